This design comes from an exercise in tuning for small area, a short achievable clock period and few clock cycles per item on the open sky130 flow, not from production work. Where RTL was checked, it was by simulation tests only, not by an equivalence proof against the original. Order is by start time. A run may have started before the one above it ended, and the first run may already hold edits. The series may have gaps, and a smaller design here may also do less where the tests do not look. No functional check of the RTL was part of runs 6, 8 to 13, 18, 20, 22, 23, 25 to 27, 30 and 35.

--- flow/design.v ---
`timescale 1ns/1ns
`default_nettype none
module frame_memory (
  input  logic      clock,
  input  logic      enable,
  input  logic      write,
  input  logic [7-1:0] address,
  input  logic [8-1:0]    write_data,
  output logic [8-1:0]    read_data
);
  logic [8-1:0] storage [(8 * 16)];
  always_ff @(posedge clock) begin
    if (enable) begin
      if (write) begin
        storage[address] <= write_data;
      end else begin
        read_data <= storage[address];
      end
    end
  end
endmodule
`default_nettype wire
`timescale 1ns/1ns
`default_nettype none
module mem_arbiter (
  input  logic               clock,
  input  logic               reset,
  input  logic               load_req,
  input  logic               load_we,
  input  logic [7-1:0]          load_addr,
  input  logic [8-1:0]             load_wdata,
  output logic               load_gnt,
  output logic [8-1:0]             load_rdata,
  output logic               load_rdata_valid,
  input  logic               fetch_req,
  input  logic               fetch_we,
  input  logic [7-1:0]          fetch_addr,
  input  logic [8-1:0]             fetch_wdata,
  output logic               fetch_gnt,
  output logic [8-1:0]             fetch_rdata,
  output logic               fetch_rdata_valid,
  output logic               mem_enable,
  output logic               mem_write,
  output logic [7-1:0]          mem_address,
  output logic [8-1:0]             mem_write_data,
  input  logic [8-1:0]             mem_read_data
);
  logic [1:0] read_owner;
  assign load_gnt  = load_req;
  assign fetch_gnt = fetch_req && !load_req;
  always_comb begin
    mem_enable = load_gnt || fetch_gnt;
    if (load_gnt) begin
      mem_write      = load_we;
      mem_address    = load_addr;
      mem_write_data = load_wdata;
    end else begin
      mem_write      = fetch_gnt && fetch_we;
      mem_address    = fetch_addr;
      mem_write_data = fetch_wdata;
    end
  end
  always_ff @(posedge clock) begin
    if (reset) begin
      read_owner <= 2'd0;
    end else if (load_gnt && !load_we) begin
      read_owner <= 2'd1;
    end else if (fetch_gnt && !fetch_we) begin
      read_owner <= 2'd2;
    end else begin
      read_owner <= 2'd0;
    end
  end
  assign load_rdata        = mem_read_data;
  assign fetch_rdata       = mem_read_data;
  assign load_rdata_valid  = (read_owner == 2'd1);
  assign fetch_rdata_valid = (read_owner == 2'd2);
endmodule
`default_nettype wire
`timescale 1ns/1ns
`default_nettype none
module pixel_loader (
  input  logic           clock,
  input  logic           reset,
  input  logic           pix_write,
  input  logic [4-1:0]       pix_col,
  input  logic [3-1:0]       pix_row,
  input  logic [3*8-1:0]           pix_rgb,
  output logic           mem_req,
  output logic           mem_we,
  output logic [7-1:0]      mem_addr,
  output logic [8-1:0]         mem_wdata,
  input  logic           mem_gnt
);
  logic [8-1:0] red;
  logic [8-1:0] green;
  logic [8-1:0] blue;
  logic [8-1:0] grey;
  assign red   = pix_rgb[3*8-1:2*8];
  assign green = pix_rgb[2*8-1:8];
  assign blue  = pix_rgb[8-1:0];
  assign grey = (red >> 2) + (green >> 1) + (blue >> 2);
  always_ff @(posedge clock) begin
    if (reset) begin
      mem_req <= 1'b0;
    end else if (pix_write) begin
      mem_req <= 1'b1;
    end else if (mem_gnt) begin
      mem_req <= 1'b0;
    end
  end
  always_ff @(posedge clock) begin
    if (pix_write) begin
      mem_addr  <= {pix_col, pix_row};
      mem_wdata <= grey;
    end
  end
  assign mem_we = 1'b1;
endmodule
`default_nettype wire
`timescale 1ns/1ns
`default_nettype none
module column_fetch (
  input  logic           clock,
  input  logic           reset,
  input  logic           start,
  output logic           busy,
  output logic           mem_req,
  output logic           mem_we,
  output logic [7-1:0]      mem_addr,
  output logic [8-1:0]         mem_wdata,
  input  logic           mem_gnt,
  input  logic [8-1:0]         mem_rdata,
  input  logic           mem_rdata_valid,
  output logic [8*8-1:0]        column,
  output logic           column_strobe,
  output logic           column_pad
);
  localparam logic [3-1:0] LAST_ROW = 3'(8 - 1);
  localparam logic [4-1:0] LAST_COL = 4'(16 - 1);
  logic [1:0] state;
  logic [4-1:0]     col;
  logic [3-1:0]     req_row;
  logic [3-1:0]     ret_row;
  logic         read_pending;
  logic         pad;
  assign mem_req   = read_pending;
  assign mem_we    = 1'b0;
  assign mem_wdata = '0;
  assign mem_addr  = {col, req_row};
  always_ff @(posedge clock) begin
    if (reset) begin
      state        <= 2'd0;
      col          <= '0;
      req_row      <= '0;
      ret_row      <= '0;
      read_pending <= 1'b0;
      pad          <= 1'b0;
    end else begin
      case (state)
        2'd0: begin
          if (start) begin
            state        <= 2'd1;
            col          <= '0;
            req_row      <= '0;
            ret_row      <= '0;
            read_pending <= 1'b1;
            pad          <= 1'b0;
          end
        end
        2'd1: begin
          if (mem_req && mem_gnt) begin
            if (req_row == LAST_ROW) begin
              read_pending <= 1'b0;
            end else begin
              req_row <= req_row + 1'b1;
            end
          end
          if (mem_rdata_valid) begin
            if (ret_row == LAST_ROW) begin
              ret_row <= '0;
              state   <= 2'd2;
            end else begin
              ret_row <= ret_row + 1'b1;
            end
          end
        end
        2'd2: begin
          if (pad) begin
            pad   <= 1'b0;
            state <= 2'd0;
          end else if (col == LAST_COL) begin
            pad <= 1'b1;
          end else begin
            col          <= col + 1'b1;
            req_row      <= '0;
            read_pending <= 1'b1;
            state        <= 2'd1;
          end
        end
        default: state <= 2'd0;
      endcase
    end
  end
  always_ff @(posedge clock) begin
    if (state == 2'd1 && mem_rdata_valid) begin
      column[ret_row*8 +: 8] <= mem_rdata;
    end else if (state == 2'd2 && !pad && col == LAST_COL) begin
      column <= '0;
    end
  end
  assign busy          = (state != 2'd0);
  assign column_strobe = (state == 2'd2);
  assign column_pad    = (state == 2'd2) && pad;
endmodule
`default_nettype wire
`timescale 1ns/1ns
`default_nettype none
module blur_mask_stage (
  input  logic     clock,
  input  logic     reset,
  input  logic [8*8-1:0]  column,
  input  logic     column_strobe,
  input  logic     column_pad,
  output logic     mask_valid,
  output logic [4-1:0] mask_col,
  output logic [8-1:0]    mask_bits,
  output logic     done
);
  localparam int SUM_BITS = 8 + 2;
  logic [8*8-1:0]  left_col;
  logic [8*8-1:0]  centre_col;
  logic     first;
  logic [4-1:0] out_count;
  logic [(8+2)*8-1:0] left_pad;
  logic [(8+2)*8-1:0] centre_pad;
  logic [(8+2)*8-1:0] right_pad;
  logic [SUM_BITS-1:0] blur_sum [8];
  logic [8-1:0] mask_next;
  assign left_pad   = {8'(0), left_col, 8'(0)};
  assign centre_pad = {8'(0), centre_col, 8'(0)};
  assign right_pad  = {8'(0), column, 8'(0)};
  always_comb begin
    for (int r = 1; r <= 8; r++) begin
      blur_sum[r-1] = SUM_BITS'(left_pad[(r-1)*8 +: 8] >> 4) + SUM_BITS'(left_pad[(r)*8 +: 8] >> 3)
                    + SUM_BITS'(left_pad[(r+1)*8 +: 8] >> 4) + SUM_BITS'(centre_pad[(r-1)*8 +: 8] >> 3)
                    + SUM_BITS'(centre_pad[(r)*8 +: 8] >> 2) + SUM_BITS'(centre_pad[(r+1)*8 +: 8] >> 3)
                    + SUM_BITS'(right_pad[(r-1)*8 +: 8] >> 4) + SUM_BITS'(right_pad[(r)*8 +: 8] >> 3)
                    + SUM_BITS'(right_pad[(r+1)*8 +: 8] >> 4);
      mask_next[r-1] = (blur_sum[r-1] > SUM_BITS'(32));
    end
  end
  always_ff @(posedge clock) begin
    if (reset) begin
      first      <= 1'b1;
      out_count  <= '0;
      mask_valid <= 1'b0;
      mask_col   <= '0;
      done       <= 1'b0;
    end else begin
      mask_valid <= column_strobe && !first;
      done       <= column_strobe && !first && column_pad;
      if (column_strobe) begin
        if (first) begin
          first <= 1'b0;
        end else begin
          mask_col  <= out_count;
          out_count <= out_count + 1'b1;
          if (column_pad) begin
            first     <= 1'b1;
            out_count <= '0;
          end
        end
      end
    end
  end
  always_ff @(posedge clock) begin
    if (column_strobe) begin
      left_col   <= first ? '0 : centre_col;
      centre_col <= column;
      mask_bits  <= mask_next;
    end
  end
endmodule
`default_nettype wire
`timescale 1ns/1ns
`default_nettype none
module blur_mask_top (
  input  logic     clock,
  input  logic     reset,
  input  logic     pix_write,
  input  logic [4-1:0] pix_col,
  input  logic [3-1:0] pix_row,
  input  logic [3*8-1:0]     pix_rgb,
  input  logic     start,
  output logic     busy,
  output logic     mask_valid,
  output logic [4-1:0] mask_col,
  output logic [8-1:0]    mask_bits,
  output logic     done
);
  logic      load_req, load_we, load_gnt, load_rdata_valid;
  logic [7-1:0] load_addr;
  logic [8-1:0]    load_wdata, load_rdata;
  logic      fetch_req, fetch_we, fetch_gnt, fetch_rdata_valid;
  logic [7-1:0] fetch_addr;
  logic [8-1:0]    fetch_wdata, fetch_rdata;
  logic      mem_enable;
  logic      mem_write;
  logic [7-1:0] mem_address;
  logic [8-1:0]    mem_write_data;
  logic [8-1:0]    mem_read_data;
  logic [8*8-1:0]   column;
  logic      column_strobe;
  logic      column_pad;
  pixel_loader loader_i (
    .clock     (clock),
    .reset     (reset),
    .pix_write (pix_write),
    .pix_col   (pix_col),
    .pix_row   (pix_row),
    .pix_rgb   (pix_rgb),
    .mem_req   (load_req),
    .mem_we    (load_we),
    .mem_addr  (load_addr),
    .mem_wdata (load_wdata),
    .mem_gnt   (load_gnt)
  );
  column_fetch fetch_i (
    .clock         (clock),
    .reset         (reset),
    .start         (start),
    .busy          (busy),
    .mem_req       (fetch_req),
    .mem_we        (fetch_we),
    .mem_addr      (fetch_addr),
    .mem_wdata     (fetch_wdata),
    .mem_gnt       (fetch_gnt),
    .mem_rdata     (fetch_rdata),
    .mem_rdata_valid (fetch_rdata_valid),
    .column        (column),
    .column_strobe (column_strobe),
    .column_pad    (column_pad)
  );
  mem_arbiter arbiter_i (
    .clock          (clock),
    .reset          (reset),
    .load_req          (load_req),
    .load_we           (load_we),
    .load_addr         (load_addr),
    .load_wdata        (load_wdata),
    .load_gnt          (load_gnt),
    .load_rdata        (load_rdata),
    .load_rdata_valid  (load_rdata_valid),
    .fetch_req         (fetch_req),
    .fetch_we          (fetch_we),
    .fetch_addr        (fetch_addr),
    .fetch_wdata       (fetch_wdata),
    .fetch_gnt         (fetch_gnt),
    .fetch_rdata       (fetch_rdata),
    .fetch_rdata_valid (fetch_rdata_valid),
    .mem_enable     (mem_enable),
    .mem_write      (mem_write),
    .mem_address    (mem_address),
    .mem_write_data (mem_write_data),
    .mem_read_data  (mem_read_data)
  );
  frame_memory memory_i (
    .clock      (clock),
    .enable     (mem_enable),
    .write      (mem_write),
    .address    (mem_address),
    .write_data (mem_write_data),
    .read_data  (mem_read_data)
  );
  blur_mask_stage stage_i (
    .clock         (clock),
    .reset         (reset),
    .column        (column),
    .column_strobe (column_strobe),
    .column_pad    (column_pad),
    .mask_valid    (mask_valid),
    .mask_col      (mask_col),
    .mask_bits     (mask_bits),
    .done          (done)
  );
endmodule
`default_nettype wire
--- flow/run.sh ---
#!/bin/bash
# synth_recipe.tcl (not shown) runs the flow's synth.tcl, then flattens the netlist and writes it again
# the make line also repeats each setting of config.mk as NAME=value (left out here)
make -C /OpenROAD-flow-scripts/flow DESIGN_CONFIG=/design/flow/config.mk WORK_HOME=/design/flow/orfs CLKGATE_MAP_FILE= SYNTH_SCRIPT=/design/flow/synth_recipe.tcl finish
--- flow/config.mk ---
export PLATFORM = sky130hd
export DESIGN_NAME = blur_mask_top
export DESIGN_NICKNAME = blur_mask_top
export VERILOG_FILES = /design/flow/design.v
export SDC_FILE = /design/flow/constraint.sdc
export NUM_CORES = 4
export LEC_CHECK = 0
export CAP_MARGIN = 20
export CORE_MARGIN = 2
export CORE_UTILIZATION = 40
export SLEW_MARGIN = 20
--- flow/constraint.sdc ---
create_clock -name core_clock -period 6.0 [get_ports {clock}]
set_input_delay 1.2000 -clock core_clock [delete_from_list [all_inputs] [get_ports {clock}]]
set_output_delay 1.2000 -clock core_clock [all_outputs]
set_load 0.01 [all_outputs]
==> results of run 1 <==
==> cells in the mapped netlist (5+ instances only) <==
library cell / number
inv_1: 311
mux2i_1: 31
nor2b_1: 43
o32ai_1: 7
a31oi_1: 12
fa_1: 214
edfxtp_1: 931
a21oi_1: 57
a221oi_1: 8
o32a_1: 5
and2_1: 10
nand3_1: 15
nor3_1: 9
nor4_1: 16
xor2_1: 13
or4_1: 15
nand2b_1: 19
o21ai_0: 20
and3_1: 5
nor2_1: 235
nor4b_1: 6
a22oi_1: 391
o22ai_1: 22
a21o_1: 25
buf_6: 17
ha_1: 161
a41oi_1: 84
nand2_1: 68
buf_4: 16
buf_2: 45
nand4b_1: 5
nor3b_1: 5
clkbuf_1: 66
dfxtp_1: 27
xnor2_1: 26
o21a_1: 9
nand4_1: 6
==> registers in the layout, summed over array words and instances, names as in the netlist, 2 cells and up <==
name,cells
memory_i.storage,768
fetch_i.column,48
stage_i.centre_col,48
stage_i.left_col,40
stage_i.mask_bits,8
loader_i.mem_addr,7
loader_i.mem_wdata,6
memory_i.read_data,6
fetch_i.col,4
stage_i.mask_col,4
stage_i.out_count,4
fetch_i.req_row,3
fetch_i.ret_row,3
fetch_i.state,2
==> metrics by stage <==
step | cell area [um^2] | std cells | hold slack [ns] | setup WS (ns) | util
3_3_place_gp | 46600 | 4434 | 0.442 | 0.452 | 0.421
4_1_cts | 50000 | 4614 | 0.460 | 0.403 | 0.452
3_5_place_dp | 46600 | 4434 | 0.449 | 0.410 | 0.421
5_1_grt | 50000 | 4614 | 0.473 | 0.0922 | 0.452
6_report | 50000 | 4614 | 0.457 | 0.376 | 0.452
2_1_floorplan | 44700 | 3001 | 0.427 | 0.759 | -
==> layout by cell type, fill, tap and decap left out, types with 57 or more instances in the layout <==
master and n:
a21oi_1 57, a22oi_1 391, a41oi_1 84, clkbuf_16 102, edfxtp_1 931, fa_1 214
ha_1 161, inv_1 310, nand2_1 67, nor2_1 235
==> per-layer routing <==
metal	up-vias	track usage	share of wire
met2	820	0.302	0.48
met5	-	0	0.00010
met4	2	0.0529	0.025
li1	11400	-	-
met1	13000	0.261	0.44
met3	186	0.0303	0.064
==> cell families (layout without fill, tap and decap cells) <==
kind of cell	count (synthesis)	count (layout)	synth area share
adder cells (fa/ha/maj)	375	375	0.141
AND/OR/NAND/NOR	469	469	0.0499
XOR/XNOR	39	39	0.00764
multiplexers	33	33	0.00745
buffers and inverters	456	581	0.0440
flip-flops	958	958	0.638
AO/OA/AOI/OAI	671	671	0.112
==> worst max path at each step <==
stage	from	slack, ns	endpoint	cells after the start
floorplan	stage_i.left_col[20]	0.76	stage_i.mask_bits[3]	20
global placement	stage_i.left_col[20]	0.45	stage_i.mask_bits[3]	20
detailed placement	stage_i.left_col[20]	0.41	stage_i.mask_bits[3]	20
CTS	stage_i.left_col[20]	0.40	stage_i.mask_bits[3]	20
global route	stage_i.left_col[20]	0.09	stage_i.mask_bits[3]	20
finish	stage_i.left_col[20]	0.38	stage_i.mask_bits[3]	20
==> final cells by class <==
cell class	instances	area, um^2	share of cell area
multi-input cells	1587	14300	0.286
repair buffers	90	798	0.0160
inverters	311	1170	0.0234
well taps	1488	1860	0.0373
clock buffers	116	2610	0.0521
flip-flops and latches	958	28500	0.570
clock inverters	64	737	0.0147
==> results.json, run 1 <==
{
  "relSlewSlack": 0.233,
  "worstReg2RegStart": "stage_i.left_col[20]",
  "r2r-end": "stage_i.mask_bits[3]",
  "synth_edf_count": 931,
  "rows": 122,
  "finalHoldViolCount": 0,
  "die_w_um": 338,
  "min_path_cells": 0,
  "drv_cap": 0,
  "hp-start": "fetch_i.column[2]",
  "cp_top_family": "adder cells",
  "grt_max_degree": 79,
  "finalCritPeriodShare": 0.937,
  "setup_tns_ns": 0,
  "grt_pass1_vias": 25500,
  "cts-root-buf": "clkbuf_16",
  "ys_warn_count": 6,
  "critPathLaunchType": "register",
  "clock.fmax_mhz": 178,
  "path_cells": "ha_1, fa_1, xor2_1, fa_1, inv_1, fa_1, inv_1, fa_1, inv_1, fa_1, inv_1, ha_1, fa_1, nor4_1, o21ai_0, o22a_1, nor2_1, a21oi_1, o32ai_1, nand2_1",
  "synth-main-ff-cell": "edfxtp_1",
  "rsz0062_at_grt": "no",
  "drc": 0,
  "ys_seq_area_frac": 0.638,
  "path_clk_slew_ns": 0.06,
  "core_region_area_mm2": 0.111,
  "areaGrowthSynthToFinish_pct": 11.8,
  "worst_path_max_delay_cell": "fa_1",
  "tightest_slew_ns": 1.14,
  "h-tree-depth": 3,
  "fin_crit_ns": 5.62,
  "synth_async_sr_flop_share": 0,
  "synth_area_per_cell_um2": 14.9,
  "start_util": 0.404,
  "antenna_left": 0,
  "nFillCells": 9727,
  "drtIter0Drc": 2078,
  "drt-pass1-iter-count": 5,
  "num_vias": 25400,
  "vias_per_cell": 5.51,
  "grt_pass1_wl_um": 163000,
  "globalplace.congestion": 0.823,
  "slew_viol_final": 0,
  "postCtsSetupRepairBufs": 0,
  "diodes": 0,
  "wirelength_um": 107000,
  "hp-class": "register to register",
  "ys_ff_latch": 958,
  "min_to": "stage_i.centre_col[2]",
  "avgRoutedWirePerCell_um": 23.3,
  "synth_area_mm2": 0.0447,
  "cts_buffers": 100,
  "synth_area_leaders": "edfxtp_1, fa_1, a22oi_1, ha_1, inv_1",
  "cts_tree": "built",
  "r2r_cells": 20,
  "die_area_mm2": 0.114,
  "syn_inst": 3001,
  "path_buf_inv": 4,
  "cp_max_fo": 5,
  "crit_arrival_ns": 6.03,
  "clkLatencyLatePin_ns": 0.71,
  "clockBufferDepth": 3,
  "grt_usage": 0.187,
  "worst_clock_skew_ns": 0.0497,
  "synth_top_cell_by_area": "edfxtp_1",
  "clock_sinks": 958,
  "io_buffers": 44,
  "grt.overflow.total": 0,
  "crit_type": "register to register",
  "synth_nets": 3411,
  "cpPeakStageDelay_ns": 0.53,
  "end_kind": "register",
  "hold_buffers": 0,
  "ctsResizeCount": 0,
  "rrSetupSlack_ns": 0.38,
  "io_pins": 50,
  "required_ns": 6.41,
  "antenna_found_initial": 2,
  "synth_top_area_frac": 0.626,
  "setup_viol": 0,
  "cpMostUsedCell": "fa_1",
  "status": "complete, no violations",
  "nNetsFinal": 3458,
  "die_y_um": 338,
  "dp_hpwl_um": 67800,
  "yosysUniqueCellTypes": 62,
  "drive_gt1_frac": 0.0710
}
Testbench counts, summed over its fixed seeds: cycles 13,920, frames 48.
Power of run 1 is not shown: the default activity estimate is doubtful for this run.
==> run 2: changes to the inputs <==
==> flow/design.v (replaced) <==
`timescale 1ns/1ns
`default_nettype none
module frame_memory (
  input  logic                                 clock,
  input  logic                                 wr_valid,
  input  logic [7-1:0]                wr_addr,
  input  logic [6-1:0]               wr_data,
  input  logic [16-1:0]               rd_sel,
  output logic [8*6-1:0]   rd_column
);
  localparam int COL_W = 8 * 6;
  logic [16*COL_W-1:0] storage;
  for (genvar a = 0; a < 16 * 8; a++) begin : g_word
    always_ff @(posedge clock) begin
      if (wr_valid && wr_addr == 7'(a)) begin
        storage[a*6 +: 6] <= wr_data;
      end
    end
  end
  always_comb begin
    rd_column = '0;
    for (int c = 0; c < 16; c++) begin
      rd_column = rd_column | (storage[c*COL_W +: COL_W] & {COL_W{rd_sel[c]}});
    end
  end
endmodule
`default_nettype wire
`timescale 1ns/1ns
`default_nettype none
module pixel_loader (
  input  logic                     clock,
  input  logic                     pix_write,
  input  logic [4-1:0]     pix_col,
  input  logic [3-1:0]     pix_row,
  input  logic [3*8-1:0] pix_rgb,
  output logic                     wr_valid,
  output logic [7-1:0]    wr_addr,
  output logic [6-1:0]   wr_data
);
  logic [8-1:0] grey;
  assign grey = (pix_rgb[23:16] >> 2) + (pix_rgb[15:8] >> 1) + (pix_rgb[7:0] >> 2);
  always_ff @(posedge clock) begin
    wr_valid <= pix_write;
    if (pix_write) begin
      wr_addr <= {pix_col, pix_row};
      wr_data <= grey[8-1:2];
    end
  end
endmodule
`default_nettype wire
`timescale 1ns/1ns
`default_nettype none
module column_fetch (
  input  logic                     clock,
  input  logic                     reset,
  input  logic                     start,
  input  logic                     wr_valid,
  input  logic [4-1:0]     wr_col,
  output logic                     busy,
  output logic [16-1:0]   rd_sel,
  output logic                     first_col,
  output logic                     mask_valid,
  output logic [4-1:0]     mask_col,
  output logic                     done
);
  logic [16:0] sel;
  assign rd_sel    = sel[16-1:0];
  assign first_col = sel[0];
  always_ff @(posedge clock) begin
    if (reset) begin
      busy       <= 1'b0;
      sel        <= (16+1)'(1);
      mask_valid <= 1'b0;
      done       <= 1'b0;
    end else if (!busy) begin
      mask_valid <= 1'b0;
      done       <= 1'b0;
      if (start) begin
        busy <= 1'b1;
        if (!(wr_valid && wr_col == '0)) sel <= sel << 1;
      end
    end else begin
      mask_valid <= !sel[0];
      done       <= sel[16];
      if (sel[16]) begin
        busy <= 1'b0;
        sel  <= (16+1)'(1);
      end else begin
        sel <= sel << 1;
      end
    end
  end
  always_ff @(posedge clock) begin
    for (int b = 0; b < 4; b++) begin
      logic v;
      v = 1'b0;
      for (int k = 1; k <= 16; k++) begin
        if (((k - 1) >> b) & 1) v = v | sel[k];
      end
      mask_col[b] <= v;
    end
  end
endmodule
`default_nettype wire
`timescale 1ns/1ns
`default_nettype none
module blur_mask_stage (
  input  logic                               clock,
  input  logic [8*6-1:0] column,
  input  logic                               first_col,
  output logic [8-1:0]             mask_bits
);
  localparam int SW = 6;
  localparam logic [5:0] SAT = 6'(32 + 1);
  logic [5:0] side_prev [8];
  logic [5:0] part      [8];
  logic [SW-1:0] pix [8+2];
  logic [5:0] side [8];
  logic [6:0] centre [8];
  logic [7:0] part_full [8];
  logic [6:0] total [8];
  always_comb begin
    pix[0] = '0;
    pix[8+1] = '0;
    for (int r = 0; r < 8; r++) pix[r+1] = column[r*SW +: SW];
    for (int r = 0; r < 8; r++) begin
      side[r]   = 6'(pix[r] >> 2) + 6'(pix[r+1] >> 1) + 6'(pix[r+2] >> 2);
      centre[r] = 7'(pix[r] >> 1) + 7'(pix[r+1]) + 7'(pix[r+2] >> 1);
      part_full[r] = 8'(first_col ? 6'd0 : side_prev[r]) + 8'(centre[r]);
      total[r] = 7'(part[r]) + 7'(side[r]);
    end
  end
  always_ff @(posedge clock) begin
    for (int r = 0; r < 8; r++) begin
      side_prev[r] <= side[r];
      part[r]      <= (part_full[r] > 8'(SAT)) ? SAT : part_full[r][5:0];
      mask_bits[r] <= (total[r] > 7'(32));
    end
  end
endmodule
`default_nettype wire
`timescale 1ns/1ns
`default_nettype none
module blur_mask_top (
  input  logic                     clock,
  input  logic                     reset,
  input  logic                     pix_write,
  input  logic [4-1:0]     pix_col,
  input  logic [3-1:0]     pix_row,
  input  logic [3*8-1:0] pix_rgb,
  input  logic                     start,
  output logic                     busy,
  output logic                     mask_valid,
  output logic [4-1:0]     mask_col,
  output logic [8-1:0]   mask_bits,
  output logic                     done
);
  logic                                wr_valid;
  logic [7-1:0]               wr_addr;
  logic [6-1:0]              wr_data;
  logic [16-1:0]              rd_sel;
  logic                                first_col;
  logic [8*6-1:0]  column;
  pixel_loader loader_i (
    .clock     (clock),
    .pix_write (pix_write),
    .pix_col   (pix_col),
    .pix_row   (pix_row),
    .pix_rgb   (pix_rgb),
    .wr_valid  (wr_valid),
    .wr_addr   (wr_addr),
    .wr_data   (wr_data)
  );
  frame_memory memory_i (
    .clock     (clock),
    .wr_valid  (wr_valid),
    .wr_addr   (wr_addr),
    .wr_data   (wr_data),
    .rd_sel    (rd_sel),
    .rd_column (column)
  );
  column_fetch fetch_i (
    .clock      (clock),
    .reset      (reset),
    .start      (start),
    .wr_valid   (wr_valid),
    .wr_col     (wr_addr[7-1:3]),
    .busy       (busy),
    .rd_sel     (rd_sel),
    .first_col  (first_col),
    .mask_valid (mask_valid),
    .mask_col   (mask_col),
    .done       (done)
  );
  blur_mask_stage stage_i (
    .clock     (clock),
    .column    (column),
    .first_col (first_col),
    .mask_bits (mask_bits)
  );
endmodule
`default_nettype wire
==> results.json, run 2 <==
{
  "status": "complete, no violations",
  "rows": 115,
  "worst_clock_skew_ns": 0.0234,
  "ctsResizeCount": 0,
  "postCtsSetupRepairBufs": 0,
  "path_buf_inv": 3,
  "grt_max_degree": 85,
  "crit_type": "register to register",
  "synth-main-ff-cell": "edfxtp_1",
  "cp_max_fo": 19,
  "crit_arrival_ns": 5.63,
  "finalCritPeriodShare": 0.847,
  "drc": 0,
  "areaGrowthSynthToFinish_pct": 12.5,
  "relSlewSlack": 0.359,
  "cts_tree": "built",
  "ys_warn_count": 11,
  "clock.fmax_mhz": 197,
  "grt_usage": 0.199,
  "io_pins": 50,
  "path_clk_slew_ns": 0.06,
  "drive_gt1_frac": 0.0862,
  "layout_commonest_cell": "edfxtp_1",
  "synth_top_area_frac": 0.593,
  "die_area_mm2": 0.101,
  "grt_pass1_vias": 24100,
  "slew_viol_final": 0,
  "hp-class": "register to register",
  "synth_area_mm2": 0.0396,
  "grt.overflow.total": 0,
  "setup_viol": 0,
  "cts_buffers": 95,
  "syn_inst": 2733,
  "vias_per_cell": 5.70,
  "rrSetupSlack_ns": 0.92,
  "reg_top3": "memory_i.storage (768), stage_i.part (48), stage_i.side_prev (48)",
  "diodes": 0,
  "largest_reg_flops": 768,
  "fin_util": 0.453,
  "clockBufferDepth": 3,
  "synth_top_cell_by_area": "edfxtp_1",
  "h-tree-depth": 3,
  "grt_pass1_wl_um": 152000,
  "antenna_found_initial": 3,
  "globalplace.congestion": 0.835,
  "synth_area_leaders": "edfxtp_1, dfxtp_1, ha_1, fa_1, a22oi_1",
  "clock_sinks": 910,
  "nFillCells": 8484,
  "cts-root-buf": "clkbuf_16",
  "setup_tns_ns": 0,
  "cpPeakStageDelay_ns": 0.52,
  "ys_ff_latch": 910,
  "critPathLaunchType": "register",
  "clkLatencyLatePin_ns": 0.68,
  "wirelength_um": 102000,
  "top_register": "memory_i.storage",
  "cp_top_family": "compound AO/OA/AOI/OAI gates",
  "tightest_slew_ns": 0.961,
  "synth_edf_count": 781,
  "start_util": 0.403,
  "io_buffers": 44,
  "die_y_um": 319,
  "required_ns": 6.55,
  "synth_nets": 3027,
  "avgRoutedWirePerCell_um": 24.4,
  "path_cells": "buf_4, a22o_2, a221oi_1, and4_1, inv_1, xnor2_1, xor2_1, fa_1, inv_1, ha_1, fa_1, a21o_1, a21oi_1, or4b_1, a311oi_1, o21ai_1, or2_2",
  "num_vias": 23700,
  "worst_path_max_delay_cell": "fa_1",
  "ys_seq_area_frac": 0.658,
  "drt-pass1-iter-count": 5,
  "fin_crit_ns": 5.08,
  "synth_async_sr_flop_share": 0,
  "finalHoldViolCount": 0,
  "die_w_um": 319,
  "final_cell_mix": "edfxtp_1, nor2_1, ha_1",
  "dp_hpwl_um": 65400,
  "nNetsFinal": 3094,
  "synth_common_cells": "edfxtp_1, nor2_1, ha_1",
  "rsz0062_at_grt": "no",
  "antenna_left": 0,
  "yosysUniqueCellTypes": 66,
  "drv_cap": 0,
  "synth_area_per_cell_um2": 14.5,
  "end_kind": "register",
  "synth.most_common_cell": "edfxtp_1",
  "hold_buffers": 0,
  "drtIter0Drc": 2129,
  "core_region_area_mm2": 0.0983
}
==> run 2: cell count changes after synthesis, moves of 71 or more <==
cell / previous run / this run
xnor2_1: 26 / 97
a41oi_1: 84 / 0
a221oi_1: 8 / 105
a22o_1: 0 / 103
a22oi_1: 391 / 172
inv_1: 311 / 143
edfxtp_1: 931 / 781
dfxtp_1: 27 / 129
fa_1: 214 / 66
==> run 2: final cells by class <==
type                       instances  area (um^2)  share of cell area
sequential                       910        26100               0.585
multi-input combinational       1552        12300               0.276
clock buffer                     116         2460              0.0552
clock inverter                    59          633              0.0142
inverter                         145          544              0.0122
timing repair buffer              96          918              0.0206
tap                             1287         1610              0.0362
==> run 2: worst min-delay path, stage by stage, from the launching register on <==
cell and delay (ns):
dfxtp_1 0.31, ha_1 0.13, a221o_1 0.09
==> run 2: cell families (layout without fill, tap and decap cells) <==
group | count (synthesis) | after routing | synth area share
AOI/OAI and AO/OA | 611 | 611 | 0.118
xor gates and xnor gates | 139 | 139 | 0.0313
adders and majority gates | 268 | 268 | 0.0967
buffers and inverters | 271 | 416 | 0.0313
DFF | 910 | 910 | 0.658
and+or+nand+nor | 534 | 534 | 0.0653
==> run 2: path summary, 6_finish.rpt <==
check	depth (start not counted)	to	from
setup reg to reg	17	stage_i.part[6][0]	fetch_i.sel[14]
hold reg to reg	2	stage_i.mask_bits[1]	stage_i.part[1][5]
setup / recovery	17	stage_i.part[6][0]	fetch_i.sel[14]
hold / removal	2	stage_i.mask_bits[1]	stage_i.part[1][5]
==> run 2: metrics by stage <==
step	hold WS, ns	setup slack (ns)	std cells	instance area [um^2]
floorplan	0.464	1.29	2733	39600
global placement	0.549	0.966	3990	41400
detailed placement	0.561	0.944	3990	41400
CTS	0.575	0.921	4165	44500
global route	0.606	0.567	4165	44500
finish	0.564	0.921	4165	44500
==> run 2: routing by layer <==
layer / share of wire / vias to the layer above / track usage
met1: 0.43 / 12000 / 0.274
met4: 0.027 / 4 / 0.0645
li1: - / 10500 / -
met2: 0.47 / 956 / 0.325
met5: 0.00023 / - / 0
met3: 0.071 / 185 / 0.0313
Power of run 2 is not shown: the default activity estimate is doubtful for this run.
==> run 3: changes to the inputs <==
--- a/flow/design.v
+++ b/flow/design.v
@@ -63,13 +63,20 @@
   output logic [4-1:0]     mask_col,
   output logic                     done
 );
-  logic [16:0] sel;
-  assign rd_sel    = sel[16-1:0];
-  assign first_col = sel[0];
+  localparam int N = 16;
+  logic [N+1:0] sel;
+  logic held_first;
+  logic held_last;
+  assign rd_sel    = sel[N-1:0];
+  assign first_col = held_first;
+  always_ff @(posedge clock) begin
+    held_first <= sel[0];
+    held_last  <= sel[N];
+  end
   always_ff @(posedge clock) begin
     if (reset) begin
       busy       <= 1'b0;
-      sel        <= (16+1)'(1);
+      sel        <= (N+2)'(1);
       mask_valid <= 1'b0;
       done       <= 1'b0;
     end else if (!busy) begin
@@ -80,25 +87,14 @@
         if (!(wr_valid && wr_col == '0)) sel <= sel << 1;
       end
     end else begin
-      mask_valid <= !sel[0];
-      done       <= sel[16];
-      if (sel[16]) begin
-        busy <= 1'b0;
-        sel  <= (16+1)'(1);
-      end else begin
-        sel <= sel << 1;
-      end
-    end
-  end
-  always_ff @(posedge clock) begin
-    for (int b = 0; b < 4; b++) begin
-      logic v;
-      v = 1'b0;
-      for (int k = 1; k <= 16; k++) begin
-        if (((k - 1) >> b) & 1) v = v | sel[k];
-      end
-      mask_col[b] <= v;
-    end
+      mask_valid <= !held_first;
+      done       <= held_last;
+      if (held_last) busy <= 1'b0;
+      sel <= sel[N+1] ? (N+2)'(1) : sel << 1;
+    end
+  end
+  always_ff @(posedge clock) begin
+    mask_col <= mask_valid ? mask_col + 1'b1 : '0;
   end
 endmodule
 `default_nettype wire
@@ -112,29 +108,31 @@
 );
   localparam int SW = 6;
   localparam logic [5:0] SAT = 6'(32 + 1);
+  logic [5:0] side      [8];
+  logic [1:0] extra     [8];
   logic [5:0] side_prev [8];
-  logic [5:0] part      [8];
-  logic [SW-1:0] pix [8+2];
-  logic [5:0] side [8];
-  logic [6:0] centre [8];
-  logic [7:0] part_full [8];
-  logic [6:0] total [8];
+  logic [5:0] need      [8];
+  logic [SW-1:0] q [8+2];
+  logic [5:0] side_next [8];
+  logic [1:0] extra_next [8];
+  logic [7:0] part [8];
   always_comb begin
-    pix[0] = '0;
-    pix[8+1] = '0;
-    for (int r = 0; r < 8; r++) pix[r+1] = column[r*SW +: SW];
+    q[0] = '0;
+    q[8+1] = '0;
+    for (int r = 0; r < 8; r++) q[r+1] = column[r*SW +: SW];
     for (int r = 0; r < 8; r++) begin
-      side[r]   = 6'(pix[r] >> 2) + 6'(pix[r+1] >> 1) + 6'(pix[r+2] >> 2);
-      centre[r] = 7'(pix[r] >> 1) + 7'(pix[r+1]) + 7'(pix[r+2] >> 1);
-      part_full[r] = 8'(first_col ? 6'd0 : side_prev[r]) + 8'(centre[r]);
-      total[r] = 7'(part[r]) + 7'(side[r]);
+      side_next[r]  = 6'(q[r][5:2]) + 6'({q[r+1][5:2], q[r+1][1]}) + 6'(q[r+2][5:2]);
+      extra_next[r] = 2'(q[r][1]) + 2'(q[r+1][0]) + 2'(q[r+2][1]);
+      part[r] = 8'(first_col ? 6'd0 : side_prev[r]) + 8'({side[r], 1'b0}) + 8'(extra[r]);
     end
   end
   always_ff @(posedge clock) begin
     for (int r = 0; r < 8; r++) begin
+      side[r]      <= side_next[r];
+      extra[r]     <= extra_next[r];
       side_prev[r] <= side[r];
-      part[r]      <= (part_full[r] > 8'(SAT)) ? SAT : part_full[r][5:0];
-      mask_bits[r] <= (total[r] > 7'(32));
+      need[r]      <= (part[r] >= 8'(SAT)) ? 6'd0 : SAT - part[r][5:0];
+      mask_bits[r] <= (side[r] >= need[r]);
     end
   end
 endmodule
==> results.json, run 3 <==
{
  "status": "complete, no violations",
  "crit_arrival_ns": 4.49,
  "final_critical_path_setup_slack_ns": 2.10,
  "synth_top_area_frac": 0.595,
  "synth_async_sr_flop_share": 0,
  "h-tree-depth": 3,
  "synth_area_mm2": 0.0394,
  "finalCritPeriodShare": 0.649,
  "nFillCells": 8372,
  "synth_nets": 2944,
  "synthXorXnorAreaFrac": 0.0207,
  "die_area_mm2": 0.101,
  "synth.most_common_cell": "edfxtp_1",
  "critPathLaunchType": "register",
  "synthAdderAreaFrac": 0.0847,
  "clock_sinks": 977,
  "ctsResizeCount": 0,
  "grt.overflow.total": 0,
  "drt-pass1-iter-count": 6,
  "areaGrowthSynthToFinish_pct": 13.2,
  "cp_max_fo": 26,
  "io_pins": 50,
  "cts-root-buf": "clkbuf_16",
  "tightest_slew_ns": 1.10,
  "wirelength_um": 96500,
  "synth_area_per_cell_um2": 14.8,
  "grt_usage": 0.190,
  "grt_pass1_vias": 23300,
  "vias_per_cell": 5.59,
  "worstReg2RegStart": "fetch_i.sel[4]",
  "clkLatencyLatePin_ns": 0.68,
  "ys_ff_latch": 977,
  "slew_viol_final": 0,
  "synth.area.mux_share": 0,
  "layout_commonest_cell": "edfxtp_1",
  "path_cells": "buf_4, a22o_1, a221oi_1, nand3_1, nor2_1, xor2_1, ha_1, or2_2, ha_1, a21o_1, a21oi_1, xnor2_1",
  "cpPeakStageDelay_ns": 0.68,
  "multi_input_area_mm2": 0.0110,
  "synth_edf_count": 781,
  "synth_comb_area_leader": "compound AO/OA/AOI/OAI gates",
  "clock.fmax_mhz": 257,
  "top_register": "memory_i.storage",
  "synth-compound-area-share": 0.107,
  "syn_inst": 2669,
  "pre_cts_slack_ns": 2.17,
  "rsz0062_at_grt": "no",
  "start_util": 0.402,
  "synth-main-ff-cell": "edfxtp_1",
  "ys_seq_area_frac": 0.694,
  "largest_reg_flops": 768,
  "yosysUniqueCellTypes": 59,
  "crit_type": "register to register",
  "drtIter0Drc": 2012,
  "globalplace.congestion": 0.817,
  "seqCellArea_mm2": 0.0274,
  "setup_tns_ns": 0,
  "synth_area_leaders": "edfxtp_1, dfxtp_1, ha_1, a22oi_1, nor2_1",
  "postCtsSetupRepairBufs": 0,
  "die_y_um": 318,
  "relSlewSlack": 0.265,
  "cts_tree": "built",
  "fin_crit_ns": 3.90,
  "grt_pass1_wl_um": 145000,
  "drv_cap": 0,
  "clockBufferDepth": 3,
  "worst_path_max_delay_cell": "nor2_1",
  "antenna_left": 0,
  "finalHoldViolCount": 0,
  "hold_buffers": 0,
  "diodes": 0,
  "final_cell_mix": "edfxtp_1, nor2_1, ha_1",
  "setup_viol": 0,
  "grt_max_degree": 109,
  "cp-startpoint": "fetch_i.sel[4]",
  "cts_buffers": 98,
  "die_w_um": 318,
  "r2r_cells": 12,
  "endpoint": "stage_i.side[6][4]",
  "io_buffers": 44,
  "core_region_area_mm2": 0.0980,
  "synth_common_cells": "edfxtp_1, nor2_1, ha_1",
  "synthSimpleGateAreaFrac": 0.0664,
  "drive_gt1_frac": 0.0844,
  "avgRoutedWirePerCell_um": 23.4,
  "rows": 115,
  "antenna_found_initial": 1,
  "nNetsFinal": 3024,
  "synth_top_cell_by_area": "edfxtp_1",
  "dp_hpwl_um": 61000,
  "worst_clock_skew_ns": 0.0266,
  "path_clk_slew_ns": 0.06,
  "drc": 0,
  "rrSetupSlack_ns": 2.10,
  "hp-class": "register to register",
  "cpMostUsedCell": "ha_1",
  "end_kind": "register",
  "num_vias": 23000,
  "required_ns": 6.60,
  "ys_warn_count": 12,
  "r2r-end": "stage_i.side[6][4]"
}
-- run 3: logic make-up (layout without fill, tap and decap cells) --
group,Yosys count,in the layout
compound gates,551,551
flops,977,977
buf+inv,256,419
fa+ha+maj,243,243
simple gates,549,549
xor+xnor,93,93
-- run 3: per-stage QoR --
stage / cells / util / instance area [um^2] / hold slack (ns)
2_1_floorplan: 2669 / - / 39400 / 0.350
3_3_place_gp: 3935 / 0.422 / 41400 / 0.360
3_5_place_dp: 3935 / 0.422 / 41400 / 0.361
4_1_cts: 4118 / 0.455 / 44600 / 0.370
5_1_grt: 4119 / 0.455 / 44600 / 0.384
6_report: 4119 / 0.455 / 44600 / 0.368
-- run 3: cell type report --
| cell class | instances | area share |
|---|---|---|
| clock buffers | 118 | 0.0600 |
| inverters | 146 | 0.0123 |
| flip-flops and latches | 977 | 0.614 |
| multi-input cells | 1436 | 0.247 |
| repair buffers | 90 | 0.0181 |
| well taps | 1287 | 0.0361 |
| clock inverters | 65 | 0.0128 |
-- run 3: routing by layer --
metal  share of wire  GRT usage  vias to the layer above  wire length, um
met5               0          0                        -                0
met4           0.024     0.0582                        0             2310
met3           0.085     0.0354                      155             8160
met2            0.48      0.316                      948            46600
met1            0.41      0.252                    11600            39400
li1                -          -                    10300                -
-- run 3: how the worst min path moves through the flow --
stage | depth (start not counted) | from | slack [ns] | end
4_1_cts | 0 | fetch_i.sel[16] | 0.37 | fetch_i.held_last
6_report | 0 | fetch_i.sel[16] | 0.37 | fetch_i.held_last
3_5_place_dp | 0 | fetch_i.sel[16] | 0.36 | fetch_i.held_last
2_1_floorplan | 0 | fetch_i.sel[16] | 0.35 | fetch_i.held_last
5_1_grt | 0 | fetch_i.sel[16] | 0.38 | fetch_i.held_last
3_3_place_gp | 0 | fetch_i.sel[16] | 0.36 | fetch_i.held_last
-- run 3: critical path, delay by kind of cell (launching register included) --
family                   cells  cell delay [ns]
AO/OA/AOI/OAI                4             0.96
XOR/XNOR                     2             0.28
adder cells (fa/ha/maj)      2             0.53
buffers and inverters        1             0.36
flip-flops                   1             0.58
AND/OR/NAND/NOR              3             1.10
Testbench counts for the RTL of run 3, summed over its fixed seeds: cycles 7,008, frames 48.
Power of run 3 is not shown: the default activity estimate is doubtful for this run.
==> run 4: changes to the inputs <==
--- a/flow/config.mk
+++ b/flow/config.mk
@@ -5,7 +5,9 @@
 export SDC_FILE = /design/flow/constraint.sdc
 export NUM_CORES = 4
 export LEC_CHECK = 0
+export ABC_CLOCK_PERIOD_IN_PS = 2500
 export CAP_MARGIN = 20
 export CORE_MARGIN = 2
 export CORE_UTILIZATION = 40
+export SETUP_SLACK_MARGIN = 3.5
 export SLEW_MARGIN = 20
==> results.json, run 4 <==
{
  "status": "complete, no violations",
  "fin_crit_ns": 3.02,
  "synth_top_cell_by_area": "edfxtp_1",
  "hp-class": "register to register",
  "synth_area_mm2": 0.0394,
  "cpPeakStageDelay_ns": 0.60,
  "syn_inst": 2669,
  "grt_max_degree": 98,
  "layout_commonest_cell": "edfxtp_1",
  "clock_sinks": 977,
  "rsz0062_at_grt": "yes",
  "ys_seq_area_frac": 0.694,
  "setup_viol": 0,
  "relSlewSlack": 0.266,
  "avgRoutedWirePerCell_um": 25.7,
  "dp_hpwl_um": 60800,
  "ys_warn_count": 12,
  "crit_arrival_ns": 3.56,
  "drive_gt1_frac": 0.231,
  "die_w_um": 318,
  "drc": 0,
  "critPathLaunchType": "register",
  "end_kind": "register",
  "worst_path_max_delay_cell": "fa_1",
  "diodes": 0,
  "wirelength_um": 111000,
  "cts_buffers": 97,
  "final_cell_mix": "edfxtp_1, nor2_1, dfxtp_1",
  "tightest_slew_ns": 1.10,
  "worst_clock_skew_ns": 0.0397,
  "largest_reg_flops": 768,
  "hold_buffers": 0,
  "clkLatencyLatePin_ns": 0.68,
  "grt_pass1_wl_um": 160000,
  "io_pins": 50,
  "drt-pass1-iter-count": 5,
  "globalplace.congestion": 0.810,
  "clock.fmax_mhz": 331,
  "drv_cap": 0,
  "synth_common_cells": "edfxtp_1, nor2_1, ha_1",
  "antenna_left": 0,
  "die_y_um": 318,
  "cts-root-buf": "clkbuf_16",
  "core_region_area_mm2": 0.0980,
  "required_ns": 6.54,
  "rows": 115,
  "cts_tree": "built",
  "synth_nets": 2944,
  "grt.overflow.total": 0,
  "drtIter0Drc": 2533,
  "finalHoldViolCount": 0,
  "io_buffers": 44,
  "synth_top_area_frac": 0.595,
  "setup_tns_ns": 0,
  "synth_async_sr_flop_share": 0,
  "num_vias": 24400,
  "antenna_found_initial": 1,
  "crit_type": "register to register",
  "clockBufferDepth": 3,
  "vias_per_cell": 5.67,
  "yosysUniqueCellTypes": 59,
  "synth_area_leaders": "edfxtp_1, dfxtp_1, ha_1, a22oi_1, nor2_1",
  "grt_usage": 0.214,
  "finalCritPeriodShare": 0.504,
  "nNetsFinal": 3223,
  "top_register": "memory_i.storage",
  "synth.most_common_cell": "edfxtp_1",
  "start_util": 0.402,
  "die_area_mm2": 0.101,
  "path_cells": "buf_12, a22o_1, a221oi_2, nand3_1, nor2_4, inv_2, fa_1, ha_4, inv_2, fa_2, inv_1",
  "h-tree-depth": 3,
  "cp_max_fo": 8,
  "areaGrowthSynthToFinish_pct": 23.6,
  "slew_viol_final": 0,
  "synth_area_per_cell_um2": 14.8,
  "ys_ff_latch": 977,
  "cpMostUsedCell": "inv_2",
  "synth-main-ff-cell": "edfxtp_1",
  "synth_edf_count": 781,
  "path_clk_slew_ns": 0.06,
  "grt_pass1_vias": 24600
}
==> run 4: cells by family after synthesis <==
kind of cell / share of synthesized area
AOI/OAI and AO/OA: 0.107
xor gates and xnor gates: 0.0207
adders and majority gates: 0.0847
buffers and inverters: 0.0266
DFF: 0.694
and+or+nand+nor: 0.0664
==> run 4: path summary, 6_finish.rpt <==
check        slack (ns)             from                  to  cells past startpoint
max                2.98  fetch_i.sel[15]  stage_i.side[1][2]                     11
max reg2reg        2.98  fetch_i.sel[15]  stage_i.side[1][2]                     11
min                0.37  fetch_i.sel[16]   fetch_i.held_last                      0
min reg2reg        0.37  fetch_i.sel[16]   fetch_i.held_last                      0
==> run 4: layer usage <==
| layer | vias up | part of all wire | track usage |
|---|---|---|---|
| li1 | 10700 | - | - |
| met1 | 12300 | 0.39 | 0.272 |
| met2 | 1143 | 0.48 | 0.353 |
| met3 | 266 | 0.091 | 0.0471 |
| met4 | 0 | 0.042 | 0.0903 |
| met5 | - | 0 | 0 |
==> run 4: what timing repair did <==
item,in CTS,in global routing
pin swaps,147,116
setup endpoints to repair,154,202
setup buffers,157,34
gates cloned,10,3
gates resized for setup,296,135
==> run 4: area by class of cell <==
type,count,area (um^2)
clock buffer,117,2570
clock inverter,60,678
fill,7920,49200
inverter,146,558
multi-input combinational,1436,12600
sequential,977,27400
tap,1287,1610
timing repair buffer,290,3260
==> run 4: critical path, delay by kind of cell, from the launching register on <==
kind            cells  cell delay (ns)
simple gates        2             0.40
fa+ha+maj           3             1.26
flops               1             0.41
compound gates      2             0.49
buf+inv             4             0.30
==> run 4: stage by stage <==
step                      hold slack [ns]   util  std cells  setup WS, ns  instance area [um^2]
after floorplan                     0.350      -       2669          3.08                 40300
after global placement              0.357  0.425       3932          2.41                 41700
after detailed placement            0.361  0.425       3932          2.37                 41700
after CTS                           0.369  0.489       4276          3.03                 47900
after global routing                0.380  0.498       4313          2.92                 48800
final                               0.373  0.498       4313          2.98                 48800
Power of run 4 is not shown: the default activity estimate is doubtful for this run.
==> run 5: changes to the inputs <==
--- a/flow/config.mk
+++ b/flow/config.mk
@@ -5,7 +5,6 @@
 export SDC_FILE = /design/flow/constraint.sdc
 export NUM_CORES = 4
 export LEC_CHECK = 0
-export ABC_CLOCK_PERIOD_IN_PS = 2500
 export CAP_MARGIN = 20
 export CORE_MARGIN = 2
 export CORE_UTILIZATION = 40
==> results.json, run 5 <==
{
  "status": "complete, no violations",
  "fin_util": 0.498,
  "cp_max_fo": 8,
  "clock_sinks": 977,
  "cts_tree": "built",
  "final_cell_mix": "edfxtp_1, nor2_1, dfxtp_1",
  "clock.fmax_mhz": 331,
  "yosysUniqueCellTypes": 59,
  "relSlewSlack": 0.266,
  "hold_slack_ns": 0.373,
  "num_vias": 24400,
  "nFillCells": 7920,
  "rsz0062_at_grt": "yes",
  "grt_max_degree": 98,
  "wirelength_um": 111000,
  "synth_area_mm2": 0.0394,
  "ys_warn_count": 12,
  "worst_clock_skew_ns": 0.0397,
  "die_y_um": 318,
  "crit_type": "register to register",
  "synth_top_area_frac": 0.595,
  "die_area_mm2": 0.101,
  "rrSetupSlack_ns": 2.98,
  "synth-main-ff-cell": "edfxtp_1",
  "diodes": 0,
  "antenna_found_initial": 1,
  "setup_viol": 0,
  "grt_usage": 0.214,
  "synth_nets": 2944,
  "synth_area_per_cell_um2": 14.8,
  "synth.area.mux_share": 0,
  "critPathLaunchType": "register",
  "layout_commonest_cell": "edfxtp_1",
  "drtIter0Drc": 2533,
  "cts-root-buf": "clkbuf_16",
  "multi_input_area_mm2": 0.0126,
  "nNetsFinal": 3223,
  "synthXorXnorAreaFrac": 0.0207,
  "tightest_slew_ns": 1.10,
  "grt.overflow.total": 0,
  "synth_common_cells": "edfxtp_1, nor2_1, ha_1",
  "slew_viol_final": 0,
  "final_critical_path_setup_slack_ns": 2.98,
  "hp-class": "register to register",
  "die_w_um": 318,
  "path_clk_slew_ns": 0.06,
  "synth_area_leaders": "edfxtp_1, dfxtp_1, ha_1, a22oi_1, nor2_1",
  "top_register": "memory_i.storage",
  "finalCritPeriodShare": 0.504,
  "synth_edf_count": 781,
  "areaGrowthSynthToFinish_pct": 23.6,
  "crit_arrival_ns": 3.56,
  "antenna_left": 0,
  "start_util": 0.402,
  "drv_cap": 0,
  "vias_per_cell": 5.67,
  "fin_crit_ns": 3.02,
  "core_region_area_mm2": 0.0980,
  "finalHoldViolCount": 0,
  "setup_tns_ns": 0,
  "synth_comb_area_leader": "compound AO/OA/AOI/OAI gates",
  "drive_gt1_frac": 0.231,
  "seqCellArea_mm2": 0.0274,
  "ys_seq_area_frac": 0.694,
  "synthAdderAreaFrac": 0.0847,
  "hold_buffers": 0,
  "globalplace.congestion": 0.810,
  "synth_async_sr_flop_share": 0,
  "largest_reg_flops": 768,
  "ys_ff_latch": 977,
  "grt_pass1_vias": 24600,
  "synth_top_cell_by_area": "edfxtp_1",
  "drt-pass1-iter-count": 5,
  "rows": 115,
  "pre_cts_slack_ns": 2.37,
  "dp_hpwl_um": 60800,
  "clkLatencyLatePin_ns": 0.68,
  "grt_pass1_wl_um": 160000,
  "drc": 0,
  "end_kind": "register",
  "avgRoutedWirePerCell_um": 25.7,
  "required_ns": 6.54,
  "synthSimpleGateAreaFrac": 0.0664,
  "synth-compound-area-share": 0.107,
  "io_pins": 50,
  "io_buffers": 44,
  "h-tree-depth": 3,
  "cts_buffers": 97,
  "synth.most_common_cell": "edfxtp_1",
  "clockBufferDepth": 3,
  "syn_inst": 2669
}
run 5: metal layers:
layer	vias up	track usage	part of all wire
met2	1143	0.353	0.48
met5	-	0	0
met4	0	0.0903	0.042
met1	12300	0.272	0.39
li1	10700	-	-
met3	266	0.0471	0.091
run 5: what timing repair did:
item                                    in CTS  in global routing
gates cloned                                10                  3
pin swaps                                  147                116
endpoints found under the setup margin     154                202
gates resized for setup                    296                135
setup buffers                              157                 34
run 5: final timing paths:
check,depth (start not counted),to,from
setup / recovery,11,stage_i.side[1][2],fetch_i.sel[15]
hold / removal,0,fetch_i.held_last,fetch_i.sel[16]
setup reg to reg,11,stage_i.side[1][2],fetch_i.sel[15]
hold reg to reg,0,fetch_i.held_last,fetch_i.sel[16]
run 5: layout make-up:
| type | instances | area share |
|---|---|---|
| Timing Repair Buffer | 290 | 0.0669 |
| Multi-Input combinational cell | 1436 | 0.259 |
| Inverter | 146 | 0.0114 |
| Sequential cell | 977 | 0.563 |
| Clock buffer | 117 | 0.0528 |
| Tap cell | 1287 | 0.0330 |
| Clock inverter | 60 | 0.0139 |
run 5: critical path: stages (launching register included):
cell	delay, ns
dfxtp_4	0.41
buf_12	0.17
a22o_1	0.21
a221oi_2	0.28
nand3_1	0.19
nor2_4	0.21
inv_2	0.06
fa_1	0.60
ha_4	0.15
inv_2	0.03
fa_2	0.51
inv_1	0.04
run 5: cell families (layout without fill, tap and decap cells):
kind of cell / count (synthesis) / count (layout)
buffers and inverters: 256 / 613
AND/OR/NAND/NOR: 549 / 549
AO/OA/AOI/OAI: 551 / 551
XOR/XNOR: 93 / 93
adder cells (fa/ha/maj): 243 / 243
flip-flops: 977 / 977
run 5: metrics by stage:
step                instance area, um^2  instances
finish                            48800       4313
global route                      48800       4313
CTS                               47900       4276
detailed placement                41700       3932
global placement                  41700       3932
floorplan                         40300       2669
Power of run 5 is not shown: the default activity estimate is doubtful for this run.
==> run 6: changes to the inputs <==
--- a/flow/design.v
+++ b/flow/design.v
@@ -64,19 +64,38 @@
   output logic                     done
 );
   localparam int N = 16;
-  logic [N+1:0] sel;
+  logic [N+2:0] sel;
+  logic first_d;
   logic held_first;
+  logic last_d;
   logic held_last;
+  logic due;
+  logic due_d;
+  logic held_due;
+  assign due = busy && |sel[N:1];
   assign rd_sel    = sel[N-1:0];
   assign first_col = held_first;
   always_ff @(posedge clock) begin
-    held_first <= sel[0];
-    held_last  <= sel[N];
+    if (reset) begin
+      first_d    <= 1'b1;
+      held_first <= 1'b1;
+      last_d     <= 1'b0;
+      held_last  <= 1'b0;
+      due_d      <= 1'b0;
+      held_due   <= 1'b0;
+    end else begin
+      due_d      <= due;
+      held_due   <= due_d;
+      first_d    <= sel[0];
+      held_first <= first_d;
+      last_d     <= sel[N];
+      held_last  <= last_d;
+    end
   end
   always_ff @(posedge clock) begin
     if (reset) begin
       busy       <= 1'b0;
-      sel        <= (N+2)'(1);
+      sel        <= (N+3)'(1);
       mask_valid <= 1'b0;
       done       <= 1'b0;
     end else if (!busy) begin
@@ -87,10 +106,10 @@
         if (!(wr_valid && wr_col == '0)) sel <= sel << 1;
       end
     end else begin
-      mask_valid <= !held_first;
-      done       <= held_last;
-      if (held_last) busy <= 1'b0;
-      sel <= sel[N+1] ? (N+2)'(1) : sel << 1;
+      mask_valid <= held_due;
+      done       <= held_due && held_last;
+      if (held_due && held_last) busy <= 1'b0;
+      sel <= sel[N+2] ? (N+3)'(1) : sel << 1;
     end
   end
   always_ff @(posedge clock) begin
@@ -108,28 +127,30 @@
 );
   localparam int SW = 6;
   localparam logic [5:0] SAT = 6'(32 + 1);
+  logic [8*SW-1:0] column_q;
   logic [5:0] side      [8];
-  logic [1:0] extra     [8];
+  logic [6:0] centre    [8];
   logic [5:0] side_prev [8];
   logic [5:0] need      [8];
   logic [SW-1:0] q [8+2];
   logic [5:0] side_next [8];
-  logic [1:0] extra_next [8];
+  logic [6:0] centre_next [8];
   logic [7:0] part [8];
   always_comb begin
     q[0] = '0;
     q[8+1] = '0;
-    for (int r = 0; r < 8; r++) q[r+1] = column[r*SW +: SW];
+    for (int r = 0; r < 8; r++) q[r+1] = column_q[r*SW +: SW];
     for (int r = 0; r < 8; r++) begin
-      side_next[r]  = 6'(q[r][5:2]) + 6'({q[r+1][5:2], q[r+1][1]}) + 6'(q[r+2][5:2]);
-      extra_next[r] = 2'(q[r][1]) + 2'(q[r+1][0]) + 2'(q[r+2][1]);
-      part[r] = 8'(first_col ? 6'd0 : side_prev[r]) + 8'({side[r], 1'b0}) + 8'(extra[r]);
-    end
-  end
-  always_ff @(posedge clock) begin
+      side_next[r]   = 6'(q[r] >> 2) + 6'(q[r+1] >> 1) + 6'(q[r+2] >> 2);
+      centre_next[r] = 7'(q[r] >> 1) + 7'(q[r+1]) + 7'(q[r+2] >> 1);
+      part[r] = 8'(first_col ? 6'd0 : side_prev[r]) + 8'(centre[r]);
+    end
+  end
+  always_ff @(posedge clock) begin
+    column_q <= column;
     for (int r = 0; r < 8; r++) begin
       side[r]      <= side_next[r];
-      extra[r]     <= extra_next[r];
+      centre[r]    <= centre_next[r];
       side_prev[r] <= side[r];
       need[r]      <= (part[r] >= 8'(SAT)) ? 6'd0 : SAT - part[r][5:0];
       mask_bits[r] <= (side[r] >= need[r]);
==> results.json, run 6 <==
{
  "layout_commonest_cell": "edfxtp_1",
  "drive_gt1_frac": 0.161,
  "worst_clock_skew_ns": 0.0240,
  "cts-root-buf": "clkbuf_16",
  "crit_type": "register to register",
  "reg_top3": "memory_i.storage (768), stage_i.centre (56)",
  "rsz0062_at_grt": "yes",
  "cts_tree": "built",
  "ys_ff_latch": 1070,
  "dp_hpwl_um": 61000,
  "antenna_found_initial": 0,
  "worstReg2RegStart": "fetch_i.held_first",
  "hp-start": "stage_i.side[0][5]",
  "areaGrowthSynthToFinish_pct": 16.8,
  "io_pins": 50,
  "hp-class": "register to register",
  "path_clk_slew_ns": 0.06,
  "num_vias": 24300,
  "relSlewSlack": 0.319,
  "status": "complete, no violations",
  "h-tree-depth": 3,
  "nNetsFinal": 3180,
  "ys_seq_area_frac": 0.696,
  "yosysUniqueCellTypes": 54,
  "synth_top_cell_by_area": "edfxtp_1",
  "clock_sinks": 1070,
  "finalHoldViolCount": 0,
  "io_buffers": 44,
  "cp_max_fo": 7,
  "r2r_cells": 12,
  "antenna_left": 0,
  "synth_common_cells": "edfxtp_1, dfxtp_1, a221oi_1",
  "top_register": "memory_i.storage",
  "drt-pass1-iter-count": 5,
  "start_util": 0.405,
  "synth_nets": 3068,
  "clockBufferDepth": 3,
  "end_kind": "register",
  "finalCritPeriodShare": 0.432,
  "die_y_um": 328,
  "ys_warn_count": 12,
  "crit_arrival_ns": 3.16,
  "drtIter0Drc": 2312,
  "slew_viol_final": 0,
  "wirelength_um": 101000,
  "synth_top_area_frac": 0.559,
  "globalplace.congestion": 0.811,
  "cp-startpoint": "fetch_i.held_first",
  "hold_buffers": 0,
  "rows": 118,
  "syn_inst": 2822,
  "tightest_slew_ns": 1.02,
  "drv_cap": 0,
  "critPathLaunchType": "register",
  "grt_pass1_wl_um": 150000,
  "final_cell_mix": "edfxtp_1, dfxtp_1, a221oi_1",
  "synth_area_mm2": 0.0420,
  "die_w_um": 328,
  "cts_buffers": 104,
  "r2r-end": "stage_i.need[7][4]",
  "min_to": "stage_i.side_prev[0][5]",
  "largest_reg_flops": 768,
  "clkLatencyLatePin_ns": 0.68,
  "rrSetupSlack_ns": 3.41,
  "clock.fmax_mhz": 386,
  "required_ns": 6.57,
  "vias_per_cell": 5.51,
  "synth.most_common_cell": "edfxtp_1",
  "grt_pass1_vias": 24600,
  "min_path_cells": 0,
  "die_area_mm2": 0.108,
  "avgRoutedWirePerCell_um": 22.9,
  "core_region_area_mm2": 0.104,
  "drc": 0,
  "grt_max_degree": 89,
  "synth-main-ff-cell": "edfxtp_1",
  "setup_tns_ns": 0,
  "synth_edf_count": 781,
  "synth_area_per_cell_um2": 14.9,
  "setup_viol": 0,
  "synth_async_sr_flop_share": 0,
  "synth_area_leaders": "edfxtp_1, dfxtp_1, ha_1, a221oi_1, a22o_1",
  "fin_crit_ns": 2.59,
  "grt_usage": 0.183,
  "grt.overflow.total": 0
}
==> run 6: cell count changes in the layout (fill, tap and decap cells not counted), sizes merged, moves of 21 or more <==
cell / change
a22oi: -176
buf: -163
dfxtp: +93
a221oi: +92
nor2: -89
a22o: +88
ha: -48
nand3: -48
inv: +47
nand4: +30
nor3: +26
nand2b: +21
==> run 6: per-stage QoR <==
step | hold slack, ns | util | instances | setup WS [ns] | cell area, um^2
floorplan | 0.331 | - | 2822 | 3.07 | 42000
global placement | 0.349 | 0.424 | 4159 | 2.54 | 44000
detailed placement | 0.356 | 0.424 | 4159 | 2.53 | 44000
CTS | 0.363 | 0.465 | 4380 | 3.27 | 48200
global route | 0.367 | 0.472 | 4404 | 3.32 | 49000
finish | 0.361 | 0.472 | 4405 | 3.41 | 49000
==> run 6: kinds of logic after synthesis <==
| kind of cell | after synthesis | share of synthesized area |
|---|---|---|
| compound gates | 604 | 0.115 |
| xor+xnor | 85 | 0.0177 |
| fa+ha+maj | 211 | 0.0736 |
| buf+inv | 310 | 0.0289 |
| flops | 1070 | 0.696 |
| mux | 8 | 0.00191 |
| simple gates | 534 | 0.0662 |
==> run 6: cell type report <==
| cell class | count | area, um^2 |
|---|---|---|
| flip-flops and latches | 1070 | 29300 |
| clock inverters | 70 | 702 |
| clock buffers | 126 | 2930 |
| inverters | 188 | 706 |
| well taps | 1380 | 1730 |
| multi-input cells | 1442 | 12500 |
| repair buffers | 128 | 1170 |
| diodes | 1 | 2.50 |
| fillers | 8744 | 54800 |
==> run 6: worst max-delay path by stage <==
stage | depth (start not counted) | slack (ns) | to
after floorplan | 7 | 3.07 | loader_i.wr_data[4]
after global placement | 8 | 2.54 | loader_i.wr_data[4]
after detailed placement | 8 | 2.53 | loader_i.wr_data[4]
after CTS | 1 | 3.27 | busy
after global routing | 12 | 3.32 | stage_i.need[7][4]
final | 12 | 3.41 | stage_i.need[7][4]
==> run 6: per-layer routing <==
layer / up-vias / part of all wire / global-route usage
met3: 138 / 0.079 / 0.0362
li1: 11000 / - / -
met5: - / 0 / 0
met4: 0 / 0.021 / 0.0496
met2: 890 / 0.48 / 0.298
met1: 12200 / 0.42 / 0.250
==> run 6: worst max-delay path: stages, from the launching register on <==
cell	delay [ns]
dfxtp_4	0.36
buf_12	0.14
buf_16	0.15
nor2b_4	0.12
ha_4	0.14
inv_2	0.03
fa_2	0.33
nand2b_4	0.17
a21oi_4	0.18
buf_4	0.14
xnor2_1	0.08
or3_1	0.40
a211oi_2	0.25
==> run 6: what timing repair did <==
item / 4_1_cts / 5_1_grt
gates cloned: 3 / 1
pin swaps: 44 / 82
endpoints found under the setup margin: 262 / 120
setup buffers: 22 / 23
resized for setup: 141 / 138
Power of run 6 is not shown: the default activity estimate is doubtful for this run.
==> run 7: changes to the inputs <==
==> flow/design.v: back to that of run 3 <==
--- a/flow/config.mk
+++ b/flow/config.mk
@@ -7,6 +7,6 @@
 export LEC_CHECK = 0
 export CAP_MARGIN = 20
 export CORE_MARGIN = 2
-export CORE_UTILIZATION = 40
+export CORE_UTILIZATION = 60
 export SETUP_SLACK_MARGIN = 3.5
 export SLEW_MARGIN = 20
==> results.json, run 7 <==
{
  "largest_reg_flops": 768,
  "setup_tns_ns": 0,
  "crit_arrival_ns": 3.57,
  "yosysUniqueCellTypes": 59,
  "synth_nets": 2944,
  "synthSimpleGateAreaFrac": 0.0664,
  "top_register": "memory_i.storage",
  "worst_clock_skew_ns": 0.0358,
  "finalHoldViolCount": 0,
  "core_region_area_mm2": 0.0647,
  "clock_sinks": 977,
  "antenna_left": 0,
  "cp_max_fo": 5,
  "globalplace.congestion": 0.814,
  "relSlewSlack": 0.234,
  "clkLatencyLatePin_ns": 0.67,
  "tightest_slew_ns": 1.15,
  "start_util": 0.610,
  "finalCritPeriodShare": 0.506,
  "clock.fmax_mhz": 330,
  "drtIter0Drc": 3001,
  "synth-main-ff-cell": "edfxtp_1",
  "path_clk_slew_ns": 0.06,
  "synth_area_leaders": "edfxtp_1, dfxtp_1, ha_1, a22oi_1, nor2_1",
  "synth_comb_area_leader": "compound AO/OA/AOI/OAI gates",
  "required_ns": 6.53,
  "rows": 93,
  "grt_usage": 0.319,
  "antenna_found_initial": 0,
  "io_pins": 50,
  "wirelength_um": 109000,
  "ys_ff_latch": 977,
  "grt_pass1_vias": 24200,
  "drc": 0,
  "synth_area_per_cell_um2": 14.8,
  "syn_inst": 2669,
  "synth_top_cell_by_area": "edfxtp_1",
  "drv_cap": 0,
  "status": "complete, no violations",
  "diodes": 0,
  "synth_area_mm2": 0.0394,
  "die_y_um": 260,
  "rsz0062_at_grt": "yes",
  "synthAdderAreaFrac": 0.0847,
  "num_vias": 24800,
  "clockBufferDepth": 3,
  "die_area_mm2": 0.0678,
  "drt-pass1-iter-count": 5,
  "cts_tree": "built",
  "drive_gt1_frac": 0.237,
  "fin_crit_ns": 3.03,
  "ys_seq_area_frac": 0.694,
  "end_kind": "register",
  "h-tree-depth": 3,
  "synth_async_sr_flop_share": 0,
  "hold_slack_ns": 0.380,
  "final_cell_mix": "edfxtp_1, nor2_1, dfxtp_1",
  "synthXorXnorAreaFrac": 0.0207,
  "dp_hpwl_um": 59000,
  "avgRoutedWirePerCell_um": 27.9,
  "io_buffers": 44,
  "ys_warn_count": 12,
  "slew_viol_final": 0,
  "layout_commonest_cell": "edfxtp_1",
  "synth.area.mux_share": 0,
  "grt.overflow.total": 0,
  "cts_buffers": 95,
  "die_w_um": 260,
  "vias_per_cell": 6.37,
  "synth_common_cells": "edfxtp_1, nor2_1, ha_1",
  "synth_top_area_frac": 0.595,
  "grt_max_degree": 99,
  "crit_type": "register to register",
  "synth_edf_count": 781,
  "setup_viol": 0,
  "hp-class": "register to register",
  "synth-compound-area-share": 0.107,
  "synth.most_common_cell": "edfxtp_1",
  "grt_pass1_wl_um": 157000,
  "critPathLaunchType": "register",
  "areaGrowthSynthToFinish_pct": 22.5,
  "cts-root-buf": "clkbuf_16",
  "nNetsFinal": 3236
}
run 7: cell count changes after synthesis, sizes merged, moves of 30 or more:
cell    before  now
nand3       36   84
nand4       49   19
ha         151  199
a221oi     196  104
inv        188  146
clkbuf     104   32
buf         18   78
nor2       164  253
dfxtp      289  196
a22o       192  104
a22oi        0  176
run 7: what timing repair did:
action,in CTS,in global routing
resized for setup,296,151
setup endpoints to repair,201,181
pin swaps,132,99
setup buffers,165,44
endpoints found under the hold margin,0,0
cloned,12,1
hold buffers,0,0
run 7: worst paths after layout:
kind,startpoint,endpoint,slack [ns],depth (start not counted)
max,fetch_i.sel[4],stage_i.side[4][5],2.97,11
min,stage_i.side[4][1],stage_i.side_prev[4][1],0.38,0
max reg2reg,fetch_i.sel[4],stage_i.side[4][5],2.97,11
min reg2reg,stage_i.side[4][1],stage_i.side_prev[4][1],0.38,0
run 7: per-stage QoR:
stage	cell area, um^2	setup WS [ns]	util	instances
5_1_grt	48300	2.92	0.747	3889
6_report	48300	2.97	0.747	3889
3_3_place_gp	41100	2.26	0.636	3495
4_1_cts	47100	3.08	0.729	3842
3_5_place_dp	41100	2.27	0.636	3495
2_1_floorplan	40300	3.08	-	2669
run 7: area by class of cell:
class	instances	area, um^2
clock buffers	124	2530
repair buffers	305	3450
inverters	146	558
well taps	855	1070
flip-flops and latches	977	27400
clock inverters	46	430
multi-input cells	1436	12800
fillers	4016	16400
run 7: critical path, stage by stage (launching register included):
cell	delay (ns)
dfxtp_4	0.42
buf_12	0.15
a22o_1	0.23
a221oi_2	0.30
nand3_1	0.19
nor2_4	0.25
xor2_1	0.18
ha_2	0.31
ha_4	0.18
fa_2	0.35
a21o_1	0.16
a21o_1	0.17
run 7: logic make-up (layout without fill, tap and decap cells):
kind of cell / count (synthesis) / after routing
AND/OR/NAND/NOR: 549 / 549
AO/OA/AOI/OAI: 551 / 551
flip-flops: 977 / 977
buffers and inverters: 256 / 621
adder cells (fa/ha/maj): 243 / 243
XOR/XNOR: 93 / 93
run 7: metal layers:
layer / share of wire / vias up / track usage
met2: 0.47 / 1356 / 0.506
met4: 0.042 / 0 / 0.125
met1: 0.38 / 12400 / 0.440
met3: 0.11 / 282 / 0.0640
li1: - / 10800 / -
met5: 0 / - / 0
Testbench counts for the RTL of run 7, summed over its fixed seeds: cycles 7,008, frames 48.
Power of run 7 is not shown: the default activity estimate is doubtful for this run.
==> run 8: changes to the inputs <==
--- a/flow/design.v
+++ b/flow/design.v
@@ -58,25 +58,41 @@
   input  logic [4-1:0]     wr_col,
   output logic                     busy,
   output logic [16-1:0]   rd_sel,
-  output logic                     first_col,
+  output logic                     first_next,
   output logic                     mask_valid,
   output logic [4-1:0]     mask_col,
   output logic                     done
 );
   localparam int N = 16;
-  logic [N+1:0] sel;
-  logic held_first;
+  logic [N+2:0] sel;
+  logic first_d;
+  logic last_d;
   logic held_last;
+  logic due;
+  logic due_d;
+  logic held_due;
+  assign due = busy && |sel[N:1];
   assign rd_sel    = sel[N-1:0];
-  assign first_col = held_first;
-  always_ff @(posedge clock) begin
-    held_first <= sel[0];
-    held_last  <= sel[N];
+  assign first_next = first_d;
+  always_ff @(posedge clock) begin
+    if (reset) begin
+      first_d    <= 1'b1;
+      last_d     <= 1'b0;
+      held_last  <= 1'b0;
+      due_d      <= 1'b0;
+      held_due   <= 1'b0;
+    end else begin
+      due_d      <= due;
+      held_due   <= due_d;
+      first_d    <= sel[0];
+      last_d     <= sel[N];
+      held_last  <= last_d;
+    end
   end
   always_ff @(posedge clock) begin
     if (reset) begin
       busy       <= 1'b0;
-      sel        <= (N+2)'(1);
+      sel        <= (N+3)'(1);
       mask_valid <= 1'b0;
       done       <= 1'b0;
     end else if (!busy) begin
@@ -87,10 +103,10 @@
         if (!(wr_valid && wr_col == '0)) sel <= sel << 1;
       end
     end else begin
-      mask_valid <= !held_first;
-      done       <= held_last;
-      if (held_last) busy <= 1'b0;
-      sel <= sel[N+1] ? (N+2)'(1) : sel << 1;
+      mask_valid <= held_due;
+      done       <= held_due && held_last;
+      if (held_due && held_last) busy <= 1'b0;
+      sel <= sel[N+2] ? (N+3)'(1) : sel << 1;
     end
   end
   always_ff @(posedge clock) begin
@@ -103,36 +119,40 @@
 module blur_mask_stage (
   input  logic                               clock,
   input  logic [8*6-1:0] column,
-  input  logic                               first_col,
+  input  logic                               first_next,
   output logic [8-1:0]             mask_bits
 );
   localparam int SW = 6;
   localparam logic [5:0] SAT = 6'(32 + 1);
+  logic [8*SW-1:0] column_q;
   logic [5:0] side      [8];
-  logic [1:0] extra     [8];
+  logic [6:0] centre    [8];
   logic [5:0] side_prev [8];
-  logic [5:0] need      [8];
+  logic [5:0] part_sat  [8];
   logic [SW-1:0] q [8+2];
   logic [5:0] side_next [8];
-  logic [1:0] extra_next [8];
+  logic [6:0] centre_next [8];
   logic [7:0] part [8];
+  logic [6:0] total [8];
   always_comb begin
     q[0] = '0;
     q[8+1] = '0;
-    for (int r = 0; r < 8; r++) q[r+1] = column[r*SW +: SW];
+    for (int r = 0; r < 8; r++) q[r+1] = column_q[r*SW +: SW];
     for (int r = 0; r < 8; r++) begin
-      side_next[r]  = 6'(q[r][5:2]) + 6'({q[r+1][5:2], q[r+1][1]}) + 6'(q[r+2][5:2]);
-      extra_next[r] = 2'(q[r][1]) + 2'(q[r+1][0]) + 2'(q[r+2][1]);
-      part[r] = 8'(first_col ? 6'd0 : side_prev[r]) + 8'({side[r], 1'b0}) + 8'(extra[r]);
-    end
-  end
-  always_ff @(posedge clock) begin
+      side_next[r]   = 6'(q[r] >> 2) + 6'(q[r+1] >> 1) + 6'(q[r+2] >> 2);
+      centre_next[r] = 7'(q[r] >> 1) + 7'(q[r+1]) + 7'(q[r+2] >> 1);
+      part[r]  = 8'(side_prev[r]) + 8'(centre[r]);
+      total[r] = 7'(part_sat[r]) + 7'(side[r]);
+    end
+  end
+  always_ff @(posedge clock) begin
+    column_q <= column;
     for (int r = 0; r < 8; r++) begin
       side[r]      <= side_next[r];
-      extra[r]     <= extra_next[r];
-      side_prev[r] <= side[r];
-      need[r]      <= (part[r] >= 8'(SAT)) ? 6'd0 : SAT - part[r][5:0];
-      mask_bits[r] <= (side[r] >= need[r]);
+      centre[r]    <= centre_next[r];
+      side_prev[r] <= first_next ? 6'd0 : side[r];
+      part_sat[r]  <= (part[r] >= 8'(SAT)) ? SAT : part[r][5:0];
+      mask_bits[r] <= (total[r] >= 7'(SAT));
     end
   end
 endmodule
@@ -157,7 +177,7 @@
   logic [7-1:0]               wr_addr;
   logic [6-1:0]              wr_data;
   logic [16-1:0]              rd_sel;
-  logic                                first_col;
+  logic                                first_next;
   logic [8*6-1:0]  column;
   pixel_loader loader_i (
     .clock     (clock),
@@ -185,7 +205,7 @@
     .wr_col     (wr_addr[7-1:3]),
     .busy       (busy),
     .rd_sel     (rd_sel),
-    .first_col  (first_col),
+    .first_next  (first_next),
     .mask_valid (mask_valid),
     .mask_col   (mask_col),
     .done       (done)
@@ -193,7 +213,7 @@
   blur_mask_stage stage_i (
     .clock     (clock),
     .column    (column),
-    .first_col (first_col),
+    .first_next (first_next),
     .mask_bits (mask_bits)
   );
 endmodule
--- a/flow/config.mk
+++ b/flow/config.mk
@@ -7,6 +7,6 @@
 export LEC_CHECK = 0
 export CAP_MARGIN = 20
 export CORE_MARGIN = 2
-export CORE_UTILIZATION = 60
-export SETUP_SLACK_MARGIN = 3.5
+export CORE_UTILIZATION = 40
+export SETUP_SLACK_MARGIN = 4.0
 export SLEW_MARGIN = 20
==> results.json, run 8 <==
{
  "clock.fmax_mhz": 427,
  "start_util": 0.402,
  "crit_type": "register to output pin",
  "cts_buffers": 109,
  "ys_warn_count": 13,
  "layout_commonest_cell": "edfxtp_1",
  "yosysUniqueCellTypes": 58,
  "synth.most_common_cell": "edfxtp_1",
  "slew_viol_final": 0,
  "synth_area_per_cell_um2": 14.9,
  "syn_inst": 2826,
  "synth-main-ff-cell": "edfxtp_1",
  "synth_top_cell_by_area": "edfxtp_1",
  "num_vias": 25100,
  "cpPeakStageDelay_ns": 0.35,
  "die_y_um": 328,
  "reg_top3": "memory_i.storage (768), stage_i.centre (56)",
  "clock_sinks": 1069,
  "grt_pass1_wl_um": 153000,
  "synth_edf_count": 781,
  "ys_ff_latch": 1069,
  "cp_top_family": "flip-flops",
  "synth_common_cells": "edfxtp_1, dfxtp_1, nor2_1",
  "clkLatencyLatePin_ns": 0.68,
  "drt-pass1-iter-count": 8,
  "nNetsFinal": 3234,
  "io_pins": 50,
  "grt_usage": 0.188,
  "rows": 119,
  "avgRoutedWirePerCell_um": 23.2,
  "h-tree-depth": 3,
  "drive_gt1_frac": 0.258,
  "tightest_slew_ns": 1.21,
  "final_cell_mix": "edfxtp_1, dfxtp_1, a22o_1",
  "synth_area_leaders": "edfxtp_1, dfxtp_1, ha_1, a221oi_1, a22o_1",
  "grt_max_degree": 103,
  "drtIter0Drc": 2088,
  "hp-start": "fetch_i.held_last",
  "rrSetupSlack_ns": 3.84,
  "min_path_cells": 2,
  "largest_reg_flops": 768,
  "grt.overflow.total": 0,
  "crit_arrival_ns": 1.14,
  "wirelength_um": 104000,
  "rsz0062_at_grt": "yes",
  "globalplace.congestion": 0.830,
  "hp-class": "register to register",
  "worstReg2RegStart": "loader_i.wr_addr[5]",
  "fin_crit_ns": 2.34,
  "critPathLaunchType": "register",
  "grt_pass1_vias": 25300,
  "path_cells": "buf_6",
  "antenna_found_initial": 0,
  "core_region_area_mm2": 0.105,
  "die_w_um": 328,
  "cts_tree": "built",
  "diodes": 0,
  "drv_cap": 0,
  "synth_nets": 3072,
  "final-instance-count-excl-fill": 4471,
  "end_kind": "output pin",
  "r2r-end": "fetch_i.sel[14]",
  "worst_clock_skew_ns": 0.0267,
  "vias_per_cell": 5.61,
  "ys_seq_area_frac": 0.694,
  "r2r_cells": 6,
  "synth_async_sr_flop_share": 0,
  "worst_path_max_delay_cell": "dfxtp_4",
  "min_to": "fetch_i.done",
  "finalCritPeriodShare": 0.390,
  "synth_area_mm2": 0.0421,
  "fin_util": 0.485,
  "antenna_left": 0,
  "drc": 0,
  "synth_top_area_frac": 0.557,
  "io_buffers": 44,
  "top_register": "memory_i.storage",
  "setup_tns_ns": 0,
  "dpl.cell_count": 4167,
  "dp_hpwl_um": 62600,
  "required_ns": 4.80,
  "status": "complete, no violations",
  "areaGrowthSynthToFinish_pct": 20.7,
  "relSlewSlack": 0.194,
  "path_clk_slew_ns": 0.05,
  "cp_max_fo": 5,
  "clockBufferDepth": 3,
  "cts-root-buf": "clkbuf_16",
  "path_buf_inv": 1,
  "setup_viol": 0,
  "finalHoldViolCount": 0,
  "die_area_mm2": 0.108
}
run 8: cell types whose count changed in the layout (fill, tap and decap cells not counted), sizes merged, moves of 40 or more:
cell	previous run	this run
ha	199	143
a221oi	104	194
a22o	104	192
nand3	84	44
a22oi	176	0
nor2	253	206
buf	257	148
dfxtp	196	288
run 8: tightest hold or removal path, cell delays in order (launching register included):
cell and delay (ns):
dfxtp_1 0.31, nand2_1 0.05, nor2_1 0.03
run 8: timing repair:
item                                    4_1_cts  5_1_grt
hold buffers                                  0        0
pin swaps                                    77      108
setup buffers                                50       45
resized for setup                           519      233
gates cloned                                  1        5
endpoints found under the setup margin     1023     1124
run 8: kinds of logic after synthesis:
kind of cell,after synthesis,share of synthesized area
fa+ha+maj,211,0.0748
buf+inv,267,0.0250
compound gates,619,0.118
flops,1069,0.694
mux,1,0.000238
xor+xnor,105,0.0218
simple gates,554,0.0665
run 8: layout make-up:
cell class              instances  area (um^2)
fillers                      8837        54000
clock buffers                 148         3070
flip-flops and latches       1069        29400
clock inverters                55          551
multi-input cells            1493        14000
inverters                     144          546
repair buffers                171         1530
well taps                    1391         1740
run 8: per-layer routing:
metal  vias to the layer above  track usage  part of all wire
met5                         -            0                 0
met4                         0       0.0574             0.020
met3                       154       0.0323             0.071
met2                       975        0.315              0.49
met1                     12700        0.249              0.41
li1                      11200            -                 -
run 8: through the flow:
step	area [um^2]	hold WS [ns]	setup slack, ns
after floorplan	42200	0.410	3.26
after global placement	44200	0.426	2.69
after detailed placement	44200	0.424	2.67
after CTS	49400	0.437	3.62
after global routing	50800	0.459	3.62
final	50800	0.434	3.66
run 8: worst max path at each step:
stage,start,to,slack [ns],depth (start not counted)
global route,fetch_i.mask_valid,mask_valid,3.62,1
detailed placement,pix_rgb[4],loader_i.wr_data[3],2.67,8
finish,fetch_i.mask_valid,mask_valid,3.66,1
floorplan,pix_rgb[4],loader_i.wr_data[3],3.26,7
global placement,pix_rgb[4],loader_i.wr_data[5],2.69,9
CTS,fetch_i.mask_valid,mask_valid,3.62,1
Power of run 8 is not shown: the default activity estimate is doubtful for this run.
==> run 9: changes to the inputs <==
--- a/flow/config.mk
+++ b/flow/config.mk
@@ -8,5 +8,5 @@
 export CAP_MARGIN = 20
 export CORE_MARGIN = 2
 export CORE_UTILIZATION = 40
-export SETUP_SLACK_MARGIN = 4.0
+export SETUP_SLACK_MARGIN = 3.5
 export SLEW_MARGIN = 20
==> results.json, run 9 <==
{
  "status": "complete, no violations",
  "grt_pass1_wl_um": 150000,
  "ys_ff_latch": 1069,
  "stdcell_area_mm2": 0.0476,
  "ys_seq_area_frac": 0.694,
  "synth_area_leaders": "edfxtp_1, dfxtp_1, ha_1, a221oi_1, a22o_1",
  "clkLatencyLatePin_ns": 0.69,
  "clockBufferDepth": 3,
  "largest_reg_flops": 768,
  "end_kind": "register",
  "diodes": 0,
  "relSlewSlack": 0.296,
  "required_ns": 6.29,
  "drive_gt1_frac": 0.103,
  "antenna_left": 0,
  "drt-pass1-iter-count": 5,
  "synth_common_cells": "edfxtp_1, dfxtp_1, nor2_1",
  "cts_tree": "built",
  "final_cell_mix": "edfxtp_1, dfxtp_1, a221oi_1",
  "h-tree-depth": 3,
  "grt_pass1_vias": 24600,
  "hp-start": "fetch_i.mask_col[0]",
  "setup_viol": 0,
  "synth_top_area_frac": 0.557,
  "die_y_um": 328,
  "pre_cts_slack_ns": 2.66,
  "clock_sinks": 1069,
  "worstReg2RegStart": "loader_i.wr_addr[0]",
  "synth_nets": 3072,
  "finalHoldViolCount": 0,
  "top_register": "memory_i.storage",
  "yosysUniqueCellTypes": 58,
  "syn_inst": 2826,
  "globalplace.congestion": 0.825,
  "cpPeakStageDelay_ns": 0.68,
  "min_to": "fetch_i.mask_col[0]",
  "avgRoutedWirePerCell_um": 22.6,
  "rrSetupSlack_ns": 3.47,
  "hp-class": "register to register",
  "drc": 0,
  "dpl.cell_count": 4167,
  "synth_area_per_cell_um2": 14.9,
  "grt_max_degree": 101,
  "final_critical_path_setup_slack_ns": 3.47,
  "core_region_area_mm2": 0.105,
  "placed_cell_area_mm2": 0.0441,
  "synth_area_mm2": 0.0421,
  "areaGrowthSynthToFinish_pct": 13.0,
  "wirelength_um": 98800,
  "crit_type": "register to register",
  "num_vias": 24300,
  "synth-main-ff-cell": "edfxtp_1",
  "synth_top_cell_by_area": "edfxtp_1",
  "ys_warn_count": 13,
  "fin_crit_ns": 2.53,
  "path_cells": "nor2b_1, nand2_1, nor2_1",
  "io_pins": 50,
  "antenna_found_initial": 1,
  "start_util": 0.402,
  "nNetsFinal": 3134,
  "synth.most_common_cell": "edfxtp_1",
  "io_buffers": 44,
  "critPathLaunchType": "register",
  "clock.fmax_mhz": 395,
  "path_clk_slew_ns": 0.06,
  "drv_cap": 0,
  "layout_commonest_cell": "edfxtp_1",
  "worst_clock_skew_ns": 0.0331,
  "drtIter0Drc": 2380,
  "die_w_um": 328,
  "setup_tns_ns": 0,
  "cts-root-buf": "clkbuf_16",
  "r2r_cells": 3,
  "rsz0062_at_grt": "yes",
  "r2r-end": "memory_i.storage[320]",
  "rows": 119,
  "tightest_slew_ns": 1.06,
  "reg_top3": "memory_i.storage (768), stage_i.centre (56)",
  "grt_usage": 0.182,
  "die_area_mm2": 0.108,
  "dp_hpwl_um": 62000,
  "worst_path_max_delay_cell": "nor2_1",
  "final-instance-count-excl-fill": 4366,
  "slew_viol_final": 0,
  "vias_per_cell": 5.56,
  "crit_arrival_ns": 2.82,
  "min_path_cells": 1,
  "grt.overflow.total": 0,
  "synth_edf_count": 781,
  "finalCritPeriodShare": 0.422,
  "hold_buffers": 0,
  "cp_max_fo": 8,
  "synth_async_sr_flop_share": 0,
  "cts_buffers": 103
}
run 9: cell counts after synthesis:
Identical to the previous run, type by type.
run 9: worst max-delay path, delay by kind of cell, from the launching register on:
family,cells,cell delay [ns]
and+or+nand+nor,3,1.61
DFF,1,0.51
run 9: routing by layer:
metal  track usage  up-vias  wire length, um
met5             0        -                0
met4        0.0480        0             1990
met3        0.0291      142             7720
met2         0.301      917            47100
met1         0.251    12200            42100
li1              -    11000                -
run 9: stage by stage:
stage	hold WS, ns	util
2_1_floorplan	0.410	-
3_3_place_gp	0.432	0.420
3_5_place_dp	0.440	0.420
4_1_cts	0.432	0.453
5_1_grt	0.443	0.454
6_report	0.427	0.454
run 9: timing repair:
item / CTS / global route
endpoints found under the setup margin: 65 / 391
pin swaps: 10 / 10
setup buffers: 6 / 1
resized for setup: 59 / 54
run 9: how the worst max path moves through the flow:
| stage | startpoint | endpoint | slack, ns | cells past startpoint |
|---|---|---|---|---|
| floorplan | pix_rgb[4] | loader_i.wr_data[3] | 3.26 | 7 |
| global placement | pix_rgb[4] | loader_i.wr_data[5] | 2.69 | 9 |
| detailed placement | pix_rgb[4] | loader_i.wr_data[5] | 2.66 | 9 |
| CTS | fetch_i.busy | busy | 3.29 | 1 |
| global route | loader_i.wr_addr[0] | memory_i.storage[610] | 3.37 | 3 |
| finish | loader_i.wr_addr[0] | memory_i.storage[320] | 3.47 | 3 |
run 9: logic make-up after synthesis:
kind of cell	share of synthesized area
compound gates	0.118
xor+xnor	0.0218
fa+ha+maj	0.0748
buf+inv	0.0250
flops	0.694
mux	0.000238
simple gates	0.0665
run 9: area by class of cell:
class                   instances  area, um^2
repair buffers                 80         709
multi-input cells            1490       12000
fillers                      9068       57200
well taps                    1391        1740
flip-flops and latches       1069       29300
inverters                     144         541
clock buffers                 128        2750
clock inverters                64         593
Power of run 9 is not shown: the default activity estimate is doubtful for this run.
==> run 10: changes to the inputs <==
--- a/flow/design.v
+++ b/flow/design.v
@@ -2,8 +2,8 @@
 `default_nettype none
 module frame_memory (
   input  logic                                 clock,
-  input  logic                                 wr_valid,
-  input  logic [7-1:0]                wr_addr,
+  input  logic [16-1:0]               wr_col_hot,
+  input  logic [8-1:0]               wr_row_hot,
   input  logic [6-1:0]               wr_data,
   input  logic [16-1:0]               rd_sel,
   output logic [8*6-1:0]   rd_column
@@ -12,7 +12,7 @@
   logic [16*COL_W-1:0] storage;
   for (genvar a = 0; a < 16 * 8; a++) begin : g_word
     always_ff @(posedge clock) begin
-      if (wr_valid && wr_addr == 7'(a)) begin
+      if (wr_col_hot[a / 8] && wr_row_hot[a % 8]) begin
         storage[a*6 +: 6] <= wr_data;
       end
     end
@@ -33,18 +33,16 @@
   input  logic [4-1:0]     pix_col,
   input  logic [3-1:0]     pix_row,
   input  logic [3*8-1:0] pix_rgb,
-  output logic                     wr_valid,
-  output logic [7-1:0]    wr_addr,
+  output logic [16-1:0]   wr_col_hot,
+  output logic [8-1:0]   wr_row_hot,
   output logic [6-1:0]   wr_data
 );
   logic [8-1:0] grey;
   assign grey = (pix_rgb[23:16] >> 2) + (pix_rgb[15:8] >> 1) + (pix_rgb[7:0] >> 2);
   always_ff @(posedge clock) begin
-    wr_valid <= pix_write;
-    if (pix_write) begin
-      wr_addr <= {pix_col, pix_row};
-      wr_data <= grey[8-1:2];
-    end
+    for (int c = 0; c < 16; c++) wr_col_hot[c] <= pix_write && pix_col == 4'(c);
+    for (int r = 0; r < 8; r++) wr_row_hot[r] <= pix_row == 3'(r);
+    wr_data <= grey[8-1:2];
   end
 endmodule
 `default_nettype wire
@@ -54,8 +52,7 @@
   input  logic                     clock,
   input  logic                     reset,
   input  logic                     start,
-  input  logic                     wr_valid,
-  input  logic [4-1:0]     wr_col,
+  input  logic                     wr_col0,
   output logic                     busy,
   output logic [16-1:0]   rd_sel,
   output logic                     first_next,
@@ -100,7 +97,7 @@
       done       <= 1'b0;
       if (start) begin
         busy <= 1'b1;
-        if (!(wr_valid && wr_col == '0)) sel <= sel << 1;
+        if (!wr_col0) sel <= sel << 1;
       end
     end else begin
       mask_valid <= held_due;
@@ -173,8 +170,8 @@
   output logic [8-1:0]   mask_bits,
   output logic                     done
 );
-  logic                                wr_valid;
-  logic [7-1:0]               wr_addr;
+  logic [16-1:0]              wr_col_hot;
+  logic [8-1:0]              wr_row_hot;
   logic [6-1:0]              wr_data;
   logic [16-1:0]              rd_sel;
   logic                                first_next;
@@ -185,14 +182,14 @@
     .pix_col   (pix_col),
     .pix_row   (pix_row),
     .pix_rgb   (pix_rgb),
-    .wr_valid  (wr_valid),
-    .wr_addr   (wr_addr),
-    .wr_data   (wr_data)
+    .wr_col_hot (wr_col_hot),
+    .wr_row_hot (wr_row_hot),
+    .wr_data    (wr_data)
   );
   frame_memory memory_i (
     .clock     (clock),
-    .wr_valid  (wr_valid),
-    .wr_addr   (wr_addr),
+    .wr_col_hot (wr_col_hot),
+    .wr_row_hot (wr_row_hot),
     .wr_data   (wr_data),
     .rd_sel    (rd_sel),
     .rd_column (column)
@@ -201,8 +198,7 @@
     .clock      (clock),
     .reset      (reset),
     .start      (start),
-    .wr_valid   (wr_valid),
-    .wr_col     (wr_addr[7-1:3]),
+    .wr_col0    (wr_col_hot[0]),
     .busy       (busy),
     .rd_sel     (rd_sel),
     .first_next  (first_next),
==> results.json, run 10 <==
{
  "status": "complete, no violations",
  "clkLatencyLatePin_ns": 0.68,
  "reg_top3": "memory_i.storage (768), stage_i.centre (56)",
  "hp-start": "fetch_i.mask_col[0]",
  "synth_top_area_frac": 0.542,
  "ys_ff_latch": 1085,
  "synth-main-ff-cell": "edfxtp_1",
  "placed_cell_area_mm2": 0.0445,
  "required_ns": 4.80,
  "core_region_area_mm2": 0.105,
  "grt_pass1_wl_um": 155000,
  "worst_path_max_delay_cell": "dfxtp_4",
  "drt-pass1-iter-count": 17,
  "avgRoutedWirePerCell_um": 23.4,
  "grt_max_degree": 104,
  "stdcell_area_mm2": 0.0482,
  "relSlewSlack": 0.296,
  "top_register": "memory_i.storage",
  "grt.overflow.total": 0,
  "slew_viol_final": 0,
  "final_cell_mix": "edfxtp_1, dfxtp_1, a221oi_1",
  "vias_per_cell": 5.58,
  "io_pins": 50,
  "dp_hpwl_um": 63600,
  "h-tree-depth": 3,
  "drc": 0,
  "synth_top_cell_by_area": "edfxtp_1",
  "cp_max_fo": 2,
  "grt_pass1_vias": 25000,
  "critPathLaunchType": "register",
  "synth.most_common_cell": "edfxtp_1",
  "antenna_found_initial": 7,
  "synth_area_mm2": 0.0426,
  "drive_gt1_frac": 0.0933,
  "path_buf_inv": 1,
  "rrSetupSlack_ns": 3.63,
  "highest_layer": "met4",
  "min_path_cells": 1,
  "layout_commonest_cell": "edfxtp_1",
  "grt_usage": 0.189,
  "min_to": "fetch_i.mask_col[0]",
  "wl_met3_um": 7680,
  "path_cells": "clkdlybuf4s15_2",
  "r2r-end": "stage_i.part_sat[0][0]",
  "areaGrowthSynthToFinish_pct": 13.2,
  "finalCritPeriodShare": 0.408,
  "cp_top_family": "flip-flops",
  "hp-class": "register to register",
  "hold_buffers": 0,
  "cts_tree": "built",
  "synth_nets": 3079,
  "end_kind": "output pin",
  "wirelength_um": 103000,
  "m1WireLength_um": 44000,
  "wl_met2_um": 48800,
  "start_util": 0.404,
  "worst_clock_skew_ns": 0.0316,
  "cts-root-buf": "clkbuf_16",
  "setup_viol": 0,
  "r2r_cells": 8,
  "die_area_mm2": 0.109,
  "largest_reg_flops": 768,
  "worstReg2RegStart": "stage_i.centre[0][0]",
  "globalplace.congestion": 0.813,
  "cts_buffers": 107,
  "synth_common_cells": "edfxtp_1, dfxtp_1, a221oi_1",
  "finalHoldViolCount": 0,
  "path_clk_slew_ns": 0.06,
  "synth_edf_count": 768,
  "drv_cap": 0,
  "fin_crit_ns": 2.45,
  "setup_tns_ns": 0,
  "synth_area_leaders": "edfxtp_1, dfxtp_1, ha_1, a221oi_1, a22o_1",
  "crit_type": "register to output pin",
  "synth_async_sr_flop_share": 0,
  "clock.fmax_mhz": 409,
  "rsz0062_at_grt": "no",
  "ys_seq_area_frac": 0.691,
  "yosysUniqueCellTypes": 59,
  "ys_warn_count": 13,
  "syn_inst": 2833,
  "die_y_um": 330,
  "io_buffers": 44,
  "tightest_slew_ns": 1.06,
  "clockBufferDepth": 3,
  "antenna_left": 0,
  "clock_sinks": 1085,
  "synth_area_per_cell_um2": 15.0,
  "die_w_um": 330,
  "nNetsFinal": 3143,
  "num_vias": 24500,
  "crit_arrival_ns": 1.25,
  "rows": 119,
  "drtIter0Drc": 2309,
  "cpPeakStageDelay_ns": 0.35
}
run 10: cell types whose count changed after synthesis, sizes merged, moves of 10 or more:
cell / change
buf: -10
nor2: -111
and2: +125
edfxtp: -13
dfxtp: +29
nand2: -16
run 10: kinds of logic after synthesis:
group	after synthesis	synth area share
AO/OA/AOI/OAI	619	0.117
adder cells (fa/ha/maj)	211	0.0740
AND/OR/NAND/NOR	549	0.0727
XOR/XNOR	105	0.0216
flip-flops	1085	0.691
multiplexers	2	0.000470
buffers and inverters	262	0.0231
run 10: worst max path at each step:
| stage | depth (start not counted) | slack [ns] | startpoint | to |
|---|---|---|---|---|
| after floorplan | 7 | 3.28 | pix_rgb[21] | loader_i.wr_data[5] |
| after global placement | 9 | 2.72 | pix_rgb[4] | loader_i.wr_data[5] |
| after detailed placement | 9 | 2.70 | pix_rgb[4] | loader_i.wr_data[5] |
| after CTS | 1 | 3.36 | fetch_i.mask_valid | mask_valid |
| after global routing | 8 | 3.48 | stage_i.centre[5][0] | stage_i.part_sat[5][0] |
| final | 1 | 3.55 | fetch_i.busy | busy |
run 10: cell type report:
cell class / count / area [um^2]
antenna: 3 / 7.51
tap: 1391 / 1740
sequential: 1085 / 29500
multi-input combinational: 1486 / 12200
timing repair buffer: 72 / 659
clock buffer: 154 / 3080
inverter: 145 / 544
clock inverter: 49 / 478
fill: 9195 / 57200
run 10: per-layer routing:
metal,vias up,global-route usage
li1,11000,-
met1,12400,0.261
met2,899,0.309
met3,143,0.0301
met4,0,0.0530
met5,-,0
run 10: metrics by stage:
step | worst slack (ns) | std cells | utilization | hold WS [ns]
floorplan | 3.28 | 2833 | - | 0.410
global placement | 2.72 | 4172 | 0.423 | 0.427
detailed placement | 2.70 | 4172 | 0.423 | 0.428
CTS | 3.36 | 4379 | 0.457 | 0.439
global route | 3.48 | 4383 | 0.457 | 0.448
finish | 3.55 | 4385 | 0.457 | 0.435
run 10: timing repair:
item,in CTS,in global routing
endpoints found under the setup margin,17,11
gates resized for setup,47,15
pin swaps,5,7
setup buffers,4,2
Power of run 10 is not shown: the default activity estimate is doubtful for this run.
==> run 11: changes to the inputs <==
--- a/flow/config.mk
+++ b/flow/config.mk
@@ -8,5 +8,7 @@
 export CAP_MARGIN = 20
 export CORE_MARGIN = 2
 export CORE_UTILIZATION = 40
-export SETUP_SLACK_MARGIN = 3.5
+export CTS_BUF_LIST = sky130_fd_sc_hd__clkbuf_8
+export CTS_CLUSTER_SIZE = 30
+export SETUP_SLACK_MARGIN = 4.0
 export SLEW_MARGIN = 20
==> results.json, run 11 <==
{
  "path_cells": "buf_6",
  "final-instance-count-excl-fill": 4553,
  "yosysUniqueCellTypes": 59,
  "drive_gt1_frac": 0.193,
  "cts_tree": "built",
  "dp_hpwl_um": 63700,
  "largest_reg_flops": 768,
  "min_path_cells": 2,
  "tightest_slew_ns": 1.12,
  "grt_pass1_wl_um": 157000,
  "synth_async_sr_flop_share": 0,
  "clock.fmax_mhz": 390,
  "path_buf_inv": 1,
  "start_util": 0.404,
  "finalHoldViolCount": 0,
  "synth_area_mm2": 0.0426,
  "ys_ff_latch": 1085,
  "synth.most_common_cell": "edfxtp_1",
  "synth_top_area_frac": 0.542,
  "cpPeakStageDelay_ns": 0.41,
  "r2r-end": "stage_i.part_sat[6][0]",
  "drt-pass1-iter-count": 17,
  "hp-class": "register to register",
  "synth_area_per_cell_um2": 15.0,
  "io_pins": 50,
  "fin_util": 0.468,
  "required_ns": 4.80,
  "rsz0062_at_grt": "yes",
  "reg_top3": "memory_i.storage (768), stage_i.centre (56)",
  "crit_type": "register to output pin",
  "core_region_area_mm2": 0.105,
  "fin_crit_ns": 2.56,
  "areaGrowthSynthToFinish_pct": 15.9,
  "rows": 119,
  "h-tree-depth": 4,
  "antenna_left": 0,
  "path_clk_slew_ns": 0.06,
  "die_w_um": 330,
  "io_buffers": 44,
  "cts_buffers": 171,
  "clock_sinks": 1085,
  "drtIter0Drc": 2135,
  "clockBufferDepth": 3,
  "drv_cap": 0,
  "vias_per_cell": 5.54,
  "cts-root-buf": "clkbuf_8",
  "min_to": "fetch_i.done",
  "synth-main-ff-cell": "edfxtp_1",
  "grt_usage": 0.194,
  "synth_top_cell_by_area": "edfxtp_1",
  "drc": 0,
  "crit_arrival_ns": 1.36,
  "slew_viol_final": 0,
  "die_y_um": 330,
  "wirelength_um": 106000,
  "synth_area_leaders": "edfxtp_1, dfxtp_1, ha_1, a221oi_1, a22o_1",
  "final_cell_mix": "edfxtp_1, dfxtp_1, a22o_1, a221oi_1, clkbuf_8",
  "critPathLaunchType": "register",
  "finalCritPeriodShare": 0.427,
  "worstReg2RegStart": "stage_i.side_prev[6][0]",
  "globalplace.congestion": 0.810,
  "grt_max_degree": 98,
  "ys_warn_count": 13,
  "end_kind": "output pin",
  "cp_top_family": "flip-flops",
  "r2r_cells": 8,
  "status": "complete, no violations",
  "synth_common_cells": "edfxtp_1, dfxtp_1, a221oi_1",
  "rrSetupSlack_ns": 3.89,
  "synth_edf_count": 768,
  "setup_viol": 0,
  "nNetsFinal": 3262,
  "dpl.cell_count": 4171,
  "layout_commonest_cell": "edfxtp_1",
  "worst_path_max_delay_cell": "dfxtp_4",
  "grt_pass1_vias": 25800,
  "syn_inst": 2833,
  "avgRoutedWirePerCell_um": 23.3,
  "clkLatencyLatePin_ns": 0.84,
  "worst_clock_skew_ns": 0.0493,
  "synth_nets": 3079,
  "grt.overflow.total": 0,
  "die_area_mm2": 0.109,
  "top_register": "memory_i.storage",
  "ys_seq_area_frac": 0.691,
  "num_vias": 25200,
  "hp-start": "fetch_i.held_last",
  "setup_tns_ns": 0,
  "antenna_found_initial": 10,
  "cp_max_fo": 6,
  "relSlewSlack": 0.254
}
## run 11: cell types whose count changed in the layout (fill, tap and decap cells not counted), sizes merged
cell and change:
buf +74, inv +69, clkbuf +38, clkdlybuf4s50 -9
clkinv +6, clkdlybuf4s15 -4, dlymetal6s2s -4, dlygate4sd2 -3
bufinv +1, clkinvlp -1, diode +1
## run 11: final cells by class
cell class	count	area [um^2]
repair buffers	127	1110
multi-input cells	1486	13000
flip-flops and latches	1085	29600
well taps	1391	1740
fillers	9128	56100
clock inverters	124	772
diodes	4	10.0
inverters	145	547
clock buffers	191	2630
## run 11: tightest hold or removal path, cell delays in order (launching register included)
cell,delay [ns]
dfxtp_1,0.31
nand2_1,0.05
nor2_1,0.04
## run 11: logic make-up after synthesis
kind of cell / share of synthesized area
DFF: 0.691
AOI/OAI and AO/OA: 0.117
and+or+nand+nor: 0.0727
buffers and inverters: 0.0231
adders and majority gates: 0.0740
xor gates and xnor gates: 0.0216
muxes: 0.000470
## run 11: through the flow
| step | worst slack (ns) | hold slack (ns) | instance area, um^2 |
|---|---|---|---|
| 4_1_cts | 3.37 | 0.441 | 48700 |
| 2_1_floorplan | 3.28 | 0.410 | 42600 |
| 5_1_grt | 3.37 | 0.463 | 49400 |
| 3_3_place_gp | 2.70 | 0.426 | 44600 |
| 6_report | 3.44 | 0.436 | 49400 |
| 3_5_place_dp | 2.74 | 0.433 | 44600 |
## run 11: how the worst max path moves through the flow
stage	start	to	slack, ns	cells after the start
floorplan	pix_rgb[21]	loader_i.wr_data[5]	3.28	7
global placement	pix_rgb[4]	loader_i.wr_data[5]	2.70	9
detailed placement	pix_rgb[4]	loader_i.wr_data[5]	2.74	9
CTS	fetch_i.mask_valid	mask_valid	3.37	1
global route	fetch_i.mask_valid	mask_valid	3.37	1
finish	fetch_i.mask_valid	mask_valid	3.44	1
## run 11: layer usage
layer / GRT usage / wire (um) / up-vias / share of wire
met1: 0.258 / 44500 / 12700 / 0.42
met3: 0.0459 / 8470 / 206 / 0.080
met2: 0.311 / 50100 / 1007 / 0.47
met5: 0 / 22 / - / 0.00021
met4: 0.0677 / 2980 / 4 / 0.028
li1: - / - / 11300 / -
## run 11: repair_timing
action / CTS / global route
gates resized for setup: 277 / 131
hold buffers: 0 / 0
setup buffers: 35 / 28
setup endpoints to repair: 127 / 149
pin swaps: 84 / 85
gates cloned: 0 / 0
Power of run 11 is not shown: the default activity estimate is doubtful for this run.
==> run 12: changes to the inputs <==
--- a/flow/design.v
+++ b/flow/design.v
@@ -123,12 +123,12 @@
   localparam logic [5:0] SAT = 6'(32 + 1);
   logic [8*SW-1:0] column_q;
   logic [5:0] side      [8];
-  logic [6:0] centre    [8];
+  logic [1:0] extra     [8];
   logic [5:0] side_prev [8];
   logic [5:0] part_sat  [8];
   logic [SW-1:0] q [8+2];
   logic [5:0] side_next [8];
-  logic [6:0] centre_next [8];
+  logic [1:0] extra_next [8];
   logic [7:0] part [8];
   logic [6:0] total [8];
   always_comb begin
@@ -137,8 +137,8 @@
     for (int r = 0; r < 8; r++) q[r+1] = column_q[r*SW +: SW];
     for (int r = 0; r < 8; r++) begin
       side_next[r]   = 6'(q[r] >> 2) + 6'(q[r+1] >> 1) + 6'(q[r+2] >> 2);
-      centre_next[r] = 7'(q[r] >> 1) + 7'(q[r+1]) + 7'(q[r+2] >> 1);
-      part[r]  = 8'(side_prev[r]) + 8'(centre[r]);
+      extra_next[r]  = 2'(q[r][1]) + 2'(q[r+1][0]) + 2'(q[r+2][1]);
+      part[r]  = 8'(side_prev[r]) + 8'({side[r], 1'b0}) + 8'(extra[r]);
       total[r] = 7'(part_sat[r]) + 7'(side[r]);
     end
   end
@@ -146,7 +146,7 @@
     column_q <= column;
     for (int r = 0; r < 8; r++) begin
       side[r]      <= side_next[r];
-      centre[r]    <= centre_next[r];
+      extra[r]     <= extra_next[r];
       side_prev[r] <= first_next ? 6'd0 : side[r];
       part_sat[r]  <= (part[r] >= 8'(SAT)) ? SAT : part[r][5:0];
       mask_bits[r] <= (total[r] >= 7'(SAT));
--- a/flow/config.mk
+++ b/flow/config.mk
@@ -8,7 +8,5 @@
 export CAP_MARGIN = 20
 export CORE_MARGIN = 2
 export CORE_UTILIZATION = 40
-export CTS_BUF_LIST = sky130_fd_sc_hd__clkbuf_8
-export CTS_CLUSTER_SIZE = 30
 export SETUP_SLACK_MARGIN = 4.0
 export SLEW_MARGIN = 20
==> results.json, run 12 <==
{
  "status": "complete, no violations",
  "setup_tns_ns": 0,
  "final_cell_mix": "edfxtp_1, dfxtp_1, a22o_1",
  "grt_usage": 0.189,
  "crit_arrival_ns": 3.03,
  "h-tree-depth": 3,
  "worst_clock_skew_ns": 0.0380,
  "synth_area_mm2": 0.0410,
  "final-instance-count-excl-fill": 4173,
  "antenna_left": 0,
  "nFillCells": 8701,
  "hold_buffers": 0,
  "worstReg2RegStart": "stage_i.side_prev[4][1]",
  "grt_pass1_wl_um": 148000,
  "dpl.cell_count": 3933,
  "finalHoldViolCount": 0,
  "drtIter0Drc": 1869,
  "cts_tree": "built",
  "cp_top_family": "adder cells",
  "areaGrowthSynthToFinish_pct": 15.8,
  "ys_warn_count": 13,
  "cts_buffers": 104,
  "clock_sinks": 1045,
  "antenna_found_initial": 5,
  "tightest_slew_ns": 1.09,
  "ys_seq_area_frac": 0.697,
  "clock.fmax_mhz": 400,
  "synth_common_cells": "edfxtp_1, dfxtp_1, a221oi_1, a22o_1, ha_1",
  "core_region_area_mm2": 0.102,
  "drive_gt1_frac": 0.163,
  "grt_max_degree": 89,
  "cpPeakStageDelay_ns": 0.52,
  "multi_input_area_mm2": 0.0123,
  "die_y_um": 324,
  "synth_area_per_cell_um2": 15.7,
  "io_pins": 50,
  "fin_crit_ns": 2.50,
  "cp-startpoint": "stage_i.side_prev[4][1]",
  "critPathLaunchType": "register",
  "wirelength_um": 99200,
  "hp-start": "fetch_i.held_last",
  "avgRoutedWirePerCell_um": 23.8,
  "synth_top_area_frac": 0.562,
  "num_vias": 23100,
  "relSlewSlack": 0.275,
  "largest_reg_flops": 768,
  "nNetsFinal": 2990,
  "start_util": 0.403,
  "dp_hpwl_um": 61000,
  "setup_viol": 0,
  "grt_pass1_vias": 23900,
  "slew_viol_final": 0,
  "synth.most_common_cell": "edfxtp_1",
  "cts-root-buf": "clkbuf_16",
  "die_w_um": 324,
  "hp-class": "register to register",
  "grt.overflow.total": 0,
  "drc": 0,
  "ys_ff_latch": 1045,
  "yosysUniqueCellTypes": 67,
  "rsz0062_at_grt": "yes",
  "path_cells": "fa_1, ha_4, fa_2, a21o_1, a21oi_4, xor2_1, a22oi_2, or3_1",
  "synth_edf_count": 768,
  "vias_per_cell": 5.55,
  "crit_type": "register to register",
  "io_buffers": 44,
  "hold_slack_ns": 0.431,
  "drt-pass1-iter-count": 5,
  "syn_inst": 2615,
  "required_ns": 6.53,
  "seqCellArea_mm2": 0.0288,
  "synth-main-ff-cell": "edfxtp_1",
  "synth_nets": 2895,
  "die_area_mm2": 0.105,
  "clockBufferDepth": 3,
  "synth_async_sr_flop_share": 0,
  "path_buf_inv": 0,
  "path_clk_slew_ns": 0.06,
  "globalplace.congestion": 0.800,
  "cp_max_fo": 3,
  "drv_cap": 0,
  "synth_area_leaders": "edfxtp_1, dfxtp_1, ha_1, a221oi_1, a22o_1",
  "layout_commonest_cell": "edfxtp_1",
  "fin_util": 0.467,
  "clkLatencyLatePin_ns": 0.67,
  "worst_path_max_delay_cell": "fa_1",
  "rows": 117,
  "top_register": "memory_i.storage",
  "synth_top_cell_by_area": "edfxtp_1",
  "finalCritPeriodShare": 0.416,
  "end_kind": "register"
}
run 12: through the flow:
step	area (um^2)	setup slack [ns]
2_1_floorplan	41200	3.18
3_3_place_gp	43100	2.67
3_5_place_dp	43100	2.67
4_1_cts	47100	3.54
5_1_grt	47500	3.43
6_report	47500	3.50
run 12: timing repair:
item / in CTS / in global routing
endpoints found under the setup margin: 125 / 253
pin swaps: 57 / 51
gates resized for setup: 232 / 82
gates cloned: 0 / 0
setup buffers: 25 / 14
run 12: worst paths after layout:
kind | endpoint | slack (ns) | cells past startpoint
setup reg to reg | stage_i.part_sat[4][0] | 3.50 | 8
hold / removal | fetch_i.done | 0.43 | 2
hold reg to reg | fetch_i.done | 0.43 | 2
setup / recovery | stage_i.part_sat[4][0] | 3.50 | 8
run 12: logic make-up (layout without fill, tap and decap cells):
family	after synthesis	count (layout)	share of synthesized area
AO/OA/AOI/OAI	597	597	0.117
XOR/XNOR	73	73	0.0156
adder cells (fa/ha/maj)	245	245	0.0871
buffers and inverters	207	393	0.0192
flip-flops	1045	1045	0.697
multiplexers	1	1	0.000274
other	0	4	0
AND/OR/NAND/NOR	447	447	0.0633
run 12: worst reg2reg max path, stage by stage, from the launching register on:
cell,delay (ns)
dfxtp_2,0.32
fa_1,0.52
ha_4,0.19
fa_2,0.34
a21o_1,0.20
a21oi_4,0.18
xor2_1,0.19
a22oi_2,0.11
or3_1,0.34
run 12: final cells by class:
cell class,count,share of cell area
flip-flops and latches,1045,0.605
multi-input cells,1363,0.258
clock buffers,146,0.0608
well taps,1368,0.0360
repair buffers,104,0.0201
clock inverters,51,0.0116
inverters,92,0.00727
diodes,4,0.000211
run 12: metal layers:
layer	track usage	up-vias	part of all wire	routed length, um
li1	-	10400	-	-
met1	0.259	11800	0.42	41900
met2	0.317	818	0.48	48000
met3	0.0278	112	0.074	7370
met4	0.0472	0	0.019	1840
met5	0	-	0	0
Power of run 12 is not shown: the default activity estimate is doubtful for this run.
==> run 13: changes to the inputs <==
--- a/flow/config.mk
+++ b/flow/config.mk
@@ -8,5 +8,7 @@
 export CAP_MARGIN = 20
 export CORE_MARGIN = 2
 export CORE_UTILIZATION = 40
+export CTS_CLUSTER_DIAMETER = 100
+export CTS_CLUSTER_SIZE = 30
 export SETUP_SLACK_MARGIN = 4.0
 export SLEW_MARGIN = 20
==> results.json, run 13 <==
{
  "status": "complete, no violations",
  "finalHoldViolCount": 0,
  "antenna_left": 0,
  "synth-main-ff-cell": "edfxtp_1",
  "ys_ff_latch": 1045,
  "rows": 117,
  "grt_max_degree": 89,
  "yosysUniqueCellTypes": 67,
  "avgRoutedWirePerCell_um": 24.1,
  "vias_per_cell": 5.64,
  "globalplace.congestion": 0.800,
  "synth_top_area_frac": 0.562,
  "crit_type": "register to register",
  "clockBufferDepth": 3,
  "grt_pass1_wl_um": 146000,
  "ys_seq_area_frac": 0.697,
  "drc": 0,
  "slew_viol_final": 0,
  "critPathLaunchType": "register",
  "io_pins": 50,
  "synth_area_mm2": 0.0410,
  "start_util": 0.403,
  "required_ns": 6.50,
  "synth_common_cells": "edfxtp_1, dfxtp_1, a221oi_1, a22o_1, ha_1",
  "synthXorXnorAreaFrac": 0.0156,
  "synth_edf_count": 768,
  "ys_warn_count": 13,
  "end_kind": "register",
  "io_buffers": 44,
  "setup_tns_ns": 0,
  "dp_hpwl_um": 61000,
  "synth.most_common_cell": "edfxtp_1",
  "grt.overflow.total": 0,
  "path_buf_inv": 0,
  "drive_gt1_frac": 0.135,
  "synth_nets": 2895,
  "die_w_um": 324,
  "areaGrowthSynthToFinish_pct": 10.6,
  "synthSimpleGateAreaFrac": 0.0633,
  "cpPeakStageDelay_ns": 0.47,
  "layout_commonest_cell": "edfxtp_1",
  "worst_path_max_delay_cell": "fa_1",
  "clock.fmax_mhz": 405,
  "hold_buffers": 0,
  "synth_area_leaders": "edfxtp_1, dfxtp_1, ha_1, a221oi_1, a22o_1",
  "drv_cap": 0,
  "grt_usage": 0.186,
  "cts-root-buf": "clkbuf_16",
  "grt_pass1_vias": 23300,
  "h-tree-depth": 2,
  "worst_clock_skew_ns": 0.0282,
  "rsz0062_at_grt": "yes",
  "path_cells": "fa_1, ha_2, fa_2, a21o_1, a21oi_4, a31o_2, o21ai_1, or3_1",
  "synth_comb_area_leader": "compound AO/OA/AOI/OAI gates",
  "largest_reg_flops": 768,
  "wirelength_um": 97700,
  "syn_inst": 2615,
  "synth_top_cell_by_area": "edfxtp_1",
  "drt-pass1-iter-count": 5,
  "num_vias": 22900,
  "relSlewSlack": 0.287,
  "final_cell_mix": "edfxtp_1, dfxtp_1, a22o_1",
  "nNetsFinal": 2935,
  "synthAdderAreaFrac": 0.0871,
  "synth_area_per_cell_um2": 15.7,
  "antenna_found_initial": 3,
  "core_region_area_mm2": 0.102,
  "cts_buffers": 41,
  "cp_top_family": "adder cells",
  "crit_arrival_ns": 2.97,
  "synth.area.mux_share": 0.000274,
  "drtIter0Drc": 1974,
  "top_register": "memory_i.storage",
  "synth_async_sr_flop_share": 0,
  "setup_viol": 0,
  "fin_crit_ns": 2.47,
  "hp-class": "register to register",
  "path_clk_slew_ns": 0.11,
  "die_y_um": 324,
  "finalCritPeriodShare": 0.412,
  "clock_sinks": 1045,
  "die_area_mm2": 0.105,
  "cts_tree": "built",
  "clkLatencyLatePin_ns": 0.62,
  "synth-compound-area-share": 0.117,
  "tightest_slew_ns": 1.07,
  "cp_max_fo": 4
}
==> run 13: through the flow <==
stage / util / std cells / instance area [um^2] / worst slack (ns) / hold slack [ns]
5_1_grt: 0.446 / 4056 / 45400 / 3.44 / 0.467
3_3_place_gp: 0.424 / 3933 / 43100 / 2.67 / 0.420
6_report: 0.446 / 4058 / 45400 / 3.53 / 0.462
4_1_cts: 0.442 / 4039 / 45000 / 3.54 / 0.458
2_1_floorplan: - / 2615 / 41200 / 3.18 / 0.410
3_5_place_dp: 0.424 / 3933 / 43100 / 2.67 / 0.435
==> run 13: area by class of cell <==
cell class | count | area, um^2
diodes | 2 | 5.00
repair buffers | 112 | 1010
clock inverters | 8 | 82.6
flip-flops and latches | 1045 | 28800
inverters | 92 | 345
clock buffers | 68 | 1170
multi-input cells | 1363 | 12300
well taps | 1368 | 1710
fillers | 8915 | 56300
==> run 13: metal layers <==
layer	up-vias	global-route usage	part of all wire
met5	-	0	0
met4	0	0.0301	0.014
met3	81	0.0241	0.065
met2	730	0.318	0.49
met1	11800	0.257	0.43
li1	10200	-	-
==> run 13: path summary, 6_finish.rpt <==
| path | startpoint | end | slack, ns | cells after the start |
|---|---|---|---|---|
| worst max-delay path | stage_i.side_prev[4][1] | stage_i.part_sat[4][0] | 3.53 | 8 |
| worst min-delay path | fetch_i.due_d | fetch_i.held_due | 0.46 | 1 |
| worst max register to register | stage_i.side_prev[4][1] | stage_i.part_sat[4][0] | 3.53 | 8 |
| worst min register to register | fetch_i.due_d | fetch_i.held_due | 0.46 | 1 |
==> run 13: worst reg2reg max path: stages, from the launching register on <==
cell and delay (ns):
dfxtp_2 0.34, fa_1 0.47, ha_2 0.20, fa_2 0.35, a21o_1 0.21, a21oi_4 0.16
a31o_2 0.17, o21ai_1 0.14, or3_1 0.33
==> run 13: repair_timing <==
action / CTS / global route
setup endpoints to repair: 129 / 232
setup buffers: 30 / 17
resized for setup: 248 / 69
cloned: 0 / 0
pin swaps: 66 / 49
==> run 13: logic make-up after synthesis <==
group	Yosys count
compound gates	597
xor+xnor	73
fa+ha+maj	245
buf+inv	207
flops	1045
mux	1
simple gates	447
Power of run 13 is not shown: the default activity estimate is doubtful for this run.
==> run 14: changes to the inputs <==
--- a/flow/design.v
+++ b/flow/design.v
@@ -55,7 +55,7 @@
   input  logic                     wr_col0,
   output logic                     busy,
   output logic [16-1:0]   rd_sel,
-  output logic                     first_next,
+  output logic                     first_col,
   output logic                     mask_valid,
   output logic [4-1:0]     mask_col,
   output logic                     done
@@ -70,7 +70,7 @@
   logic held_due;
   assign due = busy && |sel[N:1];
   assign rd_sel    = sel[N-1:0];
-  assign first_next = first_d;
+  assign first_col = first_d;
   always_ff @(posedge clock) begin
     if (reset) begin
       first_d    <= 1'b1;
@@ -116,19 +116,18 @@
 module blur_mask_stage (
   input  logic                               clock,
   input  logic [8*6-1:0] column,
-  input  logic                               first_next,
+  input  logic                               first_col,
   output logic [8-1:0]             mask_bits
 );
   localparam int SW = 6;
   localparam logic [5:0] SAT = 6'(32 + 1);
   logic [8*SW-1:0] column_q;
   logic [5:0] side      [8];
-  logic [1:0] extra     [8];
-  logic [5:0] side_prev [8];
+  logic [6:0] fold      [8];
   logic [5:0] part_sat  [8];
   logic [SW-1:0] q [8+2];
   logic [5:0] side_next [8];
-  logic [1:0] extra_next [8];
+  logic [1:0] extra [8];
   logic [7:0] part [8];
   logic [6:0] total [8];
   always_comb begin
@@ -136,18 +135,17 @@
     q[8+1] = '0;
     for (int r = 0; r < 8; r++) q[r+1] = column_q[r*SW +: SW];
     for (int r = 0; r < 8; r++) begin
-      side_next[r]   = 6'(q[r] >> 2) + 6'(q[r+1] >> 1) + 6'(q[r+2] >> 2);
-      extra_next[r]  = 2'(q[r][1]) + 2'(q[r+1][0]) + 2'(q[r+2][1]);
-      part[r]  = 8'(side_prev[r]) + 8'({side[r], 1'b0}) + 8'(extra[r]);
-      total[r] = 7'(part_sat[r]) + 7'(side[r]);
+      side_next[r] = 6'(q[r] >> 2) + 6'(q[r+1] >> 1) + 6'(q[r+2] >> 2);
+      extra[r]     = 2'(q[r][1]) + 2'(q[r+1][0]) + 2'(q[r+2][1]);
+      part[r]      = 8'(fold[r]) + 8'({side[r], 1'b0});
+      total[r]     = 7'(part_sat[r]) + 7'(side[r]);
     end
   end
   always_ff @(posedge clock) begin
     column_q <= column;
     for (int r = 0; r < 8; r++) begin
       side[r]      <= side_next[r];
-      extra[r]     <= extra_next[r];
-      side_prev[r] <= first_next ? 6'd0 : side[r];
+      fold[r]      <= 7'(first_col ? 6'd0 : side[r]) + 7'(extra[r]);
       part_sat[r]  <= (part[r] >= 8'(SAT)) ? SAT : part[r][5:0];
       mask_bits[r] <= (total[r] >= 7'(SAT));
     end
@@ -174,7 +172,7 @@
   logic [8-1:0]              wr_row_hot;
   logic [6-1:0]              wr_data;
   logic [16-1:0]              rd_sel;
-  logic                                first_next;
+  logic                                first_col;
   logic [8*6-1:0]  column;
   pixel_loader loader_i (
     .clock     (clock),
@@ -201,7 +199,7 @@
     .wr_col0    (wr_col_hot[0]),
     .busy       (busy),
     .rd_sel     (rd_sel),
-    .first_next  (first_next),
+    .first_col  (first_col),
     .mask_valid (mask_valid),
     .mask_col   (mask_col),
     .done       (done)
@@ -209,7 +207,7 @@
   blur_mask_stage stage_i (
     .clock     (clock),
     .column    (column),
-    .first_next (first_next),
+    .first_col (first_col),
     .mask_bits (mask_bits)
   );
 endmodule
==> results.json, run 14 <==
{
  "avgRoutedWirePerCell_um": 24.5,
  "clock_sinks": 1037,
  "grt_pass1_vias": 23800,
  "die_w_um": 324,
  "clockBufferDepth": 3,
  "synth_async_sr_flop_share": 0,
  "worst_path_max_delay_cell": "dfxtp_4",
  "io_buffers": 44,
  "drc": 0,
  "synth_top_area_frac": 0.563,
  "grt_usage": 0.190,
  "yosysUniqueCellTypes": 53,
  "synth_area_leaders": "edfxtp_1, dfxtp_1, ha_1, a221oi_1, a22o_1",
  "pre_cts_slack_ns": 2.63,
  "start_util": 0.403,
  "drive_gt1_frac": 0.158,
  "end_kind": "output pin",
  "largest_reg_flops": 768,
  "areaGrowthSynthToFinish_pct": 12.4,
  "path_buf_inv": 1,
  "finalHoldViolCount": 0,
  "critPathLaunchType": "register",
  "io_pins": 50,
  "multi_input_area_mm2": 0.0127,
  "drtIter0Drc": 2370,
  "hp-class": "register to register",
  "synth.most_common_cell": "edfxtp_1",
  "ys_warn_count": 12,
  "cts_buffers": 43,
  "status": "complete, no violations",
  "dp_hpwl_um": 61400,
  "cp_top_family": "flip-flops",
  "tightest_slew_ns": 0.951,
  "drt-pass1-iter-count": 6,
  "synth_top_cell_by_area": "edfxtp_1",
  "worst_clock_skew_ns": 0.0325,
  "nFillCells": 8714,
  "synth-main-ff-cell": "edfxtp_1",
  "top_register": "memory_i.storage",
  "finalCritPeriodShare": 0.405,
  "grt_pass1_wl_um": 149000,
  "fin_util": 0.453,
  "crit_type": "register to output pin",
  "grt_max_degree": 89,
  "crit_arrival_ns": 1.23,
  "seqCellArea_mm2": 0.0286,
  "globalplace.congestion": 0.835,
  "clock.fmax_mhz": 412,
  "ys_seq_area_frac": 0.695,
  "wirelength_um": 101000,
  "antenna_found_initial": 3,
  "nNetsFinal": 2985,
  "relSlewSlack": 0.365,
  "cp_max_fo": 2,
  "reg_top3": "memory_i.storage (768), stage_i.fold (56)",
  "setup_viol": 0,
  "rows": 117,
  "synth_nets": 2925,
  "worstReg2RegStart": "stage_i.side[2][0]",
  "cp-startpoint": "fetch_i.mask_valid",
  "ys_ff_latch": 1037,
  "synth_edf_count": 768,
  "core_region_area_mm2": 0.102,
  "cts_tree": "built",
  "antenna_left": 0,
  "syn_inst": 2673,
  "vias_per_cell": 5.69,
  "path_cells": "buf_6",
  "final_cell_mix": "edfxtp_1, a22o_1, a221oi_1",
  "cpPeakStageDelay_ns": 0.46,
  "cts-root-buf": "clkbuf_16",
  "synth_common_cells": "edfxtp_1, dfxtp_1, a221oi_1",
  "path_clk_slew_ns": 0.11,
  "grt.overflow.total": 0,
  "synth_area_per_cell_um2": 15.3,
  "hold_buffers": 0,
  "synth_area_mm2": 0.0410,
  "layout_commonest_cell": "edfxtp_1",
  "required_ns": 4.80,
  "hp-start": "fetch_i.last_d",
  "slew_viol_final": 0,
  "fin_crit_ns": 2.43,
  "num_vias": 23500,
  "setup_tns_ns": 0,
  "die_y_um": 324,
  "clkLatencyLatePin_ns": 0.63,
  "final_critical_path_setup_slack_ns": 3.57,
  "die_area_mm2": 0.105,
  "h-tree-depth": 2,
  "drv_cap": 0,
  "rsz0062_at_grt": "yes"
}
==> run 14: cell count changes in the layout (fill, tap and decap cells not counted), moves of 8 or more <==
cell / previous run / this run
ha_4: 10 / 26
fa_2: 28 / 38
a211oi_1: 10 / 18
buf_4: 48 / 57
xor2_1: 25 / 44
nand3_1: 30 / 42
fa_1: 40 / 30
nand2_1: 28 / 38
nor2_1: 48 / 70
nor2b_1: 61 / 23
ha_1: 155 / 112
nand2b_1: 10 / 19
dfxtp_1: 202 / 187
==> run 14: final timing paths <==
kind / end / slack [ns] / cells after the start
max reg2reg: stage_i.part_sat[2][0] / 3.73 / 8
min: fetch_i.held_last / 0.44 / 1
max: mask_valid / 3.57 / 1
min reg2reg: fetch_i.held_last / 0.44 / 1
==> run 14: metrics by stage <==
stage | cell area, um^2 | instances | hold WS (ns)
after detailed placement | 43000 | 3991 | 0.425
final | 46100 | 4138 | 0.444
after floorplan | 41100 | 2673 | 0.410
after global routing | 46000 | 4136 | 0.465
after global placement | 43000 | 3991 | 0.422
after CTS | 45300 | 4118 | 0.445
==> run 14: per-layer routing <==
| metal | track usage | vias to the layer above | routed length (um) |
|---|---|---|---|
| li1 | - | 10500 | - |
| met1 | 0.261 | 12100 | 42700 |
| met2 | 0.322 | 816 | 49700 |
| met3 | 0.0320 | 97 | 7430 |
| met4 | 0.0331 | 0 | 1510 |
| met5 | 0 | - | 0 |
==> run 14: cell families after synthesis <==
family                   Yosys count  share of synthesized area
flip-flops                      1037                      0.695
AO/OA/AOI/OAI                    616                      0.119
AND/OR/NAND/NOR                  489                     0.0663
adder cells (fa/ha/maj)          217                     0.0787
buffers and inverters            214                     0.0196
XOR/XNOR                         100                     0.0214
==> run 14: cell type report <==
type	count	share of cell area
Clock inverter	12	0.00424
Inverter	97	0.00796
Timing Repair Buffer	132	0.0277
Tap cell	1368	0.0372
Antenna cell	2	0.000109
Sequential cell	1037	0.622
Clock buffer	68	0.0259
Multi-Input combinational cell	1422	0.275
==> run 14: repair_timing <==
item                                    4_1_cts  5_1_grt
setup buffers                                45       18
pin swaps                                    60       77
gates resized for setup                     272      143
cloned                                        2        0
endpoints found under the setup margin      141      295
Testbench counts for the RTL of run 14, summed over its fixed seeds: cycles 7,056, frames 48.
Power of run 14 is not shown: the default activity estimate is doubtful for this run.
==> run 15: changes to the inputs <==
--- a/flow/config.mk
+++ b/flow/config.mk
@@ -8,7 +8,7 @@
 export CAP_MARGIN = 20
 export CORE_MARGIN = 2
 export CORE_UTILIZATION = 40
-export CTS_CLUSTER_DIAMETER = 100
-export CTS_CLUSTER_SIZE = 30
+export CTS_CLUSTER_DIAMETER = 80
+export CTS_CLUSTER_SIZE = 24
 export SETUP_SLACK_MARGIN = 4.0
 export SLEW_MARGIN = 20
==> results.json, run 15 <==
{
  "ys_seq_area_frac": 0.695,
  "nFillCells": 8682,
  "antenna_found_initial": 2,
  "cpPeakStageDelay_ns": 0.45,
  "path_buf_inv": 1,
  "cts_buffers": 53,
  "wirelength_um": 101000,
  "synth_edf_count": 768,
  "antenna_left": 0,
  "ys_warn_count": 12,
  "grt_pass1_vias": 23900,
  "io_buffers": 44,
  "fin_util": 0.455,
  "vias_per_cell": 5.67,
  "fin_crit_ns": 2.44,
  "ys_ff_latch": 1037,
  "finalCritPeriodShare": 0.407,
  "rows": 117,
  "clockBufferDepth": 3,
  "cts_tree": "built",
  "drive_gt1_frac": 0.159,
  "rsz0062_at_grt": "yes",
  "relSlewSlack": 0.330,
  "synth_area_leaders": "edfxtp_1, dfxtp_1, ha_1, a221oi_1, a22o_1",
  "end_kind": "output pin",
  "worst_clock_skew_ns": 0.0336,
  "diodes": 0,
  "num_vias": 23600,
  "setup_viol": 0,
  "synth_async_sr_flop_share": 0,
  "die_w_um": 324,
  "top_register": "memory_i.storage",
  "clock_sinks": 1037,
  "clock.fmax_mhz": 410,
  "synth.most_common_cell": "edfxtp_1",
  "io_pins": 50,
  "grt_max_degree": 89,
  "final_critical_path_setup_slack_ns": 3.56,
  "drv_cap": 0,
  "nNetsFinal": 2997,
  "h-tree-depth": 2,
  "status": "complete, no violations",
  "tightest_slew_ns": 1.01,
  "path_clk_slew_ns": 0.10,
  "required_ns": 4.80,
  "worst_path_max_delay_cell": "dfxtp_4",
  "drt-pass1-iter-count": 5,
  "start_util": 0.403,
  "synth_area_mm2": 0.0410,
  "core_region_area_mm2": 0.102,
  "globalplace.congestion": 0.835,
  "synth_area_per_cell_um2": 15.3,
  "setup_tns_ns": 0,
  "path_cells": "buf_6",
  "hold_slack_ns": 0.446,
  "pre_cts_slack_ns": 2.63,
  "drtIter0Drc": 2129,
  "syn_inst": 2673,
  "areaGrowthSynthToFinish_pct": 13.0,
  "finalHoldViolCount": 0,
  "reg_top3": "memory_i.storage (768), stage_i.fold (56)",
  "synth_nets": 2925,
  "cp_top_family": "flip-flops",
  "slew_viol_final": 0,
  "grt_usage": 0.191,
  "cp_max_fo": 2,
  "die_y_um": 324,
  "synth_top_cell_by_area": "edfxtp_1",
  "synth_top_area_frac": 0.563,
  "avgRoutedWirePerCell_um": 24.3,
  "drc": 0,
  "yosysUniqueCellTypes": 53,
  "synth-main-ff-cell": "edfxtp_1",
  "hp-class": "register to register",
  "final_cell_mix": "edfxtp_1, a22o_1, a221oi_1",
  "critPathLaunchType": "register",
  "die_area_mm2": 0.105,
  "dp_hpwl_um": 61400,
  "clkLatencyLatePin_ns": 0.65,
  "cts-root-buf": "clkbuf_16",
  "synth_common_cells": "edfxtp_1, dfxtp_1, a221oi_1",
  "crit_arrival_ns": 1.24,
  "largest_reg_flops": 768,
  "layout_commonest_cell": "edfxtp_1",
  "grt.overflow.total": 0,
  "grt_pass1_wl_um": 150000,
  "crit_type": "register to output pin",
  "hold_buffers": 0
}
-- run 15: worst reg2reg max path, cell delays in order, from the launching register on --
cell     delay, ns
dfxtp_4       0.37
ha_4          0.16
inv_2         0.05
fa_2          0.19
nor2b_1       0.05
o21a_1        0.19
or4b_4        0.50
a311o_1       0.36
or3_1         0.33
-- run 15: area by class of cell --
cell class,instances,area (um^2),share of cell area
repair buffers,134,1290,0.0278
clock inverters,15,171,0.00370
flip-flops and latches,1037,28600,0.619
multi-input cells,1422,12600,0.273
well taps,1368,1710,0.0370
inverters,97,364,0.00787
clock buffers,85,1500,0.0324
-- run 15: path summary, 6_finish.rpt --
kind	from	endpoint	slack (ns)	depth (start not counted)
max reg2reg	stage_i.side[2][0]	stage_i.part_sat[2][0]	3.70	8
min	fetch_i.last_d	fetch_i.held_last	0.45	1
max	fetch_i.mask_valid	mask_valid	3.56	1
min reg2reg	fetch_i.last_d	fetch_i.held_last	0.45	1
-- run 15: layer usage --
metal | up-vias | share of wire | track usage | wire length, um
met4 | 0 | 0.018 | 0.0373 | 1820
met5 | - | 0 | 0 | 0
li1 | 10500 | - | - | -
met3 | 119 | 0.075 | 0.0335 | 7600
met2 | 814 | 0.49 | 0.322 | 49200
met1 | 12100 | 0.42 | 0.260 | 42600
-- run 15: cells by family after synthesis --
kind of cell               Yosys count  synth area share
buffers and inverters              214            0.0196
DFF                               1037             0.695
xor gates and xnor gates           100            0.0214
adders and majority gates          217            0.0787
and+or+nand+nor                    489            0.0663
AOI/OAI and AO/OA                  616             0.119
-- run 15: repair_timing --
action	in CTS	in global routing
setup buffers	41	24
resized for setup	256	143
pin swaps	57	77
endpoints found under the setup margin	135	314
gates cloned	2	0
-- run 15: metrics by stage --
step	cells	cell area (um^2)
after detailed placement	3991	43000
after global placement	3991	43000
after CTS	4134	45500
after global routing	4158	46300
final	4158	46300
after floorplan	2673	41100
Power of run 15 is not shown: the default activity estimate is doubtful for this run.
==> run 16: changes to the inputs <==
--- a/flow/config.mk
+++ b/flow/config.mk
@@ -7,8 +7,8 @@
 export LEC_CHECK = 0
 export CAP_MARGIN = 20
 export CORE_MARGIN = 2
-export CORE_UTILIZATION = 40
-export CTS_CLUSTER_DIAMETER = 80
-export CTS_CLUSTER_SIZE = 24
+export CORE_UTILIZATION = 65
+export CTS_CLUSTER_DIAMETER = 100
+export CTS_CLUSTER_SIZE = 30
 export SETUP_SLACK_MARGIN = 4.0
 export SLEW_MARGIN = 20
==> results.json, run 16 <==
{
  "synth_async_sr_flop_share": 0,
  "grt.overflow.total": 0,
  "worstReg2RegStart": "stage_i.side[2][0]",
  "cp_max_fo": 5,
  "grt_pass1_wl_um": 143000,
  "grt_pass1_vias": 23100,
  "required_ns": 4.80,
  "wirelength_um": 97400,
  "hp-start": "fetch_i.held_last",
  "clock.fmax_mhz": 419,
  "num_vias": 23700,
  "clock_sinks": 1037,
  "rows": 92,
  "cts_tree": "built",
  "io_buffers": 44,
  "final_cell_mix": "edfxtp_1, a22o_1, dfxtp_1",
  "drtIter0Drc": 2726,
  "areaGrowthSynthToFinish_pct": 10.3,
  "worst_clock_skew_ns": 0.0287,
  "drv_cap": 0,
  "grt_usage": 0.300,
  "antenna_found_initial": 10,
  "nNetsFinal": 2996,
  "io_pins": 50,
  "synth-main-ff-cell": "edfxtp_1",
  "clockBufferDepth": 3,
  "path_clk_slew_ns": 0.12,
  "cts-root-buf": "clkbuf_16",
  "synth_top_cell_by_area": "edfxtp_1",
  "synth_top_area_frac": 0.563,
  "drc": 0,
  "layout_commonest_cell": "edfxtp_1",
  "cts_buffers": 41,
  "globalplace.congestion": 0.837,
  "synth.most_common_cell": "edfxtp_1",
  "clkLatencyLatePin_ns": 0.61,
  "vias_per_cell": 6.53,
  "die_area_mm2": 0.0650,
  "end_kind": "output pin",
  "reg_top3": "memory_i.storage (768), stage_i.fold (56)",
  "relSlewSlack": 0.322,
  "synth_common_cells": "edfxtp_1, dfxtp_1, a221oi_1",
  "die_y_um": 255,
  "synth_area_mm2": 0.0410,
  "crit_type": "register to output pin",
  "antenna_left": 0,
  "top_register": "memory_i.storage",
  "drt-pass1-iter-count": 5,
  "dp_hpwl_um": 58900,
  "hold_slack_ns": 0.434,
  "finalHoldViolCount": 0,
  "avgRoutedWirePerCell_um": 26.9,
  "fin_crit_ns": 2.38,
  "status": "complete, no violations",
  "critPathLaunchType": "register",
  "ys_seq_area_frac": 0.695,
  "h-tree-depth": 2,
  "path_cells": "buf_6",
  "finalCritPeriodShare": 0.397,
  "cpPeakStageDelay_ns": 0.46,
  "synth_edf_count": 768,
  "rsz0062_at_grt": "yes",
  "hold_buffers": 0,
  "core_region_area_mm2": 0.0627,
  "cp-startpoint": "fetch_i.mask_valid",
  "yosysUniqueCellTypes": 53,
  "synth_nets": 2925,
  "grt_max_degree": 97,
  "synth_area_per_cell_um2": 15.3,
  "hp-class": "register to register",
  "syn_inst": 2673,
  "start_util": 0.653,
  "nFillCells": 3998,
  "die_w_um": 255,
  "path_buf_inv": 1,
  "largest_reg_flops": 768,
  "crit_arrival_ns": 1.18,
  "setup_tns_ns": 0,
  "slew_viol_final": 0,
  "tightest_slew_ns": 1.02,
  "ys_warn_count": 12,
  "drive_gt1_frac": 0.152,
  "cp_top_family": "flip-flops",
  "synth_area_leaders": "edfxtp_1, dfxtp_1, ha_1, a221oi_1, a22o_1",
  "ys_ff_latch": 1037,
  "setup_viol": 0,
  "worst_path_max_delay_cell": "dfxtp_4"
}
[run 16: cell counts after synthesis]
No cell type changed its count.
[run 16: what timing repair did]
action | 4_1_cts | 5_1_grt
endpoints found under the setup margin | 160 | 120
gates resized for setup | 269 | 118
gates cloned | 1 | 0
pin swaps | 66 | 65
setup buffers | 52 | 24
[run 16: cells by family after synthesis]
kind of cell | count (synthesis) | share of synthesized area
and+or+nand+nor | 489 | 0.0663
xor gates and xnor gates | 100 | 0.0214
AOI/OAI and AO/OA | 616 | 0.119
adders and majority gates | 217 | 0.0787
buffers and inverters | 214 | 0.0196
DFF | 1037 | 0.695
[run 16: final cells by class]
cell class | count | area, um^2 | share of cell area
Sequential cell | 1037 | 28600 | 0.633
Multi-Input combinational cell | 1422 | 12600 | 0.278
Timing Repair Buffer | 145 | 1360 | 0.0300
Clock buffer | 68 | 1130 | 0.0249
Tap cell | 846 | 1060 | 0.0234
Inverter | 97 | 368 | 0.00814
Clock inverter | 7 | 75.1 | 0.00166
Antenna cell | 3 | 7.51 | 0.000166
[run 16: metal layers]
layer	routed length, um	global-route usage	up-vias
met1	38500	0.420	12000
met3	9400	0.0606	107
met2	47500	0.491	1029
met4	1950	0.0707	2
li1	-	-	10500
met5	13	0	-
[run 16: worst reg2reg max path: stages (launching register included)]
cell and delay (ns):
dfxtp_4 0.38, ha_4 0.16, inv_2 0.05, fa_2 0.20
nor2b_1 0.05, o21a_1 0.19, or4b_4 0.51, a311o_1 0.34
or3_1 0.32
[run 16: final timing paths]
path | cells after the start | endpoint | slack (ns)
worst max-delay path | 1 | mask_valid | 3.62
worst max register to register | 8 | stage_i.part_sat[2][0] | 3.70
worst min register to register | 2 | fetch_i.done | 0.43
worst min-delay path | 2 | fetch_i.done | 0.43
[run 16: stage by stage]
| stage | util | instances | area (um^2) | setup slack, ns |
|---|---|---|---|---|
| 3_5_place_dp | 0.676 | 3470 | 42400 | 2.65 |
| 2_1_floorplan | - | 2673 | 41100 | 3.19 |
| 4_1_cts | 0.710 | 3598 | 44500 | 3.59 |
| 3_3_place_gp | 0.676 | 3470 | 42400 | 2.68 |
| 5_1_grt | 0.720 | 3622 | 45200 | 3.57 |
| 6_report | 0.720 | 3625 | 45200 | 3.62 |
Power of run 16 is not shown: the default activity estimate is doubtful for this run.
==> run 17: changes to the inputs <==
--- a/flow/config.mk
+++ b/flow/config.mk
@@ -7,8 +7,8 @@
 export LEC_CHECK = 0
 export CAP_MARGIN = 20
 export CORE_MARGIN = 2
-export CORE_UTILIZATION = 65
+export CORE_UTILIZATION = 40
 export CTS_CLUSTER_DIAMETER = 100
 export CTS_CLUSTER_SIZE = 30
-export SETUP_SLACK_MARGIN = 4.0
+export SETUP_SLACK_MARGIN = 3.7
 export SLEW_MARGIN = 20
==> results.json, run 17 <==
{
  "ys_seq_area_frac": 0.695,
  "drtIter0Drc": 2425,
  "synth_common_cells": "edfxtp_1, dfxtp_1, a221oi_1",
  "layout_commonest_cell": "edfxtp_1",
  "multi_input_area_mm2": 0.0119,
  "antenna_left": 0,
  "status": "complete, no violations",
  "drive_gt1_frac": 0.0803,
  "ys_warn_count": 12,
  "hp-class": "register to register",
  "worst_clock_skew_ns": 0.0382,
  "syn_inst": 2673,
  "fin_util": 0.439,
  "cp_max_fo": 2,
  "clock_sinks": 1037,
  "critPathLaunchType": "register",
  "globalplace.congestion": 0.803,
  "io_pins": 50,
  "synth-main-ff-cell": "edfxtp_1",
  "drv_cap": 0,
  "drt-pass1-iter-count": 7,
  "reg_top3": "memory_i.storage (768), stage_i.fold (56)",
  "cts-root-buf": "clkbuf_16",
  "wirelength_um": 99900,
  "setup_tns_ns": 0,
  "final_cell_mix": "edfxtp_1, dfxtp_1, a221oi_1",
  "worst_path_max_delay_cell": "dfxtp_4",
  "cts_buffers": 42,
  "die_area_mm2": 0.105,
  "synth_edf_count": 768,
  "top_register": "memory_i.storage",
  "finalHoldViolCount": 0,
  "antenna_found_initial": 4,
  "path_clk_slew_ns": 0.11,
  "synth_area_leaders": "edfxtp_1, dfxtp_1, ha_1, a221oi_1, a22o_1",
  "required_ns": 4.80,
  "largest_reg_flops": 768,
  "grt_pass1_wl_um": 148000,
  "io_buffers": 44,
  "r2r_cells": 9,
  "synth_async_sr_flop_share": 0,
  "synth_area_per_cell_um2": 15.3,
  "tightest_slew_ns": 1.05,
  "worst-path-stages": 1,
  "ys_ff_latch": 1037,
  "cp_top_family": "flip-flops",
  "relSlewSlack": 0.297,
  "rows": 117,
  "die_y_um": 324,
  "avgRoutedWirePerCell_um": 24.4,
  "dp_hpwl_um": 61700,
  "crit_type": "register to output pin",
  "wl_met3_um": 7200,
  "nFillCells": 8901,
  "synth_top_cell_by_area": "edfxtp_1",
  "h-tree-depth": 2,
  "yosysUniqueCellTypes": 53,
  "synth_area_mm2": 0.0410,
  "setup_viol": 0,
  "m1WireLength_um": 42800,
  "vias_per_cell": 5.66,
  "synth_top_area_frac": 0.563,
  "slew_viol_final": 0,
  "fin_crit_ns": 2.42,
  "clkLatencyLatePin_ns": 0.65,
  "grt_usage": 0.190,
  "cts_tree": "built",
  "path_cells": "buf_6",
  "seqCellArea_mm2": 0.0285,
  "num_vias": 23200,
  "hold_buffers": 0,
  "highest_layer": "met4",
  "end_kind": "output pin",
  "die_w_um": 324,
  "rsz0062_at_grt": "yes",
  "clock.fmax_mhz": 414,
  "clockBufferDepth": 3,
  "wl_met2_um": 47700,
  "start_util": 0.403,
  "grt.overflow.total": 0,
  "cpPeakStageDelay_ns": 0.45,
  "drc": 0,
  "finalCritPeriodShare": 0.403,
  "nNetsFinal": 2944,
  "core_region_area_mm2": 0.102,
  "grt_max_degree": 94,
  "grt_pass1_vias": 23400,
  "min_path_cells": 2,
  "crit_arrival_ns": 1.22,
  "path_buf_inv": 1,
  "areaGrowthSynthToFinish_pct": 9.01,
  "synth.most_common_cell": "edfxtp_1",
  "synth_nets": 2925
}
==> run 17: cell counts after synthesis <==
No cell type changed its count.
==> run 17: path summary, 6_finish.rpt <==
kind,start,to,slack (ns)
max,fetch_i.mask_valid,mask_valid,3.58
min,fetch_i.held_last,fetch_i.done,0.45
max reg2reg,stage_i.side[2][0],stage_i.part_sat[2][5],3.63
min reg2reg,fetch_i.held_last,fetch_i.done,0.45
==> run 17: per-layer routing <==
metal | track usage | vias up
met3 | 0.0292 | 105
li1 | - | 10400
met1 | 0.263 | 11900
met4 | 0.0444 | 0
met2 | 0.314 | 773
met5 | 0 | -
==> run 17: tightest hold or removal path, cell delays in order, from the launching register on <==
cell and delay, ns:
dfxtp_1 0.33, nand2_1 0.05, nor2_1 0.04
==> run 17: layout make-up <==
type                            count  share of cell area
Antenna cell                        2            0.000112
Clock buffer                       70              0.0266
Clock inverter                      8             0.00303
Inverter                           97             0.00815
Multi-Input combinational cell   1422               0.267
Sequential cell                  1037               0.639
Tap cell                         1368              0.0383
Timing Repair Buffer               92              0.0179
==> run 17: cells by family after synthesis <==
kind of cell | Yosys count | share of synthesized area
AND/OR/NAND/NOR | 489 | 0.0663
flip-flops | 1037 | 0.695
adder cells (fa/ha/maj) | 217 | 0.0787
XOR/XNOR | 100 | 0.0214
buffers and inverters | 214 | 0.0196
AO/OA/AOI/OAI | 616 | 0.119
==> run 17: timing repair <==
action                     CTS  global route
pin swaps                   21            23
setup endpoints to repair   50            46
resized for setup          138            54
setup buffers               17            10
cloned                       0             0
==> run 17: metrics by stage <==
stage               setup slack (ns)  std cells  area [um^2]  hold WS (ns)
floorplan                       3.19       2673        41000         0.410
global placement                2.65       3989        42900         0.426
global route                    3.49       4094        44600         0.464
finish                          3.58       4096        44700         0.445
detailed placement              2.63       3989        42900         0.440
CTS                             3.51       4084        44400         0.449
Power of run 17 is not shown: the default activity estimate is doubtful for this run.
==> run 18: changes to the inputs <==
--- a/flow/design.v
+++ b/flow/design.v
@@ -2,8 +2,8 @@
 `default_nettype none
 module frame_memory (
   input  logic                                 clock,
-  input  logic [16-1:0]               wr_col_hot,
-  input  logic [8-1:0]               wr_row_hot,
+  input  logic [16-1:0]               wr_col_n,
+  input  logic [8-1:0]               wr_row_n,
   input  logic [6-1:0]               wr_data,
   input  logic [16-1:0]               rd_sel,
   output logic [8*6-1:0]   rd_column
@@ -12,7 +12,7 @@
   logic [16*COL_W-1:0] storage;
   for (genvar a = 0; a < 16 * 8; a++) begin : g_word
     always_ff @(posedge clock) begin
-      if (wr_col_hot[a / 8] && wr_row_hot[a % 8]) begin
+      if (!wr_col_n[a / 8] && !wr_row_n[a % 8]) begin
         storage[a*6 +: 6] <= wr_data;
       end
     end
@@ -33,17 +33,26 @@
   input  logic [4-1:0]     pix_col,
   input  logic [3-1:0]     pix_row,
   input  logic [3*8-1:0] pix_rgb,
-  output logic [16-1:0]   wr_col_hot,
-  output logic [8-1:0]   wr_row_hot,
+  output logic [16-1:0]   wr_col_n,
+  output logic [8-1:0]   wr_row_n,
   output logic [6-1:0]   wr_data
 );
-  logic [8-1:0] grey;
-  assign grey = (pix_rgb[23:16] >> 2) + (pix_rgb[15:8] >> 1) + (pix_rgb[7:0] >> 2);
-  always_ff @(posedge clock) begin
-    for (int c = 0; c < 16; c++) wr_col_hot[c] <= pix_write && pix_col == 4'(c);
-    for (int r = 0; r < 8; r++) wr_row_hot[r] <= pix_row == 3'(r);
-    wr_data <= grey[8-1:2];
-  end
+  logic [3:0] low;
+  logic [3:0] red_hi;
+  logic [4:0] green_hi;
+  logic [3:0] blue_hi;
+  logic [1:0] carry;
+  assign low = 4'(pix_rgb[19:18]) + 4'(pix_rgb[10:9]) + 4'(pix_rgb[3:2]);
+  always_ff @(posedge clock) begin
+    for (int c = 0; c < 16; c++) wr_col_n[c] <= !(pix_write && pix_col == 4'(c));
+    for (int r = 0; r < 8; r++) wr_row_n[r] <= !(pix_row == 3'(r));
+    red_hi   <= pix_rgb[23:20];
+    green_hi <= pix_rgb[15:11];
+    blue_hi  <= pix_rgb[7:4];
+    carry    <= low[3:2];
+  end
+  assign wr_data = 6'(red_hi) + 6'(green_hi) + 6'(blue_hi)
+                 + 6'(carry);
 endmodule
 `default_nettype wire
 `timescale 1ns/1ns
@@ -168,8 +177,8 @@
   output logic [8-1:0]   mask_bits,
   output logic                     done
 );
-  logic [16-1:0]              wr_col_hot;
-  logic [8-1:0]              wr_row_hot;
+  logic [16-1:0]              wr_col_n;
+  logic [8-1:0]              wr_row_n;
   logic [6-1:0]              wr_data;
   logic [16-1:0]              rd_sel;
   logic                                first_col;
@@ -180,14 +189,14 @@
     .pix_col   (pix_col),
     .pix_row   (pix_row),
     .pix_rgb   (pix_rgb),
-    .wr_col_hot (wr_col_hot),
-    .wr_row_hot (wr_row_hot),
+    .wr_col_n (wr_col_n),
+    .wr_row_n (wr_row_n),
     .wr_data    (wr_data)
   );
   frame_memory memory_i (
     .clock     (clock),
-    .wr_col_hot (wr_col_hot),
-    .wr_row_hot (wr_row_hot),
+    .wr_col_n (wr_col_n),
+    .wr_row_n (wr_row_n),
     .wr_data   (wr_data),
     .rd_sel    (rd_sel),
     .rd_column (column)
@@ -196,7 +205,7 @@
     .clock      (clock),
     .reset      (reset),
     .start      (start),
-    .wr_col0    (wr_col_hot[0]),
+    .wr_col0    (!wr_col_n[0]),
     .busy       (busy),
     .rd_sel     (rd_sel),
     .first_col  (first_col),
--- a/flow/config.mk
+++ b/flow/config.mk
@@ -7,8 +7,8 @@
 export LEC_CHECK = 0
 export CAP_MARGIN = 20
 export CORE_MARGIN = 2
-export CORE_UTILIZATION = 40
+export CORE_UTILIZATION = 65
 export CTS_CLUSTER_DIAMETER = 100
 export CTS_CLUSTER_SIZE = 30
-export SETUP_SLACK_MARGIN = 3.7
+export SETUP_SLACK_MARGIN = 4.0
 export SLEW_MARGIN = 20
==> results.json, run 18 <==
{
  "status": "complete, no violations",
  "finalHoldViolCount": 0,
  "finalCritPeriodShare": 0.521,
  "required_ns": 6.37,
  "final_critical_path_setup_slack_ns": 2.87,
  "wirelength_um": 110000,
  "antenna_left": 0,
  "clock_sinks": 1046,
  "ys_warn_count": 12,
  "worst_path_max_delay_cell": "fa_1",
  "start_util": 0.653,
  "nNetsFinal": 3162,
  "die_y_um": 255,
  "synth_area_leaders": "edfxtp_1, dfxtp_1, ha_1, a221oi_1, a22o_1",
  "cts_tree": "built",
  "syn_inst": 2725,
  "rows": 92,
  "path_cells": "fa_1, fa_1, ha_4, inv_2, fa_2, inv_2, a21o_1, a21oi_4, xnor2_4, buf_12, buf_16",
  "drv_cap": 0,
  "synth_top_area_frac": 0.563,
  "tightest_slew_ns": 1.00,
  "layout_commonest_cell": "edfxtp_1",
  "globalplace.congestion": 0.826,
  "grt_usage": 0.326,
  "largest_reg_flops": 768,
  "antenna_found_initial": 4,
  "rsz0062_at_grt": "yes",
  "cts-root-buf": "clkbuf_16",
  "drive_gt1_frac": 0.194,
  "synth_async_sr_flop_share": 0,
  "cts_buffers": 41,
  "grt_pass1_wl_um": 153000,
  "num_vias": 25000,
  "areaGrowthSynthToFinish_pct": 17.7,
  "drtIter0Drc": 2892,
  "hp-class": "register to register",
  "crit_type": "register to register",
  "core_region_area_mm2": 0.0627,
  "nFillCells": 3677,
  "grt_max_degree": 66,
  "h-tree-depth": 2,
  "drt-pass1-iter-count": 7,
  "synth-main-ff-cell": "edfxtp_1",
  "synth_area_per_cell_um2": 15.0,
  "top_register": "memory_i.storage",
  "setup_tns_ns": 0,
  "min_path_cells": 1,
  "vias_per_cell": 6.61,
  "clkLatencyLatePin_ns": 0.64,
  "crit_arrival_ns": 3.50,
  "end_kind": "register",
  "clockBufferDepth": 3,
  "die_w_um": 255,
  "grt_pass1_vias": 23900,
  "ys_seq_area_frac": 0.699,
  "final_cell_mix": "edfxtp_1, nor2_1, dfxtp_1",
  "synth_common_cells": "edfxtp_1, dfxtp_1, nor2_1",
  "synth.most_common_cell": "edfxtp_1",
  "drc": 0,
  "fin_crit_ns": 3.13,
  "synth_top_cell_by_area": "edfxtp_1",
  "critPathLaunchType": "register",
  "synth_edf_count": 768,
  "relSlewSlack": 0.332,
  "dp_hpwl_um": 58400,
  "cp_max_fo": 25,
  "rrSetupSlack_ns": 2.87,
  "path_clk_slew_ns": 0.11,
  "cpPeakStageDelay_ns": 0.57,
  "pre_cts_slack_ns": 2.06,
  "min_to": "stage_i.part_sat[1][0]",
  "synth_nets": 2982,
  "io_buffers": 44,
  "hp-start": "stage_i.fold[1][0]",
  "slew_viol_final": 0,
  "worst_clock_skew_ns": 0.0348,
  "clock.fmax_mhz": 320,
  "io_pins": 50,
  "yosysUniqueCellTypes": 54,
  "r2r-end": "memory_i.storage[359]",
  "worstReg2RegStart": "loader_i.green_hi[1]",
  "stdcell_area_mm2": 0.0482,
  "setup_viol": 0,
  "grt.overflow.total": 0,
  "ys_ff_latch": 1046,
  "synth_area_mm2": 0.0410,
  "placed_cell_area_mm2": 0.0423,
  "die_area_mm2": 0.0651,
  "reg_top3": "memory_i.storage (768), stage_i.fold (56)",
  "r2r_cells": 11,
  "avgRoutedWirePerCell_um": 29.0
}
run 18: layer usage:
metal	routed length, um	share of wire	global-route usage
met1	39700	0.36	0.440
met5	36	0.00033	0
met4	4490	0.041	0.111
met3	12000	0.11	0.0615
met2	53300	0.49	0.540
run 18: logic make-up (layout without fill, tap and decap cells):
group	Yosys count	count (layout)	synth area share
multiplexers	1	1	0.000244
adder cells (fa/ha/maj)	222	222	0.0804
AND/OR/NAND/NOR	526	526	0.0610
buffers and inverters	244	450	0.0225
flip-flops	1046	1046	0.699
XOR/XNOR	103	109	0.0220
other	0	1	0
AO/OA/AOI/OAI	583	583	0.115
run 18: what timing repair did:
action | 4_1_cts | 5_1_grt
pin swaps | 46 | 85
resized for setup | 324 | 244
setup buffers | 88 | 52
gates cloned | 47 | 22
setup endpoints to repair | 844 | 793
hold buffers | 0 | 0
run 18: cell type report:
type / instances / area (um^2) / share of cell area
inverters: 102 / 409 / 0.00848
diodes: 1 / 2.50 / 0.0000519
repair buffers: 267 / 4060 / 0.0842
clock inverters: 5 / 50.0 / 0.00104
flip-flops and latches: 1046 / 28800 / 0.597
multi-input cells: 1441 / 12600 / 0.261
repair inverters: 6 / 111 / 0.00231
well taps: 846 / 1060 / 0.0219
clock buffers: 70 / 1180 / 0.0244
run 18: worst max path at each step:
stage / slack [ns] / from / endpoint
2_1_floorplan: 2.16 / loader_i.carry[1] / memory_i.storage[101]
3_3_place_gp: 2.14 / loader_i.carry[1] / memory_i.storage[251]
3_5_place_dp: 2.06 / loader_i.carry[1] / memory_i.storage[251]
4_1_cts: 2.95 / loader_i.carry[1] / memory_i.storage[299]
5_1_grt: 2.80 / loader_i.green_hi[1] / memory_i.storage[521]
6_report: 2.87 / loader_i.green_hi[1] / memory_i.storage[359]
run 18: worst max-delay path, delay by kind of cell (launching register included):
family,cells,cell delay (ns)
AOI/OAI and AO/OA,2,0.25
adders and majority gates,4,1.60
DFF,1,0.34
buffers and inverters,4,0.46
xor gates and xnor gates,1,0.21
run 18: stage by stage:
| step | hold slack (ns) | cells | utilization |
|---|---|---|---|
| after CTS | 0.439 | 3709 | 0.740 |
| after detailed placement | 0.425 | 3499 | 0.674 |
| final | 0.448 | 3784 | 0.769 |
| after global placement | 0.418 | 3499 | 0.674 |
| after floorplan | 0.410 | 2725 | - |
| after global routing | 0.462 | 3783 | 0.769 |
Power of run 18 is not shown: the default activity estimate is doubtful for this run.
==> run 19: changes to the inputs <==
--- a/flow/design.v
+++ b/flow/design.v
@@ -37,22 +37,13 @@
   output logic [8-1:0]   wr_row_n,
   output logic [6-1:0]   wr_data
 );
-  logic [3:0] low;
-  logic [3:0] red_hi;
-  logic [4:0] green_hi;
-  logic [3:0] blue_hi;
-  logic [1:0] carry;
-  assign low = 4'(pix_rgb[19:18]) + 4'(pix_rgb[10:9]) + 4'(pix_rgb[3:2]);
+  logic [8-1:0] grey;
+  assign grey = (pix_rgb[23:16] >> 2) + (pix_rgb[15:8] >> 1) + (pix_rgb[7:0] >> 2);
   always_ff @(posedge clock) begin
     for (int c = 0; c < 16; c++) wr_col_n[c] <= !(pix_write && pix_col == 4'(c));
     for (int r = 0; r < 8; r++) wr_row_n[r] <= !(pix_row == 3'(r));
-    red_hi   <= pix_rgb[23:20];
-    green_hi <= pix_rgb[15:11];
-    blue_hi  <= pix_rgb[7:4];
-    carry    <= low[3:2];
-  end
-  assign wr_data = 6'(red_hi) + 6'(green_hi) + 6'(blue_hi)
-                 + 6'(carry);
+    wr_data <= grey[8-1:2];
+  end
 endmodule
 `default_nettype wire
 `timescale 1ns/1ns
--- a/flow/config.mk
+++ b/flow/config.mk
@@ -7,8 +7,8 @@
 export LEC_CHECK = 0
 export CAP_MARGIN = 20
 export CORE_MARGIN = 2
-export CORE_UTILIZATION = 65
+export CORE_UTILIZATION = 40
 export CTS_CLUSTER_DIAMETER = 100
 export CTS_CLUSTER_SIZE = 30
-export SETUP_SLACK_MARGIN = 4.0
+export SETUP_SLACK_MARGIN = 3.7
 export SLEW_MARGIN = 20
==> results.json, run 19 <==
{
  "diodes": 0,
  "placed_cell_area_mm2": 0.0426,
  "rows": 117,
  "largest_reg_flops": 768,
  "wirelength_um": 98900,
  "globalplace.congestion": 0.816,
  "grt_usage": 0.187,
  "setup_viol": 0,
  "drive_gt1_frac": 0.0716,
  "slew_viol_final": 0,
  "clock_sinks": 1037,
  "vias_per_cell": 5.64,
  "avgRoutedWirePerCell_um": 24.1,
  "synth_common_cells": "edfxtp_1, dfxtp_1, nor2_1",
  "die_area_mm2": 0.105,
  "clockBufferDepth": 3,
  "path_buf_inv": 1,
  "status": "complete, no violations",
  "grt_pass1_vias": 23200,
  "io_pins": 50,
  "cts_buffers": 42,
  "synth_top_cell_by_area": "edfxtp_1",
  "final_cell_mix": "edfxtp_1, dfxtp_1, nor2_1",
  "hp-start": "fetch_i.held_last",
  "clkLatencyLatePin_ns": 0.62,
  "io_buffers": 44,
  "die_w_um": 323,
  "antenna_found_initial": 3,
  "drv_cap": 0,
  "worstReg2RegStart": "stage_i.side[1][0]",
  "synth_area_per_cell_um2": 15.0,
  "finalCritPeriodShare": 0.395,
  "nNetsFinal": 2956,
  "end_kind": "output pin",
  "grt_busiest_layer": "met2",
  "rrSetupSlack_ns": 3.74,
  "core_region_area_mm2": 0.101,
  "cp_max_fo": 5,
  "path_clk_slew_ns": 0.11,
  "num_vias": 23200,
  "synth_nets": 2969,
  "worst_path_max_delay_cell": "dfxtp_4",
  "grt.overflow.total": 0,
  "areaGrowthSynthToFinish_pct": 8.50,
  "cp_top_family": "flip-flops",
  "critPathLaunchType": "register",
  "setup_tns_ns": 0,
  "grt_pass1_wl_um": 146000,
  "top_register": "memory_i.storage",
  "start_util": 0.402,
  "cp-startpoint": "fetch_i.mask_valid",
  "hold_buffers": 0,
  "crit_type": "register to output pin",
  "synth-main-ff-cell": "edfxtp_1",
  "drt-pass1-iter-count": 6,
  "dp_hpwl_um": 61400,
  "h-tree-depth": 2,
  "fin_crit_ns": 2.37,
  "synth_async_sr_flop_share": 0,
  "drc": 0,
  "synth_top_area_frac": 0.565,
  "cts-root-buf": "clkbuf_16",
  "ys_warn_count": 12,
  "finalHoldViolCount": 0,
  "worst_clock_skew_ns": 0.0187,
  "drtIter0Drc": 2300,
  "synth.most_common_cell": "edfxtp_1",
  "antenna_left": 0,
  "cpPeakStageDelay_ns": 0.43,
  "reg_top3": "memory_i.storage (768), stage_i.fold (56)",
  "ys_seq_area_frac": 0.697,
  "synth_area_mm2": 0.0408,
  "path_cells": "buf_6",
  "syn_inst": 2717,
  "cts_tree": "built",
  "tightest_slew_ns": 1.10,
  "hp-class": "register to register",
  "grt_max_degree": 99,
  "synth_edf_count": 768,
  "gr-usage-met2": 0.316,
  "relSlewSlack": 0.264,
  "crit_arrival_ns": 1.17,
  "clock.fmax_mhz": 422,
  "met3_usage": 0.0301,
  "ys_ff_latch": 1037,
  "synth_area_leaders": "edfxtp_1, dfxtp_1, ha_1, a221oi_1, a22o_1",
  "use_met1": 0.254,
  "die_y_um": 323,
  "rsz0062_at_grt": "yes",
  "yosysUniqueCellTypes": 55,
  "layout_commonest_cell": "edfxtp_1",
  "stdcell_area_mm2": 0.0443,
  "required_ns": 4.80
}
-- run 19: cell types whose count changed in the layout (fill, tap and decap cells not counted), moves of 14 or more --
cell	delta
fa_1	+27
nor3_1	+21
ha_1	+24
nor2_1	-17
a21oi_1	+17
ha_2	-17
buf_6	-50
dfxtp_2	-24
dfxtp_1	+27
clkbuf_16	-14
buf_12	-44
buf_16	-40
buf_4	-18
fa_2	-28
-- run 19: final timing paths --
check / to / depth (start not counted)
worst min-delay path: fetch_i.done / 2
worst max-delay path: mask_valid / 1
worst min register to register: fetch_i.done / 2
worst max register to register: stage_i.part_sat[1][2] / 8
-- run 19: routing by layer --
metal	vias up	part of all wire	routed length [um]
li1	10400	-	-
met1	11800	0.42	41600
met2	816	0.48	47900
met3	113	0.074	7280
met4	2	0.022	2130
met5	-	0.00013	13
-- run 19: through the flow --
stage,setup slack [ns],utilization,hold WS (ns),cells
after floorplan,3.32,-,0.410,2717
after global placement,2.74,0.420,0.421,4006
after detailed placement,2.73,0.420,0.427,4006
after CTS,3.58,0.435,0.442,4096
after global routing,3.59,0.436,0.458,4106
final,3.63,0.436,0.437,4106
-- run 19: cell type report --
cell class	instances	area, um^2
multi-input cells	1439	11600
fillers	8831	57200
inverters	97	364
clock buffers	71	1220
flip-flops and latches	1037	28500
repair buffers	87	768
clock inverters	7	96.3
well taps	1368	1710
-- run 19: tightest hold or removal path: stages (launching register included) --
cell     delay [ns]
dfxtp_1        0.33
nand2_1        0.05
nor2_1         0.03
-- run 19: kinds of logic after synthesis --
logic type | synth area share
AND/OR/NAND/NOR | 0.0651
buffers and inverters | 0.0223
multiplexers | 0.000981
adder cells (fa/ha/maj) | 0.0790
AO/OA/AOI/OAI | 0.113
XOR/XNOR | 0.0230
flip-flops | 0.697
-- run 19: what timing repair did --
item                                    in CTS  in global routing
cloned                                       0                  1
endpoints found under the setup margin      49                 39
setup buffers                               12                  9
pin swaps                                   15                 20
gates resized for setup                    127                 38
Testbench counts for the RTL of run 19, summed over its fixed seeds: cycles 7,056, frames 48.
Power of run 19 is not shown: the default activity estimate is doubtful for this run.
==> run 20: changes to the inputs <==
--- a/flow/design.v
+++ b/flow/design.v
@@ -124,12 +124,11 @@
   logic [8*SW-1:0] column_q;
   logic [5:0] side      [8];
   logic [6:0] fold      [8];
-  logic [5:0] part_sat  [8];
+  logic [5:0] need      [8];
   logic [SW-1:0] q [8+2];
   logic [5:0] side_next [8];
   logic [1:0] extra [8];
-  logic [7:0] part [8];
-  logic [6:0] total [8];
+  logic [8:0] short [8];
   always_comb begin
     q[0] = '0;
     q[8+1] = '0;
@@ -137,8 +136,7 @@
     for (int r = 0; r < 8; r++) begin
       side_next[r] = 6'(q[r] >> 2) + 6'(q[r+1] >> 1) + 6'(q[r+2] >> 2);
       extra[r]     = 2'(q[r][1]) + 2'(q[r+1][0]) + 2'(q[r+2][1]);
-      part[r]      = 8'(fold[r]) + 8'({side[r], 1'b0});
-      total[r]     = 7'(part_sat[r]) + 7'(side[r]);
+      short[r]     = 9'(SAT + 2) + {2'b11, ~fold[r]} + {2'b11, ~side[r], 1'b1};
     end
   end
   always_ff @(posedge clock) begin
@@ -146,8 +144,8 @@
     for (int r = 0; r < 8; r++) begin
       side[r]      <= side_next[r];
       fold[r]      <= 7'(first_col ? 6'd0 : side[r]) + 7'(extra[r]);
-      part_sat[r]  <= (part[r] >= 8'(SAT)) ? SAT : part[r][5:0];
-      mask_bits[r] <= (total[r] >= 7'(SAT));
+      need[r]      <= short[r][8] ? 6'd0 : short[r][5:0];
+      mask_bits[r] <= (side[r] >= need[r]);
     end
   end
 endmodule
==> results.json, run 20 <==
{
  "crit_arrival_ns": 2.88,
  "nFillCells": 8932,
  "worst_clock_skew_ns": 0.0382,
  "diodes": 0,
  "num_vias": 22600,
  "required_ns": 6.53,
  "rows": 116,
  "finalCritPeriodShare": 0.392,
  "clockBufferDepth": 3,
  "core_region_area_mm2": 0.100,
  "cts_tree": "built",
  "synth_common_cells": "edfxtp_1, dfxtp_1, inv_1",
  "drv_cap": 0,
  "grt_pass1_vias": 22800,
  "synth_top_area_frac": 0.567,
  "worst_path_max_delay_cell": "fa_2",
  "drtIter0Drc": 1965,
  "die_w_um": 323,
  "avgRoutedWirePerCell_um": 23.4,
  "ys_warn_count": 11,
  "setup_viol": 0,
  "wirelength_um": 96100,
  "grt_max_degree": 93,
  "final-instance-count-excl-fill": 4104,
  "finalHoldViolCount": 0,
  "start_util": 0.405,
  "cts-root-buf": "clkbuf_16",
  "rrSetupSlack_ns": 3.77,
  "synth_nets": 3008,
  "largest_reg_flops": 768,
  "path_clk_slew_ns": 0.11,
  "relSlewSlack": 0.210,
  "ys_seq_area_frac": 0.700,
  "grt.overflow.total": 0,
  "io_buffers": 44,
  "final_cell_mix": "edfxtp_1, inv_1, dfxtp_1",
  "clock.fmax_mhz": 425,
  "reg_top3": "memory_i.storage (768), stage_i.fold (56)",
  "worst-path-stages": 8,
  "fin_crit_ns": 2.35,
  "fin_util": 0.437,
  "setup_tns_ns": 0,
  "end_kind": "register",
  "grt_pass1_wl_um": 143000,
  "die_area_mm2": 0.104,
  "r2r-end": "stage_i.side[1][5]",
  "drt-pass1-iter-count": 7,
  "cp-startpoint": "pix_rgb[23]",
  "areaGrowthSynthToFinish_pct": 8.01,
  "ys_ff_latch": 1037,
  "synth_area_per_cell_um2": 14.9,
  "synth_area_leaders": "edfxtp_1, dfxtp_1, ha_1, a221oi_1, a22o_1",
  "clkLatencyLatePin_ns": 0.64,
  "h-tree-depth": 2,
  "die_y_um": 323,
  "crit_type": "input port to register",
  "path_buf_inv": 2,
  "endpoint": "loader_i.wr_data[4]",
  "antenna_left": 0,
  "antenna_found_initial": 1,
  "path_cells": "dlygate4sd2_1, fa_2, ha_4, buf_4, nor2b_1, a31oi_1, o311a_1, o311ai_2",
  "cp_max_fo": 4,
  "cp_top_family": "adder cells",
  "drc": 0,
  "synth-main-ff-cell": "edfxtp_1",
  "hp-class": "register to register",
  "cts_buffers": 42,
  "cpPeakStageDelay_ns": 0.41,
  "nNetsFinal": 2997,
  "globalplace.congestion": 0.821,
  "clock_sinks": 1037,
  "synth_area_mm2": 0.0407,
  "synth_edf_count": 768,
  "tightest_slew_ns": 1.18,
  "drive_gt1_frac": 0.0721,
  "dp_hpwl_um": 59300,
  "rsz0062_at_grt": "yes",
  "layout_commonest_cell": "edfxtp_1",
  "synth_async_sr_flop_share": 0,
  "synth_top_cell_by_area": "edfxtp_1",
  "synth.most_common_cell": "edfxtp_1",
  "status": "complete, no violations",
  "grt_usage": 0.184,
  "io_pins": 50,
  "syn_inst": 2724,
  "vias_per_cell": 5.50,
  "dpl.cell_count": 4008,
  "yosysUniqueCellTypes": 43,
  "hold_slack_ns": 0.388,
  "top_register": "memory_i.storage",
  "slew_viol_final": 0,
  "critPathLaunchType": "input port",
  "hold_buffers": 0,
  "worstReg2RegStart": "stage_i.column_q[7]",
  "r2r_cells": 9
}
run 20: cell types whose count changed in the layout (fill, tap and decap cells not counted), moves of 8 or more:
cell and change:
nor3_1 -20, fa_1 -12, nand3_1 -16, xnor2_1 -27
xor2_1 -20, nor3b_1 -9, ha_1 +37, a31o_2 +8
inv_1 +142, a211oi_1 -16, nor4_1 -10, o21bai_1 -17
run 20: repair_timing:
| action | 4_1_cts | 5_1_grt |
|---|---|---|
| hold endpoints to repair | 0 | 0 |
| resized for setup | 129 | 36 |
| setup buffers | 16 | 2 |
| pin swaps | 14 | 19 |
| setup endpoints to repair | 43 | 24 |
run 20: cell type report:
type / instances / area, um^2 / share of cell area
clock buffer: 70 / 1220 / 0.0278
sequential: 1037 / 28500 / 0.649
inverter: 238 / 893 / 0.0203
multi-input combinational: 1308 / 10700 / 0.244
clock inverter: 8 / 110 / 0.00251
tap: 1357 / 1700 / 0.0387
timing repair buffer: 86 / 747 / 0.0170
run 20: worst min path at each step:
stage                  startpoint                  to  slack (ns)  depth (start not counted)
3_5_place_dp   stage_i.fold[2][0]  stage_i.need[2][0]        0.37                          1
4_1_cts        stage_i.fold[2][0]  stage_i.need[2][0]        0.39                          1
2_1_floorplan  stage_i.fold[0][0]  stage_i.need[0][0]        0.37                          1
5_1_grt        stage_i.fold[2][0]  stage_i.need[2][0]        0.41                          1
3_3_place_gp   stage_i.fold[7][0]  stage_i.need[7][0]        0.37                          1
6_report       stage_i.fold[6][0]  stage_i.need[6][0]        0.39                          1
run 20: logic make-up (layout without fill, tap and decap cells):
| kind of cell | count (synthesis) | count (layout) | share of synthesized area |
|---|---|---|---|
| compound gates | 536 | 536 | 0.106 |
| xor+xnor | 60 | 60 | 0.0129 |
| fa+ha+maj | 249 | 249 | 0.0877 |
| buf+inv | 379 | 402 | 0.0403 |
| flops | 1037 | 1037 | 0.700 |
| simple gates | 463 | 463 | 0.0535 |
run 20: per-layer routing:
metal / routed length (um) / track usage
met5: 0 / 0
met3: 7530 / 0.0265
met1: 40900 / 0.256
met4: 2080 / 0.0440
met2: 45500 / 0.304
run 20: per-stage QoR:
step	instance area, um^2	setup slack [ns]
after floorplan	40700	3.22
after global placement	42300	2.70
after detailed placement	42300	2.70
after CTS	43800	3.65
after global routing	43900	3.65
final	43900	3.65
Power of run 20 is not shown: the default activity estimate is doubtful for this run.
==> run 21: changes to the inputs <==
--- a/flow/design.v
+++ b/flow/design.v
@@ -124,11 +124,12 @@
   logic [8*SW-1:0] column_q;
   logic [5:0] side      [8];
   logic [6:0] fold      [8];
-  logic [5:0] need      [8];
+  logic [5:0] part_sat  [8];
   logic [SW-1:0] q [8+2];
   logic [5:0] side_next [8];
   logic [1:0] extra [8];
-  logic [8:0] short [8];
+  logic [7:0] part [8];
+  logic [6:0] total [8];
   always_comb begin
     q[0] = '0;
     q[8+1] = '0;
@@ -136,7 +137,8 @@
     for (int r = 0; r < 8; r++) begin
       side_next[r] = 6'(q[r] >> 2) + 6'(q[r+1] >> 1) + 6'(q[r+2] >> 2);
       extra[r]     = 2'(q[r][1]) + 2'(q[r+1][0]) + 2'(q[r+2][1]);
-      short[r]     = 9'(SAT + 2) + {2'b11, ~fold[r]} + {2'b11, ~side[r], 1'b1};
+      part[r]      = 8'(fold[r]) + 8'({side[r], 1'b0});
+      total[r]     = 7'(part_sat[r]) + 7'(side[r]);
     end
   end
   always_ff @(posedge clock) begin
@@ -144,8 +146,8 @@
     for (int r = 0; r < 8; r++) begin
       side[r]      <= side_next[r];
       fold[r]      <= 7'(first_col ? 6'd0 : side[r]) + 7'(extra[r]);
-      need[r]      <= short[r][8] ? 6'd0 : short[r][5:0];
-      mask_bits[r] <= (side[r] >= need[r]);
+      part_sat[r]  <= (part[r] >= 8'(SAT)) ? SAT : part[r][5:0];
+      mask_bits[r] <= (total[r] >= 7'(SAT));
     end
   end
 endmodule
--- a/flow/config.mk
+++ b/flow/config.mk
@@ -7,7 +7,7 @@
 export LEC_CHECK = 0
 export CAP_MARGIN = 20
 export CORE_MARGIN = 2
-export CORE_UTILIZATION = 40
+export CORE_UTILIZATION = 55
 export CTS_CLUSTER_DIAMETER = 100
 export CTS_CLUSTER_SIZE = 30
 export SETUP_SLACK_MARGIN = 3.7
==> results.json, run 21 <==
{
  "status": "complete, no violations",
  "required_ns": 6.51,
  "syn_inst": 2717,
  "synth_nets": 2969,
  "relSlewSlack": 0.288,
  "die_y_um": 276,
  "seqCellArea_mm2": 0.0285,
  "drive_gt1_frac": 0.0643,
  "end_kind": "register",
  "synth_top_cell_by_area": "edfxtp_1",
  "ys_seq_area_frac": 0.697,
  "setup_tns_ns": 0,
  "drv_cap": 0,
  "areaGrowthSynthToFinish_pct": 6.72,
  "tightest_slew_ns": 1.07,
  "grt_max_degree": 93,
  "die_w_um": 276,
  "hp-class": "register to register",
  "diodes": 0,
  "ys_ff_latch": 1037,
  "slew_viol_final": 0,
  "drc": 0,
  "critPathLaunchType": "input port",
  "core_region_area_mm2": 0.0732,
  "io_pins": 50,
  "synth_area_leaders": "edfxtp_1, dfxtp_1, ha_1, a221oi_1, a22o_1",
  "cp_max_fo": 5,
  "synth_async_sr_flop_share": 0,
  "die_area_mm2": 0.0764,
  "clkLatencyLatePin_ns": 0.64,
  "io_buffers": 44,
  "yosysUniqueCellTypes": 55,
  "cts-root-buf": "clkbuf_16",
  "avgRoutedWirePerCell_um": 26.8,
  "synth-main-ff-cell": "edfxtp_1",
  "largest_reg_flops": 768,
  "grt_pass1_wl_um": 146000,
  "worst_clock_skew_ns": 0.0363,
  "finalHoldViolCount": 0,
  "globalplace.congestion": 0.837,
  "path_clk_slew_ns": 0.11,
  "setup_viol": 0,
  "antenna_left": 0,
  "clockBufferDepth": 3,
  "synth_edf_count": 768,
  "synth_common_cells": "edfxtp_1, dfxtp_1, nor2_1",
  "top_register": "memory_i.storage",
  "grt_pass1_vias": 22900,
  "grt.overflow.total": 0,
  "nFillCells": 5542,
  "final_cell_mix": "edfxtp_1, dfxtp_1, nor2_1",
  "synth_area_per_cell_um2": 15.0,
  "synth_top_area_frac": 0.565,
  "multi_input_area_mm2": 0.0116,
  "cts_buffers": 41,
  "ys_warn_count": 12,
  "rsz0062_at_grt": "yes",
  "crit_arrival_ns": 2.84,
  "cts_tree": "built",
  "nNetsFinal": 2943,
  "num_vias": 23300,
  "hold_buffers": 0,
  "start_util": 0.558,
  "vias_per_cell": 6.32,
  "finalCritPeriodShare": 0.388,
  "fin_crit_ns": 2.33,
  "clock.fmax_mhz": 430,
  "rows": 99,
  "dp_hpwl_um": 60600,
  "antenna_found_initial": 2,
  "synth.most_common_cell": "edfxtp_1",
  "reg_top3": "memory_i.storage (768), stage_i.fold (56)",
  "grt_usage": 0.256,
  "drt-pass1-iter-count": 5,
  "synth_area_mm2": 0.0408,
  "clock_sinks": 1037,
  "h-tree-depth": 2,
  "crit_type": "input port to register",
  "layout_commonest_cell": "edfxtp_1",
  "wirelength_um": 98500,
  "drtIter0Drc": 2511
}
## run 21: cell count changes after synthesis, moves of 10 or more
cell and change:
a211oi_1 +17, nand3_1 +15, inv_1 -141, o21bai_1 +17, buf_2 -44, buf_6 -17, clkbuf_1 +64, ha_1 -40
nor3_1 +19, nor4_1 +10, xor2_1 +20, nor3b_1 +10, xnor2_1 +27
## run 21: logic make-up after synthesis
logic type,synth area share
xor gates and xnor gates,0.0230
and+or+nand+nor,0.0651
AOI/OAI and AO/OA,0.113
muxes,0.000981
buffers and inverters,0.0223
adders and majority gates,0.0790
DFF,0.697
## run 21: path summary, 6_finish.rpt
check        slack, ns  cells after the start             start                   end
max               3.67                      6        pix_rgb[7]   loader_i.wr_data[4]
min               0.45                      2  fetch_i.held_due    fetch_i.mask_valid
max reg2reg       3.76                      3    fetch_i.sel[2]  stage_i.column_q[19]
min reg2reg       0.45                      2  fetch_i.held_due    fetch_i.mask_valid
## run 21: area by class of cell
type / count / area share
Tap cell: 959 / 0.0275
Sequential cell: 1037 / 0.655
Clock inverter: 7 / 0.00230
Timing Repair Buffer: 75 / 0.0151
Inverter: 97 / 0.00836
Multi-Input combinational cell: 1439 / 0.266
Clock buffer: 68 / 0.0259
## run 21: critical path, stage by stage
cell and delay, ns:
clkdlybuf4s50_1 0.43, fa_1 0.61, ha_4 0.24, and3_1 0.17, mux2i_1 0.12, nand3_1 0.07
## run 21: metrics by stage
step                      setup WS [ns]  instance area (um^2)  instances  hold slack, ns   util
after floorplan                    3.32                 40800       2717           0.410      -
after global placement             2.74                 42100       3595           0.421  0.576
after detailed placement           2.75                 42100       3595           0.426  0.576
after CTS                          3.62                 43500       3682           0.438  0.594
after global routing               3.64                 43600       3682           0.463  0.595
final                              3.67                 43600       3682           0.448  0.595
## run 21: metal layers
metal / track usage / up-vias / routed length (um)
li1: - / 10400 / -
met1: 0.364 / 11900 / 41600
met2: 0.412 / 876 / 46200
met3: 0.0429 / 132 / 8230
met4: 0.0702 / 2 / 2530
met5: 0 / - / 10
## run 21: what timing repair did
item	CTS	global route
setup endpoints to repair	44	33
pin swaps	13	10
cloned	1	0
gates resized for setup	106	36
setup buffers	11	0
hold endpoints to repair	0	0
Testbench counts for the RTL of run 21, summed over its fixed seeds: cycles 7,056, frames 48.
Power of run 21 is not shown: the default activity estimate is doubtful for this run.
==> run 22: changes to the inputs <==
--- a/flow/design.v
+++ b/flow/design.v
@@ -106,8 +106,10 @@
       sel <= sel[N+2] ? (N+3)'(1) : sel << 1;
     end
   end
-  always_ff @(posedge clock) begin
-    mask_col <= mask_valid ? mask_col + 1'b1 : '0;
+  logic showing;
+  always_ff @(posedge clock) begin
+    showing  <= !reset && held_due;
+    mask_col <= showing ? mask_col + 1'b1 : '0;
   end
 endmodule
 `default_nettype wire
--- a/flow/config.mk
+++ b/flow/config.mk
@@ -7,8 +7,9 @@
 export LEC_CHECK = 0
 export CAP_MARGIN = 20
 export CORE_MARGIN = 2
-export CORE_UTILIZATION = 55
+export CORE_UTILIZATION = 65
 export CTS_CLUSTER_DIAMETER = 100
 export CTS_CLUSTER_SIZE = 30
 export SETUP_SLACK_MARGIN = 3.7
 export SLEW_MARGIN = 20
+export TNS_END_PERCENT = 10
==> results.json, run 22 <==
{
  "status": "complete, no violations",
  "worst_clock_skew_ns": 0.0343,
  "clock.fmax_mhz": 420,
  "required_ns": 6.49,
  "worst_path_max_delay_cell": "clkdlybuf4s50_1",
  "r2r-end": "stage_i.fold[4][4]",
  "placed_cell_area_mm2": 0.0420,
  "largest_reg_flops": 768,
  "cp-startpoint": "pix_rgb[7]",
  "h-tree-depth": 2,
  "min_path_cells": 2,
  "io_pins": 50,
  "start_util": 0.659,
  "hold_buffers": 0,
  "die_area_mm2": 0.0648,
  "worstReg2RegStart": "fetch_i.first_d",
  "crit_arrival_ns": 2.87,
  "stdcell_area_mm2": 0.0433,
  "min_to": "fetch_i.done",
  "ys_warn_count": 12,
  "grt_pass1_wl_um": 137000,
  "vias_per_cell": 6.53,
  "path_buf_inv": 2,
  "setup_viol": 0,
  "yosysUniqueCellTypes": 55,
  "wirelength_um": 91800,
  "synth_area_leaders": "edfxtp_1, dfxtp_1, ha_1, a221oi_1, a22o_1",
  "io_buffers": 44,
  "antenna_left": 0,
  "syn_inst": 2719,
  "avgRoutedWirePerCell_um": 25.8,
  "cp_max_fo": 6,
  "hp-start": "fetch_i.held_last",
  "cts-root-buf": "clkbuf_16",
  "rrSetupSlack_ns": 3.72,
  "finalCritPeriodShare": 0.397,
  "critPathLaunchType": "input port",
  "synth.most_common_cell": "edfxtp_1",
  "top_register": "memory_i.storage",
  "cts_buffers": 40,
  "cp_top_family": "adder cells",
  "finalHoldViolCount": 0,
  "drt-pass1-iter-count": 6,
  "ys_seq_area_frac": 0.698,
  "drv_cap": 0,
  "dp_hpwl_um": 57300,
  "synth_area_mm2": 0.0408,
  "globalplace.congestion": 0.846,
  "ys_ff_latch": 1038,
  "reg_top3": "memory_i.storage (768), stage_i.fold (56)",
  "die_y_um": 255,
  "synth_area_per_cell_um2": 15.0,
  "fin_crit_ns": 2.38,
  "clkLatencyLatePin_ns": 0.63,
  "final_cell_mix": "edfxtp_1, dfxtp_1, nor2_1",
  "r2r_cells": 8,
  "cts_tree": "built",
  "cpPeakStageDelay_ns": 0.43,
  "num_vias": 23300,
  "layout_commonest_cell": "edfxtp_1",
  "grt_pass1_vias": 22700,
  "hp-class": "register to register",
  "core_region_area_mm2": 0.0619,
  "grt_max_degree": 113,
  "rows": 91,
  "final-instance-count-excl-fill": 3563,
  "setup_tns_ns": 0,
  "synth_top_area_frac": 0.565,
  "rsz0062_at_grt": "yes",
  "end_kind": "register",
  "slew_viol_final": 0,
  "drtIter0Drc": 2465,
  "cpMostUsedCell": "nand3_1",
  "relSlewSlack": 0.275,
  "clockBufferDepth": 3,
  "nNetsFinal": 2947,
  "synth_edf_count": 768,
  "synth_nets": 2971,
  "die_w_um": 255,
  "synth_common_cells": "edfxtp_1, dfxtp_1, nor2_1",
  "clock_sinks": 1038,
  "dpl.cell_count": 3481,
  "tightest_slew_ns": 1.09,
  "synth_top_cell_by_area": "edfxtp_1",
  "grt.overflow.total": 0,
  "synth_async_sr_flop_share": 0,
  "crit_type": "input port to register",
  "grt_usage": 0.287,
  "drc": 0,
  "drive_gt1_frac": 0.0602,
  "antenna_found_initial": 2,
  "synth-main-ff-cell": "edfxtp_1",
  "path_cells": "clkdlybuf4s50_1, fa_1, ha_1, inv_2, nand3_1, a21oi_1, a41oi_1, nand3_1",
  "diodes": 0,
  "areaGrowthSynthToFinish_pct": 6.03,
  "path_clk_slew_ns": 0.11
}
run 22: cell count changes after synthesis, sizes merged, moves of 6 or more:
| cell | previous run | this run |
|---|---|---|
| a211o | 3 | 11 |
| a21oi | 63 | 71 |
| nand3 | 54 | 60 |
| nor2 | 216 | 227 |
| nor3 | 35 | 26 |
| nor3b | 14 | 5 |
| nor4 | 14 | 8 |
| o21ai | 31 | 24 |
| or2 | 6 | 12 |
run 22: routing by layer:
layer	up-vias	wire [um]	share of wire	track usage
met5	-	11	0.00012	0
met4	2	2610	0.028	0.0802
met3	157	9370	0.10	0.0634
met2	1069	43200	0.47	0.462
met1	11700	36600	0.40	0.401
li1	10400	-	-	-
run 22: repair_timing:
item,4_1_cts,5_1_grt
gates resized for setup,88,20
endpoints found under the hold margin,0,0
setup buffers,8,1
gates cloned,0,0
setup endpoints to repair,46,38
pin swaps,11,9
run 22: layout make-up:
cell class | count | area [um^2]
clock inverters | 3 | 30.0
fillers | 4196 | 18700
multi-input cells | 1437 | 11500
inverters | 101 | 379
repair buffers | 77 | 628
well taps | 837 | 1050
flip-flops and latches | 1038 | 28500
clock buffers | 70 | 1160
run 22: how the worst max path moves through the flow:
stage / end / slack (ns) / cells after the start
global route: mask_bits[6] / 3.59 / 1
finish: loader_i.wr_data[4] / 3.62 / 8
detailed placement: loader_i.wr_data[5] / 2.72 / 9
global placement: loader_i.wr_data[5] / 2.79 / 9
floorplan: loader_i.wr_data[5] / 3.32 / 8
CTS: mask_bits[2] / 3.60 / 1
run 22: kinds of logic after synthesis:
kind of cell               count (synthesis)  share of synthesized area
DFF                                     1038                      0.698
adders and majority gates                217                     0.0790
buffers and inverters                    244                     0.0226
AOI/OAI and AO/OA                        589                      0.116
and+or+nand+nor                          527                     0.0622
xor gates and xnor gates                 102                     0.0219
muxes                                      2                   0.000491
run 22: worst min-delay path, cell delays in order, from the launching register on:
cell and delay [ns]:
dfxtp_1 0.33, nand2_1 0.05, nor2_1 0.03
run 22: through the flow:
stage	utilization	hold WS, ns	setup WS, ns
5_1_grt	0.699	0.450	3.59
2_1_floorplan	-	0.410	3.32
3_5_place_dp	0.678	0.424	2.72
6_report	0.699	0.433	3.62
4_1_cts	0.698	0.434	3.60
3_3_place_gp	0.678	0.418	2.79
Power of run 22 is not shown: the default activity estimate is doubtful for this run.
==> run 23: changes to the inputs <==
--- a/flow/config.mk
+++ b/flow/config.mk
@@ -12,4 +12,3 @@
 export CTS_CLUSTER_SIZE = 30
 export SETUP_SLACK_MARGIN = 3.7
 export SLEW_MARGIN = 20
-export TNS_END_PERCENT = 10
==> results.json, run 23 <==
{
  "synth.most_common_cell": "edfxtp_1",
  "die_area_mm2": 0.0648,
  "h-tree-depth": 2,
  "end_kind": "register",
  "largest_reg_flops": 768,
  "worst_path_max_delay_cell": "clkdlybuf4s50_1",
  "worst_clock_skew_ns": 0.0339,
  "critPathLaunchType": "input port",
  "min_path_cells": 2,
  "clkLatencyLatePin_ns": 0.63,
  "cts_tree": "built",
  "rsz0062_at_grt": "yes",
  "crit_arrival_ns": 2.82,
  "nNetsFinal": 2950,
  "synth_edf_count": 768,
  "cts_buffers": 40,
  "synth.area.mux_share": 0.000491,
  "grt_pass1_wl_um": 137000,
  "grt_usage": 0.288,
  "layout_commonest_cell": "edfxtp_1",
  "wirelength_um": 92300,
  "vias_per_cell": 6.54,
  "die_y_um": 255,
  "finalCritPeriodShare": 0.387,
  "dpl.cell_count": 3481,
  "synth-main-ff-cell": "edfxtp_1",
  "fin_crit_ns": 2.32,
  "drtIter0Drc": 2479,
  "clock_sinks": 1038,
  "finalHoldViolCount": 0,
  "drv_cap": 0,
  "synth_comb_area_leader": "compound AO/OA/AOI/OAI gates",
  "rows": 91,
  "final_cell_mix": "edfxtp_1, dfxtp_1, nor2_1",
  "cpPeakStageDelay_ns": 0.47,
  "drc": 0,
  "reg_top3": "memory_i.storage (768), stage_i.fold (56)",
  "synth_top_cell_by_area": "edfxtp_1",
  "syn_inst": 2719,
  "die_w_um": 255,
  "worst-path-stages": 7,
  "hold_buffers": 0,
  "grt_pass1_vias": 22700,
  "hp-class": "register to register",
  "synthSimpleGateAreaFrac": 0.0622,
  "grt.overflow.total": 0,
  "relSlewSlack": 0.270,
  "globalplace.congestion": 0.846,
  "synth_common_cells": "edfxtp_1, dfxtp_1, nor2_1",
  "synth_area_mm2": 0.0408,
  "io_buffers": 44,
  "num_vias": 23300,
  "io_pins": 50,
  "drt-pass1-iter-count": 5,
  "top_register": "memory_i.storage",
  "setup_tns_ns": 0,
  "ys_warn_count": 12,
  "antenna_found_initial": 2,
  "core_region_area_mm2": 0.0619,
  "clock.fmax_mhz": 431,
  "areaGrowthSynthToFinish_pct": 6.31,
  "synth-compound-area-share": 0.116,
  "crit_type": "input port to register",
  "required_ns": 6.50,
  "tightest_slew_ns": 1.09,
  "synth_area_per_cell_um2": 15.0,
  "final-instance-count-excl-fill": 3568,
  "synthAdderAreaFrac": 0.0790,
  "cts-root-buf": "clkbuf_16",
  "drive_gt1_frac": 0.0678,
  "cp_max_fo": 4,
  "path_cells": "clkdlybuf4s50_1, fa_1, ha_4, o21ai_1, nand2b_1, a21oi_2, o21bai_1",
  "setup_viol": 0,
  "grt_max_degree": 113,
  "final_critical_path_setup_slack_ns": 3.68,
  "start_util": 0.659,
  "ys_seq_area_frac": 0.698,
  "status": "complete, no violations",
  "avgRoutedWirePerCell_um": 25.9,
  "synth_nets": 2971,
  "synthXorXnorAreaFrac": 0.0219,
  "pre_cts_slack_ns": 2.72,
  "yosysUniqueCellTypes": 55,
  "ys_ff_latch": 1038,
  "antenna_left": 0,
  "cp_top_family": "adder cells",
  "synth_area_leaders": "edfxtp_1, dfxtp_1, ha_1, a221oi_1, a22o_1",
  "clockBufferDepth": 3,
  "path_clk_slew_ns": 0.11,
  "slew_viol_final": 0,
  "synth_async_sr_flop_share": 0,
  "dp_hpwl_um": 57300,
  "path_buf_inv": 1,
  "synth_top_area_frac": 0.565,
  "r2r_cells": 7
}
[run 23: cell types whose count changed in the layout (fill, tap and decap cells not counted), sizes merged]
cell           before  now
dlygate4sd2         5    6
dlymetal6s2s        0    2
clkbuf             76   71
clkdlybuf4s15       3    2
diode               0    2
clkdlybuf4s50      18   13
buf                45   56
[run 23: cells by family after synthesis]
group / Yosys count
flip-flops: 1038
AO/OA/AOI/OAI: 589
AND/OR/NAND/NOR: 527
buffers and inverters: 244
adder cells (fa/ha/maj): 217
XOR/XNOR: 102
multiplexers: 2
[run 23: through the flow]
| step | instance area [um^2] | hold slack, ns | util |
|---|---|---|---|
| after global placement | 42000 | 0.418 | 0.678 |
| after detailed placement | 42000 | 0.424 | 0.678 |
| after CTS | 43300 | 0.434 | 0.699 |
| final | 43400 | 0.438 | 0.700 |
| after global routing | 43400 | 0.450 | 0.700 |
| after floorplan | 40800 | 0.410 | - |
[run 23: final timing paths]
check                                         from                     end  slack (ns)
worst min register to register   fetch_i.held_last            fetch_i.done        0.44
worst max-delay path                   pix_rgb[13]     loader_i.wr_data[5]        3.68
worst max register to register  stage_i.side[4][0]  stage_i.part_sat[4][4]        3.78
worst min-delay path             fetch_i.held_last            fetch_i.done        0.44
[run 23: area by class of cell]
cell class,count,area [um^2]
flip-flops and latches,1038,28500
fillers,4160,18600
multi-input cells,1437,11500
clock buffers,70,1160
well taps,837,1050
repair buffers,80,686
inverters,101,379
clock inverters,3,30.0
diodes,2,5.00
[run 23: routing by layer]
| layer | track usage | share of wire |
|---|---|---|
| met3 | 0.0633 | 0.098 |
| met2 | 0.463 | 0.47 |
| met1 | 0.401 | 0.40 |
| met4 | 0.0802 | 0.025 |
| met5 | 0 | 0 |
[run 23: worst register-to-register path: cells and delay by family (launching register included)]
kind,cells,cell delay (ns)
simple gates,3,0.78
fa+ha+maj,2,0.64
compound gates,2,0.38
flops,1,0.36
[run 23: timing repair]
item                                   4_1_cts  5_1_grt
setup endpoints to repair                   46       36
setup buffers                               10        2
gates resized for setup                    119       30
pin swaps                                   13       14
endpoints found under the hold margin        0        0
Power of run 23 is not shown: the default activity estimate is doubtful for this run.
==> run 24: changes to the inputs <==
--- a/flow/design.v
+++ b/flow/design.v
@@ -106,10 +106,8 @@
       sel <= sel[N+2] ? (N+3)'(1) : sel << 1;
     end
   end
-  logic showing;
-  always_ff @(posedge clock) begin
-    showing  <= !reset && held_due;
-    mask_col <= showing ? mask_col + 1'b1 : '0;
+  always_ff @(posedge clock) begin
+    mask_col <= mask_valid ? mask_col + 1'b1 : '0;
   end
 endmodule
 `default_nettype wire
==> results.json, run 24 <==
{
  "status": "complete, no violations",
  "grt_pass1_wl_um": 141000,
  "ys_warn_count": 12,
  "crit_type": "register to output pin",
  "wirelength_um": 95200,
  "io_pins": 50,
  "synth_edf_count": 768,
  "nFillCells": 4193,
  "nNetsFinal": 2945,
  "required_ns": 4.80,
  "critPathLaunchType": "register",
  "synth.most_common_cell": "edfxtp_1",
  "worstReg2RegStart": "fetch_i.first_d",
  "tightest_slew_ns": 1.11,
  "drtIter0Drc": 2588,
  "min_path_cells": 2,
  "synth_area_leaders": "edfxtp_1, dfxtp_1, ha_1, a221oi_1, a22o_1",
  "end_kind": "output pin",
  "rows": 91,
  "top_register": "memory_i.storage",
  "setup_tns_ns": 0,
  "io_buffers": 44,
  "fin_crit_ns": 2.29,
  "synth_area_mm2": 0.0408,
  "num_vias": 23500,
  "cts_buffers": 41,
  "die_area_mm2": 0.0648,
  "cts-root-buf": "clkbuf_16",
  "finalHoldViolCount": 0,
  "yosysUniqueCellTypes": 55,
  "avgRoutedWirePerCell_um": 26.7,
  "cpPeakStageDelay_ns": 0.36,
  "h-tree-depth": 2,
  "drive_gt1_frac": 0.0675,
  "antenna_found_initial": 2,
  "drt-pass1-iter-count": 5,
  "ys_seq_area_frac": 0.697,
  "worst_path_max_delay_cell": "dfxtp_4",
  "diodes": 0,
  "drc": 0,
  "hp-start": "fetch_i.held_last",
  "relSlewSlack": 0.259,
  "slew_viol_final": 0,
  "pre_cts_slack_ns": 2.74,
  "clock.fmax_mhz": 436,
  "ys_ff_latch": 1037,
  "clock_sinks": 1037,
  "synth_top_cell_by_area": "edfxtp_1",
  "reg_top3": "memory_i.storage (768), stage_i.fold (56)",
  "crit_arrival_ns": 1.09,
  "die_y_um": 255,
  "start_util": 0.659,
  "clkLatencyLatePin_ns": 0.62,
  "hold_buffers": 0,
  "final_cell_mix": "edfxtp_1, dfxtp_1, nor2_1",
  "synth_common_cells": "edfxtp_1, dfxtp_1, nor2_1",
  "layout_commonest_cell": "edfxtp_1",
  "syn_inst": 2717,
  "core_region_area_mm2": 0.0619,
  "grt.overflow.total": 0,
  "antenna_left": 0,
  "worst-path-stages": 1,
  "clockBufferDepth": 3,
  "synth-main-ff-cell": "edfxtp_1",
  "dp_hpwl_um": 58300,
  "hold_slack_ns": 0.430,
  "r2r_cells": 8,
  "path_cells": "buf_6",
  "synth_async_sr_flop_share": 0,
  "vias_per_cell": 6.60,
  "cts_tree": "built",
  "finalCritPeriodShare": 0.382,
  "fin_util": 0.702,
  "largest_reg_flops": 768,
  "cp_top_family": "flip-flops",
  "grt_usage": 0.298,
  "cp_max_fo": 2,
  "synth_nets": 2969,
  "cp-startpoint": "fetch_i.busy",
  "path_buf_inv": 1,
  "die_w_um": 255,
  "grt_max_degree": 99,
  "areaGrowthSynthToFinish_pct": 6.61,
  "rsz0062_at_grt": "yes",
  "worst_clock_skew_ns": 0.0227,
  "setup_viol": 0,
  "hp-class": "register to register",
  "final_critical_path_setup_slack_ns": 3.71,
  "grt_pass1_vias": 22900,
  "globalplace.congestion": 0.823,
  "synth_area_per_cell_um2": 15.0,
  "synth_top_area_frac": 0.565,
  "drv_cap": 0,
  "path_clk_slew_ns": 0.11
}
run 24: cell families after synthesis:
family | Yosys count | synth area share
DFF | 1037 | 0.697
adders and majority gates | 217 | 0.0790
muxes | 4 | 0.000981
and+or+nand+nor | 536 | 0.0651
buffers and inverters | 241 | 0.0223
AOI/OAI and AO/OA | 575 | 0.113
xor gates and xnor gates | 107 | 0.0230
run 24: tightest hold or removal path, delay by kind of cell, from the launching register on:
family           cells  cell delay, ns
DFF                  1            0.33
and+or+nand+nor      2            0.08
run 24: cell type report:
type / count / area, um^2 / area share
Tap cell: 837 / 1050 / 0.0241
Clock buffer: 70 / 1190 / 0.0273
Sequential cell: 1037 / 28500 / 0.655
Timing Repair Buffer: 77 / 691 / 0.0159
Clock inverter: 6 / 86.3 / 0.00198
Inverter: 97 / 364 / 0.00837
Multi-Input combinational cell: 1439 / 11600 / 0.267
run 24: path summary, 6_finish.rpt:
check / endpoint / slack, ns
max reg2reg: stage_i.fold[5][4] / 3.78
max: busy / 3.71
min reg2reg: fetch_i.done / 0.43
min: fetch_i.done / 0.43
run 24: stage by stage:
stage	area, um^2	cells
5_1_grt	43500	3563
4_1_cts	43400	3562
3_3_place_gp	42000	3476
6_report	43500	3563
2_1_floorplan	40800	2717
3_5_place_dp	42000	3476
run 24: layer usage:
layer	track usage	up-vias	routed length (um)
met4	0.0805	0	2560
met5	0	-	0
met1	0.420	11800	37600
li1	-	10400	-
met2	0.477	1150	45000
met3	0.0633	141	10100
run 24: timing repair:
item / CTS / global route
pin swaps: 15 / 14
setup buffers: 9 / 1
hold endpoints to repair: 0 / 0
gates resized for setup: 112 / 47
cloned: 1 / 0
endpoints found under the setup margin: 44 / 46
Testbench counts for the RTL of run 24, summed over its fixed seeds: cycles 7,056, frames 48.
Power of run 24 is not shown: the default activity estimate is doubtful for this run.
==> run 25: changes to the inputs <==
--- a/flow/design.v
+++ b/flow/design.v
@@ -86,28 +86,31 @@
       held_last  <= last_d;
     end
   end
+  logic step;
+  assign step = busy || (start && !wr_col0);
+  always_ff @(posedge clock) begin
+    sel[0] <= reset || (busy ? sel[N+2] : !step);
+    for (int i = 1; i <= N + 2; i++) sel[i] <= !reset && step && sel[i-1];
+  end
   always_ff @(posedge clock) begin
     if (reset) begin
       busy       <= 1'b0;
-      sel        <= (N+3)'(1);
       mask_valid <= 1'b0;
       done       <= 1'b0;
     end else if (!busy) begin
       mask_valid <= 1'b0;
       done       <= 1'b0;
-      if (start) begin
-        busy <= 1'b1;
-        if (!wr_col0) sel <= sel << 1;
-      end
+      if (start) busy <= 1'b1;
     end else begin
       mask_valid <= held_due;
       done       <= held_due && held_last;
       if (held_due && held_last) busy <= 1'b0;
-      sel <= sel[N+2] ? (N+3)'(1) : sel << 1;
-    end
-  end
-  always_ff @(posedge clock) begin
-    mask_col <= mask_valid ? mask_col + 1'b1 : '0;
+    end
+  end
+  logic showing;
+  always_ff @(posedge clock) begin
+    showing  <= !reset && held_due;
+    mask_col <= showing ? mask_col + 1'b1 : '0;
   end
 endmodule
 `default_nettype wire
@@ -124,7 +127,8 @@
   logic [8*SW-1:0] column_q;
   logic [5:0] side      [8];
   logic [6:0] fold      [8];
-  logic [5:0] part_sat  [8];
+  logic [5:0] part_low  [8];
+  logic       part_big  [8];
   logic [SW-1:0] q [8+2];
   logic [5:0] side_next [8];
   logic [1:0] extra [8];
@@ -138,7 +142,7 @@
       side_next[r] = 6'(q[r] >> 2) + 6'(q[r+1] >> 1) + 6'(q[r+2] >> 2);
       extra[r]     = 2'(q[r][1]) + 2'(q[r+1][0]) + 2'(q[r+2][1]);
       part[r]      = 8'(fold[r]) + 8'({side[r], 1'b0});
-      total[r]     = 7'(part_sat[r]) + 7'(side[r]);
+      total[r]     = 7'(part_low[r]) + 7'(side[r]);
     end
   end
   always_ff @(posedge clock) begin
@@ -146,8 +150,9 @@
     for (int r = 0; r < 8; r++) begin
       side[r]      <= side_next[r];
       fold[r]      <= 7'(first_col ? 6'd0 : side[r]) + 7'(extra[r]);
-      part_sat[r]  <= (part[r] >= 8'(SAT)) ? SAT : part[r][5:0];
-      mask_bits[r] <= (total[r] >= 7'(SAT));
+      part_low[r]  <= part[r][5:0];
+      part_big[r]  <= |part[r][7:6];
+      mask_bits[r] <= part_big[r] || (total[r] >= 7'(SAT));
     end
   end
 endmodule
==> results.json, run 25 <==
{
  "status": "complete, no violations",
  "synth_area_per_cell_um2": 15.5,
  "synthAdderAreaFrac": 0.0791,
  "yosysUniqueCellTypes": 52,
  "avgRoutedWirePerCell_um": 25.5,
  "crit_arrival_ns": 2.79,
  "start_util": 0.659,
  "hold_slack_ns": 0.336,
  "synth.most_common_cell": "edfxtp_1",
  "grt_max_degree": 89,
  "nFillCells": 4128,
  "ys_ff_latch": 1046,
  "cp_max_fo": 5,
  "top_register": "memory_i.storage",
  "antenna_left": 0,
  "synth_top_area_frac": 0.566,
  "die_area_mm2": 0.0647,
  "tightest_slew_ns": 1.01,
  "synth_async_sr_flop_share": 0,
  "synth-compound-area-share": 0.109,
  "clock_sinks": 1046,
  "fin_util": 0.696,
  "cts-root-buf": "clkbuf_16",
  "finalHoldViolCount": 0,
  "rows": 91,
  "ys_seq_area_frac": 0.702,
  "drv_cap": 0,
  "setup_viol": 0,
  "clkLatencyLatePin_ns": 0.63,
  "required_ns": 6.48,
  "synth-main-ff-cell": "edfxtp_1",
  "fin_crit_ns": 2.30,
  "io_buffers": 44,
  "worstReg2RegStart": "fetch_i.sel[15]",
  "reg_top3": "memory_i.storage (768), stage_i.fold (56)",
  "relSlewSlack": 0.326,
  "final-instance-count-excl-fill": 3489,
  "synth_top_cell_by_area": "edfxtp_1",
  "nNetsFinal": 2870,
  "setup_tns_ns": 0,
  "hp-class": "register to register",
  "grt_pass1_wl_um": 133000,
  "layout_commonest_cell": "edfxtp_1",
  "dp_hpwl_um": 56000,
  "synth_area_leaders": "edfxtp_1, dfxtp_1, ha_1, a22o_1, a221oi_1",
  "synth_nets": 2881,
  "largest_reg_flops": 768,
  "finalCritPeriodShare": 0.383,
  "cts_buffers": 41,
  "vias_per_cell": 6.41,
  "core_region_area_mm2": 0.0618,
  "crit_type": "input port to register",
  "hp-start": "stage_i.fold[1][0]",
  "ys_warn_count": 13,
  "wirelength_um": 89000,
  "grt.overflow.total": 0,
  "final_cell_mix": "edfxtp_1, dfxtp_1, nor2_1",
  "cp-startpoint": "pix_rgb[14]",
  "slew_viol_final": 0,
  "clockBufferDepth": 3,
  "synthXorXnorAreaFrac": 0.0202,
  "io_pins": 50,
  "drc": 0,
  "antenna_found_initial": 2,
  "die_y_um": 254,
  "synth.area.mux_share": 0.000246,
  "areaGrowthSynthToFinish_pct": 5.57,
  "cts_tree": "built",
  "synth_area_mm2": 0.0408,
  "globalplace.congestion": 0.845,
  "path_clk_slew_ns": 0.10,
  "grt_pass1_vias": 21900,
  "drtIter0Drc": 2235,
  "hold_buffers": 0,
  "end_kind": "register",
  "drt-pass1-iter-count": 7,
  "rsz0062_at_grt": "yes",
  "synth_comb_area_leader": "compound AO/OA/AOI/OAI gates",
  "clock.fmax_mhz": 435,
  "die_w_um": 254,
  "syn_inst": 2629,
  "critPathLaunchType": "input port",
  "synth_edf_count": 768,
  "drive_gt1_frac": 0.0698,
  "h-tree-depth": 2,
  "worst_clock_skew_ns": 0.0331,
  "dpl.cell_count": 3399,
  "synthSimpleGateAreaFrac": 0.0576,
  "num_vias": 22400,
  "grt_usage": 0.280,
  "synth_common_cells": "edfxtp_1, dfxtp_1, nor2_1"
}
-- run 25: metrics by stage --
stage / worst slack (ns) / cell area (um^2)
after floorplan: 3.32 / 40800
after global placement: 2.77 / 41600
after detailed placement: 2.76 / 41600
after CTS: 3.67 / 42900
after global routing: 3.68 / 43000
final: 3.70 / 43000
-- run 25: per-layer routing --
metal / wire length [um] / track usage
met5: 0 / 0
met4: 1960 / 0.0640
met3: 7620 / 0.0400
met1: 36800 / 0.405
met2: 42600 / 0.457
-- run 25: path summary, 6_finish.rpt --
| check | slack [ns] | depth (start not counted) | end |
|---|---|---|---|
| setup / recovery | 3.70 | 6 | loader_i.wr_data[4] |
| hold / removal | 0.34 | 0 | stage_i.part_low[1][0] |
| setup reg to reg | 3.79 | 4 | stage_i.column_q[45] |
| hold reg to reg | 0.34 | 0 | stage_i.part_low[1][0] |
-- run 25: timing repair --
| item | 4_1_cts | 5_1_grt |
|---|---|---|
| resized for setup | 110 | 29 |
| setup buffers | 13 | 0 |
| endpoints found under the setup margin | 43 | 23 |
| pin swaps | 15 | 9 |
-- run 25: critical path: stages --
cell and delay [ns]:
clkdlybuf4s50_1 0.47, fa_1 0.45, ha_4 0.26, and3_1 0.17
mux2i_1 0.15, nand3_1 0.09
-- run 25: cell type report --
type / count / area, um^2 / share of cell area
Sequential cell: 1046 / 28700 / 0.667
Multi-Input combinational cell: 1340 / 11000 / 0.255
Clock buffer: 71 / 1200 / 0.0279
Tap cell: 837 / 1050 / 0.0243
Timing Repair Buffer: 80 / 663 / 0.0154
Inverter: 109 / 409 / 0.00951
Clock inverter: 5 / 46.3 / 0.00108
Antenna cell: 1 / 2.50 / 0.0000582
-- run 25: cell families after synthesis --
family / after synthesis
flops: 1046
compound gates: 539
simple gates: 489
buf+inv: 243
fa+ha+maj: 217
xor+xnor: 94
mux: 1
Power of run 25 is not shown: the default activity estimate is doubtful for this run.
==> run 26: changes to the inputs <==
--- a/flow/design.v
+++ b/flow/design.v
@@ -127,13 +127,12 @@
   logic [8*SW-1:0] column_q;
   logic [5:0] side      [8];
   logic [6:0] fold      [8];
-  logic [5:0] part_low  [8];
-  logic       part_big  [8];
+  logic [5:0] need      [8];
+  logic       passed    [8];
   logic [SW-1:0] q [8+2];
   logic [5:0] side_next [8];
   logic [1:0] extra [8];
-  logic [7:0] part [8];
-  logic [6:0] total [8];
+  logic [8:0] short [8];
   always_comb begin
     q[0] = '0;
     q[8+1] = '0;
@@ -141,8 +140,7 @@
     for (int r = 0; r < 8; r++) begin
       side_next[r] = 6'(q[r] >> 2) + 6'(q[r+1] >> 1) + 6'(q[r+2] >> 2);
       extra[r]     = 2'(q[r][1]) + 2'(q[r+1][0]) + 2'(q[r+2][1]);
-      part[r]      = 8'(fold[r]) + 8'({side[r], 1'b0});
-      total[r]     = 7'(part_low[r]) + 7'(side[r]);
+      short[r]     = 9'(SAT + 2) + {2'b11, ~fold[r]} + {2'b11, ~side[r], 1'b1};
     end
   end
   always_ff @(posedge clock) begin
@@ -150,9 +148,9 @@
     for (int r = 0; r < 8; r++) begin
       side[r]      <= side_next[r];
       fold[r]      <= 7'(first_col ? 6'd0 : side[r]) + 7'(extra[r]);
-      part_low[r]  <= part[r][5:0];
-      part_big[r]  <= |part[r][7:6];
-      mask_bits[r] <= part_big[r] || (total[r] >= 7'(SAT));
+      need[r]      <= short[r][5:0];
+      passed[r]    <= short[r][8];
+      mask_bits[r] <= passed[r] || (side[r] >= need[r]);
     end
   end
 endmodule
==> results.json, run 26 <==
{
  "synth_comb_area_leader": "compound AO/OA/AOI/OAI gates",
  "placed_cell_area_mm2": 0.0415,
  "synth_top_cell_by_area": "edfxtp_1",
  "synth_async_sr_flop_share": 0,
  "synth-compound-area-share": 0.103,
  "synth_area_leaders": "edfxtp_1, dfxtp_1, ha_1, a221oi_1, a22o_1",
  "grt.overflow.total": 0,
  "top_register": "memory_i.storage",
  "reg_top3": "memory_i.storage (768), stage_i.fold (56)",
  "final_critical_path_setup_slack_ns": 3.64,
  "die_area_mm2": 0.0641,
  "path_cells": "clkdlybuf4s15_1, fa_2, ha_4, clkinvlp_4, and3_4, a2111oi_4, o311ai_2",
  "drive_gt1_frac": 0.0643,
  "drtIter0Drc": 2626,
  "wirelength_um": 90300,
  "wl_met3_um": 8790,
  "synth-main-ff-cell": "edfxtp_1",
  "ys_ff_latch": 1046,
  "drc": 0,
  "stdcell_area_mm2": 0.0429,
  "dp_hpwl_um": 55600,
  "wl_met2_um": 42700,
  "synthSimpleGateAreaFrac": 0.0479,
  "slew_viol_final": 0,
  "setup_viol": 0,
  "crit_arrival_ns": 2.85,
  "worst_clock_skew_ns": 0.0254,
  "antenna_found_initial": 1,
  "synth_area_per_cell_um2": 15.3,
  "io_pins": 50,
  "synth_top_area_frac": 0.571,
  "cp_top_family": "adder cells",
  "setup_tns_ns": 0,
  "synth_nets": 2921,
  "synthXorXnorAreaFrac": 0.0154,
  "antenna_left": 0,
  "core_region_area_mm2": 0.0616,
  "areaGrowthSynthToFinish_pct": 6.39,
  "hp-class": "register to register",
  "synth_area_mm2": 0.0404,
  "clockBufferDepth": 3,
  "cts-root-buf": "clkbuf_16",
  "relSlewSlack": 0.232,
  "path_clk_slew_ns": 0.11,
  "diodes": 0,
  "drt-pass1-iter-count": 5,
  "globalplace.congestion": 0.837,
  "pre_cts_slack_ns": 2.69,
  "finalHoldViolCount": 0,
  "m1WireLength_um": 36100,
  "drv_cap": 0,
  "cts_tree": "built",
  "vias_per_cell": 6.34,
  "synth.area.mux_share": 0,
  "avgRoutedWirePerCell_um": 25.8,
  "nFillCells": 4050,
  "die_y_um": 253,
  "clkLatencyLatePin_ns": 0.62,
  "rows": 91,
  "ys_seq_area_frac": 0.709,
  "multi_input_area_mm2": 0.0104,
  "clock_sinks": 1046,
  "synth.most_common_cell": "edfxtp_1",
  "grt_pass1_wl_um": 134000,
  "ys_warn_count": 12,
  "die_w_um": 253,
  "tightest_slew_ns": 1.15,
  "end_kind": "register",
  "largest_reg_flops": 768,
  "finalCritPeriodShare": 0.393,
  "synthAdderAreaFrac": 0.0883,
  "required_ns": 6.50,
  "crit_type": "input port to register",
  "rsz0062_at_grt": "yes",
  "path_buf_inv": 2,
  "grt_max_degree": 105,
  "num_vias": 22200,
  "hold_buffers": 0,
  "cpPeakStageDelay_ns": 0.38,
  "cp_max_fo": 4,
  "seqCellArea_mm2": 0.0287,
  "critPathLaunchType": "input port",
  "nNetsFinal": 2912,
  "cts_buffers": 41,
  "worst_path_max_delay_cell": "fa_2",
  "clock.fmax_mhz": 424,
  "layout_commonest_cell": "edfxtp_1",
  "status": "complete, no violations",
  "highest_layer": "met4",
  "yosysUniqueCellTypes": 43,
  "io_buffers": 44,
  "synth_common_cells": "edfxtp_1, dfxtp_1, inv_1",
  "h-tree-depth": 2,
  "syn_inst": 2637,
  "synth_edf_count": 768,
  "grt_usage": 0.286,
  "final_cell_mix": "edfxtp_1, dfxtp_1, inv_1",
  "fin_crit_ns": 2.36,
  "grt_pass1_vias": 21700,
  "start_util": 0.655
}
-- run 26: cell count changes after synthesis, moves of 13 or more --
cell	previous run	this run
buf_2	15	50
buf_6	44	0
clkbuf_1	55	72
ha_1	149	189
inv_1	109	238
nor2_1	226	174
nor3_1	24	10
o21bai_1	13	0
xor2_1	36	10
-- run 26: worst paths after layout --
kind / slack, ns / to / cells past startpoint / start
setup / recovery: 3.64 / loader_i.wr_data[4] / 7 / pix_rgb[14]
hold / removal: 0.37 / stage_i.need[0][0] / 1 / stage_i.fold[0][0]
setup reg to reg: 3.73 / stage_i.column_q[10] / 4 / fetch_i.sel[14]
hold reg to reg: 0.37 / stage_i.need[0][0] / 1 / stage_i.fold[0][0]
-- run 26: stage by stage --
step           cells   util  hold slack, ns
2_1_floorplan   2637      -           0.338
3_3_place_gp    3404  0.674           0.342
3_5_place_dp    3404  0.674           0.341
4_1_cts         3492  0.695           0.363
5_1_grt         3496  0.697           0.374
6_report        3496  0.697           0.366
-- run 26: final cells by class --
class / instances / area share
Sequential cell: 1046 / 0.668
Multi-Input combinational cell: 1218 / 0.243
Inverter: 238 / 0.0209
Clock inverter: 6 / 0.00146
Tap cell: 837 / 0.0244
Timing Repair Buffer: 83 / 0.0158
Clock buffer: 68 / 0.0262
-- run 26: per-layer routing --
| metal | vias to the layer above | global-route usage |
|---|---|---|
| li1 | 9847 | - |
| met1 | 11200 | 0.400 |
| met2 | 990 | 0.460 |
| met3 | 142 | 0.0573 |
| met4 | 0 | 0.0828 |
| met5 | - | 0 |
-- run 26: cells by family after synthesis --
family                   Yosys count
flip-flops                      1046
XOR/XNOR                          71
adder cells (fa/ha/maj)          249
buffers and inverters            373
AND/OR/NAND/NOR                  397
AO/OA/AOI/OAI                    501
-- run 26: timing repair --
| item | 4_1_cts | 5_1_grt |
|---|---|---|
| setup endpoints to repair | 42 | 37 |
| pin swaps | 19 | 12 |
| resized for setup | 119 | 29 |
| setup buffers | 14 | 4 |
Power of run 26 is not shown: the default activity estimate is doubtful for this run.
==> run 27: changes to the inputs <==
--- a/flow/design.v
+++ b/flow/design.v
@@ -38,11 +38,19 @@
   output logic [6-1:0]   wr_data
 );
   logic [8-1:0] grey;
+  logic                   wr_valid;
+  logic [4-1:0]   wr_col;
+  logic [3-1:0]   wr_row;
   assign grey = (pix_rgb[23:16] >> 2) + (pix_rgb[15:8] >> 1) + (pix_rgb[7:0] >> 2);
   always_ff @(posedge clock) begin
-    for (int c = 0; c < 16; c++) wr_col_n[c] <= !(pix_write && pix_col == 4'(c));
-    for (int r = 0; r < 8; r++) wr_row_n[r] <= !(pix_row == 3'(r));
-    wr_data <= grey[8-1:2];
+    wr_valid <= pix_write;
+    wr_col   <= pix_col;
+    wr_row   <= pix_row;
+    wr_data  <= grey[8-1:2];
+  end
+  always_comb begin
+    for (int c = 0; c < 16; c++) wr_col_n[c] = !(wr_valid && wr_col == 4'(c));
+    for (int r = 0; r < 8; r++) wr_row_n[r] = !(wr_row == 3'(r));
   end
 endmodule
 `default_nettype wire
==> results.json, run 27 <==
{
  "crit_arrival_ns": 3.18,
  "synthXorXnorAreaFrac": 0.0151,
  "rows": 90,
  "path_clk_slew_ns": 0.11,
  "die_y_um": 252,
  "cts-root-buf": "clkbuf_16",
  "hp-start": "stage_i.fold[4][0]",
  "drc": 0,
  "ys_ff_latch": 1030,
  "reg_top3": "memory_i.storage (768), stage_i.fold (56)",
  "avgRoutedWirePerCell_um": 26.2,
  "synth_top_cell_by_area": "edfxtp_1",
  "synth-compound-area-share": 0.105,
  "drtIter0Drc": 2460,
  "synth_common_cells": "edfxtp_1, dfxtp_1, inv_1",
  "nFillCells": 3979,
  "areaGrowthSynthToFinish_pct": 7.95,
  "dp_hpwl_um": 55800,
  "synth_area_mm2": 0.0399,
  "critPathLaunchType": "input port",
  "final_cell_mix": "edfxtp_1, inv_1, dfxtp_1",
  "required_ns": 6.57,
  "hold_buffers": 0,
  "synth_async_sr_flop_share": 0,
  "antenna_found_initial": 2,
  "ys_warn_count": 12,
  "grt_pass1_wl_um": 133000,
  "finalHoldViolCount": 0,
  "slew_viol_final": 0,
  "layout_commonest_cell": "edfxtp_1",
  "synth-main-ff-cell": "edfxtp_1",
  "synth_comb_area_leader": "compound AO/OA/AOI/OAI gates",
  "setup_viol": 0,
  "synthSimpleGateAreaFrac": 0.0484,
  "cp-startpoint": "pix_rgb[4]",
  "h-tree-depth": 2,
  "start_util": 0.659,
  "synth_edf_count": 768,
  "fin_crit_ns": 2.61,
  "synthAdderAreaFrac": 0.0893,
  "r2r_cells": 3,
  "wirelength_um": 90000,
  "grt_usage": 0.286,
  "cts_buffers": 40,
  "nNetsFinal": 2909,
  "largest_reg_flops": 768,
  "vias_per_cell": 6.42,
  "setup_tns_ns": 0,
  "io_pins": 50,
  "globalplace.congestion": 0.845,
  "relSlewSlack": 0.344,
  "io_buffers": 44,
  "seqCellArea_mm2": 0.0284,
  "rsz0062_at_grt": "yes",
  "synth.most_common_cell": "edfxtp_1",
  "hp-class": "register to register",
  "grt_max_degree": 109,
  "clkLatencyLatePin_ns": 0.62,
  "antenna_left": 0,
  "end_kind": "register",
  "worst_clock_skew_ns": 0.0218,
  "grt_pass1_vias": 21500,
  "cts_tree": "built",
  "synth_nets": 2888,
  "core_region_area_mm2": 0.0606,
  "status": "complete, no violations",
  "top_register": "memory_i.storage",
  "finalCritPeriodShare": 0.435,
  "num_vias": 22100,
  "min_path_cells": 1,
  "yosysUniqueCellTypes": 45,
  "drive_gt1_frac": 0.122,
  "ys_seq_area_frac": 0.709,
  "worstReg2RegStart": "loader_i.wr_col[3]",
  "tightest_slew_ns": 0.983,
  "diodes": 0,
  "drv_cap": 0,
  "cp_max_fo": 2,
  "multi_input_area_mm2": 0.0108,
  "synth_top_area_frac": 0.577,
  "clockBufferDepth": 3,
  "clock.fmax_mhz": 383,
  "synth_area_leaders": "edfxtp_1, dfxtp_1, ha_1, a221oi_1, a22o_1",
  "syn_inst": 2604,
  "die_w_um": 252,
  "synth.area.mux_share": 0,
  "clock_sinks": 1030,
  "grt.overflow.total": 0,
  "die_area_mm2": 0.0635,
  "drt-pass1-iter-count": 6,
  "synth_area_per_cell_um2": 15.3,
  "crit_type": "input port to register"
}
-- run 27: through the flow --
stage | hold WS (ns) | std cells | worst slack [ns] | util | area [um^2]
2_1_floorplan | 0.338 | 2604 | 3.02 | - | 40000
4_1_cts | 0.369 | 3426 | 3.37 | 0.704 | 42700
5_1_grt | 0.384 | 3438 | 3.35 | 0.712 | 43100
3_5_place_dp | 0.343 | 3337 | 2.47 | 0.679 | 41100
6_report | 0.367 | 3438 | 3.39 | 0.712 | 43100
3_3_place_gp | 0.339 | 3337 | 2.49 | 0.679 | 41100
-- run 27: layer usage --
metal	vias up	routed length (um)	GRT usage
li1	9841	-	-
met3	144	8200	0.0438
met4	0	2340	0.0717
met2	1013	42900	0.465
met5	-	0	0
met1	11100	36600	0.411
-- run 27: critical path: stages --
cell and delay, ns:
buf_6 0.09, fa_2 0.59, ha_4 0.20, and3_4 0.16, a221o_1 0.31, or4_1 0.52, nand3_1 0.09
-- run 27: path summary, 6_finish.rpt --
path	slack, ns	end
worst min-delay path	0.37	stage_i.need[4][0]
worst max-delay path	3.39	loader_i.wr_data[4]
worst max register to register	3.55	memory_i.storage[535]
worst min register to register	0.37	stage_i.need[4][0]
-- run 27: timing repair --
item / in CTS / in global routing
setup buffers: 15 / 11
gates resized for setup: 195 / 110
endpoints found under the setup margin: 769 / 628
pin swaps: 18 / 17
cloned: 1 / 1
-- run 27: cell type report --
class                      instances  area share
sequential                      1030       0.658
multi-input combinational       1220       0.251
clock buffer                      68      0.0261
tap                              782      0.0227
inverter                         238      0.0207
timing repair buffer              95      0.0201
clock inverter                     5     0.00102
-- run 27: logic make-up (layout without fill, tap and decap cells) --
kind of cell	Yosys count	count (layout)
xor gates and xnor gates	69	69
buffers and inverters	354	406
AOI/OAI and AO/OA	506	506
adders and majority gates	249	249
and+or+nand+nor	396	396
DFF	1030	1030
Power of run 27 is not shown: the default activity estimate is doubtful for this run.
==> run 28: changes to the inputs <==
--- a/flow/design.v
+++ b/flow/design.v
@@ -35,23 +35,35 @@
   input  logic [3*8-1:0] pix_rgb,
   output logic [16-1:0]   wr_col_n,
   output logic [8-1:0]   wr_row_n,
-  output logic [6-1:0]   wr_data
-);
+  output logic [6-1:0]   wr_data,
+  output logic                     taken_col0,
+  output logic                     taken_col1,
+  output logic                     landing_col0
+);
+  logic                   taken;
+  logic [4-1:0]   taken_col;
+  logic [3-1:0]   taken_row;
+  logic [5:0]             red;
+  logic [6:0]             green;
+  logic [5:0]             blue;
   logic [8-1:0] grey;
-  logic                   wr_valid;
-  logic [4-1:0]   wr_col;
-  logic [3-1:0]   wr_row;
-  assign grey = (pix_rgb[23:16] >> 2) + (pix_rgb[15:8] >> 1) + (pix_rgb[7:0] >> 2);
-  always_ff @(posedge clock) begin
-    wr_valid <= pix_write;
-    wr_col   <= pix_col;
-    wr_row   <= pix_row;
-    wr_data  <= grey[8-1:2];
-  end
-  always_comb begin
-    for (int c = 0; c < 16; c++) wr_col_n[c] = !(wr_valid && wr_col == 4'(c));
-    for (int r = 0; r < 8; r++) wr_row_n[r] = !(wr_row == 3'(r));
-  end
+  always_ff @(posedge clock) begin
+    taken     <= pix_write;
+    taken_col <= pix_col;
+    taken_row <= pix_row;
+    red       <= pix_rgb[23:18];
+    green     <= pix_rgb[15:9];
+    blue      <= pix_rgb[7:2];
+  end
+  assign grey = 8'(red) + 8'(green) + 8'(blue);
+  always_ff @(posedge clock) begin
+    for (int c = 0; c < 16; c++) wr_col_n[c] <= !(taken && taken_col == 4'(c));
+    for (int r = 0; r < 8; r++) wr_row_n[r] <= !(taken_row == 3'(r));
+    wr_data <= grey[8-1:2];
+  end
+  assign taken_col0   = taken && taken_col == 4'(0);
+  assign taken_col1   = taken && taken_col == 4'(1);
+  assign landing_col0 = !wr_col_n[0];
 endmodule
 `default_nettype wire
 `timescale 1ns/1ns
@@ -60,7 +72,9 @@
   input  logic                     clock,
   input  logic                     reset,
   input  logic                     start,
-  input  logic                     wr_col0,
+  input  logic                     taken_col0,
+  input  logic                     taken_col1,
+  input  logic                     landing_col0,
   output logic                     busy,
   output logic [16-1:0]   rd_sel,
   output logic                     first_col,
@@ -95,9 +109,13 @@
     end
   end
   logic step;
-  assign step = busy || (start && !wr_col0);
-  always_ff @(posedge clock) begin
-    sel[0] <= reset || (busy ? sel[N+2] : !step);
+  logic hold;
+  assign step = (busy && !hold) || (start && !taken_col0 && !taken_col1 && !landing_col0);
+  always_ff @(posedge clock) begin
+    hold <= !reset && !busy && start && taken_col0;
+  end
+  always_ff @(posedge clock) begin
+    sel[0] <= reset || (step ? sel[N+2] : sel[0]);
     for (int i = 1; i <= N + 2; i++) sel[i] <= !reset && step && sel[i-1];
   end
   always_ff @(posedge clock) begin
@@ -182,6 +200,9 @@
   logic [16-1:0]              wr_col_n;
   logic [8-1:0]              wr_row_n;
   logic [6-1:0]              wr_data;
+  logic                                taken_col0;
+  logic                                taken_col1;
+  logic                                landing_col0;
   logic [16-1:0]              rd_sel;
   logic                                first_col;
   logic [8*6-1:0]  column;
@@ -193,7 +214,10 @@
     .pix_rgb   (pix_rgb),
     .wr_col_n (wr_col_n),
     .wr_row_n (wr_row_n),
-    .wr_data    (wr_data)
+    .wr_data    (wr_data),
+    .taken_col0   (taken_col0),
+    .taken_col1   (taken_col1),
+    .landing_col0 (landing_col0)
   );
   frame_memory memory_i (
     .clock     (clock),
@@ -207,7 +231,9 @@
     .clock      (clock),
     .reset      (reset),
     .start      (start),
-    .wr_col0    (!wr_col_n[0]),
+    .taken_col0   (taken_col0),
+    .taken_col1   (taken_col1),
+    .landing_col0 (landing_col0),
     .busy       (busy),
     .rd_sel     (rd_sel),
     .first_col  (first_col),
==> results.json, run 28 <==
{
  "status": "complete, no violations",
  "die_w_um": 255,
  "reg_top3": "memory_i.storage (768), stage_i.fold (56)",
  "wirelength_um": 90800,
  "synth_area_leaders": "edfxtp_1, dfxtp_1, ha_1, a221oi_1, a22o_1",
  "vias_per_cell": 6.29,
  "fin_util": 0.695,
  "grt.overflow.total": 0,
  "h-tree-depth": 2,
  "nNetsFinal": 2939,
  "multi_input_area_mm2": 0.0104,
  "io_buffers": 44,
  "clockBufferDepth": 3,
  "yosysUniqueCellTypes": 47,
  "crit_arrival_ns": 1.10,
  "syn_inst": 2672,
  "cts-root-buf": "clkbuf_16",
  "largest_reg_flops": 768,
  "clock.fmax_mhz": 434,
  "antenna_left": 0,
  "synthAdderAreaFrac": 0.0871,
  "worst_clock_skew_ns": 0.0361,
  "setup_viol": 0,
  "synth_top_area_frac": 0.563,
  "synth_comb_area_leader": "compound AO/OA/AOI/OAI gates",
  "synthXorXnorAreaFrac": 0.0145,
  "rows": 92,
  "cpPeakStageDelay_ns": 0.36,
  "synth-main-ff-cell": "edfxtp_1",
  "path_cells": "buf_6",
  "placed_cell_area_mm2": 0.0421,
  "synth.area.mux_share": 0,
  "clkLatencyLatePin_ns": 0.64,
  "nFillCells": 4278,
  "top_register": "memory_i.storage",
  "dp_hpwl_um": 55900,
  "grt_pass1_vias": 21900,
  "antenna_found_initial": 0,
  "path_buf_inv": 1,
  "die_area_mm2": 0.0650,
  "seqCellArea_mm2": 0.0292,
  "required_ns": 4.80,
  "cp_top_family": "flip-flops",
  "drtIter0Drc": 2470,
  "diodes": 0,
  "hold_buffers": 0,
  "avgRoutedWirePerCell_um": 25.7,
  "relSlewSlack": 0.263,
  "grt_pass1_wl_um": 134000,
  "drt-pass1-iter-count": 6,
  "core_region_area_mm2": 0.0626,
  "synth_edf_count": 768,
  "setup_tns_ns": 0,
  "final_critical_path_setup_slack_ns": 3.70,
  "finalHoldViolCount": 0,
  "drive_gt1_frac": 0.0580,
  "grt_usage": 0.284,
  "worst_path_max_delay_cell": "dfxtp_4",
  "slew_viol_final": 0,
  "grt_max_degree": 99,
  "crit_type": "register to output pin",
  "drc": 0,
  "critPathLaunchType": "register",
  "layout_commonest_cell": "edfxtp_1",
  "die_y_um": 255,
  "synth_area_per_cell_um2": 15.3,
  "ys_warn_count": 12,
  "wl_met3_um": 9870,
  "hp-class": "register to register",
  "io_pins": 50,
  "finalCritPeriodShare": 0.384,
  "stdcell_area_mm2": 0.0435,
  "synthSimpleGateAreaFrac": 0.0480,
  "drv_cap": 0,
  "ys_seq_area_frac": 0.713,
  "num_vias": 22200,
  "final_cell_mix": "edfxtp_1, dfxtp_1, inv_1",
  "cts_buffers": 42,
  "globalplace.congestion": 0.832,
  "wl_met2_um": 42500,
  "ys_ff_latch": 1074,
  "synth_area_mm2": 0.0409,
  "clock_sinks": 1074,
  "end_kind": "output pin",
  "start_util": 0.654,
  "synth_common_cells": "edfxtp_1, dfxtp_1, inv_1",
  "synth_async_sr_flop_share": 0,
  "synth_nets": 2956,
  "synth-compound-area-share": 0.102,
  "pre_cts_slack_ns": 3.23,
  "m1WireLength_um": 36300,
  "synth_top_cell_by_area": "edfxtp_1",
  "fin_crit_ns": 2.30,
  "path_clk_slew_ns": 0.11,
  "areaGrowthSynthToFinish_pct": 6.25,
  "synth.most_common_cell": "edfxtp_1",
  "cts_tree": "built",
  "rsz0062_at_grt": "yes",
  "cp_max_fo": 2,
  "highest_layer": "met4",
  "tightest_slew_ns": 1.11
}
==> run 28: per-stage QoR <==
step / hold WS, ns / std cells
floorplan: 0.338 / 2672
global placement: 0.340 / 3447
detailed placement: 0.341 / 3447
CTS: 0.369 / 3534
global route: 0.380 / 3535
finish: 0.367 / 3535
==> run 28: cell families after synthesis <==
logic type / Yosys count
AND/OR/NAND/NOR: 395
buffers and inverters: 378
XOR/XNOR: 68
flip-flops: 1074
AO/OA/AOI/OAI: 508
adder cells (fa/ha/maj): 249
==> run 28: what timing repair did <==
item,in CTS,in global routing
setup buffers,9,1
resized for setup,71,21
endpoints found under the hold margin,0,0
setup endpoints to repair,46,21
pin swaps,0,2
==> run 28: path summary, 6_finish.rpt <==
kind	startpoint	end	slack [ns]	cells past startpoint
max	fetch_i.busy	busy	3.70	1
min	stage_i.fold[7][0]	stage_i.need[7][0]	0.37	1
max reg2reg	fetch_i.sel[0]	stage_i.column_q[12]	3.78	4
min reg2reg	stage_i.fold[7][0]	stage_i.need[7][0]	0.37	1
==> run 28: cell type report <==
| class | count | area share |
|---|---|---|
| Timing Repair Buffer | 77 | 0.0152 |
| Inverter | 240 | 0.0207 |
| Sequential cell | 1074 | 0.672 |
| Clock inverter | 5 | 0.00161 |
| Tap cell | 846 | 0.0243 |
| Multi-Input combinational cell | 1220 | 0.238 |
| Clock buffer | 73 | 0.0276 |
==> run 28: metal layers <==
metal  GRT usage  vias to the layer above
li1            -                     9943
met1       0.397                    11100
met2       0.454                     1011
met3      0.0729                      147
met4      0.0680                        0
met5           0                        -
Testbench counts for the RTL of run 28, summed over its fixed seeds: cycles 7,056, frames 48.
Power of run 28 is not shown: the default activity estimate is doubtful for this run.
==> run 29: changes to the inputs <==
--- a/flow/config.mk
+++ b/flow/config.mk
@@ -7,7 +7,7 @@
 export LEC_CHECK = 0
 export CAP_MARGIN = 20
 export CORE_MARGIN = 2
-export CORE_UTILIZATION = 65
+export CORE_UTILIZATION = 70
 export CTS_CLUSTER_DIAMETER = 100
 export CTS_CLUSTER_SIZE = 30
 export SETUP_SLACK_MARGIN = 3.7
==> results.json, run 29 <==
{
  "synth.most_common_cell": "edfxtp_1",
  "path_buf_inv": 1,
  "clock.fmax_mhz": 434,
  "grt_usage": 0.301,
  "vias_per_cell": 6.48,
  "path_cells": "buf_6",
  "yosysUniqueCellTypes": 47,
  "cts_buffers": 41,
  "grt.overflow.total": 0,
  "relSlewSlack": 0.262,
  "start_util": 0.708,
  "synth_edf_count": 768,
  "grt_pass1_vias": 22500,
  "rows": 88,
  "drc": 0,
  "areaGrowthSynthToFinish_pct": 5.99,
  "die_area_mm2": 0.0604,
  "drt-pass1-iter-count": 6,
  "finalCritPeriodShare": 0.384,
  "antenna_found_initial": 0,
  "io_buffers": 44,
  "slew_viol_final": 0,
  "avgRoutedWirePerCell_um": 25.7,
  "h-tree-depth": 2,
  "drive_gt1_frac": 0.0577,
  "ys_warn_count": 12,
  "nNetsFinal": 2939,
  "hp-class": "register to register",
  "hold_slack_ns": 0.357,
  "drv_cap": 0,
  "final_cell_mix": "edfxtp_1, dfxtp_1, inv_1",
  "reg_top3": "memory_i.storage (768), stage_i.fold (56)",
  "ys_ff_latch": 1074,
  "diodes": 0,
  "io_pins": 50,
  "globalplace.congestion": 0.828,
  "layout_commonest_cell": "edfxtp_1",
  "wirelength_um": 88700,
  "clock_sinks": 1074,
  "placed_cell_area_mm2": 0.0420,
  "status": "complete, no violations",
  "syn_inst": 2672,
  "final-instance-count-excl-fill": 3452,
  "synth_async_sr_flop_share": 0,
  "worst_path_max_delay_cell": "dfxtp_4",
  "end_kind": "output pin",
  "finalHoldViolCount": 0,
  "core_region_area_mm2": 0.0578,
  "setup_viol": 0,
  "antenna_left": 0,
  "cp_max_fo": 2,
  "grt_pass1_wl_um": 134000,
  "ys_seq_area_frac": 0.713,
  "largest_reg_flops": 768,
  "dp_hpwl_um": 54900,
  "hold_buffers": 0,
  "synth_area_per_cell_um2": 15.3,
  "num_vias": 22400,
  "tightest_slew_ns": 1.11,
  "setup_tns_ns": 0,
  "die_w_um": 246,
  "rsz0062_at_grt": "yes",
  "die_y_um": 246,
  "synth_area_mm2": 0.0409,
  "crit_type": "register to output pin",
  "synth-main-ff-cell": "edfxtp_1",
  "crit_arrival_ns": 1.11,
  "top_register": "memory_i.storage",
  "synth_common_cells": "edfxtp_1, dfxtp_1, inv_1",
  "synth_top_cell_by_area": "edfxtp_1",
  "dpl.cell_count": 3366,
  "clockBufferDepth": 3,
  "required_ns": 4.80,
  "grt_max_degree": 112,
  "drtIter0Drc": 2385,
  "clkLatencyLatePin_ns": 0.64,
  "cts_tree": "built",
  "stdcell_area_mm2": 0.0434,
  "cp_top_family": "flip-flops",
  "worst_clock_skew_ns": 0.0263,
  "synth_area_leaders": "edfxtp_1, dfxtp_1, ha_1, a221oi_1, a22o_1",
  "cts-root-buf": "clkbuf_16",
  "cpPeakStageDelay_ns": 0.36,
  "fin_crit_ns": 2.31,
  "synth_nets": 2956,
  "path_clk_slew_ns": 0.11,
  "synth_top_area_frac": 0.563,
  "critPathLaunchType": "register"
}
==> run 29: cell count changes in the layout (fill, tap and decap cells not counted), moves of 2 or more <==
| cell | before | now |
|---|---|---|
| buf_6 | 6 | 11 |
| buf_2 | 9 | 5 |
| dfxtp_1 | 273 | 270 |
| dfxtp_2 | 25 | 28 |
| clkinv_8 | 2 | 0 |
| ha_1 | 186 | 188 |
| ha_2 | 2 | 0 |
==> run 29: cell families (layout without fill, tap and decap cells) <==
family,after synthesis,in the layout,share of synthesized area
simple gates,395,395,0.0480
compound gates,508,508,0.102
buf+inv,378,393,0.0351
xor+xnor,68,68,0.0145
flops,1074,1074,0.713
fa+ha+maj,249,249,0.0871
==> run 29: path summary, 6_finish.rpt <==
kind	from	endpoint	slack, ns	depth (start not counted)
setup / recovery	fetch_i.busy	busy	3.69	1
hold / removal	stage_i.fold[0][0]	stage_i.need[0][0]	0.36	1
setup reg to reg	loader_i.blue[2]	loader_i.wr_data[4]	3.77	6
hold reg to reg	stage_i.fold[0][0]	stage_i.need[0][0]	0.36	1
==> run 29: final cells by class <==
class / count / area (um^2)
Sequential cell: 1074 / 29300
Fill cell: 3521 / 14400
Multi-Input combinational cell: 1220 / 10400
Clock buffer: 73 / 1190
Tap cell: 765 / 957
Inverter: 240 / 901
Timing Repair Buffer: 78 / 699
Clock inverter: 2 / 38.8
==> run 29: per-layer routing <==
metal  vias up  GRT usage  wire length [um]
met5         -          0                 0
met4         0     0.0897              2890
met3       186     0.0726              9810
met2      1135      0.478             41600
met1     11100      0.418             34300
li1       9954          -                 -
==> run 29: repair_timing <==
action                                  CTS  global route
gates resized for setup                  78            20
endpoints found under the setup margin   45            25
pin swaps                                 0             2
setup buffers                             7             4
==> run 29: through the flow <==
step	util	setup WS, ns
finish	0.751	3.69
global route	0.751	3.65
CTS	0.749	3.65
detailed placement	0.727	3.32
global placement	0.727	3.31
floorplan	-	3.73
Power of run 29 is not shown: the default activity estimate is doubtful for this run.
==> run 30: changes to the inputs <==
--- a/flow/design.v
+++ b/flow/design.v
@@ -149,34 +149,37 @@
   output logic [8-1:0]             mask_bits
 );
   localparam int SW = 6;
-  localparam logic [5:0] SAT = 6'(32 + 1);
   logic [8*SW-1:0] column_q;
-  logic [5:0] side      [8];
-  logic [6:0] fold      [8];
-  logic [5:0] need      [8];
-  logic       passed    [8];
+  logic [5:0] side   [8];
+  logic [1:0] extra  [8];
+  logic [5:0] side_1  [8];
+  logic [1:0] extra_1 [8];
+  logic [5:0] side_2  [8];
+  logic       first_1;
   logic [SW-1:0] q [8+2];
   logic [5:0] side_next [8];
-  logic [1:0] extra [8];
-  logic [8:0] short [8];
+  logic [1:0] extra_next [8];
+  logic [7:0] total [8];
   always_comb begin
     q[0] = '0;
     q[8+1] = '0;
     for (int r = 0; r < 8; r++) q[r+1] = column_q[r*SW +: SW];
     for (int r = 0; r < 8; r++) begin
-      side_next[r] = 6'(q[r] >> 2) + 6'(q[r+1] >> 1) + 6'(q[r+2] >> 2);
-      extra[r]     = 2'(q[r][1]) + 2'(q[r+1][0]) + 2'(q[r+2][1]);
-      short[r]     = 9'(SAT + 2) + {2'b11, ~fold[r]} + {2'b11, ~side[r], 1'b1};
+      side_next[r]  = 6'(q[r] >> 2) + 6'(q[r+1] >> 1) + 6'(q[r+2] >> 2);
+      extra_next[r] = 2'(q[r][1]) + 2'(q[r+1][0]) + 2'(q[r+2][1]);
+      total[r] = 8'(side_2[r]) + 8'({side_1[r], 1'b0}) + 8'(extra_1[r]) + 8'(side[r]);
     end
   end
   always_ff @(posedge clock) begin
     column_q <= column;
+    first_1  <= first_col;
     for (int r = 0; r < 8; r++) begin
       side[r]      <= side_next[r];
-      fold[r]      <= 7'(first_col ? 6'd0 : side[r]) + 7'(extra[r]);
-      need[r]      <= short[r][5:0];
-      passed[r]    <= short[r][8];
-      mask_bits[r] <= passed[r] || (side[r] >= need[r]);
+      extra[r]     <= extra_next[r];
+      side_1[r]    <= side[r];
+      extra_1[r]   <= extra[r];
+      side_2[r]    <= first_1 ? 6'd0 : side_1[r];
+      mask_bits[r] <= (total[r] > 8'(32));
     end
   end
 endmodule
--- a/flow/config.mk
+++ b/flow/config.mk
@@ -7,8 +7,8 @@
 export LEC_CHECK = 0
 export CAP_MARGIN = 20
 export CORE_MARGIN = 2
-export CORE_UTILIZATION = 70
+export CORE_UTILIZATION = 65
 export CTS_CLUSTER_DIAMETER = 100
 export CTS_CLUSTER_SIZE = 30
-export SETUP_SLACK_MARGIN = 3.7
+export SETUP_SLACK_MARGIN = 3.8
 export SLEW_MARGIN = 20
==> results.json, run 30 <==
{
  "status": "complete, no violations",
  "areaGrowthSynthToFinish_pct": 6.38,
  "avgRoutedWirePerCell_um": 26.4,
  "drtIter0Drc": 2422,
  "grt_pass1_wl_um": 134000,
  "crit_type": "register to register",
  "antenna_found_initial": 3,
  "vias_per_cell": 6.41,
  "synth_top_cell_by_area": "edfxtp_1",
  "relSlewSlack": 0.286,
  "required_ns": 6.51,
  "nNetsFinal": 2756,
  "stdcell_area_mm2": 0.0431,
  "h-tree-depth": 2,
  "rsz0062_at_grt": "yes",
  "hold_slack_ns": 0.336,
  "globalplace.congestion": 0.821,
  "die_area_mm2": 0.0644,
  "drive_gt1_frac": 0.0706,
  "worst_path_max_delay_cell": "fa_1",
  "ys_ff_latch": 1091,
  "min_path_cells": 0,
  "drt-pass1-iter-count": 5,
  "wirelength_um": 89500,
  "grt.overflow.total": 0,
  "finalCritPeriodShare": 0.409,
  "path_cells": "inv_2, fa_1, inv_2, fa_2, a21o_1, a21oi_2, buf_4, xor2_1, nand3_1, a2111o_1",
  "ys_seq_area_frac": 0.728,
  "io_buffers": 44,
  "rows": 91,
  "drv_cap": 0,
  "path_clk_slew_ns": 0.11,
  "synth_area_leaders": "edfxtp_1, dfxtp_1, fa_1, a221oi_1, a22o_1",
  "synth_nets": 2770,
  "setup_viol": 0,
  "critPathLaunchType": "register",
  "grt_max_degree": 97,
  "die_w_um": 254,
  "placed_cell_area_mm2": 0.0418,
  "final_cell_mix": "edfxtp_1, dfxtp_1, a22o_1",
  "finalHoldViolCount": 0,
  "slew_viol_final": 0,
  "setup_tns_ns": 0,
  "cts_tree": "built",
  "cpMostUsedCell": "inv_2",
  "clkLatencyLatePin_ns": 0.62,
  "clock.fmax_mhz": 407,
  "synth_area_per_cell_um2": 16.0,
  "hp-class": "register to register",
  "antenna_left": 0,
  "end_kind": "register",
  "synth_async_sr_flop_share": 0,
  "crit_arrival_ns": 2.97,
  "largest_reg_flops": 768,
  "cpPeakStageDelay_ns": 0.54,
  "synth_area_mm2": 0.0406,
  "die_y_um": 254,
  "clock_sinks": 1091,
  "io_pins": 50,
  "worst_clock_skew_ns": 0.0202,
  "syn_inst": 2530,
  "synth-main-ff-cell": "edfxtp_1",
  "nFillCells": 4090,
  "fin_util": 0.699,
  "cts_buffers": 42,
  "start_util": 0.657,
  "synth_top_area_frac": 0.569,
  "synth_edf_count": 768,
  "r2r_cells": 10,
  "fin_crit_ns": 2.46,
  "tightest_slew_ns": 1.07,
  "core_region_area_mm2": 0.0617,
  "top_register": "memory_i.storage",
  "synth_common_cells": "edfxtp_1, dfxtp_1, a221oi_1, a22o_1, nor2_1",
  "drc": 0,
  "clockBufferDepth": 3,
  "cp_max_fo": 2,
  "ys_warn_count": 13,
  "layout_commonest_cell": "edfxtp_1",
  "grt_usage": 0.285,
  "synth.most_common_cell": "edfxtp_1",
  "cts-root-buf": "clkbuf_16",
  "dp_hpwl_um": 54900,
  "num_vias": 21700,
  "grt_pass1_vias": 21500,
  "hold_buffers": 0,
  "yosysUniqueCellTypes": 53
}
[run 30: cell count changes after synthesis, moves of 10 or more]
| cell | previous run | this run |
|---|---|---|
| ha_1 | 189 | 105 |
| o21a_1 | 18 | 2 |
| fa_1 | 60 | 100 |
| and2_4 | 10 | 0 |
| nand2b_1 | 25 | 14 |
| xor2_1 | 10 | 21 |
| nor2b_1 | 31 | 58 |
| dfxtp_1 | 306 | 323 |
| xnor2_1 | 58 | 33 |
| inv_1 | 240 | 119 |
| and2_1 | 10 | 24 |
| nor2_1 | 174 | 164 |
| o21ai_0 | 18 | 32 |
[run 30: critical path: cells and delay by family (launching register included)]
kind                       cells  cell delay [ns]
AOI/OAI and AO/OA              3             0.69
xor gates and xnor gates       1             0.13
adders and majority gates      2             0.88
buffers and inverters          3             0.21
DFF                            1             0.34
and+or+nand+nor                1             0.10
[run 30: cell families after synthesis]
group | Yosys count | share of synthesized area
buf+inv | 253 | 0.0234
fa+ha+maj | 205 | 0.0818
simple gates | 399 | 0.0497
flops | 1091 | 0.728
xor+xnor | 54 | 0.0117
compound gates | 528 | 0.105
[run 30: layout make-up]
class / count / area [um^2] / share of cell area
multi-input cells: 1186 / 10200 / 0.236
clock buffers: 72 / 1180 / 0.0275
inverters: 119 / 447 / 0.0104
diodes: 1 / 2.50 / 0.0000580
flip-flops and latches: 1091 / 29600 / 0.686
well taps: 837 / 1050 / 0.0243
repair buffers: 76 / 668 / 0.0155
clock inverters: 4 / 33.8 / 0.000783
[run 30: per-stage QoR]
| stage | worst slack, ns | std cells |
|---|---|---|
| after floorplan | 3.66 | 2530 |
| after global placement | 3.37 | 3299 |
| after detailed placement | 3.35 | 3299 |
| after CTS | 3.55 | 3384 |
| after global routing | 3.46 | 3385 |
| final | 3.54 | 3386 |
[run 30: final timing paths]
check	start	to	slack, ns
worst max-delay path	stage_i.side_2[0][1]	stage_i.mask_bits[0]	3.54
worst min-delay path	stage_i.extra[3][0]	stage_i.extra_1[3][0]	0.34
worst max register to register	stage_i.side_2[0][1]	stage_i.mask_bits[0]	3.54
worst min register to register	stage_i.extra[3][0]	stage_i.extra_1[3][0]	0.34
[run 30: metal layers]
layer / vias to the layer above / track usage / part of all wire
met5: - / 0 / 0
met4: 0 / 0.0654 / 0.024
met3: 130 / 0.0506 / 0.097
met2: 964 / 0.453 / 0.47
met1: 11000 / 0.417 / 0.41
li1: 9582 / - / -
[run 30: timing repair]
action | CTS | global route
setup buffers | 9 | 1
cloned | 0 | 0
gates resized for setup | 88 | 27
setup endpoints to repair | 23 | 28
pin swaps | 21 | 20
Power of run 30 is not shown: the default activity estimate is doubtful for this run.
==> run 31: changes to the inputs <==
--- a/flow/design.v
+++ b/flow/design.v
@@ -149,37 +149,34 @@
   output logic [8-1:0]             mask_bits
 );
   localparam int SW = 6;
+  localparam logic [5:0] SAT = 6'(32 + 1);
   logic [8*SW-1:0] column_q;
-  logic [5:0] side   [8];
-  logic [1:0] extra  [8];
-  logic [5:0] side_1  [8];
-  logic [1:0] extra_1 [8];
-  logic [5:0] side_2  [8];
-  logic       first_1;
+  logic [5:0] side      [8];
+  logic [6:0] fold      [8];
+  logic [5:0] need      [8];
+  logic       passed    [8];
   logic [SW-1:0] q [8+2];
   logic [5:0] side_next [8];
-  logic [1:0] extra_next [8];
-  logic [7:0] total [8];
+  logic [1:0] extra [8];
+  logic [8:0] short [8];
   always_comb begin
     q[0] = '0;
     q[8+1] = '0;
     for (int r = 0; r < 8; r++) q[r+1] = column_q[r*SW +: SW];
     for (int r = 0; r < 8; r++) begin
-      side_next[r]  = 6'(q[r] >> 2) + 6'(q[r+1] >> 1) + 6'(q[r+2] >> 2);
-      extra_next[r] = 2'(q[r][1]) + 2'(q[r+1][0]) + 2'(q[r+2][1]);
-      total[r] = 8'(side_2[r]) + 8'({side_1[r], 1'b0}) + 8'(extra_1[r]) + 8'(side[r]);
+      side_next[r] = 6'(q[r] >> 2) + 6'(q[r+1] >> 1) + 6'(q[r+2] >> 2);
+      extra[r]     = 2'(q[r][1]) + 2'(q[r+1][0]) + 2'(q[r+2][1]);
+      short[r]     = 9'(SAT + 2) + {2'b11, ~fold[r]} + {2'b11, ~side[r], 1'b1};
     end
   end
   always_ff @(posedge clock) begin
     column_q <= column;
-    first_1  <= first_col;
     for (int r = 0; r < 8; r++) begin
       side[r]      <= side_next[r];
-      extra[r]     <= extra_next[r];
-      side_1[r]    <= side[r];
-      extra_1[r]   <= extra[r];
-      side_2[r]    <= first_1 ? 6'd0 : side_1[r];
-      mask_bits[r] <= (total[r] > 8'(32));
+      fold[r]      <= 7'(first_col ? 6'd0 : side[r]) + 7'(extra[r]);
+      need[r]      <= short[r][5:0];
+      passed[r]    <= short[r][8];
+      mask_bits[r] <= passed[r] || (side[r] >= need[r]);
     end
   end
 endmodule
==> results.json, run 31 <==
{
  "status": "complete, no violations",
  "grt_pass1_wl_um": 134000,
  "vias_per_cell": 6.28,
  "worstReg2RegStart": "loader_i.red[2]",
  "fin_util": 0.694,
  "syn_inst": 2672,
  "fin_crit_ns": 2.29,
  "drv_cap": 0,
  "h-tree-depth": 2,
  "rsz0062_at_grt": "yes",
  "worst_path_max_delay_cell": "dfxtp_4",
  "crit_arrival_ns": 1.09,
  "drtIter0Drc": 2301,
  "synth_async_sr_flop_share": 0,
  "yosysUniqueCellTypes": 47,
  "die_y_um": 255,
  "wirelength_um": 89500,
  "largest_reg_flops": 768,
  "top_register": "memory_i.storage",
  "drt-pass1-iter-count": 5,
  "synth_common_cells": "edfxtp_1, dfxtp_1, inv_1",
  "synth_edf_count": 768,
  "clockBufferDepth": 3,
  "clock_sinks": 1074,
  "antenna_left": 0,
  "num_vias": 22200,
  "drive_gt1_frac": 0.0611,
  "stdcell_area_mm2": 0.0435,
  "worst_clock_skew_ns": 0.0365,
  "crit_type": "register to output pin",
  "nNetsFinal": 2938,
  "cts_buffers": 41,
  "core_region_area_mm2": 0.0626,
  "die_w_um": 255,
  "placed_cell_area_mm2": 0.0421,
  "clock.fmax_mhz": 436,
  "hold_buffers": 0,
  "r2r_cells": 6,
  "cp_max_fo": 2,
  "rows": 92,
  "path_cells": "buf_6",
  "rrSetupSlack_ns": 3.83,
  "r2r-end": "loader_i.wr_data[4]",
  "grt.overflow.total": 0,
  "areaGrowthSynthToFinish_pct": 6.15,
  "drc": 0,
  "synth-main-ff-cell": "edfxtp_1",
  "hp-class": "register to register",
  "cpPeakStageDelay_ns": 0.36,
  "critPathLaunchType": "register",
  "io_pins": 50,
  "grt_busiest_layer": "met2",
  "globalplace.congestion": 0.819,
  "synth_area_mm2": 0.0409,
  "ys_seq_area_frac": 0.713,
  "avgRoutedWirePerCell_um": 25.3,
  "grt_max_degree": 103,
  "hp-start": "stage_i.fold[3][0]",
  "die_area_mm2": 0.0650,
  "reg_top3": "memory_i.storage (768), stage_i.fold (56)",
  "path_buf_inv": 1,
  "ys_warn_count": 12,
  "path_clk_slew_ns": 0.11,
  "antenna_found_initial": 2,
  "required_ns": 4.80,
  "synth_area_leaders": "edfxtp_1, dfxtp_1, ha_1, a221oi_1, a22o_1",
  "start_util": 0.654,
  "layout_commonest_cell": "edfxtp_1",
  "hold_slack_ns": 0.368,
  "met3_usage": 0.0516,
  "slew_viol_final": 0,
  "cts-root-buf": "clkbuf_16",
  "grt_pass1_vias": 21600,
  "cp_top_family": "flip-flops",
  "use_met1": 0.404,
  "setup_tns_ns": 0,
  "setup_viol": 0,
  "gr-usage-met2": 0.446,
  "synth_area_per_cell_um2": 15.3,
  "finalHoldViolCount": 0,
  "clkLatencyLatePin_ns": 0.64,
  "synth_nets": 2956,
  "tightest_slew_ns": 1.13,
  "end_kind": "output pin",
  "min_path_cells": 1,
  "ys_ff_latch": 1074,
  "relSlewSlack": 0.244,
  "io_buffers": 44,
  "synth_top_cell_by_area": "edfxtp_1",
  "diodes": 0,
  "min_to": "stage_i.need[3][0]",
  "grt_usage": 0.280,
  "cts_tree": "built",
  "finalCritPeriodShare": 0.382,
  "synth_top_area_frac": 0.563,
  "dp_hpwl_um": 55600,
  "final_cell_mix": "edfxtp_1, dfxtp_1, inv_1",
  "synth.most_common_cell": "edfxtp_1"
}
-- run 31: layout make-up --
| cell class | count | area [um^2] |
|---|---|---|
| fillers | 4251 | 19200 |
| inverters | 240 | 901 |
| repair buffers | 77 | 676 |
| flip-flops and latches | 1074 | 29300 |
| clock buffers | 70 | 1130 |
| well taps | 846 | 1060 |
| clock inverters | 4 | 50.0 |
| multi-input cells | 1220 | 10400 |
-- run 31: worst max-delay path by stage --
| stage | slack, ns | from | depth (start not counted) | endpoint |
|---|---|---|---|---|
| 6_report | 3.71 | fetch_i.busy | 1 | busy |
| 5_1_grt | 3.67 | fetch_i.busy | 1 | busy |
| 4_1_cts | 3.68 | fetch_i.busy | 1 | busy |
| 3_5_place_dp | 3.28 | fetch_i.first_d | 8 | stage_i.fold[4][4] |
| 3_3_place_gp | 3.31 | fetch_i.first_d | 8 | stage_i.fold[4][4] |
| 2_1_floorplan | 3.75 | fetch_i.first_d | 9 | stage_i.fold[4][4] |
-- run 31: timing repair --
item | in CTS | in global routing
endpoints found under the setup margin | 47 | 27
setup buffers | 9 | 1
pin swaps | 1 | 1
cloned | 0 | 0
resized for setup | 79 | 22
-- run 31: cells by family (layout without fill, tap and decap cells) --
logic type	after synthesis	in the layout	share of synthesized area
AO/OA/AOI/OAI	508	508	0.102
XOR/XNOR	68	68	0.0145
adder cells (fa/ha/maj)	249	249	0.0871
buffers and inverters	378	391	0.0351
flip-flops	1074	1074	0.713
AND/OR/NAND/NOR	395	395	0.0480
-- run 31: metrics by stage --
stage                     setup slack [ns]  std cells
final                                 3.71       3531
after global routing                  3.67       3531
after CTS                             3.68       3530
after detailed placement              3.28       3447
after global placement                3.31       3447
after floorplan                       3.75       2672
-- run 31: worst register-to-register path, delay by kind of cell, from the launching register on --
family / cells / cell delay [ns]
and+or+nand+nor: 3 / 0.67
adders and majority gates: 2 / 0.78
DFF: 1 / 0.33
AOI/OAI and AO/OA: 1 / 0.32
-- run 31: metal layers --
layer,vias up,wire (um)
li1,9953,-
met1,11100,37600
met2,950,41900
met3,135,7730
met4,4,2260
met5,-,26
Testbench counts for the RTL of run 31, summed over its fixed seeds: cycles 7,056, frames 48.
Power of run 31 is not shown: the default activity estimate is doubtful for this run.
==> run 32: changes to the inputs <==
--- a/flow/config.mk
+++ b/flow/config.mk
@@ -5,10 +5,10 @@
 export SDC_FILE = /design/flow/constraint.sdc
 export NUM_CORES = 4
 export LEC_CHECK = 0
-export CAP_MARGIN = 20
+export CAP_MARGIN = 5
 export CORE_MARGIN = 2
 export CORE_UTILIZATION = 65
 export CTS_CLUSTER_DIAMETER = 100
 export CTS_CLUSTER_SIZE = 30
 export SETUP_SLACK_MARGIN = 3.8
-export SLEW_MARGIN = 20
+export SLEW_MARGIN = 5
==> results.json, run 32 <==
{
  "ys_ff_latch": 1074,
  "cts_buffers": 41,
  "areaGrowthSynthToFinish_pct": 6.15,
  "nFillCells": 4251,
  "start_util": 0.654,
  "cpPeakStageDelay_ns": 0.36,
  "grt_usage": 0.280,
  "wl_met3_um": 7730,
  "antenna_left": 0,
  "final_cell_mix": "edfxtp_1, dfxtp_1, inv_1",
  "die_area_mm2": 0.0650,
  "m1WireLength_um": 37600,
  "synth_common_cells": "edfxtp_1, dfxtp_1, inv_1",
  "cts_tree": "built",
  "synth_async_sr_flop_share": 0,
  "vias_per_cell": 6.28,
  "synth_area_per_cell_um2": 15.3,
  "syn_inst": 2672,
  "io_pins": 50,
  "final-instance-count-excl-fill": 3531,
  "rsz0062_at_grt": "yes",
  "globalplace.congestion": 0.819,
  "critPathLaunchType": "register",
  "finalCritPeriodShare": 0.382,
  "synth-main-ff-cell": "edfxtp_1",
  "wl_met2_um": 41900,
  "dpl.cell_count": 3447,
  "die_y_um": 255,
  "wirelength_um": 89500,
  "tightest_slew_ns": 1.13,
  "top_register": "memory_i.storage",
  "finalHoldViolCount": 0,
  "clockBufferDepth": 3,
  "path_cells": "buf_6",
  "grt_pass1_wl_um": 134000,
  "hp-class": "register to register",
  "grt_pass1_vias": 21600,
  "synth_top_cell_by_area": "edfxtp_1",
  "ys_warn_count": 12,
  "worst_path_max_delay_cell": "dfxtp_4",
  "hold_buffers": 0,
  "slew_viol_final": 0,
  "synth_top_area_frac": 0.563,
  "drtIter0Drc": 2301,
  "synth_area_mm2": 0.0409,
  "synth_area_leaders": "edfxtp_1, dfxtp_1, ha_1, a221oi_1, a22o_1",
  "setup_tns_ns": 0,
  "core_region_area_mm2": 0.0626,
  "clock_sinks": 1074,
  "end_kind": "output pin",
  "required_ns": 4.80,
  "cp_max_fo": 2,
  "die_w_um": 255,
  "status": "complete, no violations",
  "drc": 0,
  "drive_gt1_frac": 0.0611,
  "h-tree-depth": 2,
  "drt-pass1-iter-count": 5,
  "diodes": 0,
  "synth.most_common_cell": "edfxtp_1",
  "clkLatencyLatePin_ns": 0.64,
  "avgRoutedWirePerCell_um": 25.3,
  "antenna_found_initial": 2,
  "io_buffers": 44,
  "layout_commonest_cell": "edfxtp_1",
  "highest_layer": "met5",
  "crit_arrival_ns": 1.09,
  "path_buf_inv": 1,
  "cts-root-buf": "clkbuf_16",
  "synth_nets": 2956,
  "ys_seq_area_frac": 0.713,
  "crit_type": "register to output pin",
  "dp_hpwl_um": 55600,
  "fin_crit_ns": 2.29,
  "largest_reg_flops": 768,
  "worst_clock_skew_ns": 0.0365,
  "grt.overflow.total": 0,
  "setup_viol": 0,
  "cp_top_family": "flip-flops",
  "num_vias": 22200,
  "synth_edf_count": 768,
  "nNetsFinal": 2938,
  "path_clk_slew_ns": 0.11,
  "drv_cap": 0,
  "yosysUniqueCellTypes": 47,
  "relSlewSlack": 0.244,
  "reg_top3": "memory_i.storage (768), stage_i.fold (56)",
  "grt_max_degree": 103,
  "clock.fmax_mhz": 436,
  "rows": 92
}
-- run 32: area by class of cell --
| cell class | count | area [um^2] | area share |
|---|---|---|---|
| Sequential cell | 1074 | 29300 | 0.673 |
| Tap cell | 846 | 1060 | 0.0244 |
| Clock buffer | 70 | 1130 | 0.0261 |
| Timing Repair Buffer | 77 | 676 | 0.0155 |
| Clock inverter | 4 | 50.0 | 0.00115 |
| Inverter | 240 | 901 | 0.0207 |
| Multi-Input combinational cell | 1220 | 10400 | 0.239 |
-- run 32: path summary, 6_finish.rpt --
path | from | end | slack [ns] | cells after the start
worst max-delay path | fetch_i.busy | busy | 3.71 | 1
worst min-delay path | stage_i.fold[3][0] | stage_i.need[3][0] | 0.37 | 1
worst max register to register | loader_i.red[2] | loader_i.wr_data[4] | 3.83 | 6
worst min register to register | stage_i.fold[3][0] | stage_i.need[3][0] | 0.37 | 1
-- run 32: logic make-up after synthesis --
| kind of cell | after synthesis | share of synthesized area |
|---|---|---|
| buffers and inverters | 378 | 0.0351 |
| DFF | 1074 | 0.713 |
| xor gates and xnor gates | 68 | 0.0145 |
| adders and majority gates | 249 | 0.0871 |
| and+or+nand+nor | 395 | 0.0480 |
| AOI/OAI and AO/OA | 508 | 0.102 |
-- run 32: metrics by stage --
step / worst slack [ns] / utilization / hold WS, ns / area, um^2
2_1_floorplan: 3.75 / - / 0.338 / 41000
3_3_place_gp: 3.31 / 0.673 / 0.340 / 42100
3_5_place_dp: 3.28 / 0.673 / 0.341 / 42100
4_1_cts: 3.68 / 0.693 / 0.368 / 43400
5_1_grt: 3.67 / 0.694 / 0.377 / 43500
6_report: 3.71 / 0.694 / 0.368 / 43500
-- run 32: repair_timing --
action	4_1_cts	5_1_grt
pin swaps	1	1
setup buffers	9	1
resized for setup	79	22
endpoints found under the setup margin	47	27
-- run 32: per-layer routing --
metal | GRT usage | vias to the layer above
li1 | - | 9953
met1 | 0.404 | 11100
met2 | 0.446 | 950
met3 | 0.0516 | 135
met4 | 0.0739 | 4
met5 | 0 | -
Power of run 32 is not shown: the default activity estimate is doubtful for this run.
==> run 33: changes to the inputs <==
--- a/flow/config.mk
+++ b/flow/config.mk
@@ -5,10 +5,11 @@
 export SDC_FILE = /design/flow/constraint.sdc
 export NUM_CORES = 4
 export LEC_CHECK = 0
-export CAP_MARGIN = 5
+export CAP_MARGIN = 20
 export CORE_MARGIN = 2
 export CORE_UTILIZATION = 65
 export CTS_CLUSTER_DIAMETER = 100
 export CTS_CLUSTER_SIZE = 30
+export PLACE_DENSITY = 0.8
 export SETUP_SLACK_MARGIN = 3.8
-export SLEW_MARGIN = 5
+export SLEW_MARGIN = 20
==> results.json, run 33 <==
{
  "cp-startpoint": "fetch_i.busy",
  "status": "complete, no violations",
  "rsz0062_at_grt": "yes",
  "grt_pass1_vias": 22600,
  "nNetsFinal": 2947,
  "ys_warn_count": 12,
  "dpl.cell_count": 3447,
  "dp_hpwl_um": 55000,
  "tightest_slew_ns": 1.13,
  "clkLatencyLatePin_ns": 0.62,
  "antenna_found_initial": 3,
  "ys_ff_latch": 1074,
  "rows": 92,
  "clock_sinks": 1074,
  "crit_arrival_ns": 1.08,
  "grt.overflow.total": 0,
  "grt_max_degree": 113,
  "grt_pass1_wl_um": 135000,
  "cp_max_fo": 2,
  "core_region_area_mm2": 0.0626,
  "fin_crit_ns": 2.28,
  "worst_clock_skew_ns": 0.0243,
  "final-instance-count-excl-fill": 3540,
  "clockBufferDepth": 3,
  "slew_viol_final": 0,
  "diodes": 0,
  "top_register": "memory_i.storage",
  "end_kind": "output pin",
  "synth_area_per_cell_um2": 15.3,
  "hold_slack_ns": 0.368,
  "cpPeakStageDelay_ns": 0.36,
  "vias_per_cell": 6.42,
  "synth-main-ff-cell": "edfxtp_1",
  "clock.fmax_mhz": 438,
  "syn_inst": 2672,
  "r2r-end": "loader_i.wr_data[4]",
  "synth_common_cells": "edfxtp_1, dfxtp_1, inv_1",
  "die_w_um": 255,
  "io_buffers": 44,
  "avgRoutedWirePerCell_um": 25.3,
  "hp-start": "stage_i.fold[1][0]",
  "path_clk_slew_ns": 0.10,
  "h-tree-depth": 2,
  "drive_gt1_frac": 0.0664,
  "final_cell_mix": "edfxtp_1, dfxtp_1, inv_1",
  "cp_top_family": "flip-flops",
  "globalplace.congestion": 0.844,
  "synth_area_mm2": 0.0409,
  "setup_viol": 0,
  "worst_path_max_delay_cell": "dfxtp_4",
  "hold_buffers": 0,
  "r2r_cells": 6,
  "die_y_um": 255,
  "synth_edf_count": 768,
  "wirelength_um": 89500,
  "synth_top_cell_by_area": "edfxtp_1",
  "fin_util": 0.696,
  "crit_type": "register to output pin",
  "nFillCells": 3961,
  "required_ns": 4.80,
  "rrSetupSlack_ns": 3.79,
  "drtIter0Drc": 2749,
  "antenna_left": 0,
  "yosysUniqueCellTypes": 47,
  "cts_tree": "built",
  "path_cells": "buf_6",
  "largest_reg_flops": 768,
  "drc": 0,
  "io_pins": 50,
  "finalHoldViolCount": 0,
  "reg_top3": "memory_i.storage (768), stage_i.fold (56)",
  "worstReg2RegStart": "loader_i.red[3]",
  "layout_commonest_cell": "edfxtp_1",
  "cts_buffers": 41,
  "drt-pass1-iter-count": 6,
  "hp-class": "register to register",
  "worst-path-stages": 1,
  "finalCritPeriodShare": 0.380,
  "synth.most_common_cell": "edfxtp_1",
  "synth_top_area_frac": 0.563,
  "endpoint": "busy",
  "drv_cap": 0,
  "ys_seq_area_frac": 0.713,
  "relSlewSlack": 0.246,
  "start_util": 0.654,
  "path_buf_inv": 1,
  "cts-root-buf": "clkbuf_16",
  "synth_async_sr_flop_share": 0,
  "setup_tns_ns": 0,
  "die_area_mm2": 0.0650,
  "grt_usage": 0.280,
  "synth_nets": 2956,
  "num_vias": 22700,
  "synth_area_leaders": "edfxtp_1, dfxtp_1, ha_1, a221oi_1, a22o_1",
  "areaGrowthSynthToFinish_pct": 6.46,
  "critPathLaunchType": "register"
}
-- run 33: cell types whose count changed in the layout (fill, tap and decap cells not counted), moves of 2 or more --
cell,previous run,this run
dfxtp_2,29,32
clkinv_8,2,0
buf_4,32,37
dfxtp_1,269,266
buf_6,8,12
-- run 33: metrics by stage --
stage	cell area, um^2	worst slack (ns)
2_1_floorplan	41000	3.75
3_3_place_gp	42100	3.24
3_5_place_dp	42100	3.16
4_1_cts	43500	3.70
5_1_grt	43600	3.68
6_report	43600	3.72
-- run 33: routing by layer --
metal / vias to the layer above / global-route usage / part of all wire
met5: - / 0 / 0.00015
met4: 2 / 0.0969 / 0.035
met3: 205 / 0.0579 / 0.11
met2: 1364 / 0.456 / 0.48
met1: 11200 / 0.381 / 0.37
li1: 9958 / - / -
-- run 33: cell type report --
cell class | count | area [um^2] | area share
clock buffers | 71 | 1150 | 0.0263
clock inverters | 3 | 47.5 | 0.00109
multi-input cells | 1220 | 10400 | 0.239
inverters | 240 | 901 | 0.0207
well taps | 846 | 1060 | 0.0243
repair buffers | 86 | 778 | 0.0179
flip-flops and latches | 1074 | 29300 | 0.671
-- run 33: worst min-delay path by stage --
stage,endpoint,depth (start not counted),slack [ns]
final,stage_i.need[1][0],1,0.37
after global routing,stage_i.need[5][0],1,0.38
after CTS,stage_i.need[3][0],1,0.37
after detailed placement,stage_i.need[7][0],1,0.34
after global placement,stage_i.need[3][0],1,0.34
after floorplan,stage_i.need[0][0],1,0.34
-- run 33: what timing repair did --
item / in CTS / in global routing
pin swaps: 1 / 9
endpoints found under the hold margin: 0 / 0
gates resized for setup: 91 / 18
setup buffers: 10 / 8
cloned: 0 / 1
endpoints found under the setup margin: 51 / 30
-- run 33: logic make-up (layout without fill, tap and decap cells) --
| kind of cell | after synthesis | count (layout) | synth area share |
|---|---|---|---|
| fa+ha+maj | 249 | 249 | 0.0871 |
| compound gates | 508 | 508 | 0.102 |
| simple gates | 395 | 395 | 0.0480 |
| buf+inv | 378 | 400 | 0.0351 |
| xor+xnor | 68 | 68 | 0.0145 |
| flops | 1074 | 1074 | 0.713 |
Power of run 33 is not shown: the default activity estimate is doubtful for this run.
==> run 34: changes to the inputs <==
--- a/flow/design.v
+++ b/flow/design.v
@@ -43,19 +43,21 @@
   logic                   taken;
   logic [4-1:0]   taken_col;
   logic [3-1:0]   taken_row;
-  logic [5:0]             red;
-  logic [6:0]             green;
-  logic [5:0]             blue;
+  logic [6:0]             red_t, green_t, blue_t;
+  logic [6:0]             sum_bits;
+  logic [5:0]             carry_bits;
   logic [8-1:0] grey;
+  assign red_t   = 7'(pix_rgb[23:18]);
+  assign green_t = pix_rgb[15:9];
+  assign blue_t  = 7'(pix_rgb[7:2]);
   always_ff @(posedge clock) begin
     taken     <= pix_write;
     taken_col <= pix_col;
     taken_row <= pix_row;
-    red       <= pix_rgb[23:18];
-    green     <= pix_rgb[15:9];
-    blue      <= pix_rgb[7:2];
-  end
-  assign grey = 8'(red) + 8'(green) + 8'(blue);
+    sum_bits   <= red_t ^ green_t ^ blue_t;
+    carry_bits <= 6'((red_t & green_t) | (red_t & blue_t) | (green_t & blue_t));
+  end
+  assign grey = 8'(sum_bits) + {1'b0, carry_bits, 1'b0};
   always_ff @(posedge clock) begin
     for (int c = 0; c < 16; c++) wr_col_n[c] <= !(taken && taken_col == 4'(c));
     for (int r = 0; r < 8; r++) wr_row_n[r] <= !(taken_row == 3'(r));
==> results.json, run 34 <==
{
  "ys_seq_area_frac": 0.712,
  "grt_pass1_wl_um": 134000,
  "areaGrowthSynthToFinish_pct": 6.23,
  "critPathLaunchType": "register",
  "h-tree-depth": 2,
  "relSlewSlack": 0.278,
  "min_path_cells": 1,
  "wirelength_um": 88800,
  "clockBufferDepth": 3,
  "synth_area_mm2": 0.0408,
  "globalplace.congestion": 0.855,
  "required_ns": 4.80,
  "dpl.cell_count": 3450,
  "clock.fmax_mhz": 438,
  "synth_common_cells": "edfxtp_1, dfxtp_1, inv_1",
  "end_kind": "output pin",
  "drive_gt1_frac": 0.0634,
  "diodes": 0,
  "synth_area_per_cell_um2": 15.2,
  "core_region_area_mm2": 0.0619,
  "ys_ff_latch": 1067,
  "crit_arrival_ns": 1.09,
  "nFillCells": 3917,
  "reg_top3": "memory_i.storage (768), stage_i.fold (56)",
  "final_cell_mix": "edfxtp_1, dfxtp_1, inv_1",
  "finalHoldViolCount": 0,
  "avgRoutedWirePerCell_um": 25.1,
  "path_clk_slew_ns": 0.11,
  "worst-path-stages": 1,
  "synth-main-ff-cell": "edfxtp_1",
  "crit_type": "register to output pin",
  "hold_slack_ns": 0.366,
  "cp_max_fo": 2,
  "synth_area_leaders": "edfxtp_1, dfxtp_1, ha_1, a221oi_1, a22o_1",
  "grt_pass1_vias": 22900,
  "ys_warn_count": 12,
  "seqCellArea_mm2": 0.0291,
  "clock_sinks": 1067,
  "num_vias": 22800,
  "top_register": "memory_i.storage",
  "syn_inst": 2684,
  "hold_buffers": 0,
  "hp-class": "register to register",
  "slew_viol_final": 0,
  "start_util": 0.659,
  "synth_edf_count": 768,
  "worst_clock_skew_ns": 0.0238,
  "die_w_um": 255,
  "finalCritPeriodShare": 0.381,
  "drv_cap": 0,
  "synth_top_cell_by_area": "edfxtp_1",
  "cp_top_family": "flip-flops",
  "drc": 0,
  "fin_crit_ns": 2.29,
  "vias_per_cell": 6.44,
  "worst_path_max_delay_cell": "dfxtp_4",
  "cpPeakStageDelay_ns": 0.36,
  "status": "complete, no violations",
  "io_pins": 50,
  "synth_nets": 2967,
  "r2r_cells": 4,
  "path_cells": "buf_6",
  "nNetsFinal": 2951,
  "largest_reg_flops": 768,
  "antenna_left": 0,
  "cts_tree": "built",
  "antenna_found_initial": 1,
  "layout_commonest_cell": "edfxtp_1",
  "tightest_slew_ns": 1.08,
  "use_met1": 0.371,
  "rsz0062_at_grt": "yes",
  "grt_max_degree": 103,
  "drt-pass1-iter-count": 6,
  "cts_buffers": 41,
  "cts-root-buf": "clkbuf_16",
  "gr-usage-met2": 0.459,
  "synth_top_area_frac": 0.565,
  "synth.most_common_cell": "edfxtp_1",
  "drtIter0Drc": 2820,
  "rows": 91,
  "grt.overflow.total": 0,
  "met3_usage": 0.0580,
  "multi_input_area_mm2": 0.0104,
  "path_buf_inv": 1,
  "setup_viol": 0,
  "setup_tns_ns": 0,
  "yosysUniqueCellTypes": 48,
  "dp_hpwl_um": 55500,
  "grt_busiest_layer": "met2",
  "clkLatencyLatePin_ns": 0.62,
  "grt_usage": 0.278,
  "final-instance-count-excl-fill": 3535,
  "die_y_um": 255,
  "synth_async_sr_flop_share": 0,
  "io_buffers": 44,
  "die_area_mm2": 0.0648
}
[run 34: layout make-up]
class	instances	share of cell area
repair buffers	79	0.0163
flip-flops and latches	1067	0.672
clock inverters	2	0.000751
clock buffers	71	0.0268
well taps	837	0.0242
inverters	239	0.0207
multi-input cells	1240	0.240
[run 34: what timing repair did]
action | CTS | global route
endpoints found under the hold margin | 0 | 0
setup buffers | 9 | 3
pin swaps | 0 | 3
resized for setup | 80 | 26
endpoints found under the setup margin | 49 | 26
[run 34: cell families after synthesis]
logic type                 after synthesis  synth area share
AOI/OAI and AO/OA                      505             0.101
xor gates and xnor gates                69            0.0148
adders and majority gates              249            0.0873
buffers and inverters                  377            0.0351
DFF                                   1067             0.712
muxes                                    1          0.000245
and+or+nand+nor                        416            0.0500
[run 34: path summary, 6_finish.rpt]
kind	startpoint	slack, ns	end
hold reg to reg	stage_i.fold[1][0]	0.37	stage_i.need[1][0]
setup reg to reg	fetch_i.sel[4]	3.80	stage_i.column_q[1]
hold / removal	stage_i.fold[1][0]	0.37	stage_i.need[1][0]
setup / recovery	fetch_i.busy	3.71	busy
[run 34: through the flow]
| stage | utilization | cell area [um^2] | setup slack [ns] |
|---|---|---|---|
| floorplan | - | 40800 | 3.76 |
| global placement | 0.678 | 42000 | 3.22 |
| detailed placement | 0.678 | 42000 | 3.21 |
| CTS | 0.698 | 43300 | 3.69 |
| global route | 0.700 | 43300 | 3.69 |
| finish | 0.700 | 43300 | 3.71 |
[run 34: layer usage]
metal | vias up | part of all wire | wire (um)
met1 | 11200 | 0.36 | 32300
met2 | 1370 | 0.48 | 42600
met4 | 0 | 0.037 | 3290
li1 | 9970 | - | -
met3 | 224 | 0.12 | 10600
met5 | - | 0 | 0
Testbench counts for the RTL of run 34, summed over its fixed seeds: cycles 7,056, frames 48.
Power of run 34 is not shown: the default activity estimate is doubtful for this run.
==> run 35: changes to the inputs <==
--- a/flow/design.v
+++ b/flow/design.v
@@ -58,10 +58,18 @@
     carry_bits <= 6'((red_t & green_t) | (red_t & blue_t) | (green_t & blue_t));
   end
   assign grey = 8'(sum_bits) + {1'b0, carry_bits, 1'b0};
-  always_ff @(posedge clock) begin
-    for (int c = 0; c < 16; c++) wr_col_n[c] <= !(taken && taken_col == 4'(c));
-    for (int r = 0; r < 8; r++) wr_row_n[r] <= !(taken_row == 3'(r));
-    wr_data <= grey[8-1:2];
+  logic                 landing;
+  logic [4-1:0] landing_col;
+  logic [3-1:0] landing_row;
+  always_ff @(posedge clock) begin
+    landing     <= taken;
+    landing_col <= taken_col;
+    landing_row <= taken_row;
+    wr_data     <= grey[8-1:2];
+  end
+  always_comb begin
+    for (int c = 0; c < 16; c++) wr_col_n[c] = !(landing && landing_col == 4'(c));
+    for (int r = 0; r < 8; r++) wr_row_n[r] = !(landing_row == 3'(r));
   end
   assign taken_col0   = taken && taken_col == 4'(0);
   assign taken_col1   = taken && taken_col == 4'(1);
==> results.json, run 35 <==
{
  "grt_max_degree": 105,
  "drt-pass1-iter-count": 7,
  "synth_area_per_cell_um2": 15.4,
  "drv_cap": 0,
  "rrSetupSlack_ns": 3.60,
  "ys_warn_count": 12,
  "end_kind": "register",
  "cpPeakStageDelay_ns": 0.59,
  "clkLatencyLatePin_ns": 0.65,
  "vias_per_cell": 6.43,
  "synth_common_cells": "edfxtp_1, dfxtp_1, inv_1",
  "cts_tree": "built",
  "top_register": "memory_i.storage",
  "grt_pass1_wl_um": 134000,
  "fin_crit_ns": 2.40,
  "antenna_left": 0,
  "ys_ff_latch": 1051,
  "num_vias": 22500,
  "grt_pass1_vias": 22800,
  "synth.most_common_cell": "edfxtp_1",
  "hp-class": "register to register",
  "synth_edf_count": 768,
  "path_buf_inv": 0,
  "rsz0062_at_grt": "yes",
  "synth_top_area_frac": 0.569,
  "syn_inst": 2628,
  "globalplace.congestion": 0.850,
  "synth_async_sr_flop_share": 0,
  "tightest_slew_ns": 1.11,
  "cp_top_family": "simple AND/OR/NAND/NOR gates",
  "grt.overflow.total": 0,
  "areaGrowthSynthToFinish_pct": 7.87,
  "critPathLaunchType": "register",
  "die_w_um": 254,
  "nNetsFinal": 2922,
  "drc": 0,
  "dp_hpwl_um": 54300,
  "antenna_found_initial": 0,
  "cts-root-buf": "clkbuf_16",
  "io_pins": 50,
  "path_cells": "nand2_1, nor2_1, nand3_2, nor2_2",
  "synth_top_cell_by_area": "edfxtp_1",
  "drive_gt1_frac": 0.126,
  "start_util": 0.657,
  "setup_tns_ns": 0,
  "synth_nets": 2911,
  "finalHoldViolCount": 0,
  "nFillCells": 3865,
  "cp_max_fo": 8,
  "synth-main-ff-cell": "edfxtp_1",
  "grt_usage": 0.281,
  "path_clk_slew_ns": 0.11,
  "h-tree-depth": 2,
  "finalCritPeriodShare": 0.400,
  "crit_type": "register to register",
  "status": "complete, no violations",
  "relSlewSlack": 0.258,
  "wirelength_um": 88600,
  "diodes": 0,
  "reg_top3": "memory_i.storage (768), stage_i.fold (56)",
  "layout_commonest_cell": "edfxtp_1",
  "final_cell_mix": "edfxtp_1, dfxtp_1, inv_1",
  "rows": 91,
  "slew_viol_final": 0,
  "clockBufferDepth": 3,
  "drtIter0Drc": 2783,
  "avgRoutedWirePerCell_um": 25.2,
  "cts_buffers": 41,
  "clock_sinks": 1051,
  "synth_area_mm2": 0.0406,
  "die_area_mm2": 0.0644,
  "worst_clock_skew_ns": 0.0380,
  "die_y_um": 254,
  "setup_viol": 0,
  "largest_reg_flops": 768,
  "worst_path_max_delay_cell": "nand3_2",
  "ys_seq_area_frac": 0.708,
  "yosysUniqueCellTypes": 50,
  "clock.fmax_mhz": 417,
  "io_buffers": 44,
  "core_region_area_mm2": 0.0617,
  "required_ns": 6.28,
  "synth_area_leaders": "edfxtp_1, dfxtp_1, ha_1, a221oi_1, a22o_1",
  "crit_arrival_ns": 2.68
}
-- run 35: through the flow --
stage	setup slack, ns	hold WS [ns]	instance area (um^2)	utilization	instances
after CTS	3.45	0.340	43300	0.702	3504
after detailed placement	3.31	0.317	41700	0.675	3416
final	3.60	0.335	43800	0.709	3509
after floorplan	3.77	0.310	40600	-	2628
after global routing	3.57	0.356	43800	0.709	3509
after global placement	3.32	0.321	41700	0.675	3416
-- run 35: worst paths after layout --
kind / startpoint / endpoint / cells after the start
worst min-delay path: loader_i.taken_row[2] / loader_i.landing_row[2] / 0
worst min register to register: loader_i.taken_row[2] / loader_i.landing_row[2] / 0
worst max register to register: loader_i.landing_col[3] / memory_i.storage[531] / 4
worst max-delay path: loader_i.landing_col[3] / memory_i.storage[531] / 4
-- run 35: logic make-up after synthesis --
kind of cell | Yosys count | share of synthesized area
flip-flops | 1051 | 0.708
multiplexers | 1 | 0.000247
AO/OA/AOI/OAI | 507 | 0.103
adder cells (fa/ha/maj) | 249 | 0.0878
XOR/XNOR | 69 | 0.0149
AND/OR/NAND/NOR | 397 | 0.0483
buffers and inverters | 354 | 0.0371
-- run 35: timing repair --
| action | in CTS | in global routing |
|---|---|---|
| setup buffers | 12 | 5 |
| pin swaps | 1 | 7 |
| resized for setup | 203 | 102 |
| setup endpoints to repair | 803 | 762 |
| hold buffers | 0 | 0 |
-- run 35: worst reg2reg max path: cells and delay by family (launching register included) --
| kind | cells | cell delay (ns) |
|---|---|---|
| AND/OR/NAND/NOR | 4 | 1.64 |
| flip-flops | 1 | 0.42 |
-- run 35: area by class of cell --
cell class | instances | area, um^2 | area share
Inverter | 238 | 893 | 0.0204
Sequential cell | 1051 | 28800 | 0.658
Tap cell | 837 | 1050 | 0.0239
Timing Repair Buffer | 84 | 758 | 0.0173
Multi-Input combinational cell | 1223 | 11000 | 0.252
Clock buffer | 71 | 1160 | 0.0265
Clock inverter | 5 | 75.1 | 0.00172
-- run 35: layer usage --
| layer | up-vias | wire length, um | track usage |
|---|---|---|---|
| met4 | 0 | 2940 | 0.0968 |
| met1 | 11100 | 33100 | 0.378 |
| met5 | - | 0 | 0 |
| met3 | 192 | 9950 | 0.0675 |
| met2 | 1329 | 42600 | 0.454 |
| li1 | 9892 | - | - |
Power of run 35 is not shown: the default activity estimate is doubtful for this run.
==> run 36: changes to the inputs <==
--- a/flow/design.v
+++ b/flow/design.v
@@ -58,18 +58,10 @@
     carry_bits <= 6'((red_t & green_t) | (red_t & blue_t) | (green_t & blue_t));
   end
   assign grey = 8'(sum_bits) + {1'b0, carry_bits, 1'b0};
-  logic                 landing;
-  logic [4-1:0] landing_col;
-  logic [3-1:0] landing_row;
-  always_ff @(posedge clock) begin
-    landing     <= taken;
-    landing_col <= taken_col;
-    landing_row <= taken_row;
-    wr_data     <= grey[8-1:2];
-  end
-  always_comb begin
-    for (int c = 0; c < 16; c++) wr_col_n[c] = !(landing && landing_col == 4'(c));
-    for (int r = 0; r < 8; r++) wr_row_n[r] = !(landing_row == 3'(r));
+  always_ff @(posedge clock) begin
+    for (int c = 0; c < 16; c++) wr_col_n[c] <= !(taken && taken_col == 4'(c));
+    for (int r = 0; r < 8; r++) wr_row_n[r] <= !(taken_row == 3'(r));
+    wr_data <= grey[8-1:2];
   end
   assign taken_col0   = taken && taken_col == 4'(0);
   assign taken_col1   = taken && taken_col == 4'(1);
--- a/flow/config.mk
+++ b/flow/config.mk
@@ -8,7 +8,7 @@
 export CAP_MARGIN = 20
 export CORE_MARGIN = 2
 export CORE_UTILIZATION = 65
-export CTS_CLUSTER_DIAMETER = 100
+export CTS_CLUSTER_DIAMETER = 150
 export CTS_CLUSTER_SIZE = 30
 export PLACE_DENSITY = 0.8
 export SETUP_SLACK_MARGIN = 3.8
==> results.json, run 36 <==
{
  "status": "complete, no violations",
  "synth-main-ff-cell": "edfxtp_1",
  "cts-root-buf": "clkbuf_16",
  "stdcell_area_mm2": 0.0433,
  "top_register": "memory_i.storage",
  "crit_type": "register to output pin",
  "drive_gt1_frac": 0.0634,
  "grt.overflow.total": 0,
  "layout_commonest_cell": "edfxtp_1",
  "cp_max_fo": 2,
  "die_w_um": 255,
  "largest_reg_flops": 768,
  "crit_arrival_ns": 1.09,
  "end_kind": "output pin",
  "required_ns": 4.80,
  "rrSetupSlack_ns": 3.80,
  "synth_async_sr_flop_share": 0,
  "worst_clock_skew_ns": 0.0238,
  "drv_cap": 0,
  "clock_sinks": 1067,
  "setup_viol": 0,
  "synth_top_area_frac": 0.565,
  "rows": 91,
  "synth_top_cell_by_area": "edfxtp_1",
  "synth_nets": 2967,
  "drtIter0Drc": 2820,
  "grt_pass1_vias": 22900,
  "tightest_slew_ns": 1.08,
  "cp_top_family": "flip-flops",
  "path_cells": "buf_6",
  "synth_area_mm2": 0.0408,
  "die_y_um": 255,
  "dp_hpwl_um": 55500,
  "synth_area_per_cell_um2": 15.2,
  "synth_area_leaders": "edfxtp_1, dfxtp_1, ha_1, a221oi_1, a22o_1",
  "io_pins": 50,
  "num_vias": 22800,
  "finalCritPeriodShare": 0.381,
  "yosysUniqueCellTypes": 48,
  "diodes": 0,
  "setup_tns_ns": 0,
  "ys_seq_area_frac": 0.712,
  "path_buf_inv": 1,
  "synth.most_common_cell": "edfxtp_1",
  "clock.fmax_mhz": 438,
  "syn_inst": 2684,
  "io_buffers": 44,
  "grt_usage": 0.278,
  "wirelength_um": 88800,
  "clockBufferDepth": 3,
  "nFillCells": 3917,
  "placed_cell_area_mm2": 0.0420,
  "relSlewSlack": 0.278,
  "antenna_found_initial": 1,
  "nNetsFinal": 2951,
  "antenna_left": 0,
  "path_clk_slew_ns": 0.11,
  "cts_buffers": 41,
  "avgRoutedWirePerCell_um": 25.1,
  "reg_top3": "memory_i.storage (768), stage_i.fold (56)",
  "ys_ff_latch": 1067,
  "drt-pass1-iter-count": 6,
  "worst_path_max_delay_cell": "dfxtp_4",
  "drc": 0,
  "hold_slack_ns": 0.366,
  "rsz0062_at_grt": "yes",
  "slew_viol_final": 0,
  "vias_per_cell": 6.44,
  "synth_edf_count": 768,
  "cts_tree": "built",
  "grt_max_degree": 103,
  "finalHoldViolCount": 0,
  "grt_pass1_wl_um": 134000,
  "die_area_mm2": 0.0648,
  "cpPeakStageDelay_ns": 0.36,
  "final_cell_mix": "edfxtp_1, dfxtp_1, inv_1",
  "areaGrowthSynthToFinish_pct": 6.23,
  "hold_buffers": 0,
  "globalplace.congestion": 0.855,
  "core_region_area_mm2": 0.0619,
  "fin_crit_ns": 2.29,
  "synth_common_cells": "edfxtp_1, dfxtp_1, inv_1",
  "ys_warn_count": 12,
  "clkLatencyLatePin_ns": 0.62,
  "start_util": 0.659,
  "critPathLaunchType": "register",
  "h-tree-depth": 2,
  "hp-class": "register to register"
}
[run 36: changes by cell type after synthesis, moves of 7 or more]
cell      change
nand2b_1      -8
and2_4       +10
clkbuf_8     -12
and2_1        +7
o31ai_1       -8
and2_2       -18
o211ai_1      +8
nand2_1      +15
buf_1        +14
o21a_1       -17
a211o_1       -8
dfxtp_1      +16
clkbuf_1     +29
o21ai_0      +18
[run 36: layer usage]
layer  track usage  share of wire  vias to the layer above
met5             0              0                        -
met4        0.0991          0.037                        0
met3        0.0580           0.12                      224
met2         0.459           0.48                     1370
met1         0.371           0.36                    11200
li1              -              -                     9970
[run 36: area by class of cell]
class | instances | area (um^2) | share of cell area
clock inverters | 2 | 32.5 | 0.000751
flip-flops and latches | 1067 | 29100 | 0.672
repair buffers | 79 | 708 | 0.0163
well taps | 837 | 1050 | 0.0242
inverters | 239 | 897 | 0.0207
clock buffers | 71 | 1160 | 0.0268
multi-input cells | 1240 | 10400 | 0.240
[run 36: logic make-up (layout without fill, tap and decap cells)]
logic type / after synthesis / after routing / share of synthesized area
mux: 1 / 1 / 0.000245
buf+inv: 377 / 391 / 0.0351
compound gates: 505 / 505 / 0.101
flops: 1067 / 1067 / 0.712
simple gates: 416 / 416 / 0.0500
fa+ha+maj: 249 / 249 / 0.0873
xor+xnor: 69 / 69 / 0.0148
[run 36: worst paths after layout]
path,depth (start not counted),end,start
worst max-delay path,1,busy,fetch_i.busy
worst min-delay path,1,stage_i.need[1][0],stage_i.fold[1][0]
worst max register to register,4,stage_i.column_q[1],fetch_i.sel[4]
worst min register to register,1,stage_i.need[1][0],stage_i.fold[1][0]
[run 36: timing repair]
item                       4_1_cts  5_1_grt
setup buffers                    9        3
resized for setup               80       26
setup endpoints to repair       49       26
hold endpoints to repair         0        0
pin swaps                        0        3
[run 36: metrics by stage]
stage               setup slack (ns)  utilization  std cells
floorplan                       3.76            -       2684
finish                          3.71        0.700       3535
CTS                             3.69        0.698       3532
global route                    3.69        0.700       3535
detailed placement              3.21        0.678       3450
global placement                3.22        0.678       3450
Testbench counts for the RTL of run 36, summed over its fixed seeds: cycles 7,056, frames 48.
Power of run 36 is not shown: the default activity estimate is doubtful for this run.
==> run 37: changes to the inputs <==
--- a/flow/config.mk
+++ b/flow/config.mk
@@ -8,7 +8,7 @@
 export CAP_MARGIN = 20
 export CORE_MARGIN = 2
 export CORE_UTILIZATION = 65
-export CTS_CLUSTER_DIAMETER = 150
+export CTS_CLUSTER_DIAMETER = 60
 export CTS_CLUSTER_SIZE = 30
 export PLACE_DENSITY = 0.8
 export SETUP_SLACK_MARGIN = 3.8
==> results.json, run 37 <==
{
  "grt_pass1_vias": 23100,
  "core_region_area_mm2": 0.0619,
  "r2r_cells": 4,
  "io_pins": 50,
  "clock.fmax_mhz": 433,
  "synthAdderAreaFrac": 0.0873,
  "path_cells": "buf_6",
  "diodes": 0,
  "hp-class": "register to register",
  "ys_seq_area_frac": 0.712,
  "tightest_slew_ns": 1.10,
  "avgRoutedWirePerCell_um": 25.3,
  "hold_buffers": 0,
  "die_y_um": 255,
  "top_register": "memory_i.storage",
  "finalCritPeriodShare": 0.385,
  "synthXorXnorAreaFrac": 0.0148,
  "h-tree-depth": 2,
  "grt_pass1_wl_um": 136000,
  "nFillCells": 3787,
  "min_path_cells": 1,
  "path_clk_slew_ns": 0.10,
  "cts-root-buf": "clkbuf_16",
  "relSlewSlack": 0.265,
  "synth_async_sr_flop_share": 0,
  "dp_hpwl_um": 55500,
  "yosysUniqueCellTypes": 48,
  "worst_clock_skew_ns": 0.0411,
  "synth_top_area_frac": 0.565,
  "drive_gt1_frac": 0.0786,
  "worst-path-stages": 1,
  "stdcell_area_mm2": 0.0440,
  "vias_per_cell": 6.45,
  "synth_comb_area_leader": "compound AO/OA/AOI/OAI gates",
  "crit_arrival_ns": 1.11,
  "areaGrowthSynthToFinish_pct": 7.93,
  "die_area_mm2": 0.0648,
  "rows": 91,
  "antenna_left": 0,
  "synth-compound-area-share": 0.101,
  "synth_area_per_cell_um2": 15.2,
  "start_util": 0.659,
  "finalHoldViolCount": 0,
  "status": "complete, no violations",
  "path_buf_inv": 1,
  "crit_type": "register to output pin",
  "layout_commonest_cell": "edfxtp_1",
  "cts_buffers": 52,
  "drt-pass1-iter-count": 5,
  "final_cell_mix": "edfxtp_1, dfxtp_1, inv_1",
  "setup_tns_ns": 0,
  "worst_path_max_delay_cell": "dfxtp_4",
  "end_kind": "output pin",
  "synth_common_cells": "edfxtp_1, dfxtp_1, inv_1",
  "synth_top_cell_by_area": "edfxtp_1",
  "grt_max_degree": 103,
  "drc": 0,
  "clockBufferDepth": 3,
  "required_ns": 4.80,
  "wirelength_um": 90200,
  "fin_crit_ns": 2.31,
  "nNetsFinal": 2962,
  "drtIter0Drc": 2508,
  "num_vias": 22900,
  "synth-main-ff-cell": "edfxtp_1",
  "drv_cap": 0,
  "synthSimpleGateAreaFrac": 0.0500,
  "synth.most_common_cell": "edfxtp_1",
  "cpPeakStageDelay_ns": 0.36,
  "largest_reg_flops": 768,
  "cp_top_family": "flip-flops",
  "placed_cell_area_mm2": 0.0420,
  "antenna_found_initial": 2,
  "reg_top3": "memory_i.storage (768), stage_i.fold (56)",
  "syn_inst": 2684,
  "die_w_um": 255,
  "synth_area_leaders": "edfxtp_1, dfxtp_1, ha_1, a221oi_1, a22o_1",
  "globalplace.congestion": 0.855,
  "setup_viol": 0,
  "clock_sinks": 1067,
  "slew_viol_final": 0,
  "io_buffers": 44,
  "grt_usage": 0.282,
  "critPathLaunchType": "register",
  "clkLatencyLatePin_ns": 0.65,
  "synth_edf_count": 768,
  "synth_area_mm2": 0.0408,
  "cts_tree": "built",
  "ys_ff_latch": 1067,
  "rsz0062_at_grt": "yes",
  "ys_warn_count": 12,
  "synth.area.mux_share": 0.000245,
  "synth_nets": 2967,
  "cp_max_fo": 2,
  "rrSetupSlack_ns": 3.82,
  "grt.overflow.total": 0
}
-- run 37: cell families after synthesis --
kind of cell               count (synthesis)
xor gates and xnor gates                  69
DFF                                     1067
muxes                                      1
and+or+nand+nor                          416
adders and majority gates                249
buffers and inverters                    377
AOI/OAI and AO/OA                        505
-- run 37: path summary, 6_finish.rpt --
kind / to / from
setup / recovery: busy / fetch_i.busy
hold / removal: stage_i.need[7][0] / stage_i.fold[7][0]
setup reg to reg: stage_i.column_q[21] / fetch_i.sel[12]
hold reg to reg: stage_i.need[7][0] / stage_i.fold[7][0]
-- run 37: layer usage --
| metal | track usage | wire length (um) | up-vias |
|---|---|---|---|
| met1 | 0.376 | 33400 | 11300 |
| met3 | 0.0561 | 9970 | 232 |
| li1 | - | - | 10000 |
| met5 | 0.00752 | 65 | - |
| met4 | 0.103 | 3490 | 2 |
| met2 | 0.465 | 43300 | 1387 |
-- run 37: stage by stage --
step | instances | setup WS [ns] | hold slack, ns | utilization
5_1_grt | 3558 | 3.66 | 0.380 | 0.711
4_1_cts | 3555 | 3.66 | 0.367 | 0.709
2_1_floorplan | 2684 | 3.76 | 0.338 | -
3_3_place_gp | 3450 | 3.22 | 0.340 | 0.678
6_report | 3558 | 3.69 | 0.365 | 0.711
3_5_place_dp | 3450 | 3.21 | 0.343 | 0.678
-- run 37: layout make-up --
class                      count  area [um^2]  area share
multi-input combinational   1240        10400       0.236
clock inverter                32          462      0.0105
sequential                  1067        29100       0.661
tap                          837         1050      0.0238
clock buffer                  64         1420      0.0322
inverter                     239          897      0.0204
timing repair buffer          79          716      0.0163
-- run 37: what timing repair did --
action,in CTS,in global routing
setup buffers,9,3
pin swaps,1,6
hold endpoints to repair,0,0
gates resized for setup,81,26
endpoints found under the setup margin,51,28
Power of run 37 is not shown: the default activity estimate is doubtful for this run.
==> run 38: changes to the inputs <==
--- a/flow/config.mk
+++ b/flow/config.mk
@@ -8,8 +8,8 @@
 export CAP_MARGIN = 20
 export CORE_MARGIN = 2
 export CORE_UTILIZATION = 65
-export CTS_CLUSTER_DIAMETER = 60
+export CTS_CLUSTER_DIAMETER = 100
 export CTS_CLUSTER_SIZE = 30
 export PLACE_DENSITY = 0.8
-export SETUP_SLACK_MARGIN = 3.8
+export SETUP_SLACK_MARGIN = 3.6
 export SLEW_MARGIN = 20
==> results.json, run 38 <==
{
  "wirelength_um": 88900,
  "status": "complete, no violations",
  "synth_edf_count": 768,
  "synth_common_cells": "edfxtp_1, dfxtp_1, inv_1",
  "synth_top_cell_by_area": "edfxtp_1",
  "crit_type": "register to output pin",
  "nFillCells": 3885,
  "drive_gt1_frac": 0.0501,
  "setup_tns_ns": 0,
  "cp_top_family": "flip-flops",
  "avgRoutedWirePerCell_um": 25.2,
  "ys_seq_area_frac": 0.712,
  "grt_pass1_vias": 22800,
  "io_pins": 50,
  "synth.most_common_cell": "edfxtp_1",
  "tightest_slew_ns": 1.08,
  "start_util": 0.659,
  "core_region_area_mm2": 0.0619,
  "cts-root-buf": "clkbuf_16",
  "path_cells": "clkdlybuf4s15_1",
  "synth-main-ff-cell": "edfxtp_1",
  "yosysUniqueCellTypes": 48,
  "synth_area_leaders": "edfxtp_1, dfxtp_1, ha_1, a221oi_1, a22o_1",
  "grt.overflow.total": 0,
  "multi_input_area_mm2": 0.0103,
  "slew_viol_final": 0,
  "clkLatencyLatePin_ns": 0.62,
  "drv_cap": 0,
  "cpPeakStageDelay_ns": 0.32,
  "die_y_um": 255,
  "seqCellArea_mm2": 0.0291,
  "layout_commonest_cell": "edfxtp_1",
  "diodes": 0,
  "worst_path_max_delay_cell": "dfxtp_1",
  "synth_area_per_cell_um2": 15.2,
  "vias_per_cell": 6.41,
  "ys_ff_latch": 1067,
  "cts_buffers": 41,
  "path_clk_slew_ns": 0.11,
  "die_area_mm2": 0.0648,
  "synth_async_sr_flop_share": 0,
  "cp_max_fo": 1,
  "finalHoldViolCount": 0,
  "setup_viol": 0,
  "nNetsFinal": 2946,
  "clockBufferDepth": 3,
  "crit_arrival_ns": 1.15,
  "required_ns": 4.80,
  "rows": 91,
  "cts_tree": "built",
  "grt_max_degree": 105,
  "drc": 0,
  "critPathLaunchType": "register",
  "num_vias": 22600,
  "drt-pass1-iter-count": 5,
  "worst_clock_skew_ns": 0.0173,
  "synth_area_mm2": 0.0408,
  "areaGrowthSynthToFinish_pct": 5.90,
  "drtIter0Drc": 3168,
  "synth_top_area_frac": 0.565,
  "synth_nets": 2967,
  "grt_usage": 0.282,
  "fin_crit_ns": 2.35,
  "h-tree-depth": 2,
  "finalCritPeriodShare": 0.392,
  "grt_pass1_wl_um": 135000,
  "final_cell_mix": "edfxtp_1, dfxtp_1, inv_1",
  "reg_top3": "memory_i.storage (768), stage_i.fold (56)",
  "antenna_left": 0,
  "end_kind": "output pin",
  "ys_warn_count": 12,
  "relSlewSlack": 0.282,
  "largest_reg_flops": 768,
  "die_w_um": 255,
  "clock_sinks": 1067,
  "path_buf_inv": 1,
  "syn_inst": 2684,
  "top_register": "memory_i.storage",
  "clock.fmax_mhz": 425,
  "rsz0062_at_grt": "no",
  "globalplace.congestion": 0.877,
  "dp_hpwl_um": 55800,
  "io_buffers": 44,
  "antenna_found_initial": 2,
  "hp-class": "register to register"
}
run 38: layout make-up:
| cell class | instances | share of cell area |
|---|---|---|
| clock inverter | 3 | 0.000579 |
| sequential | 1067 | 0.674 |
| timing repair buffer | 74 | 0.0145 |
| clock buffer | 72 | 0.0274 |
| tap | 837 | 0.0242 |
| inverter | 239 | 0.0208 |
| multi-input combinational | 1240 | 0.239 |
run 38: cell families (layout without fill, tap and decap cells):
kind of cell               count (synthesis)  after routing  share of synthesized area
AOI/OAI and AO/OA                        505            505                      0.101
xor gates and xnor gates                  69             69                     0.0148
adders and majority gates                249            249                     0.0873
buffers and inverters                    377            388                     0.0351
DFF                                     1067           1067                      0.712
muxes                                      1              1                   0.000245
and+or+nand+nor                          416            416                     0.0500
run 38: repair_timing:
action,CTS,global route
hold buffers,0,0
pin swaps,0,0
endpoints found under the setup margin,38,10
setup buffers,5,2
cloned,0,0
gates resized for setup,56,6
run 38: path summary, 6_finish.rpt:
kind | cells past startpoint | to | slack (ns) | startpoint
worst min-delay path | 1 | stage_i.need[0][0] | 0.37 | stage_i.fold[0][0]
worst min register to register | 1 | stage_i.need[0][0] | 0.37 | stage_i.fold[0][0]
worst max-delay path | 1 | mask_bits[7] | 3.65 | stage_i.mask_bits[7]
worst max register to register | 4 | stage_i.column_q[10] | 3.66 | fetch_i.sel[11]
run 38: metrics by stage:
| step | setup slack (ns) | util | hold WS [ns] | area (um^2) | instances |
|---|---|---|---|---|---|
| finish | 3.65 | 0.698 | 0.367 | 43200 | 3532 |
| global route | 3.60 | 0.698 | 0.382 | 43200 | 3532 |
| CTS | 3.59 | 0.698 | 0.369 | 43200 | 3530 |
| detailed placement | 3.25 | 0.678 | 0.343 | 42000 | 3450 |
| global placement | 3.30 | 0.678 | 0.340 | 42000 | 3450 |
| floorplan | 3.60 | - | 0.338 | 40800 | 2684 |
run 38: routing by layer:
layer	wire, um	vias up	track usage	share of wire
met2	43100	1289	0.471	0.48
met4	3040	2	0.0907	0.034
met5	18	-	0	0.00020
li1	-	9961	-	-
met3	9950	214	0.0545	0.11
met1	32800	11200	0.377	0.37
Power of run 38 is not shown: the default activity estimate is doubtful for this run.
==> run 39: changes to the inputs <==
--- a/flow/config.mk
+++ b/flow/config.mk
@@ -11,5 +11,5 @@
 export CTS_CLUSTER_DIAMETER = 100
 export CTS_CLUSTER_SIZE = 30
 export PLACE_DENSITY = 0.8
-export SETUP_SLACK_MARGIN = 3.6
+export SETUP_SLACK_MARGIN = 3.2
 export SLEW_MARGIN = 20
==> results.json, run 39 <==
{
  "wirelength_um": 88000,
  "synth_area_mm2": 0.0408,
  "largest_reg_flops": 768,
  "cp_max_fo": 3,
  "dp_hpwl_um": 55400,
  "drtIter0Drc": 2651,
  "num_vias": 22600,
  "path_clk_slew_ns": 0.11,
  "start_util": 0.659,
  "setup_tns_ns": 0,
  "drive_gt1_frac": 0.0413,
  "finalCritPeriodShare": 0.457,
  "cp_top_family": "buffers and inverters",
  "synth-main-ff-cell": "edfxtp_1",
  "top_register": "memory_i.storage",
  "synth_top_area_frac": 0.565,
  "min_path_cells": 1,
  "ys_seq_area_frac": 0.712,
  "vias_per_cell": 6.41,
  "setup_viol": 0,
  "synth.most_common_cell": "edfxtp_1",
  "finalHoldViolCount": 0,
  "status": "complete, no violations",
  "grt_pass1_wl_um": 133000,
  "antenna_left": 0,
  "end_kind": "output pin",
  "nNetsFinal": 2939,
  "grt.overflow.total": 0,
  "nFillCells": 3997,
  "r2r-end": "stage_i.fold[6][4]",
  "slew_viol_final": 0,
  "clockBufferDepth": 3,
  "worst_clock_skew_ns": 0.0208,
  "synth_edf_count": 768,
  "antenna_found_initial": 1,
  "synth_nets": 2967,
  "cts_tree": "built",
  "ys_warn_count": 12,
  "synth_area_leaders": "edfxtp_1, dfxtp_1, ha_1, a221oi_1, a22o_1",
  "syn_inst": 2684,
  "critPathLaunchType": "register",
  "drt-pass1-iter-count": 6,
  "hp-start": "stage_i.fold[3][0]",
  "required_ns": 4.80,
  "areaGrowthSynthToFinish_pct": 5.96,
  "postCtsSetupRepairBufs": 0,
  "min_to": "stage_i.need[3][0]",
  "worstReg2RegStart": "fetch_i.first_d",
  "grt_max_degree": 109,
  "worst_path_max_delay_cell": "clkdlybuf4s50_1",
  "io_pins": 50,
  "io_buffers": 44,
  "grt_usage": 0.277,
  "avgRoutedWirePerCell_um": 25.0,
  "clkLatencyLatePin_ns": 0.62,
  "synth_comb_area_leader": "compound AO/OA/AOI/OAI gates",
  "path_buf_inv": 1,
  "crit_type": "register to output pin",
  "synth_top_cell_by_area": "edfxtp_1",
  "rsz0062_at_grt": "no",
  "reg_top3": "memory_i.storage (768), stage_i.fold (56)",
  "drc": 0,
  "die_y_um": 255,
  "synth_async_sr_flop_share": 0,
  "synth_common_cells": "edfxtp_1, dfxtp_1, inv_1",
  "hold_buffers": 0,
  "diodes": 0,
  "tightest_slew_ns": 1.12,
  "h-tree-depth": 2,
  "cts_buffers": 41,
  "clock.fmax_mhz": 365,
  "die_area_mm2": 0.0648,
  "synthAdderAreaFrac": 0.0873,
  "grt_pass1_vias": 22600,
  "relSlewSlack": 0.254,
  "crit_arrival_ns": 1.54,
  "synthXorXnorAreaFrac": 0.0148,
  "cpPeakStageDelay_ns": 0.55,
  "synth_area_per_cell_um2": 15.2,
  "clock_sinks": 1067,
  "final_cell_mix": "edfxtp_1, dfxtp_1, inv_1",
  "drv_cap": 0,
  "r2r_cells": 7,
  "path_cells": "clkdlybuf4s50_1",
  "synthSimpleGateAreaFrac": 0.0500,
  "rrSetupSlack_ns": 3.59,
  "yosysUniqueCellTypes": 48,
  "hp-class": "register to register",
  "cts-root-buf": "clkbuf_16",
  "synth.area.mux_share": 0.000245,
  "layout_commonest_cell": "edfxtp_1",
  "core_region_area_mm2": 0.0619,
  "globalplace.congestion": 0.856,
  "worst-path-stages": 1,
  "synth-compound-area-share": 0.101,
  "die_w_um": 255,
  "fin_crit_ns": 2.74,
  "rows": 91,
  "ys_ff_latch": 1067
}
## run 39: cell counts after synthesis
Identical to the previous run, type by type.
## run 39: how the worst max path moves through the flow
stage,startpoint,to,slack (ns)
2_1_floorplan,fetch_i.first_d,stage_i.fold[3][4],3.51
3_3_place_gp,fetch_i.first_d,stage_i.fold[1][4],3.39
3_5_place_dp,fetch_i.first_d,stage_i.fold[1][4],3.34
4_1_cts,fetch_i.busy,busy,3.20
5_1_grt,fetch_i.mask_col[2],mask_col[2],3.20
6_report,fetch_i.mask_col[2],mask_col[2],3.26
## run 39: area by class of cell
type                    instances  area (um^2)  area share
inverters                     239          897      0.0207
well taps                     837         1050      0.0242
repair buffers                 67          616      0.0142
clock inverters                 3         46.3     0.00107
clock buffers                  72         1210      0.0279
multi-input cells            1240        10300       0.239
flip-flops and latches       1067        29100       0.673
## run 39: cell families (layout without fill, tap and decap cells)
group	Yosys count	after routing
AO/OA/AOI/OAI	505	505
XOR/XNOR	69	69
adder cells (fa/ha/maj)	249	249
buffers and inverters	377	381
flip-flops	1067	1067
multiplexers	1	1
AND/OR/NAND/NOR	416	416
## run 39: what timing repair did
| item | in CTS | in global routing |
|---|---|---|
| endpoints found under the setup margin | 2 | 2 |
| gates cloned | 0 | 0 |
| gates resized for setup | 2 | 3 |
## run 39: worst reg2reg max path: cells and delay by family, from the launching register on
kind	cells	cell delay, ns
xor gates and xnor gates	1	0.15
adders and majority gates	3	1.19
DFF	1	0.63
and+or+nand+nor	3	0.33
## run 39: stage by stage
step / hold slack [ns] / util / instance area, um^2 / cells / setup slack, ns
after floorplan: 0.338 / - / 40800 / 2684 / 3.51
after global placement: 0.340 / 0.678 / 42000 / 3450 / 3.39
after detailed placement: 0.344 / 0.678 / 42000 / 3450 / 3.34
after CTS: 0.370 / 0.698 / 43200 / 3525 / 3.20
after global routing: 0.385 / 0.698 / 43200 / 3525 / 3.20
final: 0.368 / 0.698 / 43200 / 3525 / 3.26
## run 39: per-layer routing
metal / part of all wire / track usage / up-vias / wire, um
met5: 0 / 0 / - / 0
met4: 0.039 / 0.101 / 0 / 3430
met3: 0.12 / 0.0570 / 229 / 10300
met2: 0.48 / 0.453 / 1266 / 41900
met1: 0.37 / 0.373 / 11200 / 32400
li1: - / - / 9935 / -
Power of run 39 is not shown: the default activity estimate is doubtful for this run.
==> run 40: changes to the inputs <==
--- a/flow/config.mk
+++ b/flow/config.mk
@@ -11,5 +11,5 @@
 export CTS_CLUSTER_DIAMETER = 100
 export CTS_CLUSTER_SIZE = 30
 export PLACE_DENSITY = 0.8
-export SETUP_SLACK_MARGIN = 3.2
+export SETUP_SLACK_MARGIN = 4.0
 export SLEW_MARGIN = 20
==> results.json, run 40 <==
{
  "finalCritPeriodShare": 0.383,
  "avgRoutedWirePerCell_um": 25.1,
  "nNetsFinal": 2973,
  "clockBufferDepth": 3,
  "worst_path_max_delay_cell": "dfxtp_4",
  "cpPeakStageDelay_ns": 0.36,
  "ys_seq_area_frac": 0.712,
  "grt_pass1_vias": 22800,
  "die_w_um": 255,
  "core_region_area_mm2": 0.0619,
  "relSlewSlack": 0.318,
  "dp_hpwl_um": 56200,
  "wirelength_um": 89600,
  "layout_commonest_cell": "edfxtp_1",
  "cp_top_family": "flip-flops",
  "rsz0062_at_grt": "yes",
  "worst_clock_skew_ns": 0.0276,
  "io_pins": 50,
  "crit_arrival_ns": 1.10,
  "status": "complete, no violations",
  "cp_max_fo": 2,
  "finalHoldViolCount": 0,
  "synth_async_sr_flop_share": 0,
  "crit_type": "register to output pin",
  "hp-class": "register to register",
  "synth_edf_count": 768,
  "path_buf_inv": 1,
  "clock.fmax_mhz": 435,
  "num_vias": 22800,
  "grt.overflow.total": 0,
  "drtIter0Drc": 2766,
  "tightest_slew_ns": 1.02,
  "drc": 0,
  "largest_reg_flops": 768,
  "synth_common_cells": "edfxtp_1, dfxtp_1, inv_1",
  "start_util": 0.659,
  "fin_crit_ns": 2.30,
  "grt_max_degree": 115,
  "clkLatencyLatePin_ns": 0.63,
  "synth_area_per_cell_um2": 15.2,
  "grt_usage": 0.280,
  "antenna_found_initial": 3,
  "critPathLaunchType": "register",
  "grt_pass1_wl_um": 135000,
  "cts-root-buf": "clkbuf_16",
  "final_cell_mix": "edfxtp_1, dfxtp_1, inv_1",
  "dpl.cell_count": 3450,
  "setup_viol": 0,
  "nFillCells": 3849,
  "io_buffers": 44,
  "end_kind": "output pin",
  "drv_cap": 0,
  "stdcell_area_mm2": 0.0439,
  "hold_buffers": 0,
  "top_register": "memory_i.storage",
  "synth_area_leaders": "edfxtp_1, dfxtp_1, ha_1, a221oi_1, a22o_1",
  "rrSetupSlack_ns": 3.94,
  "cts_tree": "built",
  "syn_inst": 2684,
  "drive_gt1_frac": 0.0910,
  "synth.most_common_cell": "edfxtp_1",
  "synth_top_cell_by_area": "edfxtp_1",
  "path_cells": "buf_6",
  "cts_buffers": 42,
  "die_y_um": 255,
  "synth_top_area_frac": 0.565,
  "drt-pass1-iter-count": 5,
  "synth_area_mm2": 0.0408,
  "areaGrowthSynthToFinish_pct": 7.55,
  "synth_nets": 2967,
  "reg_top3": "memory_i.storage (768), stage_i.fold (56)",
  "yosysUniqueCellTypes": 48,
  "slew_viol_final": 0,
  "globalplace.congestion": 0.857,
  "clock_sinks": 1067,
  "path_clk_slew_ns": 0.11,
  "fin_util": 0.709,
  "required_ns": 4.80,
  "h-tree-depth": 2,
  "placed_cell_area_mm2": 0.0421,
  "final-instance-count-excl-fill": 3562,
  "rows": 91,
  "ys_warn_count": 12,
  "ys_ff_latch": 1067,
  "die_area_mm2": 0.0648,
  "antenna_left": 0,
  "setup_tns_ns": 0,
  "synth-main-ff-cell": "edfxtp_1",
  "vias_per_cell": 6.41
}
-- run 40: cell count changes in the layout (fill, tap and decap cells not counted), sizes merged, moves of 2 or more --
cell	previous run	this run
buf	23	70
clkdlybuf4s50	43	29
clkinv	0	2
inv	240	242
-- run 40: cells by family after synthesis --
logic type                 Yosys count  synth area share
and+or+nand+nor                    416            0.0500
adders and majority gates          249            0.0873
buffers and inverters              377            0.0351
DFF                               1067             0.712
AOI/OAI and AO/OA                  505             0.101
xor gates and xnor gates            69            0.0148
muxes                                1          0.000245
-- run 40: per-stage QoR --
step | hold WS (ns) | setup slack (ns)
after floorplan | 0.338 | 3.85
after detailed placement | 0.341 | 3.33
after global routing | 0.379 | 3.66
after global placement | 0.340 | 3.36
after CTS | 0.366 | 3.67
final | 0.357 | 3.70
-- run 40: worst paths after layout --
path                 startpoint                 end  depth (start not counted)
max                fetch_i.busy                busy                          1
max reg2reg     fetch_i.first_d  stage_i.fold[4][2]                          7
min reg2reg  stage_i.fold[4][0]  stage_i.need[4][0]                          1
min          stage_i.fold[4][0]  stage_i.need[4][0]                          1
-- run 40: layer usage --
metal | GRT usage | vias up | wire [um]
met3 | 0.0627 | 207 | 10300
li1 | - | 10000 | -
met5 | 0 | - | 9
met4 | 0.0961 | 2 | 3170
met2 | 0.461 | 1315 | 43500
met1 | 0.374 | 11300 | 32500
-- run 40: final cells by class --
cell class,instances,area [um^2],share of cell area
Sequential cell,1067,29200,0.665
Multi-Input combinational cell,1240,10500,0.240
Clock buffer,73,1210,0.0276
Tap cell,837,1050,0.0239
Timing Repair Buffer,100,948,0.0216
Inverter,239,897,0.0204
Clock inverter,5,73.8,0.00168
Antenna cell,1,2.50,0.0000570
-- run 40: repair_timing --
action / CTS / global route
pin swaps: 13 / 23
setup buffers: 18 / 14
gates resized for setup: 113 / 64
cloned: 1 / 0
endpoints found under the setup margin: 76 / 53
Power of run 40 is not shown: the default activity estimate is doubtful for this run.

static timing again, ports no longer ideal:
The flow's constraints put no driver on any port. The routed layouts listed below were extracted and timed again, unchanged, in two steps. Step 1 assumes that a clkbuf_16 drives the clock port and a buf_2 every other input. Step 2 adds t to the input delays and takes it off the output delays; t is the mean of the earliest and latest rising clock arrival at the registers after step 1. Input paths then give back, and output paths get back, about the clock's delay inside the block. Three values: ideal, step 1, step 2; two values: the first two.
| run | t, ns | slack for setup (ns) | hold slack, ns | worst setup path at the end | clock arrival spread, ns |
|---|---|---|---|---|---|
| run 1 | 0.749 | 0.376 / 0.376 / 0.376 | 0.457 / 0.457 / 0.457 | register to register | 0.052 / 0.052 |
| run 2 | 0.739 | 0.921 / 0.921 / 0.921 | 0.564 / 0.564 / 0.564 | register to register | 0.024 / 0.024 |
| run 3 | 0.734 | 2.103 / 2.103 / 2.103 | 0.368 / 0.368 / 0.368 | register to register | 0.031 / 0.031 |
| run 4 | 0.724 | 2.979 / 2.979 / 2.849 | 0.373 / 0.373 / 0.373 | input to register | 0.041 / 0.040 |
| run 5 | 0.724 | 2.979 / 2.979 / 2.849 | 0.373 / 0.373 / 0.373 | input to register | 0.041 / 0.040 |
| run 6 | 0.731 | 3.410 / 3.410 / 2.856 | 0.361 / 0.361 / 0.361 | input to register | 0.028 / 0.028 |
| run 7 | 0.716 | 2.966 / 2.966 / 2.851 | 0.380 / 0.380 / 0.380 | input to register | 0.038 / 0.038 |
| run 8 | 0.736 | 3.657 / 3.589 / 3.017 | 0.434 / 0.434 / 0.434 | input to register | 0.033 / 0.033 |
| run 9 | 0.742 | 3.471 / 3.424 / 2.884 | 0.427 / 0.427 / 0.427 | input to register | 0.035 / 0.035 |
| run 10 | 0.741 | 3.552 / 3.478 / 2.898 | 0.435 / 0.435 / 0.435 | input to register | 0.034 / 0.034 |
| run 11 | 0.871 | 3.437 / 3.378 / 3.051 | 0.436 / 0.436 / 0.436 | input to register | 0.051 / 0.051 |
| run 12 | 0.720 | 3.502 / 3.502 / 3.031 | 0.431 / 0.431 / 0.431 | input to register | 0.038 / 0.039 |
| run 13 | 0.673 | 3.528 / 3.528 / 3.038 | 0.462 / 0.462 / 0.462 | input to register | 0.032 / 0.032 |
| run 14 | 0.680 | 3.570 / 3.503 / 2.994 | 0.444 / 0.444 / 0.444 | input to register | 0.036 / 0.036 |
| run 15 | 0.704 | 3.558 / 3.491 / 3.009 | 0.446 / 0.446 / 0.446 | input to register | 0.037 / 0.037 |
| run 16 | 0.667 | 3.615 / 3.549 / 2.991 | 0.434 / 0.434 / 0.434 | input to register | 0.039 / 0.039 |
| run 17 | 0.691 | 3.584 / 3.517 / 3.021 | 0.445 / 0.445 / 0.445 | input to register | 0.044 / 0.044 |
| run 18 | 0.684 | 2.874 / 2.874 / 2.874 | 0.448 / 0.448 / 0.448 | register to register | 0.035 / 0.035 |
| run 19 | 0.680 | 3.632 / 3.565 / 3.089 | 0.437 / 0.437 / 0.437 | input to register | 0.024 / 0.024 |
| run 20 | 0.688 | 3.649 / 3.616 / 3.010 | 0.388 / 0.388 / 0.388 | input to register | 0.045 / 0.045 |
| run 21 | 0.693 | 3.674 / 3.616 / 3.027 | 0.448 / 0.448 / 0.448 | input to register | 0.046 / 0.046 |
| run 22 | 0.674 | 3.619 / 3.583 / 2.987 | 0.433 / 0.433 / 0.433 | input to register | 0.037 / 0.038 |
| run 23 | 0.675 | 3.678 / 3.619 / 3.043 | 0.438 / 0.438 / 0.438 | input to register | 0.036 / 0.036 |
| run 24 | 0.671 | 3.708 / 3.644 / 3.101 | 0.430 / 0.430 / 0.430 | input to register | 0.028 / 0.028 |
| run 25 | 0.674 | 3.699 / 3.648 / 3.060 | 0.336 / 0.336 / 0.336 | input to register | 0.037 / 0.037 |
| run 26 | 0.669 | 3.642 / 3.644 / 3.017 | 0.366 / 0.366 / 0.366 | input to register | 0.033 / 0.033 |
| run 27 | 0.682 | 3.387 / 3.422 / 2.740 | 0.367 / 0.367 / 0.367 | input to register | 0.028 / 0.028 |
| run 28 | 0.688 | 3.698 / 3.633 / 3.469 | 0.367 / 0.367 / 0.367 | input to register | 0.037 / 0.037 |
| run 29 | 0.680 | 3.695 / 3.635 / 3.440 | 0.357 / 0.357 / 0.357 | input to register | 0.031 / 0.031 |
| run 30 | 0.675 | 3.543 / 3.543 / 3.327 | 0.336 / 0.336 / 0.336 | input to register | 0.020 / 0.021 |
| run 31 | 0.687 | 3.705 / 3.642 / 3.464 | 0.368 / 0.368 / 0.368 | input to register | 0.037 / 0.038 |
| run 32 | 0.687 | 3.705 / 3.642 / 3.464 | 0.368 / 0.368 / 0.368 | input to register | 0.037 / 0.038 |
| run 33 | 0.663 | 3.719 / 3.659 / 3.469 | 0.368 / 0.368 / 0.368 | input to register | 0.028 / 0.029 |
| run 34 | 0.677 | 3.715 / 3.651 / 3.434 | 0.366 / 0.366 / 0.366 | input to register | 0.026 / 0.027 |
| run 35 | 0.693 | 3.600 / 3.600 / 3.286 | 0.335 / 0.335 / 0.335 | input to register | 0.040 / 0.040 |
| run 36 | 0.677 | 3.715 / 3.651 / 3.434 | 0.366 / 0.366 / 0.366 | input to register | 0.026 / 0.027 |
| run 37 | 0.688 | 3.691 / 3.631 / 3.444 | 0.365 / 0.365 / 0.365 | input to register | 0.045 / 0.045 |
| run 38 | 0.679 | 3.646 / 3.583 / 3.392 | 0.367 / 0.367 / 0.367 | input to register | 0.022 / 0.021 |
| run 39 | 0.672 | 3.260 / 3.201 / 3.472 | 0.368 / 0.368 / 0.368 | input to register | 0.023 / 0.024 |
| run 40 | 0.681 | 3.700 / 3.636 / 3.473 | 0.357 / 0.357 / 0.357 | input to register | 0.034 / 0.034 |
After both steps setup and hold are still met in every run listed. The setup slack of run 10, which loses most, moves by -0.074 ns with the drivers and by -0.654 ns with both steps.
